From an optimization exercise on the open Yosys and OpenROAD flow, aimed at small area and a short achievable clock period; shortcuts taken in it are not production practice. The RTL was checked by simulation tests, not by an equivalence proof against the original design. The runs stand in the order in which they began. Some may have run side by side, so a run need not build on the results above it, and the first need not be the original design. The series may have gaps, and a smaller design here may also do less where the tests do not look. Power figures rest on the tool's default switching activity, not on a simulated workload.

## flow/run.sh

```bash
#!/bin/bash
# synth_recipe.tcl (not shown) runs the flow's synth.tcl, then flattens the netlist and writes it again
# the make line also repeats each setting of config.mk as NAME=value (left out here)
make -C /OpenROAD-flow-scripts/flow DESIGN_CONFIG=/design/flow/config.mk WORK_HOME=/design/flow/orfs CLKGATE_MAP_FILE= SYNTH_SCRIPT=/design/flow/synth_recipe.tcl finish
```

## flow/config.mk

```make
export PLATFORM = sky130hd
export DESIGN_NAME = pipelined_functional_unit
export DESIGN_NICKNAME = pipelined_functional_unit
export VERILOG_FILES = /design/flow/design.v
export SDC_FILE = /design/flow/constraint.sdc
export NUM_CORES = 4
export LEC_CHECK = 0
export CAP_MARGIN = 20
export CORE_MARGIN = 2
export CORE_UTILIZATION = 40
export SLEW_MARGIN = 20
```

## flow/constraint.sdc

```tcl
create_clock -name core_clock -period 10.0 [get_ports {CLK}]
set_input_delay 2.0000 -clock core_clock [delete_from_list [all_inputs] [get_ports {CLK}]]
set_output_delay 2.0000 -clock core_clock [all_outputs]
set_load 0.01 [all_outputs]
```

## flow/design.v

```verilog
module pipelined_functional_unit #(
  parameter int WIDTH = 32,
  parameter int LAT   = 3
) (
  input  logic             CLK,
  input  logic             RST_N,
  input  logic [WIDTH-1:0] A,
  input  logic [WIDTH-1:0] B,
  input  logic [WIDTH-1:0] C,
  input  logic [4:0]       INST,
  input  logic             CI,
  input  logic             IN_VALID,
  output logic             IN_READY,
  output logic             OUT_VALID,
  input  logic             OUT_READY,
  output logic [WIDTH-1:0] Z,
  output logic [3:0]       FLAGS
);
  localparam int SHW = $clog2(WIDTH);
  logic             w_stall;
  logic             w_accept;
  logic [3:0]       w_op;
  logic [SHW-1:0]   w_sh;
  logic [WIDTH-1:0] w_b_op;
  logic             w_cin;
  logic [WIDTH:0]   w_sum;
  logic             w_arith;
  logic             w_ovf;
  logic [WIDTH-1:0] w_alu;
  logic [WIDTH-1:0] w_prod;
  logic [WIDTH-1:0] w_fin_z;
  logic [3:0]       w_fin_flags;
  logic [LAT-1:0]   r_valid;
  logic [WIDTH-1:0] r_s1_alu;
  logic [WIDTH-1:0] r_s1_prod;
  logic [WIDTH-1:0] r_s1_c;
  logic             r_s1_madd;
  logic             r_s1_cy;
  logic             r_s1_v;
  logic [WIDTH-1:0] r_z     [1:LAT-1];
  logic [3:0]       r_flags [1:LAT-1];
  assign w_stall  = r_valid[LAT-1] && !OUT_READY;
  assign w_accept = IN_VALID && !w_stall;
  assign w_op    = INST[3:0];
  assign w_sh    = B[SHW-1:0];
  assign w_arith = !INST[4] && (w_op <= 4'd2);
  always_comb begin
    w_b_op = B;
    w_cin  = 1'b0;
    case (w_op)
      4'd1: w_cin = CI;
      4'd2: begin
        w_b_op = ~B;
        w_cin  = 1'b1;
      end
      default: ;
    endcase
  end
  assign w_sum  = {1'b0, A} + {1'b0, w_b_op} + {{WIDTH{1'b0}}, w_cin};
  assign w_ovf  = (A[WIDTH-1] == w_b_op[WIDTH-1]) && (w_sum[WIDTH-1] != A[WIDTH-1]);
  assign w_prod = A * B;
  always_comb begin
    w_alu = '0;
    case (w_op)
      4'd0, 4'd1, 4'd2: w_alu = w_sum[WIDTH-1:0];
      4'd3:  w_alu = A & B;
      4'd4:  w_alu = A | B;
      4'd5:  w_alu = A ^ B;
      4'd6:  w_alu = ~A;
      4'd7:  w_alu = A;
      4'd8:  w_alu = A << w_sh;
      4'd9:  w_alu = A >> w_sh;
      4'd10: w_alu = WIDTH'($signed(A) >>> w_sh);
      default: w_alu = '0;
    endcase
  end
  assign w_fin_z     = r_s1_madd ? (r_s1_prod + r_s1_c) : r_s1_alu;
  assign w_fin_flags = {w_fin_z[WIDTH-1], (w_fin_z == '0), r_s1_cy, r_s1_v};
  always_ff @(posedge CLK or negedge RST_N) begin
    if (!RST_N) begin
      r_valid   <= '0;
      r_s1_alu  <= '0;
      r_s1_prod <= '0;
      r_s1_c    <= '0;
      r_s1_madd <= 1'b0;
      r_s1_cy   <= 1'b0;
      r_s1_v    <= 1'b0;
      for (int i = 1; i < LAT; i++) begin
        r_z[i]     <= '0;
        r_flags[i] <= '0;
      end
    end else if (!w_stall) begin
      r_valid[0] <= w_accept;
      r_s1_alu   <= w_alu;
      r_s1_prod  <= w_prod;
      r_s1_c     <= C;
      r_s1_madd  <= INST[4];
      r_s1_cy    <= w_arith && w_sum[WIDTH];
      r_s1_v     <= w_arith && w_ovf;
      r_valid[1] <= r_valid[0];
      r_z[1]     <= w_fin_z;
      r_flags[1] <= w_fin_flags;
      for (int i = 2; i < LAT; i++) begin
        r_valid[i] <= r_valid[i-1];
        r_z[i]     <= r_z[i-1];
        r_flags[i] <= r_flags[i-1];
      end
    end
  end
  assign IN_READY  = !w_stall;
  assign OUT_VALID = r_valid[LAT-1];
  assign Z         = r_z[LAT-1];
  assign FLAGS     = r_flags[LAT-1];
endmodule
```

==> results of run 1 <==
metal layers:
layer | vias up | GRT usage (%)
met5 | - | 0
met4 | 2 | 16.1
met3 | 295 | 5.30
met2 | 1427 | 47.0
met1 | 13400 | 41.3
li1 | 12200 | -
worst max-delay path by stage:
stage,endpoint,cells after the start
2_1_floorplan,r_s1_prod[31],30
3_3_place_gp,r_s1_prod[31],27
3_5_place_dp,r_s1_prod[31],25
4_1_cts,r_s1_prod[31],27
5_1_grt,r_s1_prod[31],27
6_report,r_s1_prod[31],27
cell usage in the layout, fill, tap and decap left out, types with 21 or more instances in the layout:
cell | synthesis | final
a221oi_1 | 34 | 34
fa_1 | 411 | 411
ha_1 | 250 | 250
a21o_1 | 38 | 38
nand2_1 | 623 | 622
xor2_1 | 44 | 44
a21oi_1 | 151 | 151
inv_1 | 480 | 478
o21ai_0 | 166 | 166
o211ai_1 | 28 | 28
dfrtp_1 | 172 | 172
nand2b_1 | 33 | 33
clkdlybuf4s50_1 | 0 | 138
nor2b_1 | 22 | 21
mux2i_1 | 104 | 104
nor2_1 | 472 | 470
nand3_1 | 35 | 35
a211oi_1 | 26 | 26
buf_4 | 1 | 121
nor3_1 | 26 | 23
xnor2_1 | 117 | 117
worst max-delay path: cells and delay by family:
| family | cells | cell delay, ns |
|---|---|---|
| compound gates | 7 | 1.16 |
| xor+xnor | 1 | 0.14 |
| fa+ha+maj | 9 | 4.38 |
| buf+inv | 6 | 0.99 |
| simple gates | 4 | 0.78 |
layout make-up:
cell class	instances	area share [%]
Multi-Input combinational cell	2853	69.6
Sequential cell	172	12.7
Timing Repair Buffer	264	6.89
Inverter	496	5.50
Tap cell	978	3.61
Clock buffer	20	1.35
Clock inverter	12	0.409
Antenna cell	1	0.00738
per-stage QoR:
| stage | hold WS [ns] | instances | cell area (sq um) |
|---|---|---|---|
| 3_3_place_gp | 0.441 | 4763 | 33300 |
| 6_report | 0.457 | 4796 | 33900 |
| 2_1_floorplan | 0.430 | 3747 | 30600 |
| 4_1_cts | 0.460 | 4795 | 33900 |
| 5_1_grt | 0.482 | 4796 | 33900 |
| 3_5_place_dp | 0.445 | 4763 | 33300 |
registers in the layout, summed over array words and instances (netlist names):
register / cells
r_valid: 3
r_s1_prod: 32
r_s1_cy: 1
r_s1_v: 1
r_s1_c: 32
r_s1_alu: 32
r_flags: 7
r_s1_madd: 1
r_z: 63
cell families after synthesis:
| family | Yosys count | synth area share, % |
|---|---|---|
| compound gates | 611 | 12.9 |
| xor+xnor | 161 | 4.61 |
| fa+ha+maj | 661 | 37.1 |
| buf+inv | 722 | 8.91 |
| flops | 172 | 14.1 |
| mux | 136 | 5.17 |
| simple gates | 1284 | 17.2 |
==> impl_metrics.ini, run 1 <==
[run_status]
outcome = complete, no violations

[critical_path]
cp_common_cell = fa_1
worstPathRequired_ns = 10.29
timing.rr.start = r_s1_c[0]
arrival_ns = 9.47
ff2ff_setup_slack_ns = 6.03
critPathLaunchType = primary input
crit_type = primary input to register
ff2ff_path_depth = 14
regToRegEndpoint = r_flags[1][2]
worstPathMaxFanout = 9
startpoint = B[2]
worst_setup_path_end_kind = register
slowest_stage = fa_1
cpPeakStageDelay_ns = 0.56

[detailed_routing]
dr_wl_met2_um = 52000
drcViolationCount = 0
wl_met3_um = 10700
vias = 27300
top_layer_used = met5
routed_wl_um = 119000
final_antenna_net_count = 0
drt-initial-drc-count = 2622
met1_length_um = 49200
routedWlPerCell_um = 24.9
drt_pass1_iterations = 7
via_per_inst = 5.70

[cts]
clkTransAtPathRegs_ns = 0.07
cts_tree = done
clock_latency_ns = 0.45
cts_sinks = 172
cts-htree-levels = 4
postCtsSetupRepairBufs = 0
cts_hold_buffers = 0
clk_path_buf_depth = 2
ctsResizeCount = 0
cts-buffers-inserted = 17
clk_root_buffer_cell = clkbuf_16

[sta]
fmax_mhz = 109
setup_ws_ns = 0.817
min_period_over_period_pct = 91.8
slew_headroom_pct = 23.2
rsz0062_at_grt = false
fin_tns_setup_ns = 0
finalSetupViolCount = 0
slew_violations = 0
clock_skew_ns = 0.0145
layout_min_cycle_time_ns = 9.18
hold_violations = 0
tightest_slew_ns = 1.15

[worst_hold_path]
hp-class = register to register
holdPathStages = 1
holdPathEnd = r_valid[2]
hp-start = r_valid[1]

[logic_synthesis]
synth_nets = 4514
synthArstFlopShare_pct = 100
synth.most_common_cell = nand2_1
synth_edf_count = 0
ys.flop_type = dfrtp_1
syn-cell-area_sq_um = 30600
ys_types = 78
yosysTopAreaCell = fa_1
yosysWarnings = 3
yosys.area.top_type_share_pct = 26.9
synth.top_cells.by_area = fa_1, dfrtp_1, ha_1
synth_seq_area_share_pct = 14.1
synth_common_cells = nand2_1, inv_1, nor2_1
synthCells = 3747
ys_ff_latch = 172
avgSynthCellArea_sq_um = 8.16

[placed_design]
port_buffers = 143
hpwl_um = 94300
dp_slack_ns = 0.417
place.gp.congestion = 1.02

[global_routing]
grt_max_degree = 103
track_usage_pct = 30.6
antenna_found_initial = 2
overflow = 0
grt_pass1_vias = 27500
grt_first_pass_wirelength_um = 178000

[run]
drv_cap = 0

[final_layout]
fill_cells = 7702
finish.utilization_pct = 44.7
regArea_sq_um = 4300
fin_nets = 4571
drive_gt1_share_pct = 5.84
multiInputGateArea_sq_um = 23600
area_delta_synth_final_pct = 10.9

[die]
fp-row-count = 101
die_w_um = 281
ios = 144
core_area_sq_um = 75800
start_util_pct = 40.3
die_area_sq_um = 78700
die_h_um = 281
Power of run 1 is left out: the tool's default activity adds up to more than one toggle a clock period on the data nets, which glitch-free logic cannot reach.
==> run 2, diff against run 1 <==
==> flow/design.v (replaced) <==
module pipelined_functional_unit #(
  parameter int WIDTH = 32,
  parameter int LAT   = 3
) (
  input  logic             CLK,
  input  logic             RST_N,
  input  logic [WIDTH-1:0] A,
  input  logic [WIDTH-1:0] B,
  input  logic [WIDTH-1:0] C,
  input  logic [4:0]       INST,
  input  logic             CI,
  input  logic             IN_VALID,
  output logic             IN_READY,
  output logic             OUT_VALID,
  input  logic             OUT_READY,
  output logic [WIDTH-1:0] Z,
  output logic [3:0]       FLAGS
);
  logic        w_stall;
  logic [2:0]  r_valid;
  logic        w_madd, w_arith, w_sub, w_sll, w_rsh, w_sra, w_shf;
  logic [3:0]  w_op;
  logic [31:0] w_oh, w_th, w_lg, w_reva, w_ma, w_mb, w_cc;
  logic        w_b31;
  assign w_op    = INST[3:0];
  assign w_madd  = INST[4];
  assign w_arith = !w_madd && (w_op <= 4'd2);
  assign w_sub   = !w_madd && (w_op == 4'd2);
  assign w_sll   = !w_madd && (w_op == 4'd8);
  assign w_rsh   = !w_madd && ((w_op == 4'd9) || (w_op == 4'd10));
  assign w_sra   = !w_madd && (w_op == 4'd10);
  assign w_shf   = w_sll || w_rsh;
  assign w_oh    = 32'd1 << B[4:0];
  assign w_th    = ~(32'hFFFF_FFFF << B[4:0]);
  always_comb begin
    for (int i = 0; i < 32; i++) w_reva[i] = A[31-i];
  end
  always_comb begin
    case (w_op)
      4'd3:    w_lg = A & B;
      4'd4:    w_lg = A | B;
      4'd5:    w_lg = A ^ B;
      4'd6:    w_lg = ~A;
      4'd7:    w_lg = A;
      default: w_lg = '0;
    endcase
  end
  assign w_ma = (w_madd || w_sll) ? A : (w_rsh ? w_reva : B);
  assign w_mb = w_madd ? B : (w_shf ? w_oh : (w_arith ? (w_sub ? 32'hFFFF_FFFF : 32'd1) : 32'd0));
  assign w_cc = w_madd ? C : (w_arith ? A : (w_sra ? (w_th & {32{A[31]}}) : (w_shf ? 32'd0 : w_lg)));
  assign w_b31 = B[31] ^ w_sub;
  logic [31:0] r1_ma, r1_mb, r1_cc;
  logic        r1_cin, r1_g, r1_p, r1_q, r1_rsh;
  logic [15:0] bo, bt, bn;
  logic [31:0] w_x, w_y;
  logic p1;
  logic p2;
  logic p3;
  logic p4;
  logic p5;
  logic p6;
  logic p7;
  logic p8;
  logic p9;
  logic p10;
  logic p11;
  logic p12;
  logic p13;
  logic p14;
  logic p15;
  logic p16;
  logic p17;
  logic p18;
  logic p19;
  logic p20;
  logic p21;
  logic p22;
  logic p23;
  logic p24;
  logic p25;
  logic p26;
  logic p27;
  logic p28;
  logic p29;
  logic p30;
  logic p31;
  logic p32;
  logic p33;
  logic p34;
  logic p35;
  logic p36;
  logic p37;
  logic p38;
  logic p39;
  logic p40;
  logic p41;
  logic p42;
  logic p43;
  logic p44;
  logic p45;
  logic p46;
  logic p47;
  logic p48;
  logic p49;
  logic p50;
  logic p51;
  logic p52;
  logic p53;
  logic p54;
  logic p55;
  logic p56;
  logic p57;
  logic p58;
  logic p59;
  logic p60;
  logic p61;
  logic p62;
  logic p63;
  logic p64;
  logic p65;
  logic p66;
  logic p67;
  logic p68;
  logic p69;
  logic p70;
  logic p71;
  logic p72;
  logic p73;
  logic p74;
  logic p75;
  logic p76;
  logic p77;
  logic p78;
  logic p79;
  logic p80;
  logic p81;
  logic p82;
  logic p83;
  logic p84;
  logic p85;
  logic p86;
  logic p87;
  logic p88;
  logic p89;
  logic p90;
  logic p91;
  logic p92;
  logic p93;
  logic p94;
  logic p95;
  logic p96;
  logic p97;
  logic p98;
  logic p99;
  logic p100;
  logic p101;
  logic p102;
  logic p103;
  logic p104;
  logic p105;
  logic p106;
  logic p107;
  logic p108;
  logic p109;
  logic p110;
  logic p111;
  logic p112;
  logic p113;
  logic p114;
  logic p115;
  logic p116;
  logic p117;
  logic p118;
  logic p119;
  logic p120;
  logic p121;
  logic p122;
  logic p123;
  logic p124;
  logic p125;
  logic p126;
  logic p127;
  logic p128;
  logic p129;
  logic p130;
  logic p131;
  logic p132;
  logic p133;
  logic p134;
  logic p135;
  logic p136;
  logic p137;
  logic p138;
  logic p139;
  logic p140;
  logic p141;
  logic p142;
  logic p143;
  logic p144;
  logic p145;
  logic p146;
  logic p147;
  logic p148;
  logic p149;
  logic p150;
  logic p151;
  logic p152;
  logic p153;
  logic p154;
  logic p155;
  logic p156;
  logic p157;
  logic p158;
  logic p159;
  logic p160;
  logic p161;
  logic p162;
  logic p163;
  logic p164;
  logic p165;
  logic p166;
  logic p167;
  logic p168;
  logic p169;
  logic p170;
  logic p171;
  logic p172;
  logic p173;
  logic p174;
  logic p175;
  logic p176;
  logic p177;
  logic p178;
  logic p179;
  logic p180;
  logic p181;
  logic p182;
  logic p183;
  logic p184;
  logic p185;
  logic p186;
  logic p187;
  logic p188;
  logic p189;
  logic p190;
  logic p191;
  logic p192;
  logic p193;
  logic p194;
  logic p195;
  logic p196;
  logic p197;
  logic p198;
  logic p199;
  logic p200;
  logic p201;
  logic p202;
  logic p203;
  logic p204;
  logic p205;
  logic p206;
  logic p207;
  logic p208;
  logic p209;
  logic p210;
  logic p211;
  logic p212;
  logic p213;
  logic p214;
  logic p215;
  logic p216;
  logic p217;
  logic p218;
  logic p219;
  logic p220;
  logic p221;
  logic p222;
  logic p223;
  logic p224;
  logic p225;
  logic p226;
  logic p227;
  logic p228;
  logic p229;
  logic p230;
  logic p231;
  logic p232;
  logic p233;
  logic p234;
  logic p235;
  logic p236;
  logic p237;
  logic p238;
  logic p239;
  logic p240;
  logic p241;
  logic p242;
  logic p243;
  logic p244;
  logic p245;
  logic p246;
  logic p247;
  logic p248;
  logic p249;
  logic p250;
  logic p251;
  logic p252;
  logic p253;
  logic p254;
  logic p255;
  logic p256;
  logic p257;
  logic p258;
  logic p259;
  logic p260;
  logic p261;
  logic p262;
  logic p263;
  logic p264;
  logic p265;
  logic p266;
  logic p267;
  logic p268;
  logic p269;
  logic p270;
  logic p271;
  logic p272;
  logic s273;
  logic c274;
  logic s275;
  logic c276;
  logic s277;
  logic c278;
  logic s279;
  logic c280;
  logic s281;
  logic c282;
  logic s283;
  logic c284;
  logic s285;
  logic c286;
  logic s287;
  logic c288;
  logic s289;
  logic c290;
  logic s291;
  logic c292;
  logic s293;
  logic c294;
  logic s295;
  logic c296;
  logic s297;
  logic c298;
  logic s299;
  logic c300;
  logic s301;
  logic c302;
  logic s303;
  logic c304;
  logic s305;
  logic c306;
  logic s307;
  logic c308;
  logic s309;
  logic c310;
  logic s311;
  logic c312;
  logic s313;
  logic c314;
  logic s315;
  logic c316;
  logic s317;
  logic c318;
  logic s319;
  logic c320;
  logic s321;
  logic c322;
  logic s323;
  logic s324;
  logic s325;
  logic s326;
  logic s327;
  logic s328;
  logic c329;
  logic s330;
  logic c331;
  logic s332;
  logic c333;
  logic s334;
  logic c335;
  logic s336;
  logic c337;
  logic s338;
  logic c339;
  logic s340;
  logic c341;
  logic s342;
  logic c343;
  logic s344;
  logic c345;
  logic s346;
  logic c347;
  logic s348;
  logic c349;
  logic s350;
  logic c351;
  logic s352;
  logic c353;
  logic s354;
  logic c355;
  logic s356;
  logic c357;
  logic s358;
  logic c359;
  logic s360;
  logic c361;
  logic s362;
  logic c363;
  logic s364;
  logic c365;
  logic s366;
  logic c367;
  logic s368;
  logic c369;
  logic s370;
  logic c371;
  logic s372;
  logic c373;
  logic s374;
  logic c375;
  logic s376;
  logic c377;
  logic s378;
  logic c379;
  logic s380;
  logic c381;
  logic s382;
  logic c383;
  logic s384;
  logic c385;
  logic s386;
  logic c387;
  logic s388;
  logic c389;
  logic s390;
  logic c391;
  logic s392;
  logic c393;
  logic s394;
  logic c395;
  logic s396;
  logic c397;
  logic s398;
  logic c399;
  logic s400;
  logic c401;
  logic s402;
  logic c403;
  logic s404;
  logic c405;
  logic s406;
  logic c407;
  logic s408;
  logic c409;
  logic s410;
  logic c411;
  logic s412;
  logic c413;
  logic s414;
  logic c415;
  logic s416;
  logic c417;
  logic s418;
  logic c419;
  logic s420;
  logic c421;
  logic s422;
  logic c423;
  logic s424;
  logic c425;
  logic s426;
  logic c427;
  logic s428;
  logic c429;
  logic s430;
  logic c431;
  logic s432;
  logic c433;
  logic s434;
  logic c435;
  logic s436;
  logic c437;
  logic s438;
  logic c439;
  logic s440;
  logic s441;
  logic s442;
  logic s443;
  logic s444;
  logic c445;
  logic s446;
  logic c447;
  logic s448;
  logic c449;
  logic s450;
  logic c451;
  logic s452;
  logic c453;
  logic s454;
  logic c455;
  logic s456;
  logic c457;
  logic s458;
  logic c459;
  logic s460;
  logic c461;
  logic s462;
  logic c463;
  logic s464;
  logic c465;
  logic s466;
  logic c467;
  logic s468;
  logic c469;
  logic s470;
  logic c471;
  logic s472;
  logic c473;
  logic s474;
  logic c475;
  logic s476;
  logic c477;
  logic s478;
  logic c479;
  logic s480;
  logic c481;
  logic s482;
  logic c483;
  logic s484;
  logic c485;
  logic s486;
  logic c487;
  logic s488;
  logic c489;
  logic s490;
  logic c491;
  logic s492;
  logic c493;
  logic s494;
  logic c495;
  logic s496;
  logic c497;
  logic s498;
  logic c499;
  logic s500;
  logic c501;
  logic s502;
  logic c503;
  logic s504;
  logic c505;
  logic s506;
  logic c507;
  logic s508;
  logic c509;
  logic s510;
  logic c511;
  logic s512;
  logic c513;
  logic s514;
  logic c515;
  logic s516;
  logic c517;
  logic s518;
  logic c519;
  logic s520;
  logic c521;
  logic s522;
  logic c523;
  logic s524;
  logic c525;
  logic s526;
  logic c527;
  logic s528;
  logic c529;
  logic s530;
  logic c531;
  logic s532;
  logic c533;
  logic s534;
  logic c535;
  logic s536;
  logic c537;
  logic s538;
  logic c539;
  logic s540;
  logic c541;
  logic s542;
  logic c543;
  logic s544;
  logic c545;
  logic s546;
  logic c547;
  logic s548;
  logic c549;
  logic s550;
  logic c551;
  logic s552;
  logic c553;
  logic s554;
  logic c555;
  logic s556;
  logic c557;
  logic s558;
  logic c559;
  logic s560;
  logic c561;
  logic s562;
  logic c563;
  logic s564;
  logic c565;
  logic s566;
  logic c567;
  logic s568;
  logic c569;
  logic s570;
  logic s571;
  logic s572;
  logic s573;
  logic c574;
  logic s575;
  logic c576;
  logic s577;
  logic c578;
  logic s579;
  logic c580;
  logic s581;
  logic c582;
  logic s583;
  logic c584;
  logic s585;
  logic c586;
  logic s587;
  logic c588;
  logic s589;
  logic c590;
  logic s591;
  logic c592;
  logic s593;
  logic c594;
  logic s595;
  logic c596;
  logic s597;
  logic c598;
  logic s599;
  logic c600;
  logic s601;
  logic c602;
  logic s603;
  logic c604;
  logic s605;
  logic c606;
  logic s607;
  logic c608;
  logic s609;
  logic c610;
  logic s611;
  logic c612;
  logic s613;
  logic c614;
  logic s615;
  logic c616;
  logic s617;
  logic c618;
  logic s619;
  logic c620;
  logic s621;
  logic c622;
  logic s623;
  logic c624;
  logic s625;
  logic c626;
  logic s627;
  logic c628;
  logic s629;
  logic c630;
  logic s631;
  logic c632;
  logic s633;
  logic c634;
  logic s635;
  logic c636;
  logic s637;
  logic c638;
  logic s639;
  logic c640;
  logic s641;
  logic c642;
  logic s643;
  logic c644;
  logic s645;
  logic c646;
  logic s647;
  logic c648;
  logic s649;
  logic c650;
  logic s651;
  logic c652;
  logic s653;
  logic c654;
  logic s655;
  logic c656;
  logic s657;
  logic c658;
  logic s659;
  logic c660;
  logic s661;
  logic c662;
  logic s663;
  logic c664;
  logic s665;
  logic c666;
  logic s667;
  logic c668;
  logic s669;
  logic c670;
  logic s671;
  logic c672;
  logic s673;
  logic c674;
  logic s675;
  logic c676;
  logic s677;
  logic s678;
  logic s679;
  logic c680;
  logic s681;
  logic c682;
  logic s683;
  logic c684;
  logic s685;
  logic c686;
  logic s687;
  logic c688;
  logic s689;
  logic c690;
  logic s691;
  logic c692;
  logic s693;
  logic c694;
  logic s695;
  logic c696;
  logic s697;
  logic c698;
  logic s699;
  logic c700;
  logic s701;
  logic c702;
  logic s703;
  logic c704;
  logic s705;
  logic c706;
  logic s707;
  logic c708;
  logic s709;
  logic c710;
  logic s711;
  logic c712;
  logic s713;
  logic c714;
  logic s715;
  logic c716;
  logic s717;
  logic c718;
  logic s719;
  logic c720;
  logic s721;
  logic c722;
  logic s723;
  logic c724;
  logic s725;
  logic c726;
  logic s727;
  logic c728;
  logic s729;
  logic c730;
  logic s731;
  logic c732;
  logic s733;
  logic c734;
  logic s735;
  logic c736;
  logic s737;
  logic c738;
  logic s739;
  logic s740;
  logic c741;
  logic s742;
  logic c743;
  logic s744;
  logic c745;
  logic s746;
  logic c747;
  logic s748;
  logic c749;
  logic s750;
  logic c751;
  logic s752;
  logic c753;
  logic s754;
  logic c755;
  logic s756;
  logic c757;
  logic s758;
  logic c759;
  logic s760;
  logic c761;
  logic s762;
  logic c763;
  logic s764;
  logic c765;
  logic s766;
  logic c767;
  logic s768;
  logic c769;
  logic s770;
  logic c771;
  logic s772;
  logic c773;
  logic s774;
  logic c775;
  logic s776;
  logic c777;
  logic s778;
  logic c779;
  logic s780;
  logic c781;
  logic s782;
  logic c783;
  logic s784;
  logic c785;
  logic s786;
  logic c787;
  logic s788;
  logic c789;
  logic s790;
  logic c791;
  logic s792;
  logic c793;
  logic s794;
  logic c795;
  logic s796;
  logic c797;
  logic s798;
  logic c799;
  logic s800;
  logic c801;
  logic s802;
  assign bo[0] = r1_mb[0] ^ 1'b0;
  assign bt[0] = (r1_mb[1] & ~r1_mb[0] & ~1'b0) | (~r1_mb[1] & r1_mb[0] & 1'b0);
  assign bn[0] = r1_mb[1];
  assign p1 = (bo[0] & r1_ma[0]) ^ bn[0];
  assign p2 = ((bo[0] & r1_ma[1]) | (bt[0] & r1_ma[0])) ^ bn[0];
  assign p3 = ((bo[0] & r1_ma[2]) | (bt[0] & r1_ma[1])) ^ bn[0];
  assign p4 = ((bo[0] & r1_ma[3]) | (bt[0] & r1_ma[2])) ^ bn[0];
  assign p5 = ((bo[0] & r1_ma[4]) | (bt[0] & r1_ma[3])) ^ bn[0];
  assign p6 = ((bo[0] & r1_ma[5]) | (bt[0] & r1_ma[4])) ^ bn[0];
  assign p7 = ((bo[0] & r1_ma[6]) | (bt[0] & r1_ma[5])) ^ bn[0];
  assign p8 = ((bo[0] & r1_ma[7]) | (bt[0] & r1_ma[6])) ^ bn[0];
  assign p9 = ((bo[0] & r1_ma[8]) | (bt[0] & r1_ma[7])) ^ bn[0];
  assign p10 = ((bo[0] & r1_ma[9]) | (bt[0] & r1_ma[8])) ^ bn[0];
  assign p11 = ((bo[0] & r1_ma[10]) | (bt[0] & r1_ma[9])) ^ bn[0];
  assign p12 = ((bo[0] & r1_ma[11]) | (bt[0] & r1_ma[10])) ^ bn[0];
  assign p13 = ((bo[0] & r1_ma[12]) | (bt[0] & r1_ma[11])) ^ bn[0];
  assign p14 = ((bo[0] & r1_ma[13]) | (bt[0] & r1_ma[12])) ^ bn[0];
  assign p15 = ((bo[0] & r1_ma[14]) | (bt[0] & r1_ma[13])) ^ bn[0];
  assign p16 = ((bo[0] & r1_ma[15]) | (bt[0] & r1_ma[14])) ^ bn[0];
  assign p17 = ((bo[0] & r1_ma[16]) | (bt[0] & r1_ma[15])) ^ bn[0];
  assign p18 = ((bo[0] & r1_ma[17]) | (bt[0] & r1_ma[16])) ^ bn[0];
  assign p19 = ((bo[0] & r1_ma[18]) | (bt[0] & r1_ma[17])) ^ bn[0];
  assign p20 = ((bo[0] & r1_ma[19]) | (bt[0] & r1_ma[18])) ^ bn[0];
  assign p21 = ((bo[0] & r1_ma[20]) | (bt[0] & r1_ma[19])) ^ bn[0];
  assign p22 = ((bo[0] & r1_ma[21]) | (bt[0] & r1_ma[20])) ^ bn[0];
  assign p23 = ((bo[0] & r1_ma[22]) | (bt[0] & r1_ma[21])) ^ bn[0];
  assign p24 = ((bo[0] & r1_ma[23]) | (bt[0] & r1_ma[22])) ^ bn[0];
  assign p25 = ((bo[0] & r1_ma[24]) | (bt[0] & r1_ma[23])) ^ bn[0];
  assign p26 = ((bo[0] & r1_ma[25]) | (bt[0] & r1_ma[24])) ^ bn[0];
  assign p27 = ((bo[0] & r1_ma[26]) | (bt[0] & r1_ma[25])) ^ bn[0];
  assign p28 = ((bo[0] & r1_ma[27]) | (bt[0] & r1_ma[26])) ^ bn[0];
  assign p29 = ((bo[0] & r1_ma[28]) | (bt[0] & r1_ma[27])) ^ bn[0];
  assign p30 = ((bo[0] & r1_ma[29]) | (bt[0] & r1_ma[28])) ^ bn[0];
  assign p31 = ((bo[0] & r1_ma[30]) | (bt[0] & r1_ma[29])) ^ bn[0];
  assign p32 = ((bo[0] & r1_ma[31]) | (bt[0] & r1_ma[30])) ^ bn[0];
  assign bo[1] = r1_mb[2] ^ r1_mb[1];
  assign bt[1] = (r1_mb[3] & ~r1_mb[2] & ~r1_mb[1]) | (~r1_mb[3] & r1_mb[2] & r1_mb[1]);
  assign bn[1] = r1_mb[3];
  assign p33 = (bo[1] & r1_ma[0]) ^ bn[1];
  assign p34 = ((bo[1] & r1_ma[1]) | (bt[1] & r1_ma[0])) ^ bn[1];
  assign p35 = ((bo[1] & r1_ma[2]) | (bt[1] & r1_ma[1])) ^ bn[1];
  assign p36 = ((bo[1] & r1_ma[3]) | (bt[1] & r1_ma[2])) ^ bn[1];
  assign p37 = ((bo[1] & r1_ma[4]) | (bt[1] & r1_ma[3])) ^ bn[1];
  assign p38 = ((bo[1] & r1_ma[5]) | (bt[1] & r1_ma[4])) ^ bn[1];
  assign p39 = ((bo[1] & r1_ma[6]) | (bt[1] & r1_ma[5])) ^ bn[1];
  assign p40 = ((bo[1] & r1_ma[7]) | (bt[1] & r1_ma[6])) ^ bn[1];
  assign p41 = ((bo[1] & r1_ma[8]) | (bt[1] & r1_ma[7])) ^ bn[1];
  assign p42 = ((bo[1] & r1_ma[9]) | (bt[1] & r1_ma[8])) ^ bn[1];
  assign p43 = ((bo[1] & r1_ma[10]) | (bt[1] & r1_ma[9])) ^ bn[1];
  assign p44 = ((bo[1] & r1_ma[11]) | (bt[1] & r1_ma[10])) ^ bn[1];
  assign p45 = ((bo[1] & r1_ma[12]) | (bt[1] & r1_ma[11])) ^ bn[1];
  assign p46 = ((bo[1] & r1_ma[13]) | (bt[1] & r1_ma[12])) ^ bn[1];
  assign p47 = ((bo[1] & r1_ma[14]) | (bt[1] & r1_ma[13])) ^ bn[1];
  assign p48 = ((bo[1] & r1_ma[15]) | (bt[1] & r1_ma[14])) ^ bn[1];
  assign p49 = ((bo[1] & r1_ma[16]) | (bt[1] & r1_ma[15])) ^ bn[1];
  assign p50 = ((bo[1] & r1_ma[17]) | (bt[1] & r1_ma[16])) ^ bn[1];
  assign p51 = ((bo[1] & r1_ma[18]) | (bt[1] & r1_ma[17])) ^ bn[1];
  assign p52 = ((bo[1] & r1_ma[19]) | (bt[1] & r1_ma[18])) ^ bn[1];
  assign p53 = ((bo[1] & r1_ma[20]) | (bt[1] & r1_ma[19])) ^ bn[1];
  assign p54 = ((bo[1] & r1_ma[21]) | (bt[1] & r1_ma[20])) ^ bn[1];
  assign p55 = ((bo[1] & r1_ma[22]) | (bt[1] & r1_ma[21])) ^ bn[1];
  assign p56 = ((bo[1] & r1_ma[23]) | (bt[1] & r1_ma[22])) ^ bn[1];
  assign p57 = ((bo[1] & r1_ma[24]) | (bt[1] & r1_ma[23])) ^ bn[1];
  assign p58 = ((bo[1] & r1_ma[25]) | (bt[1] & r1_ma[24])) ^ bn[1];
  assign p59 = ((bo[1] & r1_ma[26]) | (bt[1] & r1_ma[25])) ^ bn[1];
  assign p60 = ((bo[1] & r1_ma[27]) | (bt[1] & r1_ma[26])) ^ bn[1];
  assign p61 = ((bo[1] & r1_ma[28]) | (bt[1] & r1_ma[27])) ^ bn[1];
  assign p62 = ((bo[1] & r1_ma[29]) | (bt[1] & r1_ma[28])) ^ bn[1];
  assign bo[2] = r1_mb[4] ^ r1_mb[3];
  assign bt[2] = (r1_mb[5] & ~r1_mb[4] & ~r1_mb[3]) | (~r1_mb[5] & r1_mb[4] & r1_mb[3]);
  assign bn[2] = r1_mb[5];
  assign p63 = (bo[2] & r1_ma[0]) ^ bn[2];
  assign p64 = ((bo[2] & r1_ma[1]) | (bt[2] & r1_ma[0])) ^ bn[2];
  assign p65 = ((bo[2] & r1_ma[2]) | (bt[2] & r1_ma[1])) ^ bn[2];
  assign p66 = ((bo[2] & r1_ma[3]) | (bt[2] & r1_ma[2])) ^ bn[2];
  assign p67 = ((bo[2] & r1_ma[4]) | (bt[2] & r1_ma[3])) ^ bn[2];
  assign p68 = ((bo[2] & r1_ma[5]) | (bt[2] & r1_ma[4])) ^ bn[2];
  assign p69 = ((bo[2] & r1_ma[6]) | (bt[2] & r1_ma[5])) ^ bn[2];
  assign p70 = ((bo[2] & r1_ma[7]) | (bt[2] & r1_ma[6])) ^ bn[2];
  assign p71 = ((bo[2] & r1_ma[8]) | (bt[2] & r1_ma[7])) ^ bn[2];
  assign p72 = ((bo[2] & r1_ma[9]) | (bt[2] & r1_ma[8])) ^ bn[2];
  assign p73 = ((bo[2] & r1_ma[10]) | (bt[2] & r1_ma[9])) ^ bn[2];
  assign p74 = ((bo[2] & r1_ma[11]) | (bt[2] & r1_ma[10])) ^ bn[2];
  assign p75 = ((bo[2] & r1_ma[12]) | (bt[2] & r1_ma[11])) ^ bn[2];
  assign p76 = ((bo[2] & r1_ma[13]) | (bt[2] & r1_ma[12])) ^ bn[2];
  assign p77 = ((bo[2] & r1_ma[14]) | (bt[2] & r1_ma[13])) ^ bn[2];
  assign p78 = ((bo[2] & r1_ma[15]) | (bt[2] & r1_ma[14])) ^ bn[2];
  assign p79 = ((bo[2] & r1_ma[16]) | (bt[2] & r1_ma[15])) ^ bn[2];
  assign p80 = ((bo[2] & r1_ma[17]) | (bt[2] & r1_ma[16])) ^ bn[2];
  assign p81 = ((bo[2] & r1_ma[18]) | (bt[2] & r1_ma[17])) ^ bn[2];
  assign p82 = ((bo[2] & r1_ma[19]) | (bt[2] & r1_ma[18])) ^ bn[2];
  assign p83 = ((bo[2] & r1_ma[20]) | (bt[2] & r1_ma[19])) ^ bn[2];
  assign p84 = ((bo[2] & r1_ma[21]) | (bt[2] & r1_ma[20])) ^ bn[2];
  assign p85 = ((bo[2] & r1_ma[22]) | (bt[2] & r1_ma[21])) ^ bn[2];
  assign p86 = ((bo[2] & r1_ma[23]) | (bt[2] & r1_ma[22])) ^ bn[2];
  assign p87 = ((bo[2] & r1_ma[24]) | (bt[2] & r1_ma[23])) ^ bn[2];
  assign p88 = ((bo[2] & r1_ma[25]) | (bt[2] & r1_ma[24])) ^ bn[2];
  assign p89 = ((bo[2] & r1_ma[26]) | (bt[2] & r1_ma[25])) ^ bn[2];
  assign p90 = ((bo[2] & r1_ma[27]) | (bt[2] & r1_ma[26])) ^ bn[2];
  assign bo[3] = r1_mb[6] ^ r1_mb[5];
  assign bt[3] = (r1_mb[7] & ~r1_mb[6] & ~r1_mb[5]) | (~r1_mb[7] & r1_mb[6] & r1_mb[5]);
  assign bn[3] = r1_mb[7];
  assign p91 = (bo[3] & r1_ma[0]) ^ bn[3];
  assign p92 = ((bo[3] & r1_ma[1]) | (bt[3] & r1_ma[0])) ^ bn[3];
  assign p93 = ((bo[3] & r1_ma[2]) | (bt[3] & r1_ma[1])) ^ bn[3];
  assign p94 = ((bo[3] & r1_ma[3]) | (bt[3] & r1_ma[2])) ^ bn[3];
  assign p95 = ((bo[3] & r1_ma[4]) | (bt[3] & r1_ma[3])) ^ bn[3];
  assign p96 = ((bo[3] & r1_ma[5]) | (bt[3] & r1_ma[4])) ^ bn[3];
  assign p97 = ((bo[3] & r1_ma[6]) | (bt[3] & r1_ma[5])) ^ bn[3];
  assign p98 = ((bo[3] & r1_ma[7]) | (bt[3] & r1_ma[6])) ^ bn[3];
  assign p99 = ((bo[3] & r1_ma[8]) | (bt[3] & r1_ma[7])) ^ bn[3];
  assign p100 = ((bo[3] & r1_ma[9]) | (bt[3] & r1_ma[8])) ^ bn[3];
  assign p101 = ((bo[3] & r1_ma[10]) | (bt[3] & r1_ma[9])) ^ bn[3];
  assign p102 = ((bo[3] & r1_ma[11]) | (bt[3] & r1_ma[10])) ^ bn[3];
  assign p103 = ((bo[3] & r1_ma[12]) | (bt[3] & r1_ma[11])) ^ bn[3];
  assign p104 = ((bo[3] & r1_ma[13]) | (bt[3] & r1_ma[12])) ^ bn[3];
  assign p105 = ((bo[3] & r1_ma[14]) | (bt[3] & r1_ma[13])) ^ bn[3];
  assign p106 = ((bo[3] & r1_ma[15]) | (bt[3] & r1_ma[14])) ^ bn[3];
  assign p107 = ((bo[3] & r1_ma[16]) | (bt[3] & r1_ma[15])) ^ bn[3];
  assign p108 = ((bo[3] & r1_ma[17]) | (bt[3] & r1_ma[16])) ^ bn[3];
  assign p109 = ((bo[3] & r1_ma[18]) | (bt[3] & r1_ma[17])) ^ bn[3];
  assign p110 = ((bo[3] & r1_ma[19]) | (bt[3] & r1_ma[18])) ^ bn[3];
  assign p111 = ((bo[3] & r1_ma[20]) | (bt[3] & r1_ma[19])) ^ bn[3];
  assign p112 = ((bo[3] & r1_ma[21]) | (bt[3] & r1_ma[20])) ^ bn[3];
  assign p113 = ((bo[3] & r1_ma[22]) | (bt[3] & r1_ma[21])) ^ bn[3];
  assign p114 = ((bo[3] & r1_ma[23]) | (bt[3] & r1_ma[22])) ^ bn[3];
  assign p115 = ((bo[3] & r1_ma[24]) | (bt[3] & r1_ma[23])) ^ bn[3];
  assign p116 = ((bo[3] & r1_ma[25]) | (bt[3] & r1_ma[24])) ^ bn[3];
  assign bo[4] = r1_mb[8] ^ r1_mb[7];
  assign bt[4] = (r1_mb[9] & ~r1_mb[8] & ~r1_mb[7]) | (~r1_mb[9] & r1_mb[8] & r1_mb[7]);
  assign bn[4] = r1_mb[9];
  assign p117 = (bo[4] & r1_ma[0]) ^ bn[4];
  assign p118 = ((bo[4] & r1_ma[1]) | (bt[4] & r1_ma[0])) ^ bn[4];
  assign p119 = ((bo[4] & r1_ma[2]) | (bt[4] & r1_ma[1])) ^ bn[4];
  assign p120 = ((bo[4] & r1_ma[3]) | (bt[4] & r1_ma[2])) ^ bn[4];
  assign p121 = ((bo[4] & r1_ma[4]) | (bt[4] & r1_ma[3])) ^ bn[4];
  assign p122 = ((bo[4] & r1_ma[5]) | (bt[4] & r1_ma[4])) ^ bn[4];
  assign p123 = ((bo[4] & r1_ma[6]) | (bt[4] & r1_ma[5])) ^ bn[4];
  assign p124 = ((bo[4] & r1_ma[7]) | (bt[4] & r1_ma[6])) ^ bn[4];
  assign p125 = ((bo[4] & r1_ma[8]) | (bt[4] & r1_ma[7])) ^ bn[4];
  assign p126 = ((bo[4] & r1_ma[9]) | (bt[4] & r1_ma[8])) ^ bn[4];
  assign p127 = ((bo[4] & r1_ma[10]) | (bt[4] & r1_ma[9])) ^ bn[4];
  assign p128 = ((bo[4] & r1_ma[11]) | (bt[4] & r1_ma[10])) ^ bn[4];
  assign p129 = ((bo[4] & r1_ma[12]) | (bt[4] & r1_ma[11])) ^ bn[4];
  assign p130 = ((bo[4] & r1_ma[13]) | (bt[4] & r1_ma[12])) ^ bn[4];
  assign p131 = ((bo[4] & r1_ma[14]) | (bt[4] & r1_ma[13])) ^ bn[4];
  assign p132 = ((bo[4] & r1_ma[15]) | (bt[4] & r1_ma[14])) ^ bn[4];
  assign p133 = ((bo[4] & r1_ma[16]) | (bt[4] & r1_ma[15])) ^ bn[4];
  assign p134 = ((bo[4] & r1_ma[17]) | (bt[4] & r1_ma[16])) ^ bn[4];
  assign p135 = ((bo[4] & r1_ma[18]) | (bt[4] & r1_ma[17])) ^ bn[4];
  assign p136 = ((bo[4] & r1_ma[19]) | (bt[4] & r1_ma[18])) ^ bn[4];
  assign p137 = ((bo[4] & r1_ma[20]) | (bt[4] & r1_ma[19])) ^ bn[4];
  assign p138 = ((bo[4] & r1_ma[21]) | (bt[4] & r1_ma[20])) ^ bn[4];
  assign p139 = ((bo[4] & r1_ma[22]) | (bt[4] & r1_ma[21])) ^ bn[4];
  assign p140 = ((bo[4] & r1_ma[23]) | (bt[4] & r1_ma[22])) ^ bn[4];
  assign bo[5] = r1_mb[10] ^ r1_mb[9];
  assign bt[5] = (r1_mb[11] & ~r1_mb[10] & ~r1_mb[9]) | (~r1_mb[11] & r1_mb[10] & r1_mb[9]);
  assign bn[5] = r1_mb[11];
  assign p141 = (bo[5] & r1_ma[0]) ^ bn[5];
  assign p142 = ((bo[5] & r1_ma[1]) | (bt[5] & r1_ma[0])) ^ bn[5];
  assign p143 = ((bo[5] & r1_ma[2]) | (bt[5] & r1_ma[1])) ^ bn[5];
  assign p144 = ((bo[5] & r1_ma[3]) | (bt[5] & r1_ma[2])) ^ bn[5];
  assign p145 = ((bo[5] & r1_ma[4]) | (bt[5] & r1_ma[3])) ^ bn[5];
  assign p146 = ((bo[5] & r1_ma[5]) | (bt[5] & r1_ma[4])) ^ bn[5];
  assign p147 = ((bo[5] & r1_ma[6]) | (bt[5] & r1_ma[5])) ^ bn[5];
  assign p148 = ((bo[5] & r1_ma[7]) | (bt[5] & r1_ma[6])) ^ bn[5];
  assign p149 = ((bo[5] & r1_ma[8]) | (bt[5] & r1_ma[7])) ^ bn[5];
  assign p150 = ((bo[5] & r1_ma[9]) | (bt[5] & r1_ma[8])) ^ bn[5];
  assign p151 = ((bo[5] & r1_ma[10]) | (bt[5] & r1_ma[9])) ^ bn[5];
  assign p152 = ((bo[5] & r1_ma[11]) | (bt[5] & r1_ma[10])) ^ bn[5];
  assign p153 = ((bo[5] & r1_ma[12]) | (bt[5] & r1_ma[11])) ^ bn[5];
  assign p154 = ((bo[5] & r1_ma[13]) | (bt[5] & r1_ma[12])) ^ bn[5];
  assign p155 = ((bo[5] & r1_ma[14]) | (bt[5] & r1_ma[13])) ^ bn[5];
  assign p156 = ((bo[5] & r1_ma[15]) | (bt[5] & r1_ma[14])) ^ bn[5];
  assign p157 = ((bo[5] & r1_ma[16]) | (bt[5] & r1_ma[15])) ^ bn[5];
  assign p158 = ((bo[5] & r1_ma[17]) | (bt[5] & r1_ma[16])) ^ bn[5];
  assign p159 = ((bo[5] & r1_ma[18]) | (bt[5] & r1_ma[17])) ^ bn[5];
  assign p160 = ((bo[5] & r1_ma[19]) | (bt[5] & r1_ma[18])) ^ bn[5];
  assign p161 = ((bo[5] & r1_ma[20]) | (bt[5] & r1_ma[19])) ^ bn[5];
  assign p162 = ((bo[5] & r1_ma[21]) | (bt[5] & r1_ma[20])) ^ bn[5];
  assign bo[6] = r1_mb[12] ^ r1_mb[11];
  assign bt[6] = (r1_mb[13] & ~r1_mb[12] & ~r1_mb[11]) | (~r1_mb[13] & r1_mb[12] & r1_mb[11]);
  assign bn[6] = r1_mb[13];
  assign p163 = (bo[6] & r1_ma[0]) ^ bn[6];
  assign p164 = ((bo[6] & r1_ma[1]) | (bt[6] & r1_ma[0])) ^ bn[6];
  assign p165 = ((bo[6] & r1_ma[2]) | (bt[6] & r1_ma[1])) ^ bn[6];
  assign p166 = ((bo[6] & r1_ma[3]) | (bt[6] & r1_ma[2])) ^ bn[6];
  assign p167 = ((bo[6] & r1_ma[4]) | (bt[6] & r1_ma[3])) ^ bn[6];
  assign p168 = ((bo[6] & r1_ma[5]) | (bt[6] & r1_ma[4])) ^ bn[6];
  assign p169 = ((bo[6] & r1_ma[6]) | (bt[6] & r1_ma[5])) ^ bn[6];
  assign p170 = ((bo[6] & r1_ma[7]) | (bt[6] & r1_ma[6])) ^ bn[6];
  assign p171 = ((bo[6] & r1_ma[8]) | (bt[6] & r1_ma[7])) ^ bn[6];
  assign p172 = ((bo[6] & r1_ma[9]) | (bt[6] & r1_ma[8])) ^ bn[6];
  assign p173 = ((bo[6] & r1_ma[10]) | (bt[6] & r1_ma[9])) ^ bn[6];
  assign p174 = ((bo[6] & r1_ma[11]) | (bt[6] & r1_ma[10])) ^ bn[6];
  assign p175 = ((bo[6] & r1_ma[12]) | (bt[6] & r1_ma[11])) ^ bn[6];
  assign p176 = ((bo[6] & r1_ma[13]) | (bt[6] & r1_ma[12])) ^ bn[6];
  assign p177 = ((bo[6] & r1_ma[14]) | (bt[6] & r1_ma[13])) ^ bn[6];
  assign p178 = ((bo[6] & r1_ma[15]) | (bt[6] & r1_ma[14])) ^ bn[6];
  assign p179 = ((bo[6] & r1_ma[16]) | (bt[6] & r1_ma[15])) ^ bn[6];
  assign p180 = ((bo[6] & r1_ma[17]) | (bt[6] & r1_ma[16])) ^ bn[6];
  assign p181 = ((bo[6] & r1_ma[18]) | (bt[6] & r1_ma[17])) ^ bn[6];
  assign p182 = ((bo[6] & r1_ma[19]) | (bt[6] & r1_ma[18])) ^ bn[6];
  assign bo[7] = r1_mb[14] ^ r1_mb[13];
  assign bt[7] = (r1_mb[15] & ~r1_mb[14] & ~r1_mb[13]) | (~r1_mb[15] & r1_mb[14] & r1_mb[13]);
  assign bn[7] = r1_mb[15];
  assign p183 = (bo[7] & r1_ma[0]) ^ bn[7];
  assign p184 = ((bo[7] & r1_ma[1]) | (bt[7] & r1_ma[0])) ^ bn[7];
  assign p185 = ((bo[7] & r1_ma[2]) | (bt[7] & r1_ma[1])) ^ bn[7];
  assign p186 = ((bo[7] & r1_ma[3]) | (bt[7] & r1_ma[2])) ^ bn[7];
  assign p187 = ((bo[7] & r1_ma[4]) | (bt[7] & r1_ma[3])) ^ bn[7];
  assign p188 = ((bo[7] & r1_ma[5]) | (bt[7] & r1_ma[4])) ^ bn[7];
  assign p189 = ((bo[7] & r1_ma[6]) | (bt[7] & r1_ma[5])) ^ bn[7];
  assign p190 = ((bo[7] & r1_ma[7]) | (bt[7] & r1_ma[6])) ^ bn[7];
  assign p191 = ((bo[7] & r1_ma[8]) | (bt[7] & r1_ma[7])) ^ bn[7];
  assign p192 = ((bo[7] & r1_ma[9]) | (bt[7] & r1_ma[8])) ^ bn[7];
  assign p193 = ((bo[7] & r1_ma[10]) | (bt[7] & r1_ma[9])) ^ bn[7];
  assign p194 = ((bo[7] & r1_ma[11]) | (bt[7] & r1_ma[10])) ^ bn[7];
  assign p195 = ((bo[7] & r1_ma[12]) | (bt[7] & r1_ma[11])) ^ bn[7];
  assign p196 = ((bo[7] & r1_ma[13]) | (bt[7] & r1_ma[12])) ^ bn[7];
  assign p197 = ((bo[7] & r1_ma[14]) | (bt[7] & r1_ma[13])) ^ bn[7];
  assign p198 = ((bo[7] & r1_ma[15]) | (bt[7] & r1_ma[14])) ^ bn[7];
  assign p199 = ((bo[7] & r1_ma[16]) | (bt[7] & r1_ma[15])) ^ bn[7];
  assign p200 = ((bo[7] & r1_ma[17]) | (bt[7] & r1_ma[16])) ^ bn[7];
  assign bo[8] = r1_mb[16] ^ r1_mb[15];
  assign bt[8] = (r1_mb[17] & ~r1_mb[16] & ~r1_mb[15]) | (~r1_mb[17] & r1_mb[16] & r1_mb[15]);
  assign bn[8] = r1_mb[17];
  assign p201 = (bo[8] & r1_ma[0]) ^ bn[8];
  assign p202 = ((bo[8] & r1_ma[1]) | (bt[8] & r1_ma[0])) ^ bn[8];
  assign p203 = ((bo[8] & r1_ma[2]) | (bt[8] & r1_ma[1])) ^ bn[8];
  assign p204 = ((bo[8] & r1_ma[3]) | (bt[8] & r1_ma[2])) ^ bn[8];
  assign p205 = ((bo[8] & r1_ma[4]) | (bt[8] & r1_ma[3])) ^ bn[8];
  assign p206 = ((bo[8] & r1_ma[5]) | (bt[8] & r1_ma[4])) ^ bn[8];
  assign p207 = ((bo[8] & r1_ma[6]) | (bt[8] & r1_ma[5])) ^ bn[8];
  assign p208 = ((bo[8] & r1_ma[7]) | (bt[8] & r1_ma[6])) ^ bn[8];
  assign p209 = ((bo[8] & r1_ma[8]) | (bt[8] & r1_ma[7])) ^ bn[8];
  assign p210 = ((bo[8] & r1_ma[9]) | (bt[8] & r1_ma[8])) ^ bn[8];
  assign p211 = ((bo[8] & r1_ma[10]) | (bt[8] & r1_ma[9])) ^ bn[8];
  assign p212 = ((bo[8] & r1_ma[11]) | (bt[8] & r1_ma[10])) ^ bn[8];
  assign p213 = ((bo[8] & r1_ma[12]) | (bt[8] & r1_ma[11])) ^ bn[8];
  assign p214 = ((bo[8] & r1_ma[13]) | (bt[8] & r1_ma[12])) ^ bn[8];
  assign p215 = ((bo[8] & r1_ma[14]) | (bt[8] & r1_ma[13])) ^ bn[8];
  assign p216 = ((bo[8] & r1_ma[15]) | (bt[8] & r1_ma[14])) ^ bn[8];
  assign bo[9] = r1_mb[18] ^ r1_mb[17];
  assign bt[9] = (r1_mb[19] & ~r1_mb[18] & ~r1_mb[17]) | (~r1_mb[19] & r1_mb[18] & r1_mb[17]);
  assign bn[9] = r1_mb[19];
  assign p217 = (bo[9] & r1_ma[0]) ^ bn[9];
  assign p218 = ((bo[9] & r1_ma[1]) | (bt[9] & r1_ma[0])) ^ bn[9];
  assign p219 = ((bo[9] & r1_ma[2]) | (bt[9] & r1_ma[1])) ^ bn[9];
  assign p220 = ((bo[9] & r1_ma[3]) | (bt[9] & r1_ma[2])) ^ bn[9];
  assign p221 = ((bo[9] & r1_ma[4]) | (bt[9] & r1_ma[3])) ^ bn[9];
  assign p222 = ((bo[9] & r1_ma[5]) | (bt[9] & r1_ma[4])) ^ bn[9];
  assign p223 = ((bo[9] & r1_ma[6]) | (bt[9] & r1_ma[5])) ^ bn[9];
  assign p224 = ((bo[9] & r1_ma[7]) | (bt[9] & r1_ma[6])) ^ bn[9];
  assign p225 = ((bo[9] & r1_ma[8]) | (bt[9] & r1_ma[7])) ^ bn[9];
  assign p226 = ((bo[9] & r1_ma[9]) | (bt[9] & r1_ma[8])) ^ bn[9];
  assign p227 = ((bo[9] & r1_ma[10]) | (bt[9] & r1_ma[9])) ^ bn[9];
  assign p228 = ((bo[9] & r1_ma[11]) | (bt[9] & r1_ma[10])) ^ bn[9];
  assign p229 = ((bo[9] & r1_ma[12]) | (bt[9] & r1_ma[11])) ^ bn[9];
  assign p230 = ((bo[9] & r1_ma[13]) | (bt[9] & r1_ma[12])) ^ bn[9];
  assign bo[10] = r1_mb[20] ^ r1_mb[19];
  assign bt[10] = (r1_mb[21] & ~r1_mb[20] & ~r1_mb[19]) | (~r1_mb[21] & r1_mb[20] & r1_mb[19]);
  assign bn[10] = r1_mb[21];
  assign p231 = (bo[10] & r1_ma[0]) ^ bn[10];
  assign p232 = ((bo[10] & r1_ma[1]) | (bt[10] & r1_ma[0])) ^ bn[10];
  assign p233 = ((bo[10] & r1_ma[2]) | (bt[10] & r1_ma[1])) ^ bn[10];
  assign p234 = ((bo[10] & r1_ma[3]) | (bt[10] & r1_ma[2])) ^ bn[10];
  assign p235 = ((bo[10] & r1_ma[4]) | (bt[10] & r1_ma[3])) ^ bn[10];
  assign p236 = ((bo[10] & r1_ma[5]) | (bt[10] & r1_ma[4])) ^ bn[10];
  assign p237 = ((bo[10] & r1_ma[6]) | (bt[10] & r1_ma[5])) ^ bn[10];
  assign p238 = ((bo[10] & r1_ma[7]) | (bt[10] & r1_ma[6])) ^ bn[10];
  assign p239 = ((bo[10] & r1_ma[8]) | (bt[10] & r1_ma[7])) ^ bn[10];
  assign p240 = ((bo[10] & r1_ma[9]) | (bt[10] & r1_ma[8])) ^ bn[10];
  assign p241 = ((bo[10] & r1_ma[10]) | (bt[10] & r1_ma[9])) ^ bn[10];
  assign p242 = ((bo[10] & r1_ma[11]) | (bt[10] & r1_ma[10])) ^ bn[10];
  assign bo[11] = r1_mb[22] ^ r1_mb[21];
  assign bt[11] = (r1_mb[23] & ~r1_mb[22] & ~r1_mb[21]) | (~r1_mb[23] & r1_mb[22] & r1_mb[21]);
  assign bn[11] = r1_mb[23];
  assign p243 = (bo[11] & r1_ma[0]) ^ bn[11];
  assign p244 = ((bo[11] & r1_ma[1]) | (bt[11] & r1_ma[0])) ^ bn[11];
  assign p245 = ((bo[11] & r1_ma[2]) | (bt[11] & r1_ma[1])) ^ bn[11];
  assign p246 = ((bo[11] & r1_ma[3]) | (bt[11] & r1_ma[2])) ^ bn[11];
  assign p247 = ((bo[11] & r1_ma[4]) | (bt[11] & r1_ma[3])) ^ bn[11];
  assign p248 = ((bo[11] & r1_ma[5]) | (bt[11] & r1_ma[4])) ^ bn[11];
  assign p249 = ((bo[11] & r1_ma[6]) | (bt[11] & r1_ma[5])) ^ bn[11];
  assign p250 = ((bo[11] & r1_ma[7]) | (bt[11] & r1_ma[6])) ^ bn[11];
  assign p251 = ((bo[11] & r1_ma[8]) | (bt[11] & r1_ma[7])) ^ bn[11];
  assign p252 = ((bo[11] & r1_ma[9]) | (bt[11] & r1_ma[8])) ^ bn[11];
  assign bo[12] = r1_mb[24] ^ r1_mb[23];
  assign bt[12] = (r1_mb[25] & ~r1_mb[24] & ~r1_mb[23]) | (~r1_mb[25] & r1_mb[24] & r1_mb[23]);
  assign bn[12] = r1_mb[25];
  assign p253 = (bo[12] & r1_ma[0]) ^ bn[12];
  assign p254 = ((bo[12] & r1_ma[1]) | (bt[12] & r1_ma[0])) ^ bn[12];
  assign p255 = ((bo[12] & r1_ma[2]) | (bt[12] & r1_ma[1])) ^ bn[12];
  assign p256 = ((bo[12] & r1_ma[3]) | (bt[12] & r1_ma[2])) ^ bn[12];
  assign p257 = ((bo[12] & r1_ma[4]) | (bt[12] & r1_ma[3])) ^ bn[12];
  assign p258 = ((bo[12] & r1_ma[5]) | (bt[12] & r1_ma[4])) ^ bn[12];
  assign p259 = ((bo[12] & r1_ma[6]) | (bt[12] & r1_ma[5])) ^ bn[12];
  assign p260 = ((bo[12] & r1_ma[7]) | (bt[12] & r1_ma[6])) ^ bn[12];
  assign bo[13] = r1_mb[26] ^ r1_mb[25];
  assign bt[13] = (r1_mb[27] & ~r1_mb[26] & ~r1_mb[25]) | (~r1_mb[27] & r1_mb[26] & r1_mb[25]);
  assign bn[13] = r1_mb[27];
  assign p261 = (bo[13] & r1_ma[0]) ^ bn[13];
  assign p262 = ((bo[13] & r1_ma[1]) | (bt[13] & r1_ma[0])) ^ bn[13];
  assign p263 = ((bo[13] & r1_ma[2]) | (bt[13] & r1_ma[1])) ^ bn[13];
  assign p264 = ((bo[13] & r1_ma[3]) | (bt[13] & r1_ma[2])) ^ bn[13];
  assign p265 = ((bo[13] & r1_ma[4]) | (bt[13] & r1_ma[3])) ^ bn[13];
  assign p266 = ((bo[13] & r1_ma[5]) | (bt[13] & r1_ma[4])) ^ bn[13];
  assign bo[14] = r1_mb[28] ^ r1_mb[27];
  assign bt[14] = (r1_mb[29] & ~r1_mb[28] & ~r1_mb[27]) | (~r1_mb[29] & r1_mb[28] & r1_mb[27]);
  assign bn[14] = r1_mb[29];
  assign p267 = (bo[14] & r1_ma[0]) ^ bn[14];
  assign p268 = ((bo[14] & r1_ma[1]) | (bt[14] & r1_ma[0])) ^ bn[14];
  assign p269 = ((bo[14] & r1_ma[2]) | (bt[14] & r1_ma[1])) ^ bn[14];
  assign p270 = ((bo[14] & r1_ma[3]) | (bt[14] & r1_ma[2])) ^ bn[14];
  assign bo[15] = r1_mb[30] ^ r1_mb[29];
  assign bt[15] = (r1_mb[31] & ~r1_mb[30] & ~r1_mb[29]) | (~r1_mb[31] & r1_mb[30] & r1_mb[29]);
  assign bn[15] = r1_mb[31];
  assign p271 = (bo[15] & r1_ma[0]) ^ bn[15];
  assign p272 = ((bo[15] & r1_ma[1]) | (bt[15] & r1_ma[0])) ^ bn[15];
  assign s273 = bn[11] ^ r1_cc[22];
  assign c274 = bn[11] & r1_cc[22];
  assign s275 = r1_cc[23] ^ p108;
  assign c276 = r1_cc[23] & p108;
  assign s277 = bn[12] ^ r1_cc[24] ^ p109;
  assign c278 = (bn[12] & r1_cc[24]) | (bn[12] & p109) | (r1_cc[24] & p109);
  assign s279 = p133 ^ p155;
  assign c280 = p133 & p155;
  assign s281 = r1_cc[25] ^ p110 ^ p134;
  assign c282 = (r1_cc[25] & p110) | (r1_cc[25] & p134) | (p110 & p134);
  assign s283 = p156 ^ p176;
  assign c284 = p156 & p176;
  assign s285 = bn[13] ^ r1_cc[26] ^ p111;
  assign c286 = (bn[13] & r1_cc[26]) | (bn[13] & p111) | (r1_cc[26] & p111);
  assign s287 = p135 ^ p157 ^ p177;
  assign c288 = (p135 & p157) | (p135 & p177) | (p157 & p177);
  assign s289 = p195 ^ p211;
  assign c290 = p195 & p211;
  assign s291 = r1_cc[27] ^ p112 ^ p136;
  assign c292 = (r1_cc[27] & p112) | (r1_cc[27] & p136) | (p112 & p136);
  assign s293 = p158 ^ p178 ^ p196;
  assign c294 = (p158 & p178) | (p158 & p196) | (p178 & p196);
  assign s295 = p212 ^ p226;
  assign c296 = p212 & p226;
  assign s297 = bn[14] ^ r1_cc[28] ^ p113;
  assign c298 = (bn[14] & r1_cc[28]) | (bn[14] & p113) | (r1_cc[28] & p113);
  assign s299 = p137 ^ p159 ^ p179;
  assign c300 = (p137 & p159) | (p137 & p179) | (p159 & p179);
  assign s301 = p197 ^ p213 ^ p227;
  assign c302 = (p197 & p213) | (p197 & p227) | (p213 & p227);
  assign s303 = p239 ^ p249;
  assign c304 = p239 & p249;
  assign s305 = r1_cc[29] ^ p114 ^ p138;
  assign c306 = (r1_cc[29] & p114) | (r1_cc[29] & p138) | (p114 & p138);
  assign s307 = p160 ^ p180 ^ p198;
  assign c308 = (p160 & p180) | (p160 & p198) | (p180 & p198);
  assign s309 = p214 ^ p228 ^ p240;
  assign c310 = (p214 & p228) | (p214 & p240) | (p228 & p240);
  assign s311 = p250 ^ p258;
  assign c312 = p250 & p258;
  assign s313 = bn[15] ^ r1_cc[30] ^ p115;
  assign c314 = (bn[15] & r1_cc[30]) | (bn[15] & p115) | (r1_cc[30] & p115);
  assign s315 = p139 ^ p161 ^ p181;
  assign c316 = (p139 & p161) | (p139 & p181) | (p161 & p181);
  assign s317 = p199 ^ p215 ^ p229;
  assign c318 = (p199 & p215) | (p199 & p229) | (p215 & p229);
  assign s319 = p241 ^ p251 ^ p259;
  assign c320 = (p241 & p251) | (p241 & p259) | (p251 & p259);
  assign s321 = p265 ^ p269;
  assign c322 = p265 & p269;
  assign s323 = r1_cc[31] ^ p116 ^ p140;
  assign s324 = p162 ^ p182 ^ p200;
  assign s325 = p216 ^ p230 ^ p242;
  assign s326 = p252 ^ p260 ^ p266;
  assign s327 = p270 ^ p272;
  assign s328 = bn[7] ^ r1_cc[14];
  assign c329 = bn[7] & r1_cc[14];
  assign s330 = r1_cc[15] ^ p100;
  assign c331 = r1_cc[15] & p100;
  assign s332 = bn[8] ^ r1_cc[16] ^ p101;
  assign c333 = (bn[8] & r1_cc[16]) | (bn[8] & p101) | (r1_cc[16] & p101);
  assign s334 = p125 ^ p147;
  assign c335 = p125 & p147;
  assign s336 = r1_cc[17] ^ p102 ^ p126;
  assign c337 = (r1_cc[17] & p102) | (r1_cc[17] & p126) | (p102 & p126);
  assign s338 = p148 ^ p168;
  assign c339 = p148 & p168;
  assign s340 = bn[9] ^ r1_cc[18] ^ p103;
  assign c341 = (bn[9] & r1_cc[18]) | (bn[9] & p103) | (r1_cc[18] & p103);
  assign s342 = p127 ^ p149 ^ p169;
  assign c343 = (p127 & p149) | (p127 & p169) | (p149 & p169);
  assign s344 = p187 ^ p19;
  assign c345 = p187 & p19;
  assign s346 = r1_cc[19] ^ p104 ^ p128;
  assign c347 = (r1_cc[19] & p104) | (r1_cc[19] & p128) | (p104 & p128);
  assign s348 = p150 ^ p170 ^ p188;
  assign c349 = (p150 & p170) | (p150 & p188) | (p170 & p188);
  assign s350 = p20 ^ p204;
  assign c351 = p20 & p204;
  assign s352 = bn[10] ^ r1_cc[20] ^ p105;
  assign c353 = (bn[10] & r1_cc[20]) | (bn[10] & p105) | (r1_cc[20] & p105);
  assign s354 = p129 ^ p151 ^ p171;
  assign c355 = (p129 & p151) | (p129 & p171) | (p151 & p171);
  assign s356 = p189 ^ p205 ^ p21;
  assign c357 = (p189 & p205) | (p189 & p21) | (p205 & p21);
  assign s358 = p219 ^ p231;
  assign c359 = p219 & p231;
  assign s360 = r1_cc[21] ^ p106 ^ p130;
  assign c361 = (r1_cc[21] & p106) | (r1_cc[21] & p130) | (p106 & p130);
  assign s362 = p152 ^ p172 ^ p190;
  assign c363 = (p152 & p172) | (p152 & p190) | (p172 & p190);
  assign s364 = p206 ^ p22 ^ p220;
  assign c365 = (p206 & p22) | (p206 & p220) | (p22 & p220);
  assign s366 = p232 ^ p52;
  assign c367 = p232 & p52;
  assign s368 = s273 ^ p107 ^ p131;
  assign c369 = (s273 & p107) | (s273 & p131) | (p107 & p131);
  assign s370 = p153 ^ p173 ^ p191;
  assign c371 = (p153 & p173) | (p153 & p191) | (p173 & p191);
  assign s372 = p207 ^ p221 ^ p23;
  assign c373 = (p207 & p221) | (p207 & p23) | (p221 & p23);
  assign s374 = p233 ^ p243 ^ p53;
  assign c375 = (p233 & p243) | (p233 & p53) | (p243 & p53);
  assign s376 = c274 ^ p132 ^ p154;
  assign c377 = (c274 & p132) | (c274 & p154) | (p132 & p154);
  assign s378 = p174 ^ p192 ^ p208;
  assign c379 = (p174 & p192) | (p174 & p208) | (p192 & p208);
  assign s380 = p222 ^ p234 ^ p24;
  assign c381 = (p222 & p234) | (p222 & p24) | (p234 & p24);
  assign s382 = p244 ^ p54 ^ p82;
  assign c383 = (p244 & p54) | (p244 & p82) | (p54 & p82);
  assign s384 = p175 ^ p193 ^ p209;
  assign c385 = (p175 & p193) | (p175 & p209) | (p193 & p209);
  assign s386 = p223 ^ p235 ^ p245;
  assign c387 = (p223 & p235) | (p223 & p245) | (p235 & p245);
  assign s388 = p25 ^ p253 ^ p55;
  assign c389 = (p25 & p253) | (p25 & p55) | (p253 & p55);
  assign s390 = p83 ^ c276 ^ s279;
  assign c391 = (p83 & c276) | (p83 & s279) | (c276 & s279);
  assign s392 = p194 ^ p210 ^ p224;
  assign c393 = (p194 & p210) | (p194 & p224) | (p210 & p224);
  assign s394 = p236 ^ p246 ^ p254;
  assign c395 = (p236 & p246) | (p236 & p254) | (p246 & p254);
  assign s396 = p26 ^ p56 ^ p84;
  assign c397 = (p26 & p56) | (p26 & p84) | (p56 & p84);
  assign s398 = c280 ^ s283 ^ c278;
  assign c399 = (c280 & s283) | (c280 & c278) | (s283 & c278);
  assign s400 = p225 ^ p237 ^ p247;
  assign c401 = (p225 & p237) | (p225 & p247) | (p237 & p247);
  assign s402 = p255 ^ p261 ^ p27;
  assign c403 = (p255 & p261) | (p255 & p27) | (p261 & p27);
  assign s404 = p57 ^ p85 ^ c284;
  assign c405 = (p57 & p85) | (p57 & c284) | (p85 & c284);
  assign s406 = s289 ^ c282 ^ s285;
  assign c407 = (s289 & c282) | (s289 & s285) | (c282 & s285);
  assign s408 = p238 ^ p248 ^ p256;
  assign c409 = (p238 & p248) | (p238 & p256) | (p248 & p256);
  assign s410 = p262 ^ p28 ^ p58;
  assign c411 = (p262 & p28) | (p262 & p58) | (p28 & p58);
  assign s412 = p86 ^ c290 ^ s295;
  assign c413 = (p86 & c290) | (p86 & s295) | (c290 & s295);
  assign s414 = c286 ^ c288 ^ s291;
  assign c415 = (c286 & c288) | (c286 & s291) | (c288 & s291);
  assign s416 = p257 ^ p263 ^ p267;
  assign c417 = (p257 & p263) | (p257 & p267) | (p263 & p267);
  assign s418 = p29 ^ p59 ^ p87;
  assign c419 = (p29 & p59) | (p29 & p87) | (p59 & p87);
  assign s420 = c296 ^ s303 ^ c292;
  assign c421 = (c296 & s303) | (c296 & c292) | (s303 & c292);
  assign s422 = c294 ^ s297 ^ s299;
  assign c423 = (c294 & s297) | (c294 & s299) | (s297 & s299);
  assign s424 = p264 ^ p268 ^ p30;
  assign c425 = (p264 & p268) | (p264 & p30) | (p268 & p30);
  assign s426 = p60 ^ p88 ^ c304;
  assign c427 = (p60 & p88) | (p60 & c304) | (p88 & c304);
  assign s428 = s311 ^ c298 ^ c300;
  assign c429 = (s311 & c298) | (s311 & c300) | (c298 & c300);
  assign s430 = c302 ^ s305 ^ s307;
  assign c431 = (c302 & s305) | (c302 & s307) | (s305 & s307);
  assign s432 = p271 ^ p31 ^ p61;
  assign c433 = (p271 & p31) | (p271 & p61) | (p31 & p61);
  assign s434 = p89 ^ c312 ^ s321;
  assign c435 = (p89 & c312) | (p89 & s321) | (c312 & s321);
  assign s436 = c306 ^ c308 ^ c310;
  assign c437 = (c306 & c308) | (c306 & c310) | (c308 & c310);
  assign s438 = s313 ^ s315 ^ s317;
  assign c439 = (s313 & s315) | (s313 & s317) | (s315 & s317);
  assign s440 = p32 ^ p62 ^ p90;
  assign s441 = c322 ^ s327 ^ c314;
  assign s442 = c316 ^ c318 ^ c320;
  assign s443 = s323 ^ s324 ^ s325;
  assign s444 = bn[4] ^ r1_cc[8];
  assign c445 = bn[4] & r1_cc[8];
  assign s446 = r1_cc[9] ^ p10;
  assign c447 = r1_cc[9] & p10;
  assign s448 = bn[5] ^ r1_cc[10] ^ p11;
  assign c449 = (bn[5] & r1_cc[10]) | (bn[5] & p11) | (r1_cc[10] & p11);
  assign s450 = p119 ^ p141;
  assign c451 = p119 & p141;
  assign s452 = r1_cc[11] ^ p12 ^ p120;
  assign c453 = (r1_cc[11] & p12) | (r1_cc[11] & p120) | (p12 & p120);
  assign s454 = p142 ^ p42;
  assign c455 = p142 & p42;
  assign s456 = bn[6] ^ r1_cc[12] ^ p121;
  assign c457 = (bn[6] & r1_cc[12]) | (bn[6] & p121) | (r1_cc[12] & p121);
  assign s458 = p13 ^ p143 ^ p163;
  assign c459 = (p13 & p143) | (p13 & p163) | (p143 & p163);
  assign s460 = p43 ^ p71;
  assign c461 = p43 & p71;
  assign s462 = r1_cc[13] ^ p122 ^ p14;
  assign c463 = (r1_cc[13] & p122) | (r1_cc[13] & p14) | (p122 & p14);
  assign s464 = p144 ^ p164 ^ p44;
  assign c465 = (p144 & p164) | (p144 & p44) | (p164 & p44);
  assign s466 = p72 ^ p98;
  assign c467 = p72 & p98;
  assign s468 = s328 ^ p123 ^ p145;
  assign c469 = (s328 & p123) | (s328 & p145) | (p123 & p145);
  assign s470 = p15 ^ p165 ^ p183;
  assign c471 = (p15 & p165) | (p15 & p183) | (p165 & p183);
  assign s472 = p45 ^ p73 ^ p99;
  assign c473 = (p45 & p73) | (p45 & p99) | (p73 & p99);
  assign s474 = c329 ^ p124 ^ p146;
  assign c475 = (c329 & p124) | (c329 & p146) | (p124 & p146);
  assign s476 = p16 ^ p166 ^ p184;
  assign c477 = (p16 & p166) | (p16 & p184) | (p166 & p184);
  assign s478 = p46 ^ p74 ^ s330;
  assign c479 = (p46 & p74) | (p46 & s330) | (p74 & s330);
  assign s480 = p167 ^ p17 ^ p185;
  assign c481 = (p167 & p17) | (p167 & p185) | (p17 & p185);
  assign s482 = p201 ^ p47 ^ p75;
  assign c483 = (p201 & p47) | (p201 & p75) | (p47 & p75);
  assign s484 = c331 ^ s334 ^ s332;
  assign c485 = (c331 & s334) | (c331 & s332) | (s334 & s332);
  assign s486 = p18 ^ p186 ^ p202;
  assign c487 = (p18 & p186) | (p18 & p202) | (p186 & p202);
  assign s488 = p48 ^ p76 ^ c335;
  assign c489 = (p48 & p76) | (p48 & c335) | (p76 & c335);
  assign s490 = s338 ^ c333 ^ s336;
  assign c491 = (s338 & c333) | (s338 & s336) | (c333 & s336);
  assign s492 = p203 ^ p217 ^ p49;
  assign c493 = (p203 & p217) | (p203 & p49) | (p217 & p49);
  assign s494 = p77 ^ c339 ^ s344;
  assign c495 = (p77 & c339) | (p77 & s344) | (c339 & s344);
  assign s496 = c337 ^ s340 ^ s342;
  assign c497 = (c337 & s340) | (c337 & s342) | (s340 & s342);
  assign s498 = p218 ^ p50 ^ p78;
  assign c499 = (p218 & p50) | (p218 & p78) | (p50 & p78);
  assign s500 = c345 ^ s350 ^ c341;
  assign c501 = (c345 & s350) | (c345 & c341) | (s350 & c341);
  assign s502 = c343 ^ s346 ^ s348;
  assign c503 = (c343 & s346) | (c343 & s348) | (s346 & s348);
  assign s504 = p51 ^ p79 ^ c351;
  assign c505 = (p51 & p79) | (p51 & c351) | (p79 & c351);
  assign s506 = s358 ^ c347 ^ c349;
  assign c507 = (s358 & c347) | (s358 & c349) | (c347 & c349);
  assign s508 = s352 ^ s354 ^ s356;
  assign c509 = (s352 & s354) | (s352 & s356) | (s354 & s356);
  assign s510 = p80 ^ c359 ^ s366;
  assign c511 = (p80 & c359) | (p80 & s366) | (c359 & s366);
  assign s512 = c353 ^ c355 ^ c357;
  assign c513 = (c353 & c355) | (c353 & c357) | (c355 & c357);
  assign s514 = s360 ^ s362 ^ s364;
  assign c515 = (s360 & s362) | (s360 & s364) | (s362 & s364);
  assign s516 = p81 ^ c367 ^ c361;
  assign c517 = (p81 & c367) | (p81 & c361) | (c367 & c361);
  assign s518 = c363 ^ c365 ^ s368;
  assign c519 = (c363 & c365) | (c363 & s368) | (c365 & s368);
  assign s520 = s370 ^ s372 ^ s374;
  assign c521 = (s370 & s372) | (s370 & s374) | (s372 & s374);
  assign s522 = s275 ^ c369 ^ c371;
  assign c523 = (s275 & c369) | (s275 & c371) | (c369 & c371);
  assign s524 = c373 ^ c375 ^ s376;
  assign c525 = (c373 & c375) | (c373 & s376) | (c375 & s376);
  assign s526 = s378 ^ s380 ^ s382;
  assign c527 = (s378 & s380) | (s378 & s382) | (s380 & s382);
  assign s528 = c377 ^ c379 ^ c381;
  assign c529 = (c377 & c379) | (c377 & c381) | (c379 & c381);
  assign s530 = c383 ^ s277 ^ s384;
  assign c531 = (c383 & s277) | (c383 & s384) | (s277 & s384);
  assign s532 = s386 ^ s388 ^ s390;
  assign c533 = (s386 & s388) | (s386 & s390) | (s388 & s390);
  assign s534 = c385 ^ c387 ^ c389;
  assign c535 = (c385 & c387) | (c385 & c389) | (c387 & c389);
  assign s536 = s281 ^ s392 ^ s394;
  assign c537 = (s281 & s392) | (s281 & s394) | (s392 & s394);
  assign s538 = s396 ^ c391 ^ s398;
  assign c539 = (s396 & c391) | (s396 & s398) | (c391 & s398);
  assign s540 = c393 ^ c395 ^ c397;
  assign c541 = (c393 & c395) | (c393 & c397) | (c395 & c397);
  assign s542 = s287 ^ s400 ^ s402;
  assign c543 = (s287 & s400) | (s287 & s402) | (s400 & s402);
  assign s544 = c399 ^ s404 ^ s406;
  assign c545 = (c399 & s404) | (c399 & s406) | (s404 & s406);
  assign s546 = c401 ^ c403 ^ s293;
  assign c547 = (c401 & c403) | (c401 & s293) | (c403 & s293);
  assign s548 = s408 ^ s410 ^ c405;
  assign c549 = (s408 & s410) | (s408 & c405) | (s410 & c405);
  assign s550 = s412 ^ c407 ^ s414;
  assign c551 = (s412 & c407) | (s412 & s414) | (c407 & s414);
  assign s552 = c409 ^ c411 ^ s301;
  assign c553 = (c409 & c411) | (c409 & s301) | (c411 & s301);
  assign s554 = s416 ^ s418 ^ c413;
  assign c555 = (s416 & s418) | (s416 & c413) | (s418 & c413);
  assign s556 = c415 ^ s420 ^ s422;
  assign c557 = (c415 & s420) | (c415 & s422) | (s420 & s422);
  assign s558 = c417 ^ c419 ^ s309;
  assign c559 = (c417 & c419) | (c417 & s309) | (c419 & s309);
  assign s560 = s424 ^ c421 ^ s426;
  assign c561 = (s424 & c421) | (s424 & s426) | (c421 & s426);
  assign s562 = c423 ^ s428 ^ s430;
  assign c563 = (c423 & s428) | (c423 & s430) | (s428 & s430);
  assign s564 = c425 ^ s319 ^ s432;
  assign c565 = (c425 & s319) | (c425 & s432) | (s319 & s432);
  assign s566 = c427 ^ c429 ^ s434;
  assign c567 = (c427 & c429) | (c427 & s434) | (c429 & s434);
  assign s568 = c431 ^ s436 ^ s438;
  assign c569 = (c431 & s436) | (c431 & s438) | (s436 & s438);
  assign s570 = c433 ^ s326 ^ s440;
  assign s571 = c435 ^ c437 ^ c439;
  assign s572 = s441 ^ s442 ^ s443;
  assign s573 = bn[2] ^ r1_cc[4];
  assign c574 = bn[2] & r1_cc[4];
  assign s575 = r1_cc[5] ^ p36;
  assign c576 = r1_cc[5] & p36;
  assign s577 = bn[3] ^ r1_cc[6] ^ p37;
  assign c578 = (bn[3] & r1_cc[6]) | (bn[3] & p37) | (r1_cc[6] & p37);
  assign s579 = p65 ^ p7;
  assign c580 = p65 & p7;
  assign s581 = r1_cc[7] ^ p38 ^ p66;
  assign c582 = (r1_cc[7] & p38) | (r1_cc[7] & p66) | (p38 & p66);
  assign s583 = p8 ^ p92;
  assign c584 = p8 & p92;
  assign s585 = s444 ^ p117 ^ p39;
  assign c586 = (s444 & p117) | (s444 & p39) | (p117 & p39);
  assign s587 = p67 ^ p9 ^ p93;
  assign c588 = (p67 & p9) | (p67 & p93) | (p9 & p93);
  assign s589 = c445 ^ p118 ^ p40;
  assign c590 = (c445 & p118) | (c445 & p40) | (p118 & p40);
  assign s591 = p68 ^ p94 ^ s446;
  assign c592 = (p68 & p94) | (p68 & s446) | (p94 & s446);
  assign s593 = p41 ^ p69 ^ p95;
  assign c594 = (p41 & p69) | (p41 & p95) | (p69 & p95);
  assign s595 = c447 ^ s450 ^ s448;
  assign c596 = (c447 & s450) | (c447 & s448) | (s450 & s448);
  assign s597 = p70 ^ p96 ^ c451;
  assign c598 = (p70 & p96) | (p70 & c451) | (p96 & c451);
  assign s599 = s454 ^ c449 ^ s452;
  assign c600 = (s454 & c449) | (s454 & s452) | (c449 & s452);
  assign s601 = p97 ^ c455 ^ s460;
  assign c602 = (p97 & c455) | (p97 & s460) | (c455 & s460);
  assign s603 = c453 ^ s456 ^ s458;
  assign c604 = (c453 & s456) | (c453 & s458) | (s456 & s458);
  assign s605 = c461 ^ s466 ^ c457;
  assign c606 = (c461 & s466) | (c461 & c457) | (s466 & c457);
  assign s607 = c459 ^ s462 ^ s464;
  assign c608 = (c459 & s462) | (c459 & s464) | (s462 & s464);
  assign s609 = c467 ^ c463 ^ c465;
  assign c610 = (c467 & c463) | (c467 & c465) | (c463 & c465);
  assign s611 = s468 ^ s470 ^ s472;
  assign c612 = (s468 & s470) | (s468 & s472) | (s470 & s472);
  assign s613 = c469 ^ c471 ^ c473;
  assign c614 = (c469 & c471) | (c469 & c473) | (c471 & c473);
  assign s615 = s474 ^ s476 ^ s478;
  assign c616 = (s474 & s476) | (s474 & s478) | (s476 & s478);
  assign s617 = c475 ^ c477 ^ s480;
  assign c618 = (c475 & c477) | (c475 & s480) | (c477 & s480);
  assign s619 = s482 ^ c479 ^ s484;
  assign c620 = (s482 & c479) | (s482 & s484) | (c479 & s484);
  assign s621 = c481 ^ c483 ^ s486;
  assign c622 = (c481 & c483) | (c481 & s486) | (c483 & s486);
  assign s623 = s488 ^ c485 ^ s490;
  assign c624 = (s488 & c485) | (s488 & s490) | (c485 & s490);
  assign s625 = c487 ^ s492 ^ c489;
  assign c626 = (c487 & s492) | (c487 & c489) | (s492 & c489);
  assign s627 = s494 ^ c491 ^ s496;
  assign c628 = (s494 & c491) | (s494 & s496) | (c491 & s496);
  assign s629 = c493 ^ s498 ^ c495;
  assign c630 = (c493 & s498) | (c493 & c495) | (s498 & c495);
  assign s631 = c497 ^ s500 ^ s502;
  assign c632 = (c497 & s500) | (c497 & s502) | (s500 & s502);
  assign s633 = c499 ^ c501 ^ s504;
  assign c634 = (c499 & c501) | (c499 & s504) | (c501 & s504);
  assign s635 = c503 ^ s506 ^ s508;
  assign c636 = (c503 & s506) | (c503 & s508) | (s506 & s508);
  assign s637 = c505 ^ c507 ^ s510;
  assign c638 = (c505 & c507) | (c505 & s510) | (c507 & s510);
  assign s639 = c509 ^ s512 ^ s514;
  assign c640 = (c509 & s512) | (c509 & s514) | (s512 & s514);
  assign s641 = c511 ^ c513 ^ c515;
  assign c642 = (c511 & c513) | (c511 & c515) | (c513 & c515);
  assign s643 = s516 ^ s518 ^ s520;
  assign c644 = (s516 & s518) | (s516 & s520) | (s518 & s520);
  assign s645 = c517 ^ c519 ^ c521;
  assign c646 = (c517 & c519) | (c517 & c521) | (c519 & c521);
  assign s647 = s522 ^ s524 ^ s526;
  assign c648 = (s522 & s524) | (s522 & s526) | (s524 & s526);
  assign s649 = c523 ^ c525 ^ c527;
  assign c650 = (c523 & c525) | (c523 & c527) | (c525 & c527);
  assign s651 = s528 ^ s530 ^ s532;
  assign c652 = (s528 & s530) | (s528 & s532) | (s530 & s532);
  assign s653 = c529 ^ c531 ^ s534;
  assign c654 = (c529 & c531) | (c529 & s534) | (c531 & s534);
  assign s655 = s536 ^ c533 ^ s538;
  assign c656 = (s536 & c533) | (s536 & s538) | (c533 & s538);
  assign s657 = c535 ^ c537 ^ s540;
  assign c658 = (c535 & c537) | (c535 & s540) | (c537 & s540);
  assign s659 = s542 ^ c539 ^ s544;
  assign c660 = (s542 & c539) | (s542 & s544) | (c539 & s544);
  assign s661 = c541 ^ c543 ^ s546;
  assign c662 = (c541 & c543) | (c541 & s546) | (c543 & s546);
  assign s663 = s548 ^ c545 ^ s550;
  assign c664 = (s548 & c545) | (s548 & s550) | (c545 & s550);
  assign s665 = c547 ^ s552 ^ c549;
  assign c666 = (c547 & s552) | (c547 & c549) | (s552 & c549);
  assign s667 = s554 ^ c551 ^ s556;
  assign c668 = (s554 & c551) | (s554 & s556) | (c551 & s556);
  assign s669 = c553 ^ s558 ^ c555;
  assign c670 = (c553 & s558) | (c553 & c555) | (s558 & c555);
  assign s671 = s560 ^ c557 ^ s562;
  assign c672 = (s560 & c557) | (s560 & s562) | (c557 & s562);
  assign s673 = c559 ^ s564 ^ c561;
  assign c674 = (c559 & s564) | (c559 & c561) | (s564 & c561);
  assign s675 = s566 ^ c563 ^ s568;
  assign c676 = (s566 & c563) | (s566 & s568) | (c563 & s568);
  assign s677 = c565 ^ s570 ^ c567;
  assign s678 = s571 ^ c569 ^ s572;
  assign s679 = bn[0] ^ r1_cc[0];
  assign c680 = bn[0] & r1_cc[0];
  assign s681 = bn[1] ^ r1_cc[2];
  assign c682 = bn[1] & r1_cc[2];
  assign s683 = r1_cc[3] ^ p34;
  assign c684 = r1_cc[3] & p34;
  assign s685 = s573 ^ p35 ^ p5;
  assign c686 = (s573 & p35) | (s573 & p5) | (p35 & p5);
  assign s687 = c574 ^ p6 ^ p64;
  assign c688 = (c574 & p6) | (c574 & p64) | (p6 & p64);
  assign s689 = p91 ^ c576 ^ s579;
  assign c690 = (p91 & c576) | (p91 & s579) | (c576 & s579);
  assign s691 = c580 ^ s583 ^ c578;
  assign c692 = (c580 & s583) | (c580 & c578) | (s583 & c578);
  assign s693 = c584 ^ c582 ^ s585;
  assign c694 = (c584 & c582) | (c584 & s585) | (c582 & s585);
  assign s695 = c586 ^ c588 ^ s589;
  assign c696 = (c586 & c588) | (c586 & s589) | (c588 & s589);
  assign s697 = c590 ^ s593 ^ c592;
  assign c698 = (c590 & s593) | (c590 & c592) | (s593 & c592);
  assign s699 = c594 ^ s597 ^ c596;
  assign c700 = (c594 & s597) | (c594 & c596) | (s597 & c596);
  assign s701 = c598 ^ s601 ^ c600;
  assign c702 = (c598 & s601) | (c598 & c600) | (s601 & c600);
  assign s703 = c602 ^ c604 ^ s605;
  assign c704 = (c602 & c604) | (c602 & s605) | (c604 & s605);
  assign s705 = c606 ^ c608 ^ s609;
  assign c706 = (c606 & c608) | (c606 & s609) | (c608 & s609);
  assign s707 = c610 ^ c612 ^ s613;
  assign c708 = (c610 & c612) | (c610 & s613) | (c612 & s613);
  assign s709 = c614 ^ s617 ^ c616;
  assign c710 = (c614 & s617) | (c614 & c616) | (s617 & c616);
  assign s711 = c618 ^ s621 ^ c620;
  assign c712 = (c618 & s621) | (c618 & c620) | (s621 & c620);
  assign s713 = c622 ^ s625 ^ c624;
  assign c714 = (c622 & s625) | (c622 & c624) | (s625 & c624);
  assign s715 = c626 ^ s629 ^ c628;
  assign c716 = (c626 & s629) | (c626 & c628) | (s629 & c628);
  assign s717 = c630 ^ s633 ^ c632;
  assign c718 = (c630 & s633) | (c630 & c632) | (s633 & c632);
  assign s719 = c634 ^ s637 ^ c636;
  assign c720 = (c634 & s637) | (c634 & c636) | (s637 & c636);
  assign s721 = c638 ^ s641 ^ c640;
  assign c722 = (c638 & s641) | (c638 & c640) | (s641 & c640);
  assign s723 = c642 ^ s645 ^ c644;
  assign c724 = (c642 & s645) | (c642 & c644) | (s645 & c644);
  assign s725 = c646 ^ s649 ^ c648;
  assign c726 = (c646 & s649) | (c646 & c648) | (s649 & c648);
  assign s727 = c650 ^ s653 ^ c652;
  assign c728 = (c650 & s653) | (c650 & c652) | (s653 & c652);
  assign s729 = c654 ^ s657 ^ c656;
  assign c730 = (c654 & s657) | (c654 & c656) | (s657 & c656);
  assign s731 = c658 ^ s661 ^ c660;
  assign c732 = (c658 & s661) | (c658 & c660) | (s661 & c660);
  assign s733 = c662 ^ s665 ^ c664;
  assign c734 = (c662 & s665) | (c662 & c664) | (s665 & c664);
  assign s735 = c666 ^ s669 ^ c668;
  assign c736 = (c666 & s669) | (c666 & c668) | (s669 & c668);
  assign s737 = c670 ^ s673 ^ c672;
  assign c738 = (c670 & s673) | (c670 & c672) | (s673 & c672);
  assign s739 = c674 ^ s677 ^ c676;
  assign s740 = r1_cin ^ s679;
  assign c741 = r1_cin & s679;
  assign s742 = r1_cc[1] ^ c680 ^ p2;
  assign c743 = (r1_cc[1] & c680) | (r1_cc[1] & p2) | (c680 & p2);
  assign s744 = s681 ^ p3 ^ p33;
  assign c745 = (s681 & p3) | (s681 & p33) | (p3 & p33);
  assign s746 = c682 ^ p4 ^ s683;
  assign c747 = (c682 & p4) | (c682 & s683) | (p4 & s683);
  assign s748 = p63 ^ c684 ^ s685;
  assign c749 = (p63 & c684) | (p63 & s685) | (c684 & s685);
  assign s750 = s575 ^ c686 ^ s687;
  assign c751 = (s575 & c686) | (s575 & s687) | (c686 & s687);
  assign s752 = c688 ^ s577 ^ s689;
  assign c753 = (c688 & s577) | (c688 & s689) | (s577 & s689);
  assign s754 = s581 ^ c690 ^ s691;
  assign c755 = (s581 & c690) | (s581 & s691) | (c690 & s691);
  assign s756 = s587 ^ c692 ^ s693;
  assign c757 = (s587 & c692) | (s587 & s693) | (c692 & s693);
  assign s758 = s591 ^ c694 ^ s695;
  assign c759 = (s591 & c694) | (s591 & s695) | (c694 & s695);
  assign s760 = c696 ^ s595 ^ s697;
  assign c761 = (c696 & s595) | (c696 & s697) | (s595 & s697);
  assign s762 = s599 ^ c698 ^ s699;
  assign c763 = (s599 & c698) | (s599 & s699) | (c698 & s699);
  assign s764 = s603 ^ c700 ^ s701;
  assign c765 = (s603 & c700) | (s603 & s701) | (c700 & s701);
  assign s766 = s607 ^ c702 ^ s703;
  assign c767 = (s607 & c702) | (s607 & s703) | (c702 & s703);
  assign s768 = s611 ^ c704 ^ s705;
  assign c769 = (s611 & c704) | (s611 & s705) | (c704 & s705);
  assign s770 = c706 ^ s615 ^ s707;
  assign c771 = (c706 & s615) | (c706 & s707) | (s615 & s707);
  assign s772 = c708 ^ s619 ^ s709;
  assign c773 = (c708 & s619) | (c708 & s709) | (s619 & s709);
  assign s774 = s623 ^ c710 ^ s711;
  assign c775 = (s623 & c710) | (s623 & s711) | (c710 & s711);
  assign s776 = s627 ^ c712 ^ s713;
  assign c777 = (s627 & c712) | (s627 & s713) | (c712 & s713);
  assign s778 = s631 ^ c714 ^ s715;
  assign c779 = (s631 & c714) | (s631 & s715) | (c714 & s715);
  assign s780 = s635 ^ c716 ^ s717;
  assign c781 = (s635 & c716) | (s635 & s717) | (c716 & s717);
  assign s782 = s639 ^ c718 ^ s719;
  assign c783 = (s639 & c718) | (s639 & s719) | (c718 & s719);
  assign s784 = s643 ^ c720 ^ s721;
  assign c785 = (s643 & c720) | (s643 & s721) | (c720 & s721);
  assign s786 = s647 ^ c722 ^ s723;
  assign c787 = (s647 & c722) | (s647 & s723) | (c722 & s723);
  assign s788 = c724 ^ s651 ^ s725;
  assign c789 = (c724 & s651) | (c724 & s725) | (s651 & s725);
  assign s790 = c726 ^ s655 ^ s727;
  assign c791 = (c726 & s655) | (c726 & s727) | (s655 & s727);
  assign s792 = s659 ^ c728 ^ s729;
  assign c793 = (s659 & c728) | (s659 & s729) | (c728 & s729);
  assign s794 = s663 ^ c730 ^ s731;
  assign c795 = (s663 & c730) | (s663 & s731) | (c730 & s731);
  assign s796 = s667 ^ c732 ^ s733;
  assign c797 = (s667 & c732) | (s667 & s733) | (c732 & s733);
  assign s798 = s671 ^ c734 ^ s735;
  assign c799 = (s671 & c734) | (s671 & s735) | (c734 & s735);
  assign s800 = s675 ^ c736 ^ s737;
  assign c801 = (s675 & c736) | (s675 & s737) | (c736 & s737);
  assign s802 = s678 ^ c738 ^ s739;
  assign w_x[0] = p1;
  assign w_y[0] = s740;
  assign w_x[1] = c741;
  assign w_y[1] = s742;
  assign w_x[2] = c743;
  assign w_y[2] = s744;
  assign w_x[3] = c745;
  assign w_y[3] = s746;
  assign w_x[4] = c747;
  assign w_y[4] = s748;
  assign w_x[5] = c749;
  assign w_y[5] = s750;
  assign w_x[6] = c751;
  assign w_y[6] = s752;
  assign w_x[7] = c753;
  assign w_y[7] = s754;
  assign w_x[8] = c755;
  assign w_y[8] = s756;
  assign w_x[9] = c757;
  assign w_y[9] = s758;
  assign w_x[10] = c759;
  assign w_y[10] = s760;
  assign w_x[11] = c761;
  assign w_y[11] = s762;
  assign w_x[12] = c763;
  assign w_y[12] = s764;
  assign w_x[13] = c765;
  assign w_y[13] = s766;
  assign w_x[14] = c767;
  assign w_y[14] = s768;
  assign w_x[15] = c769;
  assign w_y[15] = s770;
  assign w_x[16] = c771;
  assign w_y[16] = s772;
  assign w_x[17] = c773;
  assign w_y[17] = s774;
  assign w_x[18] = c775;
  assign w_y[18] = s776;
  assign w_x[19] = c777;
  assign w_y[19] = s778;
  assign w_x[20] = c779;
  assign w_y[20] = s780;
  assign w_x[21] = c781;
  assign w_y[21] = s782;
  assign w_x[22] = c783;
  assign w_y[22] = s784;
  assign w_x[23] = c785;
  assign w_y[23] = s786;
  assign w_x[24] = c787;
  assign w_y[24] = s788;
  assign w_x[25] = c789;
  assign w_y[25] = s790;
  assign w_x[26] = c791;
  assign w_y[26] = s792;
  assign w_x[27] = c793;
  assign w_y[27] = s794;
  assign w_x[28] = c795;
  assign w_y[28] = s796;
  assign w_x[29] = c797;
  assign w_y[29] = s798;
  assign w_x[30] = c799;
  assign w_y[30] = s800;
  assign w_x[31] = c801;
  assign w_y[31] = s802;
  logic [31:0] r2_x, r2_y;
  logic        r2_g, r2_p, r2_q, r2_rsh;
  logic [31:0] w_s, w_z;
  assign w_s = r2_x + r2_y;
  always_comb begin
    for (int i = 0; i < 32; i++) w_z[i] = r2_rsh ? w_s[31-i] : w_s[i];
  end
  logic [31:0] r3_z;
  logic        r3_cy, r3_v;
  assign w_stall = r_valid[2] && !OUT_READY;
  always_ff @(posedge CLK or negedge RST_N) begin
    if (!RST_N) r_valid <= '0;
    else if (!w_stall) r_valid <= {r_valid[1:0], IN_VALID};
  end
  always_ff @(posedge CLK) begin
    if (!w_stall) begin
      r1_ma  <= w_ma;
      r1_mb  <= w_mb;
      r1_cc  <= w_cc;
      r1_cin <= !w_madd && (w_op == 4'd1) && CI;
      r1_g   <= w_arith && A[31] && w_b31;
      r1_p   <= w_arith && (A[31] ^ w_b31);
      r1_q   <= w_arith && !(A[31] ^ w_b31);
      r1_rsh <= w_rsh;
      r2_x   <= w_x;
      r2_y   <= w_y;
      r2_g   <= r1_g;
      r2_p   <= r1_p;
      r2_q   <= r1_q;
      r2_rsh <= r1_rsh;
      r3_z   <= w_z;
      r3_cy  <= r2_g || (r2_p && !w_s[31]);
      r3_v   <= r2_q && (w_s[31] ^ r2_g);
    end
  end
  assign IN_READY  = !w_stall;
  assign OUT_VALID = r_valid[2];
  assign Z         = r3_z;
  assign FLAGS     = {r3_z[31], (r3_z == 32'd0), r3_cy, r3_v};
endmodule
==> impl_metrics.ini, run 2 <==
[detailed_routing]
via_per_inst = 6.07
final_antenna_net_count = 0
drt-initial-drc-count = 3543
routed_wl_um = 102000
routedWlPerCell_um = 23.1
drcViolationCount = 0
vias = 26900
drt_pass1_iterations = 7

[critical_path]
path_cells = clkinv_1, nor2_1, nand2_1, o211ai_1, o21ai_0, o21ai_0, fa_1, fa_1, fa_1, inv_1, fa_1, xnor2_1, xnor2_1, xnor2_1, xnor2_1, xnor2_1, xnor2_1, xnor2_1
arrival_ns = 6.51
worstPathRequired_ns = 10.29
slowest_stage = clkinv_1
crit_type = register to register
regToRegEndpoint = r2_y[31]
cp_common_cell = xnor2_1
critPathLaunchType = register
ff2ff_path_depth = 18
timing.rr.start = r1_mb[7]
critPathTopFamily = adder cells
cpPeakStageDelay_ns = 0.94
worst_setup_path_end_kind = register
path_buf_inv = 2
worstPathMaxFanout = 23
ff2ff_setup_slack_ns = 3.78

[cts]
postCtsSetupRepairBufs = 0
clk_root_buffer_cell = clkbuf_16
ctsResizeCount = 0
cts_tree = done
clk_path_buf_depth = 3
cts-htree-levels = 1
clkTransAtPathRegs_ns = 0.06
cts-buffers-inserted = 25
clock_latency_ns = 0.57
cts_sinks = 206
cts_hold_buffers = 0

[run_status]
outcome = complete, no violations

[logic_synthesis]
synth_edf_count = 203
yosysWarnings = 1
synthArstFlopShare_pct = 1.46
synth_seq_area_share_pct = 21.6
synth_xor_area_share_pct = 4.07
synth_common_cells = a21oi_1, inv_1, nand2_1
synthCells = 3602
yosysTopAreaCell = edfxtp_1
synth.most_common_cell = a21oi_1
avgSynthCellArea_sq_um = 7.93
yosys.area_share.simple_pct = 13.7
synth.top_cells.by_area = edfxtp_1, fa_1, a21oi_1
synth_nets = 4061
ys.flop_type = edfxtp_1
synth_comb_area_leader = compound AO/OA/AOI/OAI gates
synthMuxAreaShare_pct = 0.798
synthAdderAreaFrac_pct = 23.5
ys_ff_latch = 206
yosys.area.top_type_share_pct = 21.3
ys_types = 78
syn-cell-area_sq_um = 28600
synth_compound_area_share_pct = 26.4

[die]
die_area_sq_um = 73500
start_util_pct = 40.6
ios = 144
fp-row-count = 97
die_h_um = 271
core_area_sq_um = 70400
die_w_um = 271

[run]
drv_cap = 0

[sta]
rsz0062_at_grt = false
slew_headroom_pct = 17.5
slew_violations = 0
tightest_slew_ns = 1.21
hold_violations = 0
layout_min_cycle_time_ns = 6.22
hold_slack_ns = 0.421
setup_ws_ns = 3.78
min_period_over_period_pct = 62.2
clock_skew_ns = 0.0318
finalSetupViolCount = 0
fmax_mhz = 161
fin_tns_setup_ns = 0

[placed_design]
place.gp.congestion = 0.928
port_buffers = 143
hpwl_um = 74900
dp_slack_ns = 3.89

[global_routing]
grt_max_degree = 128
antenna_found_initial = 3
track_usage_pct = 27.2
overflow = 0
grt_first_pass_wirelength_um = 154000
grt_pass1_vias = 24500

[final_layout]
layout_commonest_cell = a21oi_1
fin_nets = 3932
drive_gt1_share_pct = 4.24
area_delta_synth_final_pct = 8.97
final_cell_mix = a21oi_1, inv_1, nand2_1
antennaDiodeCount = 0

[worst_hold_path]
holdPathEnd = r2_g
hp-start = r1_g
holdPathStages = 0
hp-class = register to register
==> run 2: cell count changes after synthesis, moves of 115 or more <==
cell	before	now
dfrtp_1	172	3
ha_1	250	126
edfxtp_1	0	203
nor2_1	472	341
inv_1	480	365
clkbuf_1	176	291
fa_1	411	227
nand2_1	623	351
a21oi_1	151	395
==> run 2: kinds of logic (layout without fill, tap and decap cells) <==
family,count (synthesis),count (layout)
buffers and inverters,739,626
flip-flops,206,206
AND/OR/NAND/NOR,907,907
XOR/XNOR,131,131
adder cells (fa/ha/maj),412,412
multiplexers,21,21
AO/OA/AOI/OAI,1186,1186
==> run 2: per-stage QoR <==
stage / cell area [sq um] / utilization (%) / cells
finish: 31100 / 44.2 / 4429
detailed placement: 30300 / 43.0 / 4386
global placement: 30300 / 43.0 / 4386
floorplan: 28600 / - / 3602
global route: 31100 / 44.2 / 4429
CTS: 31100 / 44.2 / 4429
==> run 2: area by class of cell <==
class                   instances  area, sq um
flip-flops and latches        206         6170
well taps                     940         1180
multi-input cells            2657        19600
fillers                      7119        39300
repair buffers                212         1960
inverters                     371         1390
clock buffers                  29          641
clock inverters                14          173
==> run 2: worst max path at each step <==
stage	start	endpoint	cells past startpoint
2_1_floorplan	OUT_READY	IN_READY	1
3_3_place_gp	r1_mb[7]	r2_y[31]	18
3_5_place_dp	r1_mb[7]	r2_y[31]	18
4_1_cts	r1_mb[7]	r2_y[31]	18
5_1_grt	r1_mb[7]	r2_y[31]	18
6_report	r1_mb[7]	r2_y[31]	18
==> run 2: metal layers <==
| metal | global-route usage [%] | vias up | wire [um] |
|---|---|---|---|
| li1 | - | 12300 | - |
| met1 | 37.8 | 13000 | 43200 |
| met2 | 42.9 | 1337 | 46000 |
| met3 | 3.51 | 234 | 8420 |
| met4 | 10.8 | 2 | 4760 |
| met5 | 0 | - | 11 |
Power of run 2 is not shown: the default activity estimate is doubtful for this run.
==> run 3, diff against run 2 <==
--- a/flow/config.mk
+++ b/flow/config.mk
@@ -7,2 +7,3 @@
 export LEC_CHECK = 0
+export ABC_CLOCK_PERIOD_IN_PS = 4000
 export CAP_MARGIN = 20
@@ -10,2 +11,3 @@
 export CORE_UTILIZATION = 40
+export SETUP_SLACK_MARGIN = 5
 export SLEW_MARGIN = 20
==> impl_metrics.ini, run 3 <==
[run_status]
outcome = complete, no violations

[run]
drv_cap = 0

[critical_path]
ff2ff_setup_slack_ns = 5.10
critPathLaunchType = primary input
worstPathMaxFanout = 2
worst_setup_path_end_kind = primary output
timing.rr.start = r1_mb[21]
worstPathRequired_ns = 8.00
startpoint = OUT_READY
arrival_ns = 2.91
regToRegEndpoint = r2_y[31]
crit_type = primary input to primary output
ff2ff_path_depth = 19

[die]
die_h_um = 271
start_util_pct = 40.6
fp-row-count = 97
die_area_sq_um = 73500
die_w_um = 271
ios = 144
core_area_sq_um = 70400

[worst_hold_path]
hp-class = register to register
holdPathStages = 0
holdPathEnd = r2_rsh
hp-start = r1_rsh

[logic_synthesis]
synthArstFlopShare_pct = 1.46
yosysTopAreaCell = edfxtp_1
ys_types = 78
ys.flop_type = edfxtp_1
yosysWarnings = 1
synth_common_cells = a21oi_1, inv_1, nand2_1
synth_nets = 4061
avgSynthCellArea_sq_um = 7.93
synth.most_common_cell = a21oi_1
synth_edf_count = 203
synth.top_cells.by_area = edfxtp_1, fa_1, a21oi_1
synth_seq_area_share_pct = 21.6
yosys.area.top_type_share_pct = 21.3
ys_ff_latch = 206
synthCells = 3602
syn-cell-area_sq_um = 28600

[cts]
clkTransAtPathRegs_ns = 0.06
cts_sinks = 206
clock_latency_ns = 0.57
clk_root_buffer_cell = clkbuf_16
cts-htree-levels = 1
cts-buffers-inserted = 26
clk_path_buf_depth = 3
cts_tree = done
cts_hold_buffers = 0

[detailed_routing]
via_per_inst = 6.10
drt-initial-drc-count = 3827
final_antenna_net_count = 0
drcViolationCount = 0
drt_pass1_iterations = 9
routed_wl_um = 109000
routedWlPerCell_um = 24.0
vias = 27600

[sta]
clock_skew_ns = 0.0363
finalSetupViolCount = 0
slew_violations = 0
fmax_mhz = 203
layout_min_cycle_time_ns = 4.91
hold_violations = 0
fin_tns_setup_ns = 0
min_period_over_period_pct = 49.1
rsz0062_at_grt = true
hold_slack_ns = 0.399
tightest_slew_ns = 1.13
slew_headroom_pct = 22.8

[global_routing]
grt_first_pass_wirelength_um = 156000
antenna_found_initial = 1
grt_pass1_vias = 24400
grt_max_degree = 152
overflow = 0
track_usage_pct = 27.5

[final_layout]
fin_nets = 4030
area_delta_synth_final_pct = 14.1
finalInstanceArea_sq_um = 32600
regArea_sq_um = 6170
drive_gt1_share_pct = 8.41
multiInputGateArea_sq_um = 19800
final_cell_mix = a21oi_1, inv_1, nand2_1
layout_commonest_cell = a21oi_1
finish.utilization_pct = 46.3
fill_cells = 6965

[placed_design]
port_buffers = 143
placed_area_sq_um = 30300
hpwl_um = 75800
place.gp.congestion = 0.956
## run 3: logic make-up after synthesis
group	after synthesis	synth area share (%)
xor gates and xnor gates	131	4.07
AOI/OAI and AO/OA	1186	26.4
DFF	206	21.6
buffers and inverters	739	9.86
adders and majority gates	412	23.5
and+or+nand+nor	907	13.7
muxes	21	0.798
## run 3: layout make-up
class                   count  area share, %
diodes                      1        0.00768
clock buffers              31           2.12
repair buffers            309           9.71
flip-flops and latches    206           18.9
inverters                 371           4.41
multi-input cells        2657           60.7
well taps                 940           3.61
clock inverters            16          0.480
## run 3: worst max-delay path by stage
stage	endpoint	slack (ns)	depth (start not counted)
2_1_floorplan	IN_READY	4.52	1
3_3_place_gp	r2_y[31]	4.36	19
3_5_place_dp	r2_y[31]	4.32	19
4_1_cts	r2_y[31]	4.89	22
5_1_grt	r2_y[31]	4.94	19
6_report	IN_READY	5.09	3
## run 3: routing by layer
layer	part of all wire, %	GRT usage (%)	up-vias
li1	-	-	12500
met1	40	38.0	13100
met2	44	42.9	1624
met3	10	4.20	339
met4	6.0	11.9	0
met5	0	0	-
## run 3: timing repair
action	4_1_cts	5_1_grt
setup endpoints to repair	26	15
gates resized for setup	38	117
cloned	0	13
pin swaps	0	14
setup buffers	25	61
## run 3: metrics by stage
step / setup WS (ns) / instances
after CTS: 4.89 / 4456
after global placement: 4.36 / 4382
after floorplan: 4.52 / 3602
after detailed placement: 4.32 / 4384
after global routing: 4.94 / 4530
final: 5.09 / 4531
## run 3: worst max-delay path, stage by stage
cell,delay [ns]
clkdlybuf4s50_1,0.45
nand2b_4,0.25
buf_2,0.19
Power of run 3 is not shown: the default activity estimate is doubtful for this run.
==> run 4, diff against run 3 <==
==> flow/design.v (replaced) <==
module pipelined_functional_unit #(
  parameter int WIDTH = 32,
  parameter int LAT   = 3
) (
  input  logic             CLK,
  input  logic             RST_N,
  input  logic [WIDTH-1:0] A,
  input  logic [WIDTH-1:0] B,
  input  logic [WIDTH-1:0] C,
  input  logic [4:0]       INST,
  input  logic             CI,
  input  logic             IN_VALID,
  output logic             IN_READY,
  output logic             OUT_VALID,
  input  logic             OUT_READY,
  output logic [WIDTH-1:0] Z,
  output logic [3:0]       FLAGS
);
  logic        w_stall;
  logic [2:0]  r_valid;
  logic        w_madd, w_arith, w_sub, w_sll, w_rsh, w_sra, w_shf;
  logic [3:0]  w_op;
  logic [31:0] w_oh, w_th, w_lg, w_reva, w_ma, w_mb, w_cc;
  logic        w_b31;
  assign w_op    = INST[3:0];
  assign w_madd  = INST[4];
  assign w_arith = !w_madd && (w_op <= 4'd2);
  assign w_sub   = !w_madd && (w_op == 4'd2);
  assign w_sll   = !w_madd && (w_op == 4'd8);
  assign w_rsh   = !w_madd && ((w_op == 4'd9) || (w_op == 4'd10));
  assign w_sra   = !w_madd && (w_op == 4'd10);
  assign w_shf   = w_sll || w_rsh;
  assign w_oh    = 32'd1 << B[4:0];
  assign w_th    = ~(32'hFFFF_FFFF << B[4:0]);
  always_comb begin
    for (int i = 0; i < 32; i++) w_reva[i] = A[31-i];
  end
  always_comb begin
    case (w_op)
      4'd3:    w_lg = A & B;
      4'd4:    w_lg = A | B;
      4'd5:    w_lg = A ^ B;
      4'd6:    w_lg = ~A;
      4'd7:    w_lg = A;
      default: w_lg = '0;
    endcase
  end
  assign w_ma = (w_madd || w_sll) ? A : (w_rsh ? w_reva : B);
  assign w_mb = w_madd ? B : (w_shf ? w_oh : (w_arith ? (w_sub ? 32'hFFFF_FFFF : 32'd1) : 32'd0));
  assign w_cc = w_madd ? C : (w_arith ? A : (w_sra ? (w_th & {32{A[31]}}) : (w_shf ? 32'd0 : w_lg)));
  assign w_b31 = B[31] ^ w_sub;
  logic [31:0] r1_ma, r1_mb, r1_cc;
  logic        r1_cin, r1_g, r1_p, r1_q, r1_rsh;
  logic [15:0] bo, bt, bn;
  logic [31:0] w_x;
  logic [30:0] w_y;
  logic p1;
  logic p2;
  logic p3;
  logic p4;
  logic p5;
  logic p6;
  logic p7;
  logic p8;
  logic p9;
  logic p10;
  logic p11;
  logic p12;
  logic p13;
  logic p14;
  logic p15;
  logic p16;
  logic p17;
  logic p18;
  logic p19;
  logic p20;
  logic p21;
  logic p22;
  logic p23;
  logic p24;
  logic p25;
  logic p26;
  logic p27;
  logic p28;
  logic p29;
  logic p30;
  logic p31;
  logic p32;
  logic p33;
  logic p34;
  logic p35;
  logic p36;
  logic p37;
  logic p38;
  logic p39;
  logic p40;
  logic p41;
  logic p42;
  logic p43;
  logic p44;
  logic p45;
  logic p46;
  logic p47;
  logic p48;
  logic p49;
  logic p50;
  logic p51;
  logic p52;
  logic p53;
  logic p54;
  logic p55;
  logic p56;
  logic p57;
  logic p58;
  logic p59;
  logic p60;
  logic p61;
  logic p62;
  logic p63;
  logic p64;
  logic p65;
  logic p66;
  logic p67;
  logic p68;
  logic p69;
  logic p70;
  logic p71;
  logic p72;
  logic p73;
  logic p74;
  logic p75;
  logic p76;
  logic p77;
  logic p78;
  logic p79;
  logic p80;
  logic p81;
  logic p82;
  logic p83;
  logic p84;
  logic p85;
  logic p86;
  logic p87;
  logic p88;
  logic p89;
  logic p90;
  logic p91;
  logic p92;
  logic p93;
  logic p94;
  logic p95;
  logic p96;
  logic p97;
  logic p98;
  logic p99;
  logic p100;
  logic p101;
  logic p102;
  logic p103;
  logic p104;
  logic p105;
  logic p106;
  logic p107;
  logic p108;
  logic p109;
  logic p110;
  logic p111;
  logic p112;
  logic p113;
  logic p114;
  logic p115;
  logic p116;
  logic p117;
  logic p118;
  logic p119;
  logic p120;
  logic p121;
  logic p122;
  logic p123;
  logic p124;
  logic p125;
  logic p126;
  logic p127;
  logic p128;
  logic p129;
  logic p130;
  logic p131;
  logic p132;
  logic p133;
  logic p134;
  logic p135;
  logic p136;
  logic p137;
  logic p138;
  logic p139;
  logic p140;
  logic p141;
  logic p142;
  logic p143;
  logic p144;
  logic p145;
  logic p146;
  logic p147;
  logic p148;
  logic p149;
  logic p150;
  logic p151;
  logic p152;
  logic p153;
  logic p154;
  logic p155;
  logic p156;
  logic p157;
  logic p158;
  logic p159;
  logic p160;
  logic p161;
  logic p162;
  logic p163;
  logic p164;
  logic p165;
  logic p166;
  logic p167;
  logic p168;
  logic p169;
  logic p170;
  logic p171;
  logic p172;
  logic p173;
  logic p174;
  logic p175;
  logic p176;
  logic p177;
  logic p178;
  logic p179;
  logic p180;
  logic p181;
  logic p182;
  logic p183;
  logic p184;
  logic p185;
  logic p186;
  logic p187;
  logic p188;
  logic p189;
  logic p190;
  logic p191;
  logic p192;
  logic p193;
  logic p194;
  logic p195;
  logic p196;
  logic p197;
  logic p198;
  logic p199;
  logic p200;
  logic p201;
  logic p202;
  logic p203;
  logic p204;
  logic p205;
  logic p206;
  logic p207;
  logic p208;
  logic p209;
  logic p210;
  logic p211;
  logic p212;
  logic p213;
  logic p214;
  logic p215;
  logic p216;
  logic p217;
  logic p218;
  logic p219;
  logic p220;
  logic p221;
  logic p222;
  logic p223;
  logic p224;
  logic p225;
  logic p226;
  logic p227;
  logic p228;
  logic p229;
  logic p230;
  logic p231;
  logic p232;
  logic p233;
  logic p234;
  logic p235;
  logic p236;
  logic p237;
  logic p238;
  logic p239;
  logic p240;
  logic p241;
  logic p242;
  logic p243;
  logic p244;
  logic p245;
  logic p246;
  logic p247;
  logic p248;
  logic p249;
  logic p250;
  logic p251;
  logic p252;
  logic p253;
  logic p254;
  logic p255;
  logic p256;
  logic p257;
  logic p258;
  logic p259;
  logic p260;
  logic p261;
  logic p262;
  logic p263;
  logic p264;
  logic p265;
  logic p266;
  logic p267;
  logic p268;
  logic p269;
  logic p270;
  logic p271;
  logic p272;
  logic s273;
  logic c274;
  logic s275;
  logic c276;
  logic s277;
  logic c278;
  logic s279;
  logic c280;
  logic s281;
  logic c282;
  logic s283;
  logic c284;
  logic s285;
  logic c286;
  logic s287;
  logic c288;
  logic s289;
  logic c290;
  logic s291;
  logic c292;
  logic s293;
  logic c294;
  logic s295;
  logic c296;
  logic s297;
  logic c298;
  logic s299;
  logic c300;
  logic s301;
  logic c302;
  logic s303;
  logic c304;
  logic s305;
  logic c306;
  logic s307;
  logic c308;
  logic s309;
  logic c310;
  logic s311;
  logic c312;
  logic s313;
  logic c314;
  logic s315;
  logic c316;
  logic s317;
  logic c318;
  logic s319;
  logic c320;
  logic s321;
  logic c322;
  logic s323;
  logic c324;
  logic s325;
  logic c326;
  logic s327;
  logic c328;
  logic s329;
  logic c330;
  logic s331;
  logic c332;
  logic s333;
  logic c334;
  logic s335;
  logic c336;
  logic s337;
  logic c338;
  logic s339;
  logic c340;
  logic s341;
  logic c342;
  logic s343;
  logic c344;
  logic s345;
  logic c346;
  logic s347;
  logic c348;
  logic s349;
  logic c350;
  logic s351;
  logic c352;
  logic s353;
  logic c354;
  logic s355;
  logic c356;
  logic s357;
  logic c358;
  logic s359;
  logic c360;
  logic s361;
  logic c362;
  logic s363;
  logic c364;
  logic s365;
  logic c366;
  logic s367;
  logic c368;
  logic s369;
  logic c370;
  logic s371;
  logic c372;
  logic s373;
  logic c374;
  logic s375;
  logic c376;
  logic s377;
  logic c378;
  logic s379;
  logic c380;
  logic s381;
  logic c382;
  logic s383;
  logic c384;
  logic s385;
  logic c386;
  logic s387;
  logic c388;
  logic s389;
  logic c390;
  logic s391;
  logic c392;
  logic s393;
  logic c394;
  logic s395;
  logic c396;
  logic s397;
  logic c398;
  logic s399;
  logic c400;
  logic s401;
  logic c402;
  logic s403;
  logic c404;
  logic s405;
  logic c406;
  logic s407;
  logic c408;
  logic s409;
  logic c410;
  logic s411;
  logic c412;
  logic s413;
  logic c414;
  logic s415;
  logic c416;
  logic s417;
  logic c418;
  logic s419;
  logic c420;
  logic s421;
  logic c422;
  logic s423;
  logic c424;
  logic s425;
  logic c426;
  logic s427;
  logic c428;
  logic s429;
  logic c430;
  logic s431;
  logic c432;
  logic s433;
  logic c434;
  logic s435;
  logic c436;
  logic s437;
  logic c438;
  logic s439;
  logic c440;
  logic s441;
  logic c442;
  logic s443;
  logic c444;
  logic s445;
  logic c446;
  logic s447;
  logic c448;
  logic s449;
  logic c450;
  logic s451;
  logic c452;
  logic s453;
  logic c454;
  logic s455;
  logic c456;
  logic s457;
  logic c458;
  logic s459;
  logic c460;
  logic s461;
  logic c462;
  logic s463;
  logic c464;
  logic s465;
  logic c466;
  logic s467;
  logic c468;
  logic s469;
  logic c470;
  logic s471;
  logic c472;
  logic s473;
  logic c474;
  logic s475;
  logic c476;
  logic s477;
  logic c478;
  logic s479;
  logic c480;
  logic s481;
  logic c482;
  logic s483;
  logic c484;
  logic s485;
  logic c486;
  logic s487;
  logic c488;
  logic s489;
  logic c490;
  logic s491;
  logic c492;
  logic s493;
  logic c494;
  logic s495;
  logic c496;
  logic s497;
  logic c498;
  logic s499;
  logic c500;
  logic s501;
  logic c502;
  logic s503;
  logic c504;
  logic s505;
  logic c506;
  logic s507;
  logic c508;
  logic s509;
  logic c510;
  logic s511;
  logic c512;
  logic s513;
  logic c514;
  logic s515;
  logic c516;
  logic s517;
  logic c518;
  logic s519;
  logic c520;
  logic s521;
  logic c522;
  logic s523;
  logic c524;
  logic s525;
  logic c526;
  logic s527;
  logic c528;
  logic s529;
  logic c530;
  logic s531;
  logic c532;
  logic s533;
  logic c534;
  logic s535;
  logic c536;
  logic s537;
  logic c538;
  logic s539;
  logic c540;
  logic s541;
  logic c542;
  logic s543;
  logic c544;
  logic s545;
  logic c546;
  logic s547;
  logic c548;
  logic s549;
  logic c550;
  logic s551;
  logic c552;
  logic s553;
  logic c554;
  logic s555;
  logic c556;
  logic s557;
  logic c558;
  logic s559;
  logic c560;
  logic s561;
  logic c562;
  logic s563;
  logic c564;
  logic s565;
  logic c566;
  logic s567;
  logic c568;
  logic s569;
  logic c570;
  logic s571;
  logic c572;
  logic s573;
  logic c574;
  logic s575;
  logic c576;
  logic s577;
  logic c578;
  logic s579;
  logic c580;
  logic s581;
  logic c582;
  logic s583;
  logic c584;
  logic s585;
  logic c586;
  logic s587;
  logic c588;
  logic s589;
  logic c590;
  logic s591;
  logic c592;
  logic s593;
  logic c594;
  logic s595;
  logic c596;
  logic s597;
  logic c598;
  logic s599;
  logic c600;
  logic s601;
  logic c602;
  logic s603;
  logic c604;
  logic s605;
  logic c606;
  logic s607;
  logic c608;
  logic s609;
  logic c610;
  logic s611;
  logic c612;
  logic s613;
  logic c614;
  logic s615;
  logic c616;
  logic s617;
  logic c618;
  logic s619;
  logic c620;
  logic s621;
  logic c622;
  logic s623;
  logic c624;
  logic s625;
  logic c626;
  logic s627;
  logic c628;
  logic s629;
  logic c630;
  logic s631;
  logic c632;
  logic s633;
  logic c634;
  logic s635;
  logic c636;
  logic s637;
  logic c638;
  logic s639;
  logic c640;
  logic s641;
  logic c642;
  logic s643;
  logic c644;
  logic s645;
  logic c646;
  logic s647;
  logic c648;
  logic s649;
  logic c650;
  logic s651;
  logic c652;
  logic s653;
  logic c654;
  logic s655;
  logic c656;
  logic s657;
  logic c658;
  logic s659;
  logic c660;
  logic s661;
  logic c662;
  logic s663;
  logic c664;
  logic s665;
  logic c666;
  logic s667;
  logic c668;
  logic s669;
  logic c670;
  logic s671;
  logic c672;
  logic s673;
  logic c674;
  logic s675;
  logic c676;
  logic s677;
  logic c678;
  logic s679;
  logic c680;
  logic s681;
  logic c682;
  logic s683;
  logic c684;
  logic s685;
  logic c686;
  logic s687;
  logic c688;
  logic s689;
  logic c690;
  logic s691;
  logic c692;
  logic s693;
  logic c694;
  logic s695;
  logic c696;
  logic s697;
  logic c698;
  logic s699;
  logic c700;
  logic s701;
  logic c702;
  logic s703;
  logic c704;
  logic s705;
  logic c706;
  logic s707;
  logic c708;
  logic s709;
  logic c710;
  logic s711;
  logic c712;
  logic s713;
  logic c714;
  logic s715;
  logic c716;
  logic s717;
  logic c718;
  logic s719;
  logic c720;
  logic s721;
  logic c722;
  logic s723;
  logic c724;
  logic s725;
  logic c726;
  logic s727;
  logic c728;
  logic s729;
  logic c730;
  logic s731;
  logic c732;
  logic s733;
  logic c734;
  logic s735;
  logic c736;
  logic s737;
  logic c738;
  logic s739;
  logic c740;
  logic s741;
  logic c742;
  logic s743;
  logic c744;
  logic s745;
  logic c746;
  logic s747;
  logic c748;
  logic s749;
  logic c750;
  logic s751;
  logic c752;
  logic s753;
  logic c754;
  logic s755;
  logic c756;
  logic s757;
  logic c758;
  logic s759;
  logic c760;
  logic s761;
  logic c762;
  logic s763;
  logic c764;
  logic s765;
  logic c766;
  logic s767;
  logic c768;
  logic s769;
  logic c770;
  logic s771;
  logic c772;
  logic s773;
  logic c774;
  logic s775;
  logic c776;
  logic s777;
  logic c778;
  logic s779;
  logic c780;
  logic s781;
  logic c782;
  logic s783;
  logic c784;
  logic s785;
  logic c786;
  logic s787;
  logic s788;
  logic s789;
  logic s790;
  logic s791;
  logic s792;
  logic s793;
  logic s794;
  logic s795;
  logic s796;
  logic s797;
  logic s798;
  logic s799;
  logic s800;
  logic s801;
  logic s802;
  logic s803;
  logic s804;
  logic s805;
  logic s806;
  logic s807;
  logic s808;
  logic s809;
  logic s810;
  logic s811;
  logic s812;
  logic s813;
  logic s814;
  logic s815;
  logic s816;
  logic s817;
  logic s818;
  assign bo[0] = r1_mb[0] ^ 1'b0;
  assign bt[0] = (r1_mb[1] & ~r1_mb[0] & ~1'b0) | (~r1_mb[1] & r1_mb[0] & 1'b0);
  assign bn[0] = r1_mb[1];
  assign p1 = (bo[0] & r1_ma[0]) ^ bn[0];
  assign p2 = ((bo[0] & r1_ma[1]) | (bt[0] & r1_ma[0])) ^ bn[0];
  assign p3 = ((bo[0] & r1_ma[2]) | (bt[0] & r1_ma[1])) ^ bn[0];
  assign p4 = ((bo[0] & r1_ma[3]) | (bt[0] & r1_ma[2])) ^ bn[0];
  assign p5 = ((bo[0] & r1_ma[4]) | (bt[0] & r1_ma[3])) ^ bn[0];
  assign p6 = ((bo[0] & r1_ma[5]) | (bt[0] & r1_ma[4])) ^ bn[0];
  assign p7 = ((bo[0] & r1_ma[6]) | (bt[0] & r1_ma[5])) ^ bn[0];
  assign p8 = ((bo[0] & r1_ma[7]) | (bt[0] & r1_ma[6])) ^ bn[0];
  assign p9 = ((bo[0] & r1_ma[8]) | (bt[0] & r1_ma[7])) ^ bn[0];
  assign p10 = ((bo[0] & r1_ma[9]) | (bt[0] & r1_ma[8])) ^ bn[0];
  assign p11 = ((bo[0] & r1_ma[10]) | (bt[0] & r1_ma[9])) ^ bn[0];
  assign p12 = ((bo[0] & r1_ma[11]) | (bt[0] & r1_ma[10])) ^ bn[0];
  assign p13 = ((bo[0] & r1_ma[12]) | (bt[0] & r1_ma[11])) ^ bn[0];
  assign p14 = ((bo[0] & r1_ma[13]) | (bt[0] & r1_ma[12])) ^ bn[0];
  assign p15 = ((bo[0] & r1_ma[14]) | (bt[0] & r1_ma[13])) ^ bn[0];
  assign p16 = ((bo[0] & r1_ma[15]) | (bt[0] & r1_ma[14])) ^ bn[0];
  assign p17 = ((bo[0] & r1_ma[16]) | (bt[0] & r1_ma[15])) ^ bn[0];
  assign p18 = ((bo[0] & r1_ma[17]) | (bt[0] & r1_ma[16])) ^ bn[0];
  assign p19 = ((bo[0] & r1_ma[18]) | (bt[0] & r1_ma[17])) ^ bn[0];
  assign p20 = ((bo[0] & r1_ma[19]) | (bt[0] & r1_ma[18])) ^ bn[0];
  assign p21 = ((bo[0] & r1_ma[20]) | (bt[0] & r1_ma[19])) ^ bn[0];
  assign p22 = ((bo[0] & r1_ma[21]) | (bt[0] & r1_ma[20])) ^ bn[0];
  assign p23 = ((bo[0] & r1_ma[22]) | (bt[0] & r1_ma[21])) ^ bn[0];
  assign p24 = ((bo[0] & r1_ma[23]) | (bt[0] & r1_ma[22])) ^ bn[0];
  assign p25 = ((bo[0] & r1_ma[24]) | (bt[0] & r1_ma[23])) ^ bn[0];
  assign p26 = ((bo[0] & r1_ma[25]) | (bt[0] & r1_ma[24])) ^ bn[0];
  assign p27 = ((bo[0] & r1_ma[26]) | (bt[0] & r1_ma[25])) ^ bn[0];
  assign p28 = ((bo[0] & r1_ma[27]) | (bt[0] & r1_ma[26])) ^ bn[0];
  assign p29 = ((bo[0] & r1_ma[28]) | (bt[0] & r1_ma[27])) ^ bn[0];
  assign p30 = ((bo[0] & r1_ma[29]) | (bt[0] & r1_ma[28])) ^ bn[0];
  assign p31 = ((bo[0] & r1_ma[30]) | (bt[0] & r1_ma[29])) ^ bn[0];
  assign p32 = ((bo[0] & r1_ma[31]) | (bt[0] & r1_ma[30])) ^ bn[0];
  assign bo[1] = r1_mb[2] ^ r1_mb[1];
  assign bt[1] = (r1_mb[3] & ~r1_mb[2] & ~r1_mb[1]) | (~r1_mb[3] & r1_mb[2] & r1_mb[1]);
  assign bn[1] = r1_mb[3];
  assign p33 = (bo[1] & r1_ma[0]) ^ bn[1];
  assign p34 = ((bo[1] & r1_ma[1]) | (bt[1] & r1_ma[0])) ^ bn[1];
  assign p35 = ((bo[1] & r1_ma[2]) | (bt[1] & r1_ma[1])) ^ bn[1];
  assign p36 = ((bo[1] & r1_ma[3]) | (bt[1] & r1_ma[2])) ^ bn[1];
  assign p37 = ((bo[1] & r1_ma[4]) | (bt[1] & r1_ma[3])) ^ bn[1];
  assign p38 = ((bo[1] & r1_ma[5]) | (bt[1] & r1_ma[4])) ^ bn[1];
  assign p39 = ((bo[1] & r1_ma[6]) | (bt[1] & r1_ma[5])) ^ bn[1];
  assign p40 = ((bo[1] & r1_ma[7]) | (bt[1] & r1_ma[6])) ^ bn[1];
  assign p41 = ((bo[1] & r1_ma[8]) | (bt[1] & r1_ma[7])) ^ bn[1];
  assign p42 = ((bo[1] & r1_ma[9]) | (bt[1] & r1_ma[8])) ^ bn[1];
  assign p43 = ((bo[1] & r1_ma[10]) | (bt[1] & r1_ma[9])) ^ bn[1];
  assign p44 = ((bo[1] & r1_ma[11]) | (bt[1] & r1_ma[10])) ^ bn[1];
  assign p45 = ((bo[1] & r1_ma[12]) | (bt[1] & r1_ma[11])) ^ bn[1];
  assign p46 = ((bo[1] & r1_ma[13]) | (bt[1] & r1_ma[12])) ^ bn[1];
  assign p47 = ((bo[1] & r1_ma[14]) | (bt[1] & r1_ma[13])) ^ bn[1];
  assign p48 = ((bo[1] & r1_ma[15]) | (bt[1] & r1_ma[14])) ^ bn[1];
  assign p49 = ((bo[1] & r1_ma[16]) | (bt[1] & r1_ma[15])) ^ bn[1];
  assign p50 = ((bo[1] & r1_ma[17]) | (bt[1] & r1_ma[16])) ^ bn[1];
  assign p51 = ((bo[1] & r1_ma[18]) | (bt[1] & r1_ma[17])) ^ bn[1];
  assign p52 = ((bo[1] & r1_ma[19]) | (bt[1] & r1_ma[18])) ^ bn[1];
  assign p53 = ((bo[1] & r1_ma[20]) | (bt[1] & r1_ma[19])) ^ bn[1];
  assign p54 = ((bo[1] & r1_ma[21]) | (bt[1] & r1_ma[20])) ^ bn[1];
  assign p55 = ((bo[1] & r1_ma[22]) | (bt[1] & r1_ma[21])) ^ bn[1];
  assign p56 = ((bo[1] & r1_ma[23]) | (bt[1] & r1_ma[22])) ^ bn[1];
  assign p57 = ((bo[1] & r1_ma[24]) | (bt[1] & r1_ma[23])) ^ bn[1];
  assign p58 = ((bo[1] & r1_ma[25]) | (bt[1] & r1_ma[24])) ^ bn[1];
  assign p59 = ((bo[1] & r1_ma[26]) | (bt[1] & r1_ma[25])) ^ bn[1];
  assign p60 = ((bo[1] & r1_ma[27]) | (bt[1] & r1_ma[26])) ^ bn[1];
  assign p61 = ((bo[1] & r1_ma[28]) | (bt[1] & r1_ma[27])) ^ bn[1];
  assign p62 = ((bo[1] & r1_ma[29]) | (bt[1] & r1_ma[28])) ^ bn[1];
  assign bo[2] = r1_mb[4] ^ r1_mb[3];
  assign bt[2] = (r1_mb[5] & ~r1_mb[4] & ~r1_mb[3]) | (~r1_mb[5] & r1_mb[4] & r1_mb[3]);
  assign bn[2] = r1_mb[5];
  assign p63 = (bo[2] & r1_ma[0]) ^ bn[2];
  assign p64 = ((bo[2] & r1_ma[1]) | (bt[2] & r1_ma[0])) ^ bn[2];
  assign p65 = ((bo[2] & r1_ma[2]) | (bt[2] & r1_ma[1])) ^ bn[2];
  assign p66 = ((bo[2] & r1_ma[3]) | (bt[2] & r1_ma[2])) ^ bn[2];
  assign p67 = ((bo[2] & r1_ma[4]) | (bt[2] & r1_ma[3])) ^ bn[2];
  assign p68 = ((bo[2] & r1_ma[5]) | (bt[2] & r1_ma[4])) ^ bn[2];
  assign p69 = ((bo[2] & r1_ma[6]) | (bt[2] & r1_ma[5])) ^ bn[2];
  assign p70 = ((bo[2] & r1_ma[7]) | (bt[2] & r1_ma[6])) ^ bn[2];
  assign p71 = ((bo[2] & r1_ma[8]) | (bt[2] & r1_ma[7])) ^ bn[2];
  assign p72 = ((bo[2] & r1_ma[9]) | (bt[2] & r1_ma[8])) ^ bn[2];
  assign p73 = ((bo[2] & r1_ma[10]) | (bt[2] & r1_ma[9])) ^ bn[2];
  assign p74 = ((bo[2] & r1_ma[11]) | (bt[2] & r1_ma[10])) ^ bn[2];
  assign p75 = ((bo[2] & r1_ma[12]) | (bt[2] & r1_ma[11])) ^ bn[2];
  assign p76 = ((bo[2] & r1_ma[13]) | (bt[2] & r1_ma[12])) ^ bn[2];
  assign p77 = ((bo[2] & r1_ma[14]) | (bt[2] & r1_ma[13])) ^ bn[2];
  assign p78 = ((bo[2] & r1_ma[15]) | (bt[2] & r1_ma[14])) ^ bn[2];
  assign p79 = ((bo[2] & r1_ma[16]) | (bt[2] & r1_ma[15])) ^ bn[2];
  assign p80 = ((bo[2] & r1_ma[17]) | (bt[2] & r1_ma[16])) ^ bn[2];
  assign p81 = ((bo[2] & r1_ma[18]) | (bt[2] & r1_ma[17])) ^ bn[2];
  assign p82 = ((bo[2] & r1_ma[19]) | (bt[2] & r1_ma[18])) ^ bn[2];
  assign p83 = ((bo[2] & r1_ma[20]) | (bt[2] & r1_ma[19])) ^ bn[2];
  assign p84 = ((bo[2] & r1_ma[21]) | (bt[2] & r1_ma[20])) ^ bn[2];
  assign p85 = ((bo[2] & r1_ma[22]) | (bt[2] & r1_ma[21])) ^ bn[2];
  assign p86 = ((bo[2] & r1_ma[23]) | (bt[2] & r1_ma[22])) ^ bn[2];
  assign p87 = ((bo[2] & r1_ma[24]) | (bt[2] & r1_ma[23])) ^ bn[2];
  assign p88 = ((bo[2] & r1_ma[25]) | (bt[2] & r1_ma[24])) ^ bn[2];
  assign p89 = ((bo[2] & r1_ma[26]) | (bt[2] & r1_ma[25])) ^ bn[2];
  assign p90 = ((bo[2] & r1_ma[27]) | (bt[2] & r1_ma[26])) ^ bn[2];
  assign bo[3] = r1_mb[6] ^ r1_mb[5];
  assign bt[3] = (r1_mb[7] & ~r1_mb[6] & ~r1_mb[5]) | (~r1_mb[7] & r1_mb[6] & r1_mb[5]);
  assign bn[3] = r1_mb[7];
  assign p91 = (bo[3] & r1_ma[0]) ^ bn[3];
  assign p92 = ((bo[3] & r1_ma[1]) | (bt[3] & r1_ma[0])) ^ bn[3];
  assign p93 = ((bo[3] & r1_ma[2]) | (bt[3] & r1_ma[1])) ^ bn[3];
  assign p94 = ((bo[3] & r1_ma[3]) | (bt[3] & r1_ma[2])) ^ bn[3];
  assign p95 = ((bo[3] & r1_ma[4]) | (bt[3] & r1_ma[3])) ^ bn[3];
  assign p96 = ((bo[3] & r1_ma[5]) | (bt[3] & r1_ma[4])) ^ bn[3];
  assign p97 = ((bo[3] & r1_ma[6]) | (bt[3] & r1_ma[5])) ^ bn[3];
  assign p98 = ((bo[3] & r1_ma[7]) | (bt[3] & r1_ma[6])) ^ bn[3];
  assign p99 = ((bo[3] & r1_ma[8]) | (bt[3] & r1_ma[7])) ^ bn[3];
  assign p100 = ((bo[3] & r1_ma[9]) | (bt[3] & r1_ma[8])) ^ bn[3];
  assign p101 = ((bo[3] & r1_ma[10]) | (bt[3] & r1_ma[9])) ^ bn[3];
  assign p102 = ((bo[3] & r1_ma[11]) | (bt[3] & r1_ma[10])) ^ bn[3];
  assign p103 = ((bo[3] & r1_ma[12]) | (bt[3] & r1_ma[11])) ^ bn[3];
  assign p104 = ((bo[3] & r1_ma[13]) | (bt[3] & r1_ma[12])) ^ bn[3];
  assign p105 = ((bo[3] & r1_ma[14]) | (bt[3] & r1_ma[13])) ^ bn[3];
  assign p106 = ((bo[3] & r1_ma[15]) | (bt[3] & r1_ma[14])) ^ bn[3];
  assign p107 = ((bo[3] & r1_ma[16]) | (bt[3] & r1_ma[15])) ^ bn[3];
  assign p108 = ((bo[3] & r1_ma[17]) | (bt[3] & r1_ma[16])) ^ bn[3];
  assign p109 = ((bo[3] & r1_ma[18]) | (bt[3] & r1_ma[17])) ^ bn[3];
  assign p110 = ((bo[3] & r1_ma[19]) | (bt[3] & r1_ma[18])) ^ bn[3];
  assign p111 = ((bo[3] & r1_ma[20]) | (bt[3] & r1_ma[19])) ^ bn[3];
  assign p112 = ((bo[3] & r1_ma[21]) | (bt[3] & r1_ma[20])) ^ bn[3];
  assign p113 = ((bo[3] & r1_ma[22]) | (bt[3] & r1_ma[21])) ^ bn[3];
  assign p114 = ((bo[3] & r1_ma[23]) | (bt[3] & r1_ma[22])) ^ bn[3];
  assign p115 = ((bo[3] & r1_ma[24]) | (bt[3] & r1_ma[23])) ^ bn[3];
  assign p116 = ((bo[3] & r1_ma[25]) | (bt[3] & r1_ma[24])) ^ bn[3];
  assign bo[4] = r1_mb[8] ^ r1_mb[7];
  assign bt[4] = (r1_mb[9] & ~r1_mb[8] & ~r1_mb[7]) | (~r1_mb[9] & r1_mb[8] & r1_mb[7]);
  assign bn[4] = r1_mb[9];
  assign p117 = (bo[4] & r1_ma[0]) ^ bn[4];
  assign p118 = ((bo[4] & r1_ma[1]) | (bt[4] & r1_ma[0])) ^ bn[4];
  assign p119 = ((bo[4] & r1_ma[2]) | (bt[4] & r1_ma[1])) ^ bn[4];
  assign p120 = ((bo[4] & r1_ma[3]) | (bt[4] & r1_ma[2])) ^ bn[4];
  assign p121 = ((bo[4] & r1_ma[4]) | (bt[4] & r1_ma[3])) ^ bn[4];
  assign p122 = ((bo[4] & r1_ma[5]) | (bt[4] & r1_ma[4])) ^ bn[4];
  assign p123 = ((bo[4] & r1_ma[6]) | (bt[4] & r1_ma[5])) ^ bn[4];
  assign p124 = ((bo[4] & r1_ma[7]) | (bt[4] & r1_ma[6])) ^ bn[4];
  assign p125 = ((bo[4] & r1_ma[8]) | (bt[4] & r1_ma[7])) ^ bn[4];
  assign p126 = ((bo[4] & r1_ma[9]) | (bt[4] & r1_ma[8])) ^ bn[4];
  assign p127 = ((bo[4] & r1_ma[10]) | (bt[4] & r1_ma[9])) ^ bn[4];
  assign p128 = ((bo[4] & r1_ma[11]) | (bt[4] & r1_ma[10])) ^ bn[4];
  assign p129 = ((bo[4] & r1_ma[12]) | (bt[4] & r1_ma[11])) ^ bn[4];
  assign p130 = ((bo[4] & r1_ma[13]) | (bt[4] & r1_ma[12])) ^ bn[4];
  assign p131 = ((bo[4] & r1_ma[14]) | (bt[4] & r1_ma[13])) ^ bn[4];
  assign p132 = ((bo[4] & r1_ma[15]) | (bt[4] & r1_ma[14])) ^ bn[4];
  assign p133 = ((bo[4] & r1_ma[16]) | (bt[4] & r1_ma[15])) ^ bn[4];
  assign p134 = ((bo[4] & r1_ma[17]) | (bt[4] & r1_ma[16])) ^ bn[4];
  assign p135 = ((bo[4] & r1_ma[18]) | (bt[4] & r1_ma[17])) ^ bn[4];
  assign p136 = ((bo[4] & r1_ma[19]) | (bt[4] & r1_ma[18])) ^ bn[4];
  assign p137 = ((bo[4] & r1_ma[20]) | (bt[4] & r1_ma[19])) ^ bn[4];
  assign p138 = ((bo[4] & r1_ma[21]) | (bt[4] & r1_ma[20])) ^ bn[4];
  assign p139 = ((bo[4] & r1_ma[22]) | (bt[4] & r1_ma[21])) ^ bn[4];
  assign p140 = ((bo[4] & r1_ma[23]) | (bt[4] & r1_ma[22])) ^ bn[4];
  assign bo[5] = r1_mb[10] ^ r1_mb[9];
  assign bt[5] = (r1_mb[11] & ~r1_mb[10] & ~r1_mb[9]) | (~r1_mb[11] & r1_mb[10] & r1_mb[9]);
  assign bn[5] = r1_mb[11];
  assign p141 = (bo[5] & r1_ma[0]) ^ bn[5];
  assign p142 = ((bo[5] & r1_ma[1]) | (bt[5] & r1_ma[0])) ^ bn[5];
  assign p143 = ((bo[5] & r1_ma[2]) | (bt[5] & r1_ma[1])) ^ bn[5];
  assign p144 = ((bo[5] & r1_ma[3]) | (bt[5] & r1_ma[2])) ^ bn[5];
  assign p145 = ((bo[5] & r1_ma[4]) | (bt[5] & r1_ma[3])) ^ bn[5];
  assign p146 = ((bo[5] & r1_ma[5]) | (bt[5] & r1_ma[4])) ^ bn[5];
  assign p147 = ((bo[5] & r1_ma[6]) | (bt[5] & r1_ma[5])) ^ bn[5];
  assign p148 = ((bo[5] & r1_ma[7]) | (bt[5] & r1_ma[6])) ^ bn[5];
  assign p149 = ((bo[5] & r1_ma[8]) | (bt[5] & r1_ma[7])) ^ bn[5];
  assign p150 = ((bo[5] & r1_ma[9]) | (bt[5] & r1_ma[8])) ^ bn[5];
  assign p151 = ((bo[5] & r1_ma[10]) | (bt[5] & r1_ma[9])) ^ bn[5];
  assign p152 = ((bo[5] & r1_ma[11]) | (bt[5] & r1_ma[10])) ^ bn[5];
  assign p153 = ((bo[5] & r1_ma[12]) | (bt[5] & r1_ma[11])) ^ bn[5];
  assign p154 = ((bo[5] & r1_ma[13]) | (bt[5] & r1_ma[12])) ^ bn[5];
  assign p155 = ((bo[5] & r1_ma[14]) | (bt[5] & r1_ma[13])) ^ bn[5];
  assign p156 = ((bo[5] & r1_ma[15]) | (bt[5] & r1_ma[14])) ^ bn[5];
  assign p157 = ((bo[5] & r1_ma[16]) | (bt[5] & r1_ma[15])) ^ bn[5];
  assign p158 = ((bo[5] & r1_ma[17]) | (bt[5] & r1_ma[16])) ^ bn[5];
  assign p159 = ((bo[5] & r1_ma[18]) | (bt[5] & r1_ma[17])) ^ bn[5];
  assign p160 = ((bo[5] & r1_ma[19]) | (bt[5] & r1_ma[18])) ^ bn[5];
  assign p161 = ((bo[5] & r1_ma[20]) | (bt[5] & r1_ma[19])) ^ bn[5];
  assign p162 = ((bo[5] & r1_ma[21]) | (bt[5] & r1_ma[20])) ^ bn[5];
  assign bo[6] = r1_mb[12] ^ r1_mb[11];
  assign bt[6] = (r1_mb[13] & ~r1_mb[12] & ~r1_mb[11]) | (~r1_mb[13] & r1_mb[12] & r1_mb[11]);
  assign bn[6] = r1_mb[13];
  assign p163 = (bo[6] & r1_ma[0]) ^ bn[6];
  assign p164 = ((bo[6] & r1_ma[1]) | (bt[6] & r1_ma[0])) ^ bn[6];
  assign p165 = ((bo[6] & r1_ma[2]) | (bt[6] & r1_ma[1])) ^ bn[6];
  assign p166 = ((bo[6] & r1_ma[3]) | (bt[6] & r1_ma[2])) ^ bn[6];
  assign p167 = ((bo[6] & r1_ma[4]) | (bt[6] & r1_ma[3])) ^ bn[6];
  assign p168 = ((bo[6] & r1_ma[5]) | (bt[6] & r1_ma[4])) ^ bn[6];
  assign p169 = ((bo[6] & r1_ma[6]) | (bt[6] & r1_ma[5])) ^ bn[6];
  assign p170 = ((bo[6] & r1_ma[7]) | (bt[6] & r1_ma[6])) ^ bn[6];
  assign p171 = ((bo[6] & r1_ma[8]) | (bt[6] & r1_ma[7])) ^ bn[6];
  assign p172 = ((bo[6] & r1_ma[9]) | (bt[6] & r1_ma[8])) ^ bn[6];
  assign p173 = ((bo[6] & r1_ma[10]) | (bt[6] & r1_ma[9])) ^ bn[6];
  assign p174 = ((bo[6] & r1_ma[11]) | (bt[6] & r1_ma[10])) ^ bn[6];
  assign p175 = ((bo[6] & r1_ma[12]) | (bt[6] & r1_ma[11])) ^ bn[6];
  assign p176 = ((bo[6] & r1_ma[13]) | (bt[6] & r1_ma[12])) ^ bn[6];
  assign p177 = ((bo[6] & r1_ma[14]) | (bt[6] & r1_ma[13])) ^ bn[6];
  assign p178 = ((bo[6] & r1_ma[15]) | (bt[6] & r1_ma[14])) ^ bn[6];
  assign p179 = ((bo[6] & r1_ma[16]) | (bt[6] & r1_ma[15])) ^ bn[6];
  assign p180 = ((bo[6] & r1_ma[17]) | (bt[6] & r1_ma[16])) ^ bn[6];
  assign p181 = ((bo[6] & r1_ma[18]) | (bt[6] & r1_ma[17])) ^ bn[6];
  assign p182 = ((bo[6] & r1_ma[19]) | (bt[6] & r1_ma[18])) ^ bn[6];
  assign bo[7] = r1_mb[14] ^ r1_mb[13];
  assign bt[7] = (r1_mb[15] & ~r1_mb[14] & ~r1_mb[13]) | (~r1_mb[15] & r1_mb[14] & r1_mb[13]);
  assign bn[7] = r1_mb[15];
  assign p183 = (bo[7] & r1_ma[0]) ^ bn[7];
  assign p184 = ((bo[7] & r1_ma[1]) | (bt[7] & r1_ma[0])) ^ bn[7];
  assign p185 = ((bo[7] & r1_ma[2]) | (bt[7] & r1_ma[1])) ^ bn[7];
  assign p186 = ((bo[7] & r1_ma[3]) | (bt[7] & r1_ma[2])) ^ bn[7];
  assign p187 = ((bo[7] & r1_ma[4]) | (bt[7] & r1_ma[3])) ^ bn[7];
  assign p188 = ((bo[7] & r1_ma[5]) | (bt[7] & r1_ma[4])) ^ bn[7];
  assign p189 = ((bo[7] & r1_ma[6]) | (bt[7] & r1_ma[5])) ^ bn[7];
  assign p190 = ((bo[7] & r1_ma[7]) | (bt[7] & r1_ma[6])) ^ bn[7];
  assign p191 = ((bo[7] & r1_ma[8]) | (bt[7] & r1_ma[7])) ^ bn[7];
  assign p192 = ((bo[7] & r1_ma[9]) | (bt[7] & r1_ma[8])) ^ bn[7];
  assign p193 = ((bo[7] & r1_ma[10]) | (bt[7] & r1_ma[9])) ^ bn[7];
  assign p194 = ((bo[7] & r1_ma[11]) | (bt[7] & r1_ma[10])) ^ bn[7];
  assign p195 = ((bo[7] & r1_ma[12]) | (bt[7] & r1_ma[11])) ^ bn[7];
  assign p196 = ((bo[7] & r1_ma[13]) | (bt[7] & r1_ma[12])) ^ bn[7];
  assign p197 = ((bo[7] & r1_ma[14]) | (bt[7] & r1_ma[13])) ^ bn[7];
  assign p198 = ((bo[7] & r1_ma[15]) | (bt[7] & r1_ma[14])) ^ bn[7];
  assign p199 = ((bo[7] & r1_ma[16]) | (bt[7] & r1_ma[15])) ^ bn[7];
  assign p200 = ((bo[7] & r1_ma[17]) | (bt[7] & r1_ma[16])) ^ bn[7];
  assign bo[8] = r1_mb[16] ^ r1_mb[15];
  assign bt[8] = (r1_mb[17] & ~r1_mb[16] & ~r1_mb[15]) | (~r1_mb[17] & r1_mb[16] & r1_mb[15]);
  assign bn[8] = r1_mb[17];
  assign p201 = (bo[8] & r1_ma[0]) ^ bn[8];
  assign p202 = ((bo[8] & r1_ma[1]) | (bt[8] & r1_ma[0])) ^ bn[8];
  assign p203 = ((bo[8] & r1_ma[2]) | (bt[8] & r1_ma[1])) ^ bn[8];
  assign p204 = ((bo[8] & r1_ma[3]) | (bt[8] & r1_ma[2])) ^ bn[8];
  assign p205 = ((bo[8] & r1_ma[4]) | (bt[8] & r1_ma[3])) ^ bn[8];
  assign p206 = ((bo[8] & r1_ma[5]) | (bt[8] & r1_ma[4])) ^ bn[8];
  assign p207 = ((bo[8] & r1_ma[6]) | (bt[8] & r1_ma[5])) ^ bn[8];
  assign p208 = ((bo[8] & r1_ma[7]) | (bt[8] & r1_ma[6])) ^ bn[8];
  assign p209 = ((bo[8] & r1_ma[8]) | (bt[8] & r1_ma[7])) ^ bn[8];
  assign p210 = ((bo[8] & r1_ma[9]) | (bt[8] & r1_ma[8])) ^ bn[8];
  assign p211 = ((bo[8] & r1_ma[10]) | (bt[8] & r1_ma[9])) ^ bn[8];
  assign p212 = ((bo[8] & r1_ma[11]) | (bt[8] & r1_ma[10])) ^ bn[8];
  assign p213 = ((bo[8] & r1_ma[12]) | (bt[8] & r1_ma[11])) ^ bn[8];
  assign p214 = ((bo[8] & r1_ma[13]) | (bt[8] & r1_ma[12])) ^ bn[8];
  assign p215 = ((bo[8] & r1_ma[14]) | (bt[8] & r1_ma[13])) ^ bn[8];
  assign p216 = ((bo[8] & r1_ma[15]) | (bt[8] & r1_ma[14])) ^ bn[8];
  assign bo[9] = r1_mb[18] ^ r1_mb[17];
  assign bt[9] = (r1_mb[19] & ~r1_mb[18] & ~r1_mb[17]) | (~r1_mb[19] & r1_mb[18] & r1_mb[17]);
  assign bn[9] = r1_mb[19];
  assign p217 = (bo[9] & r1_ma[0]) ^ bn[9];
  assign p218 = ((bo[9] & r1_ma[1]) | (bt[9] & r1_ma[0])) ^ bn[9];
  assign p219 = ((bo[9] & r1_ma[2]) | (bt[9] & r1_ma[1])) ^ bn[9];
  assign p220 = ((bo[9] & r1_ma[3]) | (bt[9] & r1_ma[2])) ^ bn[9];
  assign p221 = ((bo[9] & r1_ma[4]) | (bt[9] & r1_ma[3])) ^ bn[9];
  assign p222 = ((bo[9] & r1_ma[5]) | (bt[9] & r1_ma[4])) ^ bn[9];
  assign p223 = ((bo[9] & r1_ma[6]) | (bt[9] & r1_ma[5])) ^ bn[9];
  assign p224 = ((bo[9] & r1_ma[7]) | (bt[9] & r1_ma[6])) ^ bn[9];
  assign p225 = ((bo[9] & r1_ma[8]) | (bt[9] & r1_ma[7])) ^ bn[9];
  assign p226 = ((bo[9] & r1_ma[9]) | (bt[9] & r1_ma[8])) ^ bn[9];
  assign p227 = ((bo[9] & r1_ma[10]) | (bt[9] & r1_ma[9])) ^ bn[9];
  assign p228 = ((bo[9] & r1_ma[11]) | (bt[9] & r1_ma[10])) ^ bn[9];
  assign p229 = ((bo[9] & r1_ma[12]) | (bt[9] & r1_ma[11])) ^ bn[9];
  assign p230 = ((bo[9] & r1_ma[13]) | (bt[9] & r1_ma[12])) ^ bn[9];
  assign bo[10] = r1_mb[20] ^ r1_mb[19];
  assign bt[10] = (r1_mb[21] & ~r1_mb[20] & ~r1_mb[19]) | (~r1_mb[21] & r1_mb[20] & r1_mb[19]);
  assign bn[10] = r1_mb[21];
  assign p231 = (bo[10] & r1_ma[0]) ^ bn[10];
  assign p232 = ((bo[10] & r1_ma[1]) | (bt[10] & r1_ma[0])) ^ bn[10];
  assign p233 = ((bo[10] & r1_ma[2]) | (bt[10] & r1_ma[1])) ^ bn[10];
  assign p234 = ((bo[10] & r1_ma[3]) | (bt[10] & r1_ma[2])) ^ bn[10];
  assign p235 = ((bo[10] & r1_ma[4]) | (bt[10] & r1_ma[3])) ^ bn[10];
  assign p236 = ((bo[10] & r1_ma[5]) | (bt[10] & r1_ma[4])) ^ bn[10];
  assign p237 = ((bo[10] & r1_ma[6]) | (bt[10] & r1_ma[5])) ^ bn[10];
  assign p238 = ((bo[10] & r1_ma[7]) | (bt[10] & r1_ma[6])) ^ bn[10];
  assign p239 = ((bo[10] & r1_ma[8]) | (bt[10] & r1_ma[7])) ^ bn[10];
  assign p240 = ((bo[10] & r1_ma[9]) | (bt[10] & r1_ma[8])) ^ bn[10];
  assign p241 = ((bo[10] & r1_ma[10]) | (bt[10] & r1_ma[9])) ^ bn[10];
  assign p242 = ((bo[10] & r1_ma[11]) | (bt[10] & r1_ma[10])) ^ bn[10];
  assign bo[11] = r1_mb[22] ^ r1_mb[21];
  assign bt[11] = (r1_mb[23] & ~r1_mb[22] & ~r1_mb[21]) | (~r1_mb[23] & r1_mb[22] & r1_mb[21]);
  assign bn[11] = r1_mb[23];
  assign p243 = (bo[11] & r1_ma[0]) ^ bn[11];
  assign p244 = ((bo[11] & r1_ma[1]) | (bt[11] & r1_ma[0])) ^ bn[11];
  assign p245 = ((bo[11] & r1_ma[2]) | (bt[11] & r1_ma[1])) ^ bn[11];
  assign p246 = ((bo[11] & r1_ma[3]) | (bt[11] & r1_ma[2])) ^ bn[11];
  assign p247 = ((bo[11] & r1_ma[4]) | (bt[11] & r1_ma[3])) ^ bn[11];
  assign p248 = ((bo[11] & r1_ma[5]) | (bt[11] & r1_ma[4])) ^ bn[11];
  assign p249 = ((bo[11] & r1_ma[6]) | (bt[11] & r1_ma[5])) ^ bn[11];
  assign p250 = ((bo[11] & r1_ma[7]) | (bt[11] & r1_ma[6])) ^ bn[11];
  assign p251 = ((bo[11] & r1_ma[8]) | (bt[11] & r1_ma[7])) ^ bn[11];
  assign p252 = ((bo[11] & r1_ma[9]) | (bt[11] & r1_ma[8])) ^ bn[11];
  assign bo[12] = r1_mb[24] ^ r1_mb[23];
  assign bt[12] = (r1_mb[25] & ~r1_mb[24] & ~r1_mb[23]) | (~r1_mb[25] & r1_mb[24] & r1_mb[23]);
  assign bn[12] = r1_mb[25];
  assign p253 = (bo[12] & r1_ma[0]) ^ bn[12];
  assign p254 = ((bo[12] & r1_ma[1]) | (bt[12] & r1_ma[0])) ^ bn[12];
  assign p255 = ((bo[12] & r1_ma[2]) | (bt[12] & r1_ma[1])) ^ bn[12];
  assign p256 = ((bo[12] & r1_ma[3]) | (bt[12] & r1_ma[2])) ^ bn[12];
  assign p257 = ((bo[12] & r1_ma[4]) | (bt[12] & r1_ma[3])) ^ bn[12];
  assign p258 = ((bo[12] & r1_ma[5]) | (bt[12] & r1_ma[4])) ^ bn[12];
  assign p259 = ((bo[12] & r1_ma[6]) | (bt[12] & r1_ma[5])) ^ bn[12];
  assign p260 = ((bo[12] & r1_ma[7]) | (bt[12] & r1_ma[6])) ^ bn[12];
  assign bo[13] = r1_mb[26] ^ r1_mb[25];
  assign bt[13] = (r1_mb[27] & ~r1_mb[26] & ~r1_mb[25]) | (~r1_mb[27] & r1_mb[26] & r1_mb[25]);
  assign bn[13] = r1_mb[27];
  assign p261 = (bo[13] & r1_ma[0]) ^ bn[13];
  assign p262 = ((bo[13] & r1_ma[1]) | (bt[13] & r1_ma[0])) ^ bn[13];
  assign p263 = ((bo[13] & r1_ma[2]) | (bt[13] & r1_ma[1])) ^ bn[13];
  assign p264 = ((bo[13] & r1_ma[3]) | (bt[13] & r1_ma[2])) ^ bn[13];
  assign p265 = ((bo[13] & r1_ma[4]) | (bt[13] & r1_ma[3])) ^ bn[13];
  assign p266 = ((bo[13] & r1_ma[5]) | (bt[13] & r1_ma[4])) ^ bn[13];
  assign bo[14] = r1_mb[28] ^ r1_mb[27];
  assign bt[14] = (r1_mb[29] & ~r1_mb[28] & ~r1_mb[27]) | (~r1_mb[29] & r1_mb[28] & r1_mb[27]);
  assign bn[14] = r1_mb[29];
  assign p267 = (bo[14] & r1_ma[0]) ^ bn[14];
  assign p268 = ((bo[14] & r1_ma[1]) | (bt[14] & r1_ma[0])) ^ bn[14];
  assign p269 = ((bo[14] & r1_ma[2]) | (bt[14] & r1_ma[1])) ^ bn[14];
  assign p270 = ((bo[14] & r1_ma[3]) | (bt[14] & r1_ma[2])) ^ bn[14];
  assign bo[15] = r1_mb[30] ^ r1_mb[29];
  assign bt[15] = (r1_mb[31] & ~r1_mb[30] & ~r1_mb[29]) | (~r1_mb[31] & r1_mb[30] & r1_mb[29]);
  assign bn[15] = r1_mb[31];
  assign p271 = (bo[15] & r1_ma[0]) ^ bn[15];
  assign p272 = ((bo[15] & r1_ma[1]) | (bt[15] & r1_ma[0])) ^ bn[15];
  pfu_ha u_s273 (.a(bn[11]), .b(r1_cc[22]), .s(s273), .co(c274));
  pfu_ha u_s275 (.a(r1_cc[23]), .b(p108), .s(s275), .co(c276));
  pfu_fa u_s277 (.a(bn[12]), .b(r1_cc[24]), .c(p109), .s(s277), .co(c278));
  pfu_ha u_s279 (.a(p133), .b(p155), .s(s279), .co(c280));
  pfu_fa u_s281 (.a(r1_cc[25]), .b(p110), .c(p134), .s(s281), .co(c282));
  pfu_ha u_s283 (.a(p156), .b(p176), .s(s283), .co(c284));
  pfu_fa u_s285 (.a(bn[13]), .b(r1_cc[26]), .c(p111), .s(s285), .co(c286));
  pfu_fa u_s287 (.a(p135), .b(p157), .c(p177), .s(s287), .co(c288));
  pfu_ha u_s289 (.a(p195), .b(p211), .s(s289), .co(c290));
  pfu_fa u_s291 (.a(r1_cc[27]), .b(p112), .c(p136), .s(s291), .co(c292));
  pfu_fa u_s293 (.a(p158), .b(p178), .c(p196), .s(s293), .co(c294));
  pfu_ha u_s295 (.a(p212), .b(p226), .s(s295), .co(c296));
  pfu_fa u_s297 (.a(bn[14]), .b(r1_cc[28]), .c(p113), .s(s297), .co(c298));
  pfu_fa u_s299 (.a(p137), .b(p159), .c(p179), .s(s299), .co(c300));
  pfu_fa u_s301 (.a(p197), .b(p213), .c(p227), .s(s301), .co(c302));
  pfu_ha u_s303 (.a(p239), .b(p249), .s(s303), .co(c304));
  pfu_fa u_s305 (.a(r1_cc[29]), .b(p114), .c(p138), .s(s305), .co(c306));
  pfu_fa u_s307 (.a(p160), .b(p180), .c(p198), .s(s307), .co(c308));
  pfu_fa u_s309 (.a(p214), .b(p228), .c(p240), .s(s309), .co(c310));
  pfu_ha u_s311 (.a(p250), .b(p258), .s(s311), .co(c312));
  pfu_fa u_s313 (.a(bn[15]), .b(r1_cc[30]), .c(p115), .s(s313), .co(c314));
  pfu_fa u_s315 (.a(p139), .b(p161), .c(p181), .s(s315), .co(c316));
  pfu_fa u_s317 (.a(p199), .b(p215), .c(p229), .s(s317), .co(c318));
  pfu_fa u_s319 (.a(p241), .b(p251), .c(p259), .s(s319), .co(c320));
  pfu_ha u_s321 (.a(p265), .b(p269), .s(s321), .co(c322));
  pfu_ha u_s323 (.a(bn[7]), .b(r1_cc[14]), .s(s323), .co(c324));
  pfu_ha u_s325 (.a(r1_cc[15]), .b(p100), .s(s325), .co(c326));
  pfu_fa u_s327 (.a(bn[8]), .b(r1_cc[16]), .c(p101), .s(s327), .co(c328));
  pfu_ha u_s329 (.a(p125), .b(p147), .s(s329), .co(c330));
  pfu_fa u_s331 (.a(r1_cc[17]), .b(p102), .c(p126), .s(s331), .co(c332));
  pfu_ha u_s333 (.a(p148), .b(p168), .s(s333), .co(c334));
  pfu_fa u_s335 (.a(bn[9]), .b(r1_cc[18]), .c(p103), .s(s335), .co(c336));
  pfu_fa u_s337 (.a(p127), .b(p149), .c(p169), .s(s337), .co(c338));
  pfu_ha u_s339 (.a(p187), .b(p19), .s(s339), .co(c340));
  pfu_fa u_s341 (.a(r1_cc[19]), .b(p104), .c(p128), .s(s341), .co(c342));
  pfu_fa u_s343 (.a(p150), .b(p170), .c(p188), .s(s343), .co(c344));
  pfu_ha u_s345 (.a(p20), .b(p204), .s(s345), .co(c346));
  pfu_fa u_s347 (.a(bn[10]), .b(r1_cc[20]), .c(p105), .s(s347), .co(c348));
  pfu_fa u_s349 (.a(p129), .b(p151), .c(p171), .s(s349), .co(c350));
  pfu_fa u_s351 (.a(p189), .b(p205), .c(p21), .s(s351), .co(c352));
  pfu_ha u_s353 (.a(p219), .b(p231), .s(s353), .co(c354));
  pfu_fa u_s355 (.a(r1_cc[21]), .b(p106), .c(p130), .s(s355), .co(c356));
  pfu_fa u_s357 (.a(p152), .b(p172), .c(p190), .s(s357), .co(c358));
  pfu_fa u_s359 (.a(p206), .b(p22), .c(p220), .s(s359), .co(c360));
  pfu_ha u_s361 (.a(p232), .b(p52), .s(s361), .co(c362));
  pfu_fa u_s363 (.a(s273), .b(p107), .c(p131), .s(s363), .co(c364));
  pfu_fa u_s365 (.a(p153), .b(p173), .c(p191), .s(s365), .co(c366));
  pfu_fa u_s367 (.a(p207), .b(p221), .c(p23), .s(s367), .co(c368));
  pfu_fa u_s369 (.a(p233), .b(p243), .c(p53), .s(s369), .co(c370));
  pfu_fa u_s371 (.a(c274), .b(p132), .c(p154), .s(s371), .co(c372));
  pfu_fa u_s373 (.a(p174), .b(p192), .c(p208), .s(s373), .co(c374));
  pfu_fa u_s375 (.a(p222), .b(p234), .c(p24), .s(s375), .co(c376));
  pfu_fa u_s377 (.a(p244), .b(p54), .c(p82), .s(s377), .co(c378));
  pfu_fa u_s379 (.a(p175), .b(p193), .c(p209), .s(s379), .co(c380));
  pfu_fa u_s381 (.a(p223), .b(p235), .c(p245), .s(s381), .co(c382));
  pfu_fa u_s383 (.a(p25), .b(p253), .c(p55), .s(s383), .co(c384));
  pfu_fa u_s385 (.a(p83), .b(c276), .c(s279), .s(s385), .co(c386));
  pfu_fa u_s387 (.a(p194), .b(p210), .c(p224), .s(s387), .co(c388));
  pfu_fa u_s389 (.a(p236), .b(p246), .c(p254), .s(s389), .co(c390));
  pfu_fa u_s391 (.a(p26), .b(p56), .c(p84), .s(s391), .co(c392));
  pfu_fa u_s393 (.a(c280), .b(s283), .c(c278), .s(s393), .co(c394));
  pfu_fa u_s395 (.a(p225), .b(p237), .c(p247), .s(s395), .co(c396));
  pfu_fa u_s397 (.a(p255), .b(p261), .c(p27), .s(s397), .co(c398));
  pfu_fa u_s399 (.a(p57), .b(p85), .c(c284), .s(s399), .co(c400));
  pfu_fa u_s401 (.a(s289), .b(c282), .c(s285), .s(s401), .co(c402));
  pfu_fa u_s403 (.a(p238), .b(p248), .c(p256), .s(s403), .co(c404));
  pfu_fa u_s405 (.a(p262), .b(p28), .c(p58), .s(s405), .co(c406));
  pfu_fa u_s407 (.a(p86), .b(c290), .c(s295), .s(s407), .co(c408));
  pfu_fa u_s409 (.a(c286), .b(c288), .c(s291), .s(s409), .co(c410));
  pfu_fa u_s411 (.a(p257), .b(p263), .c(p267), .s(s411), .co(c412));
  pfu_fa u_s413 (.a(p29), .b(p59), .c(p87), .s(s413), .co(c414));
  pfu_fa u_s415 (.a(c296), .b(s303), .c(c292), .s(s415), .co(c416));
  pfu_fa u_s417 (.a(c294), .b(s297), .c(s299), .s(s417), .co(c418));
  pfu_fa u_s419 (.a(p264), .b(p268), .c(p30), .s(s419), .co(c420));
  pfu_fa u_s421 (.a(p60), .b(p88), .c(c304), .s(s421), .co(c422));
  pfu_fa u_s423 (.a(s311), .b(c298), .c(c300), .s(s423), .co(c424));
  pfu_fa u_s425 (.a(c302), .b(s305), .c(s307), .s(s425), .co(c426));
  pfu_fa u_s427 (.a(p271), .b(p31), .c(p61), .s(s427), .co(c428));
  pfu_fa u_s429 (.a(p89), .b(c312), .c(s321), .s(s429), .co(c430));
  pfu_fa u_s431 (.a(c306), .b(c308), .c(c310), .s(s431), .co(c432));
  pfu_fa u_s433 (.a(s313), .b(s315), .c(s317), .s(s433), .co(c434));
  pfu_ha u_s435 (.a(bn[4]), .b(r1_cc[8]), .s(s435), .co(c436));
  pfu_ha u_s437 (.a(r1_cc[9]), .b(p10), .s(s437), .co(c438));
  pfu_fa u_s439 (.a(bn[5]), .b(r1_cc[10]), .c(p11), .s(s439), .co(c440));
  pfu_ha u_s441 (.a(p119), .b(p141), .s(s441), .co(c442));
  pfu_fa u_s443 (.a(r1_cc[11]), .b(p12), .c(p120), .s(s443), .co(c444));
  pfu_ha u_s445 (.a(p142), .b(p42), .s(s445), .co(c446));
  pfu_fa u_s447 (.a(bn[6]), .b(r1_cc[12]), .c(p121), .s(s447), .co(c448));
  pfu_fa u_s449 (.a(p13), .b(p143), .c(p163), .s(s449), .co(c450));
  pfu_ha u_s451 (.a(p43), .b(p71), .s(s451), .co(c452));
  pfu_fa u_s453 (.a(r1_cc[13]), .b(p122), .c(p14), .s(s453), .co(c454));
  pfu_fa u_s455 (.a(p144), .b(p164), .c(p44), .s(s455), .co(c456));
  pfu_ha u_s457 (.a(p72), .b(p98), .s(s457), .co(c458));
  pfu_fa u_s459 (.a(s323), .b(p123), .c(p145), .s(s459), .co(c460));
  pfu_fa u_s461 (.a(p15), .b(p165), .c(p183), .s(s461), .co(c462));
  pfu_fa u_s463 (.a(p45), .b(p73), .c(p99), .s(s463), .co(c464));
  pfu_fa u_s465 (.a(c324), .b(p124), .c(p146), .s(s465), .co(c466));
  pfu_fa u_s467 (.a(p16), .b(p166), .c(p184), .s(s467), .co(c468));
  pfu_fa u_s469 (.a(p46), .b(p74), .c(s325), .s(s469), .co(c470));
  pfu_fa u_s471 (.a(p167), .b(p17), .c(p185), .s(s471), .co(c472));
  pfu_fa u_s473 (.a(p201), .b(p47), .c(p75), .s(s473), .co(c474));
  pfu_fa u_s475 (.a(c326), .b(s329), .c(s327), .s(s475), .co(c476));
  pfu_fa u_s477 (.a(p18), .b(p186), .c(p202), .s(s477), .co(c478));
  pfu_fa u_s479 (.a(p48), .b(p76), .c(c330), .s(s479), .co(c480));
  pfu_fa u_s481 (.a(s333), .b(c328), .c(s331), .s(s481), .co(c482));
  pfu_fa u_s483 (.a(p203), .b(p217), .c(p49), .s(s483), .co(c484));
  pfu_fa u_s485 (.a(p77), .b(c334), .c(s339), .s(s485), .co(c486));
  pfu_fa u_s487 (.a(c332), .b(s335), .c(s337), .s(s487), .co(c488));
  pfu_fa u_s489 (.a(p218), .b(p50), .c(p78), .s(s489), .co(c490));
  pfu_fa u_s491 (.a(c340), .b(s345), .c(c336), .s(s491), .co(c492));
  pfu_fa u_s493 (.a(c338), .b(s341), .c(s343), .s(s493), .co(c494));
  pfu_fa u_s495 (.a(p51), .b(p79), .c(c346), .s(s495), .co(c496));
  pfu_fa u_s497 (.a(s353), .b(c342), .c(c344), .s(s497), .co(c498));
  pfu_fa u_s499 (.a(s347), .b(s349), .c(s351), .s(s499), .co(c500));
  pfu_fa u_s501 (.a(p80), .b(c354), .c(s361), .s(s501), .co(c502));
  pfu_fa u_s503 (.a(c348), .b(c350), .c(c352), .s(s503), .co(c504));
  pfu_fa u_s505 (.a(s355), .b(s357), .c(s359), .s(s505), .co(c506));
  pfu_fa u_s507 (.a(p81), .b(c362), .c(c356), .s(s507), .co(c508));
  pfu_fa u_s509 (.a(c358), .b(c360), .c(s363), .s(s509), .co(c510));
  pfu_fa u_s511 (.a(s365), .b(s367), .c(s369), .s(s511), .co(c512));
  pfu_fa u_s513 (.a(s275), .b(c364), .c(c366), .s(s513), .co(c514));
  pfu_fa u_s515 (.a(c368), .b(c370), .c(s371), .s(s515), .co(c516));
  pfu_fa u_s517 (.a(s373), .b(s375), .c(s377), .s(s517), .co(c518));
  pfu_fa u_s519 (.a(c372), .b(c374), .c(c376), .s(s519), .co(c520));
  pfu_fa u_s521 (.a(c378), .b(s277), .c(s379), .s(s521), .co(c522));
  pfu_fa u_s523 (.a(s381), .b(s383), .c(s385), .s(s523), .co(c524));
  pfu_fa u_s525 (.a(c380), .b(c382), .c(c384), .s(s525), .co(c526));
  pfu_fa u_s527 (.a(s281), .b(s387), .c(s389), .s(s527), .co(c528));
  pfu_fa u_s529 (.a(s391), .b(c386), .c(s393), .s(s529), .co(c530));
  pfu_fa u_s531 (.a(c388), .b(c390), .c(c392), .s(s531), .co(c532));
  pfu_fa u_s533 (.a(s287), .b(s395), .c(s397), .s(s533), .co(c534));
  pfu_fa u_s535 (.a(c394), .b(s399), .c(s401), .s(s535), .co(c536));
  pfu_fa u_s537 (.a(c396), .b(c398), .c(s293), .s(s537), .co(c538));
  pfu_fa u_s539 (.a(s403), .b(s405), .c(c400), .s(s539), .co(c540));
  pfu_fa u_s541 (.a(s407), .b(c402), .c(s409), .s(s541), .co(c542));
  pfu_fa u_s543 (.a(c404), .b(c406), .c(s301), .s(s543), .co(c544));
  pfu_fa u_s545 (.a(s411), .b(s413), .c(c408), .s(s545), .co(c546));
  pfu_fa u_s547 (.a(c410), .b(s415), .c(s417), .s(s547), .co(c548));
  pfu_fa u_s549 (.a(c412), .b(c414), .c(s309), .s(s549), .co(c550));
  pfu_fa u_s551 (.a(s419), .b(c416), .c(s421), .s(s551), .co(c552));
  pfu_fa u_s553 (.a(c418), .b(s423), .c(s425), .s(s553), .co(c554));
  pfu_fa u_s555 (.a(c420), .b(s319), .c(s427), .s(s555), .co(c556));
  pfu_fa u_s557 (.a(c422), .b(c424), .c(s429), .s(s557), .co(c558));
  pfu_fa u_s559 (.a(c426), .b(s431), .c(s433), .s(s559), .co(c560));
  pfu_ha u_s561 (.a(bn[2]), .b(r1_cc[4]), .s(s561), .co(c562));
  pfu_ha u_s563 (.a(r1_cc[5]), .b(p36), .s(s563), .co(c564));
  pfu_fa u_s565 (.a(bn[3]), .b(r1_cc[6]), .c(p37), .s(s565), .co(c566));
  pfu_ha u_s567 (.a(p65), .b(p7), .s(s567), .co(c568));
  pfu_fa u_s569 (.a(r1_cc[7]), .b(p38), .c(p66), .s(s569), .co(c570));
  pfu_ha u_s571 (.a(p8), .b(p92), .s(s571), .co(c572));
  pfu_fa u_s573 (.a(s435), .b(p117), .c(p39), .s(s573), .co(c574));
  pfu_fa u_s575 (.a(p67), .b(p9), .c(p93), .s(s575), .co(c576));
  pfu_fa u_s577 (.a(c436), .b(p118), .c(p40), .s(s577), .co(c578));
  pfu_fa u_s579 (.a(p68), .b(p94), .c(s437), .s(s579), .co(c580));
  pfu_fa u_s581 (.a(p41), .b(p69), .c(p95), .s(s581), .co(c582));
  pfu_fa u_s583 (.a(c438), .b(s441), .c(s439), .s(s583), .co(c584));
  pfu_fa u_s585 (.a(p70), .b(p96), .c(c442), .s(s585), .co(c586));
  pfu_fa u_s587 (.a(s445), .b(c440), .c(s443), .s(s587), .co(c588));
  pfu_fa u_s589 (.a(p97), .b(c446), .c(s451), .s(s589), .co(c590));
  pfu_fa u_s591 (.a(c444), .b(s447), .c(s449), .s(s591), .co(c592));
  pfu_fa u_s593 (.a(c452), .b(s457), .c(c448), .s(s593), .co(c594));
  pfu_fa u_s595 (.a(c450), .b(s453), .c(s455), .s(s595), .co(c596));
  pfu_fa u_s597 (.a(c458), .b(c454), .c(c456), .s(s597), .co(c598));
  pfu_fa u_s599 (.a(s459), .b(s461), .c(s463), .s(s599), .co(c600));
  pfu_fa u_s601 (.a(c460), .b(c462), .c(c464), .s(s601), .co(c602));
  pfu_fa u_s603 (.a(s465), .b(s467), .c(s469), .s(s603), .co(c604));
  pfu_fa u_s605 (.a(c466), .b(c468), .c(s471), .s(s605), .co(c606));
  pfu_fa u_s607 (.a(s473), .b(c470), .c(s475), .s(s607), .co(c608));
  pfu_fa u_s609 (.a(c472), .b(c474), .c(s477), .s(s609), .co(c610));
  pfu_fa u_s611 (.a(s479), .b(c476), .c(s481), .s(s611), .co(c612));
  pfu_fa u_s613 (.a(c478), .b(s483), .c(c480), .s(s613), .co(c614));
  pfu_fa u_s615 (.a(s485), .b(c482), .c(s487), .s(s615), .co(c616));
  pfu_fa u_s617 (.a(c484), .b(s489), .c(c486), .s(s617), .co(c618));
  pfu_fa u_s619 (.a(c488), .b(s491), .c(s493), .s(s619), .co(c620));
  pfu_fa u_s621 (.a(c490), .b(c492), .c(s495), .s(s621), .co(c622));
  pfu_fa u_s623 (.a(c494), .b(s497), .c(s499), .s(s623), .co(c624));
  pfu_fa u_s625 (.a(c496), .b(c498), .c(s501), .s(s625), .co(c626));
  pfu_fa u_s627 (.a(c500), .b(s503), .c(s505), .s(s627), .co(c628));
  pfu_fa u_s629 (.a(c502), .b(c504), .c(c506), .s(s629), .co(c630));
  pfu_fa u_s631 (.a(s507), .b(s509), .c(s511), .s(s631), .co(c632));
  pfu_fa u_s633 (.a(c508), .b(c510), .c(c512), .s(s633), .co(c634));
  pfu_fa u_s635 (.a(s513), .b(s515), .c(s517), .s(s635), .co(c636));
  pfu_fa u_s637 (.a(c514), .b(c516), .c(c518), .s(s637), .co(c638));
  pfu_fa u_s639 (.a(s519), .b(s521), .c(s523), .s(s639), .co(c640));
  pfu_fa u_s641 (.a(c520), .b(c522), .c(s525), .s(s641), .co(c642));
  pfu_fa u_s643 (.a(s527), .b(c524), .c(s529), .s(s643), .co(c644));
  pfu_fa u_s645 (.a(c526), .b(c528), .c(s531), .s(s645), .co(c646));
  pfu_fa u_s647 (.a(s533), .b(c530), .c(s535), .s(s647), .co(c648));
  pfu_fa u_s649 (.a(c532), .b(c534), .c(s537), .s(s649), .co(c650));
  pfu_fa u_s651 (.a(s539), .b(c536), .c(s541), .s(s651), .co(c652));
  pfu_fa u_s653 (.a(c538), .b(s543), .c(c540), .s(s653), .co(c654));
  pfu_fa u_s655 (.a(s545), .b(c542), .c(s547), .s(s655), .co(c656));
  pfu_fa u_s657 (.a(c544), .b(s549), .c(c546), .s(s657), .co(c658));
  pfu_fa u_s659 (.a(s551), .b(c548), .c(s553), .s(s659), .co(c660));
  pfu_fa u_s661 (.a(c550), .b(s555), .c(c552), .s(s661), .co(c662));
  pfu_fa u_s663 (.a(s557), .b(c554), .c(s559), .s(s663), .co(c664));
  pfu_ha u_s665 (.a(bn[0]), .b(r1_cc[0]), .s(s665), .co(c666));
  pfu_ha u_s667 (.a(bn[1]), .b(r1_cc[2]), .s(s667), .co(c668));
  pfu_ha u_s669 (.a(r1_cc[3]), .b(p34), .s(s669), .co(c670));
  pfu_fa u_s671 (.a(s561), .b(p35), .c(p5), .s(s671), .co(c672));
  pfu_fa u_s673 (.a(c562), .b(p6), .c(p64), .s(s673), .co(c674));
  pfu_fa u_s675 (.a(p91), .b(c564), .c(s567), .s(s675), .co(c676));
  pfu_fa u_s677 (.a(c568), .b(s571), .c(c566), .s(s677), .co(c678));
  pfu_fa u_s679 (.a(c572), .b(c570), .c(s573), .s(s679), .co(c680));
  pfu_fa u_s681 (.a(c574), .b(c576), .c(s577), .s(s681), .co(c682));
  pfu_fa u_s683 (.a(c578), .b(s581), .c(c580), .s(s683), .co(c684));
  pfu_fa u_s685 (.a(c582), .b(s585), .c(c584), .s(s685), .co(c686));
  pfu_fa u_s687 (.a(c586), .b(s589), .c(c588), .s(s687), .co(c688));
  pfu_fa u_s689 (.a(c590), .b(c592), .c(s593), .s(s689), .co(c690));
  pfu_fa u_s691 (.a(c594), .b(c596), .c(s597), .s(s691), .co(c692));
  pfu_fa u_s693 (.a(c598), .b(c600), .c(s601), .s(s693), .co(c694));
  pfu_fa u_s695 (.a(c602), .b(s605), .c(c604), .s(s695), .co(c696));
  pfu_fa u_s697 (.a(c606), .b(s609), .c(c608), .s(s697), .co(c698));
  pfu_fa u_s699 (.a(c610), .b(s613), .c(c612), .s(s699), .co(c700));
  pfu_fa u_s701 (.a(c614), .b(s617), .c(c616), .s(s701), .co(c702));
  pfu_fa u_s703 (.a(c618), .b(s621), .c(c620), .s(s703), .co(c704));
  pfu_fa u_s705 (.a(c622), .b(s625), .c(c624), .s(s705), .co(c706));
  pfu_fa u_s707 (.a(c626), .b(s629), .c(c628), .s(s707), .co(c708));
  pfu_fa u_s709 (.a(c630), .b(s633), .c(c632), .s(s709), .co(c710));
  pfu_fa u_s711 (.a(c634), .b(s637), .c(c636), .s(s711), .co(c712));
  pfu_fa u_s713 (.a(c638), .b(s641), .c(c640), .s(s713), .co(c714));
  pfu_fa u_s715 (.a(c642), .b(s645), .c(c644), .s(s715), .co(c716));
  pfu_fa u_s717 (.a(c646), .b(s649), .c(c648), .s(s717), .co(c718));
  pfu_fa u_s719 (.a(c650), .b(s653), .c(c652), .s(s719), .co(c720));
  pfu_fa u_s721 (.a(c654), .b(s657), .c(c656), .s(s721), .co(c722));
  pfu_fa u_s723 (.a(c658), .b(s661), .c(c660), .s(s723), .co(c724));
  pfu_ha u_s725 (.a(r1_cin), .b(s665), .s(s725), .co(c726));
  pfu_fa u_s727 (.a(r1_cc[1]), .b(c666), .c(p2), .s(s727), .co(c728));
  pfu_fa u_s729 (.a(s667), .b(p3), .c(p33), .s(s729), .co(c730));
  pfu_fa u_s731 (.a(c668), .b(p4), .c(s669), .s(s731), .co(c732));
  pfu_fa u_s733 (.a(p63), .b(c670), .c(s671), .s(s733), .co(c734));
  pfu_fa u_s735 (.a(s563), .b(c672), .c(s673), .s(s735), .co(c736));
  pfu_fa u_s737 (.a(c674), .b(s565), .c(s675), .s(s737), .co(c738));
  pfu_fa u_s739 (.a(s569), .b(c676), .c(s677), .s(s739), .co(c740));
  pfu_fa u_s741 (.a(s575), .b(c678), .c(s679), .s(s741), .co(c742));
  pfu_fa u_s743 (.a(s579), .b(c680), .c(s681), .s(s743), .co(c744));
  pfu_fa u_s745 (.a(c682), .b(s583), .c(s683), .s(s745), .co(c746));
  pfu_fa u_s747 (.a(s587), .b(c684), .c(s685), .s(s747), .co(c748));
  pfu_fa u_s749 (.a(s591), .b(c686), .c(s687), .s(s749), .co(c750));
  pfu_fa u_s751 (.a(s595), .b(c688), .c(s689), .s(s751), .co(c752));
  pfu_fa u_s753 (.a(s599), .b(c690), .c(s691), .s(s753), .co(c754));
  pfu_fa u_s755 (.a(c692), .b(s603), .c(s693), .s(s755), .co(c756));
  pfu_fa u_s757 (.a(c694), .b(s607), .c(s695), .s(s757), .co(c758));
  pfu_fa u_s759 (.a(s611), .b(c696), .c(s697), .s(s759), .co(c760));
  pfu_fa u_s761 (.a(s615), .b(c698), .c(s699), .s(s761), .co(c762));
  pfu_fa u_s763 (.a(s619), .b(c700), .c(s701), .s(s763), .co(c764));
  pfu_fa u_s765 (.a(s623), .b(c702), .c(s703), .s(s765), .co(c766));
  pfu_fa u_s767 (.a(s627), .b(c704), .c(s705), .s(s767), .co(c768));
  pfu_fa u_s769 (.a(s631), .b(c706), .c(s707), .s(s769), .co(c770));
  pfu_fa u_s771 (.a(s635), .b(c708), .c(s709), .s(s771), .co(c772));
  pfu_fa u_s773 (.a(c710), .b(s639), .c(s711), .s(s773), .co(c774));
  pfu_fa u_s775 (.a(c712), .b(s643), .c(s713), .s(s775), .co(c776));
  pfu_fa u_s777 (.a(s647), .b(c714), .c(s715), .s(s777), .co(c778));
  pfu_fa u_s779 (.a(s651), .b(c716), .c(s717), .s(s779), .co(c780));
  pfu_fa u_s781 (.a(s655), .b(c718), .c(s719), .s(s781), .co(c782));
  pfu_fa u_s783 (.a(s659), .b(c720), .c(s721), .s(s783), .co(c784));
  pfu_fa u_s785 (.a(s663), .b(c722), .c(s723), .s(s785), .co(c786));
  assign s787 = r1_cc[31] ^ p116;
  assign s788 = p140 ^ p162;
  assign s789 = p182 ^ p200;
  assign s790 = p216 ^ p230;
  assign s791 = p242 ^ p252;
  assign s792 = p260 ^ p266;
  assign s793 = p270 ^ p272;
  assign s794 = p32 ^ p62;
  assign s795 = p90 ^ s787;
  assign s796 = s788 ^ s789;
  assign s797 = s790 ^ s791;
  assign s798 = s792 ^ s793;
  assign s799 = s794 ^ c322;
  assign s800 = c314 ^ c316;
  assign s801 = c318 ^ c320;
  assign s802 = c428 ^ s795;
  assign s803 = s796 ^ s797;
  assign s804 = s798 ^ s799;
  assign s805 = s800 ^ s801;
  assign s806 = s802 ^ s803;
  assign s807 = c430 ^ s804;
  assign s808 = c432 ^ s805;
  assign s809 = c434 ^ c556;
  assign s810 = s806 ^ s807;
  assign s811 = s808 ^ s809;
  assign s812 = s810 ^ c558;
  assign s813 = s811 ^ c560;
  assign s814 = s812 ^ c662;
  assign s815 = s813 ^ s814;
  assign s816 = c664 ^ s815;
  assign s817 = s816 ^ c724;
  assign s818 = s817 ^ c786;
  assign w_x[0] = p1;
  assign w_y[0] = s725;
  assign w_x[1] = c726;
  assign w_y[1] = s727;
  assign w_x[2] = c728;
  assign w_y[2] = s729;
  assign w_x[3] = c730;
  assign w_y[3] = s731;
  assign w_x[4] = c732;
  assign w_y[4] = s733;
  assign w_x[5] = c734;
  assign w_y[5] = s735;
  assign w_x[6] = c736;
  assign w_y[6] = s737;
  assign w_x[7] = c738;
  assign w_y[7] = s739;
  assign w_x[8] = c740;
  assign w_y[8] = s741;
  assign w_x[9] = c742;
  assign w_y[9] = s743;
  assign w_x[10] = c744;
  assign w_y[10] = s745;
  assign w_x[11] = c746;
  assign w_y[11] = s747;
  assign w_x[12] = c748;
  assign w_y[12] = s749;
  assign w_x[13] = c750;
  assign w_y[13] = s751;
  assign w_x[14] = c752;
  assign w_y[14] = s753;
  assign w_x[15] = c754;
  assign w_y[15] = s755;
  assign w_x[16] = c756;
  assign w_y[16] = s757;
  assign w_x[17] = c758;
  assign w_y[17] = s759;
  assign w_x[18] = c760;
  assign w_y[18] = s761;
  assign w_x[19] = c762;
  assign w_y[19] = s763;
  assign w_x[20] = c764;
  assign w_y[20] = s765;
  assign w_x[21] = c766;
  assign w_y[21] = s767;
  assign w_x[22] = c768;
  assign w_y[22] = s769;
  assign w_x[23] = c770;
  assign w_y[23] = s771;
  assign w_x[24] = c772;
  assign w_y[24] = s773;
  assign w_x[25] = c774;
  assign w_y[25] = s775;
  assign w_x[26] = c776;
  assign w_y[26] = s777;
  assign w_x[27] = c778;
  assign w_y[27] = s779;
  assign w_x[28] = c780;
  assign w_y[28] = s781;
  assign w_x[29] = c782;
  assign w_y[29] = s783;
  assign w_x[30] = c784;
  assign w_y[30] = s785;
  assign w_x[31] = s818;
  logic [31:0] r2_x;
  logic [30:0] r2_y;
  logic        r2_g, r2_p, r2_q, r2_rsh;
  logic [31:0] w_s, w_z;
  assign w_s = r2_x + {1'b0, r2_y};
  always_comb begin
    for (int i = 0; i < 32; i++) w_z[i] = r2_rsh ? w_s[31-i] : w_s[i];
  end
  logic [31:0] r3_z;
  logic        r3_cy, r3_v;
  assign w_stall = r_valid[2] && !OUT_READY;
  always_ff @(posedge CLK or negedge RST_N) begin
    if (!RST_N) r_valid <= '0;
    else if (!w_stall) r_valid <= {r_valid[1:0], IN_VALID};
  end
  always_ff @(posedge CLK) begin
    if (!w_stall) begin
      r1_ma  <= w_ma;
      r1_mb  <= w_mb;
      r1_cc  <= w_cc;
      r1_cin <= !w_madd && (w_op == 4'd1) && CI;
      r1_g   <= w_arith && A[31] && w_b31;
      r1_p   <= w_arith && (A[31] ^ w_b31);
      r1_q   <= w_arith && !(A[31] ^ w_b31);
      r1_rsh <= w_rsh;
      r2_x   <= w_x;
      r2_y   <= w_y;
      r2_g   <= r1_g;
      r2_p   <= r1_p;
      r2_q   <= r1_q;
      r2_rsh <= r1_rsh;
      r3_z   <= w_z;
      r3_cy  <= r2_g || (r2_p && !w_s[31]);
      r3_v   <= r2_q && (w_s[31] ^ r2_g);
    end
  end
  assign IN_READY  = !w_stall;
  assign OUT_VALID = r_valid[2];
  assign Z         = r3_z;
  assign FLAGS     = {r3_z[31], (r3_z == 32'd0), r3_cy, r3_v};
endmodule
module pfu_fa (input logic a, input logic b, input logic c, output logic s, output logic co);
  assign s  = a ^ b ^ c;
  assign co = (a & b) | (a & c) | (b & c);
endmodule
module pfu_ha (input logic a, input logic b, output logic s, output logic co);
  assign s  = a ^ b;
  assign co = a & b;
endmodule
--- a/flow/config.mk
+++ b/flow/config.mk
@@ -7,3 +7,3 @@
 export LEC_CHECK = 0
-export ABC_CLOCK_PERIOD_IN_PS = 4000
+export ABC_AREA = 1
 export CAP_MARGIN = 20
@@ -13 +13,2 @@
 export SLEW_MARGIN = 20
+export SYNTH_HIERARCHICAL = 1
==> impl_metrics.ini, run 4 <==
[sta]
fmax_mhz = 192
finalSetupViolCount = 0
setup_ws_ns = 4.79
hold_violations = 0
layout_min_cycle_time_ns = 5.21
tightest_slew_ns = 1.00
slew_violations = 0
clock_skew_ns = 0.0235
fin_tns_setup_ns = 0
min_period_over_period_pct = 52.1
rsz0062_at_grt = true
slew_headroom_pct = 32.6

[die]
ios = 144
fp-row-count = 88
start_util_pct = 40.3
die_w_um = 245
die_h_um = 245
core_area_sq_um = 57500
die_area_sq_um = 59800

[cts]
cts_sinks = 205
clock_latency_ns = 0.57
cts_tree = done
cts-buffers-inserted = 24
clkTransAtPathRegs_ns = 0.06
clk_path_buf_depth = 3
cts-htree-levels = 1
clk_root_buffer_cell = clkbuf_16
cts_hold_buffers = 0

[run_status]
outcome = complete, no violations

[critical_path]
arrival_ns = 5.51
path_cells = buf_12, inv_2, nand2_4, nand2_4, nand2_8, o22ai_2, xor2_1, fa_1, fa_1, fa_1, fa_2, fa_1, fa_2, inv_2, xor2_2, nand3_1, nand2_1, nand3_1, nand2_1, nand3_1, nand2_1, inv_1, nand2_1, nand2_1
worstPathRequired_ns = 10.31
cpPeakStageDelay_ns = 0.55
worst_setup_path_end_kind = register
critPathLaunchType = register
worstPathMaxFanout = 12
slowest_stage = fa_1
crit_type = register to register
cp_common_cell = nand2_1

[logic_synthesis]
synth_edf_count = 202
yosys.area.top_type_share_pct = 26.2
synthCells = 2599
synth.top_cells.by_area = edfxtp_1, fa_1, xor2_1
ys.flop_type = edfxtp_1
synth.most_common_cell = nand2_1
yosysWarnings = 7
synthArstFlopShare_pct = 1.46
syn-cell-area_sq_um = 23200
synth_seq_area_share_pct = 26.5
ys_ff_latch = 205
avgSynthCellArea_sq_um = 8.91
synth_nets = 3058
synth_common_cells = nand2_1, o22ai_1, xor2_1
yosysTopAreaCell = edfxtp_1
ys_types = 52

[detailed_routing]
final_antenna_net_count = 0
drt-initial-drc-count = 2259
drcViolationCount = 0
routedWlPerCell_um = 25.4
routed_wl_um = 88500
via_per_inst = 5.98
vias = 20800
drt_pass1_iterations = 6

[final_layout]
final_cell_mix = nand2_1, o22ai_1, xor2_1
antennaDiodeCount = 0
fin_nets = 3162
area_delta_synth_final_pct = 16.3
drive_gt1_share_pct = 9.16
layout.cells.non_filler = 3484
layout_commonest_cell = nand2_1
fill_cells = 5473

[placed_design]
dpl.cell_count = 3379
hpwl_um = 64300
port_buffers = 143
dp_slack_ns = 3.42
place.gp.congestion = 0.933

[global_routing]
grt_first_pass_wirelength_um = 131000
overflow = 0
antenna_found_initial = 0
grt_max_degree = 80
grt_pass1_vias = 20600
track_usage_pct = 29.1

[run]
drv_cap = 0

[worst_hold_path]
hp-class = register to register
-- run 4: cell count changes in the layout (fill, tap and decap cells not counted), sizes merged, moves of 45 or more --
| cell | before | now |
|---|---|---|
| a211oi | 112 | 7 |
| a221oi | 71 | 13 |
| a31oi | 59 | 14 |
| nor2 | 341 | 142 |
| xnor2 | 77 | 8 |
| buf | 152 | 84 |
| o22ai | 84 | 278 |
| nand2 | 351 | 430 |
| nand3 | 49 | 104 |
| xor2 | 53 | 270 |
| a22oi | 63 | 0 |
| maj3 | 59 | 0 |
| a21oi | 397 | 65 |
| inv | 362 | 228 |
-- run 4: through the flow --
step / cell area (sq um) / utilization [%] / hold slack [ns]
2_1_floorplan: 23200 / - / 0.400
3_3_place_gp: 25100 / 43.7 / 0.402
3_5_place_dp: 25100 / 43.8 / 0.407
4_1_cts: 26900 / 46.8 / 0.415
5_1_grt: 26900 / 46.9 / 0.421
6_report: 26900 / 46.9 / 0.417
-- run 4: kinds of logic after synthesis --
family	Yosys count	synth area share [%]
muxes	1	0.0486
AOI/OAI and AO/OA	601	15.7
DFF	205	26.5
and+or+nand+nor	746	13.7
xor gates and xnor gates	278	10.5
adders and majority gates	353	26.4
buffers and inverters	415	7.09
-- run 4: per-module statistics from Yosys (local to each module, per instance) --
module                     area [sq um]  times used  flip-flops and latches
pipelined_functional_unit         18300           1                     205
pfu_fa                             20.0         226                       0
pfu_ha                             12.5          31                       0
-- run 4: repair_timing --
action                     in CTS  in global routing
setup buffers                  46                  2
gates resized for setup       113                  4
pin swaps                      28                  0
setup endpoints to repair      30                  2
gates cloned                   15                  0
-- run 4: final timing paths --
path / start / end / slack, ns / cells after the start
worst max-delay path: r1_mb[5] / r2_x[31] / 4.79 / 24
worst max register to register: r1_mb[5] / r2_x[31] / 4.79 / 24
max in group asynchronous: RST_N / r_valid[1] / 8.23 / 1
min in group asynchronous: RST_N / r_valid[0] / 1.62 / 1
worst min-delay path: r1_g / r2_g / 0.42 / 0
worst min register to register: r1_g / r2_g / 0.42 / 0
-- run 4: layout make-up --
| type | count | area [sq um] | area share (%) |
|---|---|---|---|
| Inverter | 252 | 1020 | 3.78 |
| Tap cell | 765 | 957 | 3.55 |
| Timing Repair Buffer | 231 | 2320 | 8.63 |
| Sequential cell | 205 | 6140 | 22.8 |
| Clock buffer | 35 | 662 | 2.46 |
| Multi-Input combinational cell | 1985 | 15700 | 58.4 |
| Timing Repair inverter | 4 | 20.0 | 0.0743 |
| Clock inverter | 7 | 88.8 | 0.330 |
-- run 4: metal layers --
layer	global-route usage (%)	vias to the layer above	share of wire, %
li1	-	9163	-
met1	38.9	10200	40
met2	46.9	1231	46
met3	5.16	219	9.8
met4	11.3	0	4.4
met5	0	-	0
-- run 4: worst max-delay path: cells and delay by family, from the launching register on --
family          cells  cell delay [ns]
buf+inv             4             0.37
simple gates       11             0.95
flops               1             0.46
xor+xnor            2             0.40
fa+ha+maj           6             2.65
compound gates      1             0.12
Power of run 4 is not shown: the default activity estimate is doubtful for this run.
==> run 5: too many edits to list; what changed since run 4 <==
flow/design.v: 1595 -> 1827 lines; modules unchanged: 2
  pipelined_functional_unit: edited, 1587 -> 1819 lines, shown in part
==> module pipelined_functional_unit, changes in run 5, first 40 of 1053 lines <==
@@ -20,13 +20,22 @@
   logic [2:0]  r_valid;
-  logic        w_madd, w_arith, w_sub, w_sll, w_rsh, w_sra, w_shf;
+  logic        w_madd, w_alu, w_add, w_sub, w_and, w_or, w_xor, w_not, w_pass;
+  logic        w_arith, w_sll, w_rsh, w_sra, w_shf, w_b31;
+  logic        w_k00, w_k01, w_k10, w_k11;
   logic [3:0]  w_op;
-  logic [31:0] w_oh, w_th, w_lg, w_reva, w_ma, w_mb, w_cc;
-  logic        w_b31;
+  logic [31:0] w_oh, w_th, w_lut, w_ma, w_mb, w_cc;
+  logic [15:0] w_one, w_two, w_neg;
   assign w_op    = INST[3:0];
   assign w_madd  = INST[4];
-  assign w_arith = !w_madd && (w_op <= 4'd2);
-  assign w_sub   = !w_madd && (w_op == 4'd2);
-  assign w_sll   = !w_madd && (w_op == 4'd8);
-  assign w_rsh   = !w_madd && ((w_op == 4'd9) || (w_op == 4'd10));
-  assign w_sra   = !w_madd && (w_op == 4'd10);
+  assign w_alu   = !INST[4];
+  assign w_add   = w_alu && (w_op == 4'd0 || w_op == 4'd1);
+  assign w_sub   = w_alu && (w_op == 4'd2);
+  assign w_and   = w_alu && (w_op == 4'd3);
+  assign w_or    = w_alu && (w_op == 4'd4);
+  assign w_xor   = w_alu && (w_op == 4'd5);
+  assign w_not   = w_alu && (w_op == 4'd6);
+  assign w_pass  = w_alu && (w_op == 4'd7);
+  assign w_sll   = w_alu && (w_op == 4'd8);
+  assign w_rsh   = w_alu && (w_op == 4'd9 || w_op == 4'd10);
+  assign w_sra   = w_alu && (w_op == 4'd10);
+  assign w_arith = w_add || w_sub;
   assign w_shf   = w_sll || w_rsh;
@@ -34,22 +43,29 @@
   assign w_th    = ~(32'hFFFF_FFFF << B[4:0]);
+  assign w_k00 = w_sub || w_not;
+  assign w_k01 = w_add || w_or || w_xor || w_not;
+  assign w_k10 = w_sub || w_or || w_xor || w_pass;
+  assign w_k11 = w_add || w_and || w_or || w_pass;
   always_comb begin
-    for (int i = 0; i < 32; i++) w_reva[i] = A[31-i];
+    for (int i = 0; i < 32; i++) begin
==> impl_metrics.ini, run 5 <==
[run_status]
outcome = complete, no violations

[die]
start_util_pct = 40.5
fp-row-count = 85
die_h_um = 238
core_area_sq_um = 53900
die_w_um = 238
ios = 144
die_area_sq_um = 56500

[cts]
clk_root_buffer_cell = clkbuf_16
clock_latency_ns = 0.60
clkTransAtPathRegs_ns = 0.05
cts-buffers-inserted = 29
cts_hold_buffers = 0
clk_path_buf_depth = 3
cts-htree-levels = 1
cts_sinks = 221
cts_tree = done

[sta]
clock_skew_ns = 0.0197
min_period_over_period_pct = 49.4
tightest_slew_ns = 1.15
slew_headroom_pct = 22.9
slew_violations = 0
fmax_mhz = 202
finalSetupViolCount = 0
hold_violations = 0
fin_tns_setup_ns = 0
rsz0062_at_grt = true
layout_min_cycle_time_ns = 4.94

[detailed_routing]
routed_wl_um = 76900
via_per_inst = 5.81
drt-initial-drc-count = 2057
vias = 17900
final_antenna_net_count = 0
routedWlPerCell_um = 24.9
drcViolationCount = 0
drt_pass1_iterations = 6

[critical_path]
arrival_ns = 2.94
critPathLaunchType = primary input
worstPathRequired_ns = 8.00
worstPathMaxFanout = 2
worst_setup_path_end_kind = primary output
crit_type = primary input to primary output

[logic_synthesis]
yosys.area.top_type_share_pct = 30.0
synth_edf_count = 218
ys_types = 50
syn-cell-area_sq_um = 21900
synth.most_common_cell = nand2_1
synth_nets = 2662
synth_common_cells = nand2_1, xor2_1, o22ai_1
yosysWarnings = 7
synth_seq_area_share_pct = 30.3
avgSynthCellArea_sq_um = 9.70
synthArstFlopShare_pct = 1.36
ys_ff_latch = 221
synth.top_cells.by_area = edfxtp_1, fa_1, xor2_1
synthCells = 2254
ys.flop_type = edfxtp_1
yosysTopAreaCell = edfxtp_1

[worst_hold_path]
hp-class = register to register

[global_routing]
grt_max_degree = 67
track_usage_pct = 26.9
overflow = 0
grt_first_pass_wirelength_um = 113000
grt_pass1_vias = 17600
antenna_found_initial = 1

[final_layout]
area_delta_synth_final_pct = 16.4
layout_commonest_cell = nand2_1
fill_cells = 5002
drive_gt1_share_pct = 9.24
final_cell_mix = nand2_1, xor2_1, o22ai_1
antennaDiodeCount = 0
fin_nets = 2778

[placed_design]
place.gp.congestion = 0.953
port_buffers = 143
hpwl_um = 54900

[run]
drv_cap = 0
run 5: repair_timing:
item	CTS	global route
setup buffers	48	36
hold endpoints to repair	0	0
cloned	1	1
pin swaps	1	9
setup endpoints to repair	2	2
gates resized for setup	6	26
run 5: final timing paths:
check | from | to | slack (ns) | cells after the start
worst max-delay path | OUT_READY | IN_READY | 5.06 | 4
worst min-delay path | r1_rsh | r2_rsh | 0.42 | 0
worst max register to register | r1_none[3] | r2_x[31] | 5.12 | 23
worst min register to register | r1_rsh | r2_rsh | 0.42 | 0
max in group asynchronous | RST_N | r_valid[0] | 8.27 | 1
min in group asynchronous | RST_N | r_valid[2] | 1.59 | 1
run 5: area by class of cell:
type / instances / area, sq um / area share [%]
well taps: 696 / 871 / 3.42
flip-flops and latches: 221 / 6620 / 26.0
clock buffers: 32 / 737 / 2.90
inverters: 235 / 886 / 3.48
multi-input cells: 1621 / 13700 / 53.7
repair buffers: 262 / 2400 / 9.45
clock inverters: 20 / 256 / 1.01
run 5: kinds of logic (layout without fill, tap and decap cells):
kind of cell    count (synthesis)  after routing  share of synthesized area [%]
compound gates                519            519                           15.2
xor+xnor                      294            294                           11.8
fa+ha+maj                     302            302                           25.6
buf+inv                       413            549                           7.64
flops                         221            221                           30.3
mux                             1              1                         0.0515
simple gates                  504            505                           9.40
run 5: Yosys stat by module, one instance, submodules excluded:
module / area (sq um) / times used / cells / flops+latches
pipelined_functional_unit: 16900 / 1 / 1997 / 221
pfu_fa: 20.0 / 226 / 1 / 0
pfu_ha: 12.5 / 31 / 1 / 0
run 5: routing by layer:
| metal | vias to the layer above | global-route usage (%) | wire length (um) |
|---|---|---|---|
| li1 | 7895 | - | - |
| met1 | 8777 | 36.8 | 31600 |
| met2 | 1081 | 42.1 | 34700 |
| met3 | 184 | 3.87 | 6480 |
| met4 | 0 | 12.8 | 4070 |
| met5 | - | 0 | 0 |
run 5: worst max-delay path, stage by stage:
cell	delay, ns
clkdlybuf4s50_1	0.50
clkinvlp_4	0.14
nand2_8	0.14
buf_4	0.15
run 5: per-stage QoR:
stage / area, sq um / cells / utilization [%] / setup WS (ns) / hold slack, ns
5_1_grt: 25400 / 3087 / 47.2 / 4.95 / 0.424
6_report: 25400 / 3087 / 47.2 / 5.06 / 0.423
3_3_place_gp: 23600 / 2949 / 43.8 / 4.51 / 0.404
4_1_cts: 25000 / 3050 / 46.4 / 5.01 / 0.424
2_1_floorplan: 21900 / 2254 / - / 5.04 / 0.400
3_5_place_dp: 23600 / 2949 / 43.8 / 4.49 / 0.411
Power of run 5 is not shown: the default activity estimate is doubtful for this run.
==> run 6, diff against run 5 <==
--- a/flow/design.v
+++ b/flow/design.v
@@ -69,2 +69,3 @@
   logic [15:0] r1_none, r1_ntwo, r1_neg;
+  logic [31:0] r1_mb;
   logic        r1_cin, r1_g, r1_p, r1_q, r1_rsh;
@@ -1004,2 +1005,50 @@
   logic bp57;
+  assign r1_none[0] = ~(r1_mb[0] ^ 1'b0);
+  assign r1_ntwo[0] = ~((r1_mb[1] & ~r1_mb[0] & ~1'b0) | (~r1_mb[1] & r1_mb[0] & 1'b0));
+  assign r1_neg[0] = r1_mb[1];
+  assign r1_none[1] = ~(r1_mb[2] ^ r1_mb[1]);
+  assign r1_ntwo[1] = ~((r1_mb[3] & ~r1_mb[2] & ~r1_mb[1]) | (~r1_mb[3] & r1_mb[2] & r1_mb[1]));
+  assign r1_neg[1] = r1_mb[3];
+  assign r1_none[2] = ~(r1_mb[4] ^ r1_mb[3]);
+  assign r1_ntwo[2] = ~((r1_mb[5] & ~r1_mb[4] & ~r1_mb[3]) | (~r1_mb[5] & r1_mb[4] & r1_mb[3]));
+  assign r1_neg[2] = r1_mb[5];
+  assign r1_none[3] = ~(r1_mb[6] ^ r1_mb[5]);
+  assign r1_ntwo[3] = ~((r1_mb[7] & ~r1_mb[6] & ~r1_mb[5]) | (~r1_mb[7] & r1_mb[6] & r1_mb[5]));
+  assign r1_neg[3] = r1_mb[7];
+  assign r1_none[4] = ~(r1_mb[8] ^ r1_mb[7]);
+  assign r1_ntwo[4] = ~((r1_mb[9] & ~r1_mb[8] & ~r1_mb[7]) | (~r1_mb[9] & r1_mb[8] & r1_mb[7]));
+  assign r1_neg[4] = r1_mb[9];
+  assign r1_none[5] = ~(r1_mb[10] ^ r1_mb[9]);
+  assign r1_ntwo[5] = ~((r1_mb[11] & ~r1_mb[10] & ~r1_mb[9]) | (~r1_mb[11] & r1_mb[10] & r1_mb[9]));
+  assign r1_neg[5] = r1_mb[11];
+  assign r1_none[6] = ~(r1_mb[12] ^ r1_mb[11]);
+  assign r1_ntwo[6] = ~((r1_mb[13] & ~r1_mb[12] & ~r1_mb[11]) | (~r1_mb[13] & r1_mb[12] & r1_mb[11]));
+  assign r1_neg[6] = r1_mb[13];
+  assign r1_none[7] = ~(r1_mb[14] ^ r1_mb[13]);
+  assign r1_ntwo[7] = ~((r1_mb[15] & ~r1_mb[14] & ~r1_mb[13]) | (~r1_mb[15] & r1_mb[14] & r1_mb[13]));
+  assign r1_neg[7] = r1_mb[15];
+  assign r1_none[8] = ~(r1_mb[16] ^ r1_mb[15]);
+  assign r1_ntwo[8] = ~((r1_mb[17] & ~r1_mb[16] & ~r1_mb[15]) | (~r1_mb[17] & r1_mb[16] & r1_mb[15]));
+  assign r1_neg[8] = r1_mb[17];
+  assign r1_none[9] = ~(r1_mb[18] ^ r1_mb[17]);
+  assign r1_ntwo[9] = ~((r1_mb[19] & ~r1_mb[18] & ~r1_mb[17]) | (~r1_mb[19] & r1_mb[18] & r1_mb[17]));
+  assign r1_neg[9] = r1_mb[19];
+  assign r1_none[10] = ~(r1_mb[20] ^ r1_mb[19]);
+  assign r1_ntwo[10] = ~((r1_mb[21] & ~r1_mb[20] & ~r1_mb[19]) | (~r1_mb[21] & r1_mb[20] & r1_mb[19]));
+  assign r1_neg[10] = r1_mb[21];
+  assign r1_none[11] = ~(r1_mb[22] ^ r1_mb[21]);
+  assign r1_ntwo[11] = ~((r1_mb[23] & ~r1_mb[22] & ~r1_mb[21]) | (~r1_mb[23] & r1_mb[22] & r1_mb[21]));
+  assign r1_neg[11] = r1_mb[23];
+  assign r1_none[12] = ~(r1_mb[24] ^ r1_mb[23]);
+  assign r1_ntwo[12] = ~((r1_mb[25] & ~r1_mb[24] & ~r1_mb[23]) | (~r1_mb[25] & r1_mb[24] & r1_mb[23]));
+  assign r1_neg[12] = r1_mb[25];
+  assign r1_none[13] = ~(r1_mb[26] ^ r1_mb[25]);
+  assign r1_ntwo[13] = ~((r1_mb[27] & ~r1_mb[26] & ~r1_mb[25]) | (~r1_mb[27] & r1_mb[26] & r1_mb[25]));
+  assign r1_neg[13] = r1_mb[27];
+  assign r1_none[14] = ~(r1_mb[28] ^ r1_mb[27]);
+  assign r1_ntwo[14] = ~((r1_mb[29] & ~r1_mb[28] & ~r1_mb[27]) | (~r1_mb[29] & r1_mb[28] & r1_mb[27]));
+  assign r1_neg[14] = r1_mb[29];
+  assign r1_none[15] = ~(r1_mb[30] ^ r1_mb[29]);
+  assign r1_ntwo[15] = ~((r1_mb[31] & ~r1_mb[30] & ~r1_mb[29]) | (~r1_mb[31] & r1_mb[30] & r1_mb[29]));
+  assign r1_neg[15] = r1_mb[31];
   assign p1 = ~(r1_none[0] | r1_nma[0]) ^ r1_neg[0];
@@ -1413,9 +1462,9 @@
   pfu_fa u_s545 (.a(s411), .b(s413), .c(c408), .s(s545), .co(c546));
-  pfu_fa u_s547 (.a(c410), .b(s415), .c(s417), .s(s547), .co(c548));
+  pfu_fa u_s547 (.a(s415), .b(c410), .c(s417), .s(s547), .co(c548));
   pfu_fa u_s549 (.a(c412), .b(c414), .c(s309), .s(s549), .co(c550));
   pfu_fa u_s551 (.a(s419), .b(c416), .c(s421), .s(s551), .co(c552));
-  pfu_fa u_s553 (.a(c418), .b(s423), .c(s425), .s(s553), .co(c554));
+  pfu_fa u_s553 (.a(s423), .b(c418), .c(s425), .s(s553), .co(c554));
   pfu_fa u_s555 (.a(c420), .b(s319), .c(s427), .s(s555), .co(c556));
   pfu_fa u_s557 (.a(c422), .b(c424), .c(s429), .s(s557), .co(c558));
-  pfu_fa u_s559 (.a(c426), .b(s431), .c(s433), .s(s559), .co(c560));
+  pfu_fa u_s559 (.a(s431), .b(c426), .c(s433), .s(s559), .co(c560));
   pfu_ha u_s561 (.a(r1_cc[4]), .b(r1_neg[2]), .s(s561), .co(c562));
@@ -1449,16 +1498,16 @@
   pfu_fa u_s617 (.a(c484), .b(s489), .c(c486), .s(s617), .co(c618));
-  pfu_fa u_s619 (.a(c488), .b(s491), .c(s493), .s(s619), .co(c620));
+  pfu_fa u_s619 (.a(s491), .b(c488), .c(s493), .s(s619), .co(c620));
   pfu_fa u_s621 (.a(c490), .b(c492), .c(s495), .s(s621), .co(c622));
-  pfu_fa u_s623 (.a(c494), .b(s497), .c(s499), .s(s623), .co(c624));
+  pfu_fa u_s623 (.a(s497), .b(c494), .c(s499), .s(s623), .co(c624));
   pfu_fa u_s625 (.a(c496), .b(c498), .c(s501), .s(s625), .co(c626));
-  pfu_fa u_s627 (.a(c500), .b(s503), .c(s505), .s(s627), .co(c628));
-  pfu_fa u_s629 (.a(c502), .b(c504), .c(c506), .s(s629), .co(c630));
-  pfu_fa u_s631 (.a(s507), .b(s509), .c(s511), .s(s631), .co(c632));
-  pfu_fa u_s633 (.a(c508), .b(c510), .c(c512), .s(s633), .co(c634));
-  pfu_fa u_s635 (.a(s513), .b(s515), .c(s517), .s(s635), .co(c636));
-  pfu_fa u_s637 (.a(c514), .b(c516), .c(c518), .s(s637), .co(c638));
-  pfu_fa u_s639 (.a(s519), .b(s521), .c(s523), .s(s639), .co(c640));
-  pfu_fa u_s641 (.a(c520), .b(c522), .c(s525), .s(s641), .co(c642));
+  pfu_fa u_s627 (.a(s503), .b(c500), .c(s505), .s(s627), .co(c628));
+  pfu_fa u_s629 (.a(c502), .b(c504), .c(s507), .s(s629), .co(c630));
+  pfu_fa u_s631 (.a(c506), .b(s509), .c(s511), .s(s631), .co(c632));
+  pfu_fa u_s633 (.a(c508), .b(s513), .c(c510), .s(s633), .co(c634));
+  pfu_fa u_s635 (.a(c512), .b(s515), .c(s517), .s(s635), .co(c636));
+  pfu_fa u_s637 (.a(c514), .b(s519), .c(c516), .s(s637), .co(c638));
+  pfu_fa u_s639 (.a(c518), .b(s521), .c(s523), .s(s639), .co(c640));
+  pfu_fa u_s641 (.a(c520), .b(s525), .c(c522), .s(s641), .co(c642));
   pfu_fa u_s643 (.a(s527), .b(c524), .c(s529), .s(s643), .co(c644));
-  pfu_fa u_s645 (.a(c526), .b(c528), .c(s531), .s(s645), .co(c646));
+  pfu_fa u_s645 (.a(c526), .b(s531), .c(c528), .s(s645), .co(c646));
   pfu_fa u_s647 (.a(s533), .b(c530), .c(s535), .s(s647), .co(c648));
@@ -1484,5 +1533,5 @@
   pfu_fa u_s687 (.a(c586), .b(s589), .c(c588), .s(s687), .co(c688));
-  pfu_fa u_s689 (.a(c590), .b(c592), .c(s593), .s(s689), .co(c690));
-  pfu_fa u_s691 (.a(c594), .b(c596), .c(s597), .s(s691), .co(c692));
-  pfu_fa u_s693 (.a(c598), .b(c600), .c(s601), .s(s693), .co(c694));
+  pfu_fa u_s689 (.a(c590), .b(s593), .c(c592), .s(s689), .co(c690));
+  pfu_fa u_s691 (.a(c594), .b(s597), .c(c596), .s(s691), .co(c692));
+  pfu_fa u_s693 (.a(c598), .b(s601), .c(c600), .s(s693), .co(c694));
   pfu_fa u_s695 (.a(c602), .b(s605), .c(c604), .s(s695), .co(c696));
@@ -1493,5 +1542,5 @@
   pfu_fa u_s705 (.a(c622), .b(s625), .c(c624), .s(s705), .co(c706));
-  pfu_fa u_s707 (.a(c626), .b(s629), .c(c628), .s(s707), .co(c708));
-  pfu_fa u_s709 (.a(c630), .b(s633), .c(c632), .s(s709), .co(c710));
-  pfu_fa u_s711 (.a(c634), .b(s637), .c(c636), .s(s711), .co(c712));
+  pfu_fa u_s707 (.a(c626), .b(c628), .c(s629), .s(s707), .co(c708));
+  pfu_fa u_s709 (.a(c630), .b(c632), .c(s633), .s(s709), .co(c710));
+  pfu_fa u_s711 (.a(c634), .b(c636), .c(s637), .s(s711), .co(c712));
   pfu_fa u_s713 (.a(c638), .b(s641), .c(c640), .s(s713), .co(c714));
@@ -1555,4 +1604,4 @@
   assign s808 = c432 ^ s805;
-  assign s809 = c434 ^ c556;
-  assign s810 = s806 ^ s807;
+  assign s809 = s806 ^ c434;
+  assign s810 = c556 ^ s807;
   assign s811 = s808 ^ s809;
@@ -1565,4 +1614,4 @@
   assign s818 = s817 ^ c786;
-  assign w_x[0] = p1;
-  assign w_y[0] = s725;
+  assign w_x[0] = s725;
+  assign w_y[0] = p1;
   assign w_x[1] = c726;
@@ -1795,5 +1844,3 @@
       r1_cc   <= w_cc;
-      r1_none <= ~w_one;
-      r1_ntwo <= ~w_two;
-      r1_neg  <= w_neg;
+      r1_mb   <= w_mb;
       r1_cin  <= (w_add && w_op[0] && CI) || w_sub;
==> impl_metrics.ini, run 6 <==
[logic_synthesis]
synth_comb_area_leader = adder cells
synth_seq_area_share_pct = 29.1
synthAdderAreaFrac_pct = 26.5
synth_edf_count = 202
yosys.area_share.simple_pct = 10.5
synth_nets = 2641
synth.top_cells.by_area = edfxtp_1, fa_1, xor2_1
yosysWarnings = 7
ys.flop_type = edfxtp_1
synth_compound_area_share_pct = 14.7
synthMuxAreaShare_pct = 0.0533
synthArstFlopShare_pct = 1.46
ys_types = 46
ys_ff_latch = 205
synth_common_cells = nand2_1, xor2_1, o22ai_1
yosysTopAreaCell = edfxtp_1
avgSynthCellArea_sq_um = 9.47
synth.most_common_cell = nand2_1
yosys.area.top_type_share_pct = 28.7
synthCells = 2233
synth_xor_area_share_pct = 11.8
syn-cell-area_sq_um = 21100

[cts]
clk_path_buf_depth = 3
cts-htree-levels = 1
clkTransAtPathRegs_ns = 0.07
cts_hold_buffers = 0
clock_latency_ns = 0.57
clk_root_buffer_cell = clkbuf_16
cts_tree = done
cts_sinks = 205
cts-buffers-inserted = 25

[die]
start_util_pct = 40.3
ios = 144
die_area_sq_um = 54700
die_h_um = 234
fp-row-count = 84
die_w_um = 234
core_area_sq_um = 52400

[detailed_routing]
via_per_inst = 5.84
routedWlPerCell_um = 24.5
routed_wl_um = 74500
drcViolationCount = 0
vias = 17800
drt_pass1_iterations = 6
drt-initial-drc-count = 1894
final_antenna_net_count = 0

[global_routing]
overflow = 0
grt_first_pass_wirelength_um = 111000
track_usage_pct = 27.4
grt_pass1_vias = 17700
antenna_found_initial = 1
grt_max_degree = 68

[final_layout]
fin_nets = 2745
regArea_sq_um = 6140
area_delta_synth_final_pct = 17.5
multiInputGateArea_sq_um = 13800
final_cell_mix = nand2_1, xor2_1, o22ai_1
fill_cells = 4870
finalInstanceArea_sq_um = 24800
drive_gt1_share_pct = 9.85
layout_commonest_cell = nand2_1

[placed_design]
placed_area_sq_um = 23000
hpwl_um = 54000
place.gp.congestion = 0.932
port_buffers = 143
dp_slack_ns = 3.81

[worst_hold_path]
hp-start = r1_q
hp-class = register to register

[run]
drv_cap = 0

[critical_path]
timing.rr.start = r1_nma[14]
arrival_ns = 5.59
worstPathMaxFanout = 18
startpoint = r1_nma[14]
worstPathRequired_ns = 10.31
critPathLaunchType = register
worst_setup_path_end_kind = register
crit_type = register to register

[sta]
setup_ws_ns = 4.72
hold_violations = 0
finalSetupViolCount = 0
slew_headroom_pct = 27.0
clock_skew_ns = 0.0292
rsz0062_at_grt = true
min_period_over_period_pct = 52.8
tightest_slew_ns = 1.09
fmax_mhz = 189
fin_tns_setup_ns = 0
slew_violations = 0
layout_min_cycle_time_ns = 5.28

[run_status]
outcome = complete, no violations
-- run 6: path summary, 6_finish.rpt --
check,endpoint,slack (ns),cells after the start
max reg2reg,r2_x[31],4.72,20
min in group asynchronous,r_valid[1],1.64,1
min reg2reg,r2_q,0.42,0
min,r2_q,0.42,0
max,r2_x[31],4.72,20
max in group asynchronous,r_valid[2],8.22,1
-- run 6: stage by stage --
stage                     util [%]  hold slack, ns  instances
after global routing          47.3           0.418       3044
after global placement        43.9           0.410       2935
after CTS                     47.1           0.419       3039
after floorplan                  -           0.400       2233
final                         47.3           0.417       3045
after detailed placement      43.9           0.409       2936
-- run 6: modules after synthesis, one instance, submodules excluded --
module / area (sq um) / copies in the design
pfu_fa: 20.0 / 226
pfu_ha: 12.5 / 31
pipelined_functional_unit: 16200 / 1
-- run 6: cells by family after synthesis --
logic type / after synthesis
buffers and inverters: 386
AO/OA/AOI/OAI: 527
flip-flops: 205
XOR/XNOR: 283
AND/OR/NAND/NOR: 529
multiplexers: 1
adder cells (fa/ha/maj): 302
-- run 6: area by class of cell --
cell class                 instances  area share [%]
antenna                            1          0.0101
clock buffer                      28            2.56
inverter                         227            3.59
multi-input combinational       1646            55.4
tap                              688            3.47
timing repair buffer             230            9.29
clock inverter                    18           0.882
sequential                       205            24.7
timing repair inverter             2          0.0403
-- run 6: worst max-delay path, cell delays in order (launching register included) --
cell	delay, ns
edfxtp_1	0.97
o22ai_2	0.22
xor2_2	0.20
fa_1	0.55
fa_1	0.45
fa_1	0.51
fa_2	0.37
fa_1	0.46
fa_2	0.37
xnor2_2	0.21
inv_1	0.06
nand2_1	0.06
nand2_1	0.07
xnor2_2	0.15
inv_1	0.05
nand2_1	0.08
nand2_1	0.05
nand2_1	0.07
nand2_1	0.05
nand2_1	0.05
nand2_1	0.04
-- run 6: repair_timing --
item	in CTS	in global routing
pin swaps	12	11
gates resized for setup	74	18
endpoints found under the setup margin	15	10
setup buffers	47	4
gates cloned	10	1
-- run 6: per-layer routing --
layer,share of wire [%],GRT usage (%),vias to the layer above
met4,5.3,11.5,0
met2,44,42.8,1066
met3,9.0,4.41,199
met1,41,37.9,8695
met5,0,0,-
li1,-,-,7819
Power of run 6 is not shown: the default activity estimate is doubtful for this run.
==> run 7, diff against run 6 <==
--- a/flow/design.v
+++ b/flow/design.v
@@ -21,3 +21,3 @@
   logic        w_madd, w_alu, w_add, w_sub, w_and, w_or, w_xor, w_not, w_pass;
-  logic        w_arith, w_sll, w_rsh, w_sra, w_shf, w_b31;
+  logic        w_arith, w_sll, w_rsh, w_sra, w_shf;
   logic        w_k00, w_k01, w_k10, w_k11;
@@ -55,3 +55,2 @@
   assign w_cc = (w_madd ? C : 32'd0) | w_lut | (w_th & {32{w_sra && A[31]}});
-  assign w_b31 = B[31] ^ w_sub;
   always_comb begin
@@ -69,6 +68,6 @@
   logic [15:0] r1_none, r1_ntwo, r1_neg;
-  logic [31:0] r1_mb;
-  logic        r1_cin, r1_g, r1_p, r1_q, r1_rsh;
+  logic        r1_cin, r1_arith, r1_rsh;
   logic [31:0] w_x;
-  logic [30:0] w_y;
+  logic [30:7] w_y;
+  logic        w_ci;
   logic p1;
@@ -891,4 +890,17 @@
   logic s818;
+  logic s819;
+  logic c820;
+  logic s821;
+  logic c822;
+  logic s823;
+  logic c824;
+  logic s825;
+  logic c826;
+  logic s827;
+  logic c828;
+  logic s829;
+  logic c830;
+  logic s831;
+  logic c832;
   logic bg1;
-  logic bp1;
   logic bg2;
@@ -977,78 +989,2 @@
   logic bp43;
-  logic bg44;
-  logic bp44;
-  logic bg45;
-  logic bp45;
-  logic bg46;
-  logic bp46;
-  logic bg47;
-  logic bp47;
-  logic bg48;
-  logic bp48;
-  logic bg49;
-  logic bp49;
-  logic bg50;
-  logic bp50;
-  logic bg51;
-  logic bp51;
-  logic bg52;
-  logic bp52;
-  logic bg53;
-  logic bp53;
-  logic bg54;
-  logic bp54;
-  logic bg55;
-  logic bp55;
-  logic bg56;
-  logic bp56;
-  logic bg57;
-  logic bp57;
-  assign r1_none[0] = ~(r1_mb[0] ^ 1'b0);
-  assign r1_ntwo[0] = ~((r1_mb[1] & ~r1_mb[0] & ~1'b0) | (~r1_mb[1] & r1_mb[0] & 1'b0));
-  assign r1_neg[0] = r1_mb[1];
-  assign r1_none[1] = ~(r1_mb[2] ^ r1_mb[1]);
-  assign r1_ntwo[1] = ~((r1_mb[3] & ~r1_mb[2] & ~r1_mb[1]) | (~r1_mb[3] & r1_mb[2] & r1_mb[1]));
-  assign r1_neg[1] = r1_mb[3];
-  assign r1_none[2] = ~(r1_mb[4] ^ r1_mb[3]);
-  assign r1_ntwo[2] = ~((r1_mb[5] & ~r1_mb[4] & ~r1_mb[3]) | (~r1_mb[5] & r1_mb[4] & r1_mb[3]));
-  assign r1_neg[2] = r1_mb[5];
-  assign r1_none[3] = ~(r1_mb[6] ^ r1_mb[5]);
-  assign r1_ntwo[3] = ~((r1_mb[7] & ~r1_mb[6] & ~r1_mb[5]) | (~r1_mb[7] & r1_mb[6] & r1_mb[5]));
-  assign r1_neg[3] = r1_mb[7];
-  assign r1_none[4] = ~(r1_mb[8] ^ r1_mb[7]);
-  assign r1_ntwo[4] = ~((r1_mb[9] & ~r1_mb[8] & ~r1_mb[7]) | (~r1_mb[9] & r1_mb[8] & r1_mb[7]));
-  assign r1_neg[4] = r1_mb[9];
-  assign r1_none[5] = ~(r1_mb[10] ^ r1_mb[9]);
-  assign r1_ntwo[5] = ~((r1_mb[11] & ~r1_mb[10] & ~r1_mb[9]) | (~r1_mb[11] & r1_mb[10] & r1_mb[9]));
-  assign r1_neg[5] = r1_mb[11];
-  assign r1_none[6] = ~(r1_mb[12] ^ r1_mb[11]);
-  assign r1_ntwo[6] = ~((r1_mb[13] & ~r1_mb[12] & ~r1_mb[11]) | (~r1_mb[13] & r1_mb[12] & r1_mb[11]));
-  assign r1_neg[6] = r1_mb[13];
-  assign r1_none[7] = ~(r1_mb[14] ^ r1_mb[13]);
-  assign r1_ntwo[7] = ~((r1_mb[15] & ~r1_mb[14] & ~r1_mb[13]) | (~r1_mb[15] & r1_mb[14] & r1_mb[13]));
-  assign r1_neg[7] = r1_mb[15];
-  assign r1_none[8] = ~(r1_mb[16] ^ r1_mb[15]);
-  assign r1_ntwo[8] = ~((r1_mb[17] & ~r1_mb[16] & ~r1_mb[15]) | (~r1_mb[17] & r1_mb[16] & r1_mb[15]));
-  assign r1_neg[8] = r1_mb[17];
-  assign r1_none[9] = ~(r1_mb[18] ^ r1_mb[17]);
-  assign r1_ntwo[9] = ~((r1_mb[19] & ~r1_mb[18] & ~r1_mb[17]) | (~r1_mb[19] & r1_mb[18] & r1_mb[17]));
-  assign r1_neg[9] = r1_mb[19];
-  assign r1_none[10] = ~(r1_mb[20] ^ r1_mb[19]);
-  assign r1_ntwo[10] = ~((r1_mb[21] & ~r1_mb[20] & ~r1_mb[19]) | (~r1_mb[21] & r1_mb[20] & r1_mb[19]));
-  assign r1_neg[10] = r1_mb[21];
-  assign r1_none[11] = ~(r1_mb[22] ^ r1_mb[21]);
-  assign r1_ntwo[11] = ~((r1_mb[23] & ~r1_mb[22] & ~r1_mb[21]) | (~r1_mb[23] & r1_mb[22] & r1_mb[21]));
-  assign r1_neg[11] = r1_mb[23];
-  assign r1_none[12] = ~(r1_mb[24] ^ r1_mb[23]);
-  assign r1_ntwo[12] = ~((r1_mb[25] & ~r1_mb[24] & ~r1_mb[23]) | (~r1_mb[25] & r1_mb[24] & r1_mb[23]));
-  assign r1_neg[12] = r1_mb[25];
-  assign r1_none[13] = ~(r1_mb[26] ^ r1_mb[25]);
-  assign r1_ntwo[13] = ~((r1_mb[27] & ~r1_mb[26] & ~r1_mb[25]) | (~r1_mb[27] & r1_mb[26] & r1_mb[25]));
-  assign r1_neg[13] = r1_mb[27];
-  assign r1_none[14] = ~(r1_mb[28] ^ r1_mb[27]);
-  assign r1_ntwo[14] = ~((r1_mb[29] & ~r1_mb[28] & ~r1_mb[27]) | (~r1_mb[29] & r1_mb[28] & r1_mb[27]));
-  assign r1_neg[14] = r1_mb[29];
-  assign r1_none[15] = ~(r1_mb[30] ^ r1_mb[29]);
-  assign r1_ntwo[15] = ~((r1_mb[31] & ~r1_mb[30] & ~r1_mb[29]) | (~r1_mb[31] & r1_mb[30] & r1_mb[29]));
-  assign r1_neg[15] = r1_mb[31];
   assign p1 = ~(r1_none[0] | r1_nma[0]) ^ r1_neg[0];
@@ -1462,9 +1398,9 @@
   pfu_fa u_s545 (.a(s411), .b(s413), .c(c408), .s(s545), .co(c546));
-  pfu_fa u_s547 (.a(s415), .b(c410), .c(s417), .s(s547), .co(c548));
+  pfu_fa u_s547 (.a(c410), .b(s415), .c(s417), .s(s547), .co(c548));
   pfu_fa u_s549 (.a(c412), .b(c414), .c(s309), .s(s549), .co(c550));
   pfu_fa u_s551 (.a(s419), .b(c416), .c(s421), .s(s551), .co(c552));
-  pfu_fa u_s553 (.a(s423), .b(c418), .c(s425), .s(s553), .co(c554));
+  pfu_fa u_s553 (.a(c418), .b(s423), .c(s425), .s(s553), .co(c554));
   pfu_fa u_s555 (.a(c420), .b(s319), .c(s427), .s(s555), .co(c556));
   pfu_fa u_s557 (.a(c422), .b(c424), .c(s429), .s(s557), .co(c558));
-  pfu_fa u_s559 (.a(s431), .b(c426), .c(s433), .s(s559), .co(c560));
+  pfu_fa u_s559 (.a(c426), .b(s431), .c(s433), .s(s559), .co(c560));
   pfu_ha u_s561 (.a(r1_cc[4]), .b(r1_neg[2]), .s(s561), .co(c562));
@@ -1498,16 +1434,16 @@
   pfu_fa u_s617 (.a(c484), .b(s489), .c(c486), .s(s617), .co(c618));
-  pfu_fa u_s619 (.a(s491), .b(c488), .c(s493), .s(s619), .co(c620));
+  pfu_fa u_s619 (.a(c488), .b(s491), .c(s493), .s(s619), .co(c620));
   pfu_fa u_s621 (.a(c490), .b(c492), .c(s495), .s(s621), .co(c622));
-  pfu_fa u_s623 (.a(s497), .b(c494), .c(s499), .s(s623), .co(c624));
+  pfu_fa u_s623 (.a(c494), .b(s497), .c(s499), .s(s623), .co(c624));
   pfu_fa u_s625 (.a(c496), .b(c498), .c(s501), .s(s625), .co(c626));
-  pfu_fa u_s627 (.a(s503), .b(c500), .c(s505), .s(s627), .co(c628));
-  pfu_fa u_s629 (.a(c502), .b(c504), .c(s507), .s(s629), .co(c630));
-  pfu_fa u_s631 (.a(c506), .b(s509), .c(s511), .s(s631), .co(c632));
-  pfu_fa u_s633 (.a(c508), .b(s513), .c(c510), .s(s633), .co(c634));
-  pfu_fa u_s635 (.a(c512), .b(s515), .c(s517), .s(s635), .co(c636));
-  pfu_fa u_s637 (.a(c514), .b(s519), .c(c516), .s(s637), .co(c638));
-  pfu_fa u_s639 (.a(c518), .b(s521), .c(s523), .s(s639), .co(c640));
-  pfu_fa u_s641 (.a(c520), .b(s525), .c(c522), .s(s641), .co(c642));
+  pfu_fa u_s627 (.a(c500), .b(s503), .c(s505), .s(s627), .co(c628));
+  pfu_fa u_s629 (.a(c502), .b(c504), .c(c506), .s(s629), .co(c630));
+  pfu_fa u_s631 (.a(s507), .b(s509), .c(s511), .s(s631), .co(c632));
+  pfu_fa u_s633 (.a(c508), .b(c510), .c(c512), .s(s633), .co(c634));
+  pfu_fa u_s635 (.a(s513), .b(s515), .c(s517), .s(s635), .co(c636));
+  pfu_fa u_s637 (.a(c514), .b(c516), .c(c518), .s(s637), .co(c638));
+  pfu_fa u_s639 (.a(s519), .b(s521), .c(s523), .s(s639), .co(c640));
+  pfu_fa u_s641 (.a(c520), .b(c522), .c(s525), .s(s641), .co(c642));
   pfu_fa u_s643 (.a(s527), .b(c524), .c(s529), .s(s643), .co(c644));
-  pfu_fa u_s645 (.a(c526), .b(s531), .c(c528), .s(s645), .co(c646));
+  pfu_fa u_s645 (.a(c526), .b(c528), .c(s531), .s(s645), .co(c646));
   pfu_fa u_s647 (.a(s533), .b(c530), .c(s535), .s(s647), .co(c648));
@@ -1533,5 +1469,5 @@
   pfu_fa u_s687 (.a(c586), .b(s589), .c(c588), .s(s687), .co(c688));
-  pfu_fa u_s689 (.a(c590), .b(s593), .c(c592), .s(s689), .co(c690));
-  pfu_fa u_s691 (.a(c594), .b(s597), .c(c596), .s(s691), .co(c692));
-  pfu_fa u_s693 (.a(c598), .b(s601), .c(c600), .s(s693), .co(c694));
+  pfu_fa u_s689 (.a(c590), .b(c592), .c(s593), .s(s689), .co(c690));
+  pfu_fa u_s691 (.a(c594), .b(c596), .c(s597), .s(s691), .co(c692));
+  pfu_fa u_s693 (.a(c598), .b(c600), .c(s601), .s(s693), .co(c694));
   pfu_fa u_s695 (.a(c602), .b(s605), .c(c604), .s(s695), .co(c696));
@@ -1542,5 +1478,5 @@
   pfu_fa u_s705 (.a(c622), .b(s625), .c(c624), .s(s705), .co(c706));
-  pfu_fa u_s707 (.a(c626), .b(c628), .c(s629), .s(s707), .co(c708));
-  pfu_fa u_s709 (.a(c630), .b(c632), .c(s633), .s(s709), .co(c710));
-  pfu_fa u_s711 (.a(c634), .b(c636), .c(s637), .s(s711), .co(c712));
+  pfu_fa u_s707 (.a(c626), .b(s629), .c(c628), .s(s707), .co(c708));
+  pfu_fa u_s709 (.a(c630), .b(s633), .c(c632), .s(s709), .co(c710));
+  pfu_fa u_s711 (.a(c634), .b(s637), .c(c636), .s(s711), .co(c712));
   pfu_fa u_s713 (.a(c638), .b(s641), .c(c640), .s(s713), .co(c714));
@@ -1604,4 +1540,4 @@
   assign s808 = c432 ^ s805;
-  assign s809 = s806 ^ c434;
-  assign s810 = c556 ^ s807;
+  assign s809 = c434 ^ c556;
+  assign s810 = s806 ^ s807;
   assign s811 = s808 ^ s809;
@@ -1614,16 +1550,17 @@
   assign s818 = s817 ^ c786;
-  assign w_x[0] = s725;
-  assign w_y[0] = p1;
-  assign w_x[1] = c726;
-  assign w_y[1] = s727;
-  assign w_x[2] = c728;
-  assign w_y[2] = s729;
-  assign w_x[3] = c730;
-  assign w_y[3] = s731;
-  assign w_x[4] = c732;
-  assign w_y[4] = s733;
-  assign w_x[5] = c734;
-  assign w_y[5] = s735;
-  assign w_x[6] = c736;
-  assign w_y[6] = s737;
+  pfu_ha u_s819 (.a(p1), .b(s725), .s(s819), .co(c820));
+  pfu_fa u_s821 (.a(c726), .b(s727), .c(c820), .s(s821), .co(c822));
+  pfu_fa u_s823 (.a(c728), .b(s729), .c(c822), .s(s823), .co(c824));
+  pfu_fa u_s825 (.a(c730), .b(s731), .c(c824), .s(s825), .co(c826));
+  pfu_fa u_s827 (.a(c732), .b(s733), .c(c826), .s(s827), .co(c828));
+  pfu_fa u_s829 (.a(c734), .b(s735), .c(c828), .s(s829), .co(c830));
+  pfu_fa u_s831 (.a(c736), .b(s737), .c(c830), .s(s831), .co(c832));
+  assign w_ci = c832;
+  assign w_x[0] = s819;
+  assign w_x[1] = s821;
+  assign w_x[2] = s823;
+  assign w_x[3] = s825;
+  assign w_x[4] = s827;
+  assign w_x[5] = s829;
+  assign w_x[6] = s831;
   assign w_x[7] = c738;
@@ -1678,154 +1615,119 @@
   logic [31:0] r2_x;
-  logic [30:0] r2_y;
-  logic        r2_g, r2_p, r2_q, r2_rsh;
+  logic [30:7] r2_y;
+  logic        r2_ci, r2_g, r2_p, r2_q, r2_rsh;
   logic [31:0] w_s, w_z;
-  logic [31:0] ap, ag;
-  assign ap = r2_x ^ {1'b0, r2_y};
-  assign ag = r2_x & {1'b0, r2_y};
-  assign bg1 = ag[1] | (ap[1] & ag[0]);
-  assign bp1 = ap[1] & ap[0];
-  assign bg2 = ag[3] | (ap[3] & ag[2]);
-  assign bp2 = ap[3] & ap[2];
-  assign bg3 = ag[5] | (ap[5] & ag[4]);
-  assign bp3 = ap[5] & ap[4];
-  assign bg4 = ag[7] | (ap[7] & ag[6]);
-  assign bp4 = ap[7] & ap[6];
-  assign bg5 = ag[9] | (ap[9] & ag[8]);
-  assign bp5 = ap[9] & ap[8];
-  assign bg6 = ag[11] | (ap[11] & ag[10]);
-  assign bp6 = ap[11] & ap[10];
-  assign bg7 = ag[13] | (ap[13] & ag[12]);
-  assign bp7 = ap[13] & ap[12];
-  assign bg8 = ag[15] | (ap[15] & ag[14]);
-  assign bp8 = ap[15] & ap[14];
-  assign bg9 = ag[17] | (ap[17] & ag[16]);
-  assign bp9 = ap[17] & ap[16];
-  assign bg10 = ag[19] | (ap[19] & ag[18]);
-  assign bp10 = ap[19] & ap[18];
-  assign bg11 = ag[21] | (ap[21] & ag[20]);
-  assign bp11 = ap[21] & ap[20];
-  assign bg12 = ag[23] | (ap[23] & ag[22]);
-  assign bp12 = ap[23] & ap[22];
-  assign bg13 = ag[25] | (ap[25] & ag[24]);
-  assign bp13 = ap[25] & ap[24];
-  assign bg14 = ag[27] | (ap[27] & ag[26]);
-  assign bp14 = ap[27] & ap[26];
-  assign bg15 = ag[29] | (ap[29] & ag[28]);
-  assign bp15 = ap[29] & ap[28];
-  assign bg16 = ag[31] | (ap[31] & ag[30]);
-  assign bp16 = ap[31] & ap[30];
-  assign bg17 = bg2 | (bp2 & bg1);
-  assign bp17 = bp2 & bp1;
-  assign bg18 = bg4 | (bp4 & bg3);
-  assign bp18 = bp4 & bp3;
-  assign bg19 = bg6 | (bp6 & bg5);
-  assign bp19 = bp6 & bp5;
-  assign bg20 = bg8 | (bp8 & bg7);
-  assign bp20 = bp8 & bp7;
-  assign bg21 = bg10 | (bp10 & bg9);
-  assign bp21 = bp10 & bp9;
-  assign bg22 = bg12 | (bp12 & bg11);
-  assign bp22 = bp12 & bp11;
-  assign bg23 = bg14 | (bp14 & bg13);
-  assign bp23 = bp14 & bp13;
-  assign bg24 = bg16 | (bp16 & bg15);
-  assign bp24 = bp16 & bp15;
-  assign bg25 = bg18 | (bp18 & bg17);
-  assign bp25 = bp18 & bp17;
-  assign bg26 = bg20 | (bp20 & bg19);
-  assign bp26 = bp20 & bp19;
-  assign bg27 = bg22 | (bp22 & bg21);
-  assign bp27 = bp22 & bp21;
-  assign bg28 = bg24 | (bp24 & bg23);
-  assign bp28 = bp24 & bp23;
-  assign bg29 = bg26 | (bp26 & bg25);
-  assign bp29 = bp26 & bp25;
-  assign bg30 = bg28 | (bp28 & bg27);
-  assign bp30 = bp28 & bp27;
-  assign bg31 = bg30 | (bp30 & bg29);
-  assign bp31 = bp30 & bp29;
-  assign bg32 = bg27 | (bp27 & bg29);
-  assign bp32 = bp27 & bp29;
-  assign bg33 = bg19 | (bp19 & bg25);
-  assign bp33 = bp19 & bp25;
-  assign bg34 = bg21 | (bp21 & bg29);
-  assign bp34 = bp21 & bp29;
-  assign bg35 = bg23 | (bp23 & bg32);
-  assign bp35 = bp23 & bp32;
-  assign bg36 = bg3 | (bp3 & bg17);
-  assign bp36 = bp3 & bp17;
-  assign bg37 = bg5 | (bp5 & bg25);
-  assign bp37 = bp5 & bp25;
-  assign bg38 = bg7 | (bp7 & bg33);
-  assign bp38 = bp7 & bp33;
-  assign bg39 = bg9 | (bp9 & bg29);
-  assign bp39 = bp9 & bp29;
-  assign bg40 = bg11 | (bp11 & bg34);
-  assign bp40 = bp11 & bp34;
-  assign bg41 = bg13 | (bp13 & bg32);
-  assign bp41 = bp13 & bp32;
-  assign bg42 = bg15 | (bp15 & bg35);
-  assign bp42 = bp15 & bp35;
-  assign bg43 = ag[2] | (ap[2] & bg1);
-  assign bp43 = ap[2] & bp1;
-  assign bg44 = ag[4] | (ap[4] & bg17);
-  assign bp44 = ap[4] & bp17;
-  assign bg45 = ag[6] | (ap[6] & bg36);
-  assign bp45 = ap[6] & bp36;
-  assign bg46 = ag[8] | (ap[8] & bg25);
-  assign bp46 = ap[8] & bp25;
-  assign bg47 = ag[10] | (ap[10] & bg37);
-  assign bp47 = ap[10] & bp37;
-  assign bg48 = ag[12] | (ap[12] & bg33);
-  assign bp48 = ap[12] & bp33;
-  assign bg49 = ag[14] | (ap[14] & bg38);
-  assign bp49 = ap[14] & bp38;
-  assign bg50 = ag[16] | (ap[16] & bg29);
-  assign bp50 = ap[16] & bp29;
-  assign bg51 = ag[18] | (ap[18] & bg39);
-  assign bp51 = ap[18] & bp39;
-  assign bg52 = ag[20] | (ap[20] & bg34);
-  assign bp52 = ap[20] & bp34;
-  assign bg53 = ag[22] | (ap[22] & bg40);
-  assign bp53 = ap[22] & bp40;
-  assign bg54 = ag[24] | (ap[24] & bg32);
-  assign bp54 = ap[24] & bp32;
-  assign bg55 = ag[26] | (ap[26] & bg41);
-  assign bp55 = ap[26] & bp41;
-  assign bg56 = ag[28] | (ap[28] & bg35);
-  assign bp56 = ap[28] & bp35;
-  assign bg57 = ag[30] | (ap[30] & bg42);
-  assign bp57 = ap[30] & bp42;
-  assign w_s[0] = ap[0];
-  assign w_s[1] = ap[1] ^ ag[0];
-  assign w_s[2] = ap[2] ^ bg1;
-  assign w_s[3] = ap[3] ^ bg43;
-  assign w_s[4] = ap[4] ^ bg17;
-  assign w_s[5] = ap[5] ^ bg44;
-  assign w_s[6] = ap[6] ^ bg36;
-  assign w_s[7] = ap[7] ^ bg45;
-  assign w_s[8] = ap[8] ^ bg25;
-  assign w_s[9] = ap[9] ^ bg46;
-  assign w_s[10] = ap[10] ^ bg37;
-  assign w_s[11] = ap[11] ^ bg47;
+  logic [31:7] ap, ag;
+  assign ap = r2_x[31:7] ^ {1'b0, r2_y};
+  assign ag = r2_x[31:7] & {1'b0, r2_y};
+  assign bg1 = ag[7] | (ap[7] & r2_ci);
+  assign bg2 = ag[8] | (ap[8] & bg1);
+  assign bp2 = ap[8] & ap[7];
+  assign bg3 = ag[10] | (ap[10] & ag[9]);
+  assign bp3 = ap[10] & ap[9];
+  assign bg4 = ag[12] | (ap[12] & ag[11]);
+  assign bp4 = ap[12] & ap[11];
+  assign bg5 = ag[14] | (ap[14] & ag[13]);
+  assign bp5 = ap[14] & ap[13];
+  assign bg6 = ag[16] | (ap[16] & ag[15]);
+  assign bp6 = ap[16] & ap[15];
+  assign bg7 = ag[18] | (ap[18] & ag[17]);
+  assign bp7 = ap[18] & ap[17];
+  assign bg8 = ag[20] | (ap[20] & ag[19]);
+  assign bp8 = ap[20] & ap[19];
+  assign bg9 = ag[22] | (ap[22] & ag[21]);
+  assign bp9 = ap[22] & ap[21];
+  assign bg10 = ag[24] | (ap[24] & ag[23]);
+  assign bp10 = ap[24] & ap[23];
+  assign bg11 = ag[26] | (ap[26] & ag[25]);
+  assign bp11 = ap[26] & ap[25];
+  assign bg12 = ag[28] | (ap[28] & ag[27]);
+  assign bp12 = ap[28] & ap[27];
+  assign bg13 = ag[30] | (ap[30] & ag[29]);
+  assign bp13 = ap[30] & ap[29];
+  assign bg14 = bg3 | (bp3 & bg2);
+  assign bp14 = bp3 & bp2;
+  assign bg15 = bg5 | (bp5 & bg4);
+  assign bp15 = bp5 & bp4;
+  assign bg16 = bg7 | (bp7 & bg6);
+  assign bp16 = bp7 & bp6;
+  assign bg17 = bg9 | (bp9 & bg8);
+  assign bp17 = bp9 & bp8;
+  assign bg18 = bg11 | (bp11 & bg10);
+  assign bp18 = bp11 & bp10;
+  assign bg19 = bg13 | (bp13 & bg12);
+  assign bp19 = bp13 & bp12;
+  assign bg20 = bg15 | (bp15 & bg14);
+  assign bp20 = bp15 & bp14;
+  assign bg21 = bg17 | (bp17 & bg16);
+  assign bp21 = bp17 & bp16;
+  assign bg22 = bg19 | (bp19 & bg18);
+  assign bp22 = bp19 & bp18;
+  assign bg23 = bg21 | (bp21 & bg20);
+  assign bp23 = bp21 & bp20;
+  assign bg24 = bg22 | (bp22 & bg23);
+  assign bp24 = bp22 & bp23;
+  assign bg25 = bg16 | (bp16 & bg20);
+  assign bp25 = bp16 & bp20;
+  assign bg26 = bg18 | (bp18 & bg23);
+  assign bp26 = bp18 & bp23;
+  assign bg27 = bg4 | (bp4 & bg14);
+  assign bp27 = bp4 & bp14;
+  assign bg28 = bg6 | (bp6 & bg20);
+  assign bp28 = bp6 & bp20;
+  assign bg29 = bg8 | (bp8 & bg25);
+  assign bp29 = bp8 & bp25;
+  assign bg30 = bg10 | (bp10 & bg23);
+  assign bp30 = bp10 & bp23;
+  assign bg31 = bg12 | (bp12 & bg26);
+  assign bp31 = bp12 & bp26;
+  assign bg32 = ag[9] | (ap[9] & bg2);
+  assign bp32 = ap[9] & bp2;
+  assign bg33 = ag[11] | (ap[11] & bg14);
+  assign bp33 = ap[11] & bp14;
+  assign bg34 = ag[13] | (ap[13] & bg27);
+  assign bp34 = ap[13] & bp27;
+  assign bg35 = ag[15] | (ap[15] & bg20);
+  assign bp35 = ap[15] & bp20;
+  assign bg36 = ag[17] | (ap[17] & bg28);
+  assign bp36 = ap[17] & bp28;
+  assign bg37 = ag[19] | (ap[19] & bg25);
+  assign bp37 = ap[19] & bp25;
+  assign bg38 = ag[21] | (ap[21] & bg29);
+  assign bp38 = ap[21] & bp29;
+  assign bg39 = ag[23] | (ap[23] & bg23);
+  assign bp39 = ap[23] & bp23;
+  assign bg40 = ag[25] | (ap[25] & bg30);
+  assign bp40 = ap[25] & bp30;
+  assign bg41 = ag[27] | (ap[27] & bg26);
+  assign bp41 = ap[27] & bp26;
+  assign bg42 = ag[29] | (ap[29] & bg31);
+  assign bp42 = ap[29] & bp31;
+  assign bg43 = ag[31] | (ap[31] & bg24);
+  assign bp43 = ap[31] & bp24;
+  assign w_s[6:0] = r2_x[6:0];
+  assign w_s[7] = ap[7] ^ r2_ci;
+  assign w_s[8] = ap[8] ^ bg1;
+  assign w_s[9] = ap[9] ^ bg2;
+  assign w_s[10] = ap[10] ^ bg32;
+  assign w_s[11] = ap[11] ^ bg14;
   assign w_s[12] = ap[12] ^ bg33;
-  assign w_s[13] = ap[13] ^ bg48;
-  assign w_s[14] = ap[14] ^ bg38;
-  assign w_s[15] = ap[15] ^ bg49;
-  assign w_s[16] = ap[16] ^ bg29;
-  assign w_s[17] = ap[17] ^ bg50;
-  assign w_s[18] = ap[18] ^ bg39;
-  assign w_s[19] = ap[19] ^ bg51;
-  assign w_s[20] = ap[20] ^ bg34;
-  assign w_s[21] = ap[21] ^ bg52;
-  assign w_s[22] = ap[22] ^ bg40;
-  assign w_s[23] = ap[23] ^ bg53;
-  assign w_s[24] = ap[24] ^ bg32;
-  assign w_s[25] = ap[25] ^ bg54;
-  assign w_s[26] = ap[26] ^ bg41;
-  assign w_s[27] = ap[27] ^ bg55;
-  assign w_s[28] = ap[28] ^ bg35;
-  assign w_s[29] = ap[29] ^ bg56;
+  assign w_s[13] = ap[13] ^ bg27;
+  assign w_s[14] = ap[14] ^ bg34;
+  assign w_s[15] = ap[15] ^ bg20;
+  assign w_s[16] = ap[16] ^ bg35;
+  assign w_s[17] = ap[17] ^ bg28;
+  assign w_s[18] = ap[18] ^ bg36;
+  assign w_s[19] = ap[19] ^ bg25;
+  assign w_s[20] = ap[20] ^ bg37;
+  assign w_s[21] = ap[21] ^ bg29;
+  assign w_s[22] = ap[22] ^ bg38;
+  assign w_s[23] = ap[23] ^ bg23;
+  assign w_s[24] = ap[24] ^ bg39;
+  assign w_s[25] = ap[25] ^ bg30;
+  assign w_s[26] = ap[26] ^ bg40;
+  assign w_s[27] = ap[27] ^ bg26;
+  assign w_s[28] = ap[28] ^ bg41;
+  assign w_s[29] = ap[29] ^ bg31;
   assign w_s[30] = ap[30] ^ bg42;
-  assign w_s[31] = ap[31] ^ bg57;
+  assign w_s[31] = ap[31] ^ bg24;
   always_comb begin
@@ -1844,7 +1746,7 @@
       r1_cc   <= w_cc;
-      r1_mb   <= w_mb;
+      r1_none <= ~w_one;
+      r1_ntwo <= ~w_two;
+      r1_neg  <= w_neg;
       r1_cin  <= (w_add && w_op[0] && CI) || w_sub;
-      r1_g    <= w_arith && A[31] && w_b31;
-      r1_p    <= w_arith && (A[31] ^ w_b31);
-      r1_q    <= w_arith && !(A[31] ^ w_b31);
+      r1_arith <= w_arith;
       r1_rsh  <= w_rsh;
@@ -1852,5 +1754,6 @@
       r2_y    <= w_y;
-      r2_g    <= r1_g;
-      r2_p    <= r1_p;
-      r2_q    <= r1_q;
+      r2_ci   <= w_ci;
+      r2_g    <= r1_arith && !r1_nma[31] && r1_cc[31];
+      r2_p    <= r1_arith && (!r1_nma[31] ^ r1_cc[31]);
+      r2_q    <= r1_arith && !(!r1_nma[31] ^ r1_cc[31]);
       r2_rsh  <= r1_rsh;
==> flow/flow/run.sh (new file) <==
#!/bin/bash
# The standard layout (standard.sh: ORFS from synthesis to finish), with the input and
# output port buffers made from the smallest buffer cell instead of the default choice.
export BUFFER_PORTS_ARGS="-buffer_cell sky130_fd_sc_hd__buf_1"
bash standard.sh > standard.log 2>&1
==> flow/standard.sh (new file) <==
#!/bin/bash
# synth_recipe.tcl (not shown) runs the flow's synth.tcl, then flattens the netlist and writes it again
# the make line also repeats each setting of config.mk as NAME=value (left out here)
make -C /OpenROAD-flow-scripts/flow DESIGN_CONFIG=/design/flow/config.mk WORK_HOME=/design/flow/orfs CLKGATE_MAP_FILE= SYNTH_SCRIPT=/design/flow/synth_recipe.tcl "${@:-finish}"
--- a/flow/config.mk
+++ b/flow/config.mk
@@ -11,2 +11,3 @@
 export CORE_UTILIZATION = 40
+export CTS_BUF_LIST = sky130_fd_sc_hd__clkbuf_4 sky130_fd_sc_hd__clkbuf_8
 export SETUP_SLACK_MARGIN = 5
removed: flow/run.sh
==> impl_metrics.ini, run 7 <==
[die]
die_h_um = 236
start_util_pct = 40.2
fp-row-count = 85
die_w_um = 236
core_area_sq_um = 53600
ios = 144
die_area_sq_um = 55800

[critical_path]
timing.rr.start = r1_nma[14]
path_buf_inv = 3
worstPathRequired_ns = 8.00
slowest_stage = buf_1
arrival_ns = 2.93
cp_common_cell = buf_1
crit_type = primary input to primary output
critPathTopFamily = buffers and inverters
startpoint = OUT_READY
path_cells = buf_1, inv_1, nand2_8, buf_1
critPathLaunchType = primary input
worstPathMaxFanout = 62
cpPeakStageDelay_ns = 0.38
worst_setup_path_end_kind = primary output

[sta]
finalSetupViolCount = 0
fin_tns_setup_ns = 0
clock_skew_ns = 0.0266
layout_min_cycle_time_ns = 4.93
slew_headroom_pct = 23.8
rsz0062_at_grt = true
slew_violations = 0
fmax_mhz = 203
hold_violations = 0
tightest_slew_ns = 1.14
min_period_over_period_pct = 49.3

[final_layout]
final_cell_mix = nand2_1, xor2_1, o22ai_1, fa_1, edfxtp_1
multiInputGateArea_sq_um = 13700
area_delta_synth_final_pct = 11.4
regArea_sq_um = 6380
drive_gt1_share_pct = 10.4
layout_commonest_cell = nand2_1
fin_nets = 2767
fill_cells = 5177

[logic_synthesis]
synth_nets = 2639
synth.most_common_cell = nand2_1
synth_edf_count = 210
yosys.area.top_type_share_pct = 29.3
avgSynthCellArea_sq_um = 9.65
synth.top_cells.by_area = edfxtp_1, fa_1, xor2_1
synthCells = 2234
ys_types = 51
synth_common_cells = nand2_1, xor2_1, o22ai_1
ys.flop_type = edfxtp_1
syn-cell-area_sq_um = 21600
yosysTopAreaCell = edfxtp_1
synth_seq_area_share_pct = 29.6
ys_ff_latch = 213
yosysWarnings = 7
synthArstFlopShare_pct = 1.41

[global_routing]
overflow = 0
grt_pass1_vias = 18100
grt_first_pass_wirelength_um = 112000
grt_max_degree = 81
track_usage_pct = 26.8
antenna_found_initial = 2

[run]
drv_cap = 0

[detailed_routing]
drt-initial-drc-count = 1685
vias = 17700
drt_pass1_iterations = 5
via_per_inst = 5.75
routed_wl_um = 75000
final_antenna_net_count = 0
routedWlPerCell_um = 24.3
drcViolationCount = 0

[cts]
clk_root_buffer_cell = clkbuf_8
cts-buffers-inserted = 39
cts_tree = done
clkTransAtPathRegs_ns = 0.06
cts-htree-levels = 2
clock_latency_ns = 0.61
clk_path_buf_depth = 3
cts_sinks = 213

[placed_design]
place.gp.congestion = 0.950
port_buffers = 143
hpwl_um = 54800

[worst_hold_path]
hp-start = r_valid[1]
hp-class = register to register

[run_status]
outcome = complete, no violations
-- run 7: cell count changes after synthesis, sizes merged, moves of 13 or more --
cell	change
a21oi	-48
buf	+56
clkbuf	-38
nand2	-47
nand3	-26
nor2	+62
o2111ai	-13
o21ai	+26
o221ai	+16
-- run 7: per-stage QoR --
| stage | setup WS [ns] | std cells | utilization (%) | hold slack (ns) | cell area (sq um) |
|---|---|---|---|---|---|
| floorplan | 5.05 | 2234 | - | 0.400 | 21600 |
| global placement | 4.63 | 2927 | 41.8 | 0.439 | 22400 |
| detailed placement | 4.50 | 2927 | 41.8 | 0.437 | 22400 |
| CTS | 5.01 | 3053 | 44.1 | 0.462 | 23700 |
| global route | 4.84 | 3085 | 44.8 | 0.499 | 24000 |
| finish | 5.07 | 3086 | 44.8 | 0.461 | 24000 |
-- run 7: repair_timing --
action                     CTS  global route
setup buffers               58            32
setup endpoints to repair    1             1
hold buffers                 0             0
hold endpoints to repair     0             0
resized for setup            1            22
pin swaps                    0             5
-- run 7: worst register-to-register path: stages (launching register included) --
cell and delay [ns]:
edfxtp_1 0.49, buf_4 0.18, buf_4 0.16, o22ai_1 0.17, xor2_1 0.26, fa_1 0.49, fa_1 0.51, fa_1 0.44
fa_1 0.53, fa_2 0.45, xor2_1 0.16, nand2_1 0.10, nand3b_1 0.11, nand2_1 0.08, nand2_1 0.06, nand2_1 0.06
nand2_1 0.04, nand2_1 0.07, nand3_1 0.09, nand2_1 0.08, nand2_1 0.04, nand2_1 0.05, inv_1 0.03
-- run 7: final timing paths --
path	depth (start not counted)	end	slack (ns)
min reg2reg	2	r_valid[2]	0.46
max reg2reg	22	r2_x[31]	5.10
max	4	IN_READY	5.07
max in group asynchronous	1	r_valid[2]	8.64
min	2	r_valid[2]	0.46
min in group asynchronous	1	r_valid[1]	1.19
-- run 7: Yosys stat by module (local to each module, per instance) --
module                     cells inside  flops+latches
pipelined_functional_unit          1970            213
pfu_fa                                1              0
pfu_ha                                1              0
-- run 7: layer usage --
metal  vias to the layer above  track usage [%]  share of wire [%]
met5                         -                0                  0
met1                      8739             36.7                 41
met3                       191             4.42                8.8
met2                       959             42.3                 45
li1                       7842                -                  -
met4                         0             11.4                4.4
-- run 7: area by class of cell --
class / count / area share (%)
Timing Repair Buffer: 264 / 6.24
Tap cell: 696 / 3.63
Inverter: 216 / 3.38
Sequential cell: 213 / 26.6
Antenna cell: 1 / 0.0104
Clock buffer: 58 / 2.86
Multi-Input combinational cell: 1628 / 56.9
Clock inverter: 10 / 0.375
-- run 7: logic make-up after synthesis --
family	Yosys count	share of synthesized area [%]
simple gates	514	9.69
flops	213	29.6
mux	2	0.104
buf+inv	393	7.46
fa+ha+maj	299	25.9
xor+xnor	292	11.9
compound gates	521	15.4
Power of run 7 is not shown: the default activity estimate is doubtful for this run.
==> run 8, diff against run 7 <==
--- a/flow/config.mk
+++ b/flow/config.mk
@@ -10,3 +10,3 @@
 export CORE_MARGIN = 2
-export CORE_UTILIZATION = 40
+export CORE_UTILIZATION = 65
 export CTS_BUF_LIST = sky130_fd_sc_hd__clkbuf_4 sky130_fd_sc_hd__clkbuf_8
==> impl_metrics.ini, run 8 <==
[final_layout]
antennaDiodeCount = 0
fill_cells = 2413
fin_nets = 2767
final_cell_mix = nand2_1, xor2_1, o22ai_1
area_delta_synth_final_pct = 9.76
drive_gt1_share_pct = 9.91
finalInstanceArea_sq_um = 23700
layout.cells.non_filler = 2833
layout_commonest_cell = nand2_1

[worst_hold_path]
hp-class = register to register
holdPathStages = 0

[cts]
cts_tree = done
cts-buffers-inserted = 40
clk_root_buffer_cell = clkbuf_8
clkTransAtPathRegs_ns = 0.06
clk_path_buf_depth = 3
cts_sinks = 213
cts_hold_buffers = 0
clock_latency_ns = 0.62
cts-htree-levels = 2

[critical_path]
critPathTopFamily = adder cells
cpPeakStageDelay_ns = 0.75
crit_type = register to register
slowest_stage = edfxtp_1
worstPathRequired_ns = 10.38
path_buf_inv = 2
worst_setup_path_end_kind = register
arrival_ns = 5.41
worstPathMaxFanout = 12
path_cells = o22ai_1, xor2_1, fa_1, fa_1, fa_1, fa_1, fa_1, fa_2, xor2_1, nand2_1, nand2_1, nand2_1, nand2_1, nand2_1, nand2_1, nand2_1, nand2_1, inv_1, nand2_1, nand2_1, nand2_1, nand2_1, inv_1
ff2ff_path_depth = 23
cp.depth = 23
cp_common_cell = nand2_1
critPathLaunchType = register

[sta]
slew_violations = 0
rsz0062_at_grt = true
layout_min_cycle_time_ns = 5.03
slew_headroom_pct = 29.8
clock_skew_ns = 0.0541
hold_violations = 0
tightest_slew_ns = 1.05
fmax_mhz = 199
min_period_over_period_pct = 50.3
finalSetupViolCount = 0
fin_tns_setup_ns = 0

[logic_synthesis]
ys_types = 51
synth_edf_count = 210
yosysWarnings = 7
synth_compound_area_share_pct = 15.4
synthAdderAreaFrac_pct = 25.9
avgSynthCellArea_sq_um = 9.65
synthArstFlopShare_pct = 1.41
synthCells = 2234
synth_common_cells = nand2_1, xor2_1, o22ai_1
synth.top_cells.by_area = edfxtp_1, fa_1, xor2_1
ys.flop_type = edfxtp_1
yosys.area_share.simple_pct = 9.69
synth_seq_area_share_pct = 29.6
synth_xor_area_share_pct = 11.9
synth_nets = 2639
synth.most_common_cell = nand2_1
yosysTopAreaCell = edfxtp_1
synthMuxAreaShare_pct = 0.104
ys_ff_latch = 213
yosys.area.top_type_share_pct = 29.3
syn-cell-area_sq_um = 21600
synth_comb_area_leader = adder cells

[die]
fp-row-count = 66
ios = 144
die_area_sq_um = 34600
core_area_sq_um = 32600
die_h_um = 186
die_w_um = 186
start_util_pct = 66.1

[detailed_routing]
routed_wl_um = 71000
drcViolationCount = 0
drt-initial-drc-count = 2473
wl_met3_um = 8750
vias = 18400
routedWlPerCell_um = 25.1
top_layer_used = met5
dr_wl_met2_um = 31300
final_antenna_net_count = 0
via_per_inst = 6.49
met1_length_um = 25600
drt_pass1_iterations = 6

[run]
drv_cap = 0

[placed_design]
hpwl_um = 51200
port_buffers = 143
place.gp.congestion = 1.02
placed_area_sq_um = 22100
dpl.cell_count = 2673

[global_routing]
overflow = 0
grt_max_degree = 85
antenna_found_initial = 1
grt_first_pass_wirelength_um = 106000
grt_pass1_vias = 17900
track_usage_pct = 41.9

[run_status]
outcome = complete, no violations
==> run 8: cell counts after synthesis <==
No cell type changed its count.
==> run 8: kinds of logic after synthesis <==
kind of cell | after synthesis
AOI/OAI and AO/OA | 521
and+or+nand+nor | 514
buffers and inverters | 393
adders and majority gates | 299
xor gates and xnor gates | 292
DFF | 213
muxes | 2
==> run 8: path summary, 6_finish.rpt <==
check | startpoint | to | slack (ns)
max in group asynchronous | RST_N | r_valid[1] | 8.67
setup reg to reg | r1_nma[10] | r2_x[31] | 4.97
min in group asynchronous | RST_N | r_valid[0] | 1.18
setup / recovery | r1_nma[10] | r2_x[31] | 4.97
hold / removal | r1_rsh | r2_rsh | 0.43
hold reg to reg | r1_rsh | r2_rsh | 0.43
==> run 8: cell type report <==
type                       instances  area (sq um)  area share [%]
multi-input combinational       1628         13600            57.5
sequential                       213          6380            27.0
tap                              442           553            2.34
inverter                         216           811            3.43
clock inverter                    21           185           0.783
clock buffer                      50           632            2.67
timing repair buffer             263          1490            6.28
==> run 8: metal layers <==
layer  GRT usage (%)  up-vias
li1                -     7853
met1            53.0     8768
met2            64.4     1457
met3            11.0      307
met4            26.4        2
met5               0        -
==> run 8: timing repair <==
action	4_1_cts	5_1_grt
endpoints found under the setup margin	1	1
endpoints found under the hold margin	0	0
cloned	0	0
setup buffers	56	33
pin swaps	0	2
gates resized for setup	2	10
==> run 8: metrics by stage <==
stage	utilization (%)	setup WS, ns	hold WS [ns]
after floorplan	-	5.05	0.400
after global placement	67.8	4.66	0.405
after detailed placement	67.8	4.59	0.417
after CTS	71.6	5.01	0.428
after global routing	72.5	4.75	0.432
final	72.5	4.97	0.426
==> run 8: Yosys stat by module (local to each module, per instance) <==
module	cells inside	times used	area, sq um
pfu_fa	1	232	20.0
pfu_ha	1	32	12.5
pipelined_functional_unit	1970	1	16500
Power of run 8 is not shown: the default activity estimate is doubtful for this run.
==> run 9, diff against run 8 <==
==> flow/flow/run.sh (replaced) <==
#!/bin/bash
# The standard layout (standard.sh: ORFS from synthesis to finish) with two changes:
#  - the final ABC technology mapping in synthesis uses flow/abc.script (an area-oriented
#    script) instead of ORFS's abc_area.script; everything else in synth_recipe.tcl is kept;
#  - the input and output port buffers use the smallest buffer cell.
set -euo pipefail
W=$PWD
sed "1a proc abc {args} { set i [lsearch \$args -script]; if {\$i >= 0} {lset args [expr {\$i + 1}] $W/flow/abc.script}; yosys abc {*}\$args }" synth_recipe.tcl > my_synth.tcl
sed "s#SYNTH_SCRIPT=[^ ]*#SYNTH_SCRIPT=$W/my_synth.tcl#" standard.sh > my_standard.sh
grep -q "SYNTH_SCRIPT=$W/my_synth.tcl" my_standard.sh
export BUFFER_PORTS_ARGS="-buffer_cell sky130_fd_sc_hd__buf_1"
bash my_standard.sh > standard.log 2>&1
==> flow/flow/abc.script (new file) <==
strash
&get -n
&st
&dch
&nf -R 1000
&put
topo
stime -c
upsize -c
dnsize -c
--- a/flow/config.mk
+++ b/flow/config.mk
@@ -10,3 +10,3 @@
 export CORE_MARGIN = 2
-export CORE_UTILIZATION = 65
+export CORE_UTILIZATION = 40
 export CTS_BUF_LIST = sky130_fd_sc_hd__clkbuf_4 sky130_fd_sc_hd__clkbuf_8
==> impl_metrics.ini, run 9 <==
[run_status]
outcome = complete, no violations

[sta]
tightest_slew_ns = 0.904
slew_violations = 0
fin_tns_setup_ns = 0
fmax_mhz = 204
hold_violations = 0
min_period_over_period_pct = 49.0
slew_headroom_pct = 39.7
rsz0062_at_grt = true
finalSetupViolCount = 0
layout_min_cycle_time_ns = 4.90
clock_skew_ns = 0.0280

[logic_synthesis]
syn-cell-area_sq_um = 19600
ys.flop_type = edfxtp_1
synth_nets = 2050
ys_ff_latch = 213
yosys.area_share.simple_pct = 5.18
synthMuxAreaShare_pct = 2.26
synth.most_common_cell = xor2_1
synth.top_cells.by_area = edfxtp_1, fa_1, xor2_1
yosysWarnings = 7
synthArstFlopShare_pct = 1.41
synth_edf_count = 210
synthAdderAreaFrac_pct = 28.5
synth_seq_area_share_pct = 32.6
avgSynthCellArea_sq_um = 11.9
ys_types = 49
synthCells = 1645
synth_xor_area_share_pct = 14.9
synth_compound_area_share_pct = 16.0
yosysTopAreaCell = edfxtp_1
yosys.area.top_type_share_pct = 32.2
synth_comb_area_leader = adder cells
synth_common_cells = xor2_1, o22ai_1, fa_1

[critical_path]
ff2ff_setup_slack_ns = 5.11
worst_setup_path_end_kind = primary output
crit_type = primary input to primary output
arrival_ns = 2.90
worstPathRequired_ns = 8.00
worstPathMaxFanout = 40
critPathLaunchType = primary input

[cts]
cts_hold_buffers = 0
cts-buffers-inserted = 39
cts-htree-levels = 2
cts_tree = done
clk_root_buffer_cell = clkbuf_8
cts_sinks = 213
clock_latency_ns = 0.58
clk_path_buf_depth = 3
clkTransAtPathRegs_ns = 0.06

[placed_design]
hpwl_um = 48400
place.gp.congestion = 0.947
port_buffers = 143

[global_routing]
grt_pass1_vias = 16100
track_usage_pct = 26.8
overflow = 0
grt_first_pass_wirelength_um = 101000
antenna_found_initial = 1
grt_max_degree = 128

[final_layout]
multiInputGateArea_sq_um = 13100
drive_gt1_share_pct = 10.2
layout_commonest_cell = xor2_1
fin_nets = 2350
area_delta_synth_final_pct = 16.0
regArea_sq_um = 6380
finish.utilization_pct = 46.7
final_cell_mix = xor2_1, o22ai_1, fa_1
fill_cells = 4500

[detailed_routing]
final_antenna_net_count = 0
drcViolationCount = 0
via_per_inst = 6.07
drt_pass1_iterations = 6
vias = 15700
routedWlPerCell_um = 26.2
drt-initial-drc-count = 1611
routed_wl_um = 68000

[die]
die_area_sq_um = 50700
die_w_um = 225
fp-row-count = 81
core_area_sq_um = 48600
start_util_pct = 40.3
ios = 144
die_h_um = 225

[run]
drv_cap = 0

[worst_hold_path]
hp-class = register to register
## run 9: changes by cell type after synthesis, moves of 36 or more
cell and change:
a21oi_1 +53, buf_2 -62, clkbuf_1 -69, inv_1 -205, nand2_1 -244, nor2_1 -57, o21ai_0 -58, xnor2_1 +36
## run 9: cell families (layout without fill, tap and decap cells)
kind of cell,Yosys count,in the layout
AOI/OAI and AO/OA,509,509
xor gates and xnor gates,331,331
adders and majority gates,299,299
and+or+nand+nor,224,224
DFF,213,213
muxes,43,43
buffers and inverters,26,350
other,0,1
## run 9: worst paths after layout
| check | from | endpoint | cells past startpoint |
|---|---|---|---|
| worst max-delay path | OUT_READY | IN_READY | 3 |
| worst min-delay path | r1_rsh | r2_rsh | 0 |
| worst max register to register | r1_none[4] | r2_x[31] | 15 |
| worst min register to register | r1_rsh | r2_rsh | 0 |
| max in group asynchronous | RST_N | r_valid[2] | 1 |
| min in group asynchronous | RST_N | r_valid[0] | 1 |
## run 9: through the flow
step	std cells	instance area (sq um)	setup slack, ns	hold slack [ns]
after floorplan	1645	19600	4.47	0.400
after global placement	2443	21200	4.78	0.404
after detailed placement	2444	21200	4.78	0.410
after CTS	2550	22300	5.00	0.424
after global routing	2592	22700	4.88	0.440
final	2592	22700	5.10	0.422
## run 9: what timing repair did
| action | CTS | global route |
|---|---|---|
| endpoints found under the setup margin | 1 | 1 |
| pin swaps | 0 | 8 |
| cloned | 0 | 1 |
| setup buffers | 41 | 40 |
| resized for setup | 0 | 17 |
## run 9: per-module statistics from Yosys, one instance, submodules excluded
module | copies in the design | flops+latches
pipelined_functional_unit | 1 | 213
pfu_ha | 32 | 0
pfu_fa | 232 | 0
## run 9: worst max-delay path: stages
cell      delay (ns)
buf_1           0.07
nand2b_4        0.56
buf_1           0.21
## run 9: final cells by class
type	instances	share of cell area (%)
Sequential cell	213	28.1
Clock inverter	9	0.386
Antenna cell	1	0.0110
Inverter	23	0.380
Tap cell	622	3.43
Timing Repair Buffer	262	6.96
Clock buffer	56	2.98
Multi-Input combinational cell	1406	57.8
## run 9: routing by layer
metal	track usage [%]	up-vias	share of wire, %
met5	0	-	0
met4	12.6	0	4.9
met3	5.71	161	9.0
met2	41.4	940	45
met1	36.2	7798	41
li1	-	6828	-
Power of run 9 is not shown: the default activity estimate is doubtful for this run.
==> run 10, diff against run 9 <==
==> flow/flow/abc.script (replaced) <==
strash
dch -f
amap
topo
stime -c
upsize -c
dnsize -c
==> impl_metrics.ini, run 10 <==
[logic_synthesis]
synth.most_common_cell = o22ai_1
yosysWarnings = 7
yosys.area.top_type_share_pct = 32.5
avgSynthCellArea_sq_um = 9.96
ys.flop_type = edfxtp_1
synth_common_cells = o22ai_1, fa_1, nor2_1
ys_types = 52
synthArstFlopShare_pct = 1.41
synthCells = 1948
synth_seq_area_share_pct = 32.9
syn-cell-area_sq_um = 19400
synth.top_cells.by_area = edfxtp_1, fa_1, o22ai_1
ys_ff_latch = 213
yosysTopAreaCell = edfxtp_1
synth_edf_count = 210
synth_nets = 2353

[sta]
fin_tns_setup_ns = 0
finalSetupViolCount = 0
slew_violations = 0
hold_slack_ns = 0.490
min_period_over_period_pct = 49.0
slew_headroom_pct = 22.4
hold_violations = 0
fmax_mhz = 204
tightest_slew_ns = 1.16
clock_skew_ns = 0.0312
rsz0062_at_grt = false
layout_min_cycle_time_ns = 4.90

[global_routing]
antenna_found_initial = 2
grt_max_degree = 70
grt_pass1_vias = 16900
overflow = 0
grt_first_pass_wirelength_um = 106000
track_usage_pct = 28.4

[placed_design]
dpl.cell_count = 2745
hpwl_um = 50900
port_buffers = 143
placed_area_sq_um = 21100
place.gp.congestion = 0.999

[cts]
cts_tree = done
clk_root_buffer_cell = clkbuf_8
clk_path_buf_depth = 3
clock_latency_ns = 0.61
cts-buffers-inserted = 39
cts_sinks = 213
cts-htree-levels = 2
clkTransAtPathRegs_ns = 0.06
cts_hold_buffers = 0

[run_status]
outcome = complete, no violations

[detailed_routing]
drt-initial-drc-count = 2285
met1_length_um = 29100
dr_wl_met2_um = 31200
vias = 17900
drt_pass1_iterations = 7
routed_wl_um = 71600
final_antenna_net_count = 0
wl_met3_um = 8670
top_layer_used = met4
drcViolationCount = 0
routedWlPerCell_um = 25.4
via_per_inst = 6.34

[critical_path]
startpoint = r1_nma[10]
worstPathRequired_ns = 10.36
critPathLaunchType = register
worst_setup_path_end_kind = register
timing.rr.start = r1_nma[10]
arrival_ns = 5.26
ff2ff_setup_slack_ns = 5.10
crit_type = register to register
worstPathMaxFanout = 22

[die]
ios = 144
core_area_sq_um = 47800
die_area_sq_um = 50300
die_w_um = 224
die_h_um = 224
fp-row-count = 80
start_util_pct = 40.6

[final_layout]
drive_gt1_share_pct = 6.22
final_cell_mix = o22ai_1, fa_1, nor2_1
fin_nets = 2579
finalInstanceArea_sq_um = 22000
area_delta_synth_final_pct = 13.2
layout.cells.non_filler = 2819
layout_commonest_cell = o22ai_1

[worst_hold_path]
hp-start = r_valid[1]
hp-class = register to register

[run]
drv_cap = 0
## run 10: cell types whose count changed in the layout (fill, tap and decap cells not counted), moves of 15 or more
cell      delta
mux2i_1     -33
nor2_1     +138
clkinv_1    +54
xor2_1     -264
o21ai_1     +20
xnor2_1     -56
a211oi_1    -15
nand2_1    +148
o22a_1      +20
buf_4       -59
a21oi_1     +90
o21ai_0    +137
o22ai_1     +96
o221a_1     +17
## run 10: routing by layer
metal  GRT usage [%]  vias to the layer above
li1                -                     7998
met1            40.3                     8448
met2            43.2                     1251
met3            6.48                      182
met4            9.44                        0
met5               0                        -
## run 10: final cells by class
| cell class | instances | area, sq um |
|---|---|---|
| inverter | 81 | 319 |
| timing repair buffer | 187 | 888 |
| fill | 4537 | 25900 |
| clock inverter | 16 | 163 |
| tap | 615 | 769 |
| multi-input combinational | 1651 | 12800 |
| antenna | 1 | 2.50 |
| timing repair inverter | 1 | 8.76 |
| sequential | 213 | 6380 |
| clock buffer | 54 | 674 |
## run 10: final timing paths
kind,endpoint,cells past startpoint
max in group asynchronous,r_valid[0],1
worst max-delay path,r2_x[31],11
worst min-delay path,r_valid[2],1
worst min register to register,r_valid[2],1
worst max register to register,r2_x[31],11
min in group asynchronous,r_valid[1],1
## run 10: cells by family after synthesis
logic type	Yosys count	synth area share, %
compound gates	868	26.7
simple gates	476	9.63
fa+ha+maj	299	28.8
flops	213	32.9
buf+inv	84	1.70
xor+xnor	8	0.361
## run 10: worst max-delay path: stages (launching register included)
cell      delay (ns)
edfxtp_1        1.11
o22ai_1         0.25
nor2_1          0.14
a21oi_1         0.07
fa_1            0.43
fa_1            0.60
fa_1            0.44
fa_1            0.40
fa_1            0.47
fa_1            0.40
and2_0          0.14
or2_1           0.20
## run 10: per-stage QoR
| step | utilization (%) | setup slack, ns |
|---|---|---|
| after floorplan | - | 5.01 |
| after global placement | 44.0 | 4.83 |
| after detailed placement | 44.0 | 4.80 |
| after CTS | 45.8 | 5.01 |
| after global routing | 45.9 | 5.00 |
| final | 45.9 | 5.10 |
## run 10: Yosys stat by module (local to each module, per instance)
| module | cell area, sq um | cells inside | flops+latches | copies in the design |
|---|---|---|---|---|
| pfu_fa | 20.0 | 1 | 0 | 232 |
| pipelined_functional_unit | 14400 | 1684 | 213 | 1 |
| pfu_ha | 12.5 | 1 | 0 | 32 |
## run 10: what timing repair did
action / 4_1_cts / 5_1_grt
setup buffers: 1 / 0
gates resized for setup: 3 / 5
endpoints found under the setup margin: 4 / 16
gates cloned: 1 / 0
hold endpoints to repair: 0 / 0
pin swaps: 0 / 1
Power of run 10 is not shown: the default activity estimate is doubtful for this run.
==> run 11, diff against run 10 <==
--- a/flow/flow/run.sh
+++ b/flow/flow/run.sh
@@ -4,3 +4,4 @@
 #    script) instead of ORFS's abc_area.script; everything else in synth_recipe.tcl is kept;
-#  - the input and output port buffers use the smallest buffer cell.
+#  - the input and output port buffers use the smallest buffer cell;
+#  - clock tree synthesis clusters more sinks per buffer and inserts no dummy loads.
 set -euo pipefail
@@ -11,2 +12,3 @@
 export BUFFER_PORTS_ARGS="-buffer_cell sky130_fd_sc_hd__buf_1"
+export CTS_ARGS="-sink_clustering_enable -repair_clock_nets -sink_clustering_size 14 -sink_clustering_max_diameter 80 -buf_list {sky130_fd_sc_hd__clkbuf_4 sky130_fd_sc_hd__clkbuf_8} -dont_use_dummy_load"
 bash my_standard.sh > standard.log 2>&1
==> flow/flow/abc.script (replaced) <==
strash
&get -n
&st
&dch
&nf -R 1000
&put
topo
stime -c
upsize -c
dnsize -c
==> impl_metrics.ini, run 11 <==
[die]
die_w_um = 225
ios = 144
die_h_um = 225
fp-row-count = 81
start_util_pct = 40.3
die_area_sq_um = 50700
core_area_sq_um = 48600

[sta]
fin_tns_setup_ns = 0
slew_violations = 0
rsz0062_at_grt = true
fmax_mhz = 204
clock_skew_ns = 0.0951
slew_headroom_pct = 35.9
hold_violations = 0
layout_min_cycle_time_ns = 4.91
tightest_slew_ns = 0.961
min_period_over_period_pct = 49.1
finalSetupViolCount = 0

[final_layout]
fill_cells = 4543
drive_gt1_share_pct = 8.35
area_delta_synth_final_pct = 13.6
final_cell_mix = xor2_1, o22ai_1, fa_1
layout_commonest_cell = xor2_1
fin_nets = 2335

[global_routing]
overflow = 0
antenna_found_initial = 1
track_usage_pct = 26.5
grt_max_degree = 128
grt_first_pass_wirelength_um = 100000
grt_pass1_vias = 16000

[logic_synthesis]
yosysTopAreaCell = edfxtp_1
yosysWarnings = 7
ys.flop_type = edfxtp_1
synth_common_cells = xor2_1, o22ai_1, fa_1
synthArstFlopShare_pct = 1.41
ys_types = 49
yosys.area.top_type_share_pct = 32.2
synth.top_cells.by_area = edfxtp_1, fa_1, xor2_1
synth_nets = 2050
synth_edf_count = 210
synth_seq_area_share_pct = 32.6
synth.most_common_cell = xor2_1
avgSynthCellArea_sq_um = 11.9
syn-cell-area_sq_um = 19600
synthCells = 1645
ys_ff_latch = 213

[detailed_routing]
drcViolationCount = 0
drt-initial-drc-count = 1696
vias = 15600
final_antenna_net_count = 0
drt_pass1_iterations = 7
routed_wl_um = 67400
routedWlPerCell_um = 26.4
via_per_inst = 6.12

[placed_design]
hpwl_um = 48400
place.gp.congestion = 0.947
port_buffers = 143

[worst_hold_path]
holdPathStages = 0
hp-class = register to register

[critical_path]
arrival_ns = 2.91
worstPathMaxFanout = 40
worstPathRequired_ns = 8.00
ff2ff_path_depth = 15
worst_setup_path_end_kind = primary output
crit_type = primary input to primary output
critPathLaunchType = primary input
ff2ff_setup_slack_ns = 5.10

[cts]
cts-htree-levels = 1
clk_path_buf_depth = 3
clk_root_buffer_cell = clkbuf_8
cts-buffers-inserted = 22
clock_latency_ns = 0.59
cts_hold_buffers = 0
cts_tree = done
cts_sinks = 213
clkTransAtPathRegs_ns = 0.08

[run]
drv_cap = 0

[run_status]
outcome = complete, no violations
## run 11: cell count changes after synthesis, moves of 14 or more
cell and change:
clkinv_1 -49, o221a_1 -17, xor2_1 +264, o22a_1 -20
o22ai_1 -95, mux2i_1 +33, a21oi_1 -93, a211oi_1 +14
xnor2_1 +57, o21ai_1 -21, nor2_1 -138, o21ai_0 -137
nand2_1 -148
## run 11: stage by stage
step | instance area (sq um) | setup WS (ns) | hold slack [ns] | util (%) | std cells
2_1_floorplan | 19600 | 4.47 | 0.400 | - | 1645
3_3_place_gp | 21200 | 4.78 | 0.404 | 43.5 | 2443
3_5_place_dp | 21200 | 4.78 | 0.410 | 43.6 | 2444
4_1_cts | 21900 | 5.00 | 0.431 | 45.0 | 2513
5_1_grt | 22200 | 4.93 | 0.448 | 45.7 | 2551
6_report | 22200 | 5.09 | 0.428 | 45.7 | 2551
## run 11: what timing repair did
action / CTS / global route
pin swaps: 0 / 9
hold endpoints to repair: 0 / 0
setup endpoints to repair: 1 / 1
gates resized for setup: 0 / 15
setup buffers: 47 / 37
## run 11: cell families (layout without fill, tap and decap cells)
family,count (synthesis),after routing,synth area share [%]
flops,213,213,32.6
compound gates,509,509,16.0
fa+ha+maj,299,299,28.5
simple gates,224,224,5.18
buf+inv,26,309,0.556
other cells,0,1,0
xor+xnor,331,331,14.9
mux,43,43,2.26
## run 11: cell type report
cell class | count | area [sq um] | area share [%]
flip-flops and latches | 213 | 6380 | 28.7
repair buffers | 264 | 1560 | 7.01
multi-input cells | 1406 | 13100 | 59.0
well taps | 622 | 778 | 3.50
inverters | 23 | 86.3 | 0.388
diodes | 1 | 2.50 | 0.0113
clock buffers | 22 | 303 | 1.36
## run 11: routing by layer
layer / up-vias / GRT usage (%) / part of all wire [%]
li1: 6764 / - / -
met4: 0 / 11.2 / 4.5
met1: 7778 / 36.3 / 42
met3: 157 / 4.85 / 8.7
met5: - / 0 / 0
met2: 922 / 41.5 / 45
## run 11: path summary, 6_finish.rpt
path,from,to
worst max-delay path,OUT_READY,IN_READY
worst min-delay path,r1_rsh,r2_rsh
worst max register to register,r1_none[4],r2_x[31]
worst min register to register,r1_rsh,r2_rsh
max in group asynchronous,RST_N,r_valid[0]
min in group asynchronous,RST_N,r_valid[1]
## run 11: Yosys stat by module (local to each module, per instance)
module                     times used  cell area (sq um)  cells inside  flops+latches
pipelined_functional_unit           1              14500          1381            213
pfu_ha                             32               12.5             1              0
pfu_fa                            232               20.0             1              0
## run 11: critical path, stage by stage
cell and delay, ns:
buf_1 0.07, nand2b_4 0.56, buf_1 0.21
Power of run 11 is not shown: the default activity estimate is doubtful for this run.
==> run 12, diff against run 11 <==
--- a/flow/flow/run.sh
+++ b/flow/flow/run.sh
@@ -5,3 +5,4 @@
 #  - the input and output port buffers use the smallest buffer cell;
-#  - clock tree synthesis clusters more sinks per buffer and inserts no dummy loads.
+#  - clock tree synthesis clusters more sinks per buffer and inserts no dummy loads;
+#  - timing repair aims for 5.4 ns of setup slack instead of 5 (the clock stays at 10 ns).
 set -euo pipefail
@@ -10,3 +11,5 @@
 sed "s#SYNTH_SCRIPT=[^ ]*#SYNTH_SCRIPT=$W/my_synth.tcl#" standard.sh > my_standard.sh
+sed -i "s#SETUP_SLACK_MARGIN=[^ ]*#SETUP_SLACK_MARGIN=5.4#" my_standard.sh
 grep -q "SYNTH_SCRIPT=$W/my_synth.tcl" my_standard.sh
+grep -q "SETUP_SLACK_MARGIN=5.4" my_standard.sh
 export BUFFER_PORTS_ARGS="-buffer_cell sky130_fd_sc_hd__buf_1"
==> impl_metrics.ini, run 12 <==
[run_status]
outcome = complete, no violations

[run]
drv_cap = 0

[logic_synthesis]
synth_edf_count = 210
synth.most_common_cell = xor2_1
avgSynthCellArea_sq_um = 11.9
synth_nets = 2050
synthCells = 1645
syn-cell-area_sq_um = 19600
yosysTopAreaCell = edfxtp_1
ys.flop_type = edfxtp_1
yosys.area.top_type_share_pct = 32.2
ys_ff_latch = 213
ys_types = 49
yosysWarnings = 7
synth.top_cells.by_area = edfxtp_1, fa_1, xor2_1
synthArstFlopShare_pct = 1.41
synth_seq_area_share_pct = 32.6
synth_common_cells = xor2_1, o22ai_1, fa_1

[final_layout]
final_cell_mix = xor2_1, o22ai_1, fa_1
fill_cells = 4521
layout.cells.non_filler = 2554
drive_gt1_share_pct = 8.70
layout_commonest_cell = xor2_1
fin_nets = 2338
area_delta_synth_final_pct = 14.1

[cts]
cts_tree = done
cts-buffers-inserted = 22
clkTransAtPathRegs_ns = 0.08
cts_hold_buffers = 0
cts-htree-levels = 1
clk_root_buffer_cell = clkbuf_8
cts_sinks = 213
clock_latency_ns = 0.59
clk_path_buf_depth = 3

[placed_design]
dp_slack_ns = 4.78
hpwl_um = 48400
dpl.cell_count = 2444
port_buffers = 143
place.gp.congestion = 0.947

[die]
core_area_sq_um = 48600
fp-row-count = 81
die_area_sq_um = 50700
die_h_um = 225
start_util_pct = 40.3
ios = 144
die_w_um = 225

[global_routing]
track_usage_pct = 27.1
grt_max_degree = 128
grt_first_pass_wirelength_um = 102000
grt_pass1_vias = 16100
overflow = 0
antenna_found_initial = 2

[critical_path]
arrival_ns = 5.24
worstPathMaxFanout = 12
worstPathRequired_ns = 10.32
critPathLaunchType = register
crit_type = register to register
ff2ff_path_depth = 15
worst_setup_path_end_kind = register

[sta]
hold_violations = 0
layout_min_cycle_time_ns = 4.92
clock_skew_ns = 0.0950
setup_ws_ns = 5.08
rsz0062_at_grt = true
tightest_slew_ns = 0.927
slew_headroom_pct = 38.2
slew_violations = 0
fin_tns_setup_ns = 0
finalSetupViolCount = 0
min_period_over_period_pct = 49.2
fmax_mhz = 203

[detailed_routing]
routed_wl_um = 68500
drt-initial-drc-count = 1681
routedWlPerCell_um = 26.8
via_per_inst = 6.17
drt_pass1_iterations = 5
vias = 15800
final_antenna_net_count = 0
drcViolationCount = 0

[worst_hold_path]
holdPathStages = 0
hp-class = register to register
## run 12: cell count changes in the layout (fill, tap and decap cells not counted), moves of 2 or more
cell / change
buf_1: -2
buf_6: +3
buf_4: -2
nand2b_2: +2
## run 12: routing by layer
metal	global-route usage (%)	part of all wire (%)	vias to the layer above	wire length (um)
met3	4.89	8.6	151	5880
met4	11.2	4.6	2	3120
met1	37.2	42	7894	28500
li1	-	-	6772	-
met2	42.4	45	936	31000
met5	0	0.019	-	13
## run 12: path summary, 6_finish.rpt
| kind | slack, ns | end | from |
|---|---|---|---|
| max | 5.08 | r2_x[31] | r1_none[4] |
| min | 0.43 | r2_rsh | r1_rsh |
| max reg2reg | 5.08 | r2_x[31] | r1_none[4] |
| min reg2reg | 0.43 | r2_rsh | r1_rsh |
| max in group asynchronous | 8.63 | r_valid[0] | RST_N |
| min in group asynchronous | 1.21 | r_valid[1] | RST_N |
## run 12: repair_timing
action	in CTS	in global routing
pin swaps	5	7
setup endpoints to repair	4	11
cloned	3	0
setup buffers	65	19
gates resized for setup	15	12
## run 12: per-module statistics from Yosys (local to each module, per instance)
module	flops+latches	cells	cell area (sq um)	times used
pfu_ha	0	1	12.5	32
pipelined_functional_unit	213	1381	14500	1
pfu_fa	0	1	20.0	232
## run 12: worst max-delay path: stages (launching register included)
cell	delay [ns]
edfxtp_1	0.45
buf_12	0.19
o22ai_1	0.18
xor2_1	0.21
fa_1	0.48
fa_1	0.55
fa_1	0.46
fa_2	0.36
fa_1	0.46
fa_2	0.37
xnor2_2	0.15
xnor2_1	0.21
xnor2_1	0.16
xnor2_1	0.16
xnor2_1	0.16
xnor2_1	0.09
## run 12: cells by family after synthesis
logic type / Yosys count / share of synthesized area (%)
compound gates: 509 / 16.0
buf+inv: 26 / 0.556
mux: 43 / 2.26
xor+xnor: 331 / 14.9
fa+ha+maj: 299 / 28.5
flops: 213 / 32.6
simple gates: 224 / 5.18
## run 12: area by class of cell
class / instances / area, sq um / area share [%]
antenna: 1 / 2.50 / 0.0112
clock buffer: 22 / 303 / 1.36
inverter: 23 / 86.3 / 0.386
multi-input combinational: 1408 / 13200 / 58.9
sequential: 213 / 6380 / 28.6
tap: 622 / 778 / 3.48
timing repair buffer: 265 / 1620 / 7.26
## run 12: through the flow
step / util [%] / hold WS, ns / cell area (sq um)
CTS: 45.5 / 0.431 / 22100
global route: 45.9 / 0.448 / 22300
floorplan: - / 0.400 / 19600
detailed placement: 43.6 / 0.410 / 21200
global placement: 43.5 / 0.404 / 21200
finish: 45.9 / 0.429 / 22300
Power of run 12 is not shown: the default activity estimate is doubtful for this run.
==> run 13, diff against run 12 <==
--- a/flow/flow/run.sh
+++ b/flow/flow/run.sh
@@ -5,4 +5,3 @@
 #  - the input and output port buffers use the smallest buffer cell;
-#  - clock tree synthesis clusters more sinks per buffer and inserts no dummy loads;
-#  - timing repair aims for 5.4 ns of setup slack instead of 5 (the clock stays at 10 ns).
+#  - clock tree synthesis clusters more sinks per buffer and inserts no dummy loads.
 set -euo pipefail
@@ -11,5 +10,3 @@
 sed "s#SYNTH_SCRIPT=[^ ]*#SYNTH_SCRIPT=$W/my_synth.tcl#" standard.sh > my_standard.sh
-sed -i "s#SETUP_SLACK_MARGIN=[^ ]*#SETUP_SLACK_MARGIN=5.4#" my_standard.sh
 grep -q "SYNTH_SCRIPT=$W/my_synth.tcl" my_standard.sh
-grep -q "SETUP_SLACK_MARGIN=5.4" my_standard.sh
 export BUFFER_PORTS_ARGS="-buffer_cell sky130_fd_sc_hd__buf_1"
==> flow/flow/abc.script (replaced) <==
strash
dch -f
amap
topo
stime -c
upsize -c
dnsize -c
==> impl_metrics.ini, run 13 <==
[run_status]
outcome = complete, no violations

[final_layout]
final_cell_mix = o22ai_1, fa_1, nor2_1
layout_commonest_cell = o22ai_1
area_delta_synth_final_pct = 10.5
fin_nets = 2562
drive_gt1_share_pct = 4.50
finalInstanceArea_sq_um = 21400

[placed_design]
dp_slack_ns = 4.80
placed_area_sq_um = 21100
place.gp.congestion = 0.999
port_buffers = 143
hpwl_um = 50900

[logic_synthesis]
synth_nets = 2353
synth_common_cells = o22ai_1, fa_1, nor2_1
avgSynthCellArea_sq_um = 9.96
ys_types = 52
synth_edf_count = 210
yosys.area.top_type_share_pct = 32.5
syn-cell-area_sq_um = 19400
ys_ff_latch = 213
synth.top_cells.by_area = edfxtp_1, fa_1, o22ai_1
yosysWarnings = 7
synthCells = 1948
ys.flop_type = edfxtp_1
synthArstFlopShare_pct = 1.41
synth.most_common_cell = o22ai_1
yosysTopAreaCell = edfxtp_1
synth_seq_area_share_pct = 32.9

[run]
drv_cap = 0

[die]
ios = 144
fp-row-count = 80
die_h_um = 224
start_util_pct = 40.6
die_w_um = 224
core_area_sq_um = 47800
die_area_sq_um = 50300

[sta]
fmax_mhz = 205
hold_violations = 0
rsz0062_at_grt = false
layout_min_cycle_time_ns = 4.87
tightest_slew_ns = 1.12
slew_violations = 0
setup_ws_ns = 5.13
fin_tns_setup_ns = 0
hold_slack_ns = 0.508
clock_skew_ns = 0.0937
finalSetupViolCount = 0
min_period_over_period_pct = 48.7
slew_headroom_pct = 25.6

[detailed_routing]
drt_pass1_iterations = 6
final_antenna_net_count = 0
drcViolationCount = 0
via_per_inst = 6.40
vias = 17700
routedWlPerCell_um = 25.6
drt-initial-drc-count = 2393
routed_wl_um = 70900

[critical_path]
worst_setup_path_end_kind = register
worstPathRequired_ns = 10.29
critPathLaunchType = register
arrival_ns = 5.17
worstPathMaxFanout = 22
regToRegEndpoint = r2_x[31]
crit_type = register to register
ff2ff_path_depth = 11
timing.rr.start = r1_nma[10]
ff2ff_setup_slack_ns = 5.13

[cts]
clk_path_buf_depth = 3
clkTransAtPathRegs_ns = 0.10
cts_sinks = 213
cts-htree-levels = 1
clk_root_buffer_cell = clkbuf_8
cts_tree = done
clock_latency_ns = 0.60
cts_hold_buffers = 0
cts-buffers-inserted = 21

[global_routing]
antenna_found_initial = 2
grt_pass1_vias = 16700
track_usage_pct = 28.0
overflow = 0
grt_max_degree = 70
grt_first_pass_wirelength_um = 105000

[worst_hold_path]
hp-class = register to register
holdPathEnd = r_valid[2]
hp-start = r_valid[1]
holdPathStages = 1
==> run 13: cell type report <==
type / instances / area (sq um)
Antenna cell: 1 / 2.50
Clock buffer: 21 / 289
Timing Repair Buffer: 187 / 888
Tap cell: 615 / 769
Timing Repair inverter: 2 / 17.5
Inverter: 81 / 319
Multi-Input combinational cell: 1651 / 12800
Sequential cell: 213 / 6380
Fill cell: 4567 / 26400
==> run 13: timing repair <==
item,CTS,global route
gates cloned,2,0
endpoints found under the setup margin,3,16
gates resized for setup,3,5
setup buffers,1,0
==> run 13: critical path: stages (launching register included) <==
cell and delay (ns):
edfxtp_1 1.08, o22ai_1 0.25, nor2_1 0.13, a21oi_1 0.07, fa_1 0.42, fa_1 0.60, fa_1 0.44, fa_1 0.40
fa_1 0.46, fa_1 0.40, and2_0 0.14, or2_1 0.20
==> run 13: worst max-delay path by stage <==
stage | startpoint | endpoint | slack, ns | depth (start not counted)
final | r1_nma[10] | r2_x[31] | 5.13 | 11
after global routing | r2_x[7] | r3_z[1] | 5.01 | 22
after CTS | r2_x[7] | r3_z[1] | 5.02 | 22
after detailed placement | OUT_READY | IN_READY | 4.80 | 4
after global placement | OUT_READY | IN_READY | 4.83 | 4
after floorplan | INST[1] | r1_cc[13] | 5.01 | 7
==> run 13: routing by layer <==
layer  wire length (um)  vias up  part of all wire, %  global-route usage, %
met5                  0        -                    0                      0
met4               2430        0                  3.4                   8.55
met3               8260      160                   12                   5.09
met2              31200     1230                   44                   43.3
met1              29100     8425                   41                   40.3
li1                   -     7929                    -                      -
==> run 13: cells by family after synthesis <==
kind of cell    after synthesis  synth area share (%)
fa+ha+maj                   299                  28.8
compound gates              868                  26.7
buf+inv                      84                  1.70
xor+xnor                      8                 0.361
flops                       213                  32.9
simple gates                476                  9.63
==> run 13: per-stage QoR <==
| step | cells | utilization, % |
|---|---|---|
| CTS | 2769 | 44.7 |
| global route | 2771 | 44.8 |
| finish | 2771 | 44.8 |
| floorplan | 1948 | - |
| global placement | 2745 | 44.0 |
| detailed placement | 2745 | 44.0 |
==> run 13: modules after synthesis, one instance, submodules excluded <==
module | flip-flops and latches | times used
pipelined_functional_unit | 213 | 1
pfu_fa | 0 | 232
pfu_ha | 0 | 32
Power of run 13 is not shown: the default activity estimate is doubtful for this run.
==> run 14, diff against run 13 <==
--- a/flow/design.v
+++ b/flow/design.v
@@ -1518,34 +1518,34 @@
   pfu_fa u_s785 (.a(s663), .b(c722), .c(s723), .s(s785), .co(c786));
-  assign s787 = r1_cc[31] ^ p116;
-  assign s788 = p140 ^ p162;
-  assign s789 = p182 ^ p200;
-  assign s790 = p216 ^ p230;
-  assign s791 = p242 ^ p252;
-  assign s792 = p260 ^ p266;
-  assign s793 = p270 ^ p272;
-  assign s794 = p32 ^ p62;
-  assign s795 = p90 ^ s787;
-  assign s796 = s788 ^ s789;
-  assign s797 = s790 ^ s791;
-  assign s798 = s792 ^ s793;
-  assign s799 = s794 ^ c322;
-  assign s800 = c314 ^ c316;
-  assign s801 = c318 ^ c320;
-  assign s802 = c428 ^ s795;
-  assign s803 = s796 ^ s797;
-  assign s804 = s798 ^ s799;
-  assign s805 = s800 ^ s801;
-  assign s806 = s802 ^ s803;
-  assign s807 = s804 ^ c430;
-  assign s808 = c432 ^ s805;
-  assign s809 = c434 ^ c556;
-  assign s810 = s806 ^ s807;
-  assign s811 = s808 ^ s809;
-  assign s812 = s810 ^ c558;
-  assign s813 = s811 ^ c560;
-  assign s814 = s812 ^ c662;
-  assign s815 = s813 ^ s814;
-  assign s816 = c664 ^ s815;
-  assign s817 = s816 ^ c724;
-  assign s818 = s817 ^ c786;
+  pfu_x2 u_s787 (.a(r1_cc[31]), .b(p116), .y(s787));
+  pfu_x2 u_s788 (.a(p140), .b(p162), .y(s788));
+  pfu_x2 u_s789 (.a(p182), .b(p200), .y(s789));
+  pfu_x2 u_s790 (.a(p216), .b(p230), .y(s790));
+  pfu_x2 u_s791 (.a(p242), .b(p252), .y(s791));
+  pfu_x2 u_s792 (.a(p260), .b(p266), .y(s792));
+  pfu_x2 u_s793 (.a(p270), .b(p272), .y(s793));
+  pfu_x2 u_s794 (.a(p32), .b(p62), .y(s794));
+  pfu_x2 u_s795 (.a(p90), .b(s787), .y(s795));
+  pfu_x2 u_s796 (.a(s788), .b(s789), .y(s796));
+  pfu_x2 u_s797 (.a(s790), .b(s791), .y(s797));
+  pfu_x2 u_s798 (.a(s792), .b(s793), .y(s798));
+  pfu_x2 u_s799 (.a(s794), .b(c322), .y(s799));
+  pfu_x2 u_s800 (.a(c314), .b(c316), .y(s800));
+  pfu_x2 u_s801 (.a(c318), .b(c320), .y(s801));
+  pfu_x2 u_s802 (.a(c428), .b(s795), .y(s802));
+  pfu_x2 u_s803 (.a(s796), .b(s797), .y(s803));
+  pfu_x2 u_s804 (.a(s798), .b(s799), .y(s804));
+  pfu_x2 u_s805 (.a(s800), .b(s801), .y(s805));
+  pfu_x2 u_s806 (.a(s802), .b(s803), .y(s806));
+  pfu_x2 u_s807 (.a(s804), .b(c430), .y(s807));
+  pfu_x2 u_s808 (.a(c432), .b(s805), .y(s808));
+  pfu_x2 u_s809 (.a(c434), .b(c556), .y(s809));
+  pfu_x2 u_s810 (.a(s806), .b(s807), .y(s810));
+  pfu_x2 u_s811 (.a(s808), .b(s809), .y(s811));
+  pfu_x2 u_s812 (.a(s810), .b(c558), .y(s812));
+  pfu_x2 u_s813 (.a(s811), .b(c560), .y(s813));
+  pfu_x2 u_s814 (.a(s812), .b(c662), .y(s814));
+  pfu_x2 u_s815 (.a(s813), .b(s814), .y(s815));
+  pfu_x2 u_s816 (.a(c664), .b(s815), .y(s816));
+  pfu_x2 u_s817 (.a(s816), .b(c724), .y(s817));
+  pfu_x2 u_s818 (.a(s817), .b(c786), .y(s818));
   pfu_ha u_s819 (.a(p1), .b(s725), .s(s819), .co(c820));
@@ -1777 +1777,4 @@
 endmodule
+module pfu_x2 (input logic a, input logic b, output logic y);
+  assign y = a ^ b;
+endmodule
==> impl_metrics.ini, run 14 <==
[cts]
cts_sinks = 213
clk_path_buf_depth = 3
clock_latency_ns = 0.59
cts-buffers-inserted = 21
cts_hold_buffers = 0
clk_root_buffer_cell = clkbuf_8
cts-htree-levels = 1
cts_tree = done
clkTransAtPathRegs_ns = 0.09

[detailed_routing]
dr_wl_met2_um = 31500
top_layer_used = met4
drcViolationCount = 0
drt-initial-drc-count = 2073
wl_met3_um = 6310
vias = 17600
routed_wl_um = 71400
via_per_inst = 6.42
met1_length_um = 30100
drt_pass1_iterations = 5
routedWlPerCell_um = 26.0
final_antenna_net_count = 0

[final_layout]
final_cell_mix = o22ai_1, nor2_1, a21oi_1
area_delta_synth_final_pct = 9.90
finalInstanceArea_sq_um = 21300
layout.cells.non_filler = 2742
drive_gt1_share_pct = 3.34
layout_commonest_cell = o22ai_1
fin_nets = 2533
finish.utilization_pct = 44.6

[logic_synthesis]
ys.flop_type = edfxtp_1
synth_seq_area_share_pct = 32.9
yosysWarnings = 7
avgSynthCellArea_sq_um = 10.1
ys_types = 47
synth_common_cells = o22ai_1, nor2_1, a21oi_1
synth.most_common_cell = o22ai_1
yosysTopAreaCell = edfxtp_1
ys_ff_latch = 213
synth_nets = 2331
synthCells = 1926
yosys.area.top_type_share_pct = 32.5
synth_edf_count = 210
syn-cell-area_sq_um = 19400
synthArstFlopShare_pct = 1.41
synth.top_cells.by_area = edfxtp_1, fa_1, o22ai_1

[power]
design_power_total_mw = 7.34
p_leak_nw = 7.19
ir_worst_vdd_mv = 0.193
power.density_nw_per_um2 = 345

[run_status]
outcome = complete, no violations

[placed_design]
placed_area_sq_um = 20900
dpl.cell_count = 2715
place.gp.congestion = 0.973
hpwl_um = 51200
port_buffers = 143
dp_slack_ns = 4.81

[die]
start_util_pct = 40.6
fp-row-count = 80
core_area_sq_um = 47700
die_w_um = 224
die_h_um = 224
die_area_sq_um = 50200
ios = 144

[global_routing]
antenna_found_initial = 1
overflow = 0
grt_pass1_vias = 17200
grt_max_degree = 129
grt_first_pass_wirelength_um = 107000
track_usage_pct = 28.5

[sta]
min_period_over_period_pct = 47.6
hold_violations = 0
rsz0062_at_grt = false
hold_slack_ns = 0.443
fmax_mhz = 210
clock_skew_ns = 0.0577
fin_tns_setup_ns = 0
tightest_slew_ns = 1.11
layout_min_cycle_time_ns = 4.76
slew_headroom_pct = 25.7
setup_ws_ns = 5.24
finalSetupViolCount = 0
slew_violations = 0

[run]
drv_cap = 0

[worst_hold_path]
hp-class = register to register

[critical_path]
critPathLaunchType = register
crit_type = register to register
worstPathMaxFanout = 23
worstPathRequired_ns = 10.31
arrival_ns = 5.08
worst_setup_path_end_kind = register
-- run 14: layout make-up --
cell class              instances  area [sq um]
repair buffers                180           842
clock buffers                  21           289
well taps                     615           769
fillers                      4535         26500
multi-input cells            1635         12700
repair inverters                2          17.5
diodes                          1          2.50
flip-flops and latches        213          6380
inverters                      75           320
-- run 14: per-module statistics from Yosys, one instance, submodules excluded --
module,cells inside,area [sq um],copies in the design
pipelined_functional_unit,1598,14100,1
pfu_x2,2,8.76,32
pfu_ha,1,12.5,32
pfu_fa,1,20.0,232
-- run 14: where the power goes --
group          switching [mW]  leakage, nW  internal [mW]  total (mW)
sequential              0.268         2.11           1.72        1.98
combinational            2.80         4.93           2.08        4.87
clock                   0.296        0.151          0.187       0.483
total                    3.36         7.19           3.98        7.34
-- run 14: path summary, 6_finish.rpt --
kind                            from    endpoint  slack (ns)  cells after the start
min in group asynchronous      RST_N  r_valid[0]        1.19                      1
min                           r1_rsh      r2_rsh        0.44                      0
min reg2reg                   r1_rsh      r2_rsh        0.44                      0
max reg2reg                r1_nma[9]    r2_x[31]        5.24                     11
max in group asynchronous      RST_N  r_valid[1]        8.67                      1
max                        r1_nma[9]    r2_x[31]        5.24                     11
-- run 14: repair_timing --
| action | in CTS | in global routing |
|---|---|---|
| resized for setup | 1 | 0 |
| setup buffers | 1 | 0 |
| endpoints found under the setup margin | 1 | 0 |
-- run 14: worst max-delay path, stage by stage, from the launching register on --
cell and delay, ns:
edfxtp_1 1.09, o22ai_1 0.25, nor2_1 0.15, a21oi_1 0.07, fa_1 0.41, fa_1 0.63, fa_1 0.45, fa_1 0.40
fa_1 0.46, fa_1 0.39, nor2_1 0.11, a21oi_1 0.05
-- run 14: kinds of logic (layout without fill, tap and decap cells) --
family | after synthesis | after routing | share of synthesized area, %
AOI/OAI and AO/OA | 881 | 881 | 27.3
and+or+nand+nor | 455 | 455 | 9.29
adders and majority gates | 299 | 299 | 28.8
DFF | 213 | 213 | 32.9
buffers and inverters | 78 | 278 | 1.70
other | 0 | 1 | 0
-- run 14: routing by layer --
metal | global-route usage, % | vias to the layer above
li1 | - | 7931
met1 | 40.0 | 8474
met2 | 43.9 | 1056
met3 | 4.04 | 133
met4 | 13.0 | 0
met5 | 0 | -
==> run 15, diff against run 14 <==
--- a/flow/design.v
+++ b/flow/design.v
@@ -989,2 +989,18 @@
   logic bp43;
+  assign r1_ntwo[0] = ~(r1_none[0] & (r1_neg[0] ^ 1'b0));
+  assign r1_ntwo[1] = ~(r1_none[1] & (r1_neg[1] ^ r1_neg[0]));
+  assign r1_ntwo[2] = ~(r1_none[2] & (r1_neg[2] ^ r1_neg[1]));
+  assign r1_ntwo[3] = ~(r1_none[3] & (r1_neg[3] ^ r1_neg[2]));
+  assign r1_ntwo[4] = ~(r1_none[4] & (r1_neg[4] ^ r1_neg[3]));
+  assign r1_ntwo[5] = ~(r1_none[5] & (r1_neg[5] ^ r1_neg[4]));
+  assign r1_ntwo[6] = ~(r1_none[6] & (r1_neg[6] ^ r1_neg[5]));
+  assign r1_ntwo[7] = ~(r1_none[7] & (r1_neg[7] ^ r1_neg[6]));
+  assign r1_ntwo[8] = ~(r1_none[8] & (r1_neg[8] ^ r1_neg[7]));
+  assign r1_ntwo[9] = ~(r1_none[9] & (r1_neg[9] ^ r1_neg[8]));
+  assign r1_ntwo[10] = ~(r1_none[10] & (r1_neg[10] ^ r1_neg[9]));
+  assign r1_ntwo[11] = ~(r1_none[11] & (r1_neg[11] ^ r1_neg[10]));
+  assign r1_ntwo[12] = ~(r1_none[12] & (r1_neg[12] ^ r1_neg[11]));
+  assign r1_ntwo[13] = ~(r1_none[13] & (r1_neg[13] ^ r1_neg[12]));
+  assign r1_ntwo[14] = ~(r1_none[14] & (r1_neg[14] ^ r1_neg[13]));
+  assign r1_ntwo[15] = ~(r1_none[15] & (r1_neg[15] ^ r1_neg[14]));
   assign p1 = ~(r1_none[0] | r1_nma[0]) ^ r1_neg[0];
@@ -1398,9 +1414,9 @@
   pfu_fa u_s545 (.a(s411), .b(s413), .c(c408), .s(s545), .co(c546));
-  pfu_fa u_s547 (.a(c410), .b(s415), .c(s417), .s(s547), .co(c548));
+  pfu_fa u_s547 (.a(s415), .b(c410), .c(s417), .s(s547), .co(c548));
   pfu_fa u_s549 (.a(c412), .b(c414), .c(s309), .s(s549), .co(c550));
   pfu_fa u_s551 (.a(s419), .b(c416), .c(s421), .s(s551), .co(c552));
-  pfu_fa u_s553 (.a(c418), .b(s423), .c(s425), .s(s553), .co(c554));
+  pfu_fa u_s553 (.a(s423), .b(c418), .c(s425), .s(s553), .co(c554));
   pfu_fa u_s555 (.a(c420), .b(s319), .c(s427), .s(s555), .co(c556));
   pfu_fa u_s557 (.a(c422), .b(c424), .c(s429), .s(s557), .co(c558));
-  pfu_fa u_s559 (.a(c426), .b(s431), .c(s433), .s(s559), .co(c560));
+  pfu_fa u_s559 (.a(s431), .b(c426), .c(s433), .s(s559), .co(c560));
   pfu_ha u_s561 (.a(r1_cc[4]), .b(r1_neg[2]), .s(s561), .co(c562));
@@ -1434,16 +1450,16 @@
   pfu_fa u_s617 (.a(c484), .b(s489), .c(c486), .s(s617), .co(c618));
-  pfu_fa u_s619 (.a(c488), .b(s491), .c(s493), .s(s619), .co(c620));
+  pfu_fa u_s619 (.a(s491), .b(c488), .c(s493), .s(s619), .co(c620));
   pfu_fa u_s621 (.a(c490), .b(c492), .c(s495), .s(s621), .co(c622));
-  pfu_fa u_s623 (.a(c494), .b(s497), .c(s499), .s(s623), .co(c624));
+  pfu_fa u_s623 (.a(s497), .b(c494), .c(s499), .s(s623), .co(c624));
   pfu_fa u_s625 (.a(c496), .b(c498), .c(s501), .s(s625), .co(c626));
-  pfu_fa u_s627 (.a(c500), .b(s503), .c(s505), .s(s627), .co(c628));
-  pfu_fa u_s629 (.a(c502), .b(c504), .c(c506), .s(s629), .co(c630));
-  pfu_fa u_s631 (.a(s507), .b(s509), .c(s511), .s(s631), .co(c632));
-  pfu_fa u_s633 (.a(c508), .b(c510), .c(c512), .s(s633), .co(c634));
-  pfu_fa u_s635 (.a(s513), .b(s515), .c(s517), .s(s635), .co(c636));
-  pfu_fa u_s637 (.a(c514), .b(c516), .c(c518), .s(s637), .co(c638));
-  pfu_fa u_s639 (.a(s519), .b(s521), .c(s523), .s(s639), .co(c640));
-  pfu_fa u_s641 (.a(c520), .b(c522), .c(s525), .s(s641), .co(c642));
+  pfu_fa u_s627 (.a(s503), .b(c500), .c(s505), .s(s627), .co(c628));
+  pfu_fa u_s629 (.a(c502), .b(c504), .c(s507), .s(s629), .co(c630));
+  pfu_fa u_s631 (.a(c506), .b(s509), .c(s511), .s(s631), .co(c632));
+  pfu_fa u_s633 (.a(c508), .b(s513), .c(c510), .s(s633), .co(c634));
+  pfu_fa u_s635 (.a(c512), .b(s515), .c(s517), .s(s635), .co(c636));
+  pfu_fa u_s637 (.a(c514), .b(s519), .c(c516), .s(s637), .co(c638));
+  pfu_fa u_s639 (.a(c518), .b(s521), .c(s523), .s(s639), .co(c640));
+  pfu_fa u_s641 (.a(c520), .b(s525), .c(c522), .s(s641), .co(c642));
   pfu_fa u_s643 (.a(s527), .b(c524), .c(s529), .s(s643), .co(c644));
-  pfu_fa u_s645 (.a(c526), .b(c528), .c(s531), .s(s645), .co(c646));
+  pfu_fa u_s645 (.a(c526), .b(s531), .c(c528), .s(s645), .co(c646));
   pfu_fa u_s647 (.a(s533), .b(c530), .c(s535), .s(s647), .co(c648));
@@ -1469,5 +1485,5 @@
   pfu_fa u_s687 (.a(c586), .b(s589), .c(c588), .s(s687), .co(c688));
-  pfu_fa u_s689 (.a(c590), .b(c592), .c(s593), .s(s689), .co(c690));
-  pfu_fa u_s691 (.a(c594), .b(c596), .c(s597), .s(s691), .co(c692));
-  pfu_fa u_s693 (.a(c598), .b(c600), .c(s601), .s(s693), .co(c694));
+  pfu_fa u_s689 (.a(c590), .b(s593), .c(c592), .s(s689), .co(c690));
+  pfu_fa u_s691 (.a(c594), .b(s597), .c(c596), .s(s691), .co(c692));
+  pfu_fa u_s693 (.a(c598), .b(s601), .c(c600), .s(s693), .co(c694));
   pfu_fa u_s695 (.a(c602), .b(s605), .c(c604), .s(s695), .co(c696));
@@ -1478,5 +1494,5 @@
   pfu_fa u_s705 (.a(c622), .b(s625), .c(c624), .s(s705), .co(c706));
-  pfu_fa u_s707 (.a(c626), .b(s629), .c(c628), .s(s707), .co(c708));
-  pfu_fa u_s709 (.a(c630), .b(s633), .c(c632), .s(s709), .co(c710));
-  pfu_fa u_s711 (.a(c634), .b(s637), .c(c636), .s(s711), .co(c712));
+  pfu_fa u_s707 (.a(c626), .b(c628), .c(s629), .s(s707), .co(c708));
+  pfu_fa u_s709 (.a(c630), .b(c632), .c(s633), .s(s709), .co(c710));
+  pfu_fa u_s711 (.a(c634), .b(c636), .c(s637), .s(s711), .co(c712));
   pfu_fa u_s713 (.a(c638), .b(s641), .c(c640), .s(s713), .co(c714));
@@ -1540,4 +1556,4 @@
   pfu_x2 u_s808 (.a(c432), .b(s805), .y(s808));
-  pfu_x2 u_s809 (.a(c434), .b(c556), .y(s809));
-  pfu_x2 u_s810 (.a(s806), .b(s807), .y(s810));
+  pfu_x2 u_s809 (.a(s806), .b(c434), .y(s809));
+  pfu_x2 u_s810 (.a(c556), .b(s807), .y(s810));
   pfu_x2 u_s811 (.a(s808), .b(s809), .y(s811));
@@ -1550,3 +1566,3 @@
   pfu_x2 u_s818 (.a(s817), .b(c786), .y(s818));
-  pfu_ha u_s819 (.a(p1), .b(s725), .s(s819), .co(c820));
+  pfu_ha u_s819 (.a(s725), .b(p1), .s(s819), .co(c820));
   pfu_fa u_s821 (.a(c726), .b(s727), .c(c820), .s(s821), .co(c822));
@@ -1747,3 +1763,2 @@
       r1_none <= ~w_one;
-      r1_ntwo <= ~w_two;
       r1_neg  <= w_neg;
==> impl_metrics.ini, run 15 <==
[critical_path]
critPathTopFamily = adder cells
worstPathMaxFanout = 54
path_cells = clkinv_8, o221ai_4, buf_4, o22ai_1, nand2_1, o21ai_1, fa_1, fa_1, fa_1, fa_1, fa_1, fa_1, nor2_1, a21oi_1
slowest_stage = fa_1
cpPeakStageDelay_ns = 0.55
crit_type = register to register
worst_setup_path_end_kind = register
critPathLaunchType = register
cp_common_cell = fa_1
ff2ff_setup_slack_ns = 5.18
path_buf_inv = 2
worstPathRequired_ns = 10.34
arrival_ns = 5.16

[logic_synthesis]
synth_nets = 2323
yosysTopAreaCell = edfxtp_1
synthMuxAreaShare_pct = 0
avgSynthCellArea_sq_um = 9.96
yosys.area_share.simple_pct = 10.2
ys_ff_latch = 197
synth_common_cells = o22ai_1, nand2_1, o21ai_0
synth_xor_area_share_pct = 0
synthAdderAreaFrac_pct = 29.2
synth_compound_area_share_pct = 27.6
synthArstFlopShare_pct = 1.52
synthCells = 1918
synth_seq_area_share_pct = 30.9
synth.top_cells.by_area = edfxtp_1, fa_1, o22ai_1
yosysWarnings = 7
ys.flop_type = edfxtp_1
yosys.area.top_type_share_pct = 30.5
synth.most_common_cell = o22ai_1
syn-cell-area_sq_um = 19100
synth_comb_area_leader = adder cells
ys_types = 53
synth_edf_count = 194

[die]
fp-row-count = 80
die_w_um = 223
die_h_um = 223
ios = 144
die_area_sq_um = 49500
start_util_pct = 40.3
core_area_sq_um = 47400

[placed_design]
port_buffers = 143
place.gp.congestion = 0.956
hpwl_um = 51900
placed_area_sq_um = 20700
dp_slack_ns = 4.38

[worst_hold_path]
hp-class = register to register

[sta]
rsz0062_at_grt = true
tightest_slew_ns = 1.17
slew_violations = 0
slew_headroom_pct = 21.8
setup_ws_ns = 5.18
fin_tns_setup_ns = 0
hold_violations = 0
clock_skew_ns = 0.0454
finalSetupViolCount = 0
min_period_over_period_pct = 48.2
layout_min_cycle_time_ns = 4.82
fmax_mhz = 208

[cts]
clk_root_buffer_cell = clkbuf_8
cts_hold_buffers = 0
cts-buffers-inserted = 17
clk_path_buf_depth = 2
clkTransAtPathRegs_ns = 0.12
clock_latency_ns = 0.58
cts_tree = done
cts_sinks = 197
cts-htree-levels = 4

[global_routing]
track_usage_pct = 28.9
antenna_found_initial = 0
overflow = 0
grt_max_degree = 80
grt_first_pass_wirelength_um = 106000
grt_pass1_vias = 16700

[detailed_routing]
final_antenna_net_count = 0
drt-initial-drc-count = 2327
vias = 17400
via_per_inst = 6.29
drt_pass1_iterations = 6
routed_wl_um = 71400
routedWlPerCell_um = 25.8
drcViolationCount = 0

[final_layout]
fin_nets = 2554
regArea_sq_um = 5900
fill_cells = 4599
final_cell_mix = o22ai_1, nand2_1, o21ai_0
finalInstanceArea_sq_um = 21400
area_delta_synth_final_pct = 12.1
finish.utilization_pct = 45.1
drive_gt1_share_pct = 6.15
multiInputGateArea_sq_um = 12900
layout_commonest_cell = o22ai_1
antennaDiodeCount = 0

[power]
design_power_total_mw = 7.67
power.density_nw_per_um2 = 358
ir_worst_vdd_mv = 0.263
p_leak_nw = 7.31

[run]
drv_cap = 0

[run_status]
outcome = complete, no violations
## run 15: cell types whose count changed after synthesis, moves of 13 or more
cell and delta:
a21oi_1 -251, nor2_1 -229, nand2_1 +207, o21ai_0 +160
o21ai_1 +58, a221oi_1 -34, or2_0 +30, o22ai_1 +29
edfxtp_1 -16, o31ai_1 -15, o221ai_1 +14, a22oi_1 +13
## run 15: cell type report
type,instances,area share (%)
Clock buffer,17,1.09
Inverter,89,2.20
Multi-Input combinational cell,1629,60.4
Sequential cell,197,27.6
Tap cell,615,3.59
Timing Repair Buffer,211,5.04
Timing Repair inverter,4,0.129
## run 15: per-module statistics from Yosys (local to each module, per instance)
module / flip-flops and latches / times used / cell area, sq um / cells inside
pfu_fa: 0 / 232 / 20.0 / 1
pfu_ha: 0 / 32 / 12.5 / 1
pipelined_functional_unit: 197 / 1 / 13800 / 1590
pfu_x2: 0 / 32 / 8.76 / 2
## run 15: per-stage QoR
step	hold slack, ns	cells
finish	0.501	2762
global placement	0.464	2705
floorplan	0.400	1918
CTS	0.500	2732
detailed placement	0.468	2705
global route	0.520	2762
## run 15: power by group
group          internal (mW)  switching (mW)  total, mW
logic                   2.28            3.08       5.36
clock network          0.150           0.264      0.414
registers               1.66           0.239       1.90
total                   4.09            3.58       7.67
## run 15: cells by family after synthesis
family                   Yosys count
AO/OA/AOI/OAI                    866
AND/OR/NAND/NOR                  464
adder cells (fa/ha/maj)          299
flip-flops                       197
buffers and inverters             92
## run 15: layer usage
layer | global-route usage (%) | up-vias | wire length (um)
li1 | - | 7925 | -
met1 | 39.6 | 8244 | 29500
met4 | 11.9 | 0 | 2750
met2 | 44.5 | 1064 | 31700
met3 | 6.41 | 141 | 7410
met5 | 0 | - | 0
## run 15: path summary, 6_finish.rpt
path                             from          to  cells past startpoint
max in group asynchronous       RST_N  r_valid[2]                      1
hold reg to reg            r_valid[1]  r_valid[2]                      1
min in group asynchronous       RST_N  r_valid[1]                      1
setup / recovery            r1_neg[3]    r2_x[31]                     14
setup reg to reg            r1_neg[3]    r2_x[31]                     14
hold / removal             r_valid[1]  r_valid[2]                      1
## run 15: timing repair
item | 4_1_cts | 5_1_grt
setup buffers | 8 | 28
setup endpoints to repair | 27 | 17
resized for setup | 14 | 22
cloned | 2 | 2
pin swaps | 2 | 2
## run 15: worst reg2reg max path, delay by kind of cell, from the launching register on
family,cells,cell delay (ns)
AO/OA/AOI/OAI,4,0.55
adder cells (fa/ha/maj),6,2.74
buffers and inverters,2,0.57
flip-flops,1,0.49
AND/OR/NAND/NOR,2,0.24
==> run 16, diff against run 15 <==
==> flow/design.v: back to that of run 14 <==
--- a/flow/flow/run.sh
+++ b/flow/flow/run.sh
@@ -5,3 +5,4 @@
 #  - the input and output port buffers use the smallest buffer cell;
-#  - clock tree synthesis clusters more sinks per buffer and inserts no dummy loads.
+#  - clock tree synthesis clusters more sinks per buffer and inserts no dummy loads;
+#  - timing repair aims for 5.4 ns of setup slack instead of 5 (the clock stays at 10 ns).
 set -euo pipefail
@@ -10,3 +11,5 @@
 sed "s#SYNTH_SCRIPT=[^ ]*#SYNTH_SCRIPT=$W/my_synth.tcl#" standard.sh > my_standard.sh
+sed -i "s#SETUP_SLACK_MARGIN=[^ ]*#SETUP_SLACK_MARGIN=5.4#" my_standard.sh
 grep -q "SYNTH_SCRIPT=$W/my_synth.tcl" my_standard.sh
+grep -q "SETUP_SLACK_MARGIN=5.4" my_standard.sh
 export BUFFER_PORTS_ARGS="-buffer_cell sky130_fd_sc_hd__buf_1"
==> impl_metrics.ini, run 16 <==
[cts]
clock_latency_ns = 0.60
clk_root_buffer_cell = clkbuf_8
clk_path_buf_depth = 3
cts_sinks = 213
clkTransAtPathRegs_ns = 0.08
cts-buffers-inserted = 22
cts_tree = done
cts-htree-levels = 1

[die]
die_area_sq_um = 50200
die_w_um = 224
start_util_pct = 40.6
ios = 144
core_area_sq_um = 47700
fp-row-count = 80
die_h_um = 224

[final_layout]
finish.utilization_pct = 45.7
fill_cells = 4510
regArea_sq_um = 6380
drive_gt1_share_pct = 5.96
area_delta_synth_final_pct = 12.7
multiInputGateArea_sq_um = 12700
layout.cells.non_filler = 2798
fin_nets = 2588
final_cell_mix = o22ai_1, nor2_1, a21oi_1
layout_commonest_cell = o22ai_1

[logic_synthesis]
synth_seq_area_share_pct = 32.9
synth.top_cells.by_area = edfxtp_1, fa_1, o22ai_1
yosysTopAreaCell = edfxtp_1
syn-cell-area_sq_um = 19400
ys.flop_type = edfxtp_1
yosys.area.top_type_share_pct = 32.5
avgSynthCellArea_sq_um = 10.1
synthCells = 1926
synth_nets = 2331
synth_edf_count = 210
synth.most_common_cell = o22ai_1
synth_common_cells = o22ai_1, nor2_1, a21oi_1
synthArstFlopShare_pct = 1.41
ys_ff_latch = 213
ys_types = 47
yosysWarnings = 7

[placed_design]
place.gp.congestion = 0.965
hpwl_um = 51500
port_buffers = 143
dpl.cell_count = 2719

[critical_path]
worstPathRequired_ns = 8.00
critPathLaunchType = primary input
worstPathMaxFanout = 6
timing.rr.start = r1_nma[19]
startpoint = OUT_READY
arrival_ns = 2.58
worst_setup_path_end_kind = primary output
crit_type = primary input to primary output

[detailed_routing]
routed_wl_um = 73800
vias = 18100
drt_pass1_iterations = 8
via_per_inst = 6.46
drt-initial-drc-count = 2146
drcViolationCount = 0
final_antenna_net_count = 0
routedWlPerCell_um = 26.4

[global_routing]
overflow = 0
grt_first_pass_wirelength_um = 108000
grt_max_degree = 65
grt_pass1_vias = 17300
antenna_found_initial = 2
track_usage_pct = 28.9

[worst_hold_path]
hp-start = r_valid[1]
hp-class = register to register

[sta]
hold_violations = 0
clock_skew_ns = 0.0630
fin_tns_setup_ns = 0
hold_slack_ns = 0.419
rsz0062_at_grt = true
slew_violations = 0
fmax_mhz = 218
finalSetupViolCount = 0
min_period_over_period_pct = 45.8
tightest_slew_ns = 1.13
layout_min_cycle_time_ns = 4.58
slew_headroom_pct = 24.9

[power]
p_leak_nw = 7.50
netSwitchingPower_mw = 3.44
ir_worst_vdd_mv = 0.215
power.internal_mw = 4.06
design_power_total_mw = 7.50
power.density_nw_per_um2 = 343
clkPwrFrac_pct = 6.6
sequentialPowerShare_pct = 26.0
power_frac_comb_pct = 67.4
sw_frac_of_total_pct = 45.9

[run]
drv_cap = 0

[run_status]
outcome = complete, no violations
run 16: area by class of cell:
type	instances	share of cell area, %
Antenna cell	2	0.0229
Tap cell	615	3.52
Timing Repair inverter	4	0.275
Timing Repair Buffer	232	6.01
Multi-Input combinational cell	1635	58.0
Sequential cell	213	29.2
Clock buffer	22	1.39
Inverter	75	1.54
run 16: per-module statistics from Yosys, one instance, submodules excluded:
module,cells,times used
pfu_fa,1,232
pfu_x2,2,32
pfu_ha,1,32
pipelined_functional_unit,1598,1
run 16: timing repair:
action | in CTS | in global routing
hold buffers | 0 | 0
hold endpoints to repair | 0 | 0
gates resized for setup | 2 | 6
cloned | 3 | 1
setup buffers | 7 | 43
setup endpoints to repair | 3 | 18
run 16: routing by layer:
metal	vias up	part of all wire [%]	global-route usage [%]	wire length [um]
met5	-	0	0	0
li1	8040	-	-	-
met2	1220	44	43.9	32200
met1	8603	41	40.4	30200
met3	201	10	4.51	7420
met4	0	5.4	13.9	3980
run 16: through the flow:
| step | cell area, sq um | setup WS (ns) |
|---|---|---|
| after floorplan | 19400 | 5.30 |
| after global placement | 21000 | 5.01 |
| after detailed placement | 21000 | 5.00 |
| after CTS | 21400 | 5.39 |
| after global routing | 21800 | 5.39 |
| final | 21800 | 5.42 |
run 16: worst paths after layout:
kind / endpoint / cells after the start / slack, ns
worst max register to register: r2_x[31] / 11 / 5.48
min in group asynchronous: r_valid[2] / 1 / 1.19
worst max-delay path: IN_READY / 5 / 5.42
worst min register to register: r_valid[2] / 1 / 0.42
max in group asynchronous: r_valid[1] / 1 / 8.59
worst min-delay path: r_valid[2] / 1 / 0.42
run 16: kinds of logic (layout without fill, tap and decap cells):
| kind of cell | after synthesis | after routing | share of synthesized area, % |
|---|---|---|---|
| AO/OA/AOI/OAI | 881 | 881 | 27.3 |
| adder cells (fa/ha/maj) | 299 | 299 | 28.8 |
| buffers and inverters | 78 | 333 | 1.70 |
| flip-flops | 213 | 213 | 32.9 |
| other | 0 | 2 | 0 |
| AND/OR/NAND/NOR | 455 | 455 | 9.29 |
run 16: critical path, stage by stage:
cell and delay [ns]:
clkbuf_2 0.10, nor2b_4 0.12, buf_12 0.14, clkinv_16 0.07
buf_6 0.13
run 16: power by group through the flow:
stage,clock network (mW),registers [mW],logic [mW]
global route,0.538,1.97,5.71
CTS,0.507,1.97,5.03
finish,0.496,1.95,5.06
floorplan,0,2.00,3.26
global placement,0,1.99,4.76
detailed placement,0,2.00,5.00
==> run 17, diff against run 16 <==
--- a/flow/flow/run.sh
+++ b/flow/flow/run.sh
@@ -6,3 +6,3 @@
 #  - clock tree synthesis clusters more sinks per buffer and inserts no dummy loads;
-#  - timing repair aims for 5.4 ns of setup slack instead of 5 (the clock stays at 10 ns).
+#  - timing repair aims for 5.6 ns of setup slack instead of 5 (the clock stays at 10 ns).
 set -euo pipefail
@@ -11,5 +11,5 @@
 sed "s#SYNTH_SCRIPT=[^ ]*#SYNTH_SCRIPT=$W/my_synth.tcl#" standard.sh > my_standard.sh
-sed -i "s#SETUP_SLACK_MARGIN=[^ ]*#SETUP_SLACK_MARGIN=5.4#" my_standard.sh
+sed -i "s#SETUP_SLACK_MARGIN=[^ ]*#SETUP_SLACK_MARGIN=5.6#" my_standard.sh
 grep -q "SYNTH_SCRIPT=$W/my_synth.tcl" my_standard.sh
-grep -q "SETUP_SLACK_MARGIN=5.4" my_standard.sh
+grep -q "SETUP_SLACK_MARGIN=5.6" my_standard.sh
 export BUFFER_PORTS_ARGS="-buffer_cell sky130_fd_sc_hd__buf_1"
==> impl_metrics.ini, run 17 <==
[run_status]
outcome = complete, no violations

[logic_synthesis]
synth.most_common_cell = o22ai_1
ys_types = 47
synth.top_cells.by_area = edfxtp_1, fa_1, o22ai_1
ys.flop_type = edfxtp_1
yosys.area.top_type_share_pct = 32.5
avgSynthCellArea_sq_um = 10.1
yosysWarnings = 7
synthArstFlopShare_pct = 1.41
synth_edf_count = 210
synth_nets = 2331
yosysTopAreaCell = edfxtp_1
synthCells = 1926
synth_seq_area_share_pct = 32.9
ys_ff_latch = 213
synth_common_cells = o22ai_1, nor2_1, a21oi_1
syn-cell-area_sq_um = 19400

[critical_path]
path_cells = buf_6, nor2b_4, clkinv_16, buf_6
slowest_stage = nor2b_4
timing.rr.start = r1_nma[16]
ff2ff_path_depth = 11
cp_common_cell = buf_6
path_buf_inv = 3
cp.depth = 4
cpPeakStageDelay_ns = 0.25
worst_setup_path_end_kind = primary output
critPathLaunchType = primary input
worstPathMaxFanout = 2
worstPathRequired_ns = 8.00
startpoint = OUT_READY
critPathTopFamily = buffers and inverters
arrival_ns = 2.61
crit_type = primary input to primary output

[global_routing]
overflow = 0
antenna_found_initial = 0
grt_max_degree = 78
track_usage_pct = 29.0
grt_first_pass_wirelength_um = 109000
grt_pass1_vias = 17400

[detailed_routing]
vias = 17900
drt_pass1_iterations = 6
final_antenna_net_count = 0
drcViolationCount = 0
routedWlPerCell_um = 26.3
routed_wl_um = 73500
via_per_inst = 6.40
drt-initial-drc-count = 1957

[die]
die_h_um = 224
start_util_pct = 40.6
fp-row-count = 80
ios = 144
core_area_sq_um = 47700
die_w_um = 224
die_area_sq_um = 50200

[placed_design]
hpwl_um = 50800
dp_slack_ns = 5.01
dpl.cell_count = 2724
port_buffers = 143
place.gp.congestion = 0.949

[sta]
min_period_over_period_pct = 46.1
setup_ws_ns = 5.39
tightest_slew_ns = 1.22
fin_tns_setup_ns = 0
layout_min_cycle_time_ns = 4.61
fmax_mhz = 217
slew_headroom_pct = 18.5
hold_violations = 0
clock_skew_ns = 0.174
slew_violations = 0
rsz0062_at_grt = true
hold_slack_ns = 0.429
finalSetupViolCount = 0

[final_layout]
final_cell_mix = nor2_1, o22ai_1, a21oi_1
fin_nets = 2585
layout.cells.non_filler = 2794
layout_commonest_cell = nor2_1
area_delta_synth_final_pct = 13.3
drive_gt1_share_pct = 6.98

[cts]
cts-htree-levels = 1
clkTransAtPathRegs_ns = 0.08
clock_latency_ns = 0.66
clk_root_buffer_cell = clkbuf_8
clk_path_buf_depth = 3
cts_tree = done
cts-buffers-inserted = 24
cts_sinks = 213

[worst_hold_path]
hp-class = register to register
holdPathStages = 0
hp-start = r1_rsh

[power]
ir_worst_vdd_mv = 0.249
p_leak_nw = 7.52
power.density_nw_per_um2 = 342

[run]
drv_cap = 0
run 17: repair_timing:
action	CTS	global route
setup buffers	36	6
endpoints found under the setup margin	18	38
gates resized for setup	14	39
hold endpoints to repair	0	0
hold buffers	0	0
pin swaps	0	2
gates cloned	2	1
run 17: modules after synthesis, one instance, submodules excluded:
module | times used | flops+latches
pfu_ha | 32 | 0
pipelined_functional_unit | 1 | 213
pfu_fa | 232 | 0
pfu_x2 | 32 | 0
run 17: final timing paths:
kind / end / slack, ns
min in group asynchronous: r_valid[2] / 1.12
hold / removal: r2_rsh / 0.43
hold reg to reg: r2_rsh / 0.43
setup / recovery: IN_READY / 5.39
max in group asynchronous: r_valid[0] / 8.73
setup reg to reg: r2_x[31] / 5.64
run 17: area by class of cell:
type	instances	area (sq um)
repair buffers	228	1280
clock buffers	24	330
well taps	615	769
inverters	75	335
flip-flops and latches	213	6380
diodes	1	2.50
repair inverters	2	32.5
multi-input cells	1636	12800
fillers	4470	25800
run 17: cell families after synthesis:
group,count (synthesis),synth area share (%)
AOI/OAI and AO/OA,881,27.3
and+or+nand+nor,455,9.29
buffers and inverters,78,1.70
DFF,213,32.9
adders and majority gates,299,28.8
run 17: stage by stage:
step / cell area, sq um / util (%) / total power [mW]
finish: 22000 / 46.0 / 7.51
global route: 22000 / 46.0 / 8.30
CTS: 21700 / 45.5 / 7.53
detailed placement: 21000 / 44.0 / 6.95
global placement: 21000 / 44.0 / 6.79
floorplan: 19400 / - / 5.26
run 17: worst register-to-register path: stages, from the launching register on:
cell and delay [ns]:
edfxtp_1 0.55, o22ai_1 0.29, nor2_1 0.06, a21oi_1 0.19, fa_2 0.52, fa_1 0.52, fa_1 0.45, fa_1 0.39
fa_1 0.40, fa_1 0.42, nor2_1 0.11, a21oi_1 0.04
run 17: power by group:
part | internal (mW) | switching [mW]
combinational | 2.14 | 2.92
clock | 0.212 | 0.312
sequential | 1.72 | 0.213
run 17: layer usage:
layer,wire (um),GRT usage (%)
met4,3590,13.3
met3,7640,4.96
met5,0,0
met2,33100,45.1
met1,29200,39.8
==> run 18, diff against run 17 <==
==> flow/design.v: back to that of run 15 <==
--- a/flow/flow/run.sh
+++ b/flow/flow/run.sh
@@ -6,3 +6,3 @@
 #  - clock tree synthesis clusters more sinks per buffer and inserts no dummy loads;
-#  - timing repair aims for 5.6 ns of setup slack instead of 5 (the clock stays at 10 ns).
+#  - timing repair aims for 5.4 ns of setup slack instead of 5 (the clock stays at 10 ns).
 set -euo pipefail
@@ -11,5 +11,5 @@
 sed "s#SYNTH_SCRIPT=[^ ]*#SYNTH_SCRIPT=$W/my_synth.tcl#" standard.sh > my_standard.sh
-sed -i "s#SETUP_SLACK_MARGIN=[^ ]*#SETUP_SLACK_MARGIN=5.6#" my_standard.sh
+sed -i "s#SETUP_SLACK_MARGIN=[^ ]*#SETUP_SLACK_MARGIN=5.4#" my_standard.sh
 grep -q "SYNTH_SCRIPT=$W/my_synth.tcl" my_standard.sh
-grep -q "SETUP_SLACK_MARGIN=5.6" my_standard.sh
+grep -q "SETUP_SLACK_MARGIN=5.4" my_standard.sh
 export BUFFER_PORTS_ARGS="-buffer_cell sky130_fd_sc_hd__buf_1"
==> impl_metrics.ini, run 18 <==
[run_status]
outcome = complete, no violations

[power]
power.density_nw_per_um2 = 351
ir_worst_vdd_mv = 0.276
p_leak_nw = 7.63

[final_layout]
drive_gt1_share_pct = 8.78
final_cell_mix = o22ai_1, nand2_1, o21ai_0
layout_commonest_cell = o22ai_1
fin_nets = 2595
finish.utilization_pct = 46.6
area_delta_synth_final_pct = 15.8
finalInstanceArea_sq_um = 22100

[placed_design]
placed_area_sq_um = 20800
hpwl_um = 52300
place.gp.congestion = 0.951
port_buffers = 143

[run]
drv_cap = 0

[cts]
clock_latency_ns = 0.55
cts-buffers-inserted = 17
clk_path_buf_depth = 2
cts-htree-levels = 4
clkTransAtPathRegs_ns = 0.09
cts_sinks = 197
cts_hold_buffers = 0
cts_tree = done
clk_root_buffer_cell = clkbuf_8

[critical_path]
worstPathRequired_ns = 10.26
critPathTopFamily = adder cells
worst_setup_path_end_kind = register
worstPathMaxFanout = 16
path_buf_inv = 0
path_cells = o22ai_1, o21ai_0, fa_1, fa_1, fa_1, fa_2, fa_1, fa_2, nor2_1, a21oi_1
slowest_stage = edfxtp_1
crit_type = register to register
arrival_ns = 4.81
cpPeakStageDelay_ns = 0.90
cp_common_cell = fa_1
critPathLaunchType = register

[global_routing]
grt_pass1_vias = 16800
grt_max_degree = 67
overflow = 0
antenna_found_initial = 0
grt_first_pass_wirelength_um = 107000
track_usage_pct = 29.2

[logic_synthesis]
yosysTopAreaCell = edfxtp_1
synth_common_cells = o22ai_1, nand2_1, o21ai_0
ys_types = 53
synth.most_common_cell = o22ai_1
synthArstFlopShare_pct = 1.52
ys_ff_latch = 197
ys.flop_type = edfxtp_1
synth.top_cells.by_area = edfxtp_1, fa_1, o22ai_1
synth_edf_count = 194
synthCells = 1918
syn-cell-area_sq_um = 19100
synth_nets = 2323
avgSynthCellArea_sq_um = 9.96
yosys.area.top_type_share_pct = 30.5
synth_seq_area_share_pct = 30.9
yosysWarnings = 7

[sta]
layout_min_cycle_time_ns = 4.55
slew_headroom_pct = 25.8
finalSetupViolCount = 0
clock_skew_ns = 0.0448
rsz0062_at_grt = true
fin_tns_setup_ns = 0
min_period_over_period_pct = 45.5
fmax_mhz = 220
tightest_slew_ns = 1.11
slew_violations = 0
hold_violations = 0

[die]
die_area_sq_um = 49500
ios = 144
start_util_pct = 40.3
fp-row-count = 80
die_w_um = 223
die_h_um = 223
core_area_sq_um = 47400

[detailed_routing]
routedWlPerCell_um = 26.5
routed_wl_um = 74400
final_antenna_net_count = 0
drcViolationCount = 0
via_per_inst = 6.32
vias = 17700
drt_pass1_iterations = 8
drt-initial-drc-count = 2066

[worst_hold_path]
hp-class = register to register
-- run 18: logic make-up after synthesis --
family                     share of synthesized area, %
and+or+nand+nor                                    10.2
buffers and inverters                              2.07
adders and majority gates                          29.2
DFF                                                30.9
AOI/OAI and AO/OA                                  27.6
-- run 18: worst paths after layout --
path                                 start         end  slack [ns]  cells after the start
min in group asynchronous            RST_N  r_valid[2]        1.26                      1
max in group asynchronous            RST_N  r_valid[0]        8.58                      1
worst max-delay path            r1_nma[16]    r2_x[31]        5.45                     10
worst min-delay path            r_valid[1]  r_valid[2]        0.50                      1
worst max register to register  r1_nma[16]    r2_x[31]        5.45                     10
worst min register to register  r_valid[1]  r_valid[2]        0.50                      1
-- run 18: timing repair --
| action | 4_1_cts | 5_1_grt |
|---|---|---|
| cloned | 9 | 8 |
| setup buffers | 31 | 40 |
| pin swaps | 7 | 4 |
| endpoints found under the setup margin | 31 | 25 |
| gates resized for setup | 31 | 30 |
-- run 18: layer usage --
metal / global-route usage [%] / wire (um) / up-vias
met3: 7.59 / 8200 / 177
li1: - / - / 8013
met5: 1.76 / 117 / -
met2: 45.8 / 33100 / 1070
met1: 39.0 / 29700 / 8448
met4: 10.5 / 3320 / 2
-- run 18: area by class of cell --
| type | instances | area [sq um] |
|---|---|---|
| flip-flops and latches | 197 | 5900 |
| inverters | 89 | 558 |
| repair inverters | 11 | 108 |
| diodes | 1 | 2.50 |
| repair buffers | 241 | 1470 |
| well taps | 615 | 769 |
| clock buffers | 17 | 234 |
| fillers | 4508 | 25300 |
| multi-input cells | 1633 | 13100 |
-- run 18: report_power, final --
part	internal, mW	leakage [nW]	switching (mW)	total (mW)
Combinational	2.36	5.53	3.13	5.49
Sequential	1.66	1.98	0.211	1.87
Clock	0.150	0.122	0.261	0.410
Total	4.16	7.63	3.61	7.77
-- run 18: modules after synthesis (local to each module, per instance) --
module | flops+latches | copies in the design
pfu_fa | 0 | 232
pfu_ha | 0 | 32
pfu_x2 | 0 | 32
pipelined_functional_unit | 197 | 1
-- run 18: stage by stage --
step / hold WS [ns] / power [mW] / cells / setup slack, ns
2_1_floorplan: 0.400 / 5.43 / 1918 / 5.30
3_3_place_gp: 0.452 / 7.01 / 2698 / 4.78
3_5_place_dp: 0.477 / 7.20 / 2698 / 4.78
4_1_cts: 0.500 / 7.68 / 2755 / 5.41
5_1_grt: 0.527 / 8.54 / 2803 / 5.31
6_report: 0.500 / 7.77 / 2804 / 5.45
==> run 19, diff against run 18 <==
==> flow/design.v: back to that of run 14 <==
--- a/flow/flow/run.sh
+++ b/flow/flow/run.sh
@@ -6,3 +6,3 @@
 #  - clock tree synthesis clusters more sinks per buffer and inserts no dummy loads;
-#  - timing repair aims for 5.4 ns of setup slack instead of 5 (the clock stays at 10 ns).
+#  - timing repair aims for 5.6 ns of setup slack instead of 5 (the clock stays at 10 ns).
 set -euo pipefail
@@ -11,5 +11,5 @@
 sed "s#SYNTH_SCRIPT=[^ ]*#SYNTH_SCRIPT=$W/my_synth.tcl#" standard.sh > my_standard.sh
-sed -i "s#SETUP_SLACK_MARGIN=[^ ]*#SETUP_SLACK_MARGIN=5.4#" my_standard.sh
+sed -i "s#SETUP_SLACK_MARGIN=[^ ]*#SETUP_SLACK_MARGIN=5.6#" my_standard.sh
 grep -q "SYNTH_SCRIPT=$W/my_synth.tcl" my_standard.sh
-grep -q "SETUP_SLACK_MARGIN=5.4" my_standard.sh
+grep -q "SETUP_SLACK_MARGIN=5.6" my_standard.sh
 export BUFFER_PORTS_ARGS="-buffer_cell sky130_fd_sc_hd__buf_1"
--- a/flow/config.mk
+++ b/flow/config.mk
@@ -15 +15,2 @@
 export SYNTH_HIERARCHICAL = 1
+export TNS_END_PERCENT = 20
==> impl_metrics.ini, run 19 <==
[run_status]
outcome = complete, no violations

[critical_path]
worst_setup_path_end_kind = primary output
timing.rr.start = r1_nma[1]
regToRegEndpoint = r2_x[6]
ff2ff_setup_slack_ns = 5.63
arrival_ns = 2.56
worstPathMaxFanout = 2
ff2ff_path_depth = 10
critPathLaunchType = primary input
worstPathRequired_ns = 8.00
crit_type = primary input to primary output

[final_layout]
fin_nets = 2609
layout_commonest_cell = nor2_1
final_cell_mix = nor2_1, o22ai_1, a21oi_1
area_delta_synth_final_pct = 14.4
drive_gt1_share_pct = 8.45

[logic_synthesis]
synth.most_common_cell = o22ai_1
synth_nets = 2331
ys_types = 47
ys.flop_type = edfxtp_1
ys_ff_latch = 213
syn-cell-area_sq_um = 19400
avgSynthCellArea_sq_um = 10.1
yosysWarnings = 7
synthCells = 1926
synth_edf_count = 210
synthArstFlopShare_pct = 1.41
yosysTopAreaCell = edfxtp_1
yosys.area.top_type_share_pct = 32.5
synth_seq_area_share_pct = 32.9
synth_common_cells = o22ai_1, nor2_1, a21oi_1
synth.top_cells.by_area = edfxtp_1, fa_1, o22ai_1

[cts]
clkTransAtPathRegs_ns = 0.10
cts_hold_buffers = 0
cts-buffers-inserted = 20
cts_sinks = 213
cts_tree = done
clk_path_buf_depth = 3
clk_root_buffer_cell = clkbuf_8
clock_latency_ns = 0.60
cts-htree-levels = 1

[sta]
fin_tns_setup_ns = 0
slew_headroom_pct = 25.7
hold_violations = 0
min_period_over_period_pct = 45.6
layout_min_cycle_time_ns = 4.56
fmax_mhz = 219
slew_violations = 0
hold_slack_ns = 0.428
rsz0062_at_grt = true
tightest_slew_ns = 1.11
clock_skew_ns = 0.0928
setup_ws_ns = 5.44
finalSetupViolCount = 0

[global_routing]
grt_pass1_vias = 17300
grt_busiest_layer = met2
gr-usage-met1_pct = 38.5
use_met3_pct = 6.66
grt_max_degree = 148
antenna_found_initial = 0
overflow = 0
grt_first_pass_wirelength_um = 109000
gr-usage-met2_pct = 45.2
track_usage_pct = 29.2

[placed_design]
hpwl_um = 51400
port_buffers = 143
place.gp.congestion = 0.940
dp_slack_ns = 5.02

[die]
start_util_pct = 40.6
die_area_sq_um = 50200
fp-row-count = 80
ios = 144
core_area_sq_um = 47700
die_h_um = 224
die_w_um = 224

[run]
drv_cap = 0

[detailed_routing]
drcViolationCount = 0
drt-initial-drc-count = 2256
via_per_inst = 6.38
vias = 18000
routedWlPerCell_um = 26.1
routed_wl_um = 73700
drt_pass1_iterations = 6
final_antenna_net_count = 0

[power]
clkPwrFrac_pct = 6.4
design_power_total_mw = 7.46
netSwitchingPower_mw = 3.41
power.density_nw_per_um2 = 337
sw_frac_of_total_pct = 45.7
sequentialPowerShare_pct = 25.9
ir_worst_vdd_mv = 0.285
power_frac_comb_pct = 67.8
p_leak_nw = 7.64
power.internal_mw = 4.05

[worst_hold_path]
holdPathStages = 0
hp-class = register to register
holdPathEnd = r2_rsh
hp-start = r1_rsh
run 19: per-layer routing:
metal / wire length [um] / up-vias
met2: 32100 / 1144
met4: 4550 / 0
li1: - / 8063
met5: 0 / -
met1: 29000 / 8578
met3: 8040 / 197
run 19: power by group through the flow:
| stage | logic, mW | clock network, mW | registers (mW) |
|---|---|---|---|
| after floorplan | 3.26 | 0 | 2.00 |
| after global placement | 4.77 | 0 | 1.99 |
| after detailed placement | 4.95 | 0 | 1.99 |
| after CTS | 5.03 | 0.485 | 1.95 |
| after global routing | 5.79 | 0.512 | 1.96 |
| final | 5.06 | 0.474 | 1.93 |
run 19: timing repair:
item                                    4_1_cts  5_1_grt
gates resized for setup                       9       56
setup buffers                                38       38
gates cloned                                  2        0
pin swaps                                     0        4
endpoints found under the setup margin       19       77
run 19: worst max-delay path, stage by stage:
cell and delay [ns]:
buf_6 0.10, nor2b_4 0.12, buf_12 0.14, clkinv_16 0.06, buf_8 0.13
run 19: logic make-up after synthesis:
family | share of synthesized area [%]
AO/OA/AOI/OAI | 27.3
buffers and inverters | 1.70
adder cells (fa/ha/maj) | 28.8
AND/OR/NAND/NOR | 9.29
flip-flops | 32.9
run 19: worst max-delay path by stage:
stage                    from           to  slack [ns]
floorplan           OUT_READY     IN_READY        5.30
global placement    OUT_READY     IN_READY        5.05
detailed placement    INST[4]  r1_ntwo[15]        5.02
CTS                 OUT_READY     IN_READY        5.44
global route        OUT_READY     IN_READY        5.41
finish              OUT_READY     IN_READY        5.44
run 19: layout make-up:
class / instances / area, sq um
Antenna cell: 1 / 2.50
Clock buffer: 20 / 275
Fill cell: 4482 / 25600
Inverter: 75 / 334
Multi-Input combinational cell: 1635 / 12800
Sequential cell: 213 / 6380
Tap cell: 615 / 769
Timing Repair Buffer: 257 / 1520
Timing Repair inverter: 2 / 32.5
run 19: stage by stage:
step,utilization [%],instances,cell area [sq um]
floorplan,-,1926,19400
global placement,44.0,2719,21000
detailed placement,44.0,2719,21000
CTS,45.3,2779,21600
global route,46.4,2817,22200
finish,46.4,2818,22200
run 19: modules after synthesis (local to each module, per instance):
module | area, sq um | copies in the design
pipelined_functional_unit | 14100 | 1
pfu_fa | 20.0 | 232
pfu_ha | 12.5 | 32
pfu_x2 | 8.76 | 32

static timing again, ports no longer ideal:
Ports are ideal in the flow. The routed layouts listed here were re-timed in OpenROAD.
Step 1: set_driving_cell puts a clkbuf_16 on CLK and a buf_2 on each other input, an assumption about the parent block.
Step 2 moves the port delays by t, midway between the first and last clock arrival at a register: inputs arrive t later, outputs are due t later. That takes back most of the time a late clock gives input paths.
Three values: ideal ports, drivers, drivers and shift; two values: the first two.
run | t (ns) | setup WS [ns] | worst register clock-pin slew, ns | worst slew at a driven data input, ns
run 1 | 0.494 | 0.817 / 0.842 / 0.348 | 0.08 / 0.08 | 0.18
run 2 | 0.615 | 3.782 / 3.782 / 3.782 | 0.07 / 0.07 | 0.05
run 3 | 0.610 | 5.085 / 5.059 / 4.596 | 0.06 / 0.06 | 0.04
run 4 | 0.620 | 4.794 / 4.794 / 4.612 | 0.06 / 0.06 | 0.07
run 5 | 0.645 | 5.055 / 5.030 / 4.770 | 0.07 / 0.07 | 0.06
run 6 | 0.611 | 4.718 / 4.718 / 4.718 | 0.07 / 0.07 | 0.07
run 7 | 0.649 | 5.073 / 5.047 / 5.032 | 0.07 / 0.07 | 0.06
run 8 | 0.647 | 4.973 / 4.973 / 4.973 | 0.08 / 0.08 | 0.06
run 9 | 0.627 | 5.095 / 5.067 / 5.067 | 0.08 / 0.08 | 0.07
run 10 | 0.650 | 5.099 / 5.099 / 4.768 | 0.07 / 0.07 | 0.07
run 11 | 0.597 | 5.091 / 5.063 / 5.063 | 0.10 / 0.10 | 0.07
run 12 | 0.599 | 5.084 / 5.084 / 5.084 | 0.10 / 0.10 | 0.07
run 13 | 0.613 | 5.127 / 5.127 / 4.796 | 0.11 / 0.11 | 0.07
run 14 | 0.621 | 5.237 / 5.237 / 4.967 | 0.09 / 0.09 | 0.06
run 15 | 0.615 | 5.182 / 5.182 / 4.899 | 0.12 / 0.12 | 0.06
run 16 | 0.628 | 5.417 / 5.395 / 4.898 | 0.10 / 0.10 | 0.09
run 17 | 0.633 | 5.390 / 5.357 / 5.123 | 0.11 / 0.11 | 0.06
run 18 | 0.585 | 5.453 / 5.437 / 4.927 | 0.11 / 0.11 | 0.06
run 19 | 0.614 | 5.439 / 5.408 / 5.018 | 0.10 / 0.10 | 0.06
After both steps every run listed still meets setup and hold. The setup slack of run 18, which loses most, moves by -0.016 ns with the drivers and by -0.526 ns with both steps.
